Source: an optimization exercise on an open RTL-to-GDS flow (aim: small area and a short achievable clock period). Production flows keep margins and buffers that such runs may drop.
Where RTL was checked, it was by simulation tests only, not by an equivalence proof against the original.
Runs are listed by start time; runs that overlapped did not see each other's results, and the first one shown may already differ from the original design.
Some runs may be left out. An edit can pass the tests and still lose a function that they never use.
Only the layout flow was run in runs 3 to 6, 8, 9, 11, 13, 14, 16, 17, 20 to 23, 26 to 31, 34, 35 and 41; the RTL was not checked for function there.
Power is estimated from default activity; no workload was simulated.

==> config.mk <==
export PLATFORM = sky130hd
export DESIGN_NAME = cpu_top
export DESIGN_NICKNAME = cpu_top
export VERILOG_FILES = /design/flow/design.v
export SDC_FILE = /design/flow/constraint.sdc
export NUM_CORES = 8
export LEC_CHECK = 0
export CAP_MARGIN = 20
export CORE_MARGIN = 2
export CORE_UTILIZATION = 25
export PLACE_DENSITY = 0.45
export SLEW_MARGIN = 20
export SYNTH_MEMORY_MAX_BITS = 16384
==> constraint.sdc <==
create_clock -name core_clock -period 16.0 [get_ports {i_clk}]
set_input_delay 3.2000 -clock core_clock [delete_from_list [all_inputs] [get_ports {i_clk}]]
set_output_delay 3.2000 -clock core_clock [all_outputs]
set_load 0.01 [all_outputs]
==> design.v <==
`timescale 1ns/1ns
`default_nettype none
package cpu_pkg;
	typedef logic [32-1:0]    word_t;
	typedef logic [32-1:0]    instr_t;
	typedef logic [5-1:0]  reg_idx_t;
	typedef logic [12-1:0]    pc_t;
	typedef logic [17-1:0]   imm_t;
	typedef logic [27-1:0] status_t;
	typedef logic [6-1:0] dmem_addr_t;
	typedef enum logic [4:0] {
		OP_ARITH = 5'd0,
		OP_J     = 5'd1,
		OP_BNE   = 5'd2,
		OP_JAL   = 5'd3,
		OP_JR    = 5'd4,
		OP_ADDI  = 5'd5,
		OP_BLT   = 5'd6,
		OP_SW    = 5'd7,
		OP_LW    = 5'd8,
		OP_SETX  = 5'd21
	} opcode_e;
	typedef enum logic [4:0] {
		ALU_ADD = 5'd0,
		ALU_SUB = 5'd1,
		ALU_AND = 5'd2,
		ALU_OR  = 5'd3,
		ALU_SLL = 5'd4,
		ALU_SRA = 5'd5
	} alu_op_e;
	typedef enum logic [1:0] {
		WB_ALU,
		WB_MEM,
		WB_LINK
	} wb_sel_e;
endpackage
`default_nettype wire
`timescale 1ns/1ns
`default_nettype none
module alu (
	input  cpu_pkg::word_t i_a,
	input  cpu_pkg::word_t i_b,
	input  cpu_pkg::alu_op_e ctl_alu_op,
	input  logic [4:0] ctl_shamt,
	input  cpu_pkg::word_t ctl_imm,
	input  logic ctl_use_imm,
	output cpu_pkg::word_t o_result,
	output logic           o_ne,
	output logic           o_lt,
	output logic           o_ovf
);
	cpu_pkg::word_t op_b;
	cpu_pkg::word_t sum;
	cpu_pkg::word_t diff;
	logic           add_ovf;
	logic           sub_ovf;
	assign op_b = ctl_use_imm ? ctl_imm : i_b;
	assign sum  = i_a + op_b;
	assign diff = i_a - op_b;
	assign add_ovf = (i_a[32-1] == op_b[32-1]) && (sum[32-1] != i_a[32-1]);
	assign sub_ovf = (i_a[32-1] != op_b[32-1]) && (diff[32-1] != i_a[32-1]);
	assign o_ovf = (ctl_alu_op == cpu_pkg::ALU_SUB) ? sub_ovf : add_ovf;
	assign o_ne  = (diff != '0);
	assign o_lt  = diff[32-1] ^ sub_ovf;
	always_comb begin
		case (ctl_alu_op)
			cpu_pkg::ALU_ADD: o_result = sum;
			cpu_pkg::ALU_SUB: o_result = diff;
			cpu_pkg::ALU_AND: o_result = i_a & op_b;
			cpu_pkg::ALU_OR:  o_result = i_a | op_b;
			cpu_pkg::ALU_SLL: o_result = i_a << ctl_shamt;
			cpu_pkg::ALU_SRA: o_result = cpu_pkg::word_t'($signed(i_a) >>> ctl_shamt);
			default:          o_result = '0;
		endcase
	end
endmodule
`default_nettype wire
`timescale 1ns/1ns
`default_nettype none
module instr_decoder (
	input  cpu_pkg::instr_t i_instr,
	output cpu_pkg::alu_op_e ctl_alu_op,
	output logic [4:0] ctl_shamt,
	output cpu_pkg::word_t ctl_imm,
	output logic ctl_use_imm,
	output cpu_pkg::reg_idx_t ctl_ra_idx,
	output cpu_pkg::reg_idx_t ctl_rb_idx,
	output cpu_pkg::reg_idx_t ctl_wr_idx,
	output logic ctl_reg_we,
	output cpu_pkg::wb_sel_e ctl_wb_sel,
	output logic ctl_mem_we,
	output logic ctl_is_bne,
	output logic ctl_is_blt,
	output logic ctl_is_j,
	output logic ctl_is_jr,
	output cpu_pkg::status_t ctl_target,
	output logic ctl_ovf_chk,
	output logic ctl_setx
);
	cpu_pkg::opcode_e  opcode;
	cpu_pkg::alu_op_e  r_alu_op;
	cpu_pkg::reg_idx_t rd;
	cpu_pkg::reg_idx_t rs;
	cpu_pkg::reg_idx_t rt;
	cpu_pkg::imm_t     imm_raw;
	assign opcode   = cpu_pkg::opcode_e'(i_instr[31:27]);
	assign rd       = i_instr[26:22];
	assign rs       = i_instr[21:17];
	assign rt       = i_instr[16:12];
	assign r_alu_op = cpu_pkg::alu_op_e'(i_instr[6:2]);
	assign imm_raw  = i_instr[16:0];
	assign ctl_shamt  = i_instr[11:7];
	assign ctl_target = i_instr[26:0];
	assign ctl_imm    = {{(32-17){imm_raw[17-1]}}, imm_raw};
	always_comb begin
		ctl_alu_op  = cpu_pkg::ALU_ADD;
		ctl_use_imm = 1'b0;
		ctl_ra_idx  = rs;
		ctl_rb_idx  = rt;
		ctl_wr_idx  = rd;
		ctl_reg_we  = 1'b0;
		ctl_wb_sel  = cpu_pkg::WB_ALU;
		ctl_mem_we  = 1'b0;
		ctl_is_bne  = 1'b0;
		ctl_is_blt  = 1'b0;
		ctl_is_j    = 1'b0;
		ctl_is_jr   = 1'b0;
		ctl_ovf_chk = 1'b0;
		ctl_setx    = 1'b0;
		case (opcode)
			cpu_pkg::OP_ARITH: begin
				ctl_alu_op  = r_alu_op;
				ctl_reg_we  = 1'b1;
				ctl_ovf_chk = (r_alu_op == cpu_pkg::ALU_ADD) || (r_alu_op == cpu_pkg::ALU_SUB);
			end
			cpu_pkg::OP_ADDI: begin
				ctl_use_imm = 1'b1;
				ctl_reg_we  = 1'b1;
				ctl_ovf_chk = 1'b1;
			end
			cpu_pkg::OP_SW: begin
				ctl_use_imm = 1'b1;
				ctl_rb_idx  = rd;
				ctl_mem_we  = 1'b1;
			end
			cpu_pkg::OP_LW: begin
				ctl_use_imm = 1'b1;
				ctl_rb_idx  = rd;
				ctl_reg_we  = 1'b1;
				ctl_wb_sel  = cpu_pkg::WB_MEM;
			end
			cpu_pkg::OP_J: ctl_is_j = 1'b1;
			cpu_pkg::OP_JAL: begin
				ctl_is_j   = 1'b1;
				ctl_reg_we = 1'b1;
				ctl_wr_idx = cpu_pkg::reg_idx_t'(31);
				ctl_wb_sel = cpu_pkg::WB_LINK;
			end
			cpu_pkg::OP_JR: begin
				ctl_is_jr  = 1'b1;
				ctl_ra_idx = rd;
			end
			cpu_pkg::OP_BNE, cpu_pkg::OP_BLT: begin
				ctl_alu_op = cpu_pkg::ALU_SUB;
				ctl_ra_idx = rd;
				ctl_rb_idx = rs;
				ctl_is_bne = (opcode == cpu_pkg::OP_BNE);
				ctl_is_blt = (opcode == cpu_pkg::OP_BLT);
			end
			cpu_pkg::OP_SETX: ctl_setx = 1'b1;
			default: ;
		endcase
	end
endmodule
`default_nettype wire
`timescale 1ns/1ns
`default_nettype none
module reg_file (
	input  logic             i_clk,
	input  logic             i_rst_n,
	input  cpu_pkg::reg_idx_t ctl_ra_idx,
	input  cpu_pkg::reg_idx_t ctl_rb_idx,
	input  cpu_pkg::reg_idx_t ctl_wr_idx,
	input  logic ctl_reg_we,
	input  cpu_pkg::wb_sel_e ctl_wb_sel,
	input  cpu_pkg::status_t ctl_target,
	input  logic ctl_ovf_chk,
	input  logic ctl_setx,
	input  cpu_pkg::word_t   i_wdata,
	input  cpu_pkg::word_t   i_mem_rdata,
	input  cpu_pkg::pc_t     i_pc_plus_one,
	input  logic             i_alu_ovf,
	output cpu_pkg::word_t   o_rdata_a,
	output cpu_pkg::word_t   o_rdata_b,
	output cpu_pkg::status_t o_status
);
	cpu_pkg::word_t   regs [2**5];
	cpu_pkg::word_t   wb_data;
	cpu_pkg::status_t status_q;
	always_comb begin
		case (ctl_wb_sel)
			cpu_pkg::WB_MEM:  wb_data = i_mem_rdata;
			cpu_pkg::WB_LINK: wb_data = {{(32-12){1'b0}}, i_pc_plus_one};
			default:          wb_data = i_wdata;
		endcase
	end
	always_ff @(posedge i_clk or negedge i_rst_n) begin
		if (!i_rst_n) begin
			for (int i = 0; i < 2**5; i++) begin
				regs[i] <= '0;
			end
		end else if (ctl_reg_we && (ctl_wr_idx != '0)) begin
			regs[ctl_wr_idx] <= wb_data;
		end
	end
	assign o_rdata_a = (ctl_ra_idx == '0) ? '0 : regs[ctl_ra_idx];
	assign o_rdata_b = (ctl_rb_idx == '0) ? '0 : regs[ctl_rb_idx];
	always_ff @(posedge i_clk or negedge i_rst_n) begin
		if (!i_rst_n) begin
			status_q <= '0;
		end else if (ctl_setx) begin
			status_q <= ctl_target;
		end else if (ctl_ovf_chk) begin
			status_q <= {{(27-1){1'b0}}, i_alu_ovf};
		end
	end
	assign o_status = status_q;
endmodule
`default_nettype wire
`timescale 1ns/1ns
`default_nettype none
module pc_unit (
	input  logic           i_clk,
	input  logic           i_rst_n,
	input  cpu_pkg::word_t ctl_imm,
	input  logic ctl_is_bne,
	input  logic ctl_is_blt,
	input  logic ctl_is_j,
	input  logic ctl_is_jr,
	input  cpu_pkg::status_t ctl_target,
	input  logic           i_ne,
	input  logic           i_lt,
	input  cpu_pkg::word_t i_jr_addr,
	output cpu_pkg::pc_t   o_pc,
	output cpu_pkg::pc_t   o_pc_plus_one
);
	cpu_pkg::pc_t pc_q;
	cpu_pkg::pc_t pc_next;
	cpu_pkg::pc_t pc_branch;
	logic         taken;
	assign o_pc_plus_one = pc_q + 1'b1;
	assign pc_branch     = o_pc_plus_one + ctl_imm[12-1:0];
	assign taken = (ctl_is_bne && i_ne) || (ctl_is_blt && i_lt);
	always_comb begin
		if (ctl_is_jr) begin
			pc_next = i_jr_addr[12-1:0];
		end else if (ctl_is_j) begin
			pc_next = ctl_target[12-1:0];
		end else if (taken) begin
			pc_next = pc_branch;
		end else begin
			pc_next = o_pc_plus_one;
		end
	end
	always_ff @(posedge i_clk or negedge i_rst_n) begin
		if (!i_rst_n) begin
			pc_q <= '0;
		end else begin
			pc_q <= pc_next;
		end
	end
	assign o_pc = pc_q;
endmodule
`default_nettype wire
`timescale 1ns/1ns
`default_nettype none
module data_mem (
	input  logic               i_clk,
	input  logic               i_rst_n,
	input  logic ctl_mem_we,
	input  cpu_pkg::dmem_addr_t i_addr,
	input  cpu_pkg::word_t     i_wdata,
	output cpu_pkg::word_t     o_rdata
);
	cpu_pkg::word_t mem [2**6];
	always_ff @(posedge i_clk) begin
		if (i_rst_n && ctl_mem_we) begin
			mem[i_addr] <= i_wdata;
		end
	end
	assign o_rdata = mem[i_addr];
endmodule
`default_nettype wire
`timescale 1ns/1ns
`default_nettype none
module cpu_top (
	input  logic                i_clk,
	input  logic                i_rst_n,
	input  cpu_pkg::instr_t     i_instr,
	output cpu_pkg::pc_t        o_pc,
	output logic                o_dmem_we,
	output cpu_pkg::dmem_addr_t o_dmem_addr,
	output cpu_pkg::word_t      o_dmem_wdata,
	output cpu_pkg::status_t    o_status
);
	cpu_pkg::word_t rdata_a;
	cpu_pkg::word_t rdata_b;
	cpu_pkg::word_t alu_result;
	cpu_pkg::word_t mem_rdata;
	cpu_pkg::pc_t   pc_plus_one;
	logic           alu_ne;
	logic           alu_lt;
	logic           alu_ovf;
	cpu_pkg::alu_op_e ctl_alu_op;
	logic [4:0] ctl_shamt;
	cpu_pkg::word_t ctl_imm;
	logic ctl_use_imm;
	cpu_pkg::reg_idx_t ctl_ra_idx;
	cpu_pkg::reg_idx_t ctl_rb_idx;
	cpu_pkg::reg_idx_t ctl_wr_idx;
	logic ctl_reg_we;
	cpu_pkg::wb_sel_e ctl_wb_sel;
	logic ctl_mem_we;
	logic ctl_is_bne;
	logic ctl_is_blt;
	logic ctl_is_j;
	logic ctl_is_jr;
	cpu_pkg::status_t ctl_target;
	logic ctl_ovf_chk;
	logic ctl_setx;
	instr_decoder decoder_i (
		.i_instr (i_instr),
		.ctl_alu_op (ctl_alu_op),
		.ctl_shamt (ctl_shamt),
		.ctl_imm (ctl_imm),
		.ctl_use_imm (ctl_use_imm),
		.ctl_ra_idx (ctl_ra_idx),
		.ctl_rb_idx (ctl_rb_idx),
		.ctl_wr_idx (ctl_wr_idx),
		.ctl_reg_we (ctl_reg_we),
		.ctl_wb_sel (ctl_wb_sel),
		.ctl_mem_we (ctl_mem_we),
		.ctl_is_bne (ctl_is_bne),
		.ctl_is_blt (ctl_is_blt),
		.ctl_is_j (ctl_is_j),
		.ctl_is_jr (ctl_is_jr),
		.ctl_target (ctl_target),
		.ctl_ovf_chk (ctl_ovf_chk),
		.ctl_setx (ctl_setx)
	);
	alu alu_i (
		.i_a      (rdata_a),
		.i_b      (rdata_b),
		.ctl_alu_op (ctl_alu_op),
		.ctl_shamt (ctl_shamt),
		.ctl_imm (ctl_imm),
		.ctl_use_imm (ctl_use_imm),
		.o_result (alu_result),
		.o_ne     (alu_ne),
		.o_lt     (alu_lt),
		.o_ovf    (alu_ovf)
	);
	reg_file reg_file_i (
		.i_clk         (i_clk),
		.i_rst_n       (i_rst_n),
		.ctl_ra_idx (ctl_ra_idx),
		.ctl_rb_idx (ctl_rb_idx),
		.ctl_wr_idx (ctl_wr_idx),
		.ctl_reg_we (ctl_reg_we),
		.ctl_wb_sel (ctl_wb_sel),
		.ctl_target (ctl_target),
		.ctl_ovf_chk (ctl_ovf_chk),
		.ctl_setx (ctl_setx),
		.i_wdata       (alu_result),
		.i_mem_rdata   (mem_rdata),
		.i_pc_plus_one (pc_plus_one),
		.i_alu_ovf     (alu_ovf),
		.o_rdata_a     (rdata_a),
		.o_rdata_b     (rdata_b),
		.o_status      (o_status)
	);
	pc_unit pc_unit_i (
		.i_clk         (i_clk),
		.i_rst_n       (i_rst_n),
		.ctl_imm (ctl_imm),
		.ctl_is_bne (ctl_is_bne),
		.ctl_is_blt (ctl_is_blt),
		.ctl_is_j (ctl_is_j),
		.ctl_is_jr (ctl_is_jr),
		.ctl_target (ctl_target),
		.i_ne          (alu_ne),
		.i_lt          (alu_lt),
		.i_jr_addr     (rdata_a),
		.o_pc          (o_pc),
		.o_pc_plus_one (pc_plus_one)
	);
	data_mem data_mem_i (
		.i_clk   (i_clk),
		.i_rst_n (i_rst_n),
		.ctl_mem_we (ctl_mem_we),
		.i_addr  (o_dmem_addr),
		.i_wdata (rdata_b),
		.o_rdata (mem_rdata)
	);
	assign o_dmem_addr  = alu_result[6-1:0];
	assign o_dmem_wdata = rdata_b;
	assign o_dmem_we    = ctl_mem_we & i_rst_n;
endmodule
`default_nettype wire
==> run.sh <==
#!/bin/bash
# synth_recipe.tcl (not shown) runs the flow's synth.tcl, then flattens the netlist and writes it again
# the make line also repeats each setting of config.mk as NAME=value (left out here)
make -C /OpenROAD-flow-scripts/flow DESIGN_CONFIG=/design/flow/config.mk WORK_HOME=/design/flow/orfs CLKGATE_MAP_FILE= SYNTH_SCRIPT=/design/flow/synth_recipe.tcl finish
==> results of run 1 <==
layout by cell type (no fill, tap or decap), drive strengths merged, types with 106 or more instances in the layout:
cell,n
inv,170
dfrtp,1031
nor3,156
o221ai,148
ha,110
o22ai,263
clkinv,128
o21ai,1291
nand2,1248
nor2,736
a221oi,106
nand3,341
a22oi,435
edfxtp,2048
buf,766
clkbuf,457
a21oi,307
mux2,474
a22o,108
mux2i,194
nand4,195
a31oi,237
worst paths after layout:
check | from | to | slack (ns) | cells after the start
worst max-delay path | i_instr[29] | o_dmem_addr[1] | 0.43 | 29
min in group asynchronous | i_rst_n | reg_file_i.regs[16][27]$_DFFE_PN0P_ | 2.04 | 1
worst min register to register | reg_file_i.status_q[24]$_DFFE_PN0P_ | reg_file_i.status_q[24]$_DFFE_PN0P_ | 0.50 | 1
worst max register to register | reg_file_i.regs[24][1]$_DFFE_PN0P_ | pc_unit_i.pc_q[2]$_DFF_PN0_ | 5.42 | 32
max in group asynchronous | i_rst_n | reg_file_i.regs[8][10]$_DFFE_PN0P_ | 10.97 | 4
worst min-delay path | reg_file_i.status_q[24]$_DFFE_PN0P_ | reg_file_i.status_q[24]$_DFFE_PN0P_ | 0.50 | 1
synth_stat cells (30+ instances only):
cell type     n
a211oi_1     81
a21o_1       31
a21oi_1     305
a221oi_1    105
a222oi_1     58
a22o_1      108
a22oi_1     435
a31oi_1     236
and3_1       87
buf_1        59
buf_2       177
buf_4       106
buf_6        32
clkbuf_1    575
dfrtp_1    1031
edfxtp_1   2048
ha_1        110
inv_1       144
mux2_2      471
mux2i_1     194
nand2_1    1244
nand3_1     341
nand4_1     195
nor2_1      734
nor3_1      151
nor4_1       88
o2111ai_1    55
o211ai_1     88
o21a_1       53
o21ai_0    1277
o221ai_1    145
o22a_1       63
o22ai_1     263
o31ai_1      65
o32a_1       30
or2_2        56
or3_1        53
xnor2_1      57
report_power, final:
group          internal [mW]  leakage [nW]  switching (mW)
sequential              8.77          33.1           0.391
combinational           1.08          21.1            3.16
clock                   4.52          5.42            3.58
flip-flops by register name, indices dropped and copies added (netlist names):
signal	count
data_mem_i.mem	2048
pc_unit_i.pc_q	12
reg_file_i.regs	992
reg_file_i.status_q	27
layer usage:
| layer | GRT usage | wire [um] |
|---|---|---|
| met4 | 0.160 | 58000 |
| met3 | 0.0908 | 97600 |
| met1 | 0.383 | 348000 |
| met2 | 0.430 | 366000 |
| met5 | 0 | 535 |
final cells by class:
class / count / area [um2]
clock inverter: 178 / 1810
antenna: 96 / 240
fill: 57800 / 397000
tap: 7506 / 9390
sequential: 3079 / 87300
clock buffer: 457 / 9390
timing repair buffer: 870 / 7490
multi-input combinational: 7759 / 51800
inverter: 155 / 618
metrics by stage:
step                       util  setup slack [ns]
after global placement    0.277             0.494
after CTS                 0.297             0.796
final                     0.298             0.431
after floorplan               -              1.00
after global routing      0.297             0.428
after detailed placement  0.277             0.413
kinds of logic after synthesis:
family                     count (synthesis)  share of synthesized area
DFF                                     3079                      0.617
muxes                                    682                     0.0536
xor gates and xnor gates                  73                    0.00452
and+or+nand+nor                         3123                      0.100
buffers and inverters                   1129                     0.0366
AOI/OAI and AO/OA                       3767                      0.178
adders and majority gates                114                     0.0103
worst register-to-register path: cells and delay by family (launching register included):
kind / cells / cell delay (ns)
adder cells (fa/ha/maj): 2 / 0.94
AND/OR/NAND/NOR: 12 / 3.64
buffers and inverters: 2 / 0.36
flip-flops: 1 / 0.60
AO/OA/AOI/OAI: 16 / 4.99
==> flow_summary.yaml, run 1 <==
die:
  design.core.area_um2: 565000
  start_util: 0.251
  row_count: 276
  pin_count: 112
  die_area_um2: 572000
  die_height_um: 757
  die_w_um: 757
synthesis:
  synth.cell_area_um2: 142000
  synth-seq-cells: 3079
  netlist.area_leader.share: 0.434
  synth_cell_types: 117
  syn_nets: 12100
  ys_top_cells_by_area: "edfxtp_1 (43%), dfrtp_1 (18%), o21ai_0 (4.5%)"
  yosysWarningCount: 6
  synth_enable_flop_cells: 2048
  synthFlopType: "edfxtp_1"
  synth_area_leader_cell: "edfxtp_1"
  syn_inst: 12000
  synthArstFlopShare: 0.335
  yosysSeqAreaShare: 0.617
  avgSynthCellArea_um2: 11.8
global_routing:
  gr-usage-all-layers: 0.293
  grt-ovfl-total: 0
  grt_max_degree: 169
  grt_pass1_wl_mm: 1130
  grt_pass1_vias: 111000
  antenna_found_initial: 154
sta:
  rsz0062_at_grt: "no"
  holdWs_ns: 0.503
  slew_headroom: 0.101
  min_period_ns: 15.57
  max_freq_mhz: 64.2
  skew_ns: 0.122
  report.final.slew_viol_count: 0
  setup_violations: 0
  worst_pin_slew_ns: 1.35
  min_period_over_period: 0.973
  fin_tns_setup_ns: 0
  hold_viol: 0
clocking:
  numCtsBuffers: 353
  clock_latency_ns: 1.05
  cts.sinks: 3079
  cts_setup_buffers: 0
  h-tree-depth: 5
  clock_path_buffers: 4
  path_clk_slew_ns: 0.06
  cts_tree: "done"
  cts_resized: 0
  cts_root_buffer: "clkbuf_16"
  cts.hold.buffers_added: 0
power_and_ir_drop:
  p_per_area_nw_per_um2: 128
  peakVddDrop_mv: 0.112
  power_mw: 21.5
  p_leak_nw: 59.6
routing:
  first_pass_iters: 19
  viasPerCell: 6.03
  wl_per_cell_um: 43.3
  drc_errors: 0
  wirelength_mm: 870
  final_antenna_net_count: 0
  drtIter0Drc: 20500
  vias: 121000
setup_path:
  cp_max_fo: 24
  cp-end-kind: "output port"
  required_ns: 12.80
  cp_slowest_cell: "nor3_1"
  crit_arrival_ns: 12.37
  critPathBufInv: 8
  cp_top_family: "simple AND/OR/NAND/NOR gates"
  crit_path_start_kind: "input port"
  max_stage_delay_ns: 0.87
  cp_common_cell: "buf_4"
  worstSetupPathType: "in2out"
placement:
  gp_congestion: 1.08
  place_area_um2: 157000
  post-dp-hpwl_mm: 589
  placed_cells: 19400
  portBuffers: 111
final_layout:
  area_growth_pct: 18.7
  drive_gt1_frac: 0.177
  nets: 12400
  final_cells: 20100
  final_area_um2: 168000
hold_path:
  hp-class: "reg2reg"
run:
  maxCapViolations: 0
status:
  run_status: "finished clean"
==> run 2: too many edits to list; what changed since run 1 <==
design.v: 409 -> 342 lines; modules unchanged: 0
  alu: edited, 37 -> 35 lines, not shown
  instr_decoder: edited, 95 -> 34 lines, not shown
  reg_file: edited, 51 -> 45 lines, not shown
  pc_unit: edited, 42 -> 41 lines, not shown
  data_mem: edited, 16 -> 23 lines
  cpu_top: edited, 113 -> 109 lines, not shown
==> module data_mem as of run 2 <==
module data_mem (
	input  logic                i_clk,
	input  logic                i_we,
	input  cpu_pkg::dmem_addr_t i_addr,
	input  cpu_pkg::word_t      i_wdata,
	output cpu_pkg::word_t      o_rdata
);
	localparam int N = 2**6;
	cpu_pkg::word_t mem [N];
	logic [N-1:0]   sel;
	always_comb begin
		for (int i = 0; i < N; i++) sel[i] = (i_addr == i);
	end
	for (genvar i = 0; i < N; i++) begin : g_word
		always_ff @(posedge i_clk) begin
			if (i_we && sel[i]) mem[i] <= i_wdata;
		end
	end
	always_comb begin
		o_rdata = '0;
		for (int i = 0; i < N; i++) o_rdata = o_rdata | ({32{sel[i]}} & mem[i]);
	end
endmodule
==> flow_summary.yaml, run 2 <==
status:
  run_status: "finished clean"
power_and_ir_drop:
  cellInternalPower_mw: 14.5
  p_per_area_nw_per_um2: 130
  pwr-share-clk: 0.396
  pwr-share-comb: 0.141
  p_leak_nw: 50.0
  peakVddDrop_mv: 0.0862
  netSwitchingFraction: 0.282
  p_seq_frac: 0.462
  switching_power_mw: 5.70
synthesis:
  avgSynthCellArea_um2: 15.0
  syn_inst: 8644
  yosysSeqAreaShare: 0.718
  yosysWarningCount: 7
  synth_comb_area_leader: "compound AO/OA/AOI/OAI gates"
  post_synth_mux_area_share: 0.0181
  netlist.area_leader.share: 0.705
  synth.cell_area_um2: 130000
  synthArstFlopShare: 0.0225
  syn_nets: 8760
  synth-adder-area-share: 0.00979
  synth_area_leader_cell: "edfxtp_1"
  synth_cell_types: 89
  synth-seq-cells: 3110
  yosysMostFrequentCell: "edfxtp_1"
  synthFlopType: "edfxtp_1"
  ys_top_cells_by_area: "edfxtp_1 (70%), a22oi_1 (5.0%), nand3_1 (2.6%)"
  synthXorXnorAreaFrac: 0.00433
  synth_compound_area_frac: 0.133
  synth-simple-area-share: 0.0963
  synth_enable_flop_cells: 3040
  synthTopCellsByCount: "edfxtp_1 (3040), a22oi_1 (870), nand3_1 (684)"
final_layout:
  biggestRegsByFlops: "data_mem_i.mem x2048, reg_file_i.regs x992, reg_file_i.valid_q x31"
  max_flop_register: "data_mem_i.mem"
  drive_gt1_frac: 0.175
  mostFrequentLayoutCells: "edfxtp_1 (3040), a22oi_1 (870), buf_4 (684), nand3_1 (670), clkbuf_16 (347)"
  largest_reg_flops: 2048
  final_common_cell: "edfxtp_1"
  post-route-util: 0.301
  fillers: 51300
  final_area_um2: 156000
  nets: 9294
  area_growth_pct: 20.0
placement:
  place_area_um2: 144000
  portBuffers: 111
  gp_congestion: 0.998
  post-dp-hpwl_mm: 489
global_routing:
  grt_util_met3: 0.110
  grt_max_degree: 69
  met2_usage: 0.412
  grt_pass1_vias: 96600
  grt-ovfl-total: 0
  gr-usage-all-layers: 0.293
  top_usage_layer: "met2"
  met1_usage: 0.375
  antenna_found_initial: 97
  grt_pass1_wl_mm: 1010
sta:
  slew_headroom: 0.0558
  min_period_ns: 13.54
  hold_viol: 0
  min_period_over_period: 0.846
  report.final.slew_viol_count: 0
  fin_tns_setup_ns: 0
  setup_violations: 0
  skew_ns: 0.105
  rsz0062_at_grt: "no"
  holdWs_ns: 0.501
  max_freq_mhz: 73.8
  worst_pin_slew_ns: 1.42
routing:
  viasPerCell: 6.46
  wirelength_mm: 798
  first_pass_iters: 13
  wl_per_cell_um: 48.6
  final_antenna_net_count: 0
  drtIter0Drc: 23900
  drc_errors: 0
  vias: 106000
clocking:
  clock_latency_ns: 1.02
  cts_root_buffer: "clkbuf_16"
  cts.hold.buffers_added: 0
  path_clk_slew_ns: 0.06
  cts_setup_buffers: 0
  cts_resized: 0
  h-tree-depth: 5
  cts_tree: "done"
  clock_path_buffers: 4
  cts.sinks: 3110
  numCtsBuffers: 336
setup_path:
  cp_slowest_cell: "clkdlybuf4s50_1"
  crit_path_start_kind: "input port"
  cp_top_family: "buffers and inverters"
  cp_max_fo: 52
  crit_chain: "clkdlybuf4s50_1, buf_4, and3b_4, buf_4, nand3_1, nand4_1, a2111o_1, nor2_1, inv_1, ha_1, inv_1, fa_1, nor2b_1, o21a_1, o21ai_0, nand2_4, inv_4, clkdlybuf4s50_1"
  critPathBufInv: 7
  regToRegSetupSlack_ns: 5.56
  required_ns: 12.80
  worstSetupPathType: "in2out"
  max_stage_delay_ns: 0.86
  crit_arrival_ns: 10.34
  cp-end-kind: "output port"
hold_path:
  hp-class: "reg2reg"
die:
  die_area_um2: 524000
  start_util: 0.251
  pin_count: 112
  row_count: 264
  die_w_um: 724
  die_height_um: 724
  design.core.area_um2: 517000
run:
  maxCapViolations: 0
run 2: cell count changes in the layout (fill, tap and decap cells not counted), sizes merged, moves of 212 or more:
cell | before | now
o21ai | 1291 | 146
edfxtp | 2048 | 3040
dfrtp | 1031 | 70
nand2 | 1248 | 331
nor2 | 736 | 205
mux2 | 474 | 11
a22oi | 435 | 870
nand3 | 341 | 684
o22ai | 263 | 21
a31oi | 237 | 25
run 2: final cells by class:
class,count,area (um2),area share
Sequential cell,3110,93000,0.598
Multi-Input combinational cell,4826,35800,0.230
Clock buffer,408,8930,0.0574
Tap cell,6916,8650,0.0556
Timing Repair Buffer,819,6620,0.0425
Clock inverter,201,2000,0.0129
Inverter,85,322,0.00207
Antenna cell,66,165,0.00106
run 2: power groups by stage:
stage                     Clock [mW]  Sequential (mW)  Combinational [mW]
final                           8.00             9.33                2.85
after global routing            8.30             9.33                2.86
after CTS                       8.00             9.33                2.71
after detailed placement           0             9.50                2.70
after global placement             0             9.50                2.68
after floorplan                    0             9.51                1.13
run 2: layer usage:
metal	part of all wire	up-vias	wire length, um
met5	0.00069	-	547
met4	0.080	70	63900
met3	0.15	2647	118000
li1	-	37300	-
met2	0.40	11000	323000
met1	0.37	55100	292000
run 2: worst paths after layout:
| check | depth (start not counted) | startpoint | endpoint |
|---|---|---|---|
| max in group asynchronous | 2 | i_rst_n | reg_file_i.valid_q[15]$_DFF_PN0_ |
| setup / recovery | 18 | i_instr[20] | o_dmem_addr[4] |
| hold reg to reg | 1 | reg_file_i.valid_q[8]$_DFF_PN0_ | reg_file_i.valid_q[8]$_DFF_PN0_ |
| hold / removal | 1 | reg_file_i.valid_q[8]$_DFF_PN0_ | reg_file_i.valid_q[8]$_DFF_PN0_ |
| min in group asynchronous | 1 | i_rst_n | reg_file_i.valid_q[16]$_DFF_PN0_ |
| setup reg to reg | 22 | reg_file_i.regs[2][0]$_DFFE_PP_ | reg_file_i.regs[21][13]$_DFFE_PP_ |
run 2: worst register-to-register path: stages, from the launching register on:
cell,delay (ns)
edfxtp_1,0.47
and3b_1,0.21
o21ai_0,0.44
nand4_1,0.19
a2111o_1,0.46
nor2_1,0.69
inv_1,0.56
ha_1,0.46
a211oi_1,0.90
or2_2,0.29
nand2_1,0.28
inv_1,0.27
nor2_1,0.12
nand2_1,0.81
a21oi_4,0.35
buf_4,0.44
a22o_1,0.42
a221o_1,0.27
nor4_1,0.25
nand2_1,0.42
o21ai_0,1.03
nand3_1,0.48
buf_4,0.39
run 2: metrics by stage:
stage	power [mW]	worst slack, ns	cells
after CTS	20.0	2.66	16400
after detailed placement	12.2	2.40	15800
after floorplan	10.6	4.04	8644
final	20.2	2.46	16400
after global placement	12.2	2.15	15700
after global routing	20.5	2.40	16400
run 2: cell families after synthesis:
| logic type | Yosys count |
|---|---|
| xor+xnor | 64 |
| simple gates | 2295 |
| buf+inv | 708 |
| flops | 3110 |
| compound gates | 2214 |
| mux | 149 |
| fa+ha+maj | 104 |
==> run 3, diff against run 2 <==
--- a/design.v
+++ b/design.v
@@ -42,6 +42,8 @@
 	input  cpu_pkg::word_t i_b,
 	input  cpu_pkg::word_t i_imm,
 	input  logic           i_is_r,
+	input  logic           i_use_imm,
+	input  logic           i_sub,
 	input  logic [4:0]     i_funct,
 	input  logic [4:0]     i_shamt,
 	output cpu_pkg::word_t o_result,
@@ -51,22 +53,36 @@
 );
 	cpu_pkg::word_t op_b;
 	cpu_pkg::word_t op_bx;
+	cpu_pkg::word_t prop;
 	cpu_pkg::word_t sum;
-	logic           sub;
-	assign sub   = i_is_r & (i_funct == 5'd1);
-	assign op_b  = i_is_r ? i_b : i_imm;
-	assign op_bx = op_b ^ {32{sub}};
-	assign sum   = i_a + op_bx + {31'd0, sub};
+	cpu_pkg::word_t sh_in;
+	cpu_pkg::word_t sh_out;
+	cpu_pkg::word_t sh_rev;
+	logic           sh_left;
+	logic           sh_fill;
+	assign op_b  = i_use_imm ? i_imm : i_b;
+	assign op_bx = op_b ^ {32{i_sub}};
+	assign prop  = i_a ^ op_bx;
+	assign sum   = i_a + op_bx + {31'd0, i_sub};
 	assign o_ovf = (i_a[32-1] == op_bx[32-1]) && (sum[32-1] != i_a[32-1]);
-	assign o_ne = (i_a != i_b);
-	assign o_lt = $signed(i_b) < $signed(i_a);
+	assign o_ne = ~&prop;
+	assign o_lt = ~(sum[32-1] ^ o_ovf) & o_ne;
+	assign sh_left = ~i_funct[0];
+	assign sh_fill = i_funct[0] & i_a[32-1];
+	always_comb begin
+		for (int i = 0; i < 32; i++) sh_in[i] = sh_left ? i_a[32-1-i] : i_a[i];
+	end
+	assign sh_out = $signed({sh_fill, sh_in}) >>> i_shamt;
+	always_comb begin
+		for (int i = 0; i < 32; i++) sh_rev[i] = sh_out[32-1-i];
+	end
 	always_comb begin
 		case (i_funct)
 			5'd0, 5'd1: o_result = sum;
-			5'd2:       o_result = i_a & op_b;
-			5'd3:       o_result = i_a | op_b;
-			5'd4:       o_result = i_a << i_shamt;
-			5'd5:       o_result = $signed(i_a) >>> i_shamt;
+			5'd2:       o_result = i_a & i_b;
+			5'd3:       o_result = i_a | i_b;
+			5'd4:       o_result = sh_rev;
+			5'd5:       o_result = sh_out;
 			default:    o_result = '0;
 		endcase
 		if (!i_is_r) o_result = sum;
@@ -148,14 +164,15 @@
 			if (wsel[i]) regs[i] <= i_wdata;
 		end
 	end
+	cpu_pkg::word_t rv [N];
+	logic [N-1:0] vz;
+	assign vz = {valid_q, 1'b0};
 	always_comb begin
-		o_rdata_a = '0;
-		o_rdata_b = '0;
-		for (int i = 1; i < N; i++) begin
-			o_rdata_a = o_rdata_a | ({32{rsel_a[i]}} & regs[i]);
-			o_rdata_b = o_rdata_b | ({32{rsel_b[i]}} & regs[i]);
-		end
+		rv[0] = '0;
+		for (int i = 1; i < N; i++) rv[i] = regs[i];
 	end
+	assign o_rdata_a = vz[i_ra_idx] ? rv[i_ra_idx] : '0;
+	assign o_rdata_b = vz[i_rb_idx] ? rv[i_rb_idx] : '0;
 endmodule
 `default_nettype wire
 `timescale 1ns/1ns
@@ -222,10 +239,7 @@
 			if (i_we && sel[i]) mem[i] <= i_wdata;
 		end
 	end
-	always_comb begin
-		o_rdata = '0;
-		for (int i = 0; i < N; i++) o_rdata = o_rdata | ({32{sel[i]}} & mem[i]);
-	end
+	assign o_rdata = mem[i_addr];
 endmodule
 `default_nettype wire
 `timescale 1ns/1ns
@@ -291,6 +305,8 @@
 		.i_b      (rdata_b),
 		.i_imm    (imm),
 		.i_is_r   (is_r),
+		.i_use_imm (i_instr[27] | i_instr[30]),
+		.i_sub    ((i_instr[28] & ~i_instr[27]) | (is_r & (i_instr[6:2] == 5'd1))),
 		.i_funct  (i_instr[6:2]),
 		.i_shamt  (i_instr[11:7]),
 		.o_result (alu_result),
==> flow/run.sh (new file) <==
#!/bin/bash
# The standard layout, with resizing not held to the same cell footprint and a
# larger setup margin for timing repair, aimed at the worst endpoints.
set -euo pipefail
bash standard.sh MATCH_CELL_FOOTPRINT=0 SETUP_SLACK_MARGIN=7 TNS_END_PERCENT=5 finish > make.log 2>&1
==> standard.sh (new file) <==
#!/bin/bash
# synth_recipe.tcl (not shown) runs the flow's synth.tcl, then flattens the netlist and writes it again
# the make line also repeats each setting of config.mk as NAME=value (left out here)
make -C /OpenROAD-flow-scripts/flow DESIGN_CONFIG=/design/flow/config.mk WORK_HOME=/design/flow/orfs CLKGATE_MAP_FILE= SYNTH_SCRIPT=/design/flow/synth_recipe.tcl "${@:-finish}"
--- a/config.mk
+++ b/config.mk
@@ -7,7 +7,8 @@
 export LEC_CHECK = 0
 export CAP_MARGIN = 20
 export CORE_MARGIN = 2
-export CORE_UTILIZATION = 25
-export PLACE_DENSITY = 0.45
+export CORE_UTILIZATION = 45
+export PLACE_DENSITY = 0.55
+export SETUP_SLACK_MARGIN = 5
 export SLEW_MARGIN = 20
 export SYNTH_MEMORY_MAX_BITS = 16384
removed: run.sh
==> flow_summary.yaml, run 3 <==
setup_path:
  worstSetupPathType: "in2reg"
  reg2reg_to: "reg_file_i.regs[6][7]$_DFFE_PP_"
  reg2regPathDepth: 21
  cp_max_fo: 38
  regToRegSetupSlack_ns: 8.18
  rr_startpoint: "reg_file_i.regs[17][5]$_DFFE_PP_"
  cp-end-kind: "flip-flop"
  cp-endpoint: "reg_file_i.regs[6][7]$_DFFE_PP_"
  startpoint: "i_instr[18]"
  crit_arrival_ns: 10.89
  crit_path_start_kind: "input port"
  required_ns: 16.68
die:
  die_w_um: 539
  die_area_um2: 291000
  pin_count: 112
  die_height_um: 539
  design.core.area_um2: 285000
  row_count: 196
  start_util: 0.452
power_and_ir_drop:
  power_mw: 20.0
  p_leak_nw: 52.7
  peakVddDrop_mv: 0.0894
  p_per_area_nw_per_um2: 129
run:
  maxCapViolations: 0
synthesis:
  netlist.area_leader.share: 0.708
  synth.cell_area_um2: 129000
  synthArstFlopShare: 0.0225
  ys_top_cells_by_area: "edfxtp_1 (71%), a22oi_1 (5.4%), nand3_1 (3.4%)"
  synth-seq-cells: 3110
  syn_inst: 8782
  synth_cell_types: 103
  synthFlopType: "edfxtp_1"
  yosysWarningCount: 8
  yosysSeqAreaShare: 0.722
  avgSynthCellArea_um2: 14.7
  syn_nets: 8866
  synthTopCellsByCount: "edfxtp_1 (3040), a22oi_1 (922), nand3_1 (879)"
  yosysMostFrequentCell: "edfxtp_1"
  synth_area_leader_cell: "edfxtp_1"
  synth_enable_flop_cells: 3040
final_layout:
  register_area_um2: 93000
  final_common_cell: "edfxtp_1"
  biggestRegsByFlops: "data_mem_i.mem x2048, reg_file_i.regs x992, reg_file_i.valid_q x31"
  largest_reg_flops: 2048
  max_flop_register: "data_mem_i.mem"
  area_growth_pct: 20.2
  drive_gt1_frac: 0.195
  multi_input_area_um2: 36800
  nets: 9519
  fillers: 22900
  mostFrequentLayoutCells: "edfxtp_1 (3040), a22oi_1 (912), nand3_1 (872), buf_4 (601), clkbuf_16 (375)"
  final_area_um2: 155000
sta:
  min_period_ns: 10.22
  setup_violations: 0
  min_period_over_period: 0.639
  report.final.slew_viol_count: 0
  worst_pin_slew_ns: 1.36
  fin_tns_setup_ns: 0
  max_freq_mhz: 97.9
  slew_headroom: 0.0853
  skew_ns: 0.0756
  hold_viol: 0
  rsz0062_at_grt: "yes"
routing:
  drtIter0Drc: 24300
  vias: 105000
  first_pass_iters: 15
  wirelength_mm: 668
  final_antenna_net_count: 0
  drc_errors: 0
  wl_per_cell_um: 49.4
  viasPerCell: 7.74
clocking:
  h-tree-depth: 5
  cts.sinks: 3110
  clock_latency_ns: 0.98
  clock_path_buffers: 4
  numCtsBuffers: 330
  cts_root_buffer: "clkbuf_16"
  cts_tree: "done"
  path_clk_slew_ns: 0.06
status:
  run_status: "finished clean"
global_routing:
  grt_max_degree: 72
  grt_pass1_vias: 93500
  grt_pass1_wl_mm: 868
  antenna_found_initial: 69
  grt-ovfl-total: 0
  gr-usage-all-layers: 0.444
placement:
  portBuffers: 111
  gp_congestion: 0.997
  place_area_um2: 139000
  post-dp-hpwl_mm: 391
hold_path:
  hp-class: "reg2reg"
-- run 3: area by class of cell --
cell class	count	area share
antenna	68	0.00110
clock buffer	410	0.0566
clock inverter	189	0.00978
inverter	43	0.00136
multi-input combinational	5011	0.238
sequential	3110	0.600
tap	3762	0.0304
timing repair buffer	937	0.0626
timing repair inverter	2	0.000145
-- run 3: stage by stage --
step                hold slack [ns]  cells  setup WS [ns]   util
floorplan                     0.452   8782           5.88      -
global placement              0.485  12600           1.56  0.487
detailed placement            0.481  12600           1.85  0.488
CTS                           0.499  13400           5.98  0.540
global route                  0.513  13500           5.94  0.543
finish                        0.501  13500           5.78  0.544
-- run 3: how the worst min path moves through the flow --
stage,cells past startpoint,slack [ns],to,from
after floorplan,1,0.45,reg_file_i.valid_q[13]$_DFF_PN0_,reg_file_i.valid_q[13]$_DFF_PN0_
after global placement,1,0.48,reg_file_i.valid_q[29]$_DFF_PN0_,reg_file_i.valid_q[29]$_DFF_PN0_
after detailed placement,1,0.48,reg_file_i.valid_q[21]$_DFF_PN0_,reg_file_i.valid_q[21]$_DFF_PN0_
after CTS,1,0.50,reg_file_i.valid_q[24]$_DFF_PN0_,reg_file_i.valid_q[24]$_DFF_PN0_
after global routing,1,0.51,status_q[2]$_DFFE_PN0P_,status_q[2]$_DFFE_PN0P_
final,1,0.50,reg_file_i.valid_q[24]$_DFF_PN0_,reg_file_i.valid_q[24]$_DFF_PN0_
-- run 3: kinds of logic after synthesis --
| kind of cell | synth area share |
|---|---|
| simple gates | 0.0995 |
| compound gates | 0.128 |
| buf+inv | 0.0212 |
| mux | 0.0165 |
| fa+ha+maj | 0.00743 |
| flops | 0.722 |
| xor+xnor | 0.00583 |
-- run 3: power breakdown --
part | leakage (nW) | switching (mW) | internal (mW)
clock network | 5.03 | 3.35 | 4.16
logic | 17.2 | 2.23 | 0.851
registers | 30.4 | 0.0557 | 9.31
-- run 3: worst max-delay path: stages --
cell and delay (ns):
buf_8 0.21, nor2_4 0.17, buf_4 0.34, nand3_1 0.64, nand4_1 0.23, nor4_2 1.00, a21oi_2 0.35, xnor2_4 0.26
buf_12 0.16, buf_6 0.10, buf_6 0.10, buf_6 0.12, buf_12 0.12, buf_8 0.12, buf_16 0.12, buf_4 0.12
nor3_2 0.08, a222oi_1 1.06, nand4_1 0.38, or4_4 0.61, or4_4 0.50, nor3_4 0.28, o32ai_4 0.26, clkbuf_16 0.27
-- run 3: what timing repair did --
item                                   4_1_cts  5_1_grt
setup buffers                              204       36
gates resized for setup                    484       85
setup endpoints to repair                 3065     1044
cloned                                      50        7
hold buffers                                 0        0
endpoints found under the hold margin        0        0
pin swaps                                   85       26
-- run 3: layer usage --
metal	routed length (um)	track usage	vias up
li1	-	-	37800
met1	235000	0.593	52600
met2	261000	0.586	11900
met3	130000	0.230	2430
met4	41300	0.218	70
met5	764	0.00164	-
==> run 4, diff against run 3 <==
--- a/design.v
+++ b/design.v
@@ -224,7 +224,8 @@
 module data_mem (
 	input  logic                i_clk,
 	input  logic                i_we,
-	input  cpu_pkg::dmem_addr_t i_addr,
+	input  cpu_pkg::dmem_addr_t i_base,
+	input  cpu_pkg::dmem_addr_t i_offset,
 	input  cpu_pkg::word_t      i_wdata,
 	output cpu_pkg::word_t      o_rdata
 );
@@ -232,14 +233,27 @@
 	cpu_pkg::word_t mem [N];
 	logic [N-1:0]   sel;
 	always_comb begin
-		for (int i = 0; i < N; i++) sel[i] = (i_addr == i);
+		for (int k = 0; k < N; k++) begin
+			logic m;
+			logic c;
+			m = 1'b1;
+			for (int i = 0; i < 6; i++) begin
+				if (i == 0) c = 1'b0;
+				else c = (i_base[i-1] == i_offset[i-1]) ? i_base[i-1] : ~k[i-1];
+				m = m & ((i_base[i] ^ i_offset[i] ^ c) == k[i]);
+			end
+			sel[k] = m;
+		end
 	end
 	for (genvar i = 0; i < N; i++) begin : g_word
 		always_ff @(posedge i_clk) begin
 			if (i_we && sel[i]) mem[i] <= i_wdata;
 		end
 	end
-	assign o_rdata = mem[i_addr];
+	always_comb begin
+		o_rdata = '0;
+		for (int i = 0; i < N; i++) o_rdata = o_rdata | ({32{sel[i]}} & mem[i]);
+	end
 endmodule
 `default_nettype wire
 `timescale 1ns/1ns
@@ -318,7 +332,8 @@
 	data_mem data_mem_i (
 		.i_clk   (i_clk),
 		.i_we    (is_sw & i_rst_n),
-		.i_addr  (mem_addr),
+		.i_base  (rdata_a[6-1:0]),
+		.i_offset (imm[6-1:0]),
 		.i_wdata (rdata_b),
 		.o_rdata (mem_rdata)
 	);
--- a/config.mk
+++ b/config.mk
@@ -8,6 +8,9 @@
 export CAP_MARGIN = 20
 export CORE_MARGIN = 2
 export CORE_UTILIZATION = 45
+export CTS_BUF_LIST = sky130_fd_sc_hd__clkbuf_8 sky130_fd_sc_hd__clkbuf_16
+export CTS_CLUSTER_DIAMETER = 45
+export CTS_CLUSTER_SIZE = 16
 export PLACE_DENSITY = 0.55
 export SETUP_SLACK_MARGIN = 5
 export SLEW_MARGIN = 20
==> flow_summary.yaml, run 4 <==
die:
  design.core.area_um2: 288000
  start_util: 0.453
  die_w_um: 543
  die_height_um: 543
  pin_count: 112
  die_area_um2: 295000
  row_count: 197
synthesis:
  synth-seq-cells: 3110
  synthFlopType: "edfxtp_1"
  syn_nets: 9067
  netlist.area_leader.share: 0.699
  avgSynthCellArea_um2: 14.6
  synth_cell_types: 98
  synth.cell_area_um2: 131000
  ys_top_cells_by_area: "edfxtp_1 (70%), a22oi_1 (5.8%), and3_1 (1.7%)"
  synth_enable_flop_cells: 3040
  yosysWarningCount: 8
  yosysSeqAreaShare: 0.712
  yosysMostFrequentCell: "edfxtp_1"
  synthTopCellsByCount: "edfxtp_1 (3040), a22oi_1 (1012), nand2_1 (505)"
  synthArstFlopShare: 0.0225
  synth_area_leader_cell: "edfxtp_1"
  syn_inst: 8973
sta:
  skew_ns: 0.0772
  max_freq_mhz: 96.6
  slew_headroom: -0.548
  hold_viol: 0
  worst_pin_slew_ns: 2.31
  rsz0062_at_grt: "yes"
  min_period_ns: 10.35
  setup_violations: 0
  fin_tns_setup_ns: 0
  min_period_over_period: 0.647
  report.final.slew_viol_count: 3
global_routing:
  grt-ovfl-total: 0
  antenna_found_initial: 95
  grt_pass1_vias: 97800
  grt_pass1_wl_mm: 942
  grt_max_degree: 67
  gr-usage-all-layers: 0.484
routing:
  drc_errors: 0
  wirelength_mm: 739
  final_antenna_net_count: 0
  vias: 111000
  viasPerCell: 7.89
  drtIter0Drc: 26500
  first_pass_iters: 13
  wl_per_cell_um: 52.4
clocking:
  path_clk_slew_ns: 0.06
  cts_tree: "done"
  cts.sinks: 3110
  clock_latency_ns: 1.01
  h-tree-depth: 5
  numCtsBuffers: 394
  cts_root_buffer: "clkbuf_16"
  clock_path_buffers: 4
  cts.hold.buffers_added: 0
hold_path:
  holdPathEnd: "status_q[0]$_DFFE_PN0P_"
  hp-class: "reg2reg"
  hold_path_depth: 2
  min_from: "status_q[0]$_DFFE_PN0P_"
final_layout:
  area_growth_pct: 24.5
  biggestRegsByFlops: "data_mem_i.mem x2048, reg_file_i.regs x992, reg_file_i.valid_q x31"
  max_flop_register: "data_mem_i.mem"
  nets: 9979
  largest_reg_flops: 2048
  drive_gt1_frac: 0.237
  final_common_cell: "edfxtp_1"
  mostFrequentLayoutCells: "edfxtp_1 (3040), a22oi_1 (1006), buf_4 (739), nand2_1 (488), clkbuf_16 (446)"
placement:
  portBuffers: 111
  gp_congestion: 1.03
  post-dp-hpwl_mm: 432
power_and_ir_drop:
  peakVddDrop_mv: 0.110
  power_mw: 22.1
  p_leak_nw: 56.1
  p_per_area_nw_per_um2: 136
setup_path:
  reg2regPathDepth: 22
  rr_startpoint: "reg_file_i.regs[6][1]$_DFFE_PP_"
  cp_max_fo: 16
  crit_path_start_kind: "input port"
  worstSetupPathType: "in2reg"
  cp_common_cell: "buf_4"
  max_stage_delay_ns: 1.66
  reg2reg_to: "reg_file_i.regs[18][23]$_DFFE_PP_"
  cp_slowest_cell: "a31oi_1"
  cp-end-kind: "flip-flop"
  regToRegSetupSlack_ns: 8.15
  required_ns: 16.47
  crit_arrival_ns: 10.82
status:
  run_status: "failed layout checks"
  violatedChecks: "capacitance limit, slew limit"
run:
  maxCapViolations: 1
run 4: logic make-up after synthesis:
family	after synthesis	synth area share
flip-flops	3110	0.712
AO/OA/AOI/OAI	2550	0.149
AND/OR/NAND/NOR	2287	0.0891
buffers and inverters	669	0.0199
multiplexers	162	0.0145
XOR/XNOR	106	0.00717
adder cells (fa/ha/maj)	89	0.00820
run 4: worst max path at each step:
stage,slack (ns),to,cells past startpoint,startpoint
floorplan,6.05,data_mem_i.mem[10][0]$_DFFE_PP_,21,i_instr[21]
global placement,2.70,reg_file_i.regs[2][5]$_DFFE_PP_,23,i_instr[18]
detailed placement,2.82,reg_file_i.regs[2][5]$_DFFE_PP_,24,i_instr[18]
CTS,6.26,o_dmem_addr[4],19,i_instr[21]
global route,5.93,reg_file_i.regs[12][12]$_DFFE_PP_,27,i_instr[29]
finish,5.65,reg_file_i.regs[12][12]$_DFFE_PP_,27,i_instr[29]
run 4: per-stage QoR:
step | setup slack (ns) | area, um2 | hold slack, ns | std cells | utilization
global placement | 2.70 | 141000 | 0.470 | 12800 | 0.489
CTS | 6.26 | 161000 | 0.498 | 13900 | 0.559
floorplan | 6.05 | 132000 | 0.449 | 8973 | -
global route | 5.93 | 162000 | 0.516 | 14000 | 0.563
detailed placement | 2.82 | 141000 | 0.476 | 12800 | 0.489
finish | 5.65 | 163000 | 0.494 | 14100 | 0.564
run 4: routing by layer:
metal	track usage	vias up	wire length [um]
li1	-	39300	-
met1	0.638	56000	261000
met2	0.619	12900	278000
met3	0.276	2841	145000
met4	0.259	80	52200
met5	0.0181	-	1820
run 4: repair_timing:
action,in CTS,in global routing
resized for setup,771,84
setup buffers,303,55
setup endpoints to repair,1341,1044
pin swaps,152,38
cloned,48,18
run 4: layout make-up:
cell class	instances	area, um2
fill	22800	126000
tap	3781	4730
multi-input combinational	5200	39000
inverter	49	190
sequential	3110	93000
clock buffer	401	10000
clock inverter	338	3700
antenna	74	185
timing repair buffer	1130	11800
run 4: where the power goes:
group	internal, mW	total (mW)	switching (mW)	leakage [nW]
clock	5.29	9.33	4.04	6.65
combinational	0.908	3.41	2.50	20.1
sequential	9.34	9.39	0.0517	29.4
run 4: worst max-delay path, delay by kind of cell:
family                     cells  cell delay, ns
AOI/OAI and AO/OA             12            4.73
muxes                          1            0.21
and+or+nand+nor                3            0.74
buffers and inverters          8            1.28
xor gates and xnor gates       2            0.29
adders and majority gates      1            0.28
==> run 5, diff against run 4 <==
==> run.sh (new file) <==
#!/bin/bash
# synth_recipe.tcl (not shown) runs the flow's synth.tcl, then flattens the netlist and writes it again
# the make line also repeats each setting of config.mk as NAME=value (left out here)
make -C /OpenROAD-flow-scripts/flow DESIGN_CONFIG=/design/flow/config.mk WORK_HOME=/design/flow/orfs CLKGATE_MAP_FILE= SYNTH_SCRIPT=/design/flow/synth_recipe.tcl finish
==> config.mk (replaced) <==
export PLATFORM = sky130hd
export DESIGN_NAME = cpu_top
export DESIGN_NICKNAME = cpu_top
export VERILOG_FILES = /design/flow/design.v
export SDC_FILE = /design/flow/constraint.sdc
export NUM_CORES = 8
export LEC_CHECK = 0
export CAP_MARGIN = 50
export CORE_MARGIN = 2
export CORE_UTILIZATION = 45
export CTS_BUF_LIST = sky130_fd_sc_hd__clkbuf_8
export CTS_CLUSTER_DIAMETER = 45
export CTS_CLUSTER_SIZE = 14
export PLACE_DENSITY = 0.55
export SETUP_SLACK_MARGIN = 5
export SLEW_MARGIN = 75
export SYNTH_MEMORY_MAX_BITS = 16384
removed: flow/run.sh
removed: standard.sh
==> flow_summary.yaml, run 5 <==
status:
  run_status: "finished clean"
global_routing:
  grt-ovfl-total: 0
  antenna_found_initial: 68
  grt_max_degree: 52
  gr-usage-all-layers: 0.481
  grt_pass1_vias: 99300
  grt_pass1_wl_mm: 942
sta:
  max_freq_mhz: 90.1
  setup_violations: 0
  hold_viol: 0
  report.final.slew_viol_count: 0
  rsz0062_at_grt: "yes"
  setup_ws_ns: 4.90
  min_period_over_period: 0.693
  fin_tns_setup_ns: 0
  slew_headroom: 0.725
  min_period_ns: 11.10
  skew_ns: 0.176
  worst_pin_slew_ns: 0.401
synthesis:
  yosysMostFrequentCell: "edfxtp_1"
  synth_cell_types: 98
  synth_area_leader_cell: "edfxtp_1"
  synthTopCellsByCount: "edfxtp_1 (3040), a22oi_1 (1012), nand2_1 (505)"
  synth-seq-cells: 3110
  synthArstFlopShare: 0.0225
  synth.cell_area_um2: 131000
  syn_inst: 8973
  synth_enable_flop_cells: 3040
  avgSynthCellArea_um2: 14.6
  ys_top_cells_by_area: "edfxtp_1 (70%), a22oi_1 (5.8%), and3_1 (1.7%)"
  yosysWarningCount: 8
  netlist.area_leader.share: 0.699
  synthFlopType: "edfxtp_1"
  syn_nets: 9067
  yosysSeqAreaShare: 0.712
die:
  row_count: 197
  pin_count: 112
  die_area_um2: 295000
  design.core.area_um2: 288000
  die_height_um: 543
  start_util: 0.453
  die_w_um: 543
clocking:
  cts.hold.buffers_added: 0
  clock_latency_ns: 1.19
  cts_root_buffer: "clkbuf_8"
  clock_path_buffers: 4
  h-tree-depth: 5
  cts.sinks: 3110
  cts_tree: "done"
  numCtsBuffers: 394
  path_clk_slew_ns: 0.06
final_layout:
  max_flop_register: "data_mem_i.mem"
  drive_gt1_frac: 0.289
  nets: 10400
  biggestRegsByFlops: "data_mem_i.mem x2048, reg_file_i.regs x992, reg_file_i.valid_q x31"
  mostFrequentLayoutCells: "edfxtp_1 (3040), a22oi_1 (991), buf_4 (543), nand2_1 (455), clkbuf_8 (418)"
  largest_reg_flops: 2048
  post-route-util: 0.575
  final_common_cell: "edfxtp_1"
  area_growth_pct: 26.9
setup_path:
  regToRegSetupSlack_ns: 8.14
  cp_slowest_cell: "clkdlybuf4s50_1"
  max_stage_delay_ns: 0.54
  crit_path_start_kind: "input port"
  worstSetupPathType: "in2out"
  cp_common_cell: "clkdlybuf4s18_2"
  crit_arrival_ns: 7.90
  reg2reg_to: "reg_file_i.regs[19][0]$_DFFE_PP_"
  cp-end-kind: "output port"
  rr_startpoint: "reg_file_i.regs[5][0]$_DFFE_PP_"
  required_ns: 12.80
  critPathBufInv: 8
  reg2regPathDepth: 29
  cp_top_family: "buffers and inverters"
  cp_max_fo: 15
  crit_chain: "buf_6, nand3b_1, clkdlybuf4s18_2, clkdlybuf4s18_2, buf_2, nor2_4, buf_4, a2111oi_2, nand4_1, o21ai_4, ha_2, a21oi_2, o21bai_1, a21oi_2, xnor2_2, clkdlybuf4s18_2, buf_4, clkdlybuf4s50_1"
placement:
  dpl_worst_slack_ns: 3.89
  gp_congestion: 1.02
  post-dp-hpwl_mm: 499
  portBuffers: 111
hold_path:
  min_from: "reg_file_i.valid_q[20]$_DFF_PN0_"
  hold_path_depth: 1
  holdPathEnd: "reg_file_i.valid_q[20]$_DFF_PN0_"
  hp-class: "reg2reg"
routing:
  first_pass_iters: 13
  final_antenna_net_count: 0
  viasPerCell: 7.62
  drc_errors: 0
  wirelength_mm: 727
  vias: 110000
  wl_per_cell_um: 50.1
  drtIter0Drc: 25200
power_and_ir_drop:
  switching_power_mw: 6.05
  netSwitchingFraction: 0.306
  cellInternalPower_mw: 13.7
  pwr-share-clk: 0.343
  p_leak_nw: 57.0
  pwr-share-comb: 0.183
  peakVddDrop_mv: 0.107
  power_mw: 19.8
  p_seq_frac: 0.474
  p_per_area_nw_per_um2: 119
run:
  maxCapViolations: 0
[run 5: cell counts after synthesis]
Identical to the previous run, type by type.
[run 5: power groups by stage]
stage,Combinational [mW],Sequential [mW],Clock (mW)
global placement,2.77,9.55,0
global route,3.61,9.37,7.05
detailed placement,3.30,9.55,0
CTS,3.33,9.37,6.74
finish,3.61,9.37,6.78
floorplan,1.17,9.56,0
[run 5: what timing repair did]
| item | CTS | global route |
|---|---|---|
| endpoints found under the setup margin | 15 | 15 |
| cloned | 3 | 1 |
| pin swaps | 2 | 8 |
| setup buffers | 12 | 22 |
| resized for setup | 34 | 39 |
[run 5: final cells by class]
class	count	area [um2]
diodes	42	105
clock buffers	403	5550
clock inverters	328	3460
fillers	22700	123000
inverters	49	195
multi-input cells	5195	41600
flip-flops and latches	3110	93000
well taps	3781	4730
repair buffers	1592	17100
[run 5: worst max path at each step]
stage	endpoint	from	depth (start not counted)
after floorplan	reg_file_i.regs[10][31]$_DFFE_PP_	i_instr[28]	27
after global placement	reg_file_i.regs[5][18]$_DFFE_PP_	i_instr[17]	22
after global routing	o_dmem_addr[5]	i_instr[19]	18
after CTS	o_dmem_wdata[17]	i_instr[29]	18
final	o_dmem_addr[5]	i_instr[19]	18
after detailed placement	reg_file_i.regs[7][12]$_DFFE_PP_	i_instr[21]	34
[run 5: cell families (layout without fill, tap and decap cells)]
family | Yosys count | after routing | synth area share
AO/OA/AOI/OAI | 2550 | 2550 | 0.149
flip-flops | 3110 | 3110 | 0.712
adder cells (fa/ha/maj) | 89 | 89 | 0.00820
AND/OR/NAND/NOR | 2287 | 2288 | 0.0891
other | 0 | 42 | 0
buffers and inverters | 669 | 2372 | 0.0199
multiplexers | 162 | 162 | 0.0145
XOR/XNOR | 106 | 106 | 0.00717
[run 5: metal layers]
metal | global-route usage | wire [um] | vias to the layer above | share of wire
met3 | 0.239 | 136000 | 2513 | 0.19
met1 | 0.651 | 262000 | 55700 | 0.36
met5 | 0.00214 | 311 | - | 0.00043
met2 | 0.640 | 284000 | 12100 | 0.39
met4 | 0.222 | 43900 | 30 | 0.060
li1 | - | - | 40100 | -
[run 5: metrics by stage]
| step | hold slack, ns | instances | cell area [um2] |
|---|---|---|---|
| 2_1_floorplan | 0.449 | 8973 | 131000 |
| 3_3_place_gp | 0.478 | 12900 | 141000 |
| 3_5_place_dp | 0.479 | 13600 | 155000 |
| 4_1_cts | 0.492 | 14400 | 164000 |
| 5_1_grt | 0.526 | 14500 | 166000 |
| 6_report | 0.492 | 14500 | 166000 |
==> run 6, diff against run 5 <==
==> flow/run.sh (new file) <==
#!/bin/bash
# The standard layout with these changes: resizing may change a cell's
# footprint, port buffers are buf_4, timing repair aims at a larger setup
# margin, and the clock tree uses clkbuf_8 without dummy loads.
set -euo pipefail
bash standard.sh \
  MATCH_CELL_FOOTPRINT=0 \
  SETUP_SLACK_MARGIN=6.5 \
  TNS_END_PERCENT=20 \
  BUFFER_PORTS_ARGS="-buffer_cell sky130_fd_sc_hd__buf_4" \
  CTS_ARGS="-sink_clustering_enable -repair_clock_nets -dont_use_dummy_load -buf_list sky130_fd_sc_hd__clkbuf_8 -sink_clustering_size 14 -sink_clustering_max_diameter 45" \
  finish > make.log 2>&1
==> standard.sh (new file) <==
#!/bin/bash
# synth_recipe.tcl (not shown) runs the flow's synth.tcl, then flattens the netlist and writes it again
# the make line also repeats each setting of config.mk as NAME=value (left out here)
make -C /OpenROAD-flow-scripts/flow DESIGN_CONFIG=/design/flow/config.mk WORK_HOME=/design/flow/orfs CLKGATE_MAP_FILE= SYNTH_SCRIPT=/design/flow/synth_recipe.tcl "${@:-finish}"
==> config.mk (replaced) <==
export PLATFORM = sky130hd
export DESIGN_NAME = cpu_top
export DESIGN_NICKNAME = cpu_top
export VERILOG_FILES = /design/flow/design.v
export SDC_FILE = /design/flow/constraint.sdc
export NUM_CORES = 8
export LEC_CHECK = 0
export CAP_MARGIN = 20
export CORE_MARGIN = 2
export CORE_UTILIZATION = 45
export PLACE_DENSITY = 0.55
export SETUP_SLACK_MARGIN = 5
export SLEW_MARGIN = 20
export SYNTH_MEMORY_MAX_BITS = 16384
removed: run.sh
==> flow_summary.yaml, run 6 <==
synthesis:
  synthTopCellsByCount: "edfxtp_1 (3040), a22oi_1 (1012), nand2_1 (505)"
  synth-seq-cells: 3110
  synth_area_leader_cell: "edfxtp_1"
  synthFlopType: "edfxtp_1"
  netlist.area_leader.share: 0.699
  synthArstFlopShare: 0.0225
  synth_enable_flop_cells: 3040
  synth_cell_types: 98
  yosysSeqAreaShare: 0.712
  syn_nets: 9067
  yosysWarningCount: 8
  synth.cell_area_um2: 131000
  avgSynthCellArea_um2: 14.6
  yosysMostFrequentCell: "edfxtp_1"
  syn_inst: 8973
  ys_top_cells_by_area: "edfxtp_1 (70%), a22oi_1 (5.8%), and3_1 (1.7%)"
final_layout:
  mostFrequentLayoutCells: "edfxtp_1 (3040), a22oi_1 (1009), buf_4 (757), nand2_1 (494), clkbuf_8 (398)"
  final_common_cell: "edfxtp_1"
  nets: 9820
  max_flop_register: "data_mem_i.mem"
  fillers: 23600
  multi_input_area_um2: 38700
  register_area_um2: 93000
  drive_gt1_frac: 0.205
  largest_reg_flops: 2048
  area_growth_pct: 16.1
  biggestRegsByFlops: "data_mem_i.mem x2048, reg_file_i.regs x992, reg_file_i.valid_q x31"
placement:
  post-dp-hpwl_mm: 435
  gp_congestion: 1.03
  portBuffers: 111
  dpl_worst_slack_ns: 3.08
setup_path:
  regToRegSetupSlack_ns: 7.94
  crit_chain: "buf_16, clkbuf_16, and2_1, a221oi_1, o211ai_1, o211ai_1, buf_6, o21a_4, buf_6, ha_1, buf_6, xnor2_1, buf_6, xnor2_4, clkbuf_16, mux2i_1, o21ai_0, a311oi_1, nand4_1, o32ai_2, buf_4, a41oi_2, buf_4"
  cp_max_fo: 34
  crit_arrival_ns: 10.86
  cp_slowest_cell: "nand4_1"
  reg2reg_to: "reg_file_i.regs[16][9]$_DFFE_PP_"
  reg2regPathDepth: 24
  worstSetupPathType: "in2reg"
  cp-end-kind: "flip-flop"
  startpoint: "i_instr[17]"
  cp_common_cell: "buf_6"
  required_ns: 16.75
  max_stage_delay_ns: 1.19
  rr_startpoint: "reg_file_i.valid_q[19]$_DFF_PN0_"
  crit_path_start_kind: "input port"
routing:
  viasPerCell: 8.01
  vias: 108000
  drc_errors: 0
  first_pass_iters: 15
  wl_per_cell_um: 53.2
  drtIter0Drc: 26800
  wirelength_mm: 721
  final_antenna_net_count: 0
clocking:
  cts_tree: "done"
  clock_latency_ns: 1.19
  h-tree-depth: 5
  cts_root_buffer: "clkbuf_8"
  numCtsBuffers: 395
  clock_path_buffers: 4
  cts.sinks: 3110
  path_clk_slew_ns: 0.06
power_and_ir_drop:
  netSwitchingFraction: 0.303
  power_mw: 17.7
  pwr-share-clk: 0.284
  switching_power_mw: 5.36
  p_seq_frac: 0.531
  cellInternalPower_mw: 12.3
  p_per_area_nw_per_um2: 117
  p_leak_nw: 51.1
  pwr-share-comb: 0.185
  peakVddDrop_mv: 0.0661
die:
  pin_count: 112
  die_height_um: 543
  design.core.area_um2: 288000
  die_w_um: 543
  start_util: 0.453
  die_area_um2: 295000
  row_count: 197
sta:
  report.final.slew_viol_count: 21
  slew_headroom: -0.410
  hold_viol: 0
  skew_ns: 0.179
  min_period_over_period: 0.631
  worst_pin_slew_ns: 2.11
  setup_ws_ns: 5.90
  max_freq_mhz: 99.0
  min_period_ns: 10.10
  setup_violations: 0
  fin_tns_setup_ns: 0
  rsz0062_at_grt: "yes"
hold_path:
  hp-class: "reg2reg"
  min_from: "status_q[0]$_DFFE_PN0P_"
  holdPathEnd: "status_q[0]$_DFFE_PN0P_"
  hold_path_depth: 2
global_routing:
  grt_pass1_wl_mm: 921
  grt_max_degree: 68
  antenna_found_initial: 62
  grt-ovfl-total: 0
  gr-usage-all-layers: 0.472
  grt_pass1_vias: 95900
status:
  violatedChecks: "capacitance limit, slew limit"
  run_status: "failed layout checks"
run:
  maxCapViolations: 3
[run 6: changes by cell type in the layout (fill, tap and decap cells not counted), moves of 93 or more]
| cell | delta |
|---|---|
| buf_8 | -185 |
| buf_1 | -93 |
| buf_2 | -180 |
| buf_6 | -108 |
| clkdlybuf4s50_1 | -107 |
| buf_12 | -105 |
| a2111oi_0 | +93 |
| buf_4 | +214 |
[run 6: cell families after synthesis]
group                    synth area share
AND/OR/NAND/NOR                    0.0891
adder cells (fa/ha/maj)           0.00820
buffers and inverters              0.0199
multiplexers                       0.0145
XOR/XNOR                          0.00717
flip-flops                          0.712
AO/OA/AOI/OAI                       0.149
[run 6: worst max-delay path: cells and delay by family]
family	cells	cell delay (ns)
XOR/XNOR	2	0.53
AND/OR/NAND/NOR	2	1.44
multiplexers	1	0.30
AO/OA/AOI/OAI	8	2.76
buffers and inverters	9	2.18
adder cells (fa/ha/maj)	1	0.19
[run 6: worst max path at each step]
stage / end / cells past startpoint / slack, ns
6_report: reg_file_i.regs[16][9]$_DFFE_PP_ / 23 / 5.90
5_1_grt: o_dmem_addr[4] / 18 / 6.18
4_1_cts: o_dmem_addr[5] / 15 / 6.30
3_5_place_dp: reg_file_i.regs[30][15]$_DFFE_PP_ / 25 / 3.08
3_3_place_gp: reg_file_i.regs[18][18]$_DFFE_PP_ / 24 / 2.87
2_1_floorplan: data_mem_i.mem[10][0]$_DFFE_PP_ / 21 / 6.05
[run 6: final cells by class]
cell class              count  share of cell area
multi-input cells        5205               0.255
inverters                  49             0.00127
diodes                     47            0.000775
clock buffers             395              0.0358
flip-flops and latches   3110               0.613
well taps                3781              0.0312
repair buffers            965              0.0621
[run 6: per-layer routing]
layer	wire [um]	GRT usage	vias up	part of all wire
li1	-	-	38500	-
met1	255000	0.628	54700	0.35
met2	274000	0.613	12400	0.38
met3	142000	0.259	2807	0.20
met4	48700	0.235	52	0.068
met5	1730	0.0182	-	0.0024
[run 6: timing repair]
action	in CTS	in global routing
hold buffers	0	0
gates resized for setup	346	127
cloned	41	16
endpoints found under the hold margin	0	0
setup endpoints to repair	1043	920
setup buffers	142	83
pin swaps	86	76
[run 6: through the flow]
stage          std cells   util  cell area, um2  hold WS [ns]
3_5_place_dp       12800  0.488          141000         0.486
2_1_floorplan       8973      -          132000         0.449
4_1_cts            13400  0.519          150000         0.499
6_report           13600  0.526          152000         0.502
3_3_place_gp       12800  0.487          141000         0.474
5_1_grt            13500  0.526          152000         0.528
[run 6: power by group through the flow]
stage          clock (mW)  combinational, mW  sequential (mW)
2_1_floorplan           0               1.20             9.56
3_3_place_gp            0               2.68             9.56
3_5_place_dp            0               2.71             9.56
4_1_cts              4.97               2.93             9.39
5_1_grt              5.25               3.22             9.39
6_report             5.03               3.28             9.39
==> run 7, diff against run 6 <==
--- a/design.v
+++ b/design.v
@@ -128,6 +128,25 @@
 `default_nettype wire
 `timescale 1ns/1ns
 `default_nettype none
+module rf_select (
+	input  cpu_pkg::reg_idx_t i_idx,
+	input  logic [31:1]       i_valid,
+	output logic [31:1]       o_sel
+);
+	always_comb begin
+		for (int i = 1; i < 32; i++) o_sel[i] = i_valid[i] && (i_idx == i);
+	end
+endmodule
+module rf_read (
+	input  logic [31:1]          i_sel,
+	input  logic [31:1][31:0]    i_regs,
+	output cpu_pkg::word_t       o_data
+);
+	always_comb begin
+		o_data = '0;
+		for (int i = 1; i < 32; i++) o_data = o_data | ({32{i_sel[i]}} & i_regs[i]);
+	end
+endmodule
 module reg_file (
 	input  logic              i_clk,
 	input  logic              i_rst_n,
@@ -140,17 +159,13 @@
 	output cpu_pkg::word_t    o_rdata_b
 );
 	localparam int N = 2**5;
-	cpu_pkg::word_t regs [1:N-1];
+	logic [N-1:1][31:0] regs;
 	logic [N-1:1]   valid_q;
 	logic [N-1:1]   wsel;
 	logic [N-1:1]   rsel_a;
 	logic [N-1:1]   rsel_b;
 	always_comb begin
-		for (int i = 1; i < N; i++) begin
-			wsel[i]   = i_we && (i_wr_idx == i);
-			rsel_a[i] = valid_q[i] && (i_ra_idx == i);
-			rsel_b[i] = valid_q[i] && (i_rb_idx == i);
-		end
+		for (int i = 1; i < N; i++) wsel[i] = i_we && (i_wr_idx == i);
 	end
 	always_ff @(posedge i_clk or negedge i_rst_n) begin
 		if (!i_rst_n) begin
@@ -164,15 +179,10 @@
 			if (wsel[i]) regs[i] <= i_wdata;
 		end
 	end
-	cpu_pkg::word_t rv [N];
-	logic [N-1:0] vz;
-	assign vz = {valid_q, 1'b0};
-	always_comb begin
-		rv[0] = '0;
-		for (int i = 1; i < N; i++) rv[i] = regs[i];
-	end
-	assign o_rdata_a = vz[i_ra_idx] ? rv[i_ra_idx] : '0;
-	assign o_rdata_b = vz[i_rb_idx] ? rv[i_rb_idx] : '0;
+	rf_select sel_a_i (.i_idx(i_ra_idx), .i_valid(valid_q), .o_sel(rsel_a));
+	rf_select sel_b_i (.i_idx(i_rb_idx), .i_valid(valid_q), .o_sel(rsel_b));
+	rf_read   read_a_i (.i_sel(rsel_a), .i_regs(regs), .o_data(o_rdata_a));
+	rf_read   read_b_i (.i_sel(rsel_b), .i_regs(regs), .o_data(o_rdata_b));
 endmodule
 `default_nettype wire
 `timescale 1ns/1ns
@@ -221,19 +231,13 @@
 `default_nettype wire
 `timescale 1ns/1ns
 `default_nettype none
-module data_mem (
-	input  logic                i_clk,
-	input  logic                i_we,
+module dm_select (
 	input  cpu_pkg::dmem_addr_t i_base,
 	input  cpu_pkg::dmem_addr_t i_offset,
-	input  cpu_pkg::word_t      i_wdata,
-	output cpu_pkg::word_t      o_rdata
+	output logic [2**6-1:0] o_sel
 );
-	localparam int N = 2**6;
-	cpu_pkg::word_t mem [N];
-	logic [N-1:0]   sel;
 	always_comb begin
-		for (int k = 0; k < N; k++) begin
+		for (int k = 0; k < 2**6; k++) begin
 			logic m;
 			logic c;
 			m = 1'b1;
@@ -242,18 +246,38 @@
 				else c = (i_base[i-1] == i_offset[i-1]) ? i_base[i-1] : ~k[i-1];
 				m = m & ((i_base[i] ^ i_offset[i] ^ c) == k[i]);
 			end
-			sel[k] = m;
+			o_sel[k] = m;
 		end
 	end
+endmodule
+module dm_read (
+	input  logic [2**6-1:0]       i_sel,
+	input  logic [2**6-1:0][31:0] i_mem,
+	output cpu_pkg::word_t               o_data
+);
+	always_comb begin
+		o_data = '0;
+		for (int i = 0; i < 2**6; i++) o_data = o_data | ({32{i_sel[i]}} & i_mem[i]);
+	end
+endmodule
+module data_mem (
+	input  logic                i_clk,
+	input  logic                i_we,
+	input  cpu_pkg::dmem_addr_t i_base,
+	input  cpu_pkg::dmem_addr_t i_offset,
+	input  cpu_pkg::word_t      i_wdata,
+	output cpu_pkg::word_t      o_rdata
+);
+	localparam int N = 2**6;
+	logic [N-1:0][31:0] mem;
+	logic [N-1:0]       sel;
+	dm_select select_i (.i_base(i_base), .i_offset(i_offset), .o_sel(sel));
 	for (genvar i = 0; i < N; i++) begin : g_word
 		always_ff @(posedge i_clk) begin
 			if (i_we && sel[i]) mem[i] <= i_wdata;
 		end
 	end
-	always_comb begin
-		o_rdata = '0;
-		for (int i = 0; i < N; i++) o_rdata = o_rdata | ({32{sel[i]}} & mem[i]);
-	end
+	dm_read read_i (.i_sel(sel), .i_mem(mem), .o_data(o_rdata));
 endmodule
 `default_nettype wire
 `timescale 1ns/1ns
--- a/config.mk
+++ b/config.mk
@@ -11,4 +11,6 @@
 export PLACE_DENSITY = 0.55
 export SETUP_SLACK_MARGIN = 5
 export SLEW_MARGIN = 20
+export SYNTH_HIERARCHICAL = 1
 export SYNTH_MEMORY_MAX_BITS = 16384
+export SYNTH_MINIMUM_KEEP_SIZE = 0
==> flow_summary.yaml, run 7 <==
clocking:
  clock_latency_ns: 1.17
  clock_path_buffers: 4
  cts_root_buffer: "clkbuf_8"
  h-tree-depth: 5
  path_clk_slew_ns: 0.06
  numCtsBuffers: 377
  cts_tree: "done"
  cts.sinks: 3110
global_routing:
  grt_pass1_vias: 77900
  grt_pass1_wl_mm: 673
  grt_max_degree: 67
  gr-usage-all-layers: 0.344
  antenna_found_initial: 84
  grt-ovfl-total: 0
routing:
  wirelength_mm: 507
  first_pass_iters: 10
  drc_errors: 0
  final_antenna_net_count: 0
  drtIter0Drc: 15300
  viasPerCell: 7.17
  wl_per_cell_um: 43.1
  vias: 84400
placement:
  gp_congestion: 0.943
  post-dp-hpwl_mm: 268
  place_area_um2: 132000
  portBuffers: 111
  placed_cells: 11100
synthesis:
  avgSynthCellArea_um2: 16.9
  synth.cell_area_um2: 126000
  yosysWarningCount: 15
  syn_nets: 7566
  syn_inst: 7467
setup_path:
  startpoint: "i_instr[19]"
  required_ns: 16.67
  crit_chain: "buf_8, and3_2, and3_4, buf_12, a22o_1, a221oi_2, nand3_2, or4_4, buf_12, buf_4, inv_1, ha_1, xnor2_1, or3_1, nor2_4, buf_4, a22o_1, a221oi_1, nand4_1, or4_1, a22o_1, buf_4"
  worstSetupPathType: "in2reg"
  crit_path_start_kind: "input port"
  regToRegSetupSlack_ns: 8.38
  rr_startpoint: "reg_file_i.valid_q[2]$_DFF_PN0_"
  cp-end-kind: "flip-flop"
  reg2reg_to: "reg_file_i.regs[671]$_DFFE_PP_"
  crit_arrival_ns: 10.38
  max_stage_delay_ns: 1.11
  cp_max_fo: 33
  reg2regPathDepth: 20
  cp_slowest_cell: "or4_1"
final_layout:
  final_cells: 11800
  nets: 8068
  post-route-util: 0.505
  largest_reg_flops: 2048
  biggestRegsByFlops: "data_mem_i.mem x2048, reg_file_i.regs x992, reg_file_i.valid_q x31"
  final_area_um2: 141000
  final_common_cell: "edfxtp_1"
  mostFrequentLayoutCells: "edfxtp_1 (3040), a22oi_1 (763), a22o_1 (621), a221oi_1 (522), buf_4 (470)"
  max_flop_register: "data_mem_i.mem"
  drive_gt1_frac: 0.189
  area_growth_pct: 11.8
hold_path:
  hp-class: "reg2reg"
  holdPathEnd: "reg_file_i.valid_q[10]$_DFF_PN0_"
  min_from: "reg_file_i.valid_q[10]$_DFF_PN0_"
  hold_path_depth: 1
power_and_ir_drop:
  p_seq_frac: 0.565
  cellInternalPower_mw: 12.0
  p_leak_nw: 45.7
  netSwitchingFraction: 0.275
  p_per_area_nw_per_um2: 117
  pwr-share-comb: 0.147
  pwr-share-clk: 0.288
  peakVddDrop_mv: 0.0729
  switching_power_mw: 4.54
die:
  die_w_um: 534
  pin_count: 112
  die_area_um2: 285000
  die_height_um: 534
  design.core.area_um2: 279000
  start_util: 0.452
  row_count: 194
sta:
  min_period_over_period: 0.607
  hold_viol: 0
  setup_violations: 0
  skew_ns: 0.215
  max_freq_mhz: 103
  report.final.slew_viol_count: 0
  worst_pin_slew_ns: 1.28
  fin_tns_setup_ns: 0
  rsz0062_at_grt: "yes"
  slew_headroom: 0.145
  min_period_ns: 9.71
run:
  maxCapViolations: 0
status:
  run_status: "finished clean"
[run 7: routing by layer]
layer / vias to the layer above / track usage / wire length (um)
met5: - / 0 / 169
met4: 26 / 0.172 / 29200
met3: 1128 / 0.109 / 70100
met1: 43800 / 0.472 / 192000
met2: 6465 / 0.493 / 216000
li1: 33000 / - / -
[run 7: worst max path at each step]
stage / to / slack (ns)
after floorplan: pc_unit_i.pc_q[3]$_DFF_PN0_ / 6.41
after global placement: pc_unit_i.pc_q[11]$_DFF_PN0_ / 4.79
after detailed placement: pc_unit_i.pc_q[2]$_DFF_PN0_ / 4.89
after CTS: o_dmem_wdata[4] / 6.35
after global routing: o_dmem_wdata[23] / 6.36
final: reg_file_i.regs[671]$_DFFE_PP_ / 6.29
[run 7: through the flow]
stage / power (mW) / hold slack [ns] / setup slack (ns)
3_5_place_dp: 11.6 / 0.475 / 4.89
3_3_place_gp: 11.6 / 0.480 / 4.79
6_report: 16.5 / 0.494 / 6.29
5_1_grt: 16.9 / 0.505 / 6.36
4_1_cts: 16.4 / 0.494 / 6.35
2_1_floorplan: 10.5 / 0.448 / 6.41
[run 7: area by class of cell]
type	instances	area [um2]
Clock buffer	377	5190
Inverter	36	135
Fill cell	23000	138000
Tap cell	3724	4660
Timing Repair Buffer	594	5730
Antenna cell	76	190
Multi-Input combinational cell	3850	32200
Sequential cell	3110	93000
[run 7: repair_timing]
action / in CTS / in global routing
cloned: 40 / 7
setup endpoints to repair: 116 / 47
pin swaps: 120 / 28
setup buffers: 142 / 22
hold buffers: 0 / 0
gates resized for setup: 277 / 47
[run 7: critical path: cells and delay by family]
kind	cells	cell delay (ns)
AO/OA/AOI/OAI	5	1.28
XOR/XNOR	1	0.34
adder cells (fa/ha/maj)	1	0.34
buffers and inverters	7	1.32
AND/OR/NAND/NOR	8	3.80
[run 7: power groups by stage]
stage / clock network [mW] / registers, mW / logic (mW)
after floorplan: 0 / 9.53 / 0.972
after global placement: 0 / 9.52 / 2.09
after detailed placement: 0 / 9.52 / 2.12
after CTS: 4.79 / 9.34 / 2.32
after global routing: 5.10 / 9.34 / 2.46
final: 4.76 / 9.34 / 2.42
==> run 8, diff against run 7 <==
--- a/design.v
+++ b/design.v
@@ -140,10 +140,12 @@
 module rf_read (
 	input  logic [31:1]          i_sel,
 	input  logic [31:1][31:0]    i_regs,
+	input  logic                 i_wb_sel,
+	input  cpu_pkg::word_t       i_wb_data,
 	output cpu_pkg::word_t       o_data
 );
 	always_comb begin
-		o_data = '0;
+		o_data = {32{i_wb_sel}} & i_wb_data;
 		for (int i = 1; i < 32; i++) o_data = o_data | ({32{i_sel[i]}} & i_regs[i]);
 	end
 endmodule
@@ -154,7 +156,10 @@
 	input  cpu_pkg::reg_idx_t i_rb_idx,
 	input  cpu_pkg::reg_idx_t i_wr_idx,
 	input  logic              i_we,
+	input  logic              i_load,
 	input  cpu_pkg::word_t    i_wdata,
+	input  cpu_pkg::word_t    i_mem_rdata,
+	output cpu_pkg::dmem_addr_t o_load_addr,
 	output cpu_pkg::word_t    o_rdata_a,
 	output cpu_pkg::word_t    o_rdata_b
 );
@@ -162,10 +167,33 @@
 	logic [N-1:1][31:0] regs;
 	logic [N-1:1]   valid_q;
 	logic [N-1:1]   wsel;
+	logic [N-1:1]   rvalid;
 	logic [N-1:1]   rsel_a;
 	logic [N-1:1]   rsel_b;
+	logic              wb_v_q;
+	logic              wb_load_q;
+	cpu_pkg::reg_idx_t wb_idx_q;
+	cpu_pkg::word_t    wb_val_q;
+	cpu_pkg::word_t    wb_data;
+	always_ff @(posedge i_clk or negedge i_rst_n) begin
+		if (!i_rst_n) begin
+			wb_v_q <= 1'b0;
+		end else begin
+			wb_v_q <= i_we && (i_wr_idx != '0);
+		end
+	end
+	always_ff @(posedge i_clk) begin
+		wb_load_q <= i_load;
+		wb_idx_q  <= i_wr_idx;
+		wb_val_q  <= i_wdata;
+	end
+	assign o_load_addr = wb_val_q[6-1:0];
+	assign wb_data     = wb_load_q ? i_mem_rdata : wb_val_q;
 	always_comb begin
-		for (int i = 1; i < N; i++) wsel[i] = i_we && (i_wr_idx == i);
+		for (int i = 1; i < N; i++) begin
+			wsel[i]   = wb_v_q && (wb_idx_q == i);
+			rvalid[i] = valid_q[i] && !wsel[i];
+		end
 	end
 	always_ff @(posedge i_clk or negedge i_rst_n) begin
 		if (!i_rst_n) begin
@@ -176,13 +204,21 @@
 	end
 	for (genvar i = 1; i < N; i++) begin : g_reg
 		always_ff @(posedge i_clk) begin
-			if (wsel[i]) regs[i] <= i_wdata;
+			if (wsel[i]) regs[i] <= wb_data;
 		end
 	end
-	rf_select sel_a_i (.i_idx(i_ra_idx), .i_valid(valid_q), .o_sel(rsel_a));
-	rf_select sel_b_i (.i_idx(i_rb_idx), .i_valid(valid_q), .o_sel(rsel_b));
-	rf_read   read_a_i (.i_sel(rsel_a), .i_regs(regs), .o_data(o_rdata_a));
-	rf_read   read_b_i (.i_sel(rsel_b), .i_regs(regs), .o_data(o_rdata_b));
+	rf_select sel_a_i (.i_idx(i_ra_idx), .i_valid(rvalid), .o_sel(rsel_a));
+	rf_select sel_b_i (.i_idx(i_rb_idx), .i_valid(rvalid), .o_sel(rsel_b));
+	rf_read read_a_i (
+		.i_sel(rsel_a), .i_regs(regs),
+		.i_wb_sel(wb_v_q && (wb_idx_q == i_ra_idx)), .i_wb_data(wb_data),
+		.o_data(o_rdata_a)
+	);
+	rf_read read_b_i (
+		.i_sel(rsel_b), .i_regs(regs),
+		.i_wb_sel(wb_v_q && (wb_idx_q == i_rb_idx)), .i_wb_data(wb_data),
+		.o_data(o_rdata_b)
+	);
 endmodule
 `default_nettype wire
 `timescale 1ns/1ns
@@ -260,24 +296,35 @@
 		for (int i = 0; i < 2**6; i++) o_data = o_data | ({32{i_sel[i]}} & i_mem[i]);
 	end
 endmodule
+module dm_decode (
+	input  cpu_pkg::dmem_addr_t    i_addr,
+	output logic [2**6-1:0] o_sel
+);
+	always_comb begin
+		for (int k = 0; k < 2**6; k++) o_sel[k] = (i_addr == k);
+	end
+endmodule
 module data_mem (
 	input  logic                i_clk,
 	input  logic                i_we,
 	input  cpu_pkg::dmem_addr_t i_base,
 	input  cpu_pkg::dmem_addr_t i_offset,
 	input  cpu_pkg::word_t      i_wdata,
+	input  cpu_pkg::dmem_addr_t i_raddr,
 	output cpu_pkg::word_t      o_rdata
 );
 	localparam int N = 2**6;
 	logic [N-1:0][31:0] mem;
 	logic [N-1:0]       sel;
+	logic [N-1:0]       rsel;
 	dm_select select_i (.i_base(i_base), .i_offset(i_offset), .o_sel(sel));
 	for (genvar i = 0; i < N; i++) begin : g_word
 		always_ff @(posedge i_clk) begin
 			if (i_we && sel[i]) mem[i] <= i_wdata;
 		end
 	end
-	dm_read read_i (.i_sel(sel), .i_mem(mem), .o_data(o_rdata));
+	dm_decode decode_i (.i_addr(i_raddr), .o_sel(rsel));
+	dm_read read_i (.i_sel(rsel), .i_mem(mem), .o_data(o_rdata));
 endmodule
 `default_nettype wire
 `timescale 1ns/1ns
@@ -305,6 +352,7 @@
 	cpu_pkg::word_t wb_data;
 	cpu_pkg::pc_t   pc_plus_one;
 	cpu_pkg::dmem_addr_t mem_addr;
+	cpu_pkg::dmem_addr_t load_addr;
 	cpu_pkg::status_t status_q;
 	logic alu_ovf, alu_ne, alu_lt;
 	assign rd  = i_instr[26:22];
@@ -334,7 +382,10 @@
 		.i_rb_idx  (b_is_rd ? rd : rt),
 		.i_wr_idx  (is_jal ? 5'd31 : rd),
 		.i_we      (reg_we),
+		.i_load    (is_lw),
 		.i_wdata   (wb_data),
+		.i_mem_rdata (mem_rdata),
+		.o_load_addr (load_addr),
 		.o_rdata_a (rdata_a),
 		.o_rdata_b (rdata_b)
 	);
@@ -359,13 +410,10 @@
 		.i_base  (rdata_a[6-1:0]),
 		.i_offset (imm[6-1:0]),
 		.i_wdata (rdata_b),
+		.i_raddr (load_addr),
 		.o_rdata (mem_rdata)
 	);
-	always_comb begin
-		if (is_lw)       wb_data = mem_rdata;
-		else if (is_jal) wb_data = {{(32-12){1'b0}}, pc_plus_one};
-		else             wb_data = alu_result;
-	end
+	assign wb_data = is_jal ? {{(32-12){1'b0}}, pc_plus_one} : alu_result;
 	pc_unit pc_unit_i (
 		.i_clk         (i_clk),
 		.i_rst_n       (i_rst_n),
==> flow_summary.yaml, run 8 <==
status:
  run_status: "finished clean"
synthesis:
  yosysWarningCount: 16
  avgSynthCellArea_um2: 16.5
  syn_inst: 7795
  synth.cell_area_um2: 128000
  syn_nets: 7894
power_and_ir_drop:
  p_leak_nw: 47.0
  p_per_area_nw_per_um2: 121
  peakVddDrop_mv: 0.0779
  power_mw: 17.6
final_layout:
  drive_gt1_frac: 0.196
  fillers: 23600
  final_common_cell: "edfxtp_1"
  register_area_um2: 93800
  biggestRegsByFlops: "data_mem_i.mem x2048, reg_file_i.regs x992, reg_file_i.wb_val_q x32"
  max_flop_register: "data_mem_i.mem"
  nets: 8530
  area_growth_pct: 13.0
  final_area_um2: 145000
  largest_reg_flops: 2048
  post-route-util: 0.510
  mostFrequentLayoutCells: "edfxtp_1 (3040), a22oi_1 (1017), buf_4 (560), a22o_1 (539), a221oi_1 (487)"
  final_cells: 12300
  multi_input_area_um2: 33300
global_routing:
  grt-ovfl-total: 0
  grt_max_degree: 68
  grt_pass1_wl_mm: 729
  grt_pass1_vias: 81300
  antenna_found_initial: 120
  gr-usage-all-layers: 0.374
routing:
  vias: 88200
  drtIter0Drc: 15000
  drc_errors: 0
  final_antenna_net_count: 0
  wirelength_mm: 555
  viasPerCell: 7.17
  wl_per_cell_um: 45.1
  first_pass_iters: 10
setup_path:
  crit_arrival_ns: 6.88
  cp_slowest_cell: "or4_4"
  required_ns: 12.80
  cp-end-kind: "output port"
  cp_max_fo: 33
  cp_common_cell: "buf_4"
  startpoint: "reg_file_i.wb_val_q[2]$_DFF_P_"
  crit_chain: "buf_6, buf_6, or4b_4, nor2_2, buf_12, buf_12, buf_4, a22o_1, a221oi_1, nand4_1, or4_4, mux2_2, buf_4, a22oi_1, nand4_1, buf_4, or4_4, buf_4"
  max_stage_delay_ns: 0.96
  crit_path_start_kind: "flip-flop"
  rr_startpoint: "reg_file_i.wb_val_q[4]$_DFF_P_"
  worstSetupPathType: "reg2out"
sta:
  setup_violations: 0
  hold_viol: 0
  min_period_over_period: 0.630
  slew_headroom: 0.222
  report.final.slew_viol_count: 0
  holdWs_ns: 0.453
  min_period_ns: 10.08
  max_freq_mhz: 99.2
  setup_ws_ns: 5.92
  fin_tns_setup_ns: 0
  rsz0062_at_grt: "yes"
  skew_ns: 0.198
  worst_pin_slew_ns: 1.17
placement:
  place_area_um2: 134000
  post-dp-hpwl_mm: 314
  portBuffers: 111
  gp_congestion: 1.00
  placed_cells: 11500
  dpl_worst_slack_ns: 4.87
clocking:
  numCtsBuffers: 380
  path_clk_slew_ns: 0.07
  cts_tree: "done"
  h-tree-depth: 5
  cts.sinks: 3149
  clock_path_buffers: 4
  clock_latency_ns: 1.16
  cts_root_buffer: "clkbuf_8"
die:
  die_w_um: 538
  row_count: 196
  pin_count: 112
  die_area_um2: 289000
  start_util: 0.451
  design.core.area_um2: 284000
  die_height_um: 538
run:
  maxCapViolations: 0
hold_path:
  min_from: "reg_file_i.valid_q[8]$_DFF_PN0_"
  hp-class: "reg2reg"
==> run 8: changes by cell type in the layout (fill, tap and decap cells not counted), moves of 62 or more <==
cell      previous run  this run
a222oi_1            74         1
a22o_1             621       539
a22oi_1            763      1017
buf_4              470       560
nand3_1            116        54
nand4_1            269       399
nor2_1              74       148
==> run 8: area by class of cell <==
cell class / count / share of cell area
antenna: 117 / 0.00202
sequential: 3149 / 0.647
clock buffer: 380 / 0.0361
tap: 3762 / 0.0325
timing repair buffer: 736 / 0.0514
multi-input combinational: 4118 / 0.230
inverter: 46 / 0.00119
==> run 8: critical path: cells and delay by family, from the launching register on <==
family / cells / cell delay [ns]
compound gates: 3 / 0.81
buf+inv: 8 / 1.36
flops: 1 / 0.39
mux: 1 / 0.31
simple gates: 6 / 2.85
==> run 8: final timing paths <==
kind / endpoint / slack, ns / cells past startpoint
max: o_dmem_wdata[23] / 5.92 / 18
min: reg_file_i.valid_q[8]$_DFF_PN0_ / 0.45 / 1
max reg2reg: pc_unit_i.pc_q[11]$_DFF_PN0_ / 6.51 / 29
min reg2reg: reg_file_i.valid_q[8]$_DFF_PN0_ / 0.45 / 1
max in group asynchronous: status_q[4]$_DFFE_PN0P_ / 12.40 / 2
min in group asynchronous: status_q[17]$_DFFE_PN0P_ / 2.11 / 1
==> run 8: metal layers <==
| metal | vias to the layer above | GRT usage | routed length, um |
|---|---|---|---|
| li1 | 34400 | - | - |
| met1 | 45800 | 0.476 | 201000 |
| met2 | 6554 | 0.547 | 240000 |
| met3 | 1461 | 0.118 | 67900 |
| met4 | 56 | 0.256 | 45200 |
| met5 | - | 0 | 468 |
==> run 8: repair_timing <==
item | in CTS | in global routing
pin swaps | 146 | 76
setup endpoints to repair | 55 | 49
hold buffers | 0 | 0
gates resized for setup | 451 | 94
cloned | 53 | 5
setup buffers | 222 | 33
==> run 8: report_power, final <==
part / switching (mW) / total (mW) / internal (mW) / leakage (nW)
combinational: 2.38 / 3.27 / 0.895 / 15.1
sequential: 0.0696 / 9.51 / 9.44 / 29.2
clock: 2.73 / 4.83 / 2.09 / 2.73
total: 5.18 / 17.6 / 12.4 / 47.0
==> run 9, diff against run 8 <==
--- a/design.v
+++ b/design.v
@@ -128,25 +128,87 @@
 `default_nettype wire
 `timescale 1ns/1ns
 `default_nettype none
+module rf_aoi22 (input logic a1, a2, b1, b2, output logic y);
+	assign y = ~((a1 & a2) | (b1 & b2));
+endmodule
+module rf_nand4 (input logic a, b, c, d, output logic y);
+	assign y = ~(a & b & c & d);
+endmodule
+module rf_nor2 (input logic a, b, output logic y);
+	assign y = ~(a | b);
+endmodule
+module rf_nand2 (input logic a, b, output logic y);
+	assign y = ~(a & b);
+endmodule
+module rf_nor3 (input logic a, b, c, output logic y);
+	assign y = ~(a | b | c);
+endmodule
+module rf_predec2 (input logic [1:0] i_a, output logic [3:0] o_n);
+	always_comb begin
+		for (int j = 0; j < 4; j++) o_n[j] = ~(i_a == j);
+	end
+endmodule
+module rf_predec3 (input logic [2:0] i_a, output logic [7:0] o_n);
+	always_comb begin
+		for (int j = 0; j < 8; j++) o_n[j] = ~(i_a == j);
+	end
+endmodule
+module rf_wb_hit (
+	input  cpu_pkg::reg_idx_t i_idx,
+	input  cpu_pkg::reg_idx_t i_wb_idx,
+	input  logic              i_wb_v,
+	output logic              o_hit
+);
+	assign o_hit = i_wb_v && (i_idx == i_wb_idx);
+endmodule
 module rf_select (
 	input  cpu_pkg::reg_idx_t i_idx,
-	input  logic [31:1]       i_valid,
-	output logic [31:1]       o_sel
+	input  logic [31:1]       i_valid_n,
+	input  cpu_pkg::reg_idx_t i_wb_idx,
+	input  logic              i_wb_v,
+	output logic [31:0]       o_sel
 );
-	always_comb begin
-		for (int i = 1; i < 32; i++) o_sel[i] = i_valid[i] && (i_idx == i);
+	logic [3:0] lo_n;
+	logic [7:0] hi_n;
+	rf_predec2 lo_i (.i_a(i_idx[1:0]), .o_n(lo_n));
+	rf_predec3 hi_i (.i_a(i_idx[4:2]), .o_n(hi_n));
+	for (genvar i = 1; i < 32; i++) begin : g_sel
+		rf_nor3 u (.a(lo_n[i % 4]), .b(hi_n[i / 4]), .c(i_valid_n[i]), .y(o_sel[i]));
 	end
+	rf_wb_hit hit_i (.i_idx(i_idx), .i_wb_idx(i_wb_idx), .i_wb_v(i_wb_v), .o_hit(o_sel[0]));
+endmodule
+module rf_read_bit (
+	input  logic [31:0] i_sel,
+	input  logic [31:0] i_d,
+	output logic        o_q
+);
+	logic [15:0] l1;
+	logic [3:0]  l2;
+	logic [1:0]  l3;
+	for (genvar g = 0; g < 16; g++) begin : g_l1
+		rf_aoi22 u (.a1(i_sel[2*g]), .a2(i_d[2*g]), .b1(i_sel[2*g+1]), .b2(i_d[2*g+1]), .y(l1[g]));
+	end
+	for (genvar g = 0; g < 4; g++) begin : g_l2
+		rf_nand4 u (.a(l1[4*g]), .b(l1[4*g+1]), .c(l1[4*g+2]), .d(l1[4*g+3]), .y(l2[g]));
+	end
+	for (genvar g = 0; g < 2; g++) begin : g_l3
+		rf_nor2 u (.a(l2[2*g]), .b(l2[2*g+1]), .y(l3[g]));
+	end
+	rf_nand2 l4 (.a(l3[0]), .b(l3[1]), .y(o_q));
 endmodule
 module rf_read (
-	input  logic [31:1]          i_sel,
+	input  logic [31:0]          i_sel,
 	input  logic [31:1][31:0]    i_regs,
-	input  logic                 i_wb_sel,
 	input  cpu_pkg::word_t       i_wb_data,
 	output cpu_pkg::word_t       o_data
 );
-	always_comb begin
-		o_data = {32{i_wb_sel}} & i_wb_data;
-		for (int i = 1; i < 32; i++) o_data = o_data | ({32{i_sel[i]}} & i_regs[i]);
+	for (genvar b = 0; b < 32; b++) begin : g_bit
+		logic [31:0] d;
+		always_comb begin
+			d[0] = i_wb_data[b];
+			for (int i = 1; i < 32; i++) d[i] = i_regs[i][b];
+		end
+		rf_read_bit u (.i_sel(i_sel), .i_d(d), .o_q(o_data[b]));
 	end
 endmodule
 module reg_file (
@@ -167,9 +229,9 @@
 	logic [N-1:1][31:0] regs;
 	logic [N-1:1]   valid_q;
 	logic [N-1:1]   wsel;
-	logic [N-1:1]   rvalid;
-	logic [N-1:1]   rsel_a;
-	logic [N-1:1]   rsel_b;
+	logic [N-1:1]   rvalid_n;
+	logic [N-1:0]   rsel_a;
+	logic [N-1:0]   rsel_b;
 	logic              wb_v_q;
 	logic              wb_load_q;
 	cpu_pkg::reg_idx_t wb_idx_q;
@@ -191,8 +253,8 @@
 	assign wb_data     = wb_load_q ? i_mem_rdata : wb_val_q;
 	always_comb begin
 		for (int i = 1; i < N; i++) begin
-			wsel[i]   = wb_v_q && (wb_idx_q == i);
-			rvalid[i] = valid_q[i] && !wsel[i];
+			wsel[i]     = wb_v_q && (wb_idx_q == i);
+			rvalid_n[i] = !(valid_q[i] && !wsel[i]);
 		end
 	end
 	always_ff @(posedge i_clk or negedge i_rst_n) begin
@@ -207,18 +269,14 @@
 			if (wsel[i]) regs[i] <= wb_data;
 		end
 	end
-	rf_select sel_a_i (.i_idx(i_ra_idx), .i_valid(rvalid), .o_sel(rsel_a));
-	rf_select sel_b_i (.i_idx(i_rb_idx), .i_valid(rvalid), .o_sel(rsel_b));
-	rf_read read_a_i (
-		.i_sel(rsel_a), .i_regs(regs),
-		.i_wb_sel(wb_v_q && (wb_idx_q == i_ra_idx)), .i_wb_data(wb_data),
-		.o_data(o_rdata_a)
+	rf_select sel_a_i (
+		.i_idx(i_ra_idx), .i_valid_n(rvalid_n), .i_wb_idx(wb_idx_q), .i_wb_v(wb_v_q), .o_sel(rsel_a)
 	);
-	rf_read read_b_i (
-		.i_sel(rsel_b), .i_regs(regs),
-		.i_wb_sel(wb_v_q && (wb_idx_q == i_rb_idx)), .i_wb_data(wb_data),
-		.o_data(o_rdata_b)
+	rf_select sel_b_i (
+		.i_idx(i_rb_idx), .i_valid_n(rvalid_n), .i_wb_idx(wb_idx_q), .i_wb_v(wb_v_q), .o_sel(rsel_b)
 	);
+	rf_read read_a_i (.i_sel(rsel_a), .i_regs(regs), .i_wb_data(wb_data), .o_data(o_rdata_a));
+	rf_read read_b_i (.i_sel(rsel_b), .i_regs(regs), .i_wb_data(wb_data), .o_data(o_rdata_b));
 endmodule
 `default_nettype wire
 `timescale 1ns/1ns
==> flow/run.sh (replaced) <==
#!/bin/bash
# The standard layout with these changes: synthesis sees a strong driver
# and a light load on each module port, so it leaves cells at their smallest
# size; resizing may change a cell's footprint; port buffers are buf_4; timing
# repair aims at a larger setup margin; the clock tree uses clkbuf_8 without
# dummy loads.
set -euo pipefail
bash standard.sh \
  ABC_LOAD_IN_FF=1 \
  ABC_DRIVER_CELL=sky130_fd_sc_hd__buf_4 \
  MATCH_CELL_FOOTPRINT=0 \
  SETUP_SLACK_MARGIN=8 \
  TNS_END_PERCENT=20 \
  BUFFER_PORTS_ARGS="-buffer_cell sky130_fd_sc_hd__buf_4" \
  CTS_ARGS="-sink_clustering_enable -repair_clock_nets -dont_use_dummy_load -buf_list sky130_fd_sc_hd__clkbuf_8 -sink_clustering_size 14 -sink_clustering_max_diameter 45" \
  finish > make.log 2>&1
==> flow_summary.yaml, run 9 <==
global_routing:
  grt_pass1_wl_mm: 720
  grt_max_degree: 72
  grt-ovfl-total: 0
  gr-usage-all-layers: 0.371
  grt_pass1_vias: 81300
  antenna_found_initial: 57
setup_path:
  worstSetupPathType: "in2out"
  cp-end-kind: "output port"
  reg2reg_to: "pc_unit_i.pc_q[11]$_DFF_PN0_"
  reg2regPathDepth: 34
  cp_max_fo: 16
  crit_path_start_kind: "input port"
  crit_arrival_ns: 6.50
  rr_startpoint: "reg_file_i.wb_val_q[5]$_DFF_P_"
  regToRegSetupSlack_ns: 7.20
  required_ns: 12.80
power_and_ir_drop:
  pwr-share-clk: 0.271
  switching_power_mw: 5.37
  pwr-share-comb: 0.199
  p_per_area_nw_per_um2: 119
  cellInternalPower_mw: 12.6
  power_mw: 18.0
  netSwitchingFraction: 0.299
  p_seq_frac: 0.530
  p_leak_nw: 49.4
  peakVddDrop_mv: 0.0907
clocking:
  cts.sinks: 3149
  numCtsBuffers: 386
  cts_tree: "done"
  cts.hold.buffers_added: 0
  path_clk_slew_ns: 0.05
  clock_latency_ns: 1.16
  clock_path_buffers: 4
  h-tree-depth: 5
  cts_root_buffer: "clkbuf_8"
die:
  design.core.area_um2: 282000
  row_count: 195
  die_w_um: 535
  start_util: 0.451
  die_area_um2: 287000
  pin_count: 112
  die_height_um: 535
final_layout:
  biggestRegsByFlops: "data_mem_i.mem x2048, reg_file_i.regs x992, reg_file_i.wb_val_q x32"
  max_flop_register: "data_mem_i.mem"
  mostFrequentLayoutCells: "edfxtp_1 (3040), a22oi_1 (984), buf_4 (574), a22o_1 (538), a221oi_1 (433)"
  drive_gt1_frac: 0.241
  largest_reg_flops: 2048
  final_cells: 12500
  final_area_um2: 151000
  final_common_cell: "edfxtp_1"
  nets: 8833
  area_growth_pct: 18.6
  fillers: 22700
hold_path:
  hold_path_depth: 1
  min_from: "reg_file_i.valid_q[7]$_DFF_PN0_"
  hp-class: "reg2reg"
  holdPathEnd: "reg_file_i.valid_q[7]$_DFF_PN0_"
sta:
  min_period_over_period: 0.606
  setup_violations: 0
  fin_tns_setup_ns: 0
  rsz0062_at_grt: "yes"
  hold_viol: 0
  max_freq_mhz: 103
  worst_pin_slew_ns: 1.24
  min_period_ns: 9.70
  report.final.slew_viol_count: 0
  slew_headroom: 0.168
  skew_ns: 0.149
routing:
  first_pass_iters: 7
  drc_errors: 0
  wirelength_mm: 552
  vias: 89500
  viasPerCell: 7.16
  final_antenna_net_count: 0
  wl_per_cell_um: 44.2
  drtIter0Drc: 16300
placement:
  gp_congestion: 0.960
  place_area_um2: 135000
  placed_cells: 11500
  post-dp-hpwl_mm: 270
  portBuffers: 111
synthesis:
  syn_inst: 7655
  synth.cell_area_um2: 127000
  yosysWarningCount: 17
  avgSynthCellArea_um2: 16.6
  syn_nets: 7754
run:
  maxCapViolations: 0
status:
  run_status: "finished clean"
[run 9: worst max path at each step]
stage,from,endpoint,slack [ns]
after floorplan,i_instr[29],pc_unit_i.pc_q[11]$_DFF_PN0_,7.11
after global placement,i_instr[29],pc_unit_i.pc_q[11]$_DFF_PN0_,5.26
after detailed placement,i_instr[29],pc_unit_i.pc_q[11]$_DFF_PN0_,5.26
after CTS,reg_file_i.wb_val_q[3]$_DFF_P_,o_dmem_addr[4],6.57
after global routing,reg_file_i.wb_val_q[5]$_DFF_P_,o_dmem_addr[5],6.37
final,i_instr[28],o_dmem_wdata[25],6.30
[run 9: worst max-delay path, stage by stage]
cell and delay [ns]:
buf_12 0.12, or2_4 0.35, mux2_4 0.39, xor2_1 0.23, nor4_1 0.11, and3_4 0.23, buf_12 0.14, clkbuf_16 0.20
a22oi_2 0.19, nand4_1 0.57, nor2_4 0.38, nand2_8 0.16, buf_4 0.20
[run 9: layout make-up]
class	count	area, um2	share of cell area
Sequential cell	3149	93800	0.623
Multi-Input combinational cell	4208	35700	0.237
Inverter	34	128	0.000847
Antenna cell	27	67.6	0.000448
Tap cell	3743	4680	0.0311
Timing Repair Buffer	955	10900	0.0724
Clock buffer	386	5310	0.0353
[run 9: stage by stage]
stage	util	setup WS (ns)	hold slack, ns
global route	0.535	6.37	0.482
CTS	0.528	6.57	0.467
finish	0.535	6.30	0.466
floorplan	-	7.11	0.436
global placement	0.480	5.26	0.452
detailed placement	0.480	5.26	0.455
[run 9: power by group through the flow]
| stage | Clock [mW] | Sequential (mW) | Combinational, mW |
|---|---|---|---|
| floorplan | 0 | 9.65 | 1.21 |
| global placement | 0 | 9.69 | 2.59 |
| detailed placement | 0 | 9.69 | 2.61 |
| CTS | 4.89 | 9.50 | 3.31 |
| global route | 5.19 | 9.51 | 3.56 |
| finish | 4.88 | 9.51 | 3.57 |
[run 9: repair_timing]
action | 4_1_cts | 5_1_grt
setup buffers | 372 | 99
endpoints found under the setup margin | 944 | 71
resized for setup | 793 | 120
pin swaps | 294 | 101
cloned | 98 | 21
[run 9: layer usage]
metal  vias to the layer above  wire length (um)  share of wire  track usage
met5                         -               148        0.00027      0.00666
met4                        22             41300          0.075        0.222
met3                      1318             80200           0.15        0.123
met2                      7032            228000           0.41        0.518
met1                     46300            202000           0.37        0.502
li1                      34800                 -              -            -
==> run 10, diff against run 9 <==
--- a/design.v
+++ b/design.v
@@ -143,6 +143,9 @@
 module rf_nor3 (input logic a, b, c, output logic y);
 	assign y = ~(a | b | c);
 endmodule
+module rf_mux2 (input logic s, a, b, output logic y);
+	assign y = s ? b : a;
+endmodule
 module rf_predec2 (input logic [1:0] i_a, output logic [3:0] o_n);
 	always_comb begin
 		for (int j = 0; j < 4; j++) o_n[j] = ~(i_a == j);
@@ -177,6 +180,35 @@
 	end
 	rf_wb_hit hit_i (.i_idx(i_idx), .i_wb_idx(i_wb_idx), .i_wb_v(i_wb_v), .o_hit(o_sel[0]));
 endmodule
+module rf_select2 (
+	input  cpu_pkg::reg_idx_t i_idx0,
+	input  cpu_pkg::reg_idx_t i_idx1,
+	input  logic              i_pick,
+	input  logic [31:1]       i_valid_n,
+	input  cpu_pkg::reg_idx_t i_wb_idx,
+	input  logic              i_wb_v,
+	output logic [31:0]       o_sel
+);
+	logic [3:0] lo0_n, lo1_n, lo_n;
+	logic [7:0] hi0_n, hi1_n, hi_n;
+	logic       hit0, hit1;
+	rf_predec2 lo0_i (.i_a(i_idx0[1:0]), .o_n(lo0_n));
+	rf_predec3 hi0_i (.i_a(i_idx0[4:2]), .o_n(hi0_n));
+	rf_predec2 lo1_i (.i_a(i_idx1[1:0]), .o_n(lo1_n));
+	rf_predec3 hi1_i (.i_a(i_idx1[4:2]), .o_n(hi1_n));
+	for (genvar j = 0; j < 4; j++) begin : g_lo
+		rf_mux2 u (.s(i_pick), .a(lo0_n[j]), .b(lo1_n[j]), .y(lo_n[j]));
+	end
+	for (genvar j = 0; j < 8; j++) begin : g_hi
+		rf_mux2 u (.s(i_pick), .a(hi0_n[j]), .b(hi1_n[j]), .y(hi_n[j]));
+	end
+	for (genvar i = 1; i < 32; i++) begin : g_sel
+		rf_nor3 u (.a(lo_n[i % 4]), .b(hi_n[i / 4]), .c(i_valid_n[i]), .y(o_sel[i]));
+	end
+	rf_wb_hit hit0_i (.i_idx(i_idx0), .i_wb_idx(i_wb_idx), .i_wb_v(i_wb_v), .o_hit(hit0));
+	rf_wb_hit hit1_i (.i_idx(i_idx1), .i_wb_idx(i_wb_idx), .i_wb_v(i_wb_v), .o_hit(hit1));
+	rf_mux2 hit_i (.s(i_pick), .a(hit0), .b(hit1), .y(o_sel[0]));
+endmodule
 module rf_read_bit (
 	input  logic [31:0] i_sel,
 	input  logic [31:0] i_d,
@@ -215,7 +247,9 @@
 	input  logic              i_clk,
 	input  logic              i_rst_n,
 	input  cpu_pkg::reg_idx_t i_ra_idx,
-	input  cpu_pkg::reg_idx_t i_rb_idx,
+	input  cpu_pkg::reg_idx_t i_rb_idx0,
+	input  cpu_pkg::reg_idx_t i_rb_idx1,
+	input  logic              i_rb_pick,
 	input  cpu_pkg::reg_idx_t i_wr_idx,
 	input  logic              i_we,
 	input  logic              i_load,
@@ -272,8 +306,9 @@
 	rf_select sel_a_i (
 		.i_idx(i_ra_idx), .i_valid_n(rvalid_n), .i_wb_idx(wb_idx_q), .i_wb_v(wb_v_q), .o_sel(rsel_a)
 	);
-	rf_select sel_b_i (
-		.i_idx(i_rb_idx), .i_valid_n(rvalid_n), .i_wb_idx(wb_idx_q), .i_wb_v(wb_v_q), .o_sel(rsel_b)
+	rf_select2 sel_b_i (
+		.i_idx0(i_rb_idx0), .i_idx1(i_rb_idx1), .i_pick(i_rb_pick),
+		.i_valid_n(rvalid_n), .i_wb_idx(wb_idx_q), .i_wb_v(wb_v_q), .o_sel(rsel_b)
 	);
 	rf_read read_a_i (.i_sel(rsel_a), .i_regs(regs), .i_wb_data(wb_data), .o_data(o_rdata_a));
 	rf_read read_b_i (.i_sel(rsel_b), .i_regs(regs), .i_wb_data(wb_data), .o_data(o_rdata_b));
@@ -344,22 +379,48 @@
 		end
 	end
 endmodule
+module dm_read_bit (
+	input  logic [63:0] i_sel,
+	input  logic [63:0] i_d,
+	output logic        o_q
+);
+	logic [31:0] l1;
+	logic [7:0]  l2;
+	logic [3:0]  l3;
+	for (genvar g = 0; g < 32; g++) begin : g_l1
+		rf_aoi22 u (.a1(i_sel[2*g]), .a2(i_d[2*g]), .b1(i_sel[2*g+1]), .b2(i_d[2*g+1]), .y(l1[g]));
+	end
+	for (genvar g = 0; g < 8; g++) begin : g_l2
+		rf_nand4 u (.a(l1[4*g]), .b(l1[4*g+1]), .c(l1[4*g+2]), .d(l1[4*g+3]), .y(l2[g]));
+	end
+	for (genvar g = 0; g < 4; g++) begin : g_l3
+		rf_nor2 u (.a(l2[2*g]), .b(l2[2*g+1]), .y(l3[g]));
+	end
+	rf_nand4 l4 (.a(l3[0]), .b(l3[1]), .c(l3[2]), .d(l3[3]), .y(o_q));
+endmodule
 module dm_read (
 	input  logic [2**6-1:0]       i_sel,
 	input  logic [2**6-1:0][31:0] i_mem,
 	output cpu_pkg::word_t               o_data
 );
-	always_comb begin
-		o_data = '0;
-		for (int i = 0; i < 2**6; i++) o_data = o_data | ({32{i_sel[i]}} & i_mem[i]);
+	for (genvar b = 0; b < 32; b++) begin : g_bit
+		logic [63:0] d;
+		always_comb begin
+			for (int i = 0; i < 64; i++) d[i] = i_mem[i][b];
+		end
+		dm_read_bit u (.i_sel(i_sel), .i_d(d), .o_q(o_data[b]));
 	end
 endmodule
 module dm_decode (
 	input  cpu_pkg::dmem_addr_t    i_addr,
 	output logic [2**6-1:0] o_sel
 );
-	always_comb begin
-		for (int k = 0; k < 2**6; k++) o_sel[k] = (i_addr == k);
+	logic [7:0] lo_n;
+	logic [7:0] hi_n;
+	rf_predec3 lo_i (.i_a(i_addr[2:0]), .o_n(lo_n));
+	rf_predec3 hi_i (.i_a(i_addr[5:3]), .o_n(hi_n));
+	for (genvar k = 0; k < 2**6; k++) begin : g_sel
+		rf_nor2 u (.a(lo_n[k % 8]), .b(hi_n[k / 8]), .y(o_sel[k]));
 	end
 endmodule
 module data_mem (
@@ -437,7 +498,9 @@
 		.i_clk     (i_clk),
 		.i_rst_n   (i_rst_n),
 		.i_ra_idx  (rs),
-		.i_rb_idx  (b_is_rd ? rd : rt),
+		.i_rb_idx0 (rt),
+		.i_rb_idx1 (rd),
+		.i_rb_pick (b_is_rd),
 		.i_wr_idx  (is_jal ? 5'd31 : rd),
 		.i_we      (reg_we),
 		.i_load    (is_lw),
--- a/flow/run.sh
+++ b/flow/run.sh
@@ -12,5 +12,5 @@
   SETUP_SLACK_MARGIN=8 \
   TNS_END_PERCENT=20 \
   BUFFER_PORTS_ARGS="-buffer_cell sky130_fd_sc_hd__buf_4" \
-  CTS_ARGS="-sink_clustering_enable -repair_clock_nets -dont_use_dummy_load -buf_list sky130_fd_sc_hd__clkbuf_8 -sink_clustering_size 14 -sink_clustering_max_diameter 45" \
+  CTS_ARGS="-sink_clustering_enable -repair_clock_nets -dont_use_dummy_load -buf_list sky130_fd_sc_hd__clkbuf_8 -sink_clustering_size 16 -sink_clustering_max_diameter 70" \
   finish > make.log 2>&1
==> flow_summary.yaml, run 10 <==
power_and_ir_drop:
  p_leak_nw: 46.8
  p_per_area_nw_per_um2: 113
  cellInternalPower_mw: 11.5
  switching_power_mw: 5.15
  netSwitchingFraction: 0.310
  pwr-share-clk: 0.229
  pwr-share-comb: 0.200
  peakVddDrop_mv: 0.0746
  p_seq_frac: 0.571
sta:
  max_freq_mhz: 107
  hold_viol: 0
  skew_ns: 0.116
  worst_pin_slew_ns: 1.22
  fin_tns_setup_ns: 0
  slew_headroom: 0.185
  min_period_over_period: 0.586
  min_period_ns: 9.38
  setup_violations: 0
  report.final.slew_viol_count: 0
  setup_ws_ns: 6.62
  rsz0062_at_grt: "yes"
status:
  run_status: "finished clean"
synthesis:
  synth.cell_area_um2: 126000
  yosysWarningCount: 16
  avgSynthCellArea_um2: 16.3
  syn_inst: 7734
  syn_nets: 7833
routing:
  drc_errors: 0
  wl_per_cell_um: 43.5
  drtIter0Drc: 16200
  vias: 89200
  wirelength_mm: 544
  final_antenna_net_count: 0
  first_pass_iters: 7
  viasPerCell: 7.12
final_layout:
  mostFrequentLayoutCells: "edfxtp_1 (3040), a22oi_1 (1994), buf_4 (567), nand4_1 (556), nor2_1 (270)"
  final_area_um2: 147000
  fillers: 22600
  biggestRegsByFlops: "data_mem_i.mem x2048, reg_file_i.regs x992, reg_file_i.wb_val_q x32"
  final_common_cell: "edfxtp_1"
  largest_reg_flops: 2048
  max_flop_register: "data_mem_i.mem"
  drive_gt1_frac: 0.212
  area_growth_pct: 16.8
  nets: 8872
die:
  design.core.area_um2: 279000
  start_util: 0.451
  die_height_um: 533
  row_count: 194
  die_w_um: 533
  die_area_um2: 284000
  pin_count: 112
setup_path:
  crit_path_start_kind: "flip-flop"
  crit_arrival_ns: 6.18
  regToRegSetupSlack_ns: 7.53
  reg2regPathDepth: 30
  required_ns: 12.80
  rr_startpoint: "reg_file_i.wb_val_q[1]$_DFF_P_"
  cp-end-kind: "output port"
  cp_max_fo: 32
  worstSetupPathType: "reg2out"
  reg2reg_to: "pc_unit_i.pc_q[11]$_DFF_PN0_"
global_routing:
  grt_max_degree: 66
  gr-usage-all-layers: 0.373
  antenna_found_initial: 60
  grt-ovfl-total: 0
  grt_pass1_wl_mm: 721
  grt_pass1_vias: 82100
run:
  maxCapViolations: 0
hold_path:
  holdPathEnd: "reg_file_i.valid_q[21]$_DFF_PN0_"
  hold_path_depth: 1
  hp-class: "reg2reg"
  min_from: "reg_file_i.valid_q[21]$_DFF_PN0_"
placement:
  dpl_worst_slack_ns: 5.63
  place_area_um2: 135000
  post-dp-hpwl_mm: 272
  portBuffers: 111
  gp_congestion: 0.970
clocking:
  clock_path_buffers: 4
  path_clk_slew_ns: 0.09
  cts.hold.buffers_added: 0
  cts_root_buffer: "clkbuf_8"
  numCtsBuffers: 228
  h-tree-depth: 4
  cts.sinks: 3149
  clock_latency_ns: 1.11
  cts_tree: "done"
-- run 10: power groups by stage --
stage	registers, mW	logic [mW]	clock network (mW)
floorplan	9.64	1.16	0
global placement	9.68	2.61	0
detailed placement	9.68	2.64	0
CTS	9.50	3.13	3.82
global route	9.50	3.29	4.08
finish	9.50	3.32	3.81
-- run 10: cell type report --
class / count / area [um2] / share of cell area
antenna: 26 / 65.1 / 0.000442
clock buffer: 228 / 3140 / 0.0213
inverter: 32 / 120 / 0.000817
multi-input combinational: 4503 / 35800 / 0.243
sequential: 3149 / 93800 / 0.638
tap: 3724 / 4660 / 0.0317
timing repair buffer: 859 / 9430 / 0.0641
-- run 10: repair_timing --
| item | in CTS | in global routing |
|---|---|---|
| setup endpoints to repair | 584 | 65 |
| pin swaps | 270 | 85 |
| resized for setup | 697 | 61 |
| setup buffers | 380 | 65 |
| gates cloned | 96 | 5 |
-- run 10: stage by stage --
stage | total power [mW] | utilization | hold slack (ns) | cells
2_1_floorplan | 10.8 | - | 0.436 | 7734
3_3_place_gp | 12.3 | 0.484 | 0.454 | 11700
3_5_place_dp | 12.3 | 0.484 | 0.455 | 11700
4_1_cts | 16.4 | 0.523 | 0.471 | 12400
5_1_grt | 16.9 | 0.527 | 0.486 | 12500
6_report | 16.6 | 0.527 | 0.474 | 12500
-- run 10: critical path: stages, from the launching register on --
cell,delay (ns)
dfxtp_4,0.47
nand3b_1,0.31
buf_4,0.28
nor2_4,0.04
buf_4,0.28
a22oi_1,0.24
nand4_1,0.30
nor2_4,0.34
nand4_1,0.36
mux2_4,0.41
a22oi_1,0.22
nand4_1,0.24
nor2_4,0.22
nand2_8,0.12
ha_4,0.20
fa_2,0.36
a21o_1,0.20
a21oi_4,0.16
xnor2_2,0.15
buf_4,0.16
-- run 10: worst max-delay path by stage --
stage | cells after the start | endpoint | from | slack (ns)
after detailed placement | 14 | o_dmem_addr[4] | i_instr[17] | 5.63
after CTS | 17 | o_dmem_addr[4] | i_instr[17] | 6.80
after global placement | 14 | o_dmem_addr[4] | i_instr[17] | 5.62
after floorplan | 11 | o_dmem_addr[5] | i_instr[21] | 7.09
after global routing | 15 | o_dmem_addr[4] | i_instr[19] | 6.69
final | 19 | o_dmem_addr[4] | reg_file_i.wb_val_q[1]$_DFF_P_ | 6.62
-- run 10: routing by layer --
layer | share of wire | track usage
met5 | 0.00047 | 0
met4 | 0.085 | 0.260
met3 | 0.14 | 0.125
met2 | 0.42 | 0.530
met1 | 0.35 | 0.481
==> run 11, diff against run 10 <==
--- a/design.v
+++ b/design.v
@@ -103,7 +103,7 @@
 	output logic ctl_is_bne,
 	output logic ctl_is_blt,
 	output logic ctl_is_setx,
-	output logic ctl_b_is_rd,
+	output logic ctl_b_is_rt,
 	output logic ctl_reg_we,
 	output logic ctl_ovf_chk
 );
@@ -121,7 +121,7 @@
 	assign ctl_is_sw   = (op == 5'd7);
 	assign ctl_is_lw   = (op == 5'd8);
 	assign ctl_is_setx = (op == 5'd21);
-	assign ctl_b_is_rd = op[1] | op[2];
+	rf_nor2 b_is_rt_i (.a(op[1]), .b(op[2]), .y(ctl_b_is_rt));
 	assign ctl_reg_we  = ctl_is_r | ctl_is_addi | ctl_is_lw | ctl_is_jal;
 	assign ctl_ovf_chk = ctl_is_addi | (ctl_is_r & (funct[4:1] == 4'd0));
 endmodule
@@ -140,6 +140,18 @@
 module rf_nand2 (input logic a, b, output logic y);
 	assign y = ~(a & b);
 endmodule
+module rf_and2 (input logic a, b, output logic y);
+	assign y = a & b;
+endmodule
+module rf_xor2 (input logic a, b, output logic y);
+	assign y = a ^ b;
+endmodule
+module rf_ao21 (input logic a, b, c, output logic y);
+	assign y = a | (b & c);
+endmodule
+module rf_nand3 (input logic a, b, c, output logic y);
+	assign y = ~(a & b & c);
+endmodule
 module rf_nor3 (input logic a, b, c, output logic y);
 	assign y = ~(a | b | c);
 endmodule
@@ -160,16 +172,24 @@
 	input  cpu_pkg::reg_idx_t i_idx,
 	input  cpu_pkg::reg_idx_t i_wb_idx,
 	input  logic              i_wb_v,
-	output logic              o_hit
-);
-	assign o_hit = i_wb_v && (i_idx == i_wb_idx);
+	input  logic              i_wb_load,
+	output logic              o_hit_load,
+	output logic              o_hit_val
+);
+	logic hit;
+	assign hit        = i_wb_v && (i_idx == i_wb_idx);
+	assign o_hit_load = hit && i_wb_load;
+	assign o_hit_val  = hit && !i_wb_load;
 endmodule
 module rf_select (
 	input  cpu_pkg::reg_idx_t i_idx,
 	input  logic [31:1]       i_valid_n,
 	input  cpu_pkg::reg_idx_t i_wb_idx,
 	input  logic              i_wb_v,
-	output logic [31:0]       o_sel
+	input  logic              i_wb_load,
+	output logic [31:1]       o_sel,
+	output logic              o_hit_load,
+	output logic              o_hit_val
 );
 	logic [3:0] lo_n;
 	logic [7:0] hi_n;
@@ -178,69 +198,97 @@
 	for (genvar i = 1; i < 32; i++) begin : g_sel
 		rf_nor3 u (.a(lo_n[i % 4]), .b(hi_n[i / 4]), .c(i_valid_n[i]), .y(o_sel[i]));
 	end
-	rf_wb_hit hit_i (.i_idx(i_idx), .i_wb_idx(i_wb_idx), .i_wb_v(i_wb_v), .o_hit(o_sel[0]));
+	rf_wb_hit hit_i (
+		.i_idx(i_idx), .i_wb_idx(i_wb_idx), .i_wb_v(i_wb_v), .i_wb_load(i_wb_load),
+		.o_hit_load(o_hit_load), .o_hit_val(o_hit_val)
+	);
 endmodule
 module rf_select2 (
 	input  cpu_pkg::reg_idx_t i_idx0,
 	input  cpu_pkg::reg_idx_t i_idx1,
-	input  logic              i_pick,
+	input  logic              i_pick_n,
 	input  logic [31:1]       i_valid_n,
 	input  cpu_pkg::reg_idx_t i_wb_idx,
 	input  logic              i_wb_v,
-	output logic [31:0]       o_sel
+	input  logic              i_wb_load,
+	output logic [31:1]       o_sel,
+	output logic              o_hit_load,
+	output logic              o_hit_val
 );
 	logic [3:0] lo0_n, lo1_n, lo_n;
 	logic [7:0] hi0_n, hi1_n, hi_n;
-	logic       hit0, hit1;
+	logic       hl0, hl1, hv0, hv1;
 	rf_predec2 lo0_i (.i_a(i_idx0[1:0]), .o_n(lo0_n));
 	rf_predec3 hi0_i (.i_a(i_idx0[4:2]), .o_n(hi0_n));
 	rf_predec2 lo1_i (.i_a(i_idx1[1:0]), .o_n(lo1_n));
 	rf_predec3 hi1_i (.i_a(i_idx1[4:2]), .o_n(hi1_n));
 	for (genvar j = 0; j < 4; j++) begin : g_lo
-		rf_mux2 u (.s(i_pick), .a(lo0_n[j]), .b(lo1_n[j]), .y(lo_n[j]));
+		rf_mux2 u (.s(i_pick_n), .a(lo1_n[j]), .b(lo0_n[j]), .y(lo_n[j]));
 	end
 	for (genvar j = 0; j < 8; j++) begin : g_hi
-		rf_mux2 u (.s(i_pick), .a(hi0_n[j]), .b(hi1_n[j]), .y(hi_n[j]));
+		rf_mux2 u (.s(i_pick_n), .a(hi1_n[j]), .b(hi0_n[j]), .y(hi_n[j]));
 	end
 	for (genvar i = 1; i < 32; i++) begin : g_sel
 		rf_nor3 u (.a(lo_n[i % 4]), .b(hi_n[i / 4]), .c(i_valid_n[i]), .y(o_sel[i]));
 	end
-	rf_wb_hit hit0_i (.i_idx(i_idx0), .i_wb_idx(i_wb_idx), .i_wb_v(i_wb_v), .o_hit(hit0));
-	rf_wb_hit hit1_i (.i_idx(i_idx1), .i_wb_idx(i_wb_idx), .i_wb_v(i_wb_v), .o_hit(hit1));
-	rf_mux2 hit_i (.s(i_pick), .a(hit0), .b(hit1), .y(o_sel[0]));
+	rf_wb_hit hit0_i (
+		.i_idx(i_idx0), .i_wb_idx(i_wb_idx), .i_wb_v(i_wb_v), .i_wb_load(i_wb_load),
+		.o_hit_load(hl0), .o_hit_val(hv0)
+	);
+	rf_wb_hit hit1_i (
+		.i_idx(i_idx1), .i_wb_idx(i_wb_idx), .i_wb_v(i_wb_v), .i_wb_load(i_wb_load),
+		.o_hit_load(hl1), .o_hit_val(hv1)
+	);
+	rf_mux2 hl_i (.s(i_pick_n), .a(hl1), .b(hl0), .y(o_hit_load));
+	rf_mux2 hv_i (.s(i_pick_n), .a(hv1), .b(hv0), .y(o_hit_val));
 endmodule
 module rf_read_bit (
-	input  logic [31:0] i_sel,
-	input  logic [31:0] i_d,
-	output logic        o_q
+	input  logic [31:1] i_sel,
+	input  logic [31:1] i_d,
+	input  logic        i_hit_load,
+	input  logic        i_mem,
+	input  logic        i_hit_val,
+	input  logic        i_val,
+	output logic        o_q,
+	output logic        o_q2
 );
 	logic [15:0] l1;
 	logic [3:0]  l2;
 	logic [1:0]  l3;
-	for (genvar g = 0; g < 16; g++) begin : g_l1
-		rf_aoi22 u (.a1(i_sel[2*g]), .a2(i_d[2*g]), .b1(i_sel[2*g+1]), .b2(i_d[2*g+1]), .y(l1[g]));
+	logic        wb_n;
+	for (genvar g = 0; g < 15; g++) begin : g_l1
+		rf_aoi22 u (.a1(i_sel[2*g+1]), .a2(i_d[2*g+1]), .b1(i_sel[2*g+2]), .b2(i_d[2*g+2]), .y(l1[g]));
 	end
+	rf_nand2 l1_last (.a(i_sel[31]), .b(i_d[31]), .y(l1[15]));
 	for (genvar g = 0; g < 4; g++) begin : g_l2
 		rf_nand4 u (.a(l1[4*g]), .b(l1[4*g+1]), .c(l1[4*g+2]), .d(l1[4*g+3]), .y(l2[g]));
 	end
 	for (genvar g = 0; g < 2; g++) begin : g_l3
 		rf_nor2 u (.a(l2[2*g]), .b(l2[2*g+1]), .y(l3[g]));
 	end
-	rf_nand2 l4 (.a(l3[0]), .b(l3[1]), .y(o_q));
+	rf_aoi22 wb (.a1(i_hit_load), .a2(i_mem), .b1(i_hit_val), .b2(i_val), .y(wb_n));
+	rf_nand3 l4 (.a(l3[0]), .b(l3[1]), .c(wb_n), .y(o_q));
+	rf_nand3 l4b (.a(l3[0]), .b(l3[1]), .c(wb_n), .y(o_q2));
 endmodule
 module rf_read (
-	input  logic [31:0]          i_sel,
+	input  logic [31:1]          i_sel,
 	input  logic [31:1][31:0]    i_regs,
-	input  cpu_pkg::word_t       i_wb_data,
-	output cpu_pkg::word_t       o_data
+	input  logic                 i_hit_load,
+	input  cpu_pkg::word_t       i_mem,
+	input  logic                 i_hit_val,
+	input  cpu_pkg::word_t       i_val,
+	output cpu_pkg::word_t       o_data,
+	output cpu_pkg::word_t       o_data2
 );
 	for (genvar b = 0; b < 32; b++) begin : g_bit
-		logic [31:0] d;
+		logic [31:1] d;
 		always_comb begin
-			d[0] = i_wb_data[b];
 			for (int i = 1; i < 32; i++) d[i] = i_regs[i][b];
 		end
-		rf_read_bit u (.i_sel(i_sel), .i_d(d), .o_q(o_data[b]));
+		rf_read_bit u (
+			.i_sel(i_sel), .i_d(d), .i_hit_load(i_hit_load), .i_mem(i_mem[b]),
+			.i_hit_val(i_hit_val), .i_val(i_val[b]), .o_q(o_data[b]), .o_q2(o_data2[b])
+		);
 	end
 endmodule
 module reg_file (
@@ -249,7 +297,7 @@
 	input  cpu_pkg::reg_idx_t i_ra_idx,
 	input  cpu_pkg::reg_idx_t i_rb_idx0,
 	input  cpu_pkg::reg_idx_t i_rb_idx1,
-	input  logic              i_rb_pick,
+	input  logic              i_rb_pick_n,
 	input  cpu_pkg::reg_idx_t i_wr_idx,
 	input  logic              i_we,
 	input  logic              i_load,
@@ -257,15 +305,18 @@
 	input  cpu_pkg::word_t    i_mem_rdata,
 	output cpu_pkg::dmem_addr_t o_load_addr,
 	output cpu_pkg::word_t    o_rdata_a,
-	output cpu_pkg::word_t    o_rdata_b
+	output cpu_pkg::word_t    o_rdata_a2,
+	output cpu_pkg::word_t    o_rdata_b,
+	output cpu_pkg::word_t    o_rdata_b2
 );
 	localparam int N = 2**5;
 	logic [N-1:1][31:0] regs;
 	logic [N-1:1]   valid_q;
 	logic [N-1:1]   wsel;
 	logic [N-1:1]   rvalid_n;
-	logic [N-1:0]   rsel_a;
-	logic [N-1:0]   rsel_b;
+	logic [N-1:1]   rsel_a;
+	logic [N-1:1]   rsel_b;
+	logic           hit_load_a, hit_val_a, hit_load_b, hit_val_b;
 	logic              wb_v_q;
 	logic              wb_load_q;
 	cpu_pkg::reg_idx_t wb_idx_q;
@@ -304,14 +355,22 @@
 		end
 	end
 	rf_select sel_a_i (
-		.i_idx(i_ra_idx), .i_valid_n(rvalid_n), .i_wb_idx(wb_idx_q), .i_wb_v(wb_v_q), .o_sel(rsel_a)
+		.i_idx(i_ra_idx), .i_valid_n(rvalid_n), .i_wb_idx(wb_idx_q), .i_wb_v(wb_v_q),
+		.i_wb_load(wb_load_q), .o_sel(rsel_a), .o_hit_load(hit_load_a), .o_hit_val(hit_val_a)
 	);
 	rf_select2 sel_b_i (
-		.i_idx0(i_rb_idx0), .i_idx1(i_rb_idx1), .i_pick(i_rb_pick),
-		.i_valid_n(rvalid_n), .i_wb_idx(wb_idx_q), .i_wb_v(wb_v_q), .o_sel(rsel_b)
+		.i_idx0(i_rb_idx0), .i_idx1(i_rb_idx1), .i_pick_n(i_rb_pick_n),
+		.i_valid_n(rvalid_n), .i_wb_idx(wb_idx_q), .i_wb_v(wb_v_q),
+		.i_wb_load(wb_load_q), .o_sel(rsel_b), .o_hit_load(hit_load_b), .o_hit_val(hit_val_b)
+	);
+	rf_read read_a_i (
+		.i_sel(rsel_a), .i_regs(regs), .i_hit_load(hit_load_a), .i_mem(i_mem_rdata),
+		.i_hit_val(hit_val_a), .i_val(wb_val_q), .o_data(o_rdata_a), .o_data2(o_rdata_a2)
+	);
+	rf_read read_b_i (
+		.i_sel(rsel_b), .i_regs(regs), .i_hit_load(hit_load_b), .i_mem(i_mem_rdata),
+		.i_hit_val(hit_val_b), .i_val(wb_val_q), .o_data(o_rdata_b), .o_data2(o_rdata_b2)
 	);
-	rf_read read_a_i (.i_sel(rsel_a), .i_regs(regs), .i_wb_data(wb_data), .o_data(o_rdata_a));
-	rf_read read_b_i (.i_sel(rsel_b), .i_regs(regs), .i_wb_data(wb_data), .o_data(o_rdata_b));
 endmodule
 `default_nettype wire
 `timescale 1ns/1ns
@@ -448,6 +507,30 @@
 `default_nettype wire
 `timescale 1ns/1ns
 `default_nettype none
+module addr_add (
+	input  cpu_pkg::dmem_addr_t i_a,
+	input  cpu_pkg::dmem_addr_t i_b,
+	output cpu_pkg::dmem_addr_t o_sum
+);
+	logic [5:0] g, p;
+	logic [5:1] c;
+	logic       g32, p32;
+	for (genvar i = 0; i < 6; i++) begin : g_pg
+		rf_and2 g_i (.a(i_a[i]), .b(i_b[i]), .y(g[i]));
+		rf_xor2 p_i (.a(i_a[i]), .b(i_b[i]), .y(p[i]));
+	end
+	assign c[1] = g[0];
+	rf_ao21 c2_i  (.a(g[1]), .b(p[1]), .c(g[0]), .y(c[2]));
+	rf_ao21 g32_i (.a(g[3]), .b(p[3]), .c(g[2]), .y(g32));
+	rf_and2 p32_i (.a(p[3]), .b(p[2]), .y(p32));
+	rf_ao21 c3_i  (.a(g[2]), .b(p[2]), .c(c[2]), .y(c[3]));
+	rf_ao21 c4_i  (.a(g32), .b(p32), .c(c[2]), .y(c[4]));
+	rf_ao21 c5_i  (.a(g[4]), .b(p[4]), .c(c[4]), .y(c[5]));
+	assign o_sum[0] = p[0];
+	for (genvar i = 1; i < 6; i++) begin : g_sum
+		rf_xor2 s_i (.a(p[i]), .b(c[i]), .y(o_sum[i]));
+	end
+endmodule
 module cpu_top (
 	input  logic                i_clk,
 	input  logic                i_rst_n,
@@ -459,12 +542,14 @@
 	output cpu_pkg::status_t    o_status
 );
 	logic is_r, is_addi, is_sw, is_lw, is_j, is_jal, is_jr, is_bne, is_blt, is_setx;
-	logic b_is_rd, reg_we, ovf_chk;
+	logic b_is_rt, reg_we, ovf_chk;
 	cpu_pkg::reg_idx_t rd;
 	cpu_pkg::reg_idx_t rs;
 	cpu_pkg::reg_idx_t rt;
 	cpu_pkg::word_t    imm;
 	cpu_pkg::word_t rdata_a;
+	cpu_pkg::word_t rdata_a2;
+	cpu_pkg::word_t rdata_b2;
 	cpu_pkg::word_t rdata_b;
 	cpu_pkg::word_t alu_result;
 	cpu_pkg::word_t mem_rdata;
@@ -490,7 +575,7 @@
 		.ctl_is_bne  (is_bne),
 		.ctl_is_blt  (is_blt),
 		.ctl_is_setx (is_setx),
-		.ctl_b_is_rd (b_is_rd),
+		.ctl_b_is_rt (b_is_rt),
 		.ctl_reg_we  (reg_we),
 		.ctl_ovf_chk (ovf_chk)
 	);
@@ -500,7 +585,7 @@
 		.i_ra_idx  (rs),
 		.i_rb_idx0 (rt),
 		.i_rb_idx1 (rd),
-		.i_rb_pick (b_is_rd),
+		.i_rb_pick_n (b_is_rt),
 		.i_wr_idx  (is_jal ? 5'd31 : rd),
 		.i_we      (reg_we),
 		.i_load    (is_lw),
@@ -508,7 +593,9 @@
 		.i_mem_rdata (mem_rdata),
 		.o_load_addr (load_addr),
 		.o_rdata_a (rdata_a),
-		.o_rdata_b (rdata_b)
+		.o_rdata_a2 (rdata_a2),
+		.o_rdata_b (rdata_b),
+		.o_rdata_b2 (rdata_b2)
 	);
 	alu alu_i (
 		.i_a      (rdata_a),
@@ -524,7 +611,7 @@
 		.o_ne     (alu_ne),
 		.o_lt     (alu_lt)
 	);
-	assign mem_addr = rdata_a[6-1:0] + imm[6-1:0];
+	addr_add addr_add_i (.i_a(rdata_a2[6-1:0]), .i_b(imm[6-1:0]), .o_sum(mem_addr));
 	data_mem data_mem_i (
 		.i_clk   (i_clk),
 		.i_we    (is_sw & i_rst_n),
@@ -560,7 +647,7 @@
 	end
 	assign o_status     = status_q;
 	assign o_dmem_addr  = mem_addr;
-	assign o_dmem_wdata = rdata_b;
+	assign o_dmem_wdata = rdata_b2;
 	assign o_dmem_we    = is_sw & i_rst_n;
 endmodule
 `default_nettype wire
--- a/flow/run.sh
+++ b/flow/run.sh
@@ -9,7 +9,7 @@
   ABC_LOAD_IN_FF=1 \
   ABC_DRIVER_CELL=sky130_fd_sc_hd__buf_4 \
   MATCH_CELL_FOOTPRINT=0 \
-  SETUP_SLACK_MARGIN=8 \
+  SETUP_SLACK_MARGIN=6.5 \
   TNS_END_PERCENT=20 \
   BUFFER_PORTS_ARGS="-buffer_cell sky130_fd_sc_hd__buf_4" \
   CTS_ARGS="-sink_clustering_enable -repair_clock_nets -dont_use_dummy_load -buf_list sky130_fd_sc_hd__clkbuf_8 -sink_clustering_size 16 -sink_clustering_max_diameter 70" \
--- a/config.mk
+++ b/config.mk
@@ -7,8 +7,8 @@
 export LEC_CHECK = 0
 export CAP_MARGIN = 20
 export CORE_MARGIN = 2
-export CORE_UTILIZATION = 45
-export PLACE_DENSITY = 0.55
+export CORE_UTILIZATION = 50
+export PLACE_DENSITY = 0.6
 export SETUP_SLACK_MARGIN = 5
 export SLEW_MARGIN = 20
 export SYNTH_HIERARCHICAL = 1
==> flow_summary.yaml, run 11 <==
routing:
  viasPerCell: 7.22
  wl_per_cell_um: 38.6
  drc_errors: 0
  vias: 85200
  first_pass_iters: 10
  final_antenna_net_count: 0
  drtIter0Drc: 14600
  wirelength_mm: 456
synthesis:
  yosysWarningCount: 16
  synth.cell_area_um2: 127000
  syn_inst: 7899
  avgSynthCellArea_um2: 16.0
  syn_nets: 7992
hold_path:
  hp-class: "reg2reg"
final_layout:
  post-route-util: 0.554
  max_flop_register: "data_mem_i.mem"
  drive_gt1_frac: 0.136
  mostFrequentLayoutCells: "edfxtp_1 (3040), a22oi_1 (2048), nand4_1 (564), buf_4 (376), nor2_1 (340)"
  area_growth_pct: 9.93
  largest_reg_flops: 2048
  final_common_cell: "edfxtp_1"
  nets: 8537
  biggestRegsByFlops: "data_mem_i.mem x2048, reg_file_i.regs x992, reg_file_i.wb_val_q x32"
clocking:
  clock_latency_ns: 1.11
  clock_path_buffers: 3
  cts_tree: "done"
  h-tree-depth: 4
  path_clk_slew_ns: 0.05
  numCtsBuffers: 221
  cts.sinks: 3149
  cts_root_buffer: "clkbuf_8"
global_routing:
  grt_pass1_vias: 78100
  gr-usage-all-layers: 0.341
  grt-ovfl-total: 0
  grt_max_degree: 67
  grt_pass1_wl_mm: 618
  antenna_found_initial: 15
sta:
  min_period_over_period: 0.606
  max_freq_mhz: 103
  fin_tns_setup_ns: 0
  skew_ns: 0.156
  worst_pin_slew_ns: 1.29
  slew_headroom: 0.142
  min_period_ns: 9.70
  rsz0062_at_grt: "yes"
  hold_viol: 0
  setup_violations: 0
  report.final.slew_viol_count: 0
setup_path:
  startpoint: "i_instr[29]"
  cp-end-kind: "output port"
  regToRegSetupSlack_ns: 6.84
  cp_slowest_cell: "nor2_1"
  cp_common_cell: "buf_4"
  reg2regPathDepth: 25
  cp_max_fo: 32
  rr_startpoint: "reg_file_i.wb_val_q[0]$_DFF_P_"
  cp-endpoint: "o_dmem_wdata[9]"
  max_stage_delay_ns: 0.68
  required_ns: 12.80
  reg2reg_to: "pc_unit_i.pc_q[11]$_DFF_PN0_"
  crit_arrival_ns: 6.50
  crit_path_start_kind: "input port"
  crit_chain: "buf_4, nor2_1, buf_4, mux2_1, buf_4, nor3_4, buf_4, a22oi_1, nand4_1, nor2_1, nand3_1, buf_4"
  worstSetupPathType: "in2out"
die:
  start_util: 0.504
  pin_count: 112
  die_height_um: 507
  die_area_um2: 257000
  die_w_um: 507
  design.core.area_um2: 252000
  row_count: 184
status:
  run_status: "finished clean"
power_and_ir_drop:
  peakVddDrop_mv: 0.0980
  p_per_area_nw_per_um2: 116
  p_leak_nw: 43.6
placement:
  post-dp-hpwl_mm: 269
  gp_congestion: 0.958
  portBuffers: 111
run:
  maxCapViolations: 0
-- run 11: stage by stage --
| step | hold WS (ns) | std cells | area (um2) | total power, mW | setup WS, ns |
|---|---|---|---|---|---|
| after CTS | 0.468 | 11700 | 138000 | 16.0 | 6.29 |
| after floorplan | 0.436 | 7899 | 127000 | 10.9 | 6.43 |
| after detailed placement | 0.455 | 11500 | 135000 | 12.4 | 4.62 |
| after global routing | 0.485 | 11800 | 139000 | 16.5 | 6.31 |
| after global placement | 0.452 | 11500 | 135000 | 12.4 | 4.78 |
| final | 0.466 | 11800 | 139000 | 16.1 | 6.30 |
-- run 11: layer usage --
layer / part of all wire / global-route usage
met1: 0.39 / 0.506
met2: 0.43 / 0.487
met5: 0.000079 / 0
met4: 0.041 / 0.119
met3: 0.14 / 0.0922
-- run 11: what timing repair did --
item / 4_1_cts / 5_1_grt
hold buffers: 0 / 0
pin swaps: 7 / 28
setup endpoints to repair: 50 / 46
gates resized for setup: 103 / 101
endpoints found under the hold margin: 0 / 0
gates cloned: 4 / 11
setup buffers: 7 / 34
-- run 11: how the worst min path moves through the flow --
| stage | startpoint | endpoint | slack, ns | cells past startpoint |
|---|---|---|---|---|
| 6_report | reg_file_i.valid_q[9]$_DFF_PN0_ | reg_file_i.valid_q[9]$_DFF_PN0_ | 0.47 | 1 |
| 3_5_place_dp | reg_file_i.valid_q[16]$_DFF_PN0_ | reg_file_i.valid_q[16]$_DFF_PN0_ | 0.46 | 1 |
| 5_1_grt | reg_file_i.valid_q[19]$_DFF_PN0_ | reg_file_i.valid_q[19]$_DFF_PN0_ | 0.48 | 1 |
| 4_1_cts | reg_file_i.valid_q[9]$_DFF_PN0_ | reg_file_i.valid_q[9]$_DFF_PN0_ | 0.47 | 1 |
| 3_3_place_gp | reg_file_i.valid_q[30]$_DFF_PN0_ | reg_file_i.valid_q[30]$_DFF_PN0_ | 0.45 | 1 |
| 2_1_floorplan | reg_file_i.valid_q[10]$_DFF_PN0_ | reg_file_i.valid_q[10]$_DFF_PN0_ | 0.44 | 1 |
-- run 11: cell type report --
class	instances	area (um2)
Fill cell	19700	112000
Sequential cell	3149	93800
Multi-Input combinational cell	4607	34500
Tap cell	3348	4190
Timing Repair Buffer	425	3610
Clock buffer	221	3040
Inverter	40	150
Antenna cell	10	25.0
-- run 11: worst max-delay path, delay by kind of cell --
| family | cells | cell delay [ns] |
|---|---|---|
| muxes | 1 | 0.20 |
| buffers and inverters | 5 | 1.34 |
| and+or+nand+nor | 5 | 1.42 |
| AOI/OAI and AO/OA | 1 | 0.28 |
-- run 11: report_power, final --
group          switching [mW]  internal, mW
registers               0.100          9.46
logic                    2.25         0.625
clock network            2.45          1.23
total                    4.80          11.3
==> run 12, diff against run 11 <==
==> design.v: back to that of run 10 <==
--- a/config.mk
+++ b/config.mk
@@ -7,8 +7,8 @@
 export LEC_CHECK = 0
 export CAP_MARGIN = 20
 export CORE_MARGIN = 2
-export CORE_UTILIZATION = 50
-export PLACE_DENSITY = 0.6
+export CORE_UTILIZATION = 45
+export PLACE_DENSITY = 0.55
 export SETUP_SLACK_MARGIN = 5
 export SLEW_MARGIN = 20
 export SYNTH_HIERARCHICAL = 1
==> flow_summary.yaml, run 12 <==
sta:
  max_freq_mhz: 103
  worst_pin_slew_ns: 1.24
  min_period_ns: 9.68
  min_period_over_period: 0.605
  setup_ws_ns: 6.32
  hold_viol: 0
  slew_headroom: 0.172
  report.final.slew_viol_count: 0
  rsz0062_at_grt: "yes"
  fin_tns_setup_ns: 0
  setup_violations: 0
  skew_ns: 0.154
die:
  design.core.area_um2: 279000
  die_area_um2: 284000
  die_height_um: 533
  start_util: 0.451
  pin_count: 112
  row_count: 194
  die_w_um: 533
clocking:
  cts.sinks: 3149
  cts_tree: "done"
  cts_root_buffer: "clkbuf_8"
  clock_latency_ns: 1.08
  h-tree-depth: 4
  numCtsBuffers: 231
  path_clk_slew_ns: 0.07
  clock_path_buffers: 4
global_routing:
  grt-ovfl-total: 0
  gr-usage-all-layers: 0.319
  grt_pass1_vias: 77300
  grt_pass1_wl_mm: 634
  grt_max_degree: 69
  antenna_found_initial: 25
synthesis:
  syn_inst: 7734
  synth.cell_area_um2: 126000
  syn_nets: 7833
  yosysWarningCount: 16
  avgSynthCellArea_um2: 16.3
status:
  run_status: "finished clean"
setup_path:
  critPathBufInv: 4
  crit_path_start_kind: "input port"
  worstSetupPathType: "in2out"
  max_stage_delay_ns: 0.53
  cp_top_family: "simple AND/OR/NAND/NOR gates"
  cp_common_cell: "buf_4"
  cp_max_fo: 32
  cp-end-kind: "output port"
  crit_chain: "buf_4, or2_2, buf_6, mux2_2, nor3_4, buf_4, a22oi_1, nand4_1, nor2_4, nand2_8, buf_4"
  crit_arrival_ns: 6.48
  required_ns: 12.80
  cp_slowest_cell: "nor2_4"
hold_path:
  hp-class: "reg2reg"
routing:
  viasPerCell: 6.85
  wirelength_mm: 467
  drtIter0Drc: 12600
  drc_errors: 0
  wl_per_cell_um: 38.8
  first_pass_iters: 8
  vias: 82600
  final_antenna_net_count: 0
power_and_ir_drop:
  p_per_area_nw_per_um2: 115
  p_leak_nw: 43.4
  peakVddDrop_mv: 0.0701
final_layout:
  fillers: 23200
  biggestRegsByFlops: "data_mem_i.mem x2048, reg_file_i.regs x992, reg_file_i.wb_val_q x32"
  drive_gt1_frac: 0.142
  largest_reg_flops: 2048
  area_growth_pct: 10.9
  nets: 8414
  final_common_cell: "edfxtp_1"
  mostFrequentLayoutCells: "edfxtp_1 (3040), a22oi_1 (2066), nand4_1 (556), nor2_1 (346), buf_4 (333)"
  max_flop_register: "data_mem_i.mem"
placement:
  portBuffers: 111
  post-dp-hpwl_mm: 270
  dpl_worst_slack_ns: 4.11
  gp_congestion: 0.964
run:
  maxCapViolations: 0
[run 12: power by group]
| group | leakage (nW) | internal [mW] | switching (mW) | total, mW |
|---|---|---|---|---|
| clock network | 1.66 | 1.29 | 2.48 | 3.77 |
| registers | 29.2 | 9.42 | 0.0757 | 9.49 |
| logic | 12.5 | 0.644 | 2.14 | 2.79 |
| total | 43.4 | 11.3 | 4.70 | 16.0 |
[run 12: repair_timing]
item	4_1_cts	5_1_grt
cloned	14	1
pin swaps	40	5
endpoints found under the setup margin	72	40
hold buffers	0	0
gates resized for setup	259	38
setup buffers	52	7
[run 12: cell type report]
cell class / instances / area (um2) / share of cell area
flip-flops and latches: 3149 / 93800 / 0.672
multi-input cells: 4462 / 33700 / 0.241
well taps: 3724 / 4660 / 0.0334
repair buffers: 439 / 4130 / 0.0296
clock buffers: 231 / 3180 / 0.0228
inverters: 32 / 120 / 0.000860
diodes: 17 / 42.5 / 0.000305
[run 12: worst paths after layout]
check                                                 start                                to  slack, ns  depth (start not counted)
setup / recovery                                i_instr[29]                  o_dmem_wdata[31]       6.32                         11
hold / removal             reg_file_i.valid_q[26]$_DFF_PN0_  reg_file_i.valid_q[26]$_DFF_PN0_       0.47                          1
setup reg to reg             reg_file_i.wb_idx_q[4]$_DFF_P_      pc_unit_i.pc_q[11]$_DFF_PN0_       6.63                         23
hold reg to reg            reg_file_i.valid_q[26]$_DFF_PN0_  reg_file_i.valid_q[26]$_DFF_PN0_       0.47                          1
max in group asynchronous                           i_rst_n  reg_file_i.valid_q[31]$_DFF_PN0_      12.71                          2
min in group asynchronous                           i_rst_n           status_q[5]$_DFFE_PN0P_       2.11                          1
[run 12: routing by layer]
metal	global-route usage	part of all wire	wire length, um
met1	0.422	0.38	176000
met2	0.492	0.45	212000
met3	0.0672	0.099	46300
met4	0.183	0.068	32000
met5	0	0.000054	25
[run 12: per-stage QoR]
stage / cells / total power, mW / util / hold WS, ns / instance area, um2
after detailed placement: 11700 / 12.2 / 0.482 / 0.455 / 135000
after global placement: 11700 / 12.2 / 0.482 / 0.451 / 135000
after CTS: 12000 / 16.0 / 0.500 / 0.475 / 139000
after global routing: 12000 / 16.4 / 0.501 / 0.488 / 140000
final: 12100 / 16.0 / 0.501 / 0.473 / 140000
after floorplan: 7734 / 10.8 / - / 0.436 / 127000
==> run 13, diff against run 12 <==
==> design.v: back to that of run 11 <==
--- a/flow/run.sh
+++ b/flow/run.sh
@@ -1,13 +1,15 @@
 #!/bin/bash
 # The standard layout with these changes: synthesis sees a strong driver
 # and a light load on each module port, so it leaves cells at their smallest
-# size; resizing may change a cell's footprint; port buffers are buf_4; timing
+# size; the instruction and store pins sit together on the left edge;
+# resizing may change a cell's footprint; port buffers are buf_4; timing
 # repair aims at a larger setup margin; the clock tree uses clkbuf_8 without
 # dummy loads.
 set -euo pipefail
 bash standard.sh \
   ABC_LOAD_IN_FF=1 \
   ABC_DRIVER_CELL=sky130_fd_sc_hd__buf_4 \
+  PRE_IO_PLACEMENT_TCL="$PWD/flow/io.tcl" \
   MATCH_CELL_FOOTPRINT=0 \
   SETUP_SLACK_MARGIN=6.5 \
   TNS_END_PERCENT=20 \
==> flow/io.tcl (new file) <==
# Keep the instruction inputs and the store outputs together on the left
# edge, so that the paths from one to the other are short.
set pins {}
for {set i 0} {$i < 32} {incr i} { lappend pins "i_instr\[$i\]" "o_dmem_wdata\[$i\]" }
for {set i 0} {$i < 6} {incr i} { lappend pins "o_dmem_addr\[$i\]" }
lappend pins o_dmem_we
set_io_pin_constraint -pin_names $pins -region left:120-400
--- a/config.mk
+++ b/config.mk
@@ -7,8 +7,8 @@
 export LEC_CHECK = 0
 export CAP_MARGIN = 20
 export CORE_MARGIN = 2
-export CORE_UTILIZATION = 45
-export PLACE_DENSITY = 0.55
+export CORE_UTILIZATION = 50
+export PLACE_DENSITY = 0.6
 export SETUP_SLACK_MARGIN = 5
 export SLEW_MARGIN = 20
 export SYNTH_HIERARCHICAL = 1
==> flow_summary.yaml, run 13 <==
sta:
  hold_viol: 0
  report.final.slew_viol_count: 0
  skew_ns: 0.170
  setup_ws_ns: 6.28
  max_freq_mhz: 103
  setup_violations: 0
  holdWs_ns: 0.470
  fin_tns_setup_ns: 0
  worst_pin_slew_ns: 1.20
  rsz0062_at_grt: "yes"
  slew_headroom: 0.203
  min_period_over_period: 0.608
  min_period_ns: 9.72
hold_path:
  hp-class: "reg2reg"
clocking:
  cts_root_buffer: "clkbuf_8"
  path_clk_slew_ns: 0.06
  numCtsBuffers: 225
  clock_path_buffers: 3
  cts_tree: "done"
  clock_latency_ns: 1.14
  h-tree-depth: 4
  cts.sinks: 3149
setup_path:
  cp_slowest_cell: "nor2_4"
  cp_common_cell: "buf_4"
  crit_arrival_ns: 6.52
  cp-end-kind: "output port"
  required_ns: 12.80
  cp_max_fo: 32
  crit_chain: "buf_4, nor2_1, buf_4, mux2_2, nor3_4, buf_4, a22oi_1, nand4_1, nor2_4, nand3_1, buf_4"
  crit_path_start_kind: "input port"
  cp_top_family: "simple AND/OR/NAND/NOR gates"
  critPathBufInv: 4
  worstSetupPathType: "in2out"
  max_stage_delay_ns: 0.60
die:
  design.core.area_um2: 252000
  start_util: 0.504
  die_area_um2: 257000
  row_count: 184
  die_w_um: 507
  die_height_um: 507
  pin_count: 112
routing:
  wirelength_mm: 480
  final_antenna_net_count: 0
  wl_per_cell_um: 40.6
  drc_errors: 0
  first_pass_iters: 8
  drtIter0Drc: 14600
  viasPerCell: 7.31
  vias: 86400
synthesis:
  avgSynthCellArea_um2: 16.0
  synth.cell_area_um2: 127000
  yosysWarningCount: 16
  syn_inst: 7899
  syn_nets: 7992
final_layout:
  final_common_cell: "edfxtp_1"
  area_growth_pct: 9.98
  biggestRegsByFlops: "data_mem_i.mem x2048, reg_file_i.regs x992, reg_file_i.wb_val_q x32"
  largest_reg_flops: 2048
  max_flop_register: "data_mem_i.mem"
  mostFrequentLayoutCells: "edfxtp_1 (3040), a22oi_1 (2046), nand4_1 (564), buf_4 (383), nor2_1 (345)"
  post-route-util: 0.554
  final_cells: 11800
  drive_gt1_frac: 0.137
  nets: 8551
  final_area_um2: 139000
power_and_ir_drop:
  p_seq_frac: 0.588
  pwr-share-comb: 0.183
  power_mw: 16.3
  switching_power_mw: 4.91
  cellInternalPower_mw: 11.3
  peakVddDrop_mv: 0.0843
  netSwitchingFraction: 0.302
  p_leak_nw: 43.7
  pwr-share-clk: 0.229
  p_per_area_nw_per_um2: 117
placement:
  post-dp-hpwl_mm: 281
  dpl_worst_slack_ns: 4.65
  placed_cells: 11500
  gp_congestion: 0.997
  place_area_um2: 135000
  portBuffers: 111
global_routing:
  grt_pass1_vias: 80400
  grt-ovfl-total: 0
  antenna_found_initial: 42
  grt_max_degree: 68
  grt_pass1_wl_mm: 650
  gr-usage-all-layers: 0.364
status:
  run_status: "finished clean"
run:
  maxCapViolations: 0
## run 13: cell count changes in the layout (fill, tap and decap cells not counted), sizes merged, moves of 7 or more
cell	delta
a211oi	-7
mux2	-15
nand2	+28
nand3	+123
and3	-7
clkbuf	-12
inv	+7
mux2i	+11
nand4	+8
a22oi	-7
nor2	-16
nor2b	+13
nand2b	+9
## run 13: worst paths after layout
kind,from,endpoint,slack [ns],cells after the start
setup / recovery,i_instr[29],o_dmem_wdata[11],6.28,11
hold / removal,reg_file_i.valid_q[1]$_DFF_PN0_,reg_file_i.valid_q[1]$_DFF_PN0_,0.47,1
setup reg to reg,reg_file_i.wb_val_q[1]$_DFF_P_,pc_unit_i.pc_q[11]$_DFF_PN0_,7.09,26
hold reg to reg,reg_file_i.valid_q[1]$_DFF_PN0_,reg_file_i.valid_q[1]$_DFF_PN0_,0.47,1
max in group asynchronous,i_rst_n,status_q[14]$_DFFE_PN0P_,12.84,2
min in group asynchronous,i_rst_n,status_q[9]$_DFFE_PN0P_,2.04,1
## run 13: layout make-up
cell class | instances | area (um2)
Inverter | 40 | 150
Timing Repair Buffer | 428 | 3520
Multi-Input combinational cell | 4614 | 34500
Antenna cell | 17 | 42.5
Tap cell | 3348 | 4190
Sequential cell | 3149 | 93800
Fill cell | 19900 | 112000
Clock buffer | 225 | 3100
## run 13: what timing repair did
item	4_1_cts	5_1_grt
resized for setup	86	95
pin swaps	11	27
hold buffers	0	0
gates cloned	15	2
endpoints found under the setup margin	47	48
hold endpoints to repair	0	0
setup buffers	13	35
## run 13: metal layers
layer  routed length (um)  vias up  track usage
li1                     -    34500            -
met1               173000    43900        0.473
met2               210000     6648        0.541
met3                63600     1377        0.117
met4                33900       24        0.210
met5                  214        -            0
## run 13: worst reg2reg max path, delay by kind of cell (launching register included)
kind | cells | cell delay, ns
buf+inv | 2 | 0.63
compound gates | 11 | 3.96
mux | 1 | 0.23
flops | 1 | 0.75
simple gates | 10 | 2.63
xor+xnor | 1 | 0.09
fa+ha+maj | 1 | 0.47
## run 13: power by group through the flow
stage	registers (mW)	logic, mW	clock network, mW
2_1_floorplan	9.70	1.21	0
3_3_place_gp	9.73	2.70	0
3_5_place_dp	9.73	2.73	0
4_1_cts	9.55	2.79	3.73
5_1_grt	9.56	3.00	4.01
6_report	9.56	2.98	3.72
--- run 14: outline of the changes from run 13 ---
design.v: 653 -> 698 lines; modules unchanged: 25
  br_cmp: new, 38 lines, not shown
  alu: edited, 51 -> 45 lines, not shown
  rf_aoi222: new, 3 lines, not shown
  rf_xnor2: new, 3 lines, not shown
  rf_andn: new, 3 lines
  dm_read_bit: edited, 19 -> 24 lines, not shown
  cpu_top: edited, 119 -> 118 lines, not shown
==> module rf_andn as of run 14 <==
module rf_andn (input logic a, b, output logic y);
	assign y = a & ~b;
endmodule
removed: flow/io.tcl
==> flow/run.sh (replaced) <==
#!/bin/bash
# The standard layout with these changes: synthesis sees a strong driver
# and a light load on each module port, so it leaves cells at their smallest
# size; resizing may change a cell's footprint; port buffers are buf_4; timing
# repair aims at a larger setup margin; the clock tree uses clkbuf_8 without
# dummy loads.
set -euo pipefail
bash standard.sh \
  ABC_LOAD_IN_FF=1 \
  ABC_DRIVER_CELL=sky130_fd_sc_hd__buf_4 \
  MATCH_CELL_FOOTPRINT=0 \
  SETUP_SLACK_MARGIN=8 \
  TNS_END_PERCENT=20 \
  BUFFER_PORTS_ARGS="-buffer_cell sky130_fd_sc_hd__buf_4" \
  CTS_ARGS="-sink_clustering_enable -repair_clock_nets -dont_use_dummy_load -buf_list sky130_fd_sc_hd__clkbuf_8 -sink_clustering_size 16 -sink_clustering_max_diameter 70" \
  finish > make.log 2>&1
--- a/config.mk
+++ b/config.mk
@@ -7,8 +7,8 @@
 export LEC_CHECK = 0
 export CAP_MARGIN = 20
 export CORE_MARGIN = 2
-export CORE_UTILIZATION = 50
-export PLACE_DENSITY = 0.6
+export CORE_UTILIZATION = 60
+export PLACE_DENSITY = 0.7
 export SETUP_SLACK_MARGIN = 5
 export SLEW_MARGIN = 20
 export SYNTH_HIERARCHICAL = 1
==> flow_summary.yaml, run 14 <==
hold_path:
  hold_path_depth: 1
  min_from: "reg_file_i.valid_q[23]$_DFF_PN0_"
  hp-class: "reg2reg"
  holdPathEnd: "reg_file_i.valid_q[23]$_DFF_PN0_"
setup_path:
  crit_arrival_ns: 6.08
  required_ns: 12.80
  reg2reg_to: "status_q[0]$_DFFE_PN0P_"
  regToRegSetupSlack_ns: 7.76
  rr_startpoint: "reg_file_i.wb_val_q[2]$_DFF_P_"
  worstSetupPathType: "in2out"
  cp_max_fo: 8
  crit_path_start_kind: "input port"
  cp-end-kind: "output port"
  reg2regPathDepth: 23
power_and_ir_drop:
  pwr-share-comb: 0.182
  peakVddDrop_mv: 0.104
  pwr-share-clk: 0.227
  netSwitchingFraction: 0.295
  switching_power_mw: 4.75
  p_seq_frac: 0.590
  p_per_area_nw_per_um2: 113
  cellInternalPower_mw: 11.4
  p_leak_nw: 45.9
sta:
  hold_viol: 0
  report.final.slew_viol_count: 0
  slew_headroom: 0.211
  fin_tns_setup_ns: 0
  min_period_over_period: 0.580
  max_freq_mhz: 108
  setup_violations: 0
  holdWs_ns: 0.475
  setup_ws_ns: 6.72
  skew_ns: 0.157
  rsz0062_at_grt: "yes"
  min_period_ns: 9.28
  worst_pin_slew_ns: 1.18
global_routing:
  grt_pass1_vias: 81100
  top_usage_layer: "met2"
  met1_usage: 0.543
  grt_pass1_wl_mm: 629
  grt_max_degree: 70
  grt_util_met3: 0.128
  met2_usage: 0.611
  gr-usage-all-layers: 0.418
  grt-ovfl-total: 0
  antenna_found_initial: 25
die:
  die_height_um: 463
  die_w_um: 463
  start_util: 0.603
  pin_count: 112
  row_count: 168
  die_area_um2: 214000
  design.core.area_um2: 209000
synthesis:
  synth.cell_area_um2: 126000
  syn_nets: 7658
  avgSynthCellArea_um2: 16.7
  syn_inst: 7566
  yosysWarningCount: 16
final_layout:
  biggestRegsByFlops: "data_mem_i.mem x2048, reg_file_i.regs x992, reg_file_i.wb_val_q x32"
  largest_reg_flops: 2048
  max_flop_register: "data_mem_i.mem"
  drive_gt1_frac: 0.179
  mostFrequentLayoutCells: "edfxtp_1 (3040), a22oi_1 (995), a222oi_1 (676), buf_4 (438), nand4_1 (436)"
  fillers: 13900
  final_common_cell: "edfxtp_1"
  nets: 8407
  area_growth_pct: 12.6
clocking:
  clock_latency_ns: 1.11
  cts.sinks: 3149
  cts_tree: "done"
  path_clk_slew_ns: 0.07
  cts_root_buffer: "clkbuf_8"
  numCtsBuffers: 222
  clock_path_buffers: 3
  h-tree-depth: 4
placement:
  post-dp-hpwl_mm: 258
  gp_congestion: 1.04
  dpl_worst_slack_ns: 5.73
  portBuffers: 111
routing:
  drtIter0Drc: 18800
  wirelength_mm: 460
  drc_errors: 0
  final_antenna_net_count: 0
  vias: 87600
  wl_per_cell_um: 41.3
  viasPerCell: 7.87
  first_pass_iters: 10
run:
  maxCapViolations: 0
status:
  run_status: "finished clean"
==> run 14: layout make-up <==
class | count | area, um2 | share of cell area
Antenna cell | 17 | 42.5 | 0.000299
Clock buffer | 222 | 3060 | 0.0215
Inverter | 40 | 150 | 0.00106
Multi-Input combinational cell | 4273 | 34900 | 0.245
Sequential cell | 3149 | 93800 | 0.660
Tap cell | 2805 | 3510 | 0.0247
Timing Repair Buffer | 629 | 6700 | 0.0471
==> run 14: worst max-delay path, stage by stage <==
cell and delay, ns:
clkbuf_16 0.16, nand3b_1 0.13, buf_4 0.17, nor3_4 0.07, buf_12 0.19, a22oi_1 0.20
nand4_1 0.44, nor2_4 0.51, nand3_1 0.16, xor2_1 0.42, xor2_1 0.23, buf_4 0.16
==> run 14: power groups by stage <==
stage	clock (mW)	combinational [mW]	sequential, mW
floorplan	0	1.22	9.66
global placement	0	2.56	9.69
detailed placement	0	2.60	9.69
CTS	3.64	2.71	9.50
global route	3.92	2.94	9.52
finish	3.66	2.94	9.52
==> run 14: worst max-delay path by stage <==
stage / start / to / depth (start not counted)
3_3_place_gp: i_instr[18] / o_dmem_addr[5] / 14
5_1_grt: i_instr[20] / o_dmem_addr[5] / 15
6_report: i_instr[20] / o_dmem_addr[5] / 12
2_1_floorplan: i_instr[18] / o_dmem_addr[5] / 10
3_5_place_dp: i_instr[18] / o_dmem_addr[5] / 14
4_1_cts: reg_file_i.wb_val_q[3]$_DFF_P_ / o_dmem_addr[5] / 16
==> run 14: what timing repair did <==
action | 4_1_cts | 5_1_grt
endpoints found under the hold margin | 0 | 0
setup buffers | 158 | 53
endpoints found under the setup margin | 733 | 69
pin swaps | 142 | 70
hold buffers | 0 | 0
gates cloned | 33 | 4
gates resized for setup | 486 | 83
==> run 14: routing by layer <==
| metal | wire length [um] | part of all wire |
|---|---|---|
| met5 | 46 | 0.00010 |
| met4 | 40800 | 0.089 |
| met3 | 69000 | 0.15 |
| met2 | 199000 | 0.43 |
| met1 | 151000 | 0.33 |
==> run 14: per-stage QoR <==
step	utilization	instance area [um2]	std cells	power, mW
6_report	0.679	142000	11100	16.1
5_1_grt	0.679	142000	11100	16.4
4_1_cts	0.674	141000	11100	15.9
3_5_place_dp	0.639	134000	10600	12.3
3_3_place_gp	0.639	134000	10600	12.2
2_1_floorplan	-	127000	7566	10.9
==> run 15: too many edits to list; what changed since run 14 <==
design.v: 698 -> 644 lines; modules unchanged: 20
  alu: edited, 45 -> 51 lines, not shown
  instr_decoder: edited, 34 -> 34 lines, not shown
  rf_select2: edited, 39 -> 39 lines, not shown
  rf_read_bit: edited, 28 -> 26 lines
  rf_read: edited, 21 -> 20 lines, not shown
  reg_file: edited, 81 -> 79 lines, not shown
  dm_read_bit: edited, 24 -> 19 lines, not shown
  cpu_top: edited, 118 -> 115 lines, not shown
  removed: br_cmp, rf_aoi222, rf_xnor2, rf_andn
==> module rf_read_bit, changes in run 15 <==
@@ -5,8 +5,7 @@
 	input  logic        i_mem,
 	input  logic        i_hit_val,
 	input  logic        i_val,
-	output logic        o_q,
-	output logic        o_q2
+	output logic        o_q
 );
 	logic [15:0] l1;
 	logic [3:0]  l2;
@@ -24,5 +23,4 @@
 	end
 	rf_aoi22 wb (.a1(i_hit_load), .a2(i_mem), .b1(i_hit_val), .b2(i_val), .y(wb_n));
 	rf_nand3 l4 (.a(l3[0]), .b(l3[1]), .c(wb_n), .y(o_q));
-	rf_nand3 l4b (.a(l3[0]), .b(l3[1]), .c(wb_n), .y(o_q2));
 endmodule
==> flow_summary.yaml, run 15 <==
status:
  run_status: "finished clean"
setup_path:
  regToRegSetupSlack_ns: 7.40
  required_ns: 12.80
  cp_max_fo: 9
  rr_startpoint: "reg_file_i.wb_val_q[2]$_DFF_P_"
  crit_path_start_kind: "input port"
  reg2regPathDepth: 27
  crit_arrival_ns: 6.09
  cp-end-kind: "output port"
  worstSetupPathType: "in2out"
  reg2reg_to: "pc_unit_i.pc_q[11]$_DFF_PN0_"
sta:
  fin_tns_setup_ns: 0
  setup_ws_ns: 6.71
  holdWs_ns: 0.480
  rsz0062_at_grt: "yes"
  setup_violations: 0
  worst_pin_slew_ns: 1.15
  min_period_over_period: 0.581
  max_freq_mhz: 108
  min_period_ns: 9.29
  report.final.slew_viol_count: 0
  hold_viol: 0
  skew_ns: 0.174
  slew_headroom: 0.232
clocking:
  numCtsBuffers: 221
  h-tree-depth: 4
  clock_path_buffers: 3
  cts.sinks: 3149
  cts_root_buffer: "clkbuf_8"
  clock_latency_ns: 1.12
  cts_tree: "done"
  path_clk_slew_ns: 0.08
die:
  die_area_um2: 215000
  pin_count: 112
  design.core.area_um2: 210000
  die_w_um: 463
  start_util: 0.604
  row_count: 168
  die_height_um: 463
global_routing:
  gr-usage-all-layers: 0.428
  met1_usage: 0.575
  grt_util_met3: 0.197
  antenna_found_initial: 35
  grt_pass1_vias: 81400
  grt_max_degree: 66
  grt-ovfl-total: 0
  grt_pass1_wl_mm: 639
  met2_usage: 0.585
  top_usage_layer: "met2"
final_layout:
  drive_gt1_frac: 0.166
  fillers: 14100
  max_flop_register: "data_mem_i.mem"
  area_growth_pct: 12.0
  multi_input_area_um2: 34600
  register_area_um2: 93800
  largest_reg_flops: 2048
  mostFrequentLayoutCells: "edfxtp_1 (3040), a22oi_1 (2009), nand4_1 (564), buf_4 (437), nor2_1 (323)"
  final_common_cell: "edfxtp_1"
  nets: 8693
  biggestRegsByFlops: "data_mem_i.mem x2048, reg_file_i.regs x992, reg_file_i.wb_val_q x32"
synthesis:
  avgSynthCellArea_um2: 16.1
  yosysWarningCount: 16
  syn_inst: 7860
  syn_nets: 7953
  synth.cell_area_um2: 127000
hold_path:
  holdPathEnd: "reg_file_i.valid_q[14]$_DFF_PN0_"
  hold_path_depth: 1
  min_from: "reg_file_i.valid_q[14]$_DFF_PN0_"
  hp-class: "reg2reg"
routing:
  first_pass_iters: 13
  final_antenna_net_count: 0
  drc_errors: 0
  wirelength_mm: 471
  viasPerCell: 7.75
  drtIter0Drc: 17500
  wl_per_cell_um: 41.2
  vias: 88700
power_and_ir_drop:
  peakVddDrop_mv: 0.122
  p_leak_nw: 45.0
  p_per_area_nw_per_um2: 114
placement:
  portBuffers: 111
  post-dp-hpwl_mm: 256
  gp_congestion: 1.01
  dpl_worst_slack_ns: 5.50
run:
  maxCapViolations: 0
==> run 15: cell types whose count changed in the layout (fill, tap and decap cells not counted), moves of 28 or more <==
cell      previous run  this run
a222oi_1           676         6
nand2_1            279       205
nor2_1             197       323
nor2b_1             65        37
nand4_1            436       564
nor3_1              57        11
a22oi_1            995      2009
nor2_4             134        83
nor2_2              26        75
==> run 15: worst max-delay path by stage <==
stage / from / end / slack (ns) / cells after the start
after floorplan: i_instr[17] / o_dmem_addr[5] / 6.81 / 10
after CTS: i_instr[20] / o_dmem_addr[5] / 6.95 / 15
final: i_instr[29] / o_dmem_wdata[25] / 6.71 / 12
after global placement: i_instr[28] / o_dmem_wdata[25] / 5.61 / 10
after detailed placement: i_instr[28] / o_dmem_wdata[25] / 5.50 / 10
after global routing: i_instr[19] / o_dmem_addr[5] / 6.77 / 16
==> run 15: critical path, stage by stage <==
cell and delay, ns:
buf_12 0.13, or2_4 0.36, mux2_4 0.33, buf_12 0.13, nor3_4 0.05, buf_12 0.19, a22oi_2 0.21, nand4_1 0.66
nor2_4 0.38, nand3_4 0.11, buf_12 0.19, buf_6 0.13
==> run 15: final cells by class <==
type	instances	area share
well taps	2805	0.0248
inverters	41	0.00109
repair buffers	613	0.0459
multi-input cells	4574	0.244
diodes	33	0.000582
flip-flops and latches	3149	0.662
clock buffers	221	0.0215
==> run 15: power by group <==
group	internal (mW)	leakage [nW]	switching (mW)
logic	0.666	14.2	2.26
clock network	1.23	1.59	2.43
registers	9.42	29.2	0.0931
total	11.3	45.0	4.79
==> run 15: metrics by stage <==
stage | area, um2 | cells | utilization | power, mW
6_report | 142000 | 11400 | 0.676 | 16.1
5_1_grt | 142000 | 11400 | 0.676 | 16.3
4_1_cts | 141000 | 11400 | 0.672 | 15.8
3_5_place_dp | 134000 | 10900 | 0.638 | 12.2
3_3_place_gp | 134000 | 10900 | 0.638 | 12.2
2_1_floorplan | 128000 | 7860 | - | 10.8
==> run 15: per-layer routing <==
layer / part of all wire / vias to the layer above
li1: - / 34700
met1: 0.34 / 44400
met2: 0.41 / 7991
met3: 0.18 / 1466
met4: 0.064 / 38
met5: 0.0022 / -
==> run 15: timing repair <==
action,CTS,global route
hold endpoints to repair,0,0
hold buffers,0,0
endpoints found under the setup margin,66,67
gates resized for setup,433,97
pin swaps,118,56
gates cloned,50,2
setup buffers,185,35
==> run 16: too many edits to list; what changed since run 15 <==
design.v: 644 -> 661 lines; modules unchanged: 21
  instr_decoder: edited, 34 -> 34 lines, not shown
  rf_aoi222: new, 3 lines
  rf_select2: edited, 39 -> 39 lines, not shown
  rf_read_bit: edited, 26 -> 28 lines, not shown
  rf_read: edited, 20 -> 21 lines, not shown
  reg_file: edited, 79 -> 81 lines, not shown
  dm_read_bit: edited, 19 -> 24 lines, not shown
  cpu_top: edited, 115 -> 119 lines, not shown
==> module rf_aoi222 as of run 16 <==
module rf_aoi222 (input logic a1, a2, b1, b2, c1, c2, output logic y);
	assign y = ~((a1 & a2) | (b1 & b2) | (c1 & c2));
endmodule
--- a/flow/run.sh
+++ b/flow/run.sh
@@ -9,7 +9,7 @@
   ABC_LOAD_IN_FF=1 \
   ABC_DRIVER_CELL=sky130_fd_sc_hd__buf_4 \
   MATCH_CELL_FOOTPRINT=0 \
-  SETUP_SLACK_MARGIN=8 \
+  SETUP_SLACK_MARGIN=7 \
   TNS_END_PERCENT=20 \
   BUFFER_PORTS_ARGS="-buffer_cell sky130_fd_sc_hd__buf_4" \
   CTS_ARGS="-sink_clustering_enable -repair_clock_nets -dont_use_dummy_load -buf_list sky130_fd_sc_hd__clkbuf_8 -sink_clustering_size 16 -sink_clustering_max_diameter 70" \
==> flow_summary.yaml, run 16 <==
status:
  run_status: "finished clean"
synthesis:
  synth.cell_area_um2: 125000
  syn_nets: 7496
  syn_inst: 7403
  avgSynthCellArea_um2: 16.9
  yosysWarningCount: 16
sta:
  fin_tns_setup_ns: 0
  slew_headroom: 0.165
  rsz0062_at_grt: "yes"
  report.final.slew_viol_count: 0
  setup_ws_ns: 6.67
  setup_violations: 0
  max_freq_mhz: 107
  hold_viol: 0
  min_period_ns: 9.33
  min_period_over_period: 0.583
  worst_pin_slew_ns: 1.24
  skew_ns: 0.133
final_layout:
  area_growth_pct: 11.7
  mostFrequentLayoutCells: "edfxtp_1 (3040), a22oi_1 (1007), a222oi_1 (680), buf_4 (478), nand4_1 (431)"
  nets: 8225
  max_flop_register: "data_mem_i.mem"
  biggestRegsByFlops: "data_mem_i.mem x2048, reg_file_i.regs x992, reg_file_i.wb_val_q x32"
  final_area_um2: 140000
  largest_reg_flops: 2048
  drive_gt1_frac: 0.175
  final_common_cell: "edfxtp_1"
  fillers: 13900
  post-route-util: 0.674
clocking:
  cts_tree: "done"
  cts.sinks: 3149
  clock_latency_ns: 1.14
  numCtsBuffers: 221
  path_clk_slew_ns: 0.11
  cts_root_buffer: "clkbuf_8"
  clock_path_buffers: 3
  h-tree-depth: 4
setup_path:
  cp_max_fo: 32
  crit_path_start_kind: "flip-flop"
  required_ns: 12.80
  reg2regPathDepth: 26
  cp-end-kind: "output port"
  worstSetupPathType: "reg2out"
  crit_arrival_ns: 6.13
global_routing:
  gr-usage-all-layers: 0.426
  antenna_found_initial: 16
  grt_max_degree: 69
  grt_pass1_wl_mm: 625
  grt-ovfl-total: 0
  grt_pass1_vias: 80300
placement:
  dpl_worst_slack_ns: 4.51
  portBuffers: 111
  gp_congestion: 1.06
  post-dp-hpwl_mm: 247
  place_area_um2: 133000
routing:
  vias: 86800
  final_antenna_net_count: 0
  drc_errors: 0
  viasPerCell: 7.95
  first_pass_iters: 10
  wl_per_cell_um: 42.6
  wirelength_mm: 465
  drtIter0Drc: 19800
die:
  start_util: 0.603
  die_area_um2: 212000
  pin_count: 112
  row_count: 167
  design.core.area_um2: 207000
  die_height_um: 460
  die_w_um: 460
hold_path:
  hp-class: "reg2reg"
  hold_path_depth: 1
power_and_ir_drop:
  p_per_area_nw_per_um2: 116
  peakVddDrop_mv: 0.106
  p_leak_nw: 45.0
  power_mw: 16.2
run:
  maxCapViolations: 0
[run 16: through the flow]
stage                     std cells  hold WS [ns]
after floorplan                7403         0.436
after detailed placement      10500         0.455
after CTS                     10900         0.474
after global routing          10900         0.480
final                         10900         0.480
after global placement        10500         0.453
[run 16: metal layers]
| metal | up-vias | part of all wire | GRT usage |
|---|---|---|---|
| met5 | - | 0.00041 | 0.00482 |
| met4 | 10 | 0.092 | 0.299 |
| met3 | 1573 | 0.16 | 0.135 |
| met2 | 8069 | 0.43 | 0.620 |
| met1 | 43400 | 0.32 | 0.546 |
| li1 | 33800 | - | - |
[run 16: timing repair]
action,CTS,global route
hold buffers,0,0
endpoints found under the setup margin,61,48
pin swaps,85,48
setup buffers,136,47
gates resized for setup,346,71
gates cloned,34,11
[run 16: layout make-up]
cell class	count	area [um2]	area share
well taps	2788	3490	0.0250
repair buffers	589	5550	0.0398
flip-flops and latches	3149	93800	0.672
inverters	39	146	0.00105
multi-input cells	4132	33400	0.240
diodes	12	30.0	0.000215
clock buffers	221	3040	0.0218
[run 16: critical path, cell delays in order, from the launching register on]
cell      delay (ns)
dfxtp_2         0.66
nand3b_1        0.24
buf_12          0.17
nor2_4          0.04
buf_4           0.28
a222oi_1        0.55
nand4_1         0.41
nor3_2          1.02
nand2_1         0.48
a22oi_1         0.51
nand3_1         0.37
buf_4           0.27
[run 16: worst paths after layout]
kind | startpoint | end | slack, ns
hold reg to reg | reg_file_i.valid_q[11]$_DFF_PN0_ | reg_file_i.valid_q[11]$_DFF_PN0_ | 0.48
setup reg to reg | reg_file_i.wb_val_q[4]$_DFF_P_ | pc_unit_i.pc_q[11]$_DFF_PN0_ | 6.83
setup / recovery | reg_file_i.wb_val_q[3]$_DFF_P_ | o_dmem_wdata[30] | 6.67
max in group asynchronous | i_rst_n | reg_file_i.valid_q[27]$_DFF_PN0_ | 12.86
min in group asynchronous | i_rst_n | pc_unit_i.pc_q[11]$_DFF_PN0_ | 1.98
hold / removal | reg_file_i.valid_q[11]$_DFF_PN0_ | reg_file_i.valid_q[11]$_DFF_PN0_ | 0.48
[run 16: power by group]
| part | switching (mW) | internal (mW) | total, mW |
|---|---|---|---|
| logic | 2.32 | 0.701 | 3.02 |
| clock network | 2.41 | 1.23 | 3.63 |
| registers | 0.107 | 9.46 | 9.57 |
==> run 17, diff against run 16 <==
--- a/flow/run.sh
+++ b/flow/run.sh
@@ -9,7 +9,7 @@
   ABC_LOAD_IN_FF=1 \
   ABC_DRIVER_CELL=sky130_fd_sc_hd__buf_4 \
   MATCH_CELL_FOOTPRINT=0 \
-  SETUP_SLACK_MARGIN=7 \
+  SETUP_SLACK_MARGIN=8 \
   TNS_END_PERCENT=20 \
   BUFFER_PORTS_ARGS="-buffer_cell sky130_fd_sc_hd__buf_4" \
   CTS_ARGS="-sink_clustering_enable -repair_clock_nets -dont_use_dummy_load -buf_list sky130_fd_sc_hd__clkbuf_8 -sink_clustering_size 16 -sink_clustering_max_diameter 70" \
==> flow_summary.yaml, run 17 <==
status:
  run_status: "finished clean"
global_routing:
  antenna_found_initial: 19
  grt-ovfl-total: 0
  grt_pass1_vias: 80200
  grt_max_degree: 67
  grt_pass1_wl_mm: 638
  gr-usage-all-layers: 0.437
die:
  die_area_um2: 212000
  design.core.area_um2: 207000
  row_count: 167
  pin_count: 112
  die_w_um: 460
  start_util: 0.603
  die_height_um: 460
synthesis:
  avgSynthCellArea_um2: 16.9
  yosysWarningCount: 16
  syn_inst: 7403
  syn_nets: 7496
  synth.cell_area_um2: 125000
sta:
  slew_headroom: 0.183
  skew_ns: 0.141
  setup_violations: 0
  hold_viol: 0
  setup_ws_ns: 6.65
  max_freq_mhz: 107
  worst_pin_slew_ns: 1.21
  holdWs_ns: 0.477
  min_period_over_period: 0.585
  rsz0062_at_grt: "yes"
  min_period_ns: 9.35
  report.final.slew_viol_count: 0
  fin_tns_setup_ns: 0
power_and_ir_drop:
  cellInternalPower_mw: 11.5
  power_mw: 16.4
  p_seq_frac: 0.581
  peakVddDrop_mv: 0.111
  pwr-share-clk: 0.221
  pwr-share-comb: 0.197
  p_per_area_nw_per_um2: 115
  p_leak_nw: 46.3
  switching_power_mw: 4.95
  netSwitchingFraction: 0.301
hold_path:
  hold_path_depth: 1
  min_from: "reg_file_i.valid_q[2]$_DFF_PN0_"
  hp-class: "reg2reg"
  holdPathEnd: "reg_file_i.valid_q[2]$_DFF_PN0_"
placement:
  portBuffers: 111
  dpl_worst_slack_ns: 4.99
  place_area_um2: 133000
  post-dp-hpwl_mm: 249
  placed_cells: 10500
  gp_congestion: 1.03
final_layout:
  drive_gt1_frac: 0.197
  largest_reg_flops: 2048
  max_flop_register: "data_mem_i.mem"
  fillers: 13500
  mostFrequentLayoutCells: "edfxtp_1 (3040), a22oi_1 (988), a222oi_1 (680), buf_4 (506), nand4_1 (431)"
  final_area_um2: 142000
  final_common_cell: "edfxtp_1"
  final_cells: 11100
  post-route-util: 0.686
  biggestRegsByFlops: "data_mem_i.mem x2048, reg_file_i.regs x992, reg_file_i.wb_val_q x32"
  nets: 8352
  area_growth_pct: 13.7
clocking:
  clock_path_buffers: 3
  numCtsBuffers: 222
  cts_root_buffer: "clkbuf_8"
  clock_latency_ns: 1.11
  cts_tree: "done"
  h-tree-depth: 4
  path_clk_slew_ns: 0.08
  cts.hold.buffers_added: 0
  cts.sinks: 3149
setup_path:
  max_stage_delay_ns: 0.52
  worstSetupPathType: "in2out"
  cp_max_fo: 5
  crit_arrival_ns: 6.15
  rr_startpoint: "reg_file_i.wb_idx_q[1]$_DFF_P_"
  cp-end-kind: "output port"
  required_ns: 12.80
  crit_path_start_kind: "input port"
  reg2regPathDepth: 26
  reg2reg_to: "pc_unit_i.pc_q[11]$_DFF_PN0_"
  regToRegSetupSlack_ns: 7.33
  crit_chain: "buf_16, or3b_4, nor3_4, buf_12, a22oi_1, nand4_1, nor2_4, nand3_1, xor2_1, a21o_1, xor2_2, buf_4"
  cp_slowest_cell: "nor2_4"
routing:
  drc_errors: 0
  vias: 87500
  wl_per_cell_um: 42.7
  final_antenna_net_count: 0
  drtIter0Drc: 20000
  first_pass_iters: 13
  wirelength_mm: 472
  viasPerCell: 7.91
run:
  maxCapViolations: 0
run 17: worst max path at each step:
stage,cells after the start,slack [ns],from,end
2_1_floorplan,10,6.96,i_instr[18],o_dmem_addr[5]
5_1_grt,16,6.72,i_instr[20],o_dmem_addr[5]
3_5_place_dp,25,4.99,i_instr[29],pc_unit_i.pc_q[11]$_DFF_PN0_
3_3_place_gp,25,5.04,i_instr[29],pc_unit_i.pc_q[11]$_DFF_PN0_
4_1_cts,15,6.87,i_instr[21],o_dmem_addr[5]
6_report,12,6.65,i_instr[21],o_dmem_addr[5]
run 17: cell type report:
cell class	count	area, um2	area share
antenna	19	47.5	0.000335
inverter	39	146	0.00103
timing repair buffer	716	7640	0.0538
tap	2788	3490	0.0245
clock buffer	222	3060	0.0215
sequential	3149	93800	0.660
multi-input combinational	4131	33900	0.239
run 17: what timing repair did:
| action | 4_1_cts | 5_1_grt |
|---|---|---|
| resized for setup | 476 | 73 |
| cloned | 63 | 5 |
| setup buffers | 211 | 76 |
| pin swaps | 151 | 61 |
| endpoints found under the setup margin | 81 | 73 |
run 17: layer usage:
layer,GRT usage,wire length (um)
met1,0.564,152000
met2,0.623,199000
met3,0.154,77700
met4,0.299,42300
met5,0.00321,115
run 17: critical path: cells and delay by family:
kind | cells | cell delay (ns)
AOI/OAI and AO/OA | 2 | 0.43
buffers and inverters | 3 | 0.47
xor gates and xnor gates | 2 | 0.37
and+or+nand+nor | 5 | 1.66
run 17: power by group through the flow:
stage	clock network [mW]	registers (mW)	logic (mW)
2_1_floorplan	0	9.69	1.24
3_3_place_gp	0	9.72	2.70
4_1_cts	3.62	9.53	2.98
6_report	3.63	9.54	3.24
3_5_place_dp	0	9.72	2.74
5_1_grt	3.89	9.54	3.21
==> run 18, diff against run 17 <==
==> design.v: back to that of run 15 <==
--- a/config.mk
+++ b/config.mk
@@ -7,8 +7,8 @@
 export LEC_CHECK = 0
 export CAP_MARGIN = 20
 export CORE_MARGIN = 2
-export CORE_UTILIZATION = 60
-export PLACE_DENSITY = 0.7
+export CORE_UTILIZATION = 65
+export PLACE_DENSITY = 0.75
 export SETUP_SLACK_MARGIN = 5
 export SLEW_MARGIN = 20
 export SYNTH_HIERARCHICAL = 1
==> flow_summary.yaml, run 18 <==
die:
  design.core.area_um2: 193000
  pin_count: 112
  die_area_um2: 198000
  die_w_um: 445
  die_height_um: 445
  start_util: 0.656
  row_count: 161
setup_path:
  startpoint: "reg_file_i.wb_val_q[0]$_DFF_P_"
  worstSetupPathType: "reg2out"
  crit_arrival_ns: 6.23
  crit_path_start_kind: "flip-flop"
  rr_startpoint: "reg_file_i.wb_idx_q[1]$_DFF_P_"
  regToRegSetupSlack_ns: 7.09
  required_ns: 12.80
  cp_max_fo: 32
  cp-end-kind: "output port"
clocking:
  clock_latency_ns: 1.09
  numCtsBuffers: 219
  cts_tree: "done"
  cts.sinks: 3149
  path_clk_slew_ns: 0.11
  clock_path_buffers: 3
  cts.hold.buffers_added: 0
  cts_root_buffer: "clkbuf_8"
  h-tree-depth: 4
sta:
  worst_pin_slew_ns: 1.24
  rsz0062_at_grt: "yes"
  slew_headroom: 0.173
  setup_ws_ns: 6.57
  fin_tns_setup_ns: 0
  max_freq_mhz: 106
  setup_violations: 0
  report.final.slew_viol_count: 0
  hold_viol: 0
  min_period_over_period: 0.590
  skew_ns: 0.152
  min_period_ns: 9.43
final_layout:
  post-route-util: 0.741
  biggestRegsByFlops: "data_mem_i.mem x2048, reg_file_i.regs x992, reg_file_i.wb_val_q x32"
  largest_reg_flops: 2048
  final_common_cell: "edfxtp_1"
  drive_gt1_frac: 0.179
  register_area_um2: 93800
  nets: 8800
  fillers: 11700
  max_flop_register: "data_mem_i.mem"
  area_growth_pct: 13.1
  multi_input_area_um2: 34800
  mostFrequentLayoutCells: "edfxtp_1 (3040), a22oi_1 (1995), nand4_1 (564), buf_4 (497), nor2_1 (318)"
routing:
  wl_per_cell_um: 43.3
  drtIter0Drc: 19400
  vias: 91500
  wirelength_mm: 488
  first_pass_iters: 12
  met1_length_mm: 156
  final_antenna_net_count: 0
  top_layer_used: "met5"
  viasPerCell: 8.12
  drc_errors: 0
  wl_met2_mm: 198
  met3_length_mm: 96.5
placement:
  dpl_worst_slack_ns: 5.30
  portBuffers: 111
  gp_congestion: 0.996
  post-dp-hpwl_mm: 257
power_and_ir_drop:
  peakVddDrop_mv: 0.0971
  p_per_area_nw_per_um2: 113
  p_leak_nw: 45.8
  power_mw: 16.2
synthesis:
  syn_nets: 7953
  synth.cell_area_um2: 127000
  yosysWarningCount: 16
  avgSynthCellArea_um2: 16.1
  syn_inst: 7860
global_routing:
  antenna_found_initial: 40
  grt_max_degree: 68
  grt-ovfl-total: 0
  gr-usage-all-layers: 0.482
  grt_pass1_vias: 83500
  grt_pass1_wl_mm: 656
hold_path:
  min_from: "reg_file_i.valid_q[16]$_DFF_PN0_"
  hp-class: "reg2reg"
run:
  maxCapViolations: 0
status:
  run_status: "finished clean"
run 18: worst paths after layout:
check | cells past startpoint | end
max reg2reg | 22 | pc_unit_i.pc_q[11]$_DFF_PN0_
max | 12 | o_dmem_wdata[19]
min reg2reg | 1 | reg_file_i.valid_q[16]$_DFF_PN0_
min | 1 | reg_file_i.valid_q[16]$_DFF_PN0_
max in group asynchronous | 2 | status_q[4]$_DFFE_PN0P_
min in group asynchronous | 1 | status_q[1]$_DFFE_PN0P_
run 18: repair_timing:
item	CTS	global route
pin swaps	183	80
setup buffers	243	58
endpoints found under the setup margin	1518	67
gates resized for setup	575	60
cloned	68	10
run 18: worst max-delay path, stage by stage, from the launching register on:
cell,delay [ns]
dfxtp_2,0.66
nand3b_1,0.27
buf_4,0.32
nor2_4,0.04
buf_4,0.30
a22oi_1,0.26
nand4_1,0.28
nor2_1,0.90
nand4_1,0.54
a22oi_2,0.87
nand3_4,0.32
buf_16,0.25
buf_6,0.12
run 18: where the power goes:
group,internal (mW),leakage (nW),switching (mW)
combinational,0.705,15.0,2.34
sequential,9.42,29.2,0.107
clock,1.22,1.57,2.43
run 18: per-stage QoR:
stage	area, um2	std cells	hold slack [ns]
finish	143000	11300	0.479
global route	143000	11200	0.509
CTS	142000	11200	0.478
detailed placement	133000	10600	0.455
global placement	133000	10600	0.455
floorplan	128000	7860	0.436
run 18: cell type report:
type | instances | area share
sequential | 3149 | 0.656
multi-input combinational | 4577 | 0.244
timing repair buffer | 719 | 0.0558
tap | 2526 | 0.0221
clock buffer | 219 | 0.0211
inverter | 41 | 0.00108
antenna | 29 | 0.000507
run 18: routing by layer:
| metal | global-route usage | up-vias |
|---|---|---|
| met2 | 0.650 | 9409 |
| met4 | 0.267 | 28 |
| met1 | 0.630 | 45200 |
| met5 | 0.00879 | - |
| li1 | - | 34900 |
| met3 | 0.249 | 1898 |
==> run 19, diff against run 18 <==
--- a/flow/run.sh
+++ b/flow/run.sh
@@ -10,7 +10,7 @@
   ABC_DRIVER_CELL=sky130_fd_sc_hd__buf_4 \
   MATCH_CELL_FOOTPRINT=0 \
   SETUP_SLACK_MARGIN=8 \
-  TNS_END_PERCENT=20 \
+  TNS_END_PERCENT=100 \
   BUFFER_PORTS_ARGS="-buffer_cell sky130_fd_sc_hd__buf_4" \
   CTS_ARGS="-sink_clustering_enable -repair_clock_nets -dont_use_dummy_load -buf_list sky130_fd_sc_hd__clkbuf_8 -sink_clustering_size 16 -sink_clustering_max_diameter 70" \
   finish > make.log 2>&1
--- a/config.mk
+++ b/config.mk
@@ -7,8 +7,8 @@
 export LEC_CHECK = 0
 export CAP_MARGIN = 20
 export CORE_MARGIN = 2
-export CORE_UTILIZATION = 65
-export PLACE_DENSITY = 0.75
+export CORE_UTILIZATION = 60
+export PLACE_DENSITY = 0.7
 export SETUP_SLACK_MARGIN = 5
 export SLEW_MARGIN = 20
 export SYNTH_HIERARCHICAL = 1
==> flow_summary.yaml, run 19 <==
die:
  start_util: 0.604
  die_w_um: 463
  design.core.area_um2: 210000
  die_height_um: 463
  pin_count: 112
  die_area_um2: 215000
  row_count: 168
routing:
  drc_errors: 0
  wl_per_cell_um: 42.2
  first_pass_iters: 14
  final_antenna_net_count: 0
  viasPerCell: 7.87
  drtIter0Drc: 19000
  vias: 91000
  wirelength_mm: 489
sta:
  min_period_over_period: 0.585
  rsz0062_at_grt: "yes"
  slew_headroom: 0.217
  setup_violations: 0
  max_freq_mhz: 107
  report.final.slew_viol_count: 0
  hold_viol: 0
  holdWs_ns: 0.483
  skew_ns: 0.181
  worst_pin_slew_ns: 1.17
  min_period_ns: 9.36
  fin_tns_setup_ns: 0
run:
  maxCapViolations: 0
clocking:
  cts_root_buffer: "clkbuf_8"
  cts.sinks: 3149
  clock_latency_ns: 1.11
  clock_path_buffers: 3
  numCtsBuffers: 221
  h-tree-depth: 4
  cts_tree: "done"
  path_clk_slew_ns: 0.10
global_routing:
  grt_max_degree: 66
  grt_pass1_wl_mm: 648
  gr-usage-all-layers: 0.435
  grt-ovfl-total: 0
  grt_pass1_vias: 82300
  antenna_found_initial: 37
setup_path:
  cp_top_family: "simple AND/OR/NAND/NOR gates"
  cp_slowest_cell: "nor2_1"
  cp_max_fo: 32
  max_stage_delay_ns: 0.68
  required_ns: 12.80
  cp-end-kind: "output port"
  critPathBufInv: 3
  crit_path_start_kind: "flip-flop"
  crit_arrival_ns: 6.16
  crit_chain: "nand3b_1, buf_4, nor2_4, buf_4, a22oi_1, nand4_1, nor2_1, nand4_1, a22oi_1, nand3_4, xor2_1, a21o_1, a21o_1, a21o_1, xor2_2, buf_4"
  rr_startpoint: "reg_file_i.wb_val_q[2]$_DFF_P_"
  startpoint: "reg_file_i.wb_val_q[2]$_DFF_P_"
  worstSetupPathType: "reg2out"
hold_path:
  min_from: "reg_file_i.valid_q[14]$_DFF_PN0_"
  hp-class: "reg2reg"
status:
  run_status: "finished clean"
placement:
  portBuffers: 111
  place_area_um2: 134000
  gp_congestion: 1.01
  post-dp-hpwl_mm: 256
power_and_ir_drop:
  netSwitchingFraction: 0.299
  p_per_area_nw_per_um2: 112
  switching_power_mw: 4.84
  peakVddDrop_mv: 0.120
  pwr-share-clk: 0.226
  p_seq_frac: 0.587
  p_leak_nw: 46.2
  cellInternalPower_mw: 11.4
  pwr-share-comb: 0.187
  power_mw: 16.2
synthesis:
  avgSynthCellArea_um2: 16.1
  yosysWarningCount: 16
  synth.cell_area_um2: 127000
  syn_nets: 7953
  syn_inst: 7860
final_layout:
  max_flop_register: "data_mem_i.mem"
  area_growth_pct: 14.2
  nets: 8845
  post-route-util: 0.689
  mostFrequentLayoutCells: "edfxtp_1 (3040), a22oi_1 (1931), nand4_1 (564), buf_4 (489), nor2_1 (323)"
  biggestRegsByFlops: "data_mem_i.mem x2048, reg_file_i.regs x992, reg_file_i.wb_val_q x32"
  drive_gt1_frac: 0.191
  final_area_um2: 144000
  final_common_cell: "edfxtp_1"
  largest_reg_flops: 2048
-- run 19: area by class of cell --
cell class	instances	area [um2]
Timing Repair Buffer	766	8670
Multi-Input combinational cell	4573	35200
Tap cell	2805	3510
Antenna cell	20	50.0
Clock buffer	221	3040
Inverter	41	154
Fill cell	13800	65100
Sequential cell	3149	93800
-- run 19: power groups by stage --
stage	Combinational (mW)	Sequential [mW]	Clock (mW)
final	3.03	9.52	3.66
after global routing	2.99	9.52	3.90
after CTS	2.72	9.50	3.64
after detailed placement	2.53	9.69	0
after global placement	2.49	9.69	0
after floorplan	1.19	9.66	0
-- run 19: worst reg2reg max path, cell delays in order (launching register included) --
cell	delay [ns]
dfxtp_2	0.61
nand3b_1	0.36
buf_4	0.26
nor2_4	0.05
buf_4	0.29
a22oi_1	0.26
nand4_1	0.28
nor2_1	0.72
nand4_1	0.71
a22oi_2	0.86
nand3_4	0.31
buf_4	0.36
mux2i_4	0.28
xnor2_1	0.11
ha_1	0.42
nand4_1	0.12
a21oi_1	0.16
nor2_1	0.11
a2111oi_4	0.40
o21ai_2	0.13
o21ai_4	0.25
o21ai_2	0.10
a21boi_2	0.23
a22oi_2	0.17
buf_4	0.19
o41ai_4	0.38
o211ai_2	0.10
nor3b_1	0.16
-- run 19: final timing paths --
kind	slack (ns)	endpoint	cells after the start
min in group asynchronous	2.01	pc_unit_i.pc_q[10]$_DFF_PN0_	1
min reg2reg	0.48	reg_file_i.valid_q[14]$_DFF_PN0_	1
max reg2reg	7.47	pc_unit_i.pc_q[11]$_DFF_PN0_	27
max in group asynchronous	12.89	status_q[22]$_DFFE_PN0P_	2
min	0.48	reg_file_i.valid_q[14]$_DFF_PN0_	1
max	6.64	o_dmem_addr[5]	16
-- run 19: metrics by stage --
stage / cells / setup WS, ns
floorplan: 7860 / 6.81
global placement: 10900 / 5.61
detailed placement: 10900 / 5.50
CTS: 11400 / 6.95
global route: 11600 / 6.74
finish: 11600 / 6.64
-- run 19: repair_timing --
| action | in CTS | in global routing |
|---|---|---|
| cloned | 60 | 19 |
| gates resized for setup | 592 | 180 |
| setup buffers | 234 | 113 |
| hold buffers | 0 | 0 |
| pin swaps | 179 | 208 |
| setup endpoints to repair | 66 | 56 |
-- run 19: routing by layer --
layer | track usage | wire length, um | vias up
met5 | 0.00847 | 848 | -
met4 | 0.236 | 34900 | 46
met3 | 0.203 | 92000 | 1876
met2 | 0.591 | 198000 | 8863
met1 | 0.581 | 162000 | 45200
li1 | - | - | 35000
--- run 20: outline of the changes from run 19 ---
design.v: 644 -> 684 lines; modules unchanged: 20
  instr_decoder: edited, 34 -> 36 lines, not shown
  rf_aoi222: new, 3 lines
  rf_or2: new, 3 lines
  rf_predec2h: new, 5 lines, not shown
  rf_predec3h: new, 5 lines, not shown
  rf_select2: edited, 39 -> 40 lines, not shown
  rf_read_bit: edited, 26 -> 28 lines, not shown
  rf_read: edited, 20 -> 21 lines, not shown
  reg_file: edited, 79 -> 82 lines, not shown
  dm_read_bit: edited, 19 -> 24 lines, not shown
  addr_add: edited, 24 -> 28 lines, not shown
  cpu_top: edited, 115 -> 121 lines, not shown
==> module rf_aoi222 as of run 20 <==
module rf_aoi222 (input logic a1, a2, b1, b2, c1, c2, output logic y);
	assign y = ~((a1 & a2) | (b1 & b2) | (c1 & c2));
endmodule
==> module rf_or2 as of run 20 <==
module rf_or2 (input logic a, b, output logic y);
	assign y = a | b;
endmodule
--- a/flow/run.sh
+++ b/flow/run.sh
@@ -10,7 +10,7 @@
   ABC_DRIVER_CELL=sky130_fd_sc_hd__buf_4 \
   MATCH_CELL_FOOTPRINT=0 \
   SETUP_SLACK_MARGIN=8 \
-  TNS_END_PERCENT=100 \
+  TNS_END_PERCENT=20 \
   BUFFER_PORTS_ARGS="-buffer_cell sky130_fd_sc_hd__buf_4" \
   CTS_ARGS="-sink_clustering_enable -repair_clock_nets -dont_use_dummy_load -buf_list sky130_fd_sc_hd__clkbuf_8 -sink_clustering_size 16 -sink_clustering_max_diameter 70" \
   finish > make.log 2>&1
==> flow_summary.yaml, run 20 <==
final_layout:
  nets: 8453
  area_growth_pct: 14.8
  final_area_um2: 144000
  biggestRegsByFlops: "data_mem_i.mem x2048, reg_file_i.regs x992, reg_file_i.wb_val_q x32"
  final_cells: 11200
  drive_gt1_frac: 0.209
  max_flop_register: "data_mem_i.mem"
  largest_reg_flops: 2048
  fillers: 13400
  mostFrequentLayoutCells: "edfxtp_1 (3040), a22oi_1 (952), a222oi_1 (676), buf_4 (543), nand4_1 (438)"
  final_common_cell: "edfxtp_1"
sta:
  min_period_over_period: 0.599
  slew_headroom: 0.0844
  min_period_ns: 9.58
  setup_violations: 0
  rsz0062_at_grt: "yes"
  max_freq_mhz: 104
  fin_tns_setup_ns: 0
  report.final.slew_viol_count: 0
  skew_ns: 0.181
  worst_pin_slew_ns: 1.36
  hold_viol: 0
global_routing:
  antenna_found_initial: 31
  grt-ovfl-total: 0
  grt_pass1_wl_mm: 655
  grt_max_degree: 67
  gr-usage-all-layers: 0.451
  grt_pass1_vias: 81600
setup_path:
  crit_path_start_kind: "input port"
  required_ns: 12.80
  cp_max_fo: 7
  rr_startpoint: "reg_file_i.wb_val_q[4]$_DFF_P_"
  worstSetupPathType: "in2out"
  cp-end-kind: "output port"
  startpoint: "i_instr[21]"
  crit_arrival_ns: 6.38
power_and_ir_drop:
  p_per_area_nw_per_um2: 115
  p_leak_nw: 46.8
  power_mw: 16.5
  peakVddDrop_mv: 0.108
synthesis:
  yosysWarningCount: 18
  avgSynthCellArea_um2: 16.8
  synth.cell_area_um2: 125000
  syn_inst: 7425
  syn_nets: 7518
die:
  die_height_um: 461
  design.core.area_um2: 207000
  pin_count: 112
  die_area_um2: 212000
  start_util: 0.604
  row_count: 167
  die_w_um: 461
routing:
  drc_errors: 0
  wl_per_cell_um: 43.7
  viasPerCell: 7.95
  wirelength_mm: 488
  vias: 88800
  first_pass_iters: 14
  final_antenna_net_count: 0
  drtIter0Drc: 18700
placement:
  place_area_um2: 133000
  portBuffers: 111
  placed_cells: 10500
  gp_congestion: 1.01
  post-dp-hpwl_mm: 258
clocking:
  path_clk_slew_ns: 0.09
  cts_tree: "done"
  numCtsBuffers: 223
  clock_latency_ns: 1.10
  clock_path_buffers: 3
  cts_root_buffer: "clkbuf_8"
  cts.sinks: 3149
  h-tree-depth: 4
status:
  run_status: "finished clean"
hold_path:
  min_from: "reg_file_i.valid_q[3]$_DFF_PN0_"
  hp-class: "reg2reg"
run:
  maxCapViolations: 0
[run 20: what timing repair did]
item | 4_1_cts | 5_1_grt
setup buffers | 299 | 34
gates cloned | 72 | 9
gates resized for setup | 562 | 57
endpoints found under the setup margin | 2127 | 93
pin swaps | 166 | 56
hold buffers | 0 | 0
[run 20: worst paths after layout]
check | slack [ns] | end | cells past startpoint
hold / removal | 0.48 | reg_file_i.valid_q[3]$_DFF_PN0_ | 1
setup / recovery | 6.42 | o_dmem_addr[5] | 14
hold reg to reg | 0.48 | reg_file_i.valid_q[3]$_DFF_PN0_ | 1
setup reg to reg | 7.10 | pc_unit_i.pc_q[11]$_DFF_PN0_ | 24
max in group asynchronous | 12.81 | reg_file_i.valid_q[31]$_DFF_PN0_ | 2
min in group asynchronous | 2.00 | pc_unit_i.pc_q[8]$_DFF_PN0_ | 1
[run 20: stage by stage]
step | hold WS, ns | utilization | worst slack [ns]
3_5_place_dp | 0.455 | 0.643 | 4.43
3_3_place_gp | 0.454 | 0.643 | 4.55
4_1_cts | 0.477 | 0.690 | 6.76
2_1_floorplan | 0.436 | - | 6.91
5_1_grt | 0.493 | 0.693 | 6.57
6_report | 0.476 | 0.694 | 6.42
[run 20: cell type report]
cell class	count	area, um2	area share
flip-flops and latches	3149	93800	0.653
multi-input cells	4145	34400	0.239
repair buffers	796	8600	0.0599
well taps	2788	3490	0.0243
clock buffers	223	3070	0.0214
inverters	45	169	0.00118
diodes	25	62.6	0.000436
[run 20: worst max-delay path, cell delays in order]
cell	delay [ns]
buf_12	0.13
or3b_4	0.29
nor3_4	0.09
buf_12	0.20
buf_4	0.14
buf_12	0.13
a22oi_1	0.21
nand4_1	0.36
nor2_4	0.43
nand3_1	0.32
xor2_1	0.33
xor2_1	0.11
mux2_2	0.27
buf_4	0.14
[run 20: layer usage]
layer,vias to the layer above,global-route usage,part of all wire
met5,-,0,0.00032
met4,18,0.327,0.094
met3,1818,0.163,0.16
met2,8636,0.641,0.42
met1,44000,0.575,0.32
li1,34400,-,-
[run 20: report_power, final]
part | total, mW | switching, mW | internal (mW)
clock | 3.66 | 2.42 | 1.24
combinational | 3.27 | 2.47 | 0.805
sequential | 9.55 | 0.106 | 9.44
==> run 21, diff against run 20 <==
--- a/flow/run.sh
+++ b/flow/run.sh
@@ -9,7 +9,7 @@
   ABC_LOAD_IN_FF=1 \
   ABC_DRIVER_CELL=sky130_fd_sc_hd__buf_4 \
   MATCH_CELL_FOOTPRINT=0 \
-  SETUP_SLACK_MARGIN=8 \
+  SETUP_SLACK_MARGIN=7 \
   TNS_END_PERCENT=20 \
   BUFFER_PORTS_ARGS="-buffer_cell sky130_fd_sc_hd__buf_4" \
   CTS_ARGS="-sink_clustering_enable -repair_clock_nets -dont_use_dummy_load -buf_list sky130_fd_sc_hd__clkbuf_8 -sink_clustering_size 16 -sink_clustering_max_diameter 70" \
==> flow_summary.yaml, run 21 <==
status:
  run_status: "finished clean"
die:
  pin_count: 112
  die_w_um: 461
  design.core.area_um2: 207000
  die_area_um2: 212000
  start_util: 0.604
  die_height_um: 461
  row_count: 167
setup_path:
  crit_arrival_ns: 6.20
  worstSetupPathType: "reg2out"
  cp_max_fo: 32
  crit_path_start_kind: "flip-flop"
  cp-end-kind: "output port"
  required_ns: 12.80
final_layout:
  mostFrequentLayoutCells: "edfxtp_1 (3040), a22oi_1 (1009), a222oi_1 (676), buf_4 (515), nand4_1 (438)"
  drive_gt1_frac: 0.182
  nets: 8307
  area_growth_pct: 12.2
  final_common_cell: "edfxtp_1"
  max_flop_register: "data_mem_i.mem"
  final_area_um2: 140000
  biggestRegsByFlops: "data_mem_i.mem x2048, reg_file_i.regs x992, reg_file_i.wb_val_q x32"
  largest_reg_flops: 2048
clocking:
  cts_tree: "done"
  clock_latency_ns: 1.10
  clock_path_buffers: 3
  cts_root_buffer: "clkbuf_8"
  cts.sinks: 3149
  numCtsBuffers: 221
  h-tree-depth: 4
  path_clk_slew_ns: 0.10
sta:
  skew_ns: 0.128
  setup_violations: 0
  report.final.slew_viol_count: 0
  hold_viol: 0
  max_freq_mhz: 106
  min_period_over_period: 0.587
  rsz0062_at_grt: "yes"
  setup_ws_ns: 6.60
  slew_headroom: 0.0816
  min_period_ns: 9.40
  worst_pin_slew_ns: 1.37
  fin_tns_setup_ns: 0
global_routing:
  gr-usage-all-layers: 0.434
  grt_max_degree: 68
  antenna_found_initial: 17
  grt_pass1_wl_mm: 634
  grt_pass1_vias: 80100
  grt-ovfl-total: 0
routing:
  wl_per_cell_um: 43.0
  first_pass_iters: 13
  wirelength_mm: 474
  vias: 87700
  drtIter0Drc: 19300
  viasPerCell: 7.96
  final_antenna_net_count: 0
  drc_errors: 0
power_and_ir_drop:
  peakVddDrop_mv: 0.0963
  p_per_area_nw_per_um2: 116
  p_leak_nw: 45.6
placement:
  place_area_um2: 133000
  post-dp-hpwl_mm: 253
  gp_congestion: 1.03
  dpl_worst_slack_ns: 4.76
  portBuffers: 111
run:
  maxCapViolations: 0
synthesis:
  synth.cell_area_um2: 125000
  yosysWarningCount: 18
  syn_nets: 7518
  avgSynthCellArea_um2: 16.8
  syn_inst: 7425
hold_path:
  hp-class: "reg2reg"
## run 21: per-layer routing
metal  global-route usage  wire length (um)  vias to the layer above
li1                     -                 -                    34100
met1                0.562            154000                    43900
met2                0.618            202000                     8187
met3                0.161             77400                     1561
met4                0.284             39800                       24
met5               0.0142               798                        -
## run 21: final cells by class
type | instances | area (um2)
tap | 2788 | 3490
antenna | 16 | 40.0
sequential | 3149 | 93800
clock buffer | 221 | 3040
inverter | 45 | 169
timing repair buffer | 640 | 6160
fill | 13800 | 66700
multi-input combinational | 4157 | 33600
## run 21: power by group
part	total, mW	internal, mW	switching [mW]
Clock	3.64	1.23	2.42
Combinational	3.13	0.718	2.41
Sequential	9.54	9.45	0.0956
## run 21: per-stage QoR
step           utilization  std cells  total power [mW]  hold slack [ns]
2_1_floorplan            -       7425              10.9            0.436
3_3_place_gp         0.641      10500              12.4            0.451
3_5_place_dp         0.641      10500              12.4            0.455
4_1_cts              0.671      10900              16.0            0.477
5_1_grt              0.678      11000              16.5            0.493
6_report             0.678      11000              16.3            0.481
## run 21: what timing repair did
item / CTS / global route
setup buffers: 134 / 84
pin swaps: 97 / 82
setup endpoints to repair: 67 / 51
hold buffers: 0 / 0
gates resized for setup: 306 / 116
gates cloned: 44 / 15
## run 21: worst max-delay path, cell delays in order, from the launching register on
cell and delay, ns:
dfxtp_1 0.32, buf_4 0.31, or3b_2 0.53, nor2_4 0.06, buf_4 0.31, a222oi_1 0.46
nand4_1 0.45, nor3_4 0.50, nand2_1 0.43, a22oi_2 1.12, nand3_1 0.35, buf_4 0.25
## run 21: final timing paths
kind / start / cells past startpoint / slack, ns / to
max in group asynchronous: i_rst_n / 2 / 12.79 / reg_file_i.valid_q[12]$_DFF_PN0_
min in group asynchronous: i_rst_n / 1 / 2.02 / pc_unit_i.pc_q[11]$_DFF_PN0_
worst max-delay path: reg_file_i.wb_val_q[4]$_DFF_P_ / 11 / 6.60 / o_dmem_wdata[3]
worst min-delay path: reg_file_i.valid_q[4]$_DFF_PN0_ / 1 / 0.48 / reg_file_i.valid_q[4]$_DFF_PN0_
worst max register to register: reg_file_i.wb_val_q[5]$_DFF_P_ / 23 / 6.91 / pc_unit_i.pc_q[11]$_DFF_PN0_
worst min register to register: reg_file_i.valid_q[4]$_DFF_PN0_ / 1 / 0.48 / reg_file_i.valid_q[4]$_DFF_PN0_
==> run 22, diff against run 21 <==
==> flow/run.sh (replaced) <==
#!/bin/bash
# The standard layout with these changes: synthesis sees a strong driver
# and a light load on each module port, so it leaves cells at their smallest
# size; resizing may change a cell's footprint; port buffers are buf_2; timing
# repair aims at a larger setup margin; the clock tree uses clkbuf_8 without
# dummy loads.
set -euo pipefail
bash standard.sh \
  ABC_LOAD_IN_FF=1 \
  ABC_DRIVER_CELL=sky130_fd_sc_hd__buf_4 \
  MATCH_CELL_FOOTPRINT=0 \
  SETUP_SLACK_MARGIN=7 \
  TNS_END_PERCENT=20 \
  BUFFER_PORTS_ARGS="-buffer_cell sky130_fd_sc_hd__buf_2" \
  CTS_ARGS="-sink_clustering_enable -repair_clock_nets -dont_use_dummy_load -buf_list sky130_fd_sc_hd__clkbuf_8 -sink_clustering_size 16 -sink_clustering_max_diameter 70" \
  finish > make.log 2>&1
--- a/config.mk
+++ b/config.mk
@@ -5,12 +5,12 @@
 export SDC_FILE = /design/flow/constraint.sdc
 export NUM_CORES = 8
 export LEC_CHECK = 0
-export CAP_MARGIN = 20
+export CAP_MARGIN = 10
 export CORE_MARGIN = 2
 export CORE_UTILIZATION = 60
 export PLACE_DENSITY = 0.7
 export SETUP_SLACK_MARGIN = 5
-export SLEW_MARGIN = 20
+export SLEW_MARGIN = 10
 export SYNTH_HIERARCHICAL = 1
 export SYNTH_MEMORY_MAX_BITS = 16384
 export SYNTH_MINIMUM_KEEP_SIZE = 0
==> flow_summary.yaml, run 22 <==
status:
  run_status: "finished clean"
clocking:
  clock_path_buffers: 3
  h-tree-depth: 4
  cts_tree: "done"
  numCtsBuffers: 222
  cts.sinks: 3149
  cts_root_buffer: "clkbuf_8"
  path_clk_slew_ns: 0.10
  clock_latency_ns: 1.11
final_layout:
  final_common_cell: "edfxtp_1"
  drive_gt1_frac: 0.182
  nets: 8294
  area_growth_pct: 12.0
  mostFrequentLayoutCells: "edfxtp_1 (3040), a22oi_1 (1006), a222oi_1 (676), nand4_1 (438), buf_4 (405)"
  final_area_um2: 140000
  largest_reg_flops: 2048
  max_flop_register: "data_mem_i.mem"
  fillers: 13800
  multi_input_area_um2: 33700
  post-route-util: 0.676
  biggestRegsByFlops: "data_mem_i.mem x2048, reg_file_i.regs x992, reg_file_i.wb_val_q x32"
  register_area_um2: 93800
die:
  pin_count: 112
  die_height_um: 461
  design.core.area_um2: 207000
  row_count: 167
  die_w_um: 461
  die_area_um2: 212000
  start_util: 0.604
setup_path:
  required_ns: 12.80
  cp_slowest_cell: "nor3_1"
  cp-end-kind: "output port"
  crit_path_start_kind: "flip-flop"
  max_stage_delay_ns: 1.16
  crit_chain: "or3b_4, nor2_4, buf_4, a222oi_1, nand4_1, nor3_1, nand2_1, a22oi_1, nand3_1, buf_2"
  worstSetupPathType: "reg2out"
  crit_arrival_ns: 6.41
  cp_max_fo: 32
  cp_top_family: "simple AND/OR/NAND/NOR gates"
  regToRegSetupSlack_ns: 6.96
  critPathBufInv: 2
power_and_ir_drop:
  cellInternalPower_mw: 11.4
  switching_power_mw: 4.87
  peakVddDrop_mv: 0.0906
  power_mw: 16.2
  pwr-share-clk: 0.225
  netSwitchingFraction: 0.300
  p_leak_nw: 45.4
  p_per_area_nw_per_um2: 116
  p_seq_frac: 0.588
  pwr-share-comb: 0.187
synthesis:
  avgSynthCellArea_um2: 16.8
  synth.cell_area_um2: 125000
  syn_inst: 7425
  yosysWarningCount: 18
  syn_nets: 7518
placement:
  portBuffers: 111
  place_area_um2: 132000
  post-dp-hpwl_mm: 249
  gp_congestion: 1.01
sta:
  report.final.slew_viol_count: 0
  worst_pin_slew_ns: 1.38
  fin_tns_setup_ns: 0
  max_freq_mhz: 104
  rsz0062_at_grt: "yes"
  min_period_ns: 9.61
  setup_violations: 0
  min_period_over_period: 0.601
  slew_headroom: 0.0723
  hold_viol: 0
  skew_ns: 0.184
run:
  maxCapViolations: 0
global_routing:
  grt_pass1_wl_mm: 634
  grt_max_degree: 68
  grt_pass1_vias: 80500
  grt-ovfl-total: 0
  antenna_found_initial: 23
  gr-usage-all-layers: 0.434
routing:
  wl_per_cell_um: 42.9
  first_pass_iters: 10
  vias: 87000
  final_antenna_net_count: 0
  drc_errors: 0
  drtIter0Drc: 18900
  viasPerCell: 7.90
  wirelength_mm: 472
hold_path:
  hp-class: "reg2reg"
## run 22: layer usage
metal  vias up  track usage  share of wire
met5         -            0        0.00044
met4         8        0.303          0.091
met3      1546        0.145           0.16
met2      8095        0.630           0.43
met1     43300        0.553           0.32
li1      34000            -              -
## run 22: stage by stage
stage                     hold slack (ns)  std cells  setup WS (ns)
after floorplan                     0.436       7425           6.91
after global placement              0.451      10500           4.87
after detailed placement            0.455      10500           4.76
after CTS                           0.472      10900           6.90
after global routing                0.488      11000           6.71
final                               0.471      11000           6.39
## run 22: layout make-up
| cell class | instances | share of cell area |
|---|---|---|
| Sequential cell | 3149 | 0.670 |
| Multi-Input combinational cell | 4154 | 0.240 |
| Timing Repair Buffer | 629 | 0.0413 |
| Tap cell | 2788 | 0.0249 |
| Clock buffer | 222 | 0.0218 |
| Inverter | 45 | 0.00121 |
| Antenna cell | 15 | 0.000268 |
## run 22: final timing paths
kind / from / end / cells past startpoint
max in group asynchronous: i_rst_n / reg_file_i.valid_q[31]$_DFF_PN0_ / 2
setup reg to reg: reg_file_i.wb_val_q[3]$_DFF_P_ / reg_file_i.wb_val_q[8]$_DFF_P_ / 17
setup / recovery: reg_file_i.wb_val_q[3]$_DFF_P_ / o_dmem_wdata[27] / 10
min in group asynchronous: i_rst_n / pc_unit_i.pc_q[11]$_DFF_PN0_ / 1
hold / removal: reg_file_i.valid_q[24]$_DFF_PN0_ / reg_file_i.valid_q[24]$_DFF_PN0_ / 1
hold reg to reg: reg_file_i.valid_q[24]$_DFF_PN0_ / reg_file_i.valid_q[24]$_DFF_PN0_ / 1
## run 22: power groups by stage
| stage | Clock (mW) | Sequential (mW) | Combinational (mW) |
|---|---|---|---|
| 3_3_place_gp | 0 | 9.72 | 2.61 |
| 6_report | 3.64 | 9.54 | 3.04 |
| 2_1_floorplan | 0 | 9.68 | 1.23 |
| 4_1_cts | 3.63 | 9.53 | 2.79 |
| 3_5_place_dp | 0 | 9.72 | 2.65 |
| 5_1_grt | 3.89 | 9.54 | 3.02 |
## run 22: what timing repair did
action,CTS,global route
setup buffers,178,49
gates resized for setup,380,50
gates cloned,49,8
hold buffers,0,0
endpoints found under the setup margin,66,56
pin swaps,131,51
==> run 23, diff against run 22 <==
--- a/flow/run.sh
+++ b/flow/run.sh
@@ -9,7 +9,7 @@
   ABC_LOAD_IN_FF=1 \
   ABC_DRIVER_CELL=sky130_fd_sc_hd__buf_4 \
   MATCH_CELL_FOOTPRINT=0 \
-  SETUP_SLACK_MARGIN=7 \
+  SETUP_SLACK_MARGIN=6.5 \
   TNS_END_PERCENT=20 \
   BUFFER_PORTS_ARGS="-buffer_cell sky130_fd_sc_hd__buf_2" \
   CTS_ARGS="-sink_clustering_enable -repair_clock_nets -dont_use_dummy_load -buf_list sky130_fd_sc_hd__clkbuf_8 -sink_clustering_size 16 -sink_clustering_max_diameter 70" \
==> flow_summary.yaml, run 23 <==
status:
  run_status: "finished clean"
die:
  die_area_um2: 212000
  die_w_um: 461
  design.core.area_um2: 207000
  row_count: 167
  die_height_um: 461
  start_util: 0.604
  pin_count: 112
setup_path:
  reg2regPathDepth: 24
  crit_path_start_kind: "flip-flop"
  cp-end-kind: "output port"
  cp_max_fo: 32
  required_ns: 12.80
  crit_arrival_ns: 6.69
  worstSetupPathType: "reg2out"
  rr_startpoint: "reg_file_i.wb_val_q[2]$_DFF_P_"
  regToRegSetupSlack_ns: 6.28
  reg2reg_to: "pc_unit_i.pc_q[11]$_DFF_PN0_"
final_layout:
  post-route-util: 0.664
  drive_gt1_frac: 0.154
  final_common_cell: "edfxtp_1"
  area_growth_pct: 9.88
  final_area_um2: 137000
  max_flop_register: "data_mem_i.mem"
  nets: 8123
  mostFrequentLayoutCells: "edfxtp_1 (3040), a22oi_1 (1028), a222oi_1 (676), nand4_1 (438), buf_4 (307)"
  largest_reg_flops: 2048
  biggestRegsByFlops: "data_mem_i.mem x2048, reg_file_i.regs x992, reg_file_i.wb_val_q x32"
  final_cells: 10800
routing:
  wirelength_mm: 456
  final_antenna_net_count: 0
  drc_errors: 0
  drtIter0Drc: 18900
  wl_per_cell_um: 42.1
  first_pass_iters: 10
  viasPerCell: 7.88
  vias: 85400
sta:
  setup_violations: 0
  worst_pin_slew_ns: 1.36
  holdWs_ns: 0.473
  setup_ws_ns: 6.11
  min_period_over_period: 0.618
  report.final.slew_viol_count: 0
  hold_viol: 0
  max_freq_mhz: 101
  fin_tns_setup_ns: 0
  skew_ns: 0.166
  slew_headroom: 0.0882
  rsz0062_at_grt: "yes"
  min_period_ns: 9.89
placement:
  gp_congestion: 1.03
  post-dp-hpwl_mm: 254
  placed_cells: 10500
  dpl_worst_slack_ns: 4.21
  place_area_um2: 133000
  portBuffers: 111
clocking:
  clock_path_buffers: 3
  path_clk_slew_ns: 0.09
  cts_tree: "done"
  h-tree-depth: 4
  cts.sinks: 3149
  numCtsBuffers: 223
  cts_root_buffer: "clkbuf_8"
  clock_latency_ns: 1.13
global_routing:
  grt-ovfl-total: 0
  grt_pass1_vias: 79000
  gr-usage-all-layers: 0.423
  antenna_found_initial: 31
  grt_max_degree: 68
  grt_pass1_wl_mm: 620
power_and_ir_drop:
  power_mw: 16.2
  p_leak_nw: 44.0
  peakVddDrop_mv: 0.0886
  p_per_area_nw_per_um2: 118
synthesis:
  synth.cell_area_um2: 125000
  avgSynthCellArea_um2: 16.8
  syn_nets: 7518
  syn_inst: 7425
  yosysWarningCount: 18
hold_path:
  hold_path_depth: 1
  holdPathEnd: "reg_file_i.valid_q[6]$_DFF_PN0_"
  hp-class: "reg2reg"
  min_from: "reg_file_i.valid_q[6]$_DFF_PN0_"
run:
  maxCapViolations: 0
## run 23: cell type report
cell class	count	area, um2
Multi-Input combinational cell	4148	33200
Timing Repair Buffer	463	3650
Antenna cell	16	40.0
Sequential cell	3149	93800
Clock buffer	223	3070
Fill cell	14000	69700
Inverter	45	169
Tap cell	2788	3490
## run 23: worst max-delay path, cell delays in order, from the launching register on
cell	delay, ns
dfxtp_1	0.75
or3b_2	0.65
nor2_4	0.03
buf_4	0.29
a222oi_1	0.51
nand4_1	0.30
nor3_2	0.90
nand2_1	0.51
a22oi_2	0.95
nand3_1	0.43
buf_2	0.27
## run 23: how the worst max path moves through the flow
| stage | from | end | slack, ns | depth (start not counted) |
|---|---|---|---|---|
| CTS | i_instr[29] | pc_unit_i.pc_q[11]$_DFF_PN0_ | 6.23 | 23 |
| global route | i_instr[29] | o_dmem_wdata[15] | 6.25 | 12 |
| floorplan | i_instr[29] | pc_unit_i.pc_q[11]$_DFF_PN0_ | 6.45 | 22 |
| finish | reg_file_i.wb_val_q[0]$_DFF_P_ | o_dmem_wdata[25] | 6.11 | 10 |
| global placement | i_instr[29] | pc_unit_i.pc_q[11]$_DFF_PN0_ | 4.32 | 24 |
| detailed placement | i_instr[29] | pc_unit_i.pc_q[11]$_DFF_PN0_ | 4.21 | 24 |
## run 23: layer usage
layer / global-route usage / part of all wire
met1: 0.557 / 0.33
met2: 0.620 / 0.44
met3: 0.131 / 0.16
met5: 0.000918 / 0.00019
met4: 0.261 / 0.078
## run 23: timing repair
item | in CTS | in global routing
endpoints found under the setup margin | 61 | 48
setup buffers | 20 | 45
hold buffers | 0 | 0
cloned | 26 | 3
pin swaps | 25 | 31
resized for setup | 166 | 31
## run 23: where the power goes
group          internal [mW]  switching [mW]  total (mW)
Clock                   1.24            2.40        3.64
Combinational          0.658            2.37        3.03
Sequential              9.44           0.104        9.55
Total                   11.3            4.87        16.2
--- run 24: outline of the changes from run 23 ---
design.v: 684 -> 727 lines; modules unchanged: 27
  br_cmp: new, 38 lines, not shown
  alu: edited, 51 -> 45 lines, not shown
  rf_xnor2: new, 3 lines, not shown
  rf_andn: new, 3 lines
  rf_read_bit: edited, 28 -> 30 lines, not shown
  rf_read: edited, 21 -> 22 lines, not shown
  reg_file: edited, 82 -> 83 lines, not shown
  cpu_top: edited, 121 -> 122 lines, not shown
==> module rf_andn as of run 24 <==
module rf_andn (input logic a, b, output logic y);
	assign y = a & ~b;
endmodule
==> flow/run.sh (replaced) <==
#!/bin/bash
# The standard layout with these changes: synthesis sees a strong driver
# and a light load on each module port, so it leaves cells at their smallest
# size; resizing may change a cell's footprint; port buffers are buf_4; timing
# repair aims at a larger setup margin; the clock tree uses clkbuf_8 without
# dummy loads.
set -euo pipefail
bash standard.sh \
  ABC_LOAD_IN_FF=1 \
  ABC_DRIVER_CELL=sky130_fd_sc_hd__buf_4 \
  MATCH_CELL_FOOTPRINT=0 \
  SETUP_SLACK_MARGIN=8 \
  TNS_END_PERCENT=20 \
  BUFFER_PORTS_ARGS="-buffer_cell sky130_fd_sc_hd__buf_4" \
  CTS_ARGS="-sink_clustering_enable -repair_clock_nets -dont_use_dummy_load -buf_list sky130_fd_sc_hd__clkbuf_8 -sink_clustering_size 16 -sink_clustering_max_diameter 70" \
  finish > make.log 2>&1
--- a/config.mk
+++ b/config.mk
@@ -5,12 +5,12 @@
 export SDC_FILE = /design/flow/constraint.sdc
 export NUM_CORES = 8
 export LEC_CHECK = 0
-export CAP_MARGIN = 10
+export CAP_MARGIN = 20
 export CORE_MARGIN = 2
 export CORE_UTILIZATION = 60
 export PLACE_DENSITY = 0.7
 export SETUP_SLACK_MARGIN = 5
-export SLEW_MARGIN = 10
+export SLEW_MARGIN = 20
 export SYNTH_HIERARCHICAL = 1
 export SYNTH_MEMORY_MAX_BITS = 16384
 export SYNTH_MINIMUM_KEEP_SIZE = 0
==> flow_summary.yaml, run 24 <==
routing:
  viasPerCell: 7.84
  vias: 86300
  final_antenna_net_count: 0
  drc_errors: 0
  wl_per_cell_um: 39.7
  wirelength_mm: 437
  first_pass_iters: 8
  drtIter0Drc: 18900
status:
  run_status: "finished clean"
final_layout:
  drive_gt1_frac: 0.169
  max_flop_register: "data_mem_i.mem"
  post-route-util: 0.670
  final_common_cell: "edfxtp_1"
  biggestRegsByFlops: "data_mem_i.mem x2048, reg_file_i.regs x992, reg_file_i.wb_val_q x32"
  mostFrequentLayoutCells: "edfxtp_1 (3040), a22oi_1 (1010), a222oi_1 (675), nand4_1 (429), buf_4 (383)"
  area_growth_pct: 11.4
  nets: 8297
  fillers: 14000
  largest_reg_flops: 2048
  final_cells: 11000
power_and_ir_drop:
  peakVddDrop_mv: 0.104
  cellInternalPower_mw: 11.3
  p_leak_nw: 45.4
  netSwitchingFraction: 0.285
  pwr-share-comb: 0.170
  switching_power_mw: 4.52
  p_seq_frac: 0.599
  pwr-share-clk: 0.230
  p_per_area_nw_per_um2: 113
die:
  pin_count: 112
  design.core.area_um2: 209000
  die_height_um: 462
  row_count: 168
  start_util: 0.602
  die_area_um2: 213000
  die_w_um: 462
setup_path:
  startpoint: "i_instr[18]"
  crit_chain: "buf_12, or2_4, buf_12, buf_4, nor3_4, buf_12, a22oi_1, nand4_1, nor2_4, nand3_2, and2_4, a21o_1, a21o_4, mux2_4, buf_6"
  required_ns: 12.80
  critPathBufInv: 5
  cp_common_cell: "buf_12"
  rr_startpoint: "reg_file_i.wb_val_q[2]$_DFF_P_"
  worstSetupPathType: "in2out"
  cp-end-kind: "output port"
  crit_path_start_kind: "input port"
  cp_max_fo: 7
  crit_arrival_ns: 6.03
  cp_top_family: "simple AND/OR/NAND/NOR gates"
  cp_slowest_cell: "mux2_4"
  max_stage_delay_ns: 0.37
run:
  maxCapViolations: 0
sta:
  skew_ns: 0.151
  rsz0062_at_grt: "yes"
  setup_violations: 0
  max_freq_mhz: 108
  min_period_ns: 9.23
  setup_ws_ns: 6.77
  fin_tns_setup_ns: 0
  slew_headroom: 0.0654
  min_period_over_period: 0.577
  worst_pin_slew_ns: 1.39
  report.final.slew_viol_count: 0
  hold_viol: 0
global_routing:
  gr-usage-all-layers: 0.397
  grt-ovfl-total: 0
  grt_pass1_vias: 80200
  grt_pass1_wl_mm: 595
  grt_max_degree: 73
  antenna_found_initial: 20
placement:
  post-dp-hpwl_mm: 257
  placed_cells: 10600
  gp_congestion: 1.03
  dpl_worst_slack_ns: 5.53
  portBuffers: 111
synthesis:
  syn_nets: 7653
  syn_inst: 7561
  synth.cell_area_um2: 126000
  yosysWarningCount: 18
  avgSynthCellArea_um2: 16.6
clocking:
  path_clk_slew_ns: 0.11
  cts_root_buffer: "clkbuf_8"
  clock_latency_ns: 1.11
  cts.sinks: 3149
  cts_tree: "done"
  h-tree-depth: 4
  numCtsBuffers: 222
  clock_path_buffers: 3
hold_path:
  hp-class: "reg2reg"
  min_from: "reg_file_i.valid_q[28]$_DFF_PN0_"
-- run 24: changes by cell type in the layout (fill, tap and decap cells not counted), sizes merged, moves of 11 or more --
cell    previous run  this run
buf              457       503
xnor2             66       100
a21o              20        53
and2              80       111
nor2b             40        70
nor2             357       380
clkbuf           229       245
o22ai             22        10
o211ai            11        22
-- run 24: what timing repair did --
item	in CTS	in global routing
setup endpoints to repair	72	57
pin swaps	79	65
gates cloned	12	14
gates resized for setup	300	118
hold buffers	0	0
hold endpoints to repair	0	0
setup buffers	78	48
-- run 24: worst paths after layout --
| kind | endpoint | cells past startpoint | slack [ns] |
|---|---|---|---|
| max in group asynchronous | pc_unit_i.pc_q[11]$_DFF_PN0_ | 1 | 13.02 |
| min | reg_file_i.valid_q[28]$_DFF_PN0_ | 1 | 0.48 |
| max reg2reg | reg_file_i.wb_val_q[30]$_DFF_P_ | 23 | 7.48 |
| min reg2reg | reg_file_i.valid_q[28]$_DFF_PN0_ | 1 | 0.48 |
| max | o_dmem_addr[4] | 15 | 6.77 |
| min in group asynchronous | reg_file_i.valid_q[31]$_DFF_PN0_ | 1 | 2.34 |
-- run 24: cell type report --
class / count / area (um2) / area share
Multi-Input combinational cell: 4269 / 34100 / 0.243
Tap cell: 2805 / 3510 / 0.0250
Antenna cell: 7 / 17.5 / 0.000125
Timing Repair Buffer: 526 / 5520 / 0.0394
Inverter: 37 / 139 / 0.000991
Sequential cell: 3149 / 93800 / 0.669
Clock buffer: 222 / 3060 / 0.0218
-- run 24: routing by layer --
metal	GRT usage	part of all wire
met5	0	0.00036
met2	0.583	0.44
met4	0.237	0.074
met3	0.127	0.16
met1	0.521	0.33
-- run 24: metrics by stage --
stage          power [mW]  hold WS (ns)  area [um2]
3_5_place_dp         12.1         0.455      134000
5_1_grt              16.2         0.493      140000
6_report             15.9         0.485      140000
2_1_floorplan        10.8         0.436      127000
3_3_place_gp         12.1         0.452      133000
4_1_cts              15.7         0.481      139000
-- run 24: power by group through the flow --
stage / clock network [mW] / logic, mW / registers (mW)
2_1_floorplan: 0 / 1.20 / 9.65
3_3_place_gp: 0 / 2.41 / 9.67
3_5_place_dp: 0 / 2.46 / 9.67
4_1_cts: 3.65 / 2.53 / 9.49
5_1_grt: 3.92 / 2.74 / 9.50
6_report: 3.66 / 2.70 / 9.50
==> run 25, diff against run 24 <==
--- a/flow/run.sh
+++ b/flow/run.sh
@@ -9,7 +9,7 @@
   ABC_LOAD_IN_FF=1 \
   ABC_DRIVER_CELL=sky130_fd_sc_hd__buf_4 \
   MATCH_CELL_FOOTPRINT=0 \
-  SETUP_SLACK_MARGIN=8 \
+  SETUP_SLACK_MARGIN=7 \
   TNS_END_PERCENT=20 \
   BUFFER_PORTS_ARGS="-buffer_cell sky130_fd_sc_hd__buf_4" \
   CTS_ARGS="-sink_clustering_enable -repair_clock_nets -dont_use_dummy_load -buf_list sky130_fd_sc_hd__clkbuf_8 -sink_clustering_size 16 -sink_clustering_max_diameter 70" \
==> flow_summary.yaml, run 25 <==
die:
  start_util: 0.602
  die_w_um: 462
  row_count: 168
  die_area_um2: 213000
  design.core.area_um2: 209000
  die_height_um: 462
  pin_count: 112
global_routing:
  grt-ovfl-total: 0
  grt_pass1_vias: 78200
  antenna_found_initial: 15
  grt_pass1_wl_mm: 589
  gr-usage-all-layers: 0.394
  grt_max_degree: 66
clocking:
  clock_path_buffers: 3
  cts_root_buffer: "clkbuf_8"
  numCtsBuffers: 223
  cts_tree: "done"
  cts.sinks: 3149
  h-tree-depth: 4
  path_clk_slew_ns: 0.09
  clock_latency_ns: 1.10
  cts.hold.buffers_added: 0
setup_path:
  crit_chain: "or3_1, nor2_2, buf_4, a222oi_1, nand4_1, nor3_1, nand2_1, a22oi_1, nand3_1, buf_4"
  cp-end-kind: "output port"
  reg2reg_to: "status_q[0]$_DFFE_PN0P_"
  rr_startpoint: "reg_file_i.wb_val_q[4]$_DFF_P_"
  cp_common_cell: "buf_4"
  cp-endpoint: "o_dmem_wdata[8]"
  cp_max_fo: 32
  cp_top_family: "simple AND/OR/NAND/NOR gates"
  crit_arrival_ns: 6.09
  worstSetupPathType: "reg2out"
  critical_path_depth: 10
  required_ns: 12.80
  startpoint: "reg_file_i.wb_val_q[4]$_DFF_P_"
  max_stage_delay_ns: 1.13
  critPathBufInv: 2
  cp_slowest_cell: "nor3_1"
  regToRegSetupSlack_ns: 7.32
  crit_path_start_kind: "flip-flop"
  reg2regPathDepth: 23
final_layout:
  drive_gt1_frac: 0.158
  nets: 8267
  largest_reg_flops: 2048
  final_area_um2: 139000
  mostFrequentLayoutCells: "edfxtp_1 (3040), a22oi_1 (1027), a222oi_1 (675), nand4_1 (429), buf_4 (387)"
  final_cells: 11000
  area_growth_pct: 10.6
  post-route-util: 0.666
  final_common_cell: "edfxtp_1"
  biggestRegsByFlops: "data_mem_i.mem x2048, reg_file_i.regs x992, reg_file_i.wb_val_q x32"
  max_flop_register: "data_mem_i.mem"
  fillers: 14100
sta:
  max_freq_mhz: 108
  worst_pin_slew_ns: 1.28
  rsz0062_at_grt: "yes"
  slew_headroom: 0.139
  min_period_ns: 9.29
  holdWs_ns: 0.480
  setup_violations: 0
  min_period_over_period: 0.581
  skew_ns: 0.113
  report.final.slew_viol_count: 0
  hold_viol: 0
  fin_tns_setup_ns: 0
routing:
  viasPerCell: 7.74
  vias: 85100
  drc_errors: 0
  final_antenna_net_count: 0
  drtIter0Drc: 18400
  wl_per_cell_um: 39.1
  first_pass_iters: 9
  wirelength_mm: 430
power_and_ir_drop:
  peakVddDrop_mv: 0.111
  p_per_area_nw_per_um2: 114
  p_leak_nw: 44.9
placement:
  place_area_um2: 133000
  placed_cells: 10600
  post-dp-hpwl_mm: 254
  gp_congestion: 0.969
  portBuffers: 111
synthesis:
  syn_nets: 7653
  syn_inst: 7561
  yosysWarningCount: 18
  avgSynthCellArea_um2: 16.6
  synth.cell_area_um2: 126000
run:
  maxCapViolations: 0
hold_path:
  hp-class: "reg2reg"
status:
  run_status: "finished clean"
[run 25: through the flow]
step | worst slack (ns) | power [mW]
6_report | 6.71 | 15.8
5_1_grt | 6.77 | 16.1
4_1_cts | 6.94 | 15.6
3_5_place_dp | 5.38 | 12.1
3_3_place_gp | 5.45 | 12.1
2_1_floorplan | 6.91 | 10.8
[run 25: final cells by class]
class / count / area (um2) / area share
flip-flops and latches: 3149 / 93800 / 0.674
repair buffers: 496 / 4880 / 0.0351
clock buffers: 223 / 3070 / 0.0220
well taps: 2805 / 3510 / 0.0252
diodes: 14 / 35.0 / 0.000252
multi-input cells: 4268 / 33700 / 0.242
inverters: 37 / 139 / 0.000998
[run 25: what timing repair did]
action	CTS	global route
resized for setup	306	85
endpoints found under the hold margin	0	0
gates cloned	16	3
setup endpoints to repair	45	39
pin swaps	62	41
setup buffers	80	23
[run 25: power breakdown]
part / total [mW] / internal, mW / switching (mW)
Clock: 3.66 / 1.24 / 2.42
Sequential: 9.51 / 9.40 / 0.108
Combinational: 2.64 / 0.655 / 1.98
Total: 15.8 / 11.3 / 4.51
[run 25: layer usage]
layer,vias to the layer above,share of wire,GRT usage
met4,8,0.059,0.190
li1,34100,-,-
met3,1067,0.15,0.113
met1,42600,0.35,0.547
met5,-,0.00044,0.00498
met2,7332,0.44,0.577
[run 25: how the worst min path moves through the flow]
| stage | startpoint | to | slack (ns) | cells past startpoint |
|---|---|---|---|---|
| after detailed placement | reg_file_i.valid_q[23]$_DFF_PN0_ | reg_file_i.valid_q[23]$_DFF_PN0_ | 0.46 | 1 |
| final | reg_file_i.valid_q[5]$_DFF_PN0_ | reg_file_i.valid_q[5]$_DFF_PN0_ | 0.48 | 1 |
| after floorplan | reg_file_i.valid_q[10]$_DFF_PN0_ | reg_file_i.valid_q[10]$_DFF_PN0_ | 0.44 | 1 |
| after global placement | reg_file_i.valid_q[15]$_DFF_PN0_ | reg_file_i.valid_q[15]$_DFF_PN0_ | 0.45 | 1 |
| after global routing | reg_file_i.valid_q[10]$_DFF_PN0_ | reg_file_i.valid_q[10]$_DFF_PN0_ | 0.49 | 1 |
| after CTS | reg_file_i.valid_q[5]$_DFF_PN0_ | reg_file_i.valid_q[5]$_DFF_PN0_ | 0.48 | 1 |
==> run 26, diff against run 25 <==
--- a/design.v
+++ b/design.v
@@ -364,7 +364,6 @@
 	input  logic              i_load,
 	input  cpu_pkg::word_t    i_wdata,
 	input  cpu_pkg::word_t    i_mem_rdata,
-	output cpu_pkg::dmem_addr_t o_load_addr,
 	output cpu_pkg::word_t    o_rdata_a,
 	output cpu_pkg::word_t    o_rdata_a2,
 	output cpu_pkg::word_t    o_rdata_b,
@@ -396,7 +395,6 @@
 		wb_idx_q  <= i_wr_idx;
 		wb_val_q  <= i_wdata;
 	end
-	assign o_load_addr = wb_val_q[6-1:0];
 	assign wb_data     = wb_load_q ? i_mem_rdata : wb_val_q;
 	always_comb begin
 		for (int i = 1; i < N; i++) begin
@@ -507,7 +505,7 @@
 );
 	logic [21:0] l1;
 	logic [5:0]  l2;
-	logic [1:0]  l3;
+	logic [2:0]  l3;
 	for (genvar g = 0; g < 21; g++) begin : g_l1
 		rf_aoi222 u (
 			.a1(i_sel[3*g]), .a2(i_d[3*g]), .b1(i_sel[3*g+1]), .b2(i_d[3*g+1]),
@@ -519,10 +517,10 @@
 		rf_nand4 u (.a(l1[4*g]), .b(l1[4*g+1]), .c(l1[4*g+2]), .d(l1[4*g+3]), .y(l2[g]));
 	end
 	rf_nand2 l2_last (.a(l1[20]), .b(l1[21]), .y(l2[5]));
-	for (genvar g = 0; g < 2; g++) begin : g_l3
-		rf_nor3 u (.a(l2[3*g]), .b(l2[3*g+1]), .c(l2[3*g+2]), .y(l3[g]));
+	for (genvar g = 0; g < 3; g++) begin : g_l3
+		rf_nor2 u (.a(l2[2*g]), .b(l2[2*g+1]), .y(l3[g]));
 	end
-	rf_nand2 l4 (.a(l3[0]), .b(l3[1]), .y(o_q));
+	rf_nand3 l4 (.a(l3[0]), .b(l3[1]), .c(l3[2]), .y(o_q));
 endmodule
 module dm_read (
 	input  logic [2**6-1:0]       i_sel,
@@ -538,15 +536,12 @@
 	end
 endmodule
 module dm_decode (
-	input  cpu_pkg::dmem_addr_t    i_addr,
+	input  logic [7:0]             i_lo_n,
+	input  logic [7:0]             i_hi_n,
 	output logic [2**6-1:0] o_sel
 );
-	logic [7:0] lo_n;
-	logic [7:0] hi_n;
-	rf_predec3 lo_i (.i_a(i_addr[2:0]), .o_n(lo_n));
-	rf_predec3 hi_i (.i_a(i_addr[5:3]), .o_n(hi_n));
 	for (genvar k = 0; k < 2**6; k++) begin : g_sel
-		rf_nor2 u (.a(lo_n[k % 8]), .b(hi_n[k / 8]), .y(o_sel[k]));
+		rf_nor2 u (.a(i_lo_n[k % 8]), .b(i_hi_n[k / 8]), .y(o_sel[k]));
 	end
 endmodule
 module data_mem (
@@ -555,20 +550,28 @@
 	input  cpu_pkg::dmem_addr_t i_base,
 	input  cpu_pkg::dmem_addr_t i_offset,
 	input  cpu_pkg::word_t      i_wdata,
-	input  cpu_pkg::dmem_addr_t i_raddr,
+	input  cpu_pkg::dmem_addr_t i_raddr_next,
 	output cpu_pkg::word_t      o_rdata
 );
 	localparam int N = 2**6;
 	logic [N-1:0][31:0] mem;
 	logic [N-1:0]       sel;
 	logic [N-1:0]       rsel;
+	logic [7:0]         rlo_n, rhi_n;
+	logic [7:0]         rlo_n_q, rhi_n_q;
 	dm_select select_i (.i_base(i_base), .i_offset(i_offset), .o_sel(sel));
 	for (genvar i = 0; i < N; i++) begin : g_word
 		always_ff @(posedge i_clk) begin
 			if (i_we && sel[i]) mem[i] <= i_wdata;
 		end
 	end
-	dm_decode decode_i (.i_addr(i_raddr), .o_sel(rsel));
+	rf_predec3 rlo_i (.i_a(i_raddr_next[2:0]), .o_n(rlo_n));
+	rf_predec3 rhi_i (.i_a(i_raddr_next[5:3]), .o_n(rhi_n));
+	always_ff @(posedge i_clk) begin
+		rlo_n_q <= rlo_n;
+		rhi_n_q <= rhi_n;
+	end
+	dm_decode decode_i (.i_lo_n(rlo_n_q), .i_hi_n(rhi_n_q), .o_sel(rsel));
 	dm_read read_i (.i_sel(rsel), .i_mem(mem), .o_data(o_rdata));
 endmodule
 `default_nettype wire
@@ -628,7 +631,6 @@
 	cpu_pkg::word_t wb_data;
 	cpu_pkg::pc_t   pc_plus_one;
 	cpu_pkg::dmem_addr_t mem_addr;
-	cpu_pkg::dmem_addr_t load_addr;
 	cpu_pkg::status_t status_q;
 	logic alu_ovf, alu_ne, alu_lt;
 	assign rd  = i_instr[26:22];
@@ -665,7 +667,6 @@
 		.i_load    (is_lw),
 		.i_wdata   (wb_data),
 		.i_mem_rdata (mem_rdata),
-		.o_load_addr (load_addr),
 		.o_rdata_a (rdata_a),
 		.o_rdata_a2 (rdata_a2),
 		.o_rdata_b (rdata_b),
@@ -692,7 +693,7 @@
 		.i_base  (rdata_a[6-1:0]),
 		.i_offset (imm[6-1:0]),
 		.i_wdata (rdata_b3),
-		.i_raddr (load_addr),
+		.i_raddr_next (alu_result[6-1:0]),
 		.o_rdata (mem_rdata)
 	);
 	assign wb_data = is_jal ? {{(32-12){1'b0}}, pc_plus_one} : alu_result;
==> flow_summary.yaml, run 26 <==
setup_path:
  cp-end-kind: "output port"
  worstSetupPathType: "in2out"
  crit_chain: "buf_12, or3b_4, nor3_4, buf_12, a22oi_2, nand4_1, nor2_4, nand3_2, xor2_2, a21o_1, a21o_4, mux2_4, buf_6"
  max_stage_delay_ns: 0.38
  rr_startpoint: "data_mem_i.rlo_n_q[1]$_DFF_P_"
  cp_slowest_cell: "mux2_4"
  required_ns: 12.80
  cp_common_cell: "buf_12"
  crit_path_start_kind: "input port"
  crit_arrival_ns: 6.04
  regToRegSetupSlack_ns: 7.31
  startpoint: "i_instr[19]"
  cp_max_fo: 6
  cp_top_family: "simple AND/OR/NAND/NOR gates"
  critPathBufInv: 3
clocking:
  cts_root_buffer: "clkbuf_8"
  path_clk_slew_ns: 0.10
  cts_tree: "done"
  cts.sinks: 3165
  clock_latency_ns: 1.10
  h-tree-depth: 4
  numCtsBuffers: 224
  cts.hold.buffers_added: 0
  clock_path_buffers: 3
final_layout:
  final_common_cell: "edfxtp_1"
  area_growth_pct: 10.7
  max_flop_register: "data_mem_i.mem"
  largest_reg_flops: 2048
  biggestRegsByFlops: "data_mem_i.mem x2048, reg_file_i.regs x992, reg_file_i.wb_val_q x32"
  drive_gt1_frac: 0.156
  mostFrequentLayoutCells: "edfxtp_1 (3040), a22oi_1 (1016), a222oi_1 (678), nand4_1 (428), buf_4 (389)"
  nets: 8320
  final_area_um2: 140000
sta:
  slew_headroom: 0.176
  rsz0062_at_grt: "yes"
  setup_violations: 0
  max_freq_mhz: 108
  min_period_ns: 9.24
  worst_pin_slew_ns: 1.23
  setup_ws_ns: 6.76
  min_period_over_period: 0.578
  hold_viol: 0
  report.final.slew_viol_count: 0
  fin_tns_setup_ns: 0
  skew_ns: 0.180
die:
  design.core.area_um2: 210000
  start_util: 0.603
  die_height_um: 463
  pin_count: 112
  die_w_um: 463
  row_count: 168
  die_area_um2: 214000
synthesis:
  avgSynthCellArea_um2: 16.6
  syn_inst: 7600
  yosysWarningCount: 18
  synth.cell_area_um2: 126000
  syn_nets: 7692
global_routing:
  grt-ovfl-total: 0
  antenna_found_initial: 22
  gr-usage-all-layers: 0.393
  grt_pass1_wl_mm: 595
  grt_pass1_vias: 79000
  grt_max_degree: 88
power_and_ir_drop:
  power_mw: 15.9
  p_leak_nw: 45.2
  peakVddDrop_mv: 0.0996
  p_per_area_nw_per_um2: 114
routing:
  vias: 85400
  wl_per_cell_um: 39.4
  final_antenna_net_count: 0
  wirelength_mm: 435
  viasPerCell: 7.73
  drtIter0Drc: 18500
  first_pass_iters: 12
  drc_errors: 0
placement:
  gp_congestion: 0.996
  portBuffers: 111
  dpl_worst_slack_ns: 5.21
  post-dp-hpwl_mm: 255
  place_area_um2: 134000
hold_path:
  min_from: "reg_file_i.valid_q[18]$_DFF_PN0_"
  hp-class: "reg2reg"
run:
  maxCapViolations: 0
status:
  run_status: "finished clean"
==> run 26: final cells by class <==
cell class	instances	area, um2
Sequential cell	3165	94100
Timing Repair Buffer	505	4950
Inverter	39	146
Clock buffer	224	3080
Tap cell	2805	3510
Antenna cell	11	27.5
Multi-Input combinational cell	4293	34100
Fill cell	14200	69700
==> run 26: where the power goes <==
part / total, mW / switching (mW) / internal (mW)
registers: 9.58 / 0.130 / 9.45
logic: 2.63 / 1.99 / 0.641
clock network: 3.67 / 2.43 / 1.24
total: 15.9 / 4.54 / 11.3
==> run 26: worst paths after layout <==
check                      cells past startpoint                               end
min in group asynchronous                      1       reg_file_i.wb_v_q$_DFF_PN0_
min reg2reg                                    1  reg_file_i.valid_q[18]$_DFF_PN0_
min                                            1  reg_file_i.valid_q[18]$_DFF_PN0_
max reg2reg                                   21           status_q[0]$_DFFE_PN0P_
max in group asynchronous                      2          status_q[10]$_DFFE_PN0P_
max                                           13                    o_dmem_addr[4]
==> run 26: routing by layer <==
| layer | track usage | up-vias | share of wire |
|---|---|---|---|
| met5 | 0.00602 | - | 0.00056 |
| met4 | 0.156 | 10 | 0.048 |
| met3 | 0.162 | 1010 | 0.18 |
| met2 | 0.553 | 7376 | 0.42 |
| met1 | 0.549 | 42800 | 0.35 |
| li1 | - | 34200 | - |
==> run 26: per-stage QoR <==
step | hold slack, ns | cells | util
floorplan | 0.436 | 7600 | -
global placement | 0.452 | 10700 | 0.638
detailed placement | 0.455 | 10700 | 0.639
CTS | 0.481 | 11000 | 0.664
global route | 0.497 | 11000 | 0.668
finish | 0.482 | 11000 | 0.668
==> run 26: timing repair <==
item | 4_1_cts | 5_1_grt
gates resized for setup | 305 | 76
pin swaps | 80 | 58
setup buffers | 82 | 38
cloned | 9 | 9
setup endpoints to repair | 52 | 46
hold endpoints to repair | 0 | 0
==> run 27, diff against run 26 <==
--- a/design.v
+++ b/design.v
@@ -75,6 +75,47 @@
 	rf_nand2 ne_i (.a(e4[1]), .b(e4[0]), .y(o_ne));
 	assign o_lt = l5;
 endmodule
+module add32 (
+	input  cpu_pkg::word_t i_a,
+	input  cpu_pkg::word_t i_b,
+	input  logic           i_cin,
+	output cpu_pkg::word_t o_sum
+);
+	logic [31:0] p0;
+	logic [31:0] g [0:5];
+	logic [31:0] t [0:5];
+	logic [31:0] c;
+	for (genvar i = 0; i < 32; i++) begin : g_pg
+		rf_xor2 p_i (.a(i_a[i]), .b(i_b[i]), .y(p0[i]));
+		if (i == 0) begin : g_cin
+			logic g00;
+			rf_and2 g_i (.a(i_a[0]), .b(i_b[0]), .y(g00));
+			rf_ao21 c_i (.a(g00), .b(p0[0]), .c(i_cin), .y(g[0][0]));
+		end else begin : g_gen
+			rf_and2 g_i (.a(i_a[i]), .b(i_b[i]), .y(g[0][i]));
+		end
+	end
+	assign t[0] = p0;
+	for (genvar l = 0; l < 5; l++) begin : g_lvl
+		for (genvar i = 0; i < 32; i++) begin : g_bit
+			if (((i >> l) & 1) == 1) begin : g_join
+				localparam int J = ((i >> l) << l) - 1;
+				rf_ao21 g_i (.a(g[l][i]), .b(t[l][i]), .c(g[l][J]), .y(g[l+1][i]));
+				rf_and2 t_i (.a(t[l][i]), .b(t[l][J]), .y(t[l+1][i]));
+			end else begin : g_pass
+				assign g[l+1][i] = g[l][i];
+				assign t[l+1][i] = t[l][i];
+			end
+		end
+	end
+	assign c[0] = i_cin;
+	for (genvar i = 1; i < 32; i++) begin : g_c
+		assign c[i] = g[5][i-1];
+	end
+	for (genvar i = 0; i < 32; i++) begin : g_sum
+		rf_xor2 s_i (.a(p0[i]), .b(c[i]), .y(o_sum[i]));
+	end
+endmodule
 module alu (
 	input  cpu_pkg::word_t i_a,
 	input  cpu_pkg::word_t i_b,
@@ -97,7 +138,7 @@
 	logic           sh_fill;
 	assign op_b  = i_use_imm ? i_imm : i_b;
 	assign op_bx = op_b ^ {32{i_sub}};
-	assign sum   = i_a + op_bx + {31'd0, i_sub};
+	add32 add_i (.i_a(i_a), .i_b(op_bx), .i_cin(i_sub), .o_sum(sum));
 	assign o_ovf = (i_a[32-1] == op_bx[32-1]) && (sum[32-1] != i_a[32-1]);
 	assign sh_left = ~i_funct[0];
 	assign sh_fill = i_funct[0] & i_a[32-1];
==> flow_summary.yaml, run 27 <==
setup_path:
  crit_arrival_ns: 6.23
  startpoint: "data_mem_i.rhi_n_q[3]$_DFF_P_"
  worstSetupPathType: "reg2out"
  cp-end-kind: "output port"
  crit_path_start_kind: "flip-flop"
  rr_startpoint: "reg_file_i.wb_idx_q[1]$_DFF_P_"
  required_ns: 12.80
  max_stage_delay_ns: 0.96
  cp_max_fo: 30
  crit_chain: "nor2_4, buf_4, a222oi_1, nand4_1, nor2_1, nand3_1, a22oi_1, nand3_1, buf_4"
  cp_slowest_cell: "nand3_1"
final_layout:
  fillers: 14300
  max_flop_register: "data_mem_i.mem"
  largest_reg_flops: 2048
  mostFrequentLayoutCells: "edfxtp_1 (3040), a22oi_1 (1017), a222oi_1 (678), nand4_1 (425), buf_4 (419)"
  final_cells: 11100
  drive_gt1_frac: 0.163
  final_common_cell: "edfxtp_1"
  nets: 8375
  biggestRegsByFlops: "data_mem_i.mem x2048, reg_file_i.regs x992, reg_file_i.wb_val_q x32"
  area_growth_pct: 11.3
  multi_input_area_um2: 34400
  final_area_um2: 141000
  register_area_um2: 94200
sta:
  min_period_over_period: 0.590
  worst_pin_slew_ns: 1.35
  slew_headroom: 0.0957
  skew_ns: 0.183
  fin_tns_setup_ns: 0
  hold_viol: 0
  report.final.slew_viol_count: 0
  setup_violations: 0
  max_freq_mhz: 106
  rsz0062_at_grt: "yes"
  min_period_ns: 9.43
clocking:
  clock_latency_ns: 1.14
  h-tree-depth: 4
  cts_tree: "done"
  numCtsBuffers: 222
  path_clk_slew_ns: 0.09
  cts.sinks: 3165
  cts_root_buffer: "clkbuf_8"
  clock_path_buffers: 3
hold_path:
  min_from: "reg_file_i.valid_q[30]$_DFF_PN0_"
  hp-class: "reg2reg"
die:
  design.core.area_um2: 210000
  die_height_um: 463
  die_w_um: 463
  row_count: 168
  die_area_um2: 215000
  start_util: 0.604
  pin_count: 112
placement:
  placed_cells: 10700
  gp_congestion: 1.01
  place_area_um2: 134000
  post-dp-hpwl_mm: 274
  portBuffers: 111
power_and_ir_drop:
  cellInternalPower_mw: 11.3
  p_leak_nw: 46.3
  switching_power_mw: 4.52
  pwr-share-comb: 0.163
  netSwitchingFraction: 0.286
  peakVddDrop_mv: 0.116
  pwr-share-clk: 0.231
  p_per_area_nw_per_um2: 112
  p_seq_frac: 0.606
routing:
  wirelength_mm: 468
  drc_errors: 0
  first_pass_iters: 10
  drtIter0Drc: 19100
  wl_per_cell_um: 42.1
  vias: 87600
  final_antenna_net_count: 0
  viasPerCell: 7.87
global_routing:
  grt-ovfl-total: 0
  grt_pass1_wl_mm: 635
  grt_pass1_vias: 80700
  antenna_found_initial: 35
  gr-usage-all-layers: 0.426
  grt_max_degree: 66
synthesis:
  synth.cell_area_um2: 127000
  syn_inst: 7631
  avgSynthCellArea_um2: 16.6
  syn_nets: 7691
  yosysWarningCount: 23
run:
  maxCapViolations: 0
status:
  run_status: "finished clean"
run 27: what timing repair did:
action | CTS | global route
setup buffers | 92 | 48
gates cloned | 26 | 4
hold buffers | 0 | 0
setup endpoints to repair | 49 | 38
pin swaps | 93 | 54
gates resized for setup | 372 | 61
run 27: area by class of cell:
cell class,count,share of cell area
diodes,18,0.000320
clock buffers,222,0.0217
inverters,35,0.000932
multi-input cells,4329,0.244
flip-flops and latches,3165,0.668
well taps,2805,0.0249
repair buffers,562,0.0402
run 27: critical path, delay by kind of cell (launching register included):
kind / cells / cell delay [ns]
flops: 1 / 0.79
compound gates: 2 / 1.26
buf+inv: 2 / 0.61
simple gates: 5 / 2.49
run 27: final timing paths:
check                                                   end  slack, ns  cells after the start
max in group asynchronous  reg_file_i.valid_q[30]$_DFF_PN0_      12.51                      2
hold / removal             reg_file_i.valid_q[30]$_DFF_PN0_       0.47                      1
setup reg to reg              data_mem_i.rlo_n_q[2]$_DFF_P_       7.47                     15
hold reg to reg            reg_file_i.valid_q[30]$_DFF_PN0_       0.47                      1
setup / recovery                           o_dmem_wdata[21]       6.57                      9
min in group asynchronous          status_q[17]$_DFFE_PN0P_       2.03                      1
run 27: per-stage QoR:
| step | hold WS [ns] | total power [mW] | utilization | setup slack (ns) |
|---|---|---|---|---|
| finish | 0.471 | 15.8 | 0.672 | 6.57 |
| global route | 0.484 | 16.1 | 0.672 | 6.69 |
| CTS | 0.475 | 15.6 | 0.668 | 6.88 |
| detailed placement | 0.455 | 12.1 | 0.639 | 5.66 |
| global placement | 0.453 | 12.1 | 0.639 | 5.63 |
| floorplan | 0.436 | 10.8 | - | 6.91 |
run 27: power groups by stage:
| stage | Combinational (mW) | Clock, mW | Sequential [mW] |
|---|---|---|---|
| floorplan | 1.11 | 0 | 9.69 |
| global placement | 2.31 | 0 | 9.74 |
| detailed placement | 2.36 | 0 | 9.75 |
| CTS | 2.42 | 3.64 | 9.56 |
| global route | 2.59 | 3.91 | 9.58 |
| finish | 2.58 | 3.64 | 9.58 |
run 27: routing by layer:
layer | global-route usage | wire (um) | part of all wire | up-vias
met4 | 0.253 | 34300 | 0.073 | 24
met1 | 0.573 | 158000 | 0.34 | 43900
met5 | 0.000223 | 158 | 0.00034 | -
li1 | - | - | - | 34400
met2 | 0.605 | 199000 | 0.42 | 7963
met3 | 0.145 | 76600 | 0.16 | 1371
==> run 28, diff against run 27 <==
--- a/design.v
+++ b/design.v
@@ -285,8 +285,11 @@
 	input  logic              i_wb_v,
 	input  logic              i_wb_load,
 	output logic [31:1]       o_sel,
+	output logic [31:1]       o_sel2,
 	output logic              o_hit_load,
-	output logic              o_hit_val
+	output logic              o_hit_val,
+	output logic              o_hit_load2,
+	output logic              o_hit_val2
 );
 	logic [3:0] lo_n;
 	logic [7:0] hi_n;
@@ -294,11 +297,16 @@
 	rf_predec3 hi_i (.i_a(i_idx[4:2]), .o_n(hi_n));
 	for (genvar i = 1; i < 32; i++) begin : g_sel
 		rf_nor3 u (.a(lo_n[i % 4]), .b(hi_n[i / 4]), .c(i_valid_n[i]), .y(o_sel[i]));
+		rf_nor3 u2 (.a(lo_n[i % 4]), .b(hi_n[i / 4]), .c(i_valid_n[i]), .y(o_sel2[i]));
 	end
 	rf_wb_hit hit_i (
 		.i_idx(i_idx), .i_wb_idx(i_wb_idx), .i_wb_v(i_wb_v), .i_wb_load(i_wb_load),
 		.o_hit_load(o_hit_load), .o_hit_val(o_hit_val)
 	);
+	rf_wb_hit hit2_i (
+		.i_idx(i_idx), .i_wb_idx(i_wb_idx), .i_wb_v(i_wb_v), .i_wb_load(i_wb_load),
+		.o_hit_load(o_hit_load2), .o_hit_val(o_hit_val2)
+	);
 endmodule
 module rf_select2 (
 	input  cpu_pkg::reg_idx_t i_idx0,
@@ -310,8 +318,11 @@
 	input  logic              i_wb_v,
 	input  logic              i_wb_load,
 	output logic [31:1]       o_sel,
+	output logic [31:1]       o_sel2,
 	output logic              o_hit_load,
-	output logic              o_hit_val
+	output logic              o_hit_val,
+	output logic              o_hit_load2,
+	output logic              o_hit_val2
 );
 	logic [3:0] lo0, lo1, lo_n;
 	logic [7:0] hi0, hi1, hi_n;
@@ -328,6 +339,7 @@
 	end
 	for (genvar i = 1; i < 32; i++) begin : g_sel
 		rf_nor3 u (.a(lo_n[i % 4]), .b(hi_n[i / 4]), .c(i_valid_n[i]), .y(o_sel[i]));
+		rf_nor3 u2 (.a(lo_n[i % 4]), .b(hi_n[i / 4]), .c(i_valid_n[i]), .y(o_sel2[i]));
 	end
 	rf_wb_hit hit0_i (
 		.i_idx(i_idx0), .i_wb_idx(i_wb_idx), .i_wb_v(i_wb_v), .i_wb_load(i_wb_load),
@@ -339,6 +351,8 @@
 	);
 	rf_mux2 hl_i (.s(i_pick_n), .a(hl1), .b(hl0), .y(o_hit_load));
 	rf_mux2 hv_i (.s(i_pick_n), .a(hv1), .b(hv0), .y(o_hit_val));
+	rf_mux2 hl2_i (.s(i_pick_n), .a(hl1), .b(hl0), .y(o_hit_load2));
+	rf_mux2 hv2_i (.s(i_pick_n), .a(hv1), .b(hv0), .y(o_hit_val2));
 endmodule
 module rf_read_bit (
 	input  logic [31:1] i_sel,
@@ -372,10 +386,13 @@
 endmodule
 module rf_read (
 	input  logic [31:1]          i_sel,
+	input  logic [31:1]          i_sel2,
 	input  logic [31:1][31:0]    i_regs,
 	input  logic                 i_hit_load,
+	input  logic                 i_hit_load2,
 	input  cpu_pkg::word_t       i_mem,
 	input  logic                 i_hit_val,
+	input  logic                 i_hit_val2,
 	input  cpu_pkg::word_t       i_val,
 	output cpu_pkg::word_t       o_data,
 	output cpu_pkg::word_t       o_data2,
@@ -387,8 +404,9 @@
 			for (int i = 1; i < 32; i++) d[i] = i_regs[i][b];
 		end
 		rf_read_bit u (
-			.i_sel(i_sel), .i_d(d), .i_hit_load(i_hit_load), .i_mem(i_mem[b]),
-			.i_hit_val(i_hit_val), .i_val(i_val[b]), .o_q(o_data[b]), .o_q2(o_data2[b]), .o_q3(o_data3[b])
+			.i_sel(b < 16 ? i_sel : i_sel2), .i_d(d),
+			.i_hit_load(b < 16 ? i_hit_load : i_hit_load2), .i_mem(i_mem[b]),
+			.i_hit_val(b < 16 ? i_hit_val : i_hit_val2), .i_val(i_val[b]), .o_q(o_data[b]), .o_q2(o_data2[b]), .o_q3(o_data3[b])
 		);
 	end
 endmodule
@@ -416,9 +434,10 @@
 	logic [N-1:1]   valid_q;
 	logic [N-1:1]   wsel;
 	logic [N-1:1]   rvalid_n;
-	logic [N-1:1]   rsel_a;
-	logic [N-1:1]   rsel_b;
+	logic [N-1:1]   rsel_a, rsel_a2;
+	logic [N-1:1]   rsel_b, rsel_b2;
 	logic           hit_load_a, hit_val_a, hit_load_b, hit_val_b;
+	logic           hit_load_a2, hit_val_a2, hit_load_b2, hit_val_b2;
 	logic              wb_v_q;
 	logic              wb_load_q;
 	cpu_pkg::reg_idx_t wb_idx_q;
@@ -457,20 +476,24 @@
 	end
 	rf_select sel_a_i (
 		.i_idx(i_ra_idx), .i_valid_n(rvalid_n), .i_wb_idx(wb_idx_q), .i_wb_v(wb_v_q),
-		.i_wb_load(wb_load_q), .o_sel(rsel_a), .o_hit_load(hit_load_a), .o_hit_val(hit_val_a)
+		.i_wb_load(wb_load_q), .o_sel(rsel_a), .o_sel2(rsel_a2),
+		.o_hit_load(hit_load_a), .o_hit_val(hit_val_a), .o_hit_load2(hit_load_a2), .o_hit_val2(hit_val_a2)
 	);
 	rf_select2 sel_b_i (
 		.i_idx0(i_rb_idx0), .i_idx1(i_rb_idx1), .i_pick(i_rb_pick), .i_pick_n(i_rb_pick_n),
 		.i_valid_n(rvalid_n), .i_wb_idx(wb_idx_q), .i_wb_v(wb_v_q),
-		.i_wb_load(wb_load_q), .o_sel(rsel_b), .o_hit_load(hit_load_b), .o_hit_val(hit_val_b)
+		.i_wb_load(wb_load_q), .o_sel(rsel_b), .o_sel2(rsel_b2),
+		.o_hit_load(hit_load_b), .o_hit_val(hit_val_b), .o_hit_load2(hit_load_b2), .o_hit_val2(hit_val_b2)
 	);
 	rf_read read_a_i (
-		.i_sel(rsel_a), .i_regs(regs), .i_hit_load(hit_load_a), .i_mem(i_mem_rdata),
-		.i_hit_val(hit_val_a), .i_val(wb_val_q), .o_data(o_rdata_a), .o_data2(o_rdata_a2), .o_data3()
+		.i_sel(rsel_a), .i_sel2(rsel_a2), .i_regs(regs),
+		.i_hit_load(hit_load_a), .i_hit_load2(hit_load_a2), .i_mem(i_mem_rdata),
+		.i_hit_val(hit_val_a), .i_hit_val2(hit_val_a2), .i_val(wb_val_q), .o_data(o_rdata_a), .o_data2(o_rdata_a2), .o_data3()
 	);
 	rf_read read_b_i (
-		.i_sel(rsel_b), .i_regs(regs), .i_hit_load(hit_load_b), .i_mem(i_mem_rdata),
-		.i_hit_val(hit_val_b), .i_val(wb_val_q), .o_data(o_rdata_b), .o_data2(o_rdata_b2), .o_data3(o_rdata_b3)
+		.i_sel(rsel_b), .i_sel2(rsel_b2), .i_regs(regs),
+		.i_hit_load(hit_load_b), .i_hit_load2(hit_load_b2), .i_mem(i_mem_rdata),
+		.i_hit_val(hit_val_b), .i_hit_val2(hit_val_b2), .i_val(wb_val_q), .o_data(o_rdata_b), .o_data2(o_rdata_b2), .o_data3(o_rdata_b3)
 	);
 endmodule
 `default_nettype wire
==> flow_summary.yaml, run 28 <==
status:
  run_status: "finished clean"
power_and_ir_drop:
  p_leak_nw: 46.2
  peakVddDrop_mv: 0.0902
  p_per_area_nw_per_um2: 111
final_layout:
  drive_gt1_frac: 0.170
  final_common_cell: "edfxtp_1"
  nets: 8490
  area_growth_pct: 11.1
  mostFrequentLayoutCells: "edfxtp_1 (3040), a22oi_1 (1039), a222oi_1 (678), buf_4 (505), nand4_1 (425)"
  biggestRegsByFlops: "data_mem_i.mem x2048, reg_file_i.regs x992, reg_file_i.wb_val_q x32"
  largest_reg_flops: 2048
  final_area_um2: 141000
  max_flop_register: "data_mem_i.mem"
routing:
  vias: 87400
  wl_per_cell_um: 39.5
  drtIter0Drc: 17800
  wirelength_mm: 445
  drc_errors: 0
  viasPerCell: 7.77
  first_pass_iters: 10
  final_antenna_net_count: 0
sta:
  worst_pin_slew_ns: 1.35
  hold_viol: 0
  skew_ns: 0.196
  setup_ws_ns: 6.78
  rsz0062_at_grt: "yes"
  setup_violations: 0
  report.final.slew_viol_count: 0
  fin_tns_setup_ns: 0
  slew_headroom: 0.100
  max_freq_mhz: 108
  min_period_ns: 9.22
  min_period_over_period: 0.577
setup_path:
  cp_top_family: "simple AND/OR/NAND/NOR gates"
  required_ns: 12.80
  crit_path_start_kind: "input port"
  cp-end-kind: "output port"
  worstSetupPathType: "in2out"
  rr_startpoint: "data_mem_i.rhi_n_q[6]$_DFF_P_"
  cp_common_cell: "buf_4"
  cp_slowest_cell: "nor3_4"
  crit_arrival_ns: 6.02
  startpoint: "i_instr[29]"
  cp_max_fo: 16
  critPathBufInv: 4
  max_stage_delay_ns: 0.90
  crit_chain: "buf_4, nor2_1, buf_4, a22oi_2, buf_4, nor3_4, a22oi_1, nand4_1, nor2_4, nand3_4, buf_4"
  regToRegSetupSlack_ns: 8.04
hold_path:
  hp-class: "reg2reg"
  min_from: "reg_file_i.valid_q[30]$_DFF_PN0_"
run:
  maxCapViolations: 0
die:
  die_w_um: 464
  row_count: 168
  die_area_um2: 215000
  pin_count: 112
  die_height_um: 464
  start_util: 0.605
  design.core.area_um2: 210000
clocking:
  h-tree-depth: 4
  path_clk_slew_ns: 0.08
  cts.hold.buffers_added: 0
  cts.sinks: 3165
  cts_tree: "done"
  clock_latency_ns: 1.14
  clock_path_buffers: 3
  numCtsBuffers: 223
  cts_root_buffer: "clkbuf_8"
global_routing:
  grt-ovfl-total: 0
  gr-usage-all-layers: 0.403
  grt_max_degree: 66
  antenna_found_initial: 28
  grt_pass1_wl_mm: 611
  grt_pass1_vias: 81800
synthesis:
  avgSynthCellArea_um2: 16.5
  syn_inst: 7709
  yosysWarningCount: 23
  synth.cell_area_um2: 127000
  syn_nets: 7769
placement:
  post-dp-hpwl_mm: 267
  dpl_worst_slack_ns: 6.06
  gp_congestion: 1.03
  place_area_um2: 135000
  portBuffers: 111
run 28: changes by cell type in the layout (fill, tap and decap cells not counted), moves of 7 or more:
cell,previous run,this run
a22oi_1,1017,1039
nor2_2,43,29
buf_4,419,505
buf_8,11,1
nor3_2,2,86
clkbuf_16,27,3
o21ai_0,51,44
nor2_4,120,131
nor3_4,62,42
buf_12,53,43
a22oi_2,46,24
run 28: worst reg2reg max path: cells and delay by family (launching register included):
kind	cells	cell delay (ns)
flops	1	0.82
simple gates	7	3.41
buf+inv	1	0.32
compound gates	4	1.49
mux	3	1.72
run 28: per-stage QoR:
stage          instances  utilization  power [mW]  hold WS (ns)
2_1_floorplan       7709            -        10.8         0.436
3_3_place_gp       10800        0.643        12.0         0.451
3_5_place_dp       10800        0.643        12.0         0.455
4_1_cts            11200        0.666        15.5         0.475
5_1_grt            11200        0.672        16.0         0.492
6_report           11200        0.672        15.7         0.477
run 28: cell type report:
type | instances | area [um2]
Tap cell | 2805 | 3510
Timing Repair Buffer | 596 | 5230
Clock buffer | 223 | 3070
Fill cell | 14100 | 68900
Sequential cell | 3165 | 94200
Multi-Input combinational cell | 4406 | 35000
Antenna cell | 16 | 40.0
Inverter | 38 | 143
run 28: repair_timing:
action / in CTS / in global routing
pin swaps: 32 / 73
gates resized for setup: 153 / 143
setup buffers: 123 / 49
endpoints found under the setup margin: 38 / 37
hold endpoints to repair: 0 / 0
cloned: 1 / 7
run 28: final timing paths:
check                                                    to  depth (start not counted)
max                                        o_dmem_wdata[11]                         11
min                        reg_file_i.valid_q[30]$_DFF_PN0_                          1
max reg2reg                   data_mem_i.rhi_n_q[4]$_DFF_P_                         15
min reg2reg                reg_file_i.valid_q[30]$_DFF_PN0_                          1
max in group asynchronous  reg_file_i.valid_q[19]$_DFF_PN0_                          2
min in group asynchronous          status_q[18]$_DFFE_PN0P_                          1
run 28: power breakdown:
group | switching, mW | internal (mW) | total [mW]
clock network | 2.40 | 1.24 | 3.64
registers | 0.111 | 9.44 | 9.55
logic | 1.85 | 0.621 | 2.47
run 28: metal layers:
layer	wire length (um)	global-route usage	vias to the layer above
met5	164	0	-
met4	35800	0.256	26
met3	60100	0.0951	1539
met2	201000	0.617	7592
met1	147000	0.522	43400
li1	-	-	34800
==> run 29, diff against run 28 <==
--- a/flow/run.sh
+++ b/flow/run.sh
@@ -9,7 +9,7 @@
   ABC_LOAD_IN_FF=1 \
   ABC_DRIVER_CELL=sky130_fd_sc_hd__buf_4 \
   MATCH_CELL_FOOTPRINT=0 \
-  SETUP_SLACK_MARGIN=7 \
+  SETUP_SLACK_MARGIN=8 \
   TNS_END_PERCENT=20 \
   BUFFER_PORTS_ARGS="-buffer_cell sky130_fd_sc_hd__buf_4" \
   CTS_ARGS="-sink_clustering_enable -repair_clock_nets -dont_use_dummy_load -buf_list sky130_fd_sc_hd__clkbuf_8 -sink_clustering_size 16 -sink_clustering_max_diameter 70" \
==> flow_summary.yaml, run 29 <==
status:
  run_status: "finished clean"
final_layout:
  final_cells: 11300
  post-route-util: 0.677
  largest_reg_flops: 2048
  max_flop_register: "data_mem_i.mem"
  drive_gt1_frac: 0.179
  mostFrequentLayoutCells: "edfxtp_1 (3040), a22oi_1 (1004), a222oi_1 (678), buf_4 (506), nand4_1 (425)"
  biggestRegsByFlops: "data_mem_i.mem x2048, reg_file_i.regs x992, reg_file_i.wb_val_q x32"
  area_growth_pct: 11.8
  final_common_cell: "edfxtp_1"
  nets: 8541
  fillers: 13900
setup_path:
  regToRegSetupSlack_ns: 8.09
  reg2regPathDepth: 16
  worstSetupPathType: "reg2out"
  reg2reg_to: "data_mem_i.rlo_n_q[2]$_DFF_P_"
  cp-end-kind: "output port"
  crit_arrival_ns: 6.00
  rr_startpoint: "data_mem_i.rlo_n_q[4]$_DFF_P_"
  cp_max_fo: 32
  required_ns: 12.80
  crit_path_start_kind: "flip-flop"
clocking:
  clock_latency_ns: 1.11
  cts.sinks: 3165
  numCtsBuffers: 222
  cts.hold.buffers_added: 0
  cts_root_buffer: "clkbuf_8"
  clock_path_buffers: 3
  cts_tree: "done"
  h-tree-depth: 4
  path_clk_slew_ns: 0.10
hold_path:
  holdPathEnd: "reg_file_i.valid_q[30]$_DFF_PN0_"
  min_from: "reg_file_i.valid_q[30]$_DFF_PN0_"
  hp-class: "reg2reg"
  hold_path_depth: 1
power_and_ir_drop:
  p_seq_frac: 0.608
  p_per_area_nw_per_um2: 110
  netSwitchingFraction: 0.279
  switching_power_mw: 4.38
  cellInternalPower_mw: 11.3
  p_leak_nw: 46.6
  peakVddDrop_mv: 0.108
  pwr-share-clk: 0.231
  pwr-share-comb: 0.160
die:
  die_area_um2: 215000
  die_height_um: 464
  die_w_um: 464
  start_util: 0.605
  design.core.area_um2: 210000
  pin_count: 112
  row_count: 168
sta:
  report.final.slew_viol_count: 0
  min_period_over_period: 0.575
  slew_headroom: 0.138
  setup_violations: 0
  max_freq_mhz: 109
  skew_ns: 0.165
  worst_pin_slew_ns: 1.29
  hold_viol: 0
  min_period_ns: 9.20
  rsz0062_at_grt: "yes"
  fin_tns_setup_ns: 0
  setup_ws_ns: 6.80
global_routing:
  grt-ovfl-total: 0
  grt_pass1_vias: 81600
  top_usage_layer: "met2"
  gr-usage-all-layers: 0.393
  grt_util_met3: 0.102
  grt_max_degree: 66
  antenna_found_initial: 20
  met2_usage: 0.594
  grt_pass1_wl_mm: 601
  met1_usage: 0.528
run:
  maxCapViolations: 0
placement:
  dpl_worst_slack_ns: 5.89
  gp_congestion: 1.02
  placed_cells: 10900
  portBuffers: 111
  post-dp-hpwl_mm: 267
synthesis:
  syn_nets: 7769
  syn_inst: 7709
  avgSynthCellArea_um2: 16.5
  yosysWarningCount: 23
  synth.cell_area_um2: 127000
routing:
  viasPerCell: 7.65
  first_pass_iters: 10
  wirelength_mm: 435
  wl_per_cell_um: 38.5
  drc_errors: 0
  vias: 86400
  final_antenna_net_count: 0
  drtIter0Drc: 17400
run 29: cell types whose count changed in the layout (fill, tap and decap cells not counted), moves of 9 or more:
cell | before | now
buf_6 | 42 | 82
a22oi_1 | 1039 | 1004
a22oi_2 | 24 | 59
nor3_2 | 86 | 74
nor2_2 | 29 | 38
nor3_4 | 42 | 52
run 29: critical path, cell delays in order, from the launching register on:
cell and delay, ns:
dfxtp_1 0.56, buf_4 0.37, nor2_4 0.04, buf_4 0.29
a222oi_1 0.48, nand4_1 0.28, nor2_1 1.04, nand3_1 0.81
a22oi_1 0.56, nand3_1 0.26, buf_4 0.22
run 29: final cells by class:
class                   count  area [um2]  area share
diodes                     14        35.0    0.000247
clock buffers             222        3060      0.0215
inverters                  38         143     0.00100
multi-input cells        4405       35200       0.248
flip-flops and latches   3165       94100       0.663
well taps                2805        3510      0.0247
repair buffers            649        5950      0.0419
run 29: what timing repair did:
| item | in CTS | in global routing |
|---|---|---|
| setup buffers | 140 | 50 |
| pin swaps | 94 | 74 |
| endpoints found under the setup margin | 68 | 67 |
| resized for setup | 231 | 151 |
| cloned | 9 | 6 |
run 29: routing by layer:
layer	share of wire	vias to the layer above
li1	-	34800
met1	0.34	43300
met2	0.45	7109
met3	0.14	1133
met4	0.063	14
met5	0.00018	-
run 29: how the worst max path moves through the flow:
stage                                        startpoint                to  cells after the start
final                     data_mem_i.rlo_n_q[4]$_DFF_P_  o_dmem_wdata[25]                     10
after global routing                        i_instr[19]    o_dmem_addr[5]                     14
after CTS                                   i_instr[21]    o_dmem_addr[5]                     12
after detailed placement                    i_instr[18]    o_dmem_addr[4]                     12
after global placement                      i_instr[18]    o_dmem_addr[3]                     12
after floorplan                             i_instr[18]    o_dmem_addr[4]                      9
run 29: power groups by stage:
stage / Clock (mW) / Sequential [mW] / Combinational (mW)
global placement: 0 / 9.72 / 2.27
finish: 3.63 / 9.54 / 2.52
CTS: 3.63 / 9.53 / 2.37
floorplan: 0 / 9.69 / 1.13
detailed placement: 0 / 9.72 / 2.31
global route: 3.91 / 9.55 / 2.55
run 29: metrics by stage:
| step | power, mW | cell area (um2) | hold slack [ns] |
|---|---|---|---|
| 2_1_floorplan | 10.8 | 128000 | 0.436 |
| 3_3_place_gp | 12.0 | 135000 | 0.451 |
| 3_5_place_dp | 12.0 | 135000 | 0.455 |
| 4_1_cts | 15.5 | 141000 | 0.472 |
| 5_1_grt | 16.0 | 142000 | 0.479 |
| 6_report | 15.7 | 142000 | 0.476 |
==> run 30, diff against run 29 <==
--- a/flow/run.sh
+++ b/flow/run.sh
@@ -9,7 +9,7 @@
   ABC_LOAD_IN_FF=1 \
   ABC_DRIVER_CELL=sky130_fd_sc_hd__buf_4 \
   MATCH_CELL_FOOTPRINT=0 \
-  SETUP_SLACK_MARGIN=8 \
+  SETUP_SLACK_MARGIN=7 \
   TNS_END_PERCENT=20 \
   BUFFER_PORTS_ARGS="-buffer_cell sky130_fd_sc_hd__buf_4" \
   CTS_ARGS="-sink_clustering_enable -repair_clock_nets -dont_use_dummy_load -buf_list sky130_fd_sc_hd__clkbuf_8 -sink_clustering_size 16 -sink_clustering_max_diameter 70" \
--- a/config.mk
+++ b/config.mk
@@ -8,7 +8,7 @@
 export CAP_MARGIN = 20
 export CORE_MARGIN = 2
 export CORE_UTILIZATION = 60
-export PLACE_DENSITY = 0.7
+export PLACE_DENSITY = 0.85
 export SETUP_SLACK_MARGIN = 5
 export SLEW_MARGIN = 20
 export SYNTH_HIERARCHICAL = 1
==> flow_summary.yaml, run 30 <==
final_layout:
  fillers: 13100
  max_flop_register: "data_mem_i.mem"
  largest_reg_flops: 2048
  biggestRegsByFlops: "data_mem_i.mem x2048, reg_file_i.regs x992, reg_file_i.wb_val_q x32"
  mostFrequentLayoutCells: "edfxtp_1 (3040), a22oi_1 (1012), a222oi_1 (678), buf_4 (524), nand4_1 (425)"
  multi_input_area_um2: 34700
  area_growth_pct: 11.2
  final_common_cell: "edfxtp_1"
  register_area_um2: 94200
  nets: 8529
  drive_gt1_frac: 0.175
setup_path:
  rr_startpoint: "reg_file_i.wb_idx_q[4]$_DFF_P_"
  crit_path_start_kind: "input port"
  max_stage_delay_ns: 0.37
  crit_arrival_ns: 6.13
  reg2reg_to: "data_mem_i.rlo_n_q[1]$_DFF_P_"
  regToRegSetupSlack_ns: 7.96
  worstSetupPathType: "in2out"
  crit_chain: "buf_4, or2_4, buf_8, a22oi_2, buf_4, buf_12, nor3_2, buf_4, a22oi_1, nand4_1, nor2_4, nand3_1, buf_4"
  cp-end-kind: "output port"
  required_ns: 12.80
  startpoint: "i_instr[29]"
  cp_slowest_cell: "nand4_1"
  cp_max_fo: 16
  reg2regPathDepth: 17
  cp_common_cell: "buf_4"
clocking:
  h-tree-depth: 4
  clock_path_buffers: 3
  cts_root_buffer: "clkbuf_8"
  path_clk_slew_ns: 0.09
  numCtsBuffers: 223
  cts.sinks: 3165
  cts_tree: "done"
  clock_latency_ns: 1.11
global_routing:
  gr-usage-all-layers: 0.387
  grt-ovfl-total: 0
  grt_pass1_vias: 85000
  met1_usage: 0.480
  grt_pass1_wl_mm: 598
  met2_usage: 0.587
  grt_util_met3: 0.122
  antenna_found_initial: 30
  top_usage_layer: "met2"
  grt_max_degree: 66
die:
  die_area_um2: 215000
  die_w_um: 464
  die_height_um: 464
  start_util: 0.605
  row_count: 168
  design.core.area_um2: 210000
  pin_count: 112
synthesis:
  syn_inst: 7709
  yosysWarningCount: 23
  avgSynthCellArea_um2: 16.5
  syn_nets: 7769
  synth.cell_area_um2: 127000
hold_path:
  min_from: "reg_file_i.valid_q[8]$_DFF_PN0_"
  hp-class: "reg2reg"
  holdPathEnd: "reg_file_i.valid_q[8]$_DFF_PN0_"
  hold_path_depth: 1
routing:
  vias: 90200
  drtIter0Drc: 22900
  viasPerCell: 8.00
  first_pass_iters: 17
  final_antenna_net_count: 0
  wl_per_cell_um: 38.8
  drc_errors: 0
  wirelength_mm: 438
power_and_ir_drop:
  peakVddDrop_mv: 0.109
  power_mw: 15.8
  p_per_area_nw_per_um2: 112
  p_leak_nw: 46.3
sta:
  report.final.slew_viol_count: 0
  min_period_ns: 9.33
  skew_ns: 0.175
  fin_tns_setup_ns: 0
  max_freq_mhz: 107
  setup_violations: 0
  min_period_over_period: 0.583
  rsz0062_at_grt: "yes"
  slew_headroom: 0.193
  hold_viol: 0
  worst_pin_slew_ns: 1.21
status:
  run_status: "finished clean"
placement:
  portBuffers: 111
  post-dp-hpwl_mm: 258
  gp_congestion: 1.03
run:
  maxCapViolations: 0
==> run 30: timing repair <==
item,in CTS,in global routing
pin swaps,41,67
gates resized for setup,185,131
hold buffers,0,0
setup buffers,81,96
endpoints found under the hold margin,0,0
gates cloned,5,13
endpoints found under the setup margin,38,37
==> run 30: cell type report <==
class | count | area share
Inverter | 38 | 0.00101
Timing Repair Buffer | 637 | 0.0400
Clock buffer | 223 | 0.0217
Tap cell | 2805 | 0.0248
Multi-Input combinational cell | 4404 | 0.246
Antenna cell | 11 | 0.000195
Sequential cell | 3165 | 0.667
==> run 30: worst max-delay path by stage <==
| stage | endpoint | slack [ns] | cells past startpoint |
|---|---|---|---|
| after floorplan | o_dmem_wdata[0] | 7.03 | 7 |
| after global placement | o_dmem_wdata[5] | 6.09 | 11 |
| after detailed placement | o_dmem_wdata[5] | 6.06 | 11 |
| after CTS | o_dmem_wdata[3] | 6.88 | 12 |
| after global routing | o_dmem_wdata[30] | 6.80 | 15 |
| final | o_dmem_wdata[8] | 6.67 | 13 |
==> run 30: metrics by stage <==
stage          hold slack (ns)  instances   util  setup WS [ns]  area [um2]
2_1_floorplan            0.436       7709      -           7.03      127000
3_3_place_gp             0.452      10900  0.642           6.09      135000
3_5_place_dp             0.455      10900  0.642           6.06      135000
4_1_cts                  0.479      11200  0.665           6.88      140000
5_1_grt                  0.502      11300  0.673           6.80      141000
6_report                 0.485      11300  0.673           6.67      141000
==> run 30: where the power goes <==
part | leakage (nW) | total, mW | internal [mW] | switching, mW
registers | 29.4 | 9.59 | 9.43 | 0.158
clock network | 1.60 | 3.65 | 1.24 | 2.41
logic | 15.3 | 2.52 | 0.636 | 1.88
total | 46.3 | 15.8 | 11.3 | 4.45
==> run 30: metal layers <==
metal	part of all wire	up-vias
met3	0.17	2242
met4	0.093	24
li1	-	34800
met5	0.00036	-
met1	0.30	43300
met2	0.44	9849
==> run 30: critical path, delay by kind of cell <==
kind / cells / cell delay [ns]
AND/OR/NAND/NOR: 5 / 1.34
AO/OA/AOI/OAI: 2 / 0.42
buffers and inverters: 6 / 1.13
==> run 31, diff against run 30 <==
--- a/config.mk
+++ b/config.mk
@@ -7,8 +7,8 @@
 export LEC_CHECK = 0
 export CAP_MARGIN = 20
 export CORE_MARGIN = 2
-export CORE_UTILIZATION = 60
-export PLACE_DENSITY = 0.85
+export CORE_UTILIZATION = 50
+export PLACE_DENSITY = 0.8
 export SETUP_SLACK_MARGIN = 5
 export SLEW_MARGIN = 20
 export SYNTH_HIERARCHICAL = 1
==> flow_summary.yaml, run 31 <==
sta:
  setup_violations: 0
  min_period_over_period: 0.577
  max_freq_mhz: 108
  slew_headroom: 0.153
  skew_ns: 0.253
  min_period_ns: 9.23
  holdWs_ns: 0.483
  worst_pin_slew_ns: 1.27
  rsz0062_at_grt: "yes"
  report.final.slew_viol_count: 0
  hold_viol: 0
  fin_tns_setup_ns: 0
routing:
  first_pass_iters: 22
  drtIter0Drc: 20300
  drc_errors: 0
  final_antenna_net_count: 0
  wirelength_mm: 426
  vias: 88200
  wl_per_cell_um: 36.1
  viasPerCell: 7.49
synthesis:
  synth.cell_area_um2: 127000
  avgSynthCellArea_um2: 16.5
  syn_nets: 7769
  syn_inst: 7709
  yosysWarningCount: 23
clocking:
  cts.sinks: 3165
  clock_path_buffers: 3
  cts_root_buffer: "clkbuf_8"
  h-tree-depth: 4
  numCtsBuffers: 222
  cts_tree: "done"
  clock_latency_ns: 1.15
  path_clk_slew_ns: 0.10
setup_path:
  cp_slowest_cell: "nand4_1"
  max_stage_delay_ns: 0.31
  crit_arrival_ns: 6.03
  worstSetupPathType: "in2out"
  crit_path_start_kind: "input port"
  cp-end-kind: "output port"
  required_ns: 12.80
  regToRegSetupSlack_ns: 7.54
  cp_common_cell: "buf_4"
  crit_chain: "buf_6, or2_4, buf_8, a22oi_2, buf_12, buf_4, nor3_2, buf_2, a22oi_1, nand4_1, nor2_4, nand3_1, buf_4"
  cp_max_fo: 8
final_layout:
  mostFrequentLayoutCells: "edfxtp_1 (3040), a22oi_1 (1024), a222oi_1 (678), buf_4 (467), nand4_1 (425)"
  drive_gt1_frac: 0.167
  post-route-util: 0.557
  multi_input_area_um2: 34900
  area_growth_pct: 11.2
  largest_reg_flops: 2048
  final_area_um2: 141000
  fillers: 18700
  nets: 8454
  biggestRegsByFlops: "data_mem_i.mem x2048, reg_file_i.regs x992, reg_file_i.wb_val_q x32"
  register_area_um2: 94200
  max_flop_register: "data_mem_i.mem"
  final_common_cell: "edfxtp_1"
run:
  maxCapViolations: 0
global_routing:
  grt_pass1_vias: 83100
  grt_max_degree: 66
  grt_pass1_wl_mm: 592
  antenna_found_initial: 23
  gr-usage-all-layers: 0.317
  grt-ovfl-total: 0
placement:
  post-dp-hpwl_mm: 257
  portBuffers: 111
  place_area_um2: 136000
  gp_congestion: 1.02
power_and_ir_drop:
  pwr-share-comb: 0.161
  switching_power_mw: 4.42
  cellInternalPower_mw: 11.3
  peakVddDrop_mv: 0.0845
  netSwitchingFraction: 0.281
  p_per_area_nw_per_um2: 111
  pwr-share-clk: 0.230
  p_leak_nw: 45.9
  p_seq_frac: 0.608
die:
  die_height_um: 508
  pin_count: 112
  design.core.area_um2: 253000
  die_w_um: 508
  row_count: 185
  die_area_um2: 258000
  start_util: 0.501
hold_path:
  hp-class: "reg2reg"
status:
  run_status: "finished clean"
run 31: stage by stage:
stage	std cells	power, mW	worst slack, ns
3_5_place_dp	11400	12.1	5.89
2_1_floorplan	7709	10.8	7.03
4_1_cts	11700	15.5	6.86
6_report	11800	15.7	6.77
5_1_grt	11800	16.0	6.87
3_3_place_gp	11400	12.0	5.97
run 31: final timing paths:
kind | startpoint | to | depth (start not counted)
max | i_instr[28] | o_dmem_wdata[25] | 13
min | reg_file_i.valid_q[21]$_DFF_PN0_ | reg_file_i.valid_q[21]$_DFF_PN0_ | 1
max reg2reg | reg_file_i.wb_idx_q[1]$_DFF_P_ | reg_file_i.wb_val_q[31]$_DFF_P_ | 21
min reg2reg | reg_file_i.valid_q[21]$_DFF_PN0_ | reg_file_i.valid_q[21]$_DFF_PN0_ | 1
max in group asynchronous | i_rst_n | pc_unit_i.pc_q[0]$_DFF_PN0_ | 2
min in group asynchronous | i_rst_n | reg_file_i.valid_q[2]$_DFF_PN0_ | 1
run 31: worst max-delay path, delay by kind of cell:
kind                   cells  cell delay, ns
buffers and inverters      6            1.06
AOI/OAI and AO/OA          2            0.58
and+or+nand+nor            5            1.16
run 31: power by group through the flow:
stage                     Combinational [mW]  Sequential, mW  Clock [mW]
final                                   2.53            9.55        3.62
after CTS                               2.36            9.54        3.60
after floorplan                         1.11            9.69           0
after global routing                    2.56            9.56        3.87
after detailed placement                2.32            9.73           0
after global placement                  2.25            9.73           0
run 31: layout make-up:
type,instances,share of cell area
inverter,38,0.00101
multi-input combinational,4406,0.247
clock buffer,222,0.0216
timing repair buffer,561,0.0338
tap,3366,0.0298
sequential,3165,0.666
antenna,17,0.000301
run 31: routing by layer:
layer  track usage  wire length, um  vias up  share of wire
li1              -                -    34700              -
met1         0.401           136000    43000           0.32
met2         0.480           188000     8872           0.44
met3         0.105            70000     1754           0.16
met4         0.183            32200       14          0.076
met5             0              251        -        0.00059
run 31: repair_timing:
action | 4_1_cts | 5_1_grt
setup endpoints to repair | 39 | 39
pin swaps | 32 | 82
hold buffers | 0 | 0
gates resized for setup | 147 | 173
gates cloned | 5 | 7
setup buffers | 73 | 58
==> run 32, diff against run 31 <==
==> design.v: back to that of run 24 <==
--- a/flow/run.sh
+++ b/flow/run.sh
@@ -12,5 +12,5 @@
   SETUP_SLACK_MARGIN=7 \
   TNS_END_PERCENT=20 \
   BUFFER_PORTS_ARGS="-buffer_cell sky130_fd_sc_hd__buf_4" \
-  CTS_ARGS="-sink_clustering_enable -repair_clock_nets -dont_use_dummy_load -buf_list sky130_fd_sc_hd__clkbuf_8 -sink_clustering_size 16 -sink_clustering_max_diameter 70" \
+  CTS_ARGS="-sink_clustering_enable -repair_clock_nets -dont_use_dummy_load -buf_list sky130_fd_sc_hd__clkbuf_8 -sink_clustering_size 18 -sink_clustering_max_diameter 75" \
   finish > make.log 2>&1
--- a/config.mk
+++ b/config.mk
@@ -7,8 +7,8 @@
 export LEC_CHECK = 0
 export CAP_MARGIN = 20
 export CORE_MARGIN = 2
-export CORE_UTILIZATION = 50
-export PLACE_DENSITY = 0.8
+export CORE_UTILIZATION = 60
+export PLACE_DENSITY = 0.7
 export SETUP_SLACK_MARGIN = 5
 export SLEW_MARGIN = 20
 export SYNTH_HIERARCHICAL = 1
==> flow_summary.yaml, run 32 <==
sta:
  worst_pin_slew_ns: 1.23
  min_period_ns: 9.28
  setup_ws_ns: 6.72
  slew_headroom: 0.170
  skew_ns: 0.0840
  min_period_over_period: 0.580
  setup_violations: 0
  fin_tns_setup_ns: 0
  hold_viol: 0
  holdWs_ns: 0.484
  max_freq_mhz: 108
  report.final.slew_viol_count: 0
  rsz0062_at_grt: "yes"
global_routing:
  grt_pass1_wl_mm: 591
  gr-usage-all-layers: 0.395
  antenna_found_initial: 18
  grt_max_degree: 66
  grt_pass1_vias: 78200
  grt-ovfl-total: 0
setup_path:
  required_ns: 12.80
  crit_arrival_ns: 6.08
  rr_startpoint: "reg_file_i.wb_val_q[4]$_DFF_P_"
  reg2reg_to: "status_q[0]$_DFFE_PN0P_"
  crit_path_start_kind: "input port"
  cp_max_fo: 32
  regToRegSetupSlack_ns: 7.30
  worstSetupPathType: "in2out"
  cp-end-kind: "output port"
  reg2regPathDepth: 23
final_layout:
  drive_gt1_frac: 0.160
  final_cells: 11000
  max_flop_register: "data_mem_i.mem"
  nets: 8271
  biggestRegsByFlops: "data_mem_i.mem x2048, reg_file_i.regs x992, reg_file_i.wb_val_q x32"
  fillers: 14100
  multi_input_area_um2: 33800
  area_growth_pct: 10.8
  final_area_um2: 139000
  final_common_cell: "edfxtp_1"
  register_area_um2: 93800
  mostFrequentLayoutCells: "edfxtp_1 (3040), a22oi_1 (1021), a222oi_1 (675), nand4_1 (429), buf_4 (393)"
  largest_reg_flops: 2048
  post-route-util: 0.667
power_and_ir_drop:
  cellInternalPower_mw: 11.2
  p_per_area_nw_per_um2: 112
  power_mw: 15.7
  peakVddDrop_mv: 0.109
  pwr-share-clk: 0.224
  p_leak_nw: 45.0
  netSwitchingFraction: 0.286
  p_seq_frac: 0.607
  pwr-share-comb: 0.169
  switching_power_mw: 4.48
synthesis:
  avgSynthCellArea_um2: 16.6
  yosysWarningCount: 18
  syn_nets: 7653
  synth.cell_area_um2: 126000
  syn_inst: 7561
die:
  pin_count: 112
  design.core.area_um2: 209000
  row_count: 168
  die_w_um: 462
  die_area_um2: 213000
  die_height_um: 462
  start_util: 0.602
clocking:
  cts_tree: "done"
  h-tree-depth: 4
  clock_path_buffers: 3
  numCtsBuffers: 201
  cts.hold.buffers_added: 0
  clock_latency_ns: 1.06
  path_clk_slew_ns: 0.11
  cts_root_buffer: "clkbuf_8"
  cts.sinks: 3149
routing:
  wl_per_cell_um: 39.5
  first_pass_iters: 11
  vias: 85300
  wirelength_mm: 434
  final_antenna_net_count: 0
  viasPerCell: 7.76
  drtIter0Drc: 18800
  drc_errors: 0
placement:
  dpl_worst_slack_ns: 5.38
  portBuffers: 111
  post-dp-hpwl_mm: 254
  place_area_um2: 133000
  gp_congestion: 0.969
  placed_cells: 10600
hold_path:
  hp-class: "reg2reg"
  hold_path_depth: 1
  min_from: "reg_file_i.valid_q[5]$_DFF_PN0_"
  holdPathEnd: "reg_file_i.valid_q[5]$_DFF_PN0_"
run:
  maxCapViolations: 0
status:
  run_status: "finished clean"
-- run 32: how the worst max path moves through the flow --
stage	startpoint	to	slack (ns)	depth (start not counted)
floorplan	i_instr[18]	o_dmem_addr[4]	6.91	9
global placement	i_instr[29]	reg_file_i.wb_val_q[30]$_DFF_P_	5.45	23
detailed placement	i_instr[29]	reg_file_i.wb_val_q[30]$_DFF_P_	5.38	23
CTS	i_instr[29]	o_dmem_wdata[29]	6.92	12
global route	i_instr[28]	o_dmem_wdata[6]	6.86	12
finish	i_instr[28]	o_dmem_wdata[6]	6.72	12
-- run 32: layout make-up --
cell class / instances / share of cell area
Multi-Input combinational cell: 4268 / 0.243
Sequential cell: 3149 / 0.673
Antenna cell: 11 / 0.000197
Tap cell: 2805 / 0.0252
Inverter: 37 / 0.000996
Clock buffer: 201 / 0.0198
Timing Repair Buffer: 522 / 0.0384
-- run 32: routing by layer --
| metal | global-route usage | wire length [um] | vias up |
|---|---|---|---|
| li1 | - | - | 34000 |
| met1 | 0.546 | 150000 | 42600 |
| met2 | 0.583 | 191000 | 7512 |
| met3 | 0.111 | 65900 | 1155 |
| met4 | 0.191 | 26300 | 12 |
| met5 | 0.00498 | 214 | - |
-- run 32: power groups by stage --
stage	Sequential (mW)	Clock, mW	Combinational (mW)
floorplan	9.65	0	1.18
global placement	9.68	0	2.37
detailed placement	9.68	0	2.42
CTS	9.50	3.50	2.48
global route	9.51	3.76	2.69
finish	9.51	3.51	2.65
-- run 32: critical path, cell delays in order --
cell and delay, ns:
buf_4 0.14, or2_4 0.30, buf_8 0.16, a22oi_2 0.25, buf_6 0.21, nor3_4 0.06
buf_12 0.21, a22oi_1 0.32, nand4_1 0.29, nor2_4 0.36, nand3_1 0.28, buf_4 0.23
-- run 32: repair_timing --
item | in CTS | in global routing
gates resized for setup | 312 | 120
endpoints found under the setup margin | 45 | 38
gates cloned | 19 | 12
setup buffers | 84 | 32
pin swaps | 66 | 63
==> run 33, diff against run 32 <==
--- a/flow/run.sh
+++ b/flow/run.sh
@@ -12,5 +12,5 @@
   SETUP_SLACK_MARGIN=7 \
   TNS_END_PERCENT=20 \
   BUFFER_PORTS_ARGS="-buffer_cell sky130_fd_sc_hd__buf_4" \
-  CTS_ARGS="-sink_clustering_enable -repair_clock_nets -dont_use_dummy_load -buf_list sky130_fd_sc_hd__clkbuf_8 -sink_clustering_size 18 -sink_clustering_max_diameter 75" \
+  CTS_ARGS="-sink_clustering_enable -repair_clock_nets -dont_use_dummy_load -buf_list sky130_fd_sc_hd__clkbuf_8 -sink_clustering_size 16 -sink_clustering_max_diameter 70" \
   finish > make.log 2>&1
--- a/config.mk
+++ b/config.mk
@@ -8,6 +8,7 @@
 export CAP_MARGIN = 20
 export CORE_MARGIN = 2
 export CORE_UTILIZATION = 60
+export GPL_ROUTABILITY_DRIVEN = 0
 export PLACE_DENSITY = 0.7
 export SETUP_SLACK_MARGIN = 5
 export SLEW_MARGIN = 20
==> flow_summary.yaml, run 33 <==
power_and_ir_drop:
  peakVddDrop_mv: 0.109
  p_leak_nw: 44.5
  p_per_area_nw_per_um2: 113
placement:
  post-dp-hpwl_mm: 247
  place_area_um2: 133000
  portBuffers: 111
final_layout:
  mostFrequentLayoutCells: "edfxtp_1 (3040), a22oi_1 (1033), a222oi_1 (675), nand4_1 (429), buf_4 (328)"
  area_growth_pct: 9.95
  largest_reg_flops: 2048
  final_common_cell: "edfxtp_1"
  nets: 8192
  fillers: 14100
  biggestRegsByFlops: "data_mem_i.mem x2048, reg_file_i.regs x992, reg_file_i.wb_val_q x32"
  final_area_um2: 138000
  max_flop_register: "data_mem_i.mem"
  drive_gt1_frac: 0.151
die:
  start_util: 0.602
  pin_count: 112
  die_area_um2: 213000
  row_count: 168
  design.core.area_um2: 209000
  die_w_um: 462
  die_height_um: 462
global_routing:
  grt_max_degree: 66
  grt_pass1_vias: 79500
  gr-usage-all-layers: 0.380
  grt-ovfl-total: 0
  grt_pass1_wl_mm: 574
  antenna_found_initial: 21
setup_path:
  regToRegSetupSlack_ns: 7.58
  cp-end-kind: "output port"
  crit_path_start_kind: "flip-flop"
  crit_arrival_ns: 6.12
  reg2reg_to: "status_q[0]$_DFFE_PN0P_"
  required_ns: 12.80
  cp_common_cell: "buf_4"
  reg2regPathDepth: 20
  rr_startpoint: "reg_file_i.wb_val_q[2]$_DFF_P_"
  cp_max_fo: 28
  crit_chain: "nand3b_1, buf_4, nor2_4, buf_4, a222oi_1, nand4_1, nor3_4, nand2_1, a22oi_1, nand3_2, or2_0, a21o_1, xor2_1, mux2_4, buf_6"
  max_stage_delay_ns: 0.59
  cp_slowest_cell: "nor3_4"
  worstSetupPathType: "reg2out"
synthesis:
  syn_nets: 7653
  synth.cell_area_um2: 126000
  yosysWarningCount: 18
  syn_inst: 7561
  avgSynthCellArea_um2: 16.6
sta:
  skew_ns: 0.156
  worst_pin_slew_ns: 1.33
  min_period_ns: 9.32
  hold_viol: 0
  fin_tns_setup_ns: 0
  report.final.slew_viol_count: 0
  min_period_over_period: 0.582
  slew_headroom: 0.109
  max_freq_mhz: 107
  setup_violations: 0
  rsz0062_at_grt: "yes"
run:
  maxCapViolations: 0
routing:
  wl_per_cell_um: 38.0
  viasPerCell: 7.78
  final_antenna_net_count: 0
  first_pass_iters: 14
  drtIter0Drc: 18700
  drc_errors: 0
  wirelength_mm: 415
  vias: 84900
clocking:
  clock_latency_ns: 1.12
  cts.sinks: 3149
  cts.hold.buffers_added: 0
  cts_tree: "done"
  cts_root_buffer: "clkbuf_8"
  clock_path_buffers: 3
  path_clk_slew_ns: 0.10
  h-tree-depth: 4
  numCtsBuffers: 219
hold_path:
  min_from: "reg_file_i.valid_q[9]$_DFF_PN0_"
  hp-class: "reg2reg"
  holdPathEnd: "reg_file_i.valid_q[9]$_DFF_PN0_"
  hold_path_depth: 1
status:
  run_status: "finished clean"
run 33: changes by cell type in the layout (fill, tap and decap cells not counted), moves of 6 or more:
cell | before | now
clkbuf_16 | 30 | 6
buf_4 | 393 | 328
a22oi_2 | 33 | 21
buf_8 | 7 | 14
clkbuf_8 | 201 | 219
nor3_1 | 61 | 52
buf_12 | 57 | 43
nor3_2 | 19 | 25
a22oi_1 | 1021 | 1033
run 33: power breakdown:
group | internal [mW] | total [mW] | switching [mW]
logic | 0.658 | 2.60 | 1.94
clock network | 1.22 | 3.61 | 2.39
registers | 9.40 | 9.49 | 0.0920
total | 11.3 | 15.7 | 4.42
run 33: metal layers:
metal / track usage / routed length [um] / up-vias
met1: 0.505 / 139000 / 42100
met4: 0.199 / 26500 / 10
met2: 0.567 / 184000 / 7628
li1: - / - / 33900
met3: 0.117 / 65800 / 1289
met5: 0.000679 / 51 / -
run 33: area by class of cell:
type,count,area (um2),area share
inverter,37,139,0.00100
multi-input combinational,4268,33800,0.244
tap,2805,3510,0.0254
sequential,3149,93800,0.678
antenna,6,15.0,0.000108
clock buffer,219,3010,0.0218
timing repair buffer,425,4100,0.0296
run 33: worst max-delay path by stage:
stage | startpoint | endpoint | slack, ns | cells past startpoint
after floorplan | i_instr[18] | o_dmem_addr[4] | 6.91 | 9
after global placement | i_instr[17] | o_dmem_addr[3] | 5.89 | 13
after detailed placement | i_instr[17] | o_dmem_addr[3] | 5.81 | 13
after CTS | i_instr[21] | o_dmem_addr[5] | 6.84 | 12
after global routing | reg_file_i.wb_val_q[2]$_DFF_P_ | o_dmem_addr[5] | 6.78 | 14
final | reg_file_i.wb_val_q[2]$_DFF_P_ | o_dmem_addr[5] | 6.68 | 15
run 33: timing repair:
item	CTS	global route
gates resized for setup	228	118
pin swaps	38	42
endpoints found under the setup margin	38	37
cloned	2	4
setup buffers	39	21
endpoints found under the hold margin	0	0
run 33: worst max-delay path, delay by kind of cell, from the launching register on:
family / cells / cell delay, ns
AOI/OAI and AO/OA: 3 / 0.98
muxes: 1 / 0.33
DFF: 1 / 0.53
xor gates and xnor gates: 1 / 0.16
buffers and inverters: 3 / 0.81
and+or+nand+nor: 7 / 2.16
run 33: through the flow:
stage	hold WS [ns]	cells	power, mW	setup WS, ns	utilization
final	0.475	10900	15.7	6.68	0.662
after global routing	0.495	10900	16.0	6.78	0.662
after CTS	0.481	10900	15.5	6.84	0.657
after detailed placement	0.455	10600	12.0	5.81	0.636
after global placement	0.453	10600	12.0	5.89	0.636
after floorplan	0.436	7561	10.8	6.91	-
==> run 34, diff against run 33 <==
==> design.v: back to that of run 28 <==
==> flow_summary.yaml, run 34 <==
status:
  run_status: "finished clean"
run:
  maxCapViolations: 0
sta:
  worst_pin_slew_ns: 1.27
  holdWs_ns: 0.478
  fin_tns_setup_ns: 0
  hold_viol: 0
  setup_ws_ns: 6.84
  setup_violations: 0
  min_period_over_period: 0.573
  max_freq_mhz: 109
  skew_ns: 0.168
  min_period_ns: 9.16
  slew_headroom: 0.152
  report.final.slew_viol_count: 0
  rsz0062_at_grt: "yes"
routing:
  drc_errors: 0
  vias: 87600
  first_pass_iters: 14
  wl_per_cell_um: 38.6
  final_antenna_net_count: 0
  wirelength_mm: 434
  viasPerCell: 7.80
  drtIter0Drc: 18500
final_layout:
  area_growth_pct: 10.8
  final_common_cell: "edfxtp_1"
  multi_input_area_um2: 35000
  biggestRegsByFlops: "data_mem_i.mem x2048, reg_file_i.regs x992, reg_file_i.wb_val_q x32"
  final_cells: 11200
  nets: 8480
  max_flop_register: "data_mem_i.mem"
  post-route-util: 0.671
  largest_reg_flops: 2048
  mostFrequentLayoutCells: "edfxtp_1 (3040), a22oi_1 (1034), a222oi_1 (678), buf_4 (514), nand4_1 (425)"
  register_area_um2: 94200
  drive_gt1_frac: 0.170
  final_area_um2: 141000
  fillers: 14000
clocking:
  h-tree-depth: 4
  clock_latency_ns: 1.10
  cts_root_buffer: "clkbuf_8"
  path_clk_slew_ns: 0.07
  cts.hold.buffers_added: 0
  clock_path_buffers: 3
  numCtsBuffers: 222
  cts_tree: "done"
  cts.sinks: 3165
placement:
  placed_cells: 10800
  place_area_um2: 135000
  portBuffers: 111
  dpl_worst_slack_ns: 6.05
  post-dp-hpwl_mm: 258
synthesis:
  syn_nets: 7769
  synth.cell_area_um2: 127000
  avgSynthCellArea_um2: 16.5
  syn_inst: 7709
  yosysWarningCount: 23
die:
  die_area_um2: 215000
  design.core.area_um2: 210000
  row_count: 168
  die_w_um: 464
  die_height_um: 464
  pin_count: 112
  start_util: 0.605
setup_path:
  cp-end-kind: "output port"
  cp_max_fo: 10
  worstSetupPathType: "in2out"
  crit_arrival_ns: 5.96
  required_ns: 12.80
  crit_path_start_kind: "input port"
power_and_ir_drop:
  peakVddDrop_mv: 0.0959
  netSwitchingFraction: 0.278
  power_mw: 15.6
  pwr-share-comb: 0.157
  p_leak_nw: 46.2
  p_per_area_nw_per_um2: 111
  p_seq_frac: 0.610
  cellInternalPower_mw: 11.3
  pwr-share-clk: 0.233
  switching_power_mw: 4.35
global_routing:
  gr-usage-all-layers: 0.391
  grt_max_degree: 66
  grt-ovfl-total: 0
  grt_pass1_vias: 82400
  antenna_found_initial: 27
  grt_pass1_wl_mm: 599
hold_path:
  hp-class: "reg2reg"
## run 34: cell type report
type                       instances  share of cell area
sequential                      3165               0.669
multi-input combinational       4406               0.248
timing repair buffer             587              0.0352
tap                             2805              0.0249
clock buffer                     222              0.0217
inverter                          38             0.00101
antenna                            9            0.000160
## run 34: path summary, 6_finish.rpt
check                      slack [ns]                               end  depth (start not counted)                              from
setup / recovery                 6.84                    o_dmem_addr[5]                         15                       i_instr[17]
hold / removal                   0.48  reg_file_i.valid_q[31]$_DFF_PN0_                          1  reg_file_i.valid_q[31]$_DFF_PN0_
setup reg to reg                 7.61    reg_file_i.wb_val_q[2]$_DFF_P_                         15    reg_file_i.wb_idx_q[0]$_DFF_P_
hold reg to reg                  0.48  reg_file_i.valid_q[31]$_DFF_PN0_                          1  reg_file_i.valid_q[31]$_DFF_PN0_
max in group asynchronous       12.58          status_q[19]$_DFFE_PN0P_                          2                           i_rst_n
min in group asynchronous        2.12   reg_file_i.valid_q[6]$_DFF_PN0_                          1                           i_rst_n
## run 34: routing by layer
metal | vias up | global-route usage | routed length, um
met5 | - | 0 | 151
met4 | 24 | 0.250 | 36200
met3 | 1794 | 0.106 | 62500
met2 | 8108 | 0.599 | 195000
met1 | 42900 | 0.497 | 141000
li1 | 34700 | - | -
## run 34: timing repair
| action | CTS | global route |
|---|---|---|
| setup buffers | 45 | 106 |
| gates cloned | 0 | 7 |
| resized for setup | 119 | 153 |
| setup endpoints to repair | 38 | 37 |
| pin swaps | 9 | 73 |
## run 34: worst max-delay path, cell delays in order
cell	delay, ns
buf_6	0.14
nand2b_4	0.16
buf_12	0.15
nor3_2	0.06
buf_6	0.18
buf_12	0.14
a22oi_1	0.28
nand4_1	0.16
nor2_2	0.20
nand3_2	0.18
or2_4	0.29
a21o_1	0.16
xor2_1	0.16
mux2_4	0.32
buf_4	0.16
## run 34: power by group through the flow
stage	Clock, mW	Combinational (mW)	Sequential (mW)
floorplan	0	1.11	9.69
global placement	0	2.22	9.72
detailed placement	0	2.27	9.72
CTS	3.63	2.29	9.53
global route	3.90	2.49	9.55
finish	3.65	2.46	9.54
==> run 35, diff against run 34 <==
--- a/design.v
+++ b/design.v
@@ -543,25 +543,6 @@
 `default_nettype wire
 `timescale 1ns/1ns
 `default_nettype none
-module dm_select (
-	input  cpu_pkg::dmem_addr_t i_base,
-	input  cpu_pkg::dmem_addr_t i_offset,
-	output logic [2**6-1:0] o_sel
-);
-	always_comb begin
-		for (int k = 0; k < 2**6; k++) begin
-			logic m;
-			logic c;
-			m = 1'b1;
-			for (int i = 0; i < 6; i++) begin
-				if (i == 0) c = 1'b0;
-				else c = (i_base[i-1] == i_offset[i-1]) ? i_base[i-1] : ~k[i-1];
-				m = m & ((i_base[i] ^ i_offset[i] ^ c) == k[i]);
-			end
-			o_sel[k] = m;
-		end
-	end
-endmodule
 module dm_read_bit (
 	input  logic [63:0] i_sel,
 	input  logic [63:0] i_d,
@@ -611,26 +592,26 @@
 module data_mem (
 	input  logic                i_clk,
 	input  logic                i_we,
-	input  cpu_pkg::dmem_addr_t i_base,
-	input  cpu_pkg::dmem_addr_t i_offset,
 	input  cpu_pkg::word_t      i_wdata,
-	input  cpu_pkg::dmem_addr_t i_raddr_next,
+	input  cpu_pkg::dmem_addr_t i_addr,
 	output cpu_pkg::word_t      o_rdata
 );
 	localparam int N = 2**6;
 	logic [N-1:0][31:0] mem;
-	logic [N-1:0]       sel;
+	logic [N-1:0]       wsel;
+	logic               we_n;
 	logic [N-1:0]       rsel;
 	logic [7:0]         rlo_n, rhi_n;
 	logic [7:0]         rlo_n_q, rhi_n_q;
-	dm_select select_i (.i_base(i_base), .i_offset(i_offset), .o_sel(sel));
+	rf_predec3 rlo_i (.i_a(i_addr[2:0]), .o_n(rlo_n));
+	rf_predec3 rhi_i (.i_a(i_addr[5:3]), .o_n(rhi_n));
+	assign we_n = ~i_we;
 	for (genvar i = 0; i < N; i++) begin : g_word
+		rf_nor3 wsel_i (.a(rlo_n[i % 8]), .b(rhi_n[i / 8]), .c(we_n), .y(wsel[i]));
 		always_ff @(posedge i_clk) begin
-			if (i_we && sel[i]) mem[i] <= i_wdata;
+			if (wsel[i]) mem[i] <= i_wdata;
 		end
 	end
-	rf_predec3 rlo_i (.i_a(i_raddr_next[2:0]), .o_n(rlo_n));
-	rf_predec3 rhi_i (.i_a(i_raddr_next[5:3]), .o_n(rhi_n));
 	always_ff @(posedge i_clk) begin
 		rlo_n_q <= rlo_n;
 		rhi_n_q <= rhi_n;
@@ -754,10 +735,8 @@
 	data_mem data_mem_i (
 		.i_clk   (i_clk),
 		.i_we    (is_sw & i_rst_n),
-		.i_base  (rdata_a[6-1:0]),
-		.i_offset (imm[6-1:0]),
 		.i_wdata (rdata_b3),
-		.i_raddr_next (alu_result[6-1:0]),
+		.i_addr  (alu_result[6-1:0]),
 		.o_rdata (mem_rdata)
 	);
 	assign wb_data = is_jal ? {{(32-12){1'b0}}, pc_plus_one} : alu_result;
==> flow_summary.yaml, run 35 <==
status:
  run_status: "finished clean"
routing:
  drtIter0Drc: 19900
  final_antenna_net_count: 0
  viasPerCell: 7.71
  wl_per_cell_um: 36.8
  first_pass_iters: 22
  drc_errors: 0
  wirelength_mm: 409
  vias: 85800
power_and_ir_drop:
  p_per_area_nw_per_um2: 111
  pwr-share-comb: 0.157
  netSwitchingFraction: 0.280
  switching_power_mw: 4.37
  peakVddDrop_mv: 0.102
  cellInternalPower_mw: 11.2
  power_mw: 15.6
  p_leak_nw: 45.7
  p_seq_frac: 0.613
  pwr-share-clk: 0.229
die:
  row_count: 168
  die_area_um2: 214000
  die_height_um: 462
  pin_count: 112
  die_w_um: 462
  start_util: 0.603
  design.core.area_um2: 209000
global_routing:
  grt_max_degree: 74
  grt_pass1_wl_mm: 569
  antenna_found_initial: 24
  grt-ovfl-total: 0
  grt_pass1_vias: 79800
  gr-usage-all-layers: 0.371
setup_path:
  reg2regPathDepth: 18
  crit_arrival_ns: 6.17
  crit_path_start_kind: "input port"
  required_ns: 12.80
  startpoint: "i_instr[29]"
  worstSetupPathType: "in2out"
  reg2reg_to: "data_mem_i.mem[1151]$_DFFE_PP_"
  cp-endpoint: "o_dmem_wdata[4]"
  regToRegSetupSlack_ns: 7.24
  cp-end-kind: "output port"
  rr_startpoint: "reg_file_i.wb_idx_q[0]$_DFF_P_"
  cp_max_fo: 16
clocking:
  cts.hold.buffers_added: 0
  h-tree-depth: 4
  numCtsBuffers: 219
  cts_root_buffer: "clkbuf_8"
  clock_path_buffers: 3
  cts_tree: "done"
  cts.sinks: 3165
  clock_latency_ns: 1.07
  path_clk_slew_ns: 0.07
final_layout:
  biggestRegsByFlops: "data_mem_i.mem x2048, reg_file_i.regs x992, reg_file_i.wb_val_q x32"
  max_flop_register: "data_mem_i.mem"
  area_growth_pct: 11.1
  largest_reg_flops: 2048
  drive_gt1_frac: 0.173
  mostFrequentLayoutCells: "edfxtp_1 (3040), a22oi_1 (1044), a222oi_1 (678), buf_4 (540), nand4_1 (419)"
  nets: 8362
  final_common_cell: "edfxtp_1"
sta:
  slew_headroom: 0.239
  holdWs_ns: 0.477
  report.final.slew_viol_count: 0
  fin_tns_setup_ns: 0
  rsz0062_at_grt: "yes"
  hold_viol: 0
  setup_violations: 0
  max_freq_mhz: 107
  min_period_ns: 9.37
  skew_ns: 0.121
  min_period_over_period: 0.586
  worst_pin_slew_ns: 1.14
placement:
  portBuffers: 111
  post-dp-hpwl_mm: 251
hold_path:
  hp-class: "reg2reg"
synthesis:
  syn_inst: 7570
  avgSynthCellArea_um2: 16.7
  yosysWarningCount: 22
  syn_nets: 7620
  synth.cell_area_um2: 126000
run:
  maxCapViolations: 0
## run 35: layout make-up
cell class                      instances  area, um2
Tap cell                             2805       3510
Timing Repair Buffer                  615       5200
Sequential cell                      3165      94200
Fill cell                           13900      69000
Inverter                               29        110
Multi-Input combinational cell       4282      34100
Antenna cell                            8       20.0
Clock buffer                          219       3010
## run 35: power groups by stage
stage,registers (mW),logic (mW),clock network (mW)
5_1_grt,9.58,2.49,3.87
2_1_floorplan,9.69,1.07,0
3_3_place_gp,9.75,2.21,0
3_5_place_dp,9.75,2.26,0
6_report,9.58,2.46,3.58
4_1_cts,9.56,2.30,3.61
## run 35: worst min path at each step
stage / depth (start not counted) / slack [ns] / to / startpoint
floorplan: 1 / 0.44 / reg_file_i.valid_q[10]$_DFF_PN0_ / reg_file_i.valid_q[10]$_DFF_PN0_
global placement: 1 / 0.45 / reg_file_i.valid_q[23]$_DFF_PN0_ / reg_file_i.valid_q[23]$_DFF_PN0_
detailed placement: 1 / 0.46 / reg_file_i.valid_q[23]$_DFF_PN0_ / reg_file_i.valid_q[23]$_DFF_PN0_
CTS: 1 / 0.47 / reg_file_i.valid_q[31]$_DFF_PN0_ / reg_file_i.valid_q[31]$_DFF_PN0_
global route: 1 / 0.49 / reg_file_i.valid_q[31]$_DFF_PN0_ / reg_file_i.valid_q[31]$_DFF_PN0_
finish: 1 / 0.48 / reg_file_i.valid_q[31]$_DFF_PN0_ / reg_file_i.valid_q[31]$_DFF_PN0_
## run 35: timing repair
action,4_1_cts,5_1_grt
resized for setup,197,63
setup buffers,110,50
endpoints found under the setup margin,1368,1884
pin swaps,37,32
gates cloned,4,1
## run 35: per-stage QoR
stage	util	worst slack, ns	cells	cell area, um2
after floorplan	-	5.77	7570	126000
after global placement	0.643	5.37	10700	135000
after detailed placement	0.643	5.44	10700	135000
after CTS	0.666	6.89	11100	139000
after global routing	0.670	6.69	11100	140000
final	0.670	6.63	11100	140000
## run 35: worst max-delay path, stage by stage
cell and delay (ns):
buf_4 0.17, or2_4 0.34, a22oi_1 0.30, buf_6 0.26, nor3_2 0.07, buf_4 0.23
a22oi_1 0.22, nand4_1 0.37, nor2_4 0.42, nand3_1 0.30, buf_4 0.24
## run 35: per-layer routing
metal	wire length [um]	share of wire	vias up	global-route usage
met5	356	0.00087	-	0
met2	172000	0.42	7700	0.521
met3	75100	0.18	1167	0.157
met1	141000	0.35	42500	0.511
li1	-	-	34400	-
met4	20600	0.050	20	0.153
==> run 36, diff against run 35 <==
==> design.v: back to that of run 24 <==
--- a/flow/run.sh
+++ b/flow/run.sh
@@ -9,7 +9,7 @@
   ABC_LOAD_IN_FF=1 \
   ABC_DRIVER_CELL=sky130_fd_sc_hd__buf_4 \
   MATCH_CELL_FOOTPRINT=0 \
-  SETUP_SLACK_MARGIN=7 \
+  SETUP_SLACK_MARGIN=7.5 \
   TNS_END_PERCENT=20 \
   BUFFER_PORTS_ARGS="-buffer_cell sky130_fd_sc_hd__buf_4" \
   CTS_ARGS="-sink_clustering_enable -repair_clock_nets -dont_use_dummy_load -buf_list sky130_fd_sc_hd__clkbuf_8 -sink_clustering_size 16 -sink_clustering_max_diameter 70" \
==> flow_summary.yaml, run 36 <==
routing:
  viasPerCell: 7.86
  final_antenna_net_count: 0
  drtIter0Drc: 19700
  vias: 86800
  wirelength_mm: 434
  first_pass_iters: 12
  wl_per_cell_um: 39.3
  drc_errors: 0
setup_path:
  cp_common_cell: "buf_4"
  required_ns: 12.80
  critPathBufInv: 3
  cp-end-kind: "output port"
  max_stage_delay_ns: 1.01
  crit_arrival_ns: 6.11
  reg2regPathDepth: 24
  crit_chain: "or3b_1, buf_4, nor2_2, buf_4, a222oi_1, nand4_1, nor3_1, nand2_1, a22oi_1, nand3_2, buf_4"
  cp_slowest_cell: "nor3_1"
  crit_path_start_kind: "flip-flop"
  regToRegSetupSlack_ns: 7.37
  cp_max_fo: 27
  worstSetupPathType: "reg2out"
  critical_path_depth: 11
  cp_top_family: "simple AND/OR/NAND/NOR gates"
die:
  die_w_um: 462
  die_height_um: 462
  design.core.area_um2: 209000
  row_count: 168
  die_area_um2: 213000
  pin_count: 112
  start_util: 0.602
sta:
  min_period_over_period: 0.582
  rsz0062_at_grt: "yes"
  report.final.slew_viol_count: 0
  skew_ns: 0.126
  holdWs_ns: 0.475
  max_freq_mhz: 107
  hold_viol: 0
  setup_violations: 0
  worst_pin_slew_ns: 1.20
  slew_headroom: 0.192
  min_period_ns: 9.31
  setup_ws_ns: 6.69
  fin_tns_setup_ns: 0
clocking:
  cts.hold.buffers_added: 0
  cts.sinks: 3149
  clock_path_buffers: 3
  cts_root_buffer: "clkbuf_8"
  numCtsBuffers: 219
  cts_tree: "done"
  h-tree-depth: 4
  path_clk_slew_ns: 0.10
  clock_latency_ns: 1.12
power_and_ir_drop:
  p_leak_nw: 45.5
  switching_power_mw: 4.61
  p_seq_frac: 0.598
  pwr-share-clk: 0.228
  peakVddDrop_mv: 0.117
  netSwitchingFraction: 0.289
  p_per_area_nw_per_um2: 113
  cellInternalPower_mw: 11.3
  pwr-share-comb: 0.174
placement:
  post-dp-hpwl_mm: 248
  portBuffers: 111
  dpl_worst_slack_ns: 5.69
status:
  run_status: "finished clean"
synthesis:
  syn_inst: 7561
  avgSynthCellArea_um2: 16.6
  yosysWarningCount: 18
  synth.cell_area_um2: 126000
  syn_nets: 7653
final_layout:
  max_flop_register: "data_mem_i.mem"
  nets: 8328
  largest_reg_flops: 2048
  area_growth_pct: 11.8
  final_common_cell: "edfxtp_1"
  biggestRegsByFlops: "data_mem_i.mem x2048, reg_file_i.regs x992, reg_file_i.wb_val_q x32"
  drive_gt1_frac: 0.170
  mostFrequentLayoutCells: "edfxtp_1 (3040), a22oi_1 (996), a222oi_1 (675), nand4_1 (429), buf_4 (399)"
hold_path:
  hp-class: "reg2reg"
  hold_path_depth: 1
global_routing:
  grt_max_degree: 66
  grt-ovfl-total: 0
  gr-usage-all-layers: 0.394
  grt_pass1_wl_mm: 591
  antenna_found_initial: 25
  grt_pass1_vias: 79600
run:
  maxCapViolations: 0
-- run 36: layout make-up --
cell class / count / area [um2]
Fill cell: 13800 / 68500
Sequential cell: 3149 / 93800
Antenna cell: 11 / 27.5
Multi-Input combinational cell: 4268 / 34200
Tap cell: 2805 / 3510
Timing Repair Buffer: 561 / 6010
Inverter: 37 / 139
Clock buffer: 219 / 3010
-- run 36: power groups by stage --
stage	logic, mW	clock network [mW]	registers [mW]
2_1_floorplan	1.19	0	9.65
3_3_place_gp	2.42	0	9.68
3_5_place_dp	2.48	0	9.68
4_1_cts	2.58	3.62	9.50
5_1_grt	2.78	3.88	9.52
6_report	2.78	3.64	9.52
-- run 36: path summary, 6_finish.rpt --
check,startpoint,endpoint
worst max-delay path,reg_file_i.wb_val_q[1]$_DFF_P_,o_dmem_wdata[22]
worst min-delay path,reg_file_i.valid_q[11]$_DFF_PN0_,reg_file_i.valid_q[11]$_DFF_PN0_
worst max register to register,reg_file_i.wb_val_q[4]$_DFF_P_,reg_file_i.wb_val_q[30]$_DFF_P_
worst min register to register,reg_file_i.valid_q[11]$_DFF_PN0_,reg_file_i.valid_q[11]$_DFF_PN0_
max in group asynchronous,i_rst_n,reg_file_i.valid_q[1]$_DFF_PN0_
min in group asynchronous,i_rst_n,status_q[11]$_DFFE_PN0P_
-- run 36: per-layer routing --
layer / wire [um] / global-route usage
met1: 146000 / 0.541
met2: 185000 / 0.559
met3: 75800 / 0.138
met4: 27300 / 0.200
met5: 524 / 0.0138
-- run 36: repair_timing --
item,4_1_cts,5_1_grt
gates cloned,24,13
endpoints found under the setup margin,58,59
gates resized for setup,413,91
pin swaps,96,54
setup buffers,114,54
-- run 36: per-stage QoR --
| stage | instances | utilization | power, mW | cell area (um2) |
|---|---|---|---|---|
| finish | 11100 | 0.673 | 15.9 | 141000 |
| global route | 11000 | 0.673 | 16.2 | 141000 |
| CTS | 11000 | 0.667 | 15.7 | 139000 |
| detailed placement | 10600 | 0.637 | 12.2 | 133000 |
| global placement | 10600 | 0.636 | 12.1 | 133000 |
| floorplan | 7561 | - | 10.8 | 127000 |
-- run 36: worst reg2reg max path: cells and delay by family, from the launching register on --
family                   cells  cell delay (ns)
AND/OR/NAND/NOR             11             3.59
AO/OA/AOI/OAI                7             2.71
adder cells (fa/ha/maj)      1             0.28
buffers and inverters        3             0.58
flip-flops                   1             0.70
XOR/XNOR                     1             0.14
multiplexers                 1             0.49
==> run 37, diff against run 36 <==
--- a/flow/run.sh
+++ b/flow/run.sh
@@ -9,7 +9,7 @@
   ABC_LOAD_IN_FF=1 \
   ABC_DRIVER_CELL=sky130_fd_sc_hd__buf_4 \
   MATCH_CELL_FOOTPRINT=0 \
-  SETUP_SLACK_MARGIN=7.5 \
+  SETUP_SLACK_MARGIN=7 \
   TNS_END_PERCENT=20 \
   BUFFER_PORTS_ARGS="-buffer_cell sky130_fd_sc_hd__buf_4" \
   CTS_ARGS="-sink_clustering_enable -repair_clock_nets -dont_use_dummy_load -buf_list sky130_fd_sc_hd__clkbuf_8 -sink_clustering_size 16 -sink_clustering_max_diameter 70" \
--- a/config.mk
+++ b/config.mk
@@ -7,9 +7,9 @@
 export LEC_CHECK = 0
 export CAP_MARGIN = 20
 export CORE_MARGIN = 2
-export CORE_UTILIZATION = 60
+export CORE_UTILIZATION = 63
 export GPL_ROUTABILITY_DRIVEN = 0
-export PLACE_DENSITY = 0.7
+export PLACE_DENSITY = 0.72
 export SETUP_SLACK_MARGIN = 5
 export SLEW_MARGIN = 20
 export SYNTH_HIERARCHICAL = 1
==> flow_summary.yaml, run 37 <==
status:
  run_status: "finished clean"
setup_path:
  worstSetupPathType: "reg2out"
  crit_path_start_kind: "flip-flop"
  crit_chain: "nand3b_1, nor2_4, buf_4, a222oi_1, nand4_1, nor3_1, nand2_1, a22oi_1, nand3_1, buf_4"
  regToRegSetupSlack_ns: 7.32
  required_ns: 12.80
  cp_max_fo: 32
  cp_slowest_cell: "nor3_1"
  cp_common_cell: "buf_4"
  cp-end-kind: "output port"
  crit_arrival_ns: 6.11
  max_stage_delay_ns: 0.84
global_routing:
  grt-ovfl-total: 0
  grt_max_degree: 73
  grt_pass1_vias: 79200
  grt_pass1_wl_mm: 577
  gr-usage-all-layers: 0.400
  antenna_found_initial: 19
synthesis:
  syn_inst: 7561
  syn_nets: 7653
  yosysWarningCount: 18
  avgSynthCellArea_um2: 16.6
  synth.cell_area_um2: 126000
sta:
  min_period_ns: 9.31
  slew_headroom: 0.195
  min_period_over_period: 0.582
  max_freq_mhz: 107
  skew_ns: 0.0919
  setup_violations: 0
  fin_tns_setup_ns: 0
  report.final.slew_viol_count: 0
  worst_pin_slew_ns: 1.20
  hold_viol: 0
  rsz0062_at_grt: "yes"
clocking:
  clock_path_buffers: 3
  cts_root_buffer: "clkbuf_8"
  clock_latency_ns: 1.03
  cts_tree: "done"
  cts.sinks: 3149
  numCtsBuffers: 220
  h-tree-depth: 4
  cts.hold.buffers_added: 0
  path_clk_slew_ns: 0.09
placement:
  post-dp-hpwl_mm: 244
  place_area_um2: 133000
  portBuffers: 111
die:
  design.core.area_um2: 199000
  row_count: 164
  pin_count: 112
  start_util: 0.632
  die_area_um2: 203000
  die_height_um: 451
  die_w_um: 451
routing:
  vias: 85900
  final_antenna_net_count: 0
  drc_errors: 0
  wl_per_cell_um: 39.1
  wirelength_mm: 423
  viasPerCell: 7.93
  drtIter0Drc: 20100
  first_pass_iters: 10
power_and_ir_drop:
  peakVddDrop_mv: 0.0996
  p_leak_nw: 45.0
  p_per_area_nw_per_um2: 114
final_layout:
  mostFrequentLayoutCells: "edfxtp_1 (3040), a22oi_1 (1017), a222oi_1 (675), nand4_1 (429), buf_4 (382)"
  final_area_um2: 139000
  post-route-util: 0.699
  biggestRegsByFlops: "data_mem_i.mem x2048, reg_file_i.regs x992, reg_file_i.wb_val_q x32"
  final_common_cell: "edfxtp_1"
  fillers: 12500
  nets: 8264
  drive_gt1_frac: 0.159
  largest_reg_flops: 2048
  area_growth_pct: 10.6
  max_flop_register: "data_mem_i.mem"
hold_path:
  hp-class: "reg2reg"
run:
  maxCapViolations: 0
## run 37: path summary, 6_finish.rpt
kind | to | startpoint | depth (start not counted)
worst max-delay path | o_dmem_wdata[12] | reg_file_i.wb_val_q[5]$_DFF_P_ | 10
worst min-delay path | reg_file_i.valid_q[1]$_DFF_PN0_ | reg_file_i.valid_q[1]$_DFF_PN0_ | 1
worst max register to register | status_q[0]$_DFFE_PN0P_ | reg_file_i.wb_val_q[5]$_DFF_P_ | 22
worst min register to register | reg_file_i.valid_q[1]$_DFF_PN0_ | reg_file_i.valid_q[1]$_DFF_PN0_ | 1
max in group asynchronous | reg_file_i.valid_q[16]$_DFF_PN0_ | i_rst_n | 1
min in group asynchronous | status_q[3]$_DFFE_PN0P_ | i_rst_n | 1
## run 37: critical path, delay by kind of cell, from the launching register on
kind | cells | cell delay, ns
AOI/OAI and AO/OA | 2 | 1.21
buffers and inverters | 2 | 0.52
DFF | 1 | 0.61
and+or+nand+nor | 6 | 2.75
## run 37: timing repair
item,4_1_cts,5_1_grt
pin swaps,58,59
gates resized for setup,295,116
endpoints found under the setup margin,41,38
setup buffers,57,54
gates cloned,9,13
## run 37: cell type report
class | instances | area [um2] | area share
Sequential cell | 3149 | 93800 | 0.674
Multi-Input combinational cell | 4268 | 33900 | 0.244
Timing Repair Buffer | 496 | 4950 | 0.0356
Tap cell | 2656 | 3320 | 0.0239
Clock buffer | 220 | 3030 | 0.0217
Inverter | 37 | 139 | 0.000998
Antenna cell | 9 | 22.5 | 0.000162
## run 37: layer usage
metal  track usage  vias up  wire length (um)
met5       0.00284        -               130
met4         0.210       12             28200
met3         0.142     1335             72600
met2         0.573     8120            182000
met1         0.542    42400            140000
li1              -    34000                 -
## run 37: power by group
part,internal (mW),total (mW),leakage (nW),switching [mW]
registers,9.40,9.50,29.2,0.0977
logic,0.666,2.70,14.2,2.03
clock network,1.22,3.61,1.58,2.38
## run 37: stage by stage
| step | power (mW) | cells | hold WS [ns] | setup slack, ns |
|---|---|---|---|---|
| after floorplan | 10.8 | 7561 | 0.436 | 6.91 |
| after global placement | 12.0 | 10500 | 0.455 | 5.84 |
| after detailed placement | 12.1 | 10500 | 0.455 | 5.73 |
| after CTS | 15.6 | 10800 | 0.480 | 6.94 |
| after global routing | 16.1 | 10800 | 0.493 | 6.84 |
| final | 15.8 | 10800 | 0.475 | 6.69 |
==> run 38, diff against run 37 <==
--- a/flow/run.sh
+++ b/flow/run.sh
@@ -12,5 +12,5 @@
   SETUP_SLACK_MARGIN=7 \
   TNS_END_PERCENT=20 \
   BUFFER_PORTS_ARGS="-buffer_cell sky130_fd_sc_hd__buf_4" \
-  CTS_ARGS="-sink_clustering_enable -repair_clock_nets -dont_use_dummy_load -buf_list sky130_fd_sc_hd__clkbuf_8 -sink_clustering_size 16 -sink_clustering_max_diameter 70" \
+  CTS_ARGS="-sink_clustering_enable -repair_clock_nets -dont_use_dummy_load -buf_list sky130_fd_sc_hd__clkbuf_8 -sink_clustering_size 17 -sink_clustering_max_diameter 72" \
   finish > make.log 2>&1
--- a/config.mk
+++ b/config.mk
@@ -7,9 +7,9 @@
 export LEC_CHECK = 0
 export CAP_MARGIN = 20
 export CORE_MARGIN = 2
-export CORE_UTILIZATION = 63
+export CORE_UTILIZATION = 60
 export GPL_ROUTABILITY_DRIVEN = 0
-export PLACE_DENSITY = 0.72
+export PLACE_DENSITY = 0.7
 export SETUP_SLACK_MARGIN = 5
 export SLEW_MARGIN = 20
 export SYNTH_HIERARCHICAL = 1
==> flow_summary.yaml, run 38 <==
status:
  run_status: "finished clean"
die:
  pin_count: 112
  die_height_um: 462
  row_count: 168
  die_w_um: 462
  design.core.area_um2: 209000
  die_area_um2: 213000
  start_util: 0.602
sta:
  worst_pin_slew_ns: 1.26
  setup_violations: 0
  report.final.slew_viol_count: 0
  skew_ns: 0.155
  min_period_over_period: 0.584
  min_period_ns: 9.34
  rsz0062_at_grt: "yes"
  fin_tns_setup_ns: 0
  max_freq_mhz: 107
  slew_headroom: 0.151
  hold_viol: 0
clocking:
  numCtsBuffers: 210
  cts_root_buffer: "clkbuf_8"
  cts_tree: "done"
  path_clk_slew_ns: 0.11
  cts.sinks: 3149
  clock_latency_ns: 1.11
  h-tree-depth: 4
  cts.hold.buffers_added: 0
  clock_path_buffers: 3
synthesis:
  yosysWarningCount: 18
  syn_inst: 7561
  synth.cell_area_um2: 126000
  avgSynthCellArea_um2: 16.6
  syn_nets: 7653
global_routing:
  top_usage_layer: "met2"
  antenna_found_initial: 18
  met1_usage: 0.506
  gr-usage-all-layers: 0.379
  grt_pass1_vias: 79300
  grt_util_met3: 0.118
  met2_usage: 0.564
  grt_max_degree: 66
  grt_pass1_wl_mm: 574
  grt-ovfl-total: 0
final_layout:
  final_common_cell: "edfxtp_1"
  max_flop_register: "data_mem_i.mem"
  biggestRegsByFlops: "data_mem_i.mem x2048, reg_file_i.regs x992, reg_file_i.wb_val_q x32"
  mostFrequentLayoutCells: "edfxtp_1 (3040), a22oi_1 (1032), a222oi_1 (675), nand4_1 (429), buf_4 (330)"
  fillers: 14100
  drive_gt1_frac: 0.149
  area_growth_pct: 9.76
  largest_reg_flops: 2048
  final_cells: 10900
  nets: 8182
setup_path:
  regToRegSetupSlack_ns: 7.70
  crit_arrival_ns: 6.14
  worstSetupPathType: "reg2out"
  crit_chain: "or3_2, nor2_4, buf_4, a222oi_1, nand4_1, nor3_2, nand2_1, a22oi_1, nand3_2, and2_4, a21o_1, a21o_4, mux2_4, buf_6"
  crit_path_start_kind: "flip-flop"
  startpoint: "reg_file_i.wb_val_q[0]$_DFF_P_"
  cp-end-kind: "output port"
  required_ns: 12.80
  cp_top_family: "simple AND/OR/NAND/NOR gates"
  cp_slowest_cell: "dfxtp_1"
  cp_max_fo: 26
  max_stage_delay_ns: 0.75
  critPathBufInv: 2
  rr_startpoint: "reg_file_i.wb_idx_q[0]$_DFF_P_"
power_and_ir_drop:
  switching_power_mw: 4.41
  p_seq_frac: 0.607
  netSwitchingFraction: 0.282
  pwr-share-clk: 0.227
  p_per_area_nw_per_um2: 113
  p_leak_nw: 44.4
  cellInternalPower_mw: 11.2
  peakVddDrop_mv: 0.106
  pwr-share-comb: 0.166
routing:
  drc_errors: 0
  drtIter0Drc: 18600
  viasPerCell: 7.79
  vias: 84900
  wl_per_cell_um: 38.1
  wirelength_mm: 416
  first_pass_iters: 20
  final_antenna_net_count: 0
placement:
  portBuffers: 111
  placed_cells: 10600
  post-dp-hpwl_mm: 247
hold_path:
  min_from: "reg_file_i.valid_q[16]$_DFF_PN0_"
  hp-class: "reg2reg"
run:
  maxCapViolations: 0
run 38: routing by layer:
| layer | wire length [um] | up-vias |
|---|---|---|
| li1 | - | 33900 |
| met1 | 138000 | 42100 |
| met2 | 183000 | 7703 |
| met3 | 67500 | 1271 |
| met4 | 26700 | 8 |
| met5 | 56 | - |
run 38: final timing paths:
path                                                         end  cells past startpoint
worst max register to register           status_q[0]$_DFFE_PN0P_                     20
worst min-delay path            reg_file_i.valid_q[16]$_DFF_PN0_                      1
worst max-delay path                              o_dmem_addr[5]                     14
worst min register to register  reg_file_i.valid_q[16]$_DFF_PN0_                      1
max in group asynchronous       reg_file_i.valid_q[16]$_DFF_PN0_                      2
min in group asynchronous               status_q[16]$_DFFE_PN0P_                      1
run 38: cell type report:
class                           count  area, um2  share of cell area
Sequential cell                  3149      93800               0.679
Clock buffer                      210       2890              0.0209
Antenna cell                        7       17.5            0.000127
Tap cell                         2805       3510              0.0254
Multi-Input combinational cell   4268      33700               0.244
Inverter                           37        139             0.00101
Timing Repair Buffer              424       4040              0.0292
run 38: power groups by stage:
stage	Clock (mW)	Sequential, mW	Combinational, mW
after floorplan	0	9.65	1.18
after global placement	0	9.67	2.31
after detailed placement	0	9.67	2.36
after CTS	3.55	9.48	2.42
after global routing	3.81	9.50	2.63
final	3.55	9.49	2.59
run 38: what timing repair did:
| action | CTS | global route |
|---|---|---|
| resized for setup | 223 | 93 |
| gates cloned | 2 | 5 |
| setup buffers | 39 | 19 |
| pin swaps | 36 | 26 |
| setup endpoints to repair | 39 | 37 |
run 38: through the flow:
stage               hold slack [ns]  setup WS [ns]  cell area [um2]  total power, mW   util
global placement              0.453           5.89           133000             12.0  0.636
CTS                           0.479           6.84           137000             15.5  0.656
finish                        0.479           6.66           138000             15.6  0.660
detailed placement            0.455           5.81           133000             12.0  0.636
floorplan                     0.436           6.91           126000             10.8      -
global route                  0.496           6.72           138000             15.9  0.660
==> run 39, diff against run 38 <==
--- a/flow/run.sh
+++ b/flow/run.sh
@@ -10,7 +10,7 @@
   ABC_DRIVER_CELL=sky130_fd_sc_hd__buf_4 \
   MATCH_CELL_FOOTPRINT=0 \
   SETUP_SLACK_MARGIN=7 \
-  TNS_END_PERCENT=20 \
+  TNS_END_PERCENT=10 \
   BUFFER_PORTS_ARGS="-buffer_cell sky130_fd_sc_hd__buf_4" \
-  CTS_ARGS="-sink_clustering_enable -repair_clock_nets -dont_use_dummy_load -buf_list sky130_fd_sc_hd__clkbuf_8 -sink_clustering_size 17 -sink_clustering_max_diameter 72" \
+  CTS_ARGS="-sink_clustering_enable -repair_clock_nets -dont_use_dummy_load -buf_list sky130_fd_sc_hd__clkbuf_8 -sink_clustering_size 16 -sink_clustering_max_diameter 70" \
   finish > make.log 2>&1
==> flow_summary.yaml, run 39 <==
setup_path:
  cp-endpoint: "o_dmem_addr[5]"
  rr_startpoint: "reg_file_i.wb_val_q[0]$_DFF_P_"
  worstSetupPathType: "in2out"
  required_ns: 12.80
  cp-end-kind: "output port"
  regToRegSetupSlack_ns: 7.59
  cp_max_fo: 32
  reg2regPathDepth: 20
  startpoint: "i_instr[18]"
  crit_path_start_kind: "input port"
  reg2reg_to: "status_q[0]$_DFFE_PN0P_"
  crit_arrival_ns: 6.01
sta:
  rsz0062_at_grt: "yes"
  max_freq_mhz: 109
  setup_violations: 0
  skew_ns: 0.152
  fin_tns_setup_ns: 0
  slew_headroom: 0.118
  min_period_ns: 9.21
  worst_pin_slew_ns: 1.31
  hold_viol: 0
  report.final.slew_viol_count: 0
  min_period_over_period: 0.576
  holdWs_ns: 0.475
global_routing:
  grt_pass1_wl_mm: 574
  grt_max_degree: 66
  grt_pass1_vias: 79400
  antenna_found_initial: 22
  grt-ovfl-total: 0
  gr-usage-all-layers: 0.379
die:
  die_area_um2: 213000
  die_w_um: 462
  pin_count: 112
  design.core.area_um2: 209000
  row_count: 168
  start_util: 0.602
  die_height_um: 462
synthesis:
  synth.cell_area_um2: 126000
  syn_nets: 7653
  yosysWarningCount: 18
  syn_inst: 7561
  avgSynthCellArea_um2: 16.6
placement:
  place_area_um2: 133000
  placed_cells: 10600
  portBuffers: 111
  post-dp-hpwl_mm: 247
final_layout:
  post-route-util: 0.663
  area_growth_pct: 10.1
  biggestRegsByFlops: "data_mem_i.mem x2048, reg_file_i.regs x992, reg_file_i.wb_val_q x32"
  final_area_um2: 139000
  max_flop_register: "data_mem_i.mem"
  final_common_cell: "edfxtp_1"
  nets: 8202
  mostFrequentLayoutCells: "edfxtp_1 (3040), a22oi_1 (1032), a222oi_1 (675), nand4_1 (429), buf_4 (333)"
  drive_gt1_frac: 0.152
  final_cells: 10900
  largest_reg_flops: 2048
clocking:
  cts.sinks: 3149
  numCtsBuffers: 219
  clock_latency_ns: 1.10
  cts_tree: "done"
  cts_root_buffer: "clkbuf_8"
  clock_path_buffers: 3
  h-tree-depth: 4
  path_clk_slew_ns: 0.10
  cts.hold.buffers_added: 0
run:
  maxCapViolations: 0
status:
  run_status: "finished clean"
routing:
  wirelength_mm: 416
  drc_errors: 0
  final_antenna_net_count: 0
  viasPerCell: 7.80
  first_pass_iters: 13
  wl_per_cell_um: 38.1
  vias: 85200
  drtIter0Drc: 18900
hold_path:
  hold_path_depth: 1
  hp-class: "reg2reg"
power_and_ir_drop:
  peakVddDrop_mv: 0.108
  p_leak_nw: 44.6
  p_per_area_nw_per_um2: 113
## run 39: report_power, final
group	switching (mW)	internal [mW]	total, mW
clock network	2.39	1.22	3.60
logic	1.94	0.660	2.60
registers	0.0927	9.40	9.49
## run 39: worst min path at each step
stage | slack [ns] | end | startpoint
final | 0.48 | reg_file_i.valid_q[13]$_DFF_PN0_ | reg_file_i.valid_q[13]$_DFF_PN0_
after global routing | 0.49 | reg_file_i.valid_q[5]$_DFF_PN0_ | reg_file_i.valid_q[5]$_DFF_PN0_
after CTS | 0.48 | reg_file_i.valid_q[9]$_DFF_PN0_ | reg_file_i.valid_q[9]$_DFF_PN0_
after detailed placement | 0.46 | reg_file_i.valid_q[23]$_DFF_PN0_ | reg_file_i.valid_q[23]$_DFF_PN0_
after global placement | 0.45 | reg_file_i.valid_q[23]$_DFF_PN0_ | reg_file_i.valid_q[23]$_DFF_PN0_
after floorplan | 0.44 | reg_file_i.valid_q[10]$_DFF_PN0_ | reg_file_i.valid_q[10]$_DFF_PN0_
## run 39: timing repair
item,4_1_cts,5_1_grt
resized for setup,216,147
setup endpoints to repair,38,37
pin swaps,31,46
cloned,2,7
setup buffers,35,32
endpoints found under the hold margin,0,0
## run 39: metal layers
| layer | share of wire | wire length, um | GRT usage | up-vias |
|---|---|---|---|---|
| li1 | - | - | - | 33900 |
| met1 | 0.33 | 138000 | 0.503 | 42300 |
| met2 | 0.44 | 185000 | 0.567 | 7669 |
| met3 | 0.16 | 66300 | 0.118 | 1293 |
| met4 | 0.064 | 26800 | 0.200 | 16 |
| met5 | 0.00020 | 82 | 0.000226 | - |
## run 39: layout make-up
class / instances / area, um2
Fill cell: 14100 / 70600
Inverter: 37 / 139
Clock buffer: 219 / 3010
Tap cell: 2805 / 3510
Timing Repair Buffer: 435 / 4200
Antenna cell: 5 / 12.5
Multi-Input combinational cell: 4268 / 33900
Sequential cell: 3149 / 93800
## run 39: critical path: stages
cell and delay [ns]:
buf_6 0.13, nand2b_4 0.14, buf_12 0.17, nor3_4 0.06
buf_6 0.24, a22oi_1 0.28, nand4_1 0.31, nor2_1 0.25
nand3_2 0.13, xor2_2 0.20, a21o_1 0.21, xor2_1 0.16
mux2_4 0.34, buf_6 0.14
## run 39: through the flow
step           setup WS [ns]  power [mW]
2_1_floorplan           6.91        10.8
3_3_place_gp            5.89        12.0
3_5_place_dp            5.81        12.0
4_1_cts                 6.84        15.5
5_1_grt                 6.80        16.0
6_report                6.79        15.7
==> run 40, diff against run 39 <==
==> flow/run.sh (replaced) <==
#!/bin/bash
# The standard layout with these changes: synthesis sees a strong driver
# and a light load on each module port, so it leaves cells at their smallest
# size; the instruction and store pins sit together on the top edge;
# resizing may change a cell's footprint; port buffers are buf_4; timing
# repair aims at a larger setup margin; the clock tree uses clkbuf_8 without
# dummy loads.
set -euo pipefail
bash standard.sh \
  ABC_LOAD_IN_FF=1 \
  ABC_DRIVER_CELL=sky130_fd_sc_hd__buf_4 \
  PRE_IO_PLACEMENT_TCL="$PWD/flow/io.tcl" \
  MATCH_CELL_FOOTPRINT=0 \
  SETUP_SLACK_MARGIN=7 \
  TNS_END_PERCENT=20 \
  BUFFER_PORTS_ARGS="-buffer_cell sky130_fd_sc_hd__buf_4" \
  CTS_ARGS="-sink_clustering_enable -repair_clock_nets -dont_use_dummy_load -buf_list sky130_fd_sc_hd__clkbuf_8 -sink_clustering_size 16 -sink_clustering_max_diameter 70" \
  finish > make.log 2>&1
==> flow/io.tcl (new file) <==
# Keep the instruction inputs and the store outputs together on one stretch
# of the top edge, so that the paths from one to the other are short.
set pins {}
for {set i 0} {$i < 32} {incr i} { lappend pins "i_instr\[$i\]" "o_dmem_wdata\[$i\]" }
for {set i 0} {$i < 6} {incr i} { lappend pins "o_dmem_addr\[$i\]" }
lappend pins o_dmem_we
set_io_pin_constraint -pin_names $pins -region top:40-300
==> flow_summary.yaml, run 40 <==
final_layout:
  area_growth_pct: 11.4
  final_area_um2: 140000
  register_area_um2: 93800
  largest_reg_flops: 2048
  post-route-util: 0.670
  multi_input_area_um2: 33900
  final_common_cell: "edfxtp_1"
  max_flop_register: "data_mem_i.mem"
  biggestRegsByFlops: "data_mem_i.mem x2048, reg_file_i.regs x992, reg_file_i.wb_val_q x32"
  nets: 8327
  drive_gt1_frac: 0.165
  final_cells: 11000
  fillers: 13900
  mostFrequentLayoutCells: "edfxtp_1 (3040), a22oi_1 (1024), a222oi_1 (675), nand4_1 (429), buf_4 (422)"
global_routing:
  grt_pass1_vias: 80900
  grt_max_degree: 66
  gr-usage-all-layers: 0.410
  grt_pass1_wl_mm: 611
  antenna_found_initial: 37
  grt-ovfl-total: 0
synthesis:
  syn_nets: 7653
  syn_inst: 7561
  yosysWarningCount: 18
  avgSynthCellArea_um2: 16.6
  synth.cell_area_um2: 126000
clocking:
  h-tree-depth: 4
  cts_root_buffer: "clkbuf_8"
  numCtsBuffers: 222
  path_clk_slew_ns: 0.09
  clock_latency_ns: 1.08
  cts.sinks: 3149
  clock_path_buffers: 3
  cts_tree: "done"
setup_path:
  rr_startpoint: "reg_file_i.wb_idx_q[1]$_DFF_P_"
  reg2regPathDepth: 23
  cp_common_cell: "buf_6"
  cp-end-kind: "output port"
  cp_slowest_cell: "nand4_1"
  worstSetupPathType: "in2out"
  startpoint: "i_instr[28]"
  crit_chain: "buf_12, or2_4, buf_12, a22oi_2, buf_6, buf_6, nor3_4, clkbuf_16, buf_4, a22oi_2, nand4_1, nor2_2, nand3_2, buf_6"
  crit_arrival_ns: 6.26
  cp_max_fo: 8
  required_ns: 12.80
  max_stage_delay_ns: 0.52
  crit_path_start_kind: "input port"
routing:
  drc_errors: 0
  viasPerCell: 7.92
  drtIter0Drc: 20900
  vias: 87500
  final_antenna_net_count: 0
  first_pass_iters: 10
  wirelength_mm: 446
  wl_per_cell_um: 40.3
run:
  maxCapViolations: 0
die:
  row_count: 168
  die_w_um: 462
  design.core.area_um2: 209000
  die_height_um: 462
  pin_count: 112
  start_util: 0.602
  die_area_um2: 213000
sta:
  min_period_over_period: 0.591
  setup_violations: 0
  skew_ns: 0.142
  rsz0062_at_grt: "yes"
  slew_headroom: 0.108
  hold_viol: 0
  worst_pin_slew_ns: 1.33
  max_freq_mhz: 106
  fin_tns_setup_ns: 0
  setup_ws_ns: 6.54
  min_period_ns: 9.46
  report.final.slew_viol_count: 0
  holdWs_ns: 0.481
power_and_ir_drop:
  p_per_area_nw_per_um2: 114
  p_leak_nw: 45.4
  peakVddDrop_mv: 0.110
  power_mw: 16.0
placement:
  placed_cells: 10600
  place_area_um2: 133000
  post-dp-hpwl_mm: 255
  dpl_worst_slack_ns: 5.74
  portBuffers: 111
hold_path:
  hp-class: "reg2reg"
  hold_path_depth: 1
  min_from: "reg_file_i.valid_q[20]$_DFF_PN0_"
status:
  run_status: "finished clean"
-- run 40: final timing paths --
check / end / slack (ns)
min in group asynchronous: status_q[10]$_DFFE_PN0P_ / 2.10
hold / removal: reg_file_i.valid_q[20]$_DFF_PN0_ / 0.48
hold reg to reg: reg_file_i.valid_q[20]$_DFF_PN0_ / 0.48
max in group asynchronous: status_q[0]$_DFFE_PN0P_ / 12.66
setup reg to reg: data_mem_i.mem[1019]$_DFFE_PP_ / 7.53
setup / recovery: o_dmem_wdata[5] / 6.54
-- run 40: worst max-delay path, delay by kind of cell --
kind / cells / cell delay (ns)
AND/OR/NAND/NOR: 5 / 1.49
buffers and inverters: 7 / 1.16
AO/OA/AOI/OAI: 2 / 0.38
-- run 40: power breakdown --
group	internal, mW	switching, mW
registers	9.41	0.105
clock network	1.23	2.41
logic	0.692	2.15
total	11.3	4.66
-- run 40: routing by layer --
layer | track usage | vias to the layer above | part of all wire
met5 | 0.0138 | - | 0.00086
met1 | 0.523 | 43300 | 0.32
met4 | 0.240 | 16 | 0.076
met3 | 0.177 | 1678 | 0.18
li1 | - | 34200 | -
met2 | 0.585 | 8338 | 0.42
-- run 40: repair_timing --
| action | 4_1_cts | 5_1_grt |
|---|---|---|
| pin swaps | 87 | 34 |
| hold buffers | 0 | 0 |
| setup endpoints to repair | 42 | 40 |
| cloned | 24 | 7 |
| setup buffers | 140 | 21 |
| resized for setup | 347 | 41 |
| endpoints found under the hold margin | 0 | 0 |
-- run 40: final cells by class --
cell class | count | share of cell area
Inverter | 37 | 0.000991
Timing Repair Buffer | 557 | 0.0406
Clock buffer | 222 | 0.0218
Multi-Input combinational cell | 4268 | 0.242
Antenna cell | 10 | 0.000179
Tap cell | 2805 | 0.0250
Sequential cell | 3149 | 0.670
==> run 41, diff against run 40 <==
--- a/design.v
+++ b/design.v
@@ -37,43 +37,46 @@
 `default_nettype wire
 `timescale 1ns/1ns
 `default_nettype none
-module br_cmp (
+module add32 (
 	input  cpu_pkg::word_t i_a,
 	input  cpu_pkg::word_t i_b,
-	output logic           o_ne,
-	output logic           o_lt
-);
-	logic [31:0] l0, e0;
-	logic [15:0] l1, e1;
-	logic [7:0]  l2, e2;
-	logic [3:0]  l3, e3;
-	logic [1:0]  l4, e4;
-	logic        l5;
-	rf_andn lt31_i (.a(i_b[31]), .b(i_a[31]), .y(l0[31]));
-	rf_xnor2 eq31_i (.a(i_a[31]), .b(i_b[31]), .y(e0[31]));
-	for (genvar i = 0; i < 31; i++) begin : g_bit
-		rf_andn lt_i (.a(i_a[i]), .b(i_b[i]), .y(l0[i]));
-		rf_xnor2 eq_i (.a(i_a[i]), .b(i_b[i]), .y(e0[i]));
-	end
-	for (genvar i = 0; i < 16; i++) begin : g_m1
-		rf_ao21 l_i (.a(l0[2*i+1]), .b(e0[2*i+1]), .c(l0[2*i]), .y(l1[i]));
-		rf_and2 e_i (.a(e0[2*i+1]), .b(e0[2*i]), .y(e1[i]));
-	end
-	for (genvar i = 0; i < 8; i++) begin : g_m2
-		rf_ao21 l_i (.a(l1[2*i+1]), .b(e1[2*i+1]), .c(l1[2*i]), .y(l2[i]));
-		rf_and2 e_i (.a(e1[2*i+1]), .b(e1[2*i]), .y(e2[i]));
-	end
-	for (genvar i = 0; i < 4; i++) begin : g_m3
-		rf_ao21 l_i (.a(l2[2*i+1]), .b(e2[2*i+1]), .c(l2[2*i]), .y(l3[i]));
-		rf_and2 e_i (.a(e2[2*i+1]), .b(e2[2*i]), .y(e3[i]));
-	end
-	for (genvar i = 0; i < 2; i++) begin : g_m4
-		rf_ao21 l_i (.a(l3[2*i+1]), .b(e3[2*i+1]), .c(l3[2*i]), .y(l4[i]));
-		rf_and2 e_i (.a(e3[2*i+1]), .b(e3[2*i]), .y(e4[i]));
-	end
-	rf_ao21 l5_i (.a(l4[1]), .b(e4[1]), .c(l4[0]), .y(l5));
-	rf_nand2 ne_i (.a(e4[1]), .b(e4[0]), .y(o_ne));
-	assign o_lt = l5;
+	input  logic           i_cin,
+	output cpu_pkg::word_t o_sum,
+	output cpu_pkg::word_t o_prop
+);
+	logic [31:0] g [0:5];
+	logic [31:0] t [0:5];
+	logic [31:0] c;
+	for (genvar i = 0; i < 32; i++) begin : g_pg
+		rf_xor2 p_i (.a(i_a[i]), .b(i_b[i]), .y(o_prop[i]));
+		if (i == 0) begin : g_cin
+			logic g00;
+			rf_and2 g_i (.a(i_a[0]), .b(i_b[0]), .y(g00));
+			rf_ao21 c_i (.a(g00), .b(o_prop[0]), .c(i_cin), .y(g[0][0]));
+		end else begin : g_gen
+			rf_and2 g_i (.a(i_a[i]), .b(i_b[i]), .y(g[0][i]));
+		end
+	end
+	assign t[0] = o_prop;
+	for (genvar l = 0; l < 5; l++) begin : g_lvl
+		for (genvar i = 0; i < 32; i++) begin : g_bit
+			if (((i >> l) & 1) == 1) begin : g_join
+				localparam int J = ((i >> l) << l) - 1;
+				rf_ao21 g_i (.a(g[l][i]), .b(t[l][i]), .c(g[l][J]), .y(g[l+1][i]));
+				rf_and2 t_i (.a(t[l][i]), .b(t[l][J]), .y(t[l+1][i]));
+			end else begin : g_pass
+				assign g[l+1][i] = g[l][i];
+				assign t[l+1][i] = t[l][i];
+			end
+		end
+	end
+	assign c[0] = i_cin;
+	for (genvar i = 1; i < 32; i++) begin : g_c
+		assign c[i] = g[5][i-1];
+	end
+	for (genvar i = 0; i < 32; i++) begin : g_sum
+		rf_xor2 s_i (.a(o_prop[i]), .b(c[i]), .y(o_sum[i]));
+	end
 endmodule
 module alu (
 	input  cpu_pkg::word_t i_a,
@@ -85,11 +88,14 @@
 	input  logic [4:0]     i_funct,
 	input  logic [4:0]     i_shamt,
 	output cpu_pkg::word_t o_result,
-	output logic           o_ovf
+	output logic           o_ovf,
+	output logic           o_ne,
+	output logic           o_lt
 );
 	cpu_pkg::word_t op_b;
 	cpu_pkg::word_t op_bx;
 	cpu_pkg::word_t sum;
+	cpu_pkg::word_t prop;
 	cpu_pkg::word_t sh_in;
 	cpu_pkg::word_t sh_out;
 	cpu_pkg::word_t sh_rev;
@@ -97,8 +103,10 @@
 	logic           sh_fill;
 	assign op_b  = i_use_imm ? i_imm : i_b;
 	assign op_bx = op_b ^ {32{i_sub}};
-	assign sum   = i_a + op_bx + {31'd0, i_sub};
+	add32 add_i (.i_a(i_a), .i_b(op_bx), .i_cin(i_sub), .o_sum(sum), .o_prop(prop));
 	assign o_ovf = (i_a[32-1] == op_bx[32-1]) && (sum[32-1] != i_a[32-1]);
+	assign o_ne = ~&prop;
+	assign o_lt = ~(sum[32-1] ^ o_ovf) & o_ne;
 	assign sh_left = ~i_funct[0];
 	assign sh_fill = i_funct[0] & i_a[32-1];
 	always_comb begin
@@ -678,13 +686,14 @@
 		.i_imm    (imm),
 		.i_is_r   (is_r),
 		.i_use_imm (i_instr[27] | i_instr[30]),
-		.i_sub    (is_r & (i_instr[6:2] == 5'd1)),
+		.i_sub    ((i_instr[28] & ~i_instr[27]) | (is_r & (i_instr[6:2] == 5'd1))),
 		.i_funct  (i_instr[6:2]),
 		.i_shamt  (i_instr[11:7]),
 		.o_result (alu_result),
-		.o_ovf    (alu_ovf)
+		.o_ovf    (alu_ovf),
+		.o_ne     (alu_ne),
+		.o_lt     (alu_lt)
 	);
-	br_cmp br_cmp_i (.i_a(rdata_a), .i_b(rdata_b), .o_ne(alu_ne), .o_lt(alu_lt));
 	addr_add addr_add_i (.i_a(rdata_a2[6-1:0]), .i_b(imm[6-1:0]), .o_sum(mem_addr));
 	data_mem data_mem_i (
 		.i_clk   (i_clk),
==> flow/run.sh (replaced) <==
#!/bin/bash
# The standard layout with these changes: synthesis sees a strong driver
# and a light load on each module port, so it leaves cells at their smallest
# size; resizing may change a cell's footprint; port buffers are buf_4; timing
# repair aims at a larger setup margin; the clock tree uses clkbuf_8 without
# dummy loads.
set -euo pipefail
bash standard.sh \
  ABC_LOAD_IN_FF=1 \
  ABC_DRIVER_CELL=sky130_fd_sc_hd__buf_4 \
  MATCH_CELL_FOOTPRINT=0 \
  SETUP_SLACK_MARGIN=7 \
  TNS_END_PERCENT=10 \
  BUFFER_PORTS_ARGS="-buffer_cell sky130_fd_sc_hd__buf_4" \
  CTS_ARGS="-sink_clustering_enable -repair_clock_nets -dont_use_dummy_load -buf_list sky130_fd_sc_hd__clkbuf_8 -sink_clustering_size 16 -sink_clustering_max_diameter 70" \
  finish > make.log 2>&1
removed: flow/io.tcl
==> flow_summary.yaml, run 41 <==
status:
  run_status: "finished clean"
hold_path:
  hp-class: "reg2reg"
global_routing:
  grt-ovfl-total: 0
  grt_max_degree: 73
  met1_usage: 0.525
  grt_pass1_wl_mm: 588
  antenna_found_initial: 17
  grt_util_met3: 0.145
  met2_usage: 0.559
  grt_pass1_vias: 78800
  gr-usage-all-layers: 0.393
  top_usage_layer: "met2"
power_and_ir_drop:
  p_seq_frac: 0.596
  peakVddDrop_mv: 0.107
  netSwitchingFraction: 0.290
  pwr-share-clk: 0.226
  p_leak_nw: 45.5
  p_per_area_nw_per_um2: 115
  pwr-share-comb: 0.178
  switching_power_mw: 4.64
  cellInternalPower_mw: 11.3
routing:
  viasPerCell: 7.82
  wirelength_mm: 429
  drtIter0Drc: 19300
  final_antenna_net_count: 0
  drc_errors: 0
  vias: 85400
  wl_per_cell_um: 39.3
  first_pass_iters: 13
setup_path:
  worstSetupPathType: "in2out"
  crit_arrival_ns: 6.04
  cp_max_fo: 32
  cp-end-kind: "output port"
  crit_path_start_kind: "input port"
  required_ns: 12.80
die:
  pin_count: 112
  die_area_um2: 213000
  row_count: 167
  die_height_um: 462
  die_w_um: 462
  start_util: 0.605
  design.core.area_um2: 208000
synthesis:
  yosysWarningCount: 23
  syn_inst: 7496
  synth.cell_area_um2: 126000
  avgSynthCellArea_um2: 16.8
  syn_nets: 7556
sta:
  fin_tns_setup_ns: 0
  skew_ns: 0.149
  rsz0062_at_grt: "yes"
  hold_viol: 0
  worst_pin_slew_ns: 1.24
  max_freq_mhz: 108
  slew_headroom: 0.168
  setup_violations: 0
  min_period_ns: 9.24
  holdWs_ns: 0.482
  setup_ws_ns: 6.76
  report.final.slew_viol_count: 0
  min_period_over_period: 0.577
placement:
  dpl_worst_slack_ns: 4.94
  portBuffers: 111
  post-dp-hpwl_mm: 241
final_layout:
  fillers: 13900
  register_area_um2: 93800
  largest_reg_flops: 2048
  multi_input_area_um2: 33500
  final_common_cell: "edfxtp_1"
  mostFrequentLayoutCells: "edfxtp_1 (3040), a22oi_1 (1025), a222oi_1 (681), nand4_1 (433), buf_4 (406)"
  area_growth_pct: 10.9
  drive_gt1_frac: 0.161
  biggestRegsByFlops: "data_mem_i.mem x2048, reg_file_i.regs x992, reg_file_i.wb_val_q x32"
  nets: 8177
  max_flop_register: "data_mem_i.mem"
run:
  maxCapViolations: 0
clocking:
  cts_tree: "done"
  cts_root_buffer: "clkbuf_8"
  clock_latency_ns: 1.07
  cts.sinks: 3149
  h-tree-depth: 4
  clock_path_buffers: 3
  numCtsBuffers: 219
  path_clk_slew_ns: 0.10
## run 41: cell count changes in the layout (fill, tap and decap cells not counted), moves of 16 or more
cell / previous run / this run
a21oi_1: 82 / 60
xor2_1: 41 / 90
nor2_1: 214 / 198
nand2_1: 266 / 244
a21o_1: 53 / 87
ha_1: 56 / 25
and2_0: 37 / 82
o21ai_0: 89 / 60
nor2b_1: 70 / 41
xnor2_1: 99 / 51
buf_4: 422 / 406
## run 41: what timing repair did
| item | in CTS | in global routing |
|---|---|---|
| setup buffers | 97 | 45 |
| hold buffers | 0 | 0 |
| pin swaps | 65 | 38 |
| cloned | 27 | 4 |
| endpoints found under the setup margin | 50 | 49 |
| resized for setup | 335 | 62 |
## run 41: worst max-delay path, cell delays in order
cell     delay [ns]
buf_4          0.14
or2_0          0.25
buf_6          0.18
a22oi_2        0.29
buf_12         0.18
nor3_4         0.05
buf_4          0.33
a22oi_1        0.25
nand4_1        0.20
nor2_2         0.40
nand3_2        0.27
buf_4          0.24
## run 41: final timing paths
check	from	endpoint	slack [ns]	depth (start not counted)
worst max-delay path	i_instr[29]	o_dmem_wdata[29]	6.76	12
worst min-delay path	reg_file_i.valid_q[24]$_DFF_PN0_	reg_file_i.valid_q[24]$_DFF_PN0_	0.48	1
worst max register to register	reg_file_i.wb_val_q[2]$_DFF_P_	pc_unit_i.pc_q[8]$_DFF_PN0_	7.24	27
worst min register to register	reg_file_i.valid_q[24]$_DFF_PN0_	reg_file_i.valid_q[24]$_DFF_PN0_	0.48	1
max in group asynchronous	i_rst_n	reg_file_i.valid_q[28]$_DFF_PN0_	13.07	1
min in group asynchronous	i_rst_n	status_q[3]$_DFFE_PN0P_	2.32	1
## run 41: metrics by stage
step                      instance area [um2]   util  power [mW]  cells
final                                  139000  0.671        16.0  10900
after global routing                   139000  0.670        16.3  10900
after CTS                              138000  0.667        15.8  10900
after detailed placement               133000  0.639        12.3  10500
after global placement                 133000  0.639        12.2  10500
after floorplan                        126000      -        10.9   7496
## run 41: cell type report
cell class	instances	share of cell area
Inverter	35	0.000943
Timing Repair Buffer	526	0.0377
Sequential cell	3149	0.674
Clock buffer	219	0.0216
Multi-Input combinational cell	4186	0.241
Antenna cell	10	0.000180
Tap cell	2788	0.0250
## run 41: power by group through the flow
stage                     clock network, mW  registers (mW)  logic, mW
after detailed placement                  0            9.70       2.59
after global routing                   3.87            9.53       2.85
after floorplan                           0            9.68       1.23
final                                  3.60            9.53       2.84
after global placement                    0            9.70       2.55
after CTS                              3.59            9.52       2.66
## run 41: per-layer routing
layer / share of wire / up-vias
li1: - / 33800
met1: 0.33 / 42100
met2: 0.42 / 7942
met3: 0.17 / 1444
met4: 0.072 / 18
met5: 0.00094 / -
==> run 42, diff against run 41 <==
==> design.v: back to that of run 24 <==
--- a/config.mk
+++ b/config.mk
@@ -7,9 +7,9 @@
 export LEC_CHECK = 0
 export CAP_MARGIN = 20
 export CORE_MARGIN = 2
-export CORE_UTILIZATION = 60
+export CORE_UTILIZATION = 57
 export GPL_ROUTABILITY_DRIVEN = 0
-export PLACE_DENSITY = 0.7
+export PLACE_DENSITY = 0.68
 export SETUP_SLACK_MARGIN = 5
 export SLEW_MARGIN = 20
 export SYNTH_HIERARCHICAL = 1
==> flow_summary.yaml, run 42 <==
synthesis:
  syn_inst: 7561
  synth.cell_area_um2: 126000
  yosysWarningCount: 18
  avgSynthCellArea_um2: 16.6
  syn_nets: 7653
power_and_ir_drop:
  p_per_area_nw_per_um2: 113
  pwr-share-clk: 0.232
  cellInternalPower_mw: 11.3
  netSwitchingFraction: 0.282
  peakVddDrop_mv: 0.107
  p_leak_nw: 44.7
  p_seq_frac: 0.605
  pwr-share-comb: 0.163
  switching_power_mw: 4.43
routing:
  drc_errors: 0
  final_antenna_net_count: 0
  viasPerCell: 7.71
  wl_per_cell_um: 38.4
  first_pass_iters: 12
  vias: 84800
  drtIter0Drc: 17900
  wirelength_mm: 423
sta:
  fin_tns_setup_ns: 0
  min_period_ns: 9.30
  slew_headroom: 0.180
  max_freq_mhz: 108
  report.final.slew_viol_count: 0
  setup_violations: 0
  min_period_over_period: 0.581
  worst_pin_slew_ns: 1.22
  rsz0062_at_grt: "yes"
  hold_viol: 0
  skew_ns: 0.156
die:
  pin_count: 112
  design.core.area_um2: 220000
  row_count: 172
  die_w_um: 474
  die_area_um2: 225000
  start_util: 0.573
  die_height_um: 474
run:
  maxCapViolations: 0
placement:
  portBuffers: 111
  post-dp-hpwl_mm: 252
  place_area_um2: 133000
setup_path:
  reg2reg_to: "status_q[0]$_DFFE_PN0P_"
  worstSetupPathType: "reg2out"
  required_ns: 12.80
  reg2regPathDepth: 23
  cp-endpoint: "o_dmem_wdata[8]"
  regToRegSetupSlack_ns: 7.58
  rr_startpoint: "reg_file_i.wb_val_q[2]$_DFF_P_"
  cp-end-kind: "output port"
  cp_max_fo: 18
  startpoint: "reg_file_i.wb_val_q[2]$_DFF_P_"
  crit_path_start_kind: "flip-flop"
  crit_arrival_ns: 6.10
global_routing:
  grt-ovfl-total: 0
  grt_pass1_wl_mm: 586
  grt_max_degree: 66
  antenna_found_initial: 22
  grt_pass1_vias: 79200
  gr-usage-all-layers: 0.368
clocking:
  cts.sinks: 3149
  numCtsBuffers: 221
  clock_path_buffers: 3
  path_clk_slew_ns: 0.10
  h-tree-depth: 4
  clock_latency_ns: 1.09
  cts_root_buffer: "clkbuf_8"
  cts_tree: "done"
  cts.hold.buffers_added: 0
hold_path:
  min_from: "reg_file_i.valid_q[16]$_DFF_PN0_"
  hp-class: "reg2reg"
final_layout:
  area_growth_pct: 10.2
  biggestRegsByFlops: "data_mem_i.mem x2048, reg_file_i.regs x992, reg_file_i.wb_val_q x32"
  max_flop_register: "data_mem_i.mem"
  final_area_um2: 139000
  drive_gt1_frac: 0.153
  nets: 8225
  mostFrequentLayoutCells: "edfxtp_1 (3040), a22oi_1 (1028), a222oi_1 (675), nand4_1 (429), buf_4 (367)"
  final_common_cell: "edfxtp_1"
  largest_reg_flops: 2048
status:
  run_status: "finished clean"
-- run 42: cell count changes in the layout (fill, tap and decap cells not counted), moves of 31 or more --
cell / change
a21o_1: -35
o21ai_0: +33
xor2_1: -54
xnor2_1: +48
buf_4: -39
and2_0: -45
ha_1: +31
-- run 42: final cells by class --
cell class	count	area, um2
Tap cell	2871	3590
Multi-Input combinational cell	4268	33800
Sequential cell	3149	93800
Clock buffer	221	3040
Inverter	37	139
Antenna cell	7	17.5
Timing Repair Buffer	456	4260
Fill cell	15300	80800
-- run 42: what timing repair did --
item / 4_1_cts / 5_1_grt
cloned: 4 / 2
pin swaps: 52 / 45
setup buffers: 52 / 20
resized for setup: 252 / 87
setup endpoints to repair: 39 / 37
-- run 42: metrics by stage --
step / util / cells / setup slack, ns / hold WS, ns / power, mW
floorplan: - / 7561 / 6.91 / 0.436 / 10.8
global route: 0.632 / 11000 / 6.76 / 0.489 / 16.0
finish: 0.632 / 11000 / 6.70 / 0.473 / 15.7
CTS: 0.629 / 11000 / 6.89 / 0.476 / 15.5
global placement: 0.607 / 10700 / 5.88 / 0.453 / 12.0
detailed placement: 0.607 / 10700 / 5.83 / 0.455 / 12.0
-- run 42: power groups by stage --
stage               combinational [mW]  sequential, mW  clock (mW)
global placement                  2.30            9.68           0
global route                      2.61            9.51        3.91
CTS                               2.40            9.50        3.64
floorplan                         1.18            9.65           0
finish                            2.57            9.51        3.64
detailed placement                2.36            9.68           0
-- run 42: worst min-delay path by stage --
stage	to	depth (start not counted)
6_report	reg_file_i.valid_q[16]$_DFF_PN0_	1
5_1_grt	reg_file_i.valid_q[16]$_DFF_PN0_	1
4_1_cts	reg_file_i.valid_q[16]$_DFF_PN0_	1
3_5_place_dp	reg_file_i.valid_q[14]$_DFF_PN0_	1
3_3_place_gp	reg_file_i.valid_q[14]$_DFF_PN0_	1
2_1_floorplan	reg_file_i.valid_q[10]$_DFF_PN0_	1
-- run 42: critical path, stage by stage, from the launching register on --
cell and delay (ns):
dfxtp_2 0.56, or3b_1 0.42, buf_4 0.34, nor2_4 0.16, buf_4 0.29, a222oi_1 0.37, nand4_1 0.49, nor3_1 1.13
nand2_1 0.27, a22oi_1 0.52, nand3_2 0.27, buf_4 0.22
-- run 42: routing by layer --
layer	share of wire	global-route usage	routed length, um	up-vias
li1	-	-	-	33900
met1	0.34	0.488	144000	42300
met2	0.44	0.552	187000	7268
met3	0.15	0.103	63000	1266
met4	0.070	0.206	29500	12
met5	0.00018	0	78	-
==> run 43, diff against run 42 <==
--- a/flow/run.sh
+++ b/flow/run.sh
@@ -9,7 +9,7 @@
   ABC_LOAD_IN_FF=1 \
   ABC_DRIVER_CELL=sky130_fd_sc_hd__buf_4 \
   MATCH_CELL_FOOTPRINT=0 \
-  SETUP_SLACK_MARGIN=7 \
+  SETUP_SLACK_MARGIN=6.5 \
   TNS_END_PERCENT=10 \
   BUFFER_PORTS_ARGS="-buffer_cell sky130_fd_sc_hd__buf_4" \
   CTS_ARGS="-sink_clustering_enable -repair_clock_nets -dont_use_dummy_load -buf_list sky130_fd_sc_hd__clkbuf_8 -sink_clustering_size 16 -sink_clustering_max_diameter 70" \
--- a/config.mk
+++ b/config.mk
@@ -7,9 +7,9 @@
 export LEC_CHECK = 0
 export CAP_MARGIN = 20
 export CORE_MARGIN = 2
-export CORE_UTILIZATION = 57
+export CORE_UTILIZATION = 60
 export GPL_ROUTABILITY_DRIVEN = 0
-export PLACE_DENSITY = 0.68
+export PLACE_DENSITY = 0.7
 export SETUP_SLACK_MARGIN = 5
 export SLEW_MARGIN = 20
 export SYNTH_HIERARCHICAL = 1
==> flow_summary.yaml, run 43 <==
routing:
  final_antenna_net_count: 0
  vias: 84600
  first_pass_iters: 9
  drc_errors: 0
  drtIter0Drc: 18400
  viasPerCell: 7.78
  wirelength_mm: 415
  wl_per_cell_um: 38.2
setup_path:
  cp_max_fo: 32
  startpoint: "i_instr[29]"
  required_ns: 12.80
  reg2regPathDepth: 20
  reg2reg_to: "pc_unit_i.pc_q[11]$_DFF_PN0_"
  rr_startpoint: "reg_file_i.wb_val_q[4]$_DFF_P_"
  cp-end-kind: "output port"
  crit_arrival_ns: 6.71
  worstSetupPathType: "in2out"
  regToRegSetupSlack_ns: 7.43
  crit_path_start_kind: "input port"
die:
  die_area_um2: 213000
  die_height_um: 462
  design.core.area_um2: 209000
  die_w_um: 462
  start_util: 0.602
  row_count: 168
  pin_count: 112
final_layout:
  fillers: 14400
  multi_input_area_um2: 32900
  max_flop_register: "data_mem_i.mem"
  post-route-util: 0.654
  drive_gt1_frac: 0.135
  final_area_um2: 137000
  mostFrequentLayoutCells: "edfxtp_1 (3040), a22oi_1 (1046), a222oi_1 (675), nand4_1 (429), buf_4 (348)"
  register_area_um2: 93800
  largest_reg_flops: 2048
  area_growth_pct: 8.63
  biggestRegsByFlops: "data_mem_i.mem x2048, reg_file_i.regs x992, reg_file_i.wb_val_q x32"
  final_common_cell: "edfxtp_1"
  nets: 8160
  final_cells: 10900
status:
  run_status: "finished clean"
synthesis:
  syn_nets: 7653
  syn_inst: 7561
  avgSynthCellArea_um2: 16.6
  yosysWarningCount: 18
  synth.cell_area_um2: 126000
clocking:
  h-tree-depth: 4
  cts_tree: "done"
  clock_path_buffers: 3
  cts_root_buffer: "clkbuf_8"
  path_clk_slew_ns: 0.10
  cts.sinks: 3149
  numCtsBuffers: 222
  clock_latency_ns: 1.10
  cts.hold.buffers_added: 0
sta:
  hold_viol: 0
  fin_tns_setup_ns: 0
  rsz0062_at_grt: "yes"
  setup_ws_ns: 6.09
  max_freq_mhz: 101
  setup_violations: 0
  min_period_over_period: 0.619
  slew_headroom: 0.0580
  report.final.slew_viol_count: 0
  min_period_ns: 9.91
  skew_ns: 0.142
  holdWs_ns: 0.475
  worst_pin_slew_ns: 1.40
global_routing:
  gr-usage-all-layers: 0.381
  grt-ovfl-total: 0
  top_usage_layer: "met2"
  grt_util_met3: 0.124
  met2_usage: 0.568
  antenna_found_initial: 17
  met1_usage: 0.503
  grt_pass1_wl_mm: 574
  grt_pass1_vias: 78700
  grt_max_degree: 66
placement:
  placed_cells: 10600
  post-dp-hpwl_mm: 251
  place_area_um2: 133000
  dpl_worst_slack_ns: 5.75
  portBuffers: 111
hold_path:
  min_from: "reg_file_i.valid_q[17]$_DFF_PN0_"
  hp-class: "reg2reg"
  hold_path_depth: 1
  holdPathEnd: "reg_file_i.valid_q[17]$_DFF_PN0_"
power_and_ir_drop:
  p_leak_nw: 43.6
  peakVddDrop_mv: 0.103
  power_mw: 15.7
  p_per_area_nw_per_um2: 114
run:
  maxCapViolations: 0
## run 43: cell types whose count changed in the layout (fill, tap and decap cells not counted), moves of 18 or more
cell | before | now
a22oi_1 | 1028 | 1046
a22oi_2 | 26 | 8
buf_12 | 38 | 20
buf_4 | 367 | 348
buf_6 | 34 | 16
nand3_1 | 110 | 134
nor2_1 | 224 | 265
nor2_4 | 111 | 66
nor3_2 | 11 | 45
nor3_4 | 67 | 33
## run 43: final cells by class
cell class                      instances  area share
Antenna cell                            7    0.000128
Multi-Input combinational cell       4268       0.241
Inverter                               37     0.00102
Tap cell                             2805      0.0257
Timing Repair Buffer                  390      0.0240
Clock buffer                          222      0.0223
Sequential cell                      3149       0.686
## run 43: critical path, stage by stage
cell and delay, ns:
buf_4 0.14, or2_1 0.49, a22oi_2 0.55, nor3_2 0.09, buf_4 0.31, a22oi_1 0.27
nand4_1 0.23, nor2_2 0.56, nand3_1 0.50, buf_4 0.30
## run 43: repair_timing
| item | CTS | global route |
|---|---|---|
| setup buffers | 19 | 6 |
| endpoints found under the hold margin | 0 | 0 |
| gates cloned | 0 | 1 |
| pin swaps | 6 | 3 |
| resized for setup | 86 | 25 |
| endpoints found under the setup margin | 35 | 32 |
## run 43: how the worst max path moves through the flow
stage | slack, ns | depth (start not counted) | endpoint
after global placement | 5.86 | 13 | o_dmem_addr[3]
after floorplan | 6.41 | 7 | o_dmem_wdata[0]
after global routing | 6.28 | 11 | o_dmem_wdata[5]
final | 6.09 | 10 | o_dmem_wdata[2]
after CTS | 6.46 | 11 | o_dmem_wdata[7]
after detailed placement | 5.75 | 13 | o_dmem_addr[3]
## run 43: layer usage
| metal | vias up | wire, um |
|---|---|---|
| li1 | 33800 | - |
| met1 | 42100 | 139000 |
| met2 | 7368 | 184000 |
| met3 | 1380 | 65200 |
| met4 | 8 | 27300 |
| met5 | - | 90 |
## run 43: power breakdown
group / switching, mW / internal, mW / total (mW)
Clock: 2.39 / 1.23 / 3.62
Sequential: 0.0883 / 9.40 / 9.49
Combinational: 1.91 / 0.631 / 2.54
Total: 4.39 / 11.3 / 15.7
==> run 44, diff against run 43 <==
--- a/design.v
+++ b/design.v
@@ -329,7 +329,36 @@
 	rf_nand3 l4b (.a(l3[0]), .b(l3[1]), .c(wb_n), .y(o_q2));
 	rf_nand3 l4c (.a(l3[0]), .b(l3[1]), .c(wb_n), .y(o_q3));
 endmodule
-module rf_read (
+module rf_read_bit_small (
+	input  logic [31:1] i_sel,
+	input  logic [31:1] i_d,
+	input  logic        i_hit_load,
+	input  logic        i_mem,
+	input  logic        i_hit_val,
+	input  logic        i_val,
+	output logic        o_q
+);
+	logic [10:0] l1;
+	logic [2:0]  l2;
+	logic        l3;
+	logic        wb_n;
+	for (genvar g = 0; g < 10; g++) begin : g_l1
+		rf_aoi222 u (
+			.a1(i_sel[3*g+1]), .a2(i_d[3*g+1]), .b1(i_sel[3*g+2]), .b2(i_d[3*g+2]),
+			.c1(i_sel[3*g+3]), .c2(i_d[3*g+3]), .y(l1[g])
+		);
+	end
+	rf_nand2 l1_last (.a(i_sel[31]), .b(i_d[31]), .y(l1[10]));
+	rf_nand4 l2_0 (.a(l1[0]), .b(l1[1]), .c(l1[2]), .d(l1[3]), .y(l2[0]));
+	rf_nand4 l2_1 (.a(l1[4]), .b(l1[5]), .c(l1[6]), .d(l1[7]), .y(l2[1]));
+	rf_nand3 l2_2 (.a(l1[8]), .b(l1[9]), .c(l1[10]), .y(l2[2]));
+	rf_nor3 l3_i (.a(l2[0]), .b(l2[1]), .c(l2[2]), .y(l3));
+	rf_aoi22 wb (.a1(i_hit_load), .a2(i_mem), .b1(i_hit_val), .b2(i_val), .y(wb_n));
+	rf_nand2 l4 (.a(l3), .b(wb_n), .y(o_q));
+endmodule
+module rf_read #(
+	parameter int FAST_BITS = 32
+) (
 	input  logic [31:1]          i_sel,
 	input  logic [31:1][31:0]    i_regs,
 	input  logic                 i_hit_load,
@@ -345,10 +374,19 @@
 		always_comb begin
 			for (int i = 1; i < 32; i++) d[i] = i_regs[i][b];
 		end
-		rf_read_bit u (
-			.i_sel(i_sel), .i_d(d), .i_hit_load(i_hit_load), .i_mem(i_mem[b]),
-			.i_hit_val(i_hit_val), .i_val(i_val[b]), .o_q(o_data[b]), .o_q2(o_data2[b]), .o_q3(o_data3[b])
-		);
+		if (b < FAST_BITS) begin : g_fast
+			rf_read_bit u (
+				.i_sel(i_sel), .i_d(d), .i_hit_load(i_hit_load), .i_mem(i_mem[b]),
+				.i_hit_val(i_hit_val), .i_val(i_val[b]), .o_q(o_data[b]), .o_q2(o_data2[b]), .o_q3(o_data3[b])
+			);
+		end else begin : g_small
+			rf_read_bit_small u (
+				.i_sel(i_sel), .i_d(d), .i_hit_load(i_hit_load), .i_mem(i_mem[b]),
+				.i_hit_val(i_hit_val), .i_val(i_val[b]), .o_q(o_data[b])
+			);
+			assign o_data2[b] = o_data[b];
+			assign o_data3[b] = o_data[b];
+		end
 	end
 endmodule
 module reg_file (
@@ -425,7 +463,7 @@
 		.i_valid_n(rvalid_n), .i_wb_idx(wb_idx_q), .i_wb_v(wb_v_q),
 		.i_wb_load(wb_load_q), .o_sel(rsel_b), .o_hit_load(hit_load_b), .o_hit_val(hit_val_b)
 	);
-	rf_read read_a_i (
+	rf_read #(.FAST_BITS(6)) read_a_i (
 		.i_sel(rsel_a), .i_regs(regs), .i_hit_load(hit_load_a), .i_mem(i_mem_rdata),
 		.i_hit_val(hit_val_a), .i_val(wb_val_q), .o_data(o_rdata_a), .o_data2(o_rdata_a2), .o_data3()
 	);
--- a/flow/run.sh
+++ b/flow/run.sh
@@ -9,7 +9,7 @@
   ABC_LOAD_IN_FF=1 \
   ABC_DRIVER_CELL=sky130_fd_sc_hd__buf_4 \
   MATCH_CELL_FOOTPRINT=0 \
-  SETUP_SLACK_MARGIN=6.5 \
+  SETUP_SLACK_MARGIN=7 \
   TNS_END_PERCENT=10 \
   BUFFER_PORTS_ARGS="-buffer_cell sky130_fd_sc_hd__buf_4" \
   CTS_ARGS="-sink_clustering_enable -repair_clock_nets -dont_use_dummy_load -buf_list sky130_fd_sc_hd__clkbuf_8 -sink_clustering_size 16 -sink_clustering_max_diameter 70" \
==> flow_summary.yaml, run 44 <==
status:
  run_status: "finished clean"
power_and_ir_drop:
  cellInternalPower_mw: 11.3
  switching_power_mw: 4.49
  pwr-share-clk: 0.229
  peakVddDrop_mv: 0.116
  power_mw: 15.8
  p_per_area_nw_per_um2: 113
  netSwitchingFraction: 0.284
  p_seq_frac: 0.604
  p_leak_nw: 45.2
  pwr-share-comb: 0.167
routing:
  wirelength_mm: 434
  vias: 86500
  wl_per_cell_um: 40.2
  final_antenna_net_count: 0
  viasPerCell: 8.01
  drtIter0Drc: 22700
  first_pass_iters: 17
  drc_errors: 0
sta:
  rsz0062_at_grt: "yes"
  worst_pin_slew_ns: 1.23
  min_period_ns: 9.16
  holdWs_ns: 0.477
  report.final.slew_viol_count: 0
  min_period_over_period: 0.573
  slew_headroom: 0.171
  max_freq_mhz: 109
  fin_tns_setup_ns: 0
  setup_violations: 0
  hold_viol: 0
  skew_ns: 0.120
setup_path:
  cp_max_fo: 8
  max_stage_delay_ns: 0.30
  crit_chain: "buf_4, or2_4, buf_12, a22oi_2, buf_6, buf_8, nor3_4, buf_12, a22oi_1, nand4_1, nor2_4, nand3_4, buf_4"
  worstSetupPathType: "in2out"
  cp_top_family: "simple AND/OR/NAND/NOR gates"
  crit_arrival_ns: 5.96
  crit_path_start_kind: "input port"
  critPathBufInv: 6
  cp-end-kind: "output port"
  required_ns: 12.80
  cp_slowest_cell: "a22oi_2"
final_layout:
  drive_gt1_frac: 0.167
  final_common_cell: "edfxtp_1"
  area_growth_pct: 11.3
  fillers: 13500
  final_area_um2: 139000
  mostFrequentLayoutCells: "edfxtp_1 (3040), a222oi_1 (934), a22oi_1 (618), buf_4 (388), nand4_1 (376)"
  multi_input_area_um2: 33400
  post-route-util: 0.672
  register_area_um2: 93800
  biggestRegsByFlops: "data_mem_i.mem x2048, reg_file_i.regs x992, reg_file_i.wb_val_q x32"
  nets: 8085
  largest_reg_flops: 2048
  max_flop_register: "data_mem_i.mem"
die:
  pin_count: 112
  die_height_um: 461
  row_count: 167
  design.core.area_um2: 207000
  start_util: 0.604
  die_area_um2: 212000
  die_w_um: 461
global_routing:
  antenna_found_initial: 22
  gr-usage-all-layers: 0.396
  grt_pass1_vias: 79300
  grt_max_degree: 66
  grt_pass1_wl_mm: 590
  grt-ovfl-total: 0
clocking:
  h-tree-depth: 4
  numCtsBuffers: 219
  cts_tree: "done"
  cts.hold.buffers_added: 0
  clock_path_buffers: 3
  cts.sinks: 3149
  path_clk_slew_ns: 0.09
  clock_latency_ns: 1.12
  cts_root_buffer: "clkbuf_8"
placement:
  post-dp-hpwl_mm: 250
  portBuffers: 111
  place_area_um2: 132000
synthesis:
  synth.cell_area_um2: 125000
  avgSynthCellArea_um2: 17.0
  yosysWarningCount: 19
  syn_inst: 7361
  syn_nets: 7453
hold_path:
  hp-class: "reg2reg"
run:
  maxCapViolations: 0
-- run 44: metrics by stage --
stage | instances | setup WS, ns
after floorplan | 7361 | 6.91
after global placement | 10400 | 5.76
after detailed placement | 10400 | 5.69
after CTS | 10700 | 6.77
after global routing | 10800 | 6.90
final | 10800 | 6.84
-- run 44: repair_timing --
item	CTS	global route
pin swaps	45	69
endpoints found under the setup margin	41	38
setup buffers	75	58
gates cloned	16	11
gates resized for setup	248	239
-- run 44: final cells by class --
| cell class | count | share of cell area |
|---|---|---|
| timing repair buffer | 518 | 0.0381 |
| inverter | 38 | 0.00102 |
| antenna | 8 | 0.000144 |
| multi-input combinational | 4067 | 0.240 |
| clock buffer | 219 | 0.0217 |
| tap | 2788 | 0.0251 |
| sequential | 3149 | 0.674 |
-- run 44: metal layers --
metal,up-vias,share of wire,track usage
met5,-,0.00082,0.00918
met3,1611,0.18,0.148
met4,24,0.066,0.198
li1,33600,-,-
met2,8824,0.42,0.563
met1,42400,0.33,0.538
-- run 44: final timing paths --
path / start / to / slack (ns) / cells past startpoint
min reg2reg: reg_file_i.valid_q[25]$_DFF_PN0_ / reg_file_i.valid_q[25]$_DFF_PN0_ / 0.48 / 1
max reg2reg: reg_file_i.wb_val_q[2]$_DFF_P_ / reg_file_i.wb_val_q[21]$_DFF_P_ / 7.55 / 21
max in group asynchronous: i_rst_n / reg_file_i.valid_q[16]$_DFF_PN0_ / 12.91 / 2
max: i_instr[29] / o_dmem_wdata[18] / 6.84 / 13
min in group asynchronous: i_rst_n / pc_unit_i.pc_q[2]$_DFF_PN0_ / 2.12 / 1
min: reg_file_i.valid_q[25]$_DFF_PN0_ / reg_file_i.valid_q[25]$_DFF_PN0_ / 0.48 / 1
-- run 44: power by group through the flow --
stage / combinational [mW] / clock [mW] / sequential (mW)
floorplan: 1.17 / 0 / 9.65
global placement: 2.36 / 0 / 9.69
detailed placement: 2.40 / 0 / 9.70
CTS: 2.47 / 3.59 / 9.51
global route: 2.67 / 3.86 / 9.53
finish: 2.63 / 3.61 / 9.54

afterwards: timing with drivers on the ports:
How much do the figures lean on ideal ports? The routed layouts below were timed once more, with nothing changed but the port constraints. Step 1 sets driving cells, clkbuf_16 on the clock port and buf_2 on the other inputs (assumed; they add their load-dependent delay and slew). Step 2 adds t to the input delays and takes it off the output delays; t is the mean of the earliest and latest rising clock arrival at the registers after step 1. Input paths then give back, and output paths get back, about the clock's delay inside the block. a / b / c = ideal ports / drivers / drivers and shift; a / b = the first two.
run	shift t [ns]	setup WS [ns]	worst setup path at the end	worst register clock-pin slew, ns
run 1	1.127	0.431 / 0.402 / -0.027	input to register	0.09 / 0.09
run 2	1.083	2.458 / 2.427 / 1.719	input to register	0.07 / 0.07
run 3	1.050	5.783 / 5.764 / 4.772	input to register	0.07 / 0.07
run 4	1.071	5.651 / 5.590 / 4.519	input to register	0.07 / 0.07
run 5	1.200	4.904 / 4.861 / 4.228	input to register	0.10 / 0.10
run 6	1.200	5.897 / 5.651 / 4.451	input to register	0.09 / 0.09
run 7	1.167	6.288 / 6.293 / 5.181	input to register	0.10 / 0.10
run 8	1.166	5.916 / 5.803 / 5.311	input to register	0.10 / 0.10
run 9	1.184	6.298 / 6.251 / 6.001	input to register	0.10 / 0.10
run 10	1.155	6.621 / 6.516 / 5.897	input to register	0.12 / 0.12
run 11	1.114	6.300 / 6.275 / 5.563	input to register	0.11 / 0.11
run 12	1.114	6.324 / 6.301 / 5.453	input to register	0.11 / 0.11
run 13	1.142	6.276 / 6.248 / 5.553	input to register	0.12 / 0.12
run 14	1.141	6.719 / 6.598 / 6.313	input to register	0.12 / 0.12
run 15	1.130	6.709 / 6.662 / 6.150	input to register	0.11 / 0.11
run 16	1.173	6.667 / 6.561 / 5.505	input to register	0.11 / 0.11
run 17	1.127	6.647 / 6.406 / 5.918	input to register	0.11 / 0.11
run 18	1.089	6.566 / 6.475 / 5.943	input to register	0.11 / 0.11
run 19	1.119	6.644 / 6.547 / 6.282	input to register	0.11 / 0.11
run 20	1.103	6.421 / 6.369 / 5.558	input to register	0.11 / 0.11
run 21	1.149	6.604 / 6.480 / 5.421	input to register	0.11 / 0.11
run 22	1.115	6.388 / 6.290 / 5.468	input to register	0.11 / 0.11
run 23	1.143	6.112 / 6.018 / 5.256	input to register	0.11 / 0.11
run 24	1.122	6.773 / 6.526 / 6.022	input to register	0.11 / 0.11
run 25	1.129	6.707 / 6.620 / 5.933	input to register	0.11 / 0.11
run 26	1.115	6.757 / 6.633 / 5.853	input to register	0.11 / 0.11
run 27	1.128	6.567 / 6.469 / 5.996	input to register	0.12 / 0.12
run 28	1.146	6.775 / 6.711 / 6.324	input to register	0.11 / 0.11
run 29	1.114	6.797 / 6.670 / 6.480	input to register	0.11 / 0.11
run 30	1.116	6.673 / 6.599 / 6.378	input to register	0.11 / 0.11
run 31	1.130	6.774 / 6.740 / 6.124	input to register	0.11 / 0.11
run 32	1.106	6.721 / 6.610 / 5.834	input to register	0.12 / 0.12
run 33	1.118	6.682 / 6.603 / 6.332	input to register	0.11 / 0.11
run 34	1.105	6.837 / 6.783 / 6.245	input to register	0.11 / 0.11
run 35	1.089	6.630 / 6.604 / 5.599	input to register	0.11 / 0.11
run 36	1.134	6.691 / 6.611 / 5.995	input to register	0.11 / 0.11
run 37	1.075	6.691 / 6.603 / 6.302	input to register	0.11 / 0.11
run 38	1.111	6.658 / 6.545 / 6.282	input to register	0.12 / 0.12
run 39	1.106	6.788 / 6.576 / 6.258	input to register	0.11 / 0.11
run 40	1.095	6.537 / 6.434 / 5.833	input to register	0.11 / 0.11
run 41	1.087	6.762 / 6.648 / 5.923	input to register	0.11 / 0.11
run 42	1.099	6.701 / 6.499 / 6.271	input to register	0.12 / 0.12
run 43	1.128	6.092 / 6.067 / 5.952	input to register	0.11 / 0.11
run 44	1.140	6.836 / 6.790 / 6.220	input to register	0.12 / 0.12
With both steps, setup timing fails in run 1, where it was met with ideal ports. For run 6, which loses most, drivers alone change the setup slack by -0.246 ns; drivers and shift together by -1.446 ns.
